Source: an optimization exercise on an open RTL-to-GDS flow (aim: small area, a short achievable clock period and few clock cycles per item). Production flows keep margins and buffers that such runs may drop. Where RTL was checked, it was by simulation tests only, not by an equivalence proof against the original. The runs stand in the order in which they began. Some may have run side by side, so a run need not build on the results above it, and the first need not be the original design. The series may have gaps, and a smaller design here may also do less where the tests do not look. No functional check of the RTL was part of runs 2 to 9, 12, 14, 15, 20 and 33 to 38. Power and IR drop assume default switching activity.

[design/flow/config.mk]
export PLATFORM = sky130hd
export DESIGN_NAME = sbox_subbytes_pipe
export DESIGN_NICKNAME = sbox_subbytes_pipe
export VERILOG_FILES = /design/flow/design.v
export SDC_FILE = /design/flow/constraint.sdc
export NUM_CORES = 4
export LEC_CHECK = 0
export ABC_AREA = 1
export CAP_MARGIN = 20
export CELL_PAD_IN_SITES_DETAIL_PLACEMENT = 1
export CELL_PAD_IN_SITES_GLOBAL_PLACEMENT = 2
export CORE_MARGIN = 2
export CORE_UTILIZATION = 30
export PLACE_DENSITY = 0.5
export SLEW_MARGIN = 20
[design/flow/design.v]
package aes_sbox_pkg;
   typedef logic [7:0] byte_t;
   function automatic byte_t sbox_fwd(input byte_t b);
      case (b)
         8'h00: sbox_fwd = 8'h63;
         8'h01: sbox_fwd = 8'h7c;
         8'h02: sbox_fwd = 8'h77;
         8'h03: sbox_fwd = 8'h7b;
         8'h04: sbox_fwd = 8'hf2;
         8'h05: sbox_fwd = 8'h6b;
         8'h06: sbox_fwd = 8'h6f;
         8'h07: sbox_fwd = 8'hc5;
         8'h08: sbox_fwd = 8'h30;
         8'h09: sbox_fwd = 8'h01;
         8'h0a: sbox_fwd = 8'h67;
         8'h0b: sbox_fwd = 8'h2b;
         8'h0c: sbox_fwd = 8'hfe;
         8'h0d: sbox_fwd = 8'hd7;
         8'h0e: sbox_fwd = 8'hab;
         8'h0f: sbox_fwd = 8'h76;
         8'h10: sbox_fwd = 8'hca;
         8'h11: sbox_fwd = 8'h82;
         8'h12: sbox_fwd = 8'hc9;
         8'h13: sbox_fwd = 8'h7d;
         8'h14: sbox_fwd = 8'hfa;
         8'h15: sbox_fwd = 8'h59;
         8'h16: sbox_fwd = 8'h47;
         8'h17: sbox_fwd = 8'hf0;
         8'h18: sbox_fwd = 8'had;
         8'h19: sbox_fwd = 8'hd4;
         8'h1a: sbox_fwd = 8'ha2;
         8'h1b: sbox_fwd = 8'haf;
         8'h1c: sbox_fwd = 8'h9c;
         8'h1d: sbox_fwd = 8'ha4;
         8'h1e: sbox_fwd = 8'h72;
         8'h1f: sbox_fwd = 8'hc0;
         8'h20: sbox_fwd = 8'hb7;
         8'h21: sbox_fwd = 8'hfd;
         8'h22: sbox_fwd = 8'h93;
         8'h23: sbox_fwd = 8'h26;
         8'h24: sbox_fwd = 8'h36;
         8'h25: sbox_fwd = 8'h3f;
         8'h26: sbox_fwd = 8'hf7;
         8'h27: sbox_fwd = 8'hcc;
         8'h28: sbox_fwd = 8'h34;
         8'h29: sbox_fwd = 8'ha5;
         8'h2a: sbox_fwd = 8'he5;
         8'h2b: sbox_fwd = 8'hf1;
         8'h2c: sbox_fwd = 8'h71;
         8'h2d: sbox_fwd = 8'hd8;
         8'h2e: sbox_fwd = 8'h31;
         8'h2f: sbox_fwd = 8'h15;
         8'h30: sbox_fwd = 8'h04;
         8'h31: sbox_fwd = 8'hc7;
         8'h32: sbox_fwd = 8'h23;
         8'h33: sbox_fwd = 8'hc3;
         8'h34: sbox_fwd = 8'h18;
         8'h35: sbox_fwd = 8'h96;
         8'h36: sbox_fwd = 8'h05;
         8'h37: sbox_fwd = 8'h9a;
         8'h38: sbox_fwd = 8'h07;
         8'h39: sbox_fwd = 8'h12;
         8'h3a: sbox_fwd = 8'h80;
         8'h3b: sbox_fwd = 8'he2;
         8'h3c: sbox_fwd = 8'heb;
         8'h3d: sbox_fwd = 8'h27;
         8'h3e: sbox_fwd = 8'hb2;
         8'h3f: sbox_fwd = 8'h75;
         8'h40: sbox_fwd = 8'h09;
         8'h41: sbox_fwd = 8'h83;
         8'h42: sbox_fwd = 8'h2c;
         8'h43: sbox_fwd = 8'h1a;
         8'h44: sbox_fwd = 8'h1b;
         8'h45: sbox_fwd = 8'h6e;
         8'h46: sbox_fwd = 8'h5a;
         8'h47: sbox_fwd = 8'ha0;
         8'h48: sbox_fwd = 8'h52;
         8'h49: sbox_fwd = 8'h3b;
         8'h4a: sbox_fwd = 8'hd6;
         8'h4b: sbox_fwd = 8'hb3;
         8'h4c: sbox_fwd = 8'h29;
         8'h4d: sbox_fwd = 8'he3;
         8'h4e: sbox_fwd = 8'h2f;
         8'h4f: sbox_fwd = 8'h84;
         8'h50: sbox_fwd = 8'h53;
         8'h51: sbox_fwd = 8'hd1;
         8'h52: sbox_fwd = 8'h00;
         8'h53: sbox_fwd = 8'hed;
         8'h54: sbox_fwd = 8'h20;
         8'h55: sbox_fwd = 8'hfc;
         8'h56: sbox_fwd = 8'hb1;
         8'h57: sbox_fwd = 8'h5b;
         8'h58: sbox_fwd = 8'h6a;
         8'h59: sbox_fwd = 8'hcb;
         8'h5a: sbox_fwd = 8'hbe;
         8'h5b: sbox_fwd = 8'h39;
         8'h5c: sbox_fwd = 8'h4a;
         8'h5d: sbox_fwd = 8'h4c;
         8'h5e: sbox_fwd = 8'h58;
         8'h5f: sbox_fwd = 8'hcf;
         8'h60: sbox_fwd = 8'hd0;
         8'h61: sbox_fwd = 8'hef;
         8'h62: sbox_fwd = 8'haa;
         8'h63: sbox_fwd = 8'hfb;
         8'h64: sbox_fwd = 8'h43;
         8'h65: sbox_fwd = 8'h4d;
         8'h66: sbox_fwd = 8'h33;
         8'h67: sbox_fwd = 8'h85;
         8'h68: sbox_fwd = 8'h45;
         8'h69: sbox_fwd = 8'hf9;
         8'h6a: sbox_fwd = 8'h02;
         8'h6b: sbox_fwd = 8'h7f;
         8'h6c: sbox_fwd = 8'h50;
         8'h6d: sbox_fwd = 8'h3c;
         8'h6e: sbox_fwd = 8'h9f;
         8'h6f: sbox_fwd = 8'ha8;
         8'h70: sbox_fwd = 8'h51;
         8'h71: sbox_fwd = 8'ha3;
         8'h72: sbox_fwd = 8'h40;
         8'h73: sbox_fwd = 8'h8f;
         8'h74: sbox_fwd = 8'h92;
         8'h75: sbox_fwd = 8'h9d;
         8'h76: sbox_fwd = 8'h38;
         8'h77: sbox_fwd = 8'hf5;
         8'h78: sbox_fwd = 8'hbc;
         8'h79: sbox_fwd = 8'hb6;
         8'h7a: sbox_fwd = 8'hda;
         8'h7b: sbox_fwd = 8'h21;
         8'h7c: sbox_fwd = 8'h10;
         8'h7d: sbox_fwd = 8'hff;
         8'h7e: sbox_fwd = 8'hf3;
         8'h7f: sbox_fwd = 8'hd2;
         8'h80: sbox_fwd = 8'hcd;
         8'h81: sbox_fwd = 8'h0c;
         8'h82: sbox_fwd = 8'h13;
         8'h83: sbox_fwd = 8'hec;
         8'h84: sbox_fwd = 8'h5f;
         8'h85: sbox_fwd = 8'h97;
         8'h86: sbox_fwd = 8'h44;
         8'h87: sbox_fwd = 8'h17;
         8'h88: sbox_fwd = 8'hc4;
         8'h89: sbox_fwd = 8'ha7;
         8'h8a: sbox_fwd = 8'h7e;
         8'h8b: sbox_fwd = 8'h3d;
         8'h8c: sbox_fwd = 8'h64;
         8'h8d: sbox_fwd = 8'h5d;
         8'h8e: sbox_fwd = 8'h19;
         8'h8f: sbox_fwd = 8'h73;
         8'h90: sbox_fwd = 8'h60;
         8'h91: sbox_fwd = 8'h81;
         8'h92: sbox_fwd = 8'h4f;
         8'h93: sbox_fwd = 8'hdc;
         8'h94: sbox_fwd = 8'h22;
         8'h95: sbox_fwd = 8'h2a;
         8'h96: sbox_fwd = 8'h90;
         8'h97: sbox_fwd = 8'h88;
         8'h98: sbox_fwd = 8'h46;
         8'h99: sbox_fwd = 8'hee;
         8'h9a: sbox_fwd = 8'hb8;
         8'h9b: sbox_fwd = 8'h14;
         8'h9c: sbox_fwd = 8'hde;
         8'h9d: sbox_fwd = 8'h5e;
         8'h9e: sbox_fwd = 8'h0b;
         8'h9f: sbox_fwd = 8'hdb;
         8'ha0: sbox_fwd = 8'he0;
         8'ha1: sbox_fwd = 8'h32;
         8'ha2: sbox_fwd = 8'h3a;
         8'ha3: sbox_fwd = 8'h0a;
         8'ha4: sbox_fwd = 8'h49;
         8'ha5: sbox_fwd = 8'h06;
         8'ha6: sbox_fwd = 8'h24;
         8'ha7: sbox_fwd = 8'h5c;
         8'ha8: sbox_fwd = 8'hc2;
         8'ha9: sbox_fwd = 8'hd3;
         8'haa: sbox_fwd = 8'hac;
         8'hab: sbox_fwd = 8'h62;
         8'hac: sbox_fwd = 8'h91;
         8'had: sbox_fwd = 8'h95;
         8'hae: sbox_fwd = 8'he4;
         8'haf: sbox_fwd = 8'h79;
         8'hb0: sbox_fwd = 8'he7;
         8'hb1: sbox_fwd = 8'hc8;
         8'hb2: sbox_fwd = 8'h37;
         8'hb3: sbox_fwd = 8'h6d;
         8'hb4: sbox_fwd = 8'h8d;
         8'hb5: sbox_fwd = 8'hd5;
         8'hb6: sbox_fwd = 8'h4e;
         8'hb7: sbox_fwd = 8'ha9;
         8'hb8: sbox_fwd = 8'h6c;
         8'hb9: sbox_fwd = 8'h56;
         8'hba: sbox_fwd = 8'hf4;
         8'hbb: sbox_fwd = 8'hea;
         8'hbc: sbox_fwd = 8'h65;
         8'hbd: sbox_fwd = 8'h7a;
         8'hbe: sbox_fwd = 8'hae;
         8'hbf: sbox_fwd = 8'h08;
         8'hc0: sbox_fwd = 8'hba;
         8'hc1: sbox_fwd = 8'h78;
         8'hc2: sbox_fwd = 8'h25;
         8'hc3: sbox_fwd = 8'h2e;
         8'hc4: sbox_fwd = 8'h1c;
         8'hc5: sbox_fwd = 8'ha6;
         8'hc6: sbox_fwd = 8'hb4;
         8'hc7: sbox_fwd = 8'hc6;
         8'hc8: sbox_fwd = 8'he8;
         8'hc9: sbox_fwd = 8'hdd;
         8'hca: sbox_fwd = 8'h74;
         8'hcb: sbox_fwd = 8'h1f;
         8'hcc: sbox_fwd = 8'h4b;
         8'hcd: sbox_fwd = 8'hbd;
         8'hce: sbox_fwd = 8'h8b;
         8'hcf: sbox_fwd = 8'h8a;
         8'hd0: sbox_fwd = 8'h70;
         8'hd1: sbox_fwd = 8'h3e;
         8'hd2: sbox_fwd = 8'hb5;
         8'hd3: sbox_fwd = 8'h66;
         8'hd4: sbox_fwd = 8'h48;
         8'hd5: sbox_fwd = 8'h03;
         8'hd6: sbox_fwd = 8'hf6;
         8'hd7: sbox_fwd = 8'h0e;
         8'hd8: sbox_fwd = 8'h61;
         8'hd9: sbox_fwd = 8'h35;
         8'hda: sbox_fwd = 8'h57;
         8'hdb: sbox_fwd = 8'hb9;
         8'hdc: sbox_fwd = 8'h86;
         8'hdd: sbox_fwd = 8'hc1;
         8'hde: sbox_fwd = 8'h1d;
         8'hdf: sbox_fwd = 8'h9e;
         8'he0: sbox_fwd = 8'he1;
         8'he1: sbox_fwd = 8'hf8;
         8'he2: sbox_fwd = 8'h98;
         8'he3: sbox_fwd = 8'h11;
         8'he4: sbox_fwd = 8'h69;
         8'he5: sbox_fwd = 8'hd9;
         8'he6: sbox_fwd = 8'h8e;
         8'he7: sbox_fwd = 8'h94;
         8'he8: sbox_fwd = 8'h9b;
         8'he9: sbox_fwd = 8'h1e;
         8'hea: sbox_fwd = 8'h87;
         8'heb: sbox_fwd = 8'he9;
         8'hec: sbox_fwd = 8'hce;
         8'hed: sbox_fwd = 8'h55;
         8'hee: sbox_fwd = 8'h28;
         8'hef: sbox_fwd = 8'hdf;
         8'hf0: sbox_fwd = 8'h8c;
         8'hf1: sbox_fwd = 8'ha1;
         8'hf2: sbox_fwd = 8'h89;
         8'hf3: sbox_fwd = 8'h0d;
         8'hf4: sbox_fwd = 8'hbf;
         8'hf5: sbox_fwd = 8'he6;
         8'hf6: sbox_fwd = 8'h42;
         8'hf7: sbox_fwd = 8'h68;
         8'hf8: sbox_fwd = 8'h41;
         8'hf9: sbox_fwd = 8'h99;
         8'hfa: sbox_fwd = 8'h2d;
         8'hfb: sbox_fwd = 8'h0f;
         8'hfc: sbox_fwd = 8'hb0;
         8'hfd: sbox_fwd = 8'h54;
         8'hfe: sbox_fwd = 8'hbb;
         8'hff: sbox_fwd = 8'h16;
         default: sbox_fwd = 8'h00;
      endcase
   endfunction
   function automatic byte_t sbox_inv(input byte_t b);
      case (b)
         8'h00: sbox_inv = 8'h52;
         8'h01: sbox_inv = 8'h09;
         8'h02: sbox_inv = 8'h6a;
         8'h03: sbox_inv = 8'hd5;
         8'h04: sbox_inv = 8'h30;
         8'h05: sbox_inv = 8'h36;
         8'h06: sbox_inv = 8'ha5;
         8'h07: sbox_inv = 8'h38;
         8'h08: sbox_inv = 8'hbf;
         8'h09: sbox_inv = 8'h40;
         8'h0a: sbox_inv = 8'ha3;
         8'h0b: sbox_inv = 8'h9e;
         8'h0c: sbox_inv = 8'h81;
         8'h0d: sbox_inv = 8'hf3;
         8'h0e: sbox_inv = 8'hd7;
         8'h0f: sbox_inv = 8'hfb;
         8'h10: sbox_inv = 8'h7c;
         8'h11: sbox_inv = 8'he3;
         8'h12: sbox_inv = 8'h39;
         8'h13: sbox_inv = 8'h82;
         8'h14: sbox_inv = 8'h9b;
         8'h15: sbox_inv = 8'h2f;
         8'h16: sbox_inv = 8'hff;
         8'h17: sbox_inv = 8'h87;
         8'h18: sbox_inv = 8'h34;
         8'h19: sbox_inv = 8'h8e;
         8'h1a: sbox_inv = 8'h43;
         8'h1b: sbox_inv = 8'h44;
         8'h1c: sbox_inv = 8'hc4;
         8'h1d: sbox_inv = 8'hde;
         8'h1e: sbox_inv = 8'he9;
         8'h1f: sbox_inv = 8'hcb;
         8'h20: sbox_inv = 8'h54;
         8'h21: sbox_inv = 8'h7b;
         8'h22: sbox_inv = 8'h94;
         8'h23: sbox_inv = 8'h32;
         8'h24: sbox_inv = 8'ha6;
         8'h25: sbox_inv = 8'hc2;
         8'h26: sbox_inv = 8'h23;
         8'h27: sbox_inv = 8'h3d;
         8'h28: sbox_inv = 8'hee;
         8'h29: sbox_inv = 8'h4c;
         8'h2a: sbox_inv = 8'h95;
         8'h2b: sbox_inv = 8'h0b;
         8'h2c: sbox_inv = 8'h42;
         8'h2d: sbox_inv = 8'hfa;
         8'h2e: sbox_inv = 8'hc3;
         8'h2f: sbox_inv = 8'h4e;
         8'h30: sbox_inv = 8'h08;
         8'h31: sbox_inv = 8'h2e;
         8'h32: sbox_inv = 8'ha1;
         8'h33: sbox_inv = 8'h66;
         8'h34: sbox_inv = 8'h28;
         8'h35: sbox_inv = 8'hd9;
         8'h36: sbox_inv = 8'h24;
         8'h37: sbox_inv = 8'hb2;
         8'h38: sbox_inv = 8'h76;
         8'h39: sbox_inv = 8'h5b;
         8'h3a: sbox_inv = 8'ha2;
         8'h3b: sbox_inv = 8'h49;
         8'h3c: sbox_inv = 8'h6d;
         8'h3d: sbox_inv = 8'h8b;
         8'h3e: sbox_inv = 8'hd1;
         8'h3f: sbox_inv = 8'h25;
         8'h40: sbox_inv = 8'h72;
         8'h41: sbox_inv = 8'hf8;
         8'h42: sbox_inv = 8'hf6;
         8'h43: sbox_inv = 8'h64;
         8'h44: sbox_inv = 8'h86;
         8'h45: sbox_inv = 8'h68;
         8'h46: sbox_inv = 8'h98;
         8'h47: sbox_inv = 8'h16;
         8'h48: sbox_inv = 8'hd4;
         8'h49: sbox_inv = 8'ha4;
         8'h4a: sbox_inv = 8'h5c;
         8'h4b: sbox_inv = 8'hcc;
         8'h4c: sbox_inv = 8'h5d;
         8'h4d: sbox_inv = 8'h65;
         8'h4e: sbox_inv = 8'hb6;
         8'h4f: sbox_inv = 8'h92;
         8'h50: sbox_inv = 8'h6c;
         8'h51: sbox_inv = 8'h70;
         8'h52: sbox_inv = 8'h48;
         8'h53: sbox_inv = 8'h50;
         8'h54: sbox_inv = 8'hfd;
         8'h55: sbox_inv = 8'hed;
         8'h56: sbox_inv = 8'hb9;
         8'h57: sbox_inv = 8'hda;
         8'h58: sbox_inv = 8'h5e;
         8'h59: sbox_inv = 8'h15;
         8'h5a: sbox_inv = 8'h46;
         8'h5b: sbox_inv = 8'h57;
         8'h5c: sbox_inv = 8'ha7;
         8'h5d: sbox_inv = 8'h8d;
         8'h5e: sbox_inv = 8'h9d;
         8'h5f: sbox_inv = 8'h84;
         8'h60: sbox_inv = 8'h90;
         8'h61: sbox_inv = 8'hd8;
         8'h62: sbox_inv = 8'hab;
         8'h63: sbox_inv = 8'h00;
         8'h64: sbox_inv = 8'h8c;
         8'h65: sbox_inv = 8'hbc;
         8'h66: sbox_inv = 8'hd3;
         8'h67: sbox_inv = 8'h0a;
         8'h68: sbox_inv = 8'hf7;
         8'h69: sbox_inv = 8'he4;
         8'h6a: sbox_inv = 8'h58;
         8'h6b: sbox_inv = 8'h05;
         8'h6c: sbox_inv = 8'hb8;
         8'h6d: sbox_inv = 8'hb3;
         8'h6e: sbox_inv = 8'h45;
         8'h6f: sbox_inv = 8'h06;
         8'h70: sbox_inv = 8'hd0;
         8'h71: sbox_inv = 8'h2c;
         8'h72: sbox_inv = 8'h1e;
         8'h73: sbox_inv = 8'h8f;
         8'h74: sbox_inv = 8'hca;
         8'h75: sbox_inv = 8'h3f;
         8'h76: sbox_inv = 8'h0f;
         8'h77: sbox_inv = 8'h02;
         8'h78: sbox_inv = 8'hc1;
         8'h79: sbox_inv = 8'haf;
         8'h7a: sbox_inv = 8'hbd;
         8'h7b: sbox_inv = 8'h03;
         8'h7c: sbox_inv = 8'h01;
         8'h7d: sbox_inv = 8'h13;
         8'h7e: sbox_inv = 8'h8a;
         8'h7f: sbox_inv = 8'h6b;
         8'h80: sbox_inv = 8'h3a;
         8'h81: sbox_inv = 8'h91;
         8'h82: sbox_inv = 8'h11;
         8'h83: sbox_inv = 8'h41;
         8'h84: sbox_inv = 8'h4f;
         8'h85: sbox_inv = 8'h67;
         8'h86: sbox_inv = 8'hdc;
         8'h87: sbox_inv = 8'hea;
         8'h88: sbox_inv = 8'h97;
         8'h89: sbox_inv = 8'hf2;
         8'h8a: sbox_inv = 8'hcf;
         8'h8b: sbox_inv = 8'hce;
         8'h8c: sbox_inv = 8'hf0;
         8'h8d: sbox_inv = 8'hb4;
         8'h8e: sbox_inv = 8'he6;
         8'h8f: sbox_inv = 8'h73;
         8'h90: sbox_inv = 8'h96;
         8'h91: sbox_inv = 8'hac;
         8'h92: sbox_inv = 8'h74;
         8'h93: sbox_inv = 8'h22;
         8'h94: sbox_inv = 8'he7;
         8'h95: sbox_inv = 8'had;
         8'h96: sbox_inv = 8'h35;
         8'h97: sbox_inv = 8'h85;
         8'h98: sbox_inv = 8'he2;
         8'h99: sbox_inv = 8'hf9;
         8'h9a: sbox_inv = 8'h37;
         8'h9b: sbox_inv = 8'he8;
         8'h9c: sbox_inv = 8'h1c;
         8'h9d: sbox_inv = 8'h75;
         8'h9e: sbox_inv = 8'hdf;
         8'h9f: sbox_inv = 8'h6e;
         8'ha0: sbox_inv = 8'h47;
         8'ha1: sbox_inv = 8'hf1;
         8'ha2: sbox_inv = 8'h1a;
         8'ha3: sbox_inv = 8'h71;
         8'ha4: sbox_inv = 8'h1d;
         8'ha5: sbox_inv = 8'h29;
         8'ha6: sbox_inv = 8'hc5;
         8'ha7: sbox_inv = 8'h89;
         8'ha8: sbox_inv = 8'h6f;
         8'ha9: sbox_inv = 8'hb7;
         8'haa: sbox_inv = 8'h62;
         8'hab: sbox_inv = 8'h0e;
         8'hac: sbox_inv = 8'haa;
         8'had: sbox_inv = 8'h18;
         8'hae: sbox_inv = 8'hbe;
         8'haf: sbox_inv = 8'h1b;
         8'hb0: sbox_inv = 8'hfc;
         8'hb1: sbox_inv = 8'h56;
         8'hb2: sbox_inv = 8'h3e;
         8'hb3: sbox_inv = 8'h4b;
         8'hb4: sbox_inv = 8'hc6;
         8'hb5: sbox_inv = 8'hd2;
         8'hb6: sbox_inv = 8'h79;
         8'hb7: sbox_inv = 8'h20;
         8'hb8: sbox_inv = 8'h9a;
         8'hb9: sbox_inv = 8'hdb;
         8'hba: sbox_inv = 8'hc0;
         8'hbb: sbox_inv = 8'hfe;
         8'hbc: sbox_inv = 8'h78;
         8'hbd: sbox_inv = 8'hcd;
         8'hbe: sbox_inv = 8'h5a;
         8'hbf: sbox_inv = 8'hf4;
         8'hc0: sbox_inv = 8'h1f;
         8'hc1: sbox_inv = 8'hdd;
         8'hc2: sbox_inv = 8'ha8;
         8'hc3: sbox_inv = 8'h33;
         8'hc4: sbox_inv = 8'h88;
         8'hc5: sbox_inv = 8'h07;
         8'hc6: sbox_inv = 8'hc7;
         8'hc7: sbox_inv = 8'h31;
         8'hc8: sbox_inv = 8'hb1;
         8'hc9: sbox_inv = 8'h12;
         8'hca: sbox_inv = 8'h10;
         8'hcb: sbox_inv = 8'h59;
         8'hcc: sbox_inv = 8'h27;
         8'hcd: sbox_inv = 8'h80;
         8'hce: sbox_inv = 8'hec;
         8'hcf: sbox_inv = 8'h5f;
         8'hd0: sbox_inv = 8'h60;
         8'hd1: sbox_inv = 8'h51;
         8'hd2: sbox_inv = 8'h7f;
         8'hd3: sbox_inv = 8'ha9;
         8'hd4: sbox_inv = 8'h19;
         8'hd5: sbox_inv = 8'hb5;
         8'hd6: sbox_inv = 8'h4a;
         8'hd7: sbox_inv = 8'h0d;
         8'hd8: sbox_inv = 8'h2d;
         8'hd9: sbox_inv = 8'he5;
         8'hda: sbox_inv = 8'h7a;
         8'hdb: sbox_inv = 8'h9f;
         8'hdc: sbox_inv = 8'h93;
         8'hdd: sbox_inv = 8'hc9;
         8'hde: sbox_inv = 8'h9c;
         8'hdf: sbox_inv = 8'hef;
         8'he0: sbox_inv = 8'ha0;
         8'he1: sbox_inv = 8'he0;
         8'he2: sbox_inv = 8'h3b;
         8'he3: sbox_inv = 8'h4d;
         8'he4: sbox_inv = 8'hae;
         8'he5: sbox_inv = 8'h2a;
         8'he6: sbox_inv = 8'hf5;
         8'he7: sbox_inv = 8'hb0;
         8'he8: sbox_inv = 8'hc8;
         8'he9: sbox_inv = 8'heb;
         8'hea: sbox_inv = 8'hbb;
         8'heb: sbox_inv = 8'h3c;
         8'hec: sbox_inv = 8'h83;
         8'hed: sbox_inv = 8'h53;
         8'hee: sbox_inv = 8'h99;
         8'hef: sbox_inv = 8'h61;
         8'hf0: sbox_inv = 8'h17;
         8'hf1: sbox_inv = 8'h2b;
         8'hf2: sbox_inv = 8'h04;
         8'hf3: sbox_inv = 8'h7e;
         8'hf4: sbox_inv = 8'hba;
         8'hf5: sbox_inv = 8'h77;
         8'hf6: sbox_inv = 8'hd6;
         8'hf7: sbox_inv = 8'h26;
         8'hf8: sbox_inv = 8'he1;
         8'hf9: sbox_inv = 8'h69;
         8'hfa: sbox_inv = 8'h14;
         8'hfb: sbox_inv = 8'h63;
         8'hfc: sbox_inv = 8'h55;
         8'hfd: sbox_inv = 8'h21;
         8'hfe: sbox_inv = 8'h0c;
         8'hff: sbox_inv = 8'h7d;
         default: sbox_inv = 8'h00;
      endcase
   endfunction
endpackage
module sbox_lane_dual
(
   input  logic [7:0] in_byte,
   input  logic       inv,
   output logic [7:0] out_byte
);
   always_comb begin
      out_byte = inv ? aes_sbox_pkg::sbox_inv(in_byte) : aes_sbox_pkg::sbox_fwd(in_byte);
   end
endmodule
module sbox_subbytes_pipe
#(
   parameter int N_BYTES     = 16,
   parameter int PIPE_STAGES = 1,
   parameter int INV_EN      = 1
) (
   input  logic                 clk,
   input  logic                 rst_n,
   input  logic                 in_valid,
   output logic                 in_ready,
   input  logic [8*N_BYTES-1:0] in_data,
   input  logic                 in_inv,
   output logic                 out_valid,
   input  logic                 out_ready,
   output logic [8*N_BYTES-1:0] out_data,
   output logic                 out_inv,
   output logic                 busy
);
   localparam int DW   = 8*N_BYTES;
   localparam int LAST = PIPE_STAGES-1;
   logic [PIPE_STAGES-1:0]         vld_q, vld_d;
   logic [PIPE_STAGES-1:0][DW-1:0] data_q, data_d;
   logic [PIPE_STAGES-1:0]         inv_q, inv_d;
   logic          mode_in;
   logic          adv_last, adv_0;
   logic [DW-1:0] lut_in, lut_out;
   logic          lut_inv;
   assign mode_in = (INV_EN != 0) ? in_inv : 1'b0;
   assign adv_last = !vld_q[LAST] || out_ready;
   assign adv_0    = !vld_q[0] || adv_last;
   generate
      if (PIPE_STAGES == 1) begin : g_lut_comb_in
         assign lut_in  = in_data;
         assign lut_inv = mode_in;
      end else begin : g_lut_reg_in
         assign lut_in  = data_q[0];
         assign lut_inv = inv_q[0];
      end
   endgenerate
   generate
      for (genvar i = 0; i < N_BYTES; i++) begin : g_lane
         sbox_lane_dual u_lane (
            .in_byte  (lut_in[8*i +: 8]),
            .inv      (lut_inv),
            .out_byte (lut_out[8*i +: 8])
         );
      end
   endgenerate
   always_comb begin
      vld_d  = vld_q;
      data_d = data_q;
      inv_d  = inv_q;
      if (adv_0) begin
         vld_d[0] = in_valid;
         if (in_valid) begin
            data_d[0] = (PIPE_STAGES == 1) ? lut_out : in_data;
            inv_d[0]  = mode_in;
         end
      end
      if (PIPE_STAGES > 1 && adv_last) begin
         vld_d[LAST] = vld_q[0];
         if (vld_q[0]) begin
            data_d[LAST] = lut_out;
            inv_d[LAST]  = inv_q[0];
         end
      end
   end
   always_ff @(posedge clk) begin
      if (!rst_n) vld_q <= '0;
      else        vld_q <= vld_d;
      data_q <= data_d;
      inv_q  <= inv_d;
   end
   assign in_ready  = adv_0;
   assign out_valid = vld_q[LAST];
   assign out_data  = data_q[LAST];
   assign out_inv   = inv_q[LAST];
   assign busy      = |vld_q;
endmodule
[design/flow/constraint.sdc]
create_clock -name core_clock -period 5.0 [get_ports {clk}]
set_input_delay 1.0000 -clock core_clock [delete_from_list [all_inputs] [get_ports {clk}]]
set_output_delay 1.0000 -clock core_clock [all_outputs]
set_load 0.01 [all_outputs]
[design/flow/run.sh]
#!/bin/bash
# synth_recipe.tcl (not shown) runs the flow's synth.tcl, then flattens the netlist and writes it again
# the make line also repeats each setting of config.mk as NAME=value (left out here)
make -C /OpenROAD-flow-scripts/flow DESIGN_CONFIG=/design/flow/config.mk WORK_HOME=/design/flow/orfs CLKGATE_MAP_FILE= SYNTH_SCRIPT=/design/flow/synth_recipe.tcl finish
==> results of run 1 <==
## synth_stat cells (178+ instances only)
cell      instances  share of area [%]
clkbuf_1        450                2.0
nor2_1         1198                5.3
nand4_1         208                1.5
buf_2           458                2.7
o21ai_0         828                4.9
inv_1           881                3.9
nand2_1        7094                 31
o211ai_1        178                1.6
nand3_1        5095                 30
a21oi_1         572                3.4
buf_1           304                1.3
ha_1            351                5.2
## power by group through the flow
stage / Clock, mW / Combinational, mW / Sequential (mW)
after floorplan: 0 / 6.67 / 1.46
after global placement: 0 / 11.8 / 1.49
after detailed placement: 0 / 11.7 / 1.49
after CTS: 1.83 / 11.8 / 1.47
after global routing: 1.83 / 13.0 / 1.48
final: 1.79 / 12.6 / 1.47
## worst reg2reg max path: cells and delay by family, from the launching register on
family	cells	cell delay [ns]
compound gates	1	0.65
buf+inv	1	0.49
flops	1	0.36
## routing by layer
| metal | vias up | wire length, um |
|---|---|---|
| li1 | 59600 | - |
| met1 | 67600 | 283000 |
| met2 | 11900 | 290000 |
| met3 | 2884 | 94900 |
| met4 | 52 | 54700 |
| met5 | - | 349 |
## state kept, by name, indices dropped and copies added (netlist names)
register,count
data_q,128
inv_q,1
vld_q,1
## final timing paths
check	from	endpoint	slack, ns	cells after the start
max	in_data[72]	data_q[79]	0.95	15
min	vld_q	vld_q	0.57	2
max reg2reg	vld_q	data_q[84]	3.10	2
min reg2reg	vld_q	vld_q	0.57	2
## metrics by stage
stage	hold slack, ns	total power [mW]	cells
floorplan	0.643	8.13	18100
global placement	0.562	13.3	21500
detailed placement	0.563	13.2	21500
CTS	0.574	15.1	21500
global route	0.612	16.3	21500
finish	0.571	15.8	21500
## logic make-up (layout without fill, tap and decap cells)
family / Yosys count / after routing / synth area share [%]
flops: 130 / 130 / 4.57
buf+inv: 2201 / 1851 / 10.6
simple gates: 13800 / 13800 / 69.2
fa+ha+maj: 351 / 351 / 5.15
compound gates: 1664 / 1664 / 10.5
other cells: 0 / 26 / 0
## layout make-up
cell class / instances / share of cell area (%)
Antenna cell: 26 / 0.0703
Multi-Input combinational cell: 15800 / 78.1
Timing Repair Buffer: 888 / 8.07
Inverter: 931 / 3.80
Clock buffer: 21 / 0.568
Tap cell: 3743 / 5.06
Sequential cell: 130 / 4.21
Clock inverter: 11 / 0.0865
==> reports/qor.csv, run 1 <==
stage,metric,value,unit
sta,worst-case clock skew,0.0379,ns
final_layout,Final Instance Area,92500,sq um
global_routing,GRT overflow,0,
synth,Post-synth EDFFs,129,
global_routing,initial antenna violation count,53,
final_layout,synth-to-layout area growth,8.54,%
sta,Slew @ Worst Pin,1.17,ns
clock_network,clk latency of the worst-skew pair,0.64,ns
power_and_ir_drop,Cell Int Power,5.26,mW
sta,final setup margin,0.945,ns
sta,Max Slew Vio Count,0,
clock_network,Setup Buffers After CTS,0,
floorplanning,die extent in x,537,um
detailed_routing,DR DRC count,0,
floorplanning,row count,195,
global_routing,met2 GRT Util,68.5,%
clock_network,CTS tree,built,
detailed_routing,Vias per Instance,6.60,
worst_setup_path,CP max FO,9,
synth,count of state elements after synthesis,130,
power_and_ir_drop,register share of total power,9.3,%
detailed_routing,WL/cell,33.6,um
sta,RSZ-0062 raised after global routing,false,
sta,Slew headroom,21.8,%
floorplanning,full die area,288000,sq um
synth,main flop type after synthesis,edfxtp_1,
synth,Netlist cell types,37,
worst_setup_path,crit end category,flop,
clock_network,"CTS clk-pin slew, worst paths",0.09,ns
outcome,status,finished clean,
sta,total negative slack,0,ns
global_routing,M3 GR Usage,12.8,%
power_and_ir_drop,Sw Ratio,66.8,%
detailed_routing,total wire length,723000,um
final_layout,most common library cell in the layout ignoring fill and taps,nand2_1,
worst_setup_path,CP bufs+invs,4,
detailed_routing,ANT nets after route,0,
power_and_ir_drop,power share of the clock group,11.3,%
worst_setup_path,Setup CP Type,primary input to flop,
synth,Post-Syn Area,85300,sq um
synth,asr flop ratio synth,0,%
clock_network,clock sink count,130,
detailed_routing,DR vias,142000,
worst_setup_path,crit-path most repeated cell,nand2_1,
power_and_ir_drop,LEAKAGE,48.4,nW
final_layout,area of the multi-input gates,72300,sq um
power_and_ir_drop,Cell Pwr Density,171,nW/um^2
clock_network,clk root buf,clkbuf_16,
worst_setup_path,cell chain of the critical path,"clkdlybuf4s50_1, inv_1, ha_1, inv_1, nand2_1, nand2_1, inv_1, nand2_1, nand2_1, nor3_1, nor2_1, nand2_1, nand3_1, nand3_1, nand2_1",
synth,Synth warnings,2,
global_routing,vias in the first global route,135000,
min_path,Tightest Hold Check Type,flop to flop,
global_routing,GR peak layer,met2,
place,pre-CTS setup slack,0.517,ns
final_layout,Final Net Count,18200,
sta,Final Hold Viols,0,
final_layout,final core occ,32.8,%
place,# port buffers,264,
sta,Tmin final,4.05,ns
job,Max Cap Viol,0,
final_layout,Seq. cell area,3890,sq um
floorplanning,Core Region,283000,sq um
power_and_ir_drop,VDD IR-drop max,0.203,mV
global_routing,largest net degree at the start of global routing,122,
sta,Peak Freq,247,MHz
place,gpl congestion,1.09,
floorplanning,Die H,537,um
synth,sequential share of the synthesized area,4.57,%
synth,Syn Nets,18600,
floorplanning,Initial Utilization,30.2,%
global_routing,GR Util met1,62.7,%
floorplanning,I/O pins,265,
power_and_ir_drop,power share of the combinational group,79.4,%
global_routing,overall routing resource usage,47.6,%
detailed_routing,detailed router's first-iteration violation count,24200,
worst_setup_path,CP peak stage delay,0.54,ns
worst_setup_path,Crit path required time,5.48,ns
clock_network,post-CTS sizing,0,
synth,Mapped Cells,18100,
sta,Tcrit/Tclk final,81.1,%
synth,syn_area_per_cell,4.71,sq um
worst_setup_path,Worst setup SP type,primary input,
clock_network,number of buffers created by CTS,21,
power_and_ir_drop,Psw,10.6,mW
sta,"Setup violations, final",0,
place,Area after DPL,91900,sq um
worst_setup_path,CP max stage cell,clkdlybuf4s50_1,
final_layout,share of cells above drive strength 1,4.81,%
final_layout,filler instances,40800,
global_routing,first-pass GRT wire length,1020000,um
detailed_routing,drt first pass iters,8,
clock_network,htree depth,4,
worst_setup_path,Crit path arrival time,4.54,ns
final_layout,most frequent cells in the layout,"nand2_1 (7,094), nand3_1 (5,095), nor2_1 (1,197)",
clock_network,Max clock buf depth,3,
worst_setup_path,"delay-heaviest family, CP",simple AND/OR/NAND/NOR gates,
clock_network,hold buffers post-CTS,0,
place,Final HPWL DP,540000,um
Testbench counts, summed over its fixed seeds: cycles 8,008, items 8,000.
==> run 2, diff against run 1 <==
==> design/flow/design.v (replaced) <==
package aes_sbox_pkg;
   typedef logic [7:0] byte_t;
endpackage
module sbox_lane_s1 (
   input  logic [7:0] in_byte,
   input  logic       inv,
   output logic [11:0] cut
);
   wire w_y0 = in_byte[0];
   wire w_y1 = in_byte[1];
   wire w_y2 = in_byte[2];
   wire w_y3 = in_byte[3];
   wire w_y4 = in_byte[4];
   wire w_y5 = in_byte[5];
   wire w_y6 = in_byte[6];
   wire w_y7 = in_byte[7];
   wire w_inv = inv;
   wire w_ai2 = w_y1 ^ w_y4;
   wire w_ai7 = w_y6 ^ w_ai2;
   wire w_ya7 = w_ai7;
   wire w_U0 = w_inv ? w_ya7 : w_y7;
   wire w_ai0 = w_y0 ^ w_y5;
   wire w_ai8 = w_y3 ^ w_ai0;
   wire w_ya6 = w_ai8;
   wire w_U1 = w_inv ? w_ya6 : w_y6;
   wire w_ai1 = w_y2 ^ w_y7;
   wire w_ai11 = w_y4 ^ w_ai1;
   wire w_ya5 = w_ai11;
   wire w_U2 = w_inv ? w_ya5 : w_y5;
   wire w_ai3 = w_y3 ^ w_y6;
   wire w_ai5 = w_y1 ^ w_ai3;
   wire w_ya4 = w_ai5;
   wire w_U3 = w_inv ? w_ya4 : w_y4;
   wire w_ai10 = w_y2 ^ w_ai0;
   wire w_ya3 = w_ai10;
   wire w_U4 = w_inv ? w_ya3 : w_y3;
   wire w_ai6 = w_y7 ^ w_ai2;
   wire w_ya2 = ~w_ai6;
   wire w_U5 = w_inv ? w_ya2 : w_y2;
   wire w_ai4 = w_y0 ^ w_ai3;
   wire w_ya1 = w_ai4;
   wire w_U6 = w_inv ? w_ya1 : w_y1;
   wire w_ai9 = w_y5 ^ w_ai1;
   wire w_ya0 = ~w_ai9;
   wire w_U7 = w_inv ? w_ya0 : w_y0;
   wire w_T7 = w_U1 ^ w_U2;
   wire w_T18 = w_U3 ^ w_U7;
   wire w_T19 = w_T7 ^ w_T18;
   wire w_M4 = w_T19 & w_U7;
   wire w_T3 = w_U0 ^ w_U6;
   wire w_T4 = w_U3 ^ w_U5;
   wire w_T13 = w_T3 ^ w_T4;
   wire w_T1 = w_U0 ^ w_U3;
   wire w_T5 = w_U4 ^ w_U6;
   wire w_T6 = w_T1 ^ w_T5;
   wire w_M1 = w_T13 & w_T6;
   wire w_M5 = w_M4 ^ w_M1;
   wire w_T2 = w_U0 ^ w_U5;
   wire w_T10 = w_T6 ^ w_T7;
   wire w_T24 = w_T2 ^ w_T10;
   wire w_M17 = w_M5 ^ w_T24;
   wire w_M14 = w_T2 & w_T10;
   wire w_T11 = w_U1 ^ w_U5;
   wire w_T15 = w_T5 ^ w_T11;
   wire w_M11 = w_T1 & w_T15;
   wire w_M15 = w_M14 ^ w_M11;
   wire w_M21 = w_M17 ^ w_M15;
   wire w_T20 = w_T1 ^ w_T19;
   wire w_T9 = w_U7 ^ w_T7;
   wire w_T12 = w_U2 ^ w_U5;
   wire w_T16 = w_T5 ^ w_T12;
   wire w_T17 = w_T9 ^ w_T16;
   wire w_M9 = w_T20 & w_T17;
   wire w_M6 = w_T3 & w_T16;
   wire w_M10 = w_M9 ^ w_M6;
   wire w_M19 = w_M10 ^ w_M15;
   wire w_T25 = w_T20 ^ w_T17;
   wire w_M23 = w_M19 ^ w_T25;
   wire w_T26 = w_T3 ^ w_T16;
   wire w_M8 = w_T26 ^ w_M6;
   wire w_T21 = w_U6 ^ w_U7;
   wire w_T22 = w_T7 ^ w_T21;
   wire w_M7 = w_T22 & w_T9;
   wire w_M18 = w_M8 ^ w_M7;
   wire w_T27 = w_T1 ^ w_T12;
   wire w_M12 = w_T4 & w_T27;
   wire w_M13 = w_M12 ^ w_M11;
   wire w_M22 = w_M18 ^ w_M13;
   wire w_T14 = w_T6 ^ w_T11;
   wire w_M3 = w_T14 ^ w_M1;
   wire w_T23 = w_T2 ^ w_T22;
   wire w_T8 = w_U7 ^ w_T6;
   wire w_M2 = w_T23 & w_T8;
   wire w_M16 = w_M3 ^ w_M2;
   wire w_M20 = w_M16 ^ w_M13;
   wire w_M25 = w_M22 & w_M20;
   wire w_M28 = w_M23 ^ w_M25;
   wire w_M27 = w_M20 ^ w_M21;
   wire w_M29 = w_M28 & w_M27;
   wire w_M37 = w_M21 ^ w_M29;
   wire w_M31 = w_M20 & w_M23;
   wire w_M32 = w_M27 & w_M31;
   wire w_M33 = w_M27 ^ w_M25;
   wire w_M38 = w_M32 ^ w_M33;
   wire w_M26 = w_M21 ^ w_M25;
   wire w_M24 = w_M22 ^ w_M23;
   wire w_M30 = w_M26 & w_M24;
   wire w_M39 = w_M23 ^ w_M30;
   wire w_M34 = w_M21 & w_M22;
   wire w_M35 = w_M24 & w_M34;
   wire w_M36 = w_M24 ^ w_M25;
   wire w_M40 = w_M35 ^ w_M36;
   assign cut[0] = w_U0;
   assign cut[1] = w_U1;
   assign cut[2] = w_U2;
   assign cut[3] = w_U3;
   assign cut[4] = w_U4;
   assign cut[5] = w_U5;
   assign cut[6] = w_U6;
   assign cut[7] = w_U7;
   assign cut[8] = w_M37;
   assign cut[9] = w_M38;
   assign cut[10] = w_M39;
   assign cut[11] = w_M40;
endmodule
module sbox_lane_s2 (
   input  logic [11:0] cut,
   input  logic       inv,
   output logic [7:0] out_byte
);
   wire w_U0 = cut[0];
   wire w_U1 = cut[1];
   wire w_U2 = cut[2];
   wire w_U3 = cut[3];
   wire w_U4 = cut[4];
   wire w_U5 = cut[5];
   wire w_U6 = cut[6];
   wire w_U7 = cut[7];
   wire w_M37 = cut[8];
   wire w_M38 = cut[9];
   wire w_M39 = cut[10];
   wire w_M40 = cut[11];
   wire w_invq = inv;
   wire w_M42 = w_M37 ^ w_M39;
   wire w_M41 = w_M38 ^ w_M40;
   wire w_M45 = w_M42 ^ w_M41;
   wire w_T4 = w_U3 ^ w_U5;
   wire w_M62 = w_M45 & w_T4;
   wire w_M43 = w_M37 ^ w_M38;
   wire w_T5 = w_U4 ^ w_U6;
   wire w_T12 = w_U2 ^ w_U5;
   wire w_T16 = w_T5 ^ w_T12;
   wire w_M49 = w_M43 & w_T16;
   wire w_T1 = w_U0 ^ w_U3;
   wire w_M61 = w_M42 & w_T1;
   wire w_L5 = w_M49 ^ w_M61;
   wire w_L6 = w_M62 ^ w_L5;
   wire w_M44 = w_M39 ^ w_M40;
   wire w_T3 = w_U0 ^ w_U6;
   wire w_T13 = w_T3 ^ w_T4;
   wire w_M55 = w_M44 & w_T13;
   wire w_T7 = w_U1 ^ w_U2;
   wire w_T9 = w_U7 ^ w_T7;
   wire w_M50 = w_M38 & w_T9;
   wire w_T2 = w_U0 ^ w_U5;
   wire w_T21 = w_U6 ^ w_U7;
   wire w_T22 = w_T7 ^ w_T21;
   wire w_T23 = w_T2 ^ w_T22;
   wire w_M56 = w_M40 & w_T23;
   wire w_L1 = w_M50 ^ w_M56;
   wire w_L15 = w_M55 ^ w_L1;
   wire w_T11 = w_U1 ^ w_U5;
   wire w_T15 = w_T5 ^ w_T11;
   wire w_M52 = w_M42 & w_T15;
   wire w_T27 = w_T1 ^ w_T12;
   wire w_M53 = w_M45 & w_T27;
   wire w_L9 = w_M52 ^ w_M53;
   wire w_L24 = w_L15 ^ w_L9;
   wire w_S0 = w_L6 ^ w_L24;
   wire w_s7 = w_S0;
   wire w_T6 = w_T1 ^ w_T5;
   wire w_T10 = w_T6 ^ w_T7;
   wire w_M54 = w_M41 & w_T10;
   wire w_M58 = w_M43 & w_T3;
   wire w_L4 = w_M54 ^ w_M58;
   wire w_L10 = w_M53 ^ w_L4;
   wire w_L25 = w_L6 ^ w_L10;
   wire w_T18 = w_U3 ^ w_U7;
   wire w_T19 = w_T7 ^ w_T18;
   wire w_T20 = w_T1 ^ w_T19;
   wire w_M60 = w_M37 & w_T20;
   wire w_M46 = w_M44 & w_T6;
   wire w_M48 = w_M39 & w_U7;
   wire w_L2 = w_M46 ^ w_M48;
   wire w_L11 = w_M60 ^ w_L2;
   wire w_M57 = w_M39 & w_T19;
   wire w_L17 = w_M57 ^ w_L1;
   wire w_L29 = w_L11 ^ w_L17;
   wire w_S5 = w_L25 ^ w_L29;
   wire w_s2 = w_S5;
   wire w_M63 = w_M41 & w_T2;
   wire w_L19 = w_M63 ^ w_L4;
   wire w_L14 = w_M52 ^ w_M61;
   wire w_L28 = w_L11 ^ w_L14;
   wire w_S2 = ~(w_L19 ^ w_L28);
   wire w_s5 = w_S2;
   wire w_zi1 = w_s2 ^ w_s5;
   wire w_zi9 = w_s7 ^ w_zi1;
   wire w_z0 = ~w_zi9;
   wire w_T17 = w_T9 ^ w_T16;
   wire w_M51 = w_M37 & w_T17;
   wire w_M59 = w_M38 & w_T22;
   wire w_L8 = w_M51 ^ w_M59;
   wire w_L18 = w_M58 ^ w_L8;
   wire w_L23 = w_L18 ^ w_L2;
   wire w_S7 = ~(w_L6 ^ w_L23);
   wire w_o0 = w_invq ? w_z0 : w_S7;
   wire w_L0 = w_M61 ^ w_M62;
   wire w_L16 = w_M56 ^ w_L0;
   wire w_T8 = w_U7 ^ w_T6;
   wire w_M47 = w_M40 & w_T8;
   wire w_L3 = w_M47 ^ w_M55;
   wire w_L7 = w_M46 ^ w_L3;
   wire w_L26 = w_L7 ^ w_L9;
   wire w_S1 = ~(w_L16 ^ w_L26);
   wire w_s6 = w_S1;
   wire w_s0 = w_S7;
   wire w_L20 = w_L0 ^ w_L1;
   wire w_L12 = w_M48 ^ w_M51;
   wire w_L22 = w_L3 ^ w_L12;
   wire w_S4 = w_L20 ^ w_L22;
   wire w_s3 = w_S4;
   wire w_zi3 = w_s0 ^ w_s3;
   wire w_zi7 = w_s6 ^ w_zi3;
   wire w_z1 = w_zi7;
   wire w_L13 = w_M50 ^ w_L0;
   wire w_L27 = w_L8 ^ w_L10;
   wire w_S6 = ~(w_L13 ^ w_L27);
   wire w_o1 = w_invq ? w_z1 : w_S6;
   wire w_s1 = w_S6;
   wire w_L21 = w_L1 ^ w_L7;
   wire w_S3 = w_L6 ^ w_L21;
   wire w_s4 = w_S3;
   wire w_zi2 = w_s4 ^ w_s7;
   wire w_zi4 = w_s1 ^ w_zi2;
   wire w_z2 = ~w_zi4;
   wire w_o2 = w_invq ? w_z2 : w_S5;
   wire w_zi10 = w_s0 ^ w_zi1;
   wire w_z3 = w_zi10;
   wire w_o3 = w_invq ? w_z3 : w_S4;
   wire w_zi0 = w_s1 ^ w_s6;
   wire w_zi11 = w_s3 ^ w_zi0;
   wire w_z4 = w_zi11;
   wire w_o4 = w_invq ? w_z4 : w_S3;
   wire w_zi5 = w_s2 ^ w_zi2;
   wire w_z5 = w_zi5;
   wire w_o5 = w_invq ? w_z5 : w_S2;
   wire w_zi8 = w_s5 ^ w_zi3;
   wire w_z6 = w_zi8;
   wire w_o6 = w_invq ? w_z6 : w_S1;
   wire w_zi6 = w_s4 ^ w_zi0;
   wire w_z7 = w_zi6;
   wire w_o7 = w_invq ? w_z7 : w_S0;
   assign out_byte[0] = w_o0;
   assign out_byte[1] = w_o1;
   assign out_byte[2] = w_o2;
   assign out_byte[3] = w_o3;
   assign out_byte[4] = w_o4;
   assign out_byte[5] = w_o5;
   assign out_byte[6] = w_o6;
   assign out_byte[7] = w_o7;
endmodule
module sbox_subbytes_pipe
#(
   parameter int N_BYTES = 16
) (
   input  logic                 clk,
   input  logic                 rst_n,
   input  logic                 in_valid,
   output logic                 in_ready,
   input  logic [8*N_BYTES-1:0] in_data,
   input  logic                 in_inv,
   output logic                 out_valid,
   input  logic                 out_ready,
   output logic [8*N_BYTES-1:0] out_data,
   output logic                 out_inv,
   output logic                 busy
);
   localparam int NC = 12;    
   logic                     vld_q;
   logic                     inv_q;
   logic [N_BYTES*NC-1:0]    cut_d, cut_q;
   logic                     adv;
   assign adv = !vld_q || out_ready;
   generate
      for (genvar i = 0; i < N_BYTES; i++) begin : g_lane
         sbox_lane_s1 u_s1 (
            .in_byte (in_data[8*i +: 8]),
            .inv     (in_inv),
            .cut     (cut_d[NC*i +: NC])
         );
         sbox_lane_s2 u_s2 (
            .cut      (cut_q[NC*i +: NC]),
            .inv      (inv_q),
            .out_byte (out_data[8*i +: 8])
         );
      end
   endgenerate
   always_ff @(posedge clk) begin
      if (!rst_n)   vld_q <= 1'b0;
      else if (adv) vld_q <= in_valid;
      if (adv) begin
         cut_q <= cut_d;
         inv_q <= in_inv;
      end
   end
   assign in_ready  = adv;
   assign out_valid = vld_q;
   assign out_inv   = inv_q;
   assign busy      = vld_q;
endmodule
==> run 2 against run 1 <==
Still clean on timing, DRC and antenna. Hold slack better by 0.32 ns. Global-route usage is 27 points lower. Flip-flop and latch count is 64 higher. Final area is 42% lower. Critical endpoint is now out_data[29].
==> reports/qor.csv, run 2 <==
stage,metric,value,unit,change
sta,final setup margin,0.193,ns,-0.753 ns
sta,RSZ-0062 raised after global routing,true,,
final_layout,share of cells above drive strength 1,5.85,%,+1.0 points
place,Cells after DPL,11400,,-47%
synth,Post-synth EDFFs,193,,+50%
floorplanning,Die H,403,um,-25%
clock_network,clk root buf,clkbuf_16,,
place,gpl congestion,0.842,,-23%
sta,Peak Freq,208,MHz,-16%
detailed_routing,ANT nets after route,0,,unchanged
global_routing,initial antenna violation count,23,,-57%
place,Final HPWL DP,144000,um,-73%
clock_network,number of buffers created by CTS,17,,-19%
sta,Tmin final,4.81,ns,+0.753 ns
synth,Netlist cell types,44,,+19%
worst_setup_path,Crit path arrival time,3.81,ns,-0.73 ns
synth,asr flop ratio synth,0,%,unchanged
synth,"count leader, synth",nand2_1,,
worst_setup_path,CP max FO,5,,-4
worst_setup_path,CP bufs+invs,4,,unchanged
place,Area after DPL,51300,sq um,-44%
synth,Synth top cells by count,"nand2_1 (5,363), nand3_1 (1,231), inv_1 (858)",,
floorplanning,full die area,163000,sq um,-44%
global_routing,GRT overflow,0,,unchanged
clock_network,"CTS clk-pin slew, worst paths",0.08,ns,about the same
final_layout,most common library cell in the layout ignoring fill and taps,nand2_1,,
clock_network,hold buffers post-CTS,0,,unchanged
clock_network,CTS tree,built,,
detailed_routing,Vias per Instance,4.78,,-28%
synth,Synth warnings,1,,-1
global_routing,first-pass GRT wire length,281000,um,-72%
final_layout,max FFs per register,192,,+50%
worst_setup_path,crit-path most repeated cell,nand2_1,,
worst_setup_path,R2R depth,2,,unchanged
sta,Final Hold Viols,0,,unchanged
global_routing,overall routing resource usage,20.7,%,-27 points
worst_setup_path,Setup CP Type,flop to output port,,
floorplanning,Initial Utilization,30.2,%,about the same
synth,top cell type's share of synthesized area,42.1,%,+11 points
worst_setup_path,Worst setup SP type,flop,,
detailed_routing,DR vias,55000,,-61%
global_routing,vias in the first global route,54900,,-59%
detailed_routing,drt first pass iters,7,,-1
min_path,hold depth,2,,unchanged
final_layout,Final Net Count,9569,,-47%
clock_network,clock sink count,194,,+49%
final_layout,final core occ,33.8,%,+1.1 points
final_layout,Top Registers,"cut_q: 192 flops, inv_q: 1 flops, vld_q: 1 flops",,
worst_setup_path,Levels on crit path,16,,+1
final_layout,synth-to-layout area growth,12.0,%,
job,Max Cap Viol,0,,unchanged
detailed_routing,DR DRC count,0,,unchanged
worst_setup_path,cell chain of the critical path,"buf_4, xor2_2, xor2_2, nor2_2, xor2_2, nand2_1, nand2_1, inv_1, nand2_1, nand2_1, inv_1, nand2_1, nand3_1, nand3_1, nand2_1, clkdlybuf4s50_1",,
sta,"Setup violations, final",0,,unchanged
sta,Slew @ Worst Pin,0.853,ns,-0.316 ns
synth,syn_area_per_cell,5.13,sq um,+9.0%
synth,Syn Nets,9481,,-49%
clock_network,htree depth,4,,unchanged
floorplanning,I/O pins,265,,unchanged
clock_network,Max clock buf depth,2,,-1
final_layout,Final Instance Area,53600,sq um,-42%
sta,worst-case clock skew,0.0184,ns,-0.0195 ns
detailed_routing,detailed router's first-iteration violation count,2387,,-90%
floorplanning,Core Region,158000,sq um,-44%
global_routing,largest net degree at the start of global routing,130,,+6.6%
detailed_routing,total wire length,171000,um,-76%
floorplanning,die extent in x,403,um,-25%
worst_setup_path,crit end category,output port,,
detailed_routing,WL/cell,14.9,um,-56%
worst_setup_path,CP peak stage delay,0.57,ns,+0.03 ns
sta,Tcrit/Tclk final,96.1,%,+15 points
synth,Post-Syn Area,47800,sq um,-44%
outcome,status,finished clean,,
floorplanning,row count,146,,-25%
place,# port buffers,264,,unchanged
sta,Slew headroom,43.1,%,+21 points
min_path,Tightest Hold Check Type,flop to flop,,
synth,"top cells by area, synth","nand2_1 (42%), nand3_1 (13%), edfxtp_1 (12%), xnor2_1 (6.8%), inv_1 (6.7%)",,
synth,sequential share of the synthesized area,12.2,%,+7.6 points
clock_network,clk latency of the worst-skew pair,0.54,ns,-0.10 ns
synth,count of state elements after synthesis,194,,+49%
worst_setup_path,Crit path required time,4.00,ns,-1.48 ns
worst_setup_path,CP max stage cell,clkdlybuf4s50_1,,
place,pre-CTS setup slack,0.397,ns,-0.121 ns
final_layout,most frequent cells in the layout,"nand2_1 (5,335), nand3_1 (1,230), inv_1 (853)",,
synth,leading area contributor after synthesis,nand2_1,,
final_layout,non-filler cells in the finished layout,11500,,-47%
sta,Max Slew Vio Count,0,,unchanged
final_layout,Biggest register,cut_q,,
synth,Mapped Cells,9316,,-49%
synth,main flop type after synthesis,edfxtp_1,,
worst_setup_path,"delay-heaviest family, CP",simple AND/OR/NAND/NOR gates,,
[run 2: changes by cell type in the layout (fill, tap and decap cells not counted), sizes merged, moves of 46 or more]
cell           delta
nand3          -3854
xnor2           +386
ha              -319
nor2           -1008
a31oi            -46
o211ai          -178
nand2          -1633
a21oi           -554
nand4           -113
o21ai           -784
buf             -585
xor2            +336
edfxtp           +64
clkdlybuf4s50    +68
[run 2: area by class of cell]
| cell class | instances | area [sq um] |
|---|---|---|
| flip-flops and latches | 194 | 5820 |
| well taps | 2072 | 2590 |
| clock inverters | 13 | 136 |
| multi-input cells | 7928 | 37700 |
| diodes | 8 | 20.0 |
| inverters | 889 | 3350 |
| clock buffers | 17 | 425 |
| fillers | 21900 | 105000 |
| repair buffers | 374 | 3570 |
[run 2: stage by stage]
| step | TNS, ns | hold slack [ns] |
|---|---|---|
| after floorplan | 0 | 1.10 |
| after global placement | 0 | 0.892 |
| after detailed placement | 0 | 0.907 |
| after CTS | 0 | 0.918 |
| after global routing | -0.363 | 0.947 |
| final | 0 | 0.896 |
[run 2: repair_timing]
action / 4_1_cts / 5_1_grt
setup buffers: 0 / 85
endpoints found under the setup margin: 2 / 111
pin swaps: 0 / 17
resized for setup: 1 / 163
[run 2: kinds of logic after synthesis]
group                      Yosys count  share of synthesized area (%)
DFF                                194                           12.2
AOI/OAI and AO/OA                   88                           1.43
adders and majority gates           32                          0.837
xor gates and xnor gates           722                           13.7
buffers and inverters             1194                           11.2
and+or+nand+nor                   7086                           60.6
[run 2: layer usage]
layer	global-route usage, %	part of all wire (%)	vias up	wire length [um]
met4	3.32	1.2	30	2060
met1	27.8	49	25600	84600
li1	-	-	28800	-
met5	0	0.11	-	192
met2	35.5	47	377	79700
met3	2.90	2.6	116	4490
[run 2: path summary, 6_finish.rpt]
check	start	to	slack, ns
worst max-delay path	cut_q[39]	out_data[29]	0.19
worst max register to register	vld_q	cut_q[134]	3.20
worst min register to register	vld_q	vld_q	0.90
worst min-delay path	vld_q	vld_q	0.90
[run 2: worst min-delay path, stage by stage (launching register included)]
cell	delay, ns
dfxtp_1	0.38
nand2_8	0.33
a21boi_0	0.14
Power of run 2 is left out: the tool's default activity adds up to more than one toggle a clock period on the data nets, which glitch-free logic cannot reach.
==> run 3, diff against run 2 <==
--- a/design/flow/config.mk
+++ b/design/flow/config.mk
@@ -8,8 +8,9 @@
 export ABC_AREA = 1
 export CAP_MARGIN = 20
-export CELL_PAD_IN_SITES_DETAIL_PLACEMENT = 1
-export CELL_PAD_IN_SITES_GLOBAL_PLACEMENT = 2
+export CELL_PAD_IN_SITES_DETAIL_PLACEMENT = 0
+export CELL_PAD_IN_SITES_GLOBAL_PLACEMENT = 1
 export CORE_MARGIN = 2
-export CORE_UTILIZATION = 30
-export PLACE_DENSITY = 0.5
+export CORE_UTILIZATION = 55
+export PLACE_DENSITY = 0.65
+export SETUP_SLACK_MARGIN = 1.5
 export SLEW_MARGIN = 20
==> run 3 against run 2 <==
Still clean. Utilization grew 50 points. Sequential share of layout area decreased by 2.8 points. Critical path depth grew 2. Critical path type unchanged. Largest cell class unchanged.
==> reports/qor.csv, run 3 <==
stage,metric,value,unit,change
sta,Slew @ Worst Pin,1.09,ns,+0.242 ns
sta,total negative slack,0,ns,unchanged
synth,count of state elements after synthesis,194,,unchanged
global_routing,initial antenna violation count,24,,+4.3%
detailed_routing,Vias per Instance,5.87,,+23%
sta,"Setup violations, final",0,,unchanged
synth,Synth warnings,1,,unchanged
place,Area after DPL,50200,sq um,-2.3%
detailed_routing,detailed router's first-iteration violation count,7401,,+210%
detailed_routing,drt first pass iters,8,,+1
global_routing,largest net degree at the start of global routing,158,,+22%
synth,Simple-Gate Fraction of Synth Area,60.6,%,unchanged
synth,"top cells by area, synth","nand2_1 (42%), nand3_1 (13%), edfxtp_1 (12%), xnor2_1 (6.8%), inv_1 (6.7%)",,
final_layout,Biggest register,cut_q,,
clock_network,htree depth,4,,unchanged
synth,Synth top cells by count,"nand2_1 (5,363), nand3_1 (1,231), inv_1 (858)",,
synth,top cell type's share of synthesized area,42.1,%,unchanged
worst_setup_path,Setup CP Type,flop to output port,,
sta,RSZ-0062 raised after global routing,true,,
synth,post-synthesis mux area share,0,%,unchanged
detailed_routing,total wire length,210000,um,+23%
synth,post-synthesis adder-cell area fraction,0.837,%,unchanged
sta,Slew headroom,27.0,%,-16 points
floorplanning,I/O pins,265,,unchanged
synth,"count leader, synth",nand2_1,,
min_path,HP Start,in_data[75],,
synth,asr flop ratio synth,0,%,unchanged
clock_network,clk root buf,clkbuf_16,,
global_routing,GRT overflow,0,,unchanged
sta,final setup margin,0.541,ns,+0.348 ns
worst_setup_path,r2r setup slk,2.97,ns,-0.23 ns
worst_setup_path,Crit path arrival time,3.46,ns,-0.35 ns
synth,Syn Nets,9481,,unchanged
final_layout,share of cells above drive strength 1,39.1,%,+33 points
clock_network,"CTS clk-pin slew, worst paths",0.07,ns,about the same
worst_setup_path,reg2reg end,cut_q[130],,
place,pre-CTS setup slack,0.590,ns,+0.193 ns
final_layout,max FFs per register,192,,unchanged
synth,XOR/XNOR Fraction of Synth Area,13.7,%,unchanged
final_layout,most common library cell in the layout ignoring fill and taps,nand2_1,,
place,Final HPWL DP,107000,um,-26%
synth,main flop type after synthesis,edfxtp_1,,
final_layout,Final Instance Area,72200,sq um,+35%
clock_network,clock sink count,194,,unchanged
clock_network,number of buffers created by CTS,17,,unchanged
clock_network,hold buffers post-CTS,0,,unchanged
synth,sequential share of the synthesized area,12.2,%,unchanged
final_layout,Final Net Count,10400,,+9.1%
synth,compound-cell area share of the yosys netlist,1.43,%,unchanged
sta,Peak Freq,224,MHz,+7.8%
place,# port buffers,264,,unchanged
floorplanning,die extent in x,299,um,-26%
min_path,hold depth,3,,+1
final_layout,synth-to-layout area growth,50.9,%,
synth,Post-synth EDFFs,193,,unchanged
sta,worst-case clock skew,0.00845,ns,-0.00991 ns
floorplanning,Initial Utilization,55.3,%,+25 points
synth,Post-Syn Area,47800,sq um,unchanged
clock_network,CTS tree,built,,
place,gpl congestion,0.922,,+9.5%
detailed_routing,DR DRC count,0,,unchanged
sta,Max Slew Vio Count,0,,unchanged
clock_network,Max clock buf depth,2,,unchanged
final_layout,most frequent cells in the layout,"nand2_1 (4,000), nand2_2 (1,167), nand3_1 (901)",,
worst_setup_path,reg2reg start,vld_q,,
global_routing,vias in the first global route,55600,,+1.3%
worst_setup_path,Worst setup SP type,flop,,
detailed_routing,WL/cell,18.4,um,+23%
clock_network,clk latency of the worst-skew pair,0.52,ns,-0.02 ns
global_routing,overall routing resource usage,33.7,%,+13 points
worst_setup_path,CP max FO,4,,-1
synth,Mapped Cells,9316,,unchanged
floorplanning,full die area,89300,sq um,-45%
sta,Tcrit/Tclk final,89.2,%,-7.0 points
final_layout,Top Registers,"cut_q: 192 flops, inv_q: 1 flops, vld_q: 1 flops",,
min_path,Tightest Hold Check Type,primary input to flop,,
job,Max Cap Viol,0,,unchanged
outcome,status,finished clean,,
floorplanning,row count,108,,-26%
min_path,Hold Path End,cut_q[112],,
worst_setup_path,crit end category,output port,,
detailed_routing,DR vias,67300,,+22%
synth,Netlist cell types,44,,unchanged
detailed_routing,ANT nets after route,0,,unchanged
synth,syn_area_per_cell,5.13,sq um,unchanged
floorplanning,Die H,299,um,-26%
global_routing,first-pass GRT wire length,257000,um,-8.6%
worst_setup_path,Crit path required time,4.00,ns,about the same
synth,leading area contributor after synthesis,nand2_1,,
sta,Tmin final,4.46,ns,-0.348 ns
worst_setup_path,R2R depth,2,,unchanged
floorplanning,Core Region,86500,sq um,-45%
synth,largest family of logic cells by synthesized area,simple AND/OR/NAND/NOR gates,,
sta,Final Hold Viols,0,,unchanged
## run 3: cell count changes in the layout (fill, tap and decap cells not counted), moves of 228 or more
cell	previous run	this run
nand2_1	5335	4000
nand2_2	149	1167
buf_4	103	766
nand3_1	1230	901
nand2_4	1	311
inv_1	853	589
clkdlybuf4s50_1	260	7
nand3_2	11	263
buf_6	0	228
## run 3: layout make-up
cell class                 instances  area (sq um)
tap                             1155          1450
timing repair inverter             1          8.76
clock inverter                    15           214
inverter                         889          3490
antenna                           21          52.6
sequential                       194          5820
multi-input combinational       7930         50300
timing repair buffer            1244         10400
fill                            5184         14300
clock buffer                      17           425
## run 3: how the worst max path moves through the flow
stage                          start           end  slack, ns  cells past startpoint
after floorplan               in_inv     cut_q[32]       1.49                     22
after global placement    in_data[6]      cut_q[8]       0.64                     23
after detailed placement  in_data[6]      cut_q[8]       0.59                     23
after CTS                  cut_q[18]  out_data[13]       1.00                     16
after global routing       cut_q[78]  out_data[51]       0.35                     18
final                     cut_q[134]  out_data[92]       0.54                     18
## run 3: critical path: stages (launching register included)
cell and delay, ns:
edfxtp_1 0.59, xor2_2 0.37, nand2_2 0.16, nand2_2 0.14, nand2_4 0.07, nand3_4 0.08
buf_4 0.11, inv_1 0.03, nand2_1 0.07, nand2_1 0.07, nand2_1 0.10, nand2_2 0.11
xor2_2 0.20, nand2_1 0.15, nand2_2 0.11, nand2_1 0.14, nand3_1 0.09, nand2_1 0.15
buf_2 0.17
## run 3: what timing repair did
action                                   CTS  global route
endpoints found under the setup margin   192           193
resized for setup                       2359          2011
pin swaps                                825           942
setup buffers                            583           364
cloned                                     5            13
## run 3: routing by layer
metal  track usage, %  up-vias  routed length (um)
met5                0        -                  67
met3             4.19     1590               19900
li1                 -    30600                   -
met1             39.7    30400               72200
met4             15.4       10               17700
met2             60.9     4640              101000
## run 3: logic make-up after synthesis
| family | after synthesis |
|---|---|
| AOI/OAI and AO/OA | 88 |
| and+or+nand+nor | 7086 |
| DFF | 194 |
| xor gates and xnor gates | 722 |
| buffers and inverters | 1194 |
| adders and majority gates | 32 |
## run 3: metrics by stage
| step | cells | util [%] | hold slack [ns] |
|---|---|---|---|
| after floorplan | 9316 | - | 1.10 |
| after global placement | 10400 | 58.0 | 0.857 |
| after detailed placement | 10400 | 58.0 | 0.863 |
| after CTS | 11100 | 71.7 | 0.874 |
| after global routing | 11500 | 83.4 | 0.908 |
| final | 11500 | 83.4 | 0.903 |
Power of run 3 is left out for the same reason.
==> run 4, diff against run 3 <==
==> design/flow/flow/run.sh (new file) <==
#!/bin/bash
# Own flow: the standard layout, but synthesis maps the logic with an
# area-oriented ABC script (flow/abc.script) in place of ORFS's abc_area.script.
# Everything else (registers, flattening, renaming, later steps) is the standard flow.
set -euo pipefail
cd "$(dirname "$0")/.."
rm -rf myscripts
cp -r "$FLOW_HOME/scripts" myscripts
cp flow/abc.script myscripts/abc_area.script
bash standard.sh SCRIPTS_DIR="$PWD/myscripts" synth > synth.log 2>&1
bash standard.sh > layout.log 2>&1
==> design/flow/flow/abc.script (new file) <==
strash
dch
amap
topo
stime -c
buffer -c
upsize -c
dnsize -c
==> design/flow/standard.sh (new file) <==
#!/bin/bash
# synth_recipe.tcl (not shown) runs the flow's synth.tcl, then flattens the netlist and writes it again
# the make line also repeats each setting of config.mk as NAME=value (left out here)
make -C /OpenROAD-flow-scripts/flow DESIGN_CONFIG=/design/flow/config.mk WORK_HOME=/design/flow/orfs CLKGATE_MAP_FILE= SYNTH_SCRIPT=/design/flow/synth_recipe.tcl "${@:-finish}"
removed: design/flow/run.sh
==> run 4 against run 3 <==
The layout now fails its checks (negative setup slack). Final area fell by 35%. Register-to-register slack improved by 0.24 ns. Maximum frequency is 14% lower. Count of clock-buffer cells in the layout did not move. Clock skew grew 0.0022 ns. Flip-flop and latch count unchanged. Area after synthesis is 33% lower. Sequential share of layout area rose by 4.4 points. First-iteration DRC count fell by 57%. Critical path type unchanged. Largest cell class unchanged.
==> reports/qor.csv, run 4 <==
stage,metric,value,unit,change
outcome,status,finished with violations,,
outcome,layout check faults,negative setup slack,,
place,Area after DPL,36800,sq um,-27%
synth,top cell type's share of synthesized area,21.2,%,-21 points
global_routing,initial antenna violation count,6,,-75%
synth,"top cells by area, synth","o22ai_1 (21%), edfxtp_1 (18%), inv_1 (13%), nor2_1 (9.5%), a21oi_1 (7.7%)",,
synth,count of state elements after synthesis,194,,unchanged
floorplanning,Die H,245,um,-18%
worst_setup_path,Setup CP Type,flop to output port,,
floorplanning,row count,88,,-19%
place,# port buffers,264,,unchanged
sta,final setup margin,-0.158,ns,-0.699 ns
synth,Mapped Cells,5027,,-46%
synth,Synth warnings,1,,unchanged
synth,Post-synth EDFFs,193,,unchanged
sta,Final Hold Viols,0,,unchanged
detailed_routing,ANT nets after route,0,,unchanged
final_layout,share of cells above drive strength 1,39.3,%,+0.18 points
synth,Synth top cells by count,"inv_1 (1,085), o22ai_1 (1,082), nor2_1 (807)",,
floorplanning,die extent in x,245,um,-18%
detailed_routing,WL/cell,17.3,um,-5.5%
sta,Slew @ Worst Pin,1.03,ns,-0.0640 ns
final_layout,Final Instance Area,46700,sq um,-35%
worst_setup_path,crit end category,output port,,
worst_setup_path,Crit path required time,4.00,ns,about the same
clock_network,hold buffers post-CTS,0,,unchanged
final_layout,Final Net Count,5879,,-44%
clock_network,"CTS clk-pin slew, worst paths",0.08,ns,about the same
sta,Tmin final,5.16,ns,+0.699 ns
final_layout,Top Registers,"cut_q: 192 flops, inv_q: 1 flops, vld_q: 1 flops",,
synth,Netlist cell types,47,,+6.8%
final_layout,most common library cell in the layout ignoring fill and taps,inv_1,,
worst_setup_path,CP max FO,4,,unchanged
synth,Post-Syn Area,31900,sq um,-33%
worst_setup_path,Crit path arrival time,4.16,ns,+0.70 ns
clock_network,Max clock buf depth,2,,unchanged
final_layout,filler instances,3705,,-29%
global_routing,overall routing resource usage,30.5,%,-3.2 points
clock_network,CTS tree,built,,
synth,Syn Nets,5192,,-45%
clock_network,clk latency of the worst-skew pair,0.51,ns,about the same
detailed_routing,Vias per Instance,6.12,,+4.3%
floorplanning,Core Region,57500,sq um,-34%
global_routing,vias in the first global route,33800,,-39%
detailed_routing,drt first pass iters,6,,-2
detailed_routing,DR DRC count,0,,unchanged
clock_network,clk root buf,clkbuf_16,,
final_layout,area of the multi-input gates,28000,sq um,-44%
clock_network,clock sink count,194,,unchanged
clock_network,htree depth,4,,unchanged
place,gpl congestion,0.968,,+5.1%
global_routing,largest net degree at the start of global routing,148,,-6.3%
synth,asr flop ratio synth,0,%,unchanged
sta,Tcrit/Tclk final,103,%,+14 points
synth,sequential share of the synthesized area,18.2,%,+6.1 points
final_layout,Biggest register,cut_q,,
final_layout,Seq. cell area,5820,sq um,unchanged
global_routing,GRT overflow,0,,unchanged
detailed_routing,detailed router's first-iteration violation count,3193,,-57%
synth,leading area contributor after synthesis,o22ai_1,,
floorplanning,I/O pins,265,,unchanged
place,Final HPWL DP,68200,um,-36%
global_routing,first-pass GRT wire length,156000,um,-39%
final_layout,max FFs per register,192,,unchanged
sta,worst-case clock skew,0.0107,ns,+0.00223 ns
sta,Max Slew Vio Count,0,,unchanged
synth,main flop type after synthesis,edfxtp_1,,
floorplanning,full die area,59900,sq um,-33%
synth,syn_area_per_cell,6.34,sq um,+24%
sta,Slew headroom,31.3,%,+4.3 points
clock_network,number of buffers created by CTS,17,,unchanged
min_path,Tightest Hold Check Type,flop to flop,,
detailed_routing,DR vias,39700,,-41%
floorplanning,Initial Utilization,55.5,%,+0.17 points
sta,Peak Freq,194,MHz,-14%
synth,"count leader, synth",inv_1,,
job,Max Cap Viol,0,,unchanged
worst_setup_path,Worst setup SP type,flop,,
final_layout,most frequent cells in the layout,"inv_1 (841), nor2_1 (714), o22ai_1 (632)",,
final_layout,synth-to-layout area growth,46.4,%,
sta,RSZ-0062 raised after global routing,true,,
detailed_routing,total wire length,113000,um,-46%
sta,"Setup violations, final",4,,+4
## run 4: layout make-up
class / instances / share of cell area (%)
timing repair buffer: 853 / 14.7
multi-input combinational: 3471 / 59.9
tap: 765 / 2.05
sequential: 194 / 12.5
clock inverter: 15 / 0.418
inverter: 1177 / 9.53
antenna: 3 / 0.0161
clock buffer: 17 / 0.911
## run 4: timing repair
item / in CTS / in global routing
setup endpoints to repair: 192 / 192
gates cloned: 0 / 0
resized for setup: 846 / 777
pin swaps: 86 / 200
setup buffers: 236 / 267
## run 4: per-stage QoR
stage / cells / hold slack [ns] / utilization, % / setup WS [ns] / TNS (ns)
floorplan: 5027 / 0.667 / - / 0.572 / 0
finish: 6495 / 0.670 / 81.2 / -0.158 / -0.258
CTS: 6225 / 0.678 / 73.3 / 0.171 / 0
detailed placement: 5957 / 0.662 / 64.1 / -0.0273 / -0.0463
global placement: 5957 / 0.666 / 64.1 / 0.0677 / 0
global route: 6494 / 0.696 / 81.2 / -0.358 / -8.67
## run 4: cells by family (layout without fill, tap and decap cells)
family / after synthesis / in the layout / synth area share [%]
simple gates: 1089 / 1089 / 13.0
flops: 194 / 194 / 18.2
buf+inv: 1362 / 2062 / 18.0
fa+ha+maj: 32 / 32 / 1.26
other cells: 0 / 3 / 0
compound gates: 2293 / 2293 / 48.0
xor+xnor: 57 / 57 / 1.57
## run 4: final timing paths
path              slack [ns]            to  cells after the start  startpoint
setup / recovery       -0.16  out_data[42]                     17   cut_q[66]
hold / removal          0.67         vld_q                      2       vld_q
setup reg to reg        3.21    cut_q[118]                      3       vld_q
hold reg to reg         0.67         vld_q                      2       vld_q
## run 4: per-layer routing
layer | share of wire (%) | GRT usage, % | wire length, um
met4 | 3.3 | 8.25 | 3700
met1 | 41 | 39.4 | 46000
met2 | 50 | 53.2 | 56100
met5 | 0.038 | 0 | 43
met3 | 6.0 | 4.21 | 6800
## run 4: critical path, stage by stage, from the launching register on
cell      delay, ns
edfxtp_1       0.45
buf_4          0.18
a21oi_4        0.16
buf_4          0.16
nor2_1         0.04
a211oi_1       0.54
nand2_1        0.19
o21ai_1        0.28
inv_1          0.14
o22ai_2        0.16
nor2_1         0.08
a21oi_2        0.27
inv_1          0.15
o22ai_2        0.25
inv_1          0.10
o22ai_1        0.18
o22ai_1        0.12
clkbuf_2       0.19
Power of run 4 is left out for the same reason.
==> run 5, diff against run 4 <==
==> design/flow/flow/abc.script (replaced) <==
strash
dch
map -D 3000
topo
stime -c
buffer -c
upsize -c
dnsize -c
==> design/flow/config.mk (replaced) <==
export PLATFORM = sky130hd
export DESIGN_NAME = sbox_subbytes_pipe
export DESIGN_NICKNAME = sbox_subbytes_pipe
export VERILOG_FILES = /design/flow/design.v
export SDC_FILE = /design/flow/constraint.sdc
export NUM_CORES = 4
export LEC_CHECK = 0
export ABC_AREA = 1
export CAP_MARGIN = 20
export CELL_PAD_IN_SITES_DETAIL_PLACEMENT = 1
export CELL_PAD_IN_SITES_GLOBAL_PLACEMENT = 2
export CORE_MARGIN = 2
export CORE_UTILIZATION = 50
export PLACE_DENSITY = 0.6
export SLEW_MARGIN = 20
==> run 5 against run 4 <==
The layout still fails its checks (negative setup slack). Die area rose by 15%. Global-route usage shrank 6.4 points. Synthesized cell count shrank 13%. Worst setup slack improved by 0.072 ns. Highest routed layer unchanged. Non-clock buffer count is 392 lower.
==> reports/qor.csv, run 5 <==
stage,metric,value,unit,change
outcome,status,finished with violations,,
outcome,layout check faults,negative setup slack,,
synth,Post-Syn Area,33400,sq um,+4.7%
clock_network,"CTS clk-pin slew, worst paths",0.07,ns,about the same
floorplanning,Initial Utilization,50.6,%,-4.9 points
synth,Mapped Cells,4380,,-13%
worst_setup_path,CP max FO,3,,-1
sta,"Setup violations, final",4,,unchanged
floorplanning,die extent in x,262,um,+7.2%
sta,Tcrit/Tclk final,102,%,-1.4 points
floorplanning,row count,94,,+6.8%
detailed_routing,DR vias,28000,,-29%
worst_setup_path,Crit path arrival time,4.09,ns,-0.07 ns
clock_network,CTS tree,built,,
detailed_routing,Vias per Instance,5.05,,-17%
detailed_routing,detailed router's first-iteration violation count,1073,,-66%
place,gpl congestion,0.860,,-11%
worst_setup_path,Setup CP Type,flop to output port,,
place,# port buffers,264,,unchanged
synth,main flop type after synthesis,edfxtp_1,,
final_layout,Top Registers,"cut_q: 192 flops, inv_q: 1 flops, vld_q: 1 flops",,
final_layout,max FFs per register,192,,unchanged
synth,Syn Nets,4545,,-12%
clock_network,htree depth,4,,unchanged
synth,count of state elements after synthesis,194,,unchanged
synth,"top cells by area, synth","xor2_1 (22%), xnor2_1 (19%), edfxtp_1 (17%), nand2_1 (8.9%), inv_1 (4.2%)",,
floorplanning,Core Region,66000,sq um,+15%
synth,top cell type's share of synthesized area,22.3,%,+1.0 points
job,Max Cap Viol,0,,unchanged
detailed_routing,total wire length,93000,um,-17%
global_routing,initial antenna violation count,13,,+7
final_layout,Final Net Count,4835,,-18%
sta,Final Hold Viols,0,,unchanged
global_routing,vias in the first global route,28400,,-16%
synth,Netlist cell types,47,,unchanged
detailed_routing,ANT nets after route,0,,unchanged
sta,final setup margin,-0.0859,ns,+0.0725 ns
global_routing,first-pass GRT wire length,138000,um,-11%
final_layout,share of cells above drive strength 1,18.1,%,-21 points
clock_network,Max clock buf depth,2,,unchanged
clock_network,clk root buf,clkbuf_16,,
synth,leading area contributor after synthesis,xor2_1,,
detailed_routing,drt first pass iters,5,,-1
min_path,Tightest Hold Check Type,flop to flop,,
sta,Tmin final,5.09,ns,-0.0725 ns
worst_setup_path,crit end category,output port,,
final_layout,synth-to-layout area growth,21.2,%,
sta,Max Slew Vio Count,0,,unchanged
place,Cells after DPL,5344,,-10%
final_layout,filler instances,8014,,+120%
synth,"count leader, synth",xor2_1,,
final_layout,most frequent cells in the layout,"nand2_1 (780), xor2_1 (720), xnor2_1 (604)",,
synth,Post-synth EDFFs,193,,unchanged
clock_network,clock sink count,194,,unchanged
global_routing,overall routing resource usage,24.2,%,-6.4 points
final_layout,Biggest register,cut_q,,
global_routing,GRT overflow,0,,unchanged
clock_network,clk latency of the worst-skew pair,0.51,ns,about the same
worst_setup_path,Worst setup SP type,flop,,
sta,Slew headroom,38.4,%,+7.1 points
floorplanning,full die area,68800,sq um,+15%
sta,RSZ-0062 raised after global routing,true,,
synth,Synth warnings,1,,unchanged
floorplanning,I/O pins,265,,unchanged
synth,syn_area_per_cell,7.62,sq um,+20%
detailed_routing,DR DRC count,0,,unchanged
synth,Synth top cells by count,"xor2_1 (849), nand2_1 (788), xnor2_1 (710)",,
final_layout,non-filler cells in the finished layout,5553,,-15%
synth,sequential share of the synthesized area,17.4,%,-0.82 points
synth,asr flop ratio synth,0,%,unchanged
global_routing,largest net degree at the start of global routing,134,,-9.5%
detailed_routing,WL/cell,16.7,um,-3.4%
clock_network,number of buffers created by CTS,17,,unchanged
place,Final HPWL DP,68700,um,+0.76%
sta,Peak Freq,197,MHz,+1.4%
worst_setup_path,Crit path required time,4.00,ns,about the same
sta,Slew @ Worst Pin,0.924,ns,-0.107 ns
worst_setup_path,r2r setup slk,3.07,ns,-0.14 ns
floorplanning,Die H,262,um,+7.2%
clock_network,hold buffers post-CTS,0,,unchanged
sta,worst-case clock skew,0.00855,ns,-0.00213 ns
final_layout,most common library cell in the layout ignoring fill and taps,nand2_1,,
## run 5: metal layers
metal,wire (um),vias up,GRT usage [%]
met5,52,-,0
met4,2110,8,5.84
met3,2830,125,3.69
met2,49100,375,45.2
met1,38900,13500,28.8
li1,-,14000,-
## run 5: what timing repair did
item                       CTS  global route
setup endpoints to repair   76           123
pin swaps                   25           110
resized for setup           95           285
setup buffers               39           132
## run 5: final timing paths
check / start / end / cells after the start
worst max-delay path: cut_q[110] / out_data[77] / 13
worst min-delay path: vld_q / vld_q / 2
worst max register to register: vld_q / cut_q[54] / 2
worst min register to register: vld_q / vld_q / 2
## run 5: cell families (layout without fill, tap and decap cells)
group / count (synthesis) / count (layout) / share of synthesized area (%)
other: 0 / 6 / 0
muxes: 7 / 7 / 0.210
DFF: 194 / 194 / 17.4
buffers and inverters: 651 / 954 / 9.11
and+or+nand+nor: 1272 / 1272 / 15.8
AOI/OAI and AO/OA: 558 / 558 / 9.84
adders and majority gates: 32 / 32 / 1.20
xor gates and xnor gates: 1666 / 1666 / 46.4
## run 5: stage by stage
step | TNS [ns] | setup WS [ns] | utilization, % | instance area (sq um) | hold WS [ns]
finish | -0.197 | -0.0859 | 61.3 | 40400 | 0.955
global route | -4.79 | -0.278 | 61.3 | 40400 | 1.04
CTS | -0.0767 | -0.0655 | 57.0 | 37600 | 0.994
detailed placement | 0 | 0.203 | 54.7 | 36100 | 0.990
global placement | 0 | 0.331 | 54.7 | 36100 | 0.972
floorplan | 0 | 0.639 | - | 33400 | 1.10
## run 5: final cells by class
type | count | area [sq um] | share of cell area, %
flip-flops and latches | 194 | 5820 | 14.4
well taps | 864 | 1080 | 2.67
repair buffers | 461 | 4290 | 10.6
clock inverters | 12 | 158 | 0.390
diodes | 6 | 15.0 | 0.0371
multi-input cells | 3535 | 26900 | 66.5
inverters | 461 | 1740 | 4.29
clock buffers | 20 | 447 | 1.10
## run 5: critical path, stage by stage (launching register included)
cell and delay, ns:
edfxtp_1 0.45, xnor2_2 0.21, xnor2_1 0.33, nor2_1 0.11, nor2_2 0.29, xor2_2 0.31
buf_4 0.21, xor2_1 0.19, xnor2_1 0.19, xor2_2 0.28, xnor2_2 0.12, xor2_1 0.15
o21ai_1 0.14, clkdlybuf4s50_1 0.58
Power of run 5 is left out for the same reason.
==> run 6, diff against run 5 <==
==> design/flow/flow/abc.script (replaced) <==
strash
dch
&get -n
&nf -R 200
&put
topo
stime -c
buffer -c
upsize -c
dnsize -c
==> run 6 against run 5 <==
Still fails the layout checks on negative setup slack. Hold slack better by 0.0091 ns. Register-to-register slack worse by 0.46 ns. Global-route usage is 0.39 points higher. Critical endpoint is now out_data[108]. Critical path type unchanged.
==> reports/qor.csv, run 6 <==
stage,metric,value,unit,change
worst_setup_path,crit end category,output port,,
sta,Slew @ Worst Pin,0.899,ns,-0.0254 ns
clock_network,number of buffers created by CTS,17,,unchanged
place,Area after DPL,34800,sq um,-3.5%
final_layout,max FFs per register,192,,unchanged
global_routing,GRT overflow,0,,unchanged
final_layout,Top Registers,"cut_q: 192 flops, inv_q: 1 flops, vld_q: 1 flops",,
outcome,layout check faults,negative setup slack,,
synth,count of state elements after synthesis,194,,unchanged
synth,Post-synth EDFFs,193,,unchanged
worst_setup_path,Setup CP Type,flop to output port,,
sta,worst-case clock skew,0.0204,ns,+0.0118 ns
final_layout,Biggest register,cut_q,,
synth,leading area contributor after synthesis,xnor2_1,,
place,# port buffers,264,,unchanged
place,gpl congestion,0.859,,-0.15%
synth,sequential share of the synthesized area,18.1,%,+0.63 points
final_layout,synth-to-layout area growth,27.2,%,
global_routing,first-pass GRT wire length,135000,um,-2.6%
detailed_routing,DR top layer,met4,,
sta,"Setup violations, final",10,,+6
worst_setup_path,Worst setup SP type,flop,,
synth,top cell type's share of synthesized area,26.3,%,+4.1 points
detailed_routing,WL/cell,19.5,um,+16%
detailed_routing,DR vias,26800,,-4.4%
detailed_routing,DR DRC count,0,,unchanged
floorplanning,I/O pins,265,,unchanged
synth,Synth warnings,1,,unchanged
detailed_routing,detailed router's first-iteration violation count,1144,,+6.6%
final_layout,share of cells above drive strength 1,23.0,%,+4.9 points
place,Final HPWL DP,65400,um,-4.9%
min_path,HP Start,vld_q,,
sta,final setup margin,-0.107,ns,-0.0215 ns
sta,RSZ-0062 raised after global routing,true,,
min_path,Tightest Hold Check Type,flop to flop,,
synth,syn_area_per_cell,8.48,sq um,+11%
sta,Tcrit/Tclk final,102,%,+0.43 points
worst_setup_path,Crit path arrival time,4.11,ns,+0.02 ns
detailed_routing,met1 WL,38300,um,-1.4%
global_routing,overall routing resource usage,24.5,%,+0.39 points
detailed_routing,met3 WL,2230,um,-21%
detailed_routing,Vias per Instance,5.35,,+5.9%
outcome,status,finished with violations,,
clock_network,clock sink count,194,,unchanged
sta,worst hold margin,0.964,ns,+0.00909 ns
clock_network,"CTS clk-pin slew, worst paths",0.08,ns,about the same
floorplanning,die extent in x,258,um,-1.7%
worst_setup_path,reg2reg start,vld_q,,
floorplanning,Core Region,64100,sq um,-2.8%
sta,Tmin final,5.11,ns,+0.0215 ns
final_layout,Final Net Count,4311,,-11%
detailed_routing,total wire length,97800,um,+5.1%
synth,Netlist cell types,60,,+28%
synth,Syn Nets,3962,,-13%
sta,Max Slew Vio Count,0,,unchanged
global_routing,vias in the first global route,27400,,-3.5%
synth,Mapped Cells,3797,,-13%
synth,main flop type after synthesis,edfxtp_1,,
final_layout,most common library cell in the layout ignoring fill and taps,xnor2_1,,
final_layout,Final Instance Area,41000,sq um,+1.4%
synth,"top cells by area, synth","xnor2_1 (26%), edfxtp_1 (18%), xor2_1 (16%), xnor2_2 (4.4%), nand2_1 (4.4%)",,
clock_network,clk root buf,clkbuf_16,,
synth,Post-Syn Area,32200,sq um,-3.5%
worst_setup_path,CP Launch Point,cut_q[159],,
detailed_routing,drt first pass iters,5,,unchanged
floorplanning,row count,93,,-1.1%
global_routing,largest net degree at the start of global routing,175,,+31%
clock_network,clk latency of the worst-skew pair,0.51,ns,about the same
sta,Final Hold Viols,0,,unchanged
job,Max Cap Viol,0,,unchanged
global_routing,initial antenna violation count,4,,-9
sta,total negative slack,-0.581,ns,-0.384 ns
floorplanning,Die H,258,um,-1.7%
clock_network,CTS tree,built,,
worst_setup_path,CP max FO,5,,+2
worst_setup_path,Crit path required time,4.00,ns,about the same
sta,Slew headroom,40.1,%,+1.7 points
floorplanning,full die area,66500,sq um,-3.4%
clock_network,Max clock buf depth,2,,unchanged
final_layout,most frequent cells in the layout,"xnor2_1 (730), xor2_1 (443), nand2_1 (373)",,
synth,Synth top cells by count,"xnor2_1 (969), xor2_1 (581), nand2_1 (376)",,
synth,asr flop ratio synth,0,%,unchanged
sta,Peak Freq,196,MHz,-0.42%
floorplanning,Initial Utilization,50.2,%,-0.34 points
detailed_routing,ANT nets after route,0,,unchanged
clock_network,htree depth,4,,unchanged
synth,"count leader, synth",xnor2_1,,
detailed_routing,met2 WL,54600,um,+11%
[run 6: area by class of cell]
cell class,count,area [sq um]
Antenna cell,3,7.51
Inverter,114,434
Fill cell,7109,23100
Timing Repair Buffer,546,4920
Sequential cell,194,5820
Multi-Input combinational cell,3273,28200
Tap cell,855,1070
Clock inverter,13,111
Clock buffer,17,425
[run 6: worst max-delay path, stage by stage (launching register included)]
cell	delay [ns]
edfxtp_1	0.50
xor2_4	0.31
xor2_2	0.31
o21ai_0	0.16
a21oi_1	0.29
xor2_2	0.27
xor2_2	0.10
buf_4	0.18
xnor2_4	0.26
xnor2_2	0.18
o21ai_0	0.14
a21o_1	0.22
o21ai_0	0.09
clkdlybuf4s50_1	0.58
[run 6: what timing repair did]
action                     4_1_cts  5_1_grt
hold buffers                     0        0
hold endpoints to repair         0        0
gates resized for setup        177      354
setup endpoints to repair      109      125
setup buffers                   28      219
pin swaps                       36      175
[run 6: stage by stage]
step / setup slack [ns] / utilization [%] / cells
after CTS: -0.0139 / 57.4 / 4793
final: -0.107 / 63.9 / 5015
after global routing: -0.364 / 63.9 / 5015
after detailed placement: 0.205 / 54.3 / 4735
after floorplan: 0.508 / - / 3797
after global placement: 0.315 / 54.3 / 4735
[run 6: path summary, 6_finish.rpt]
path | to | slack (ns) | depth (start not counted)
setup / recovery | out_data[108] | -0.11 | 13
hold / removal | cut_q[178] | 0.96 | 2
setup reg to reg | cut_q[45] | 2.61 | 3
hold reg to reg | cut_q[178] | 0.96 | 2
[run 6: kinds of logic (layout without fill, tap and decap cells)]
group           count (synthesis)  after routing  synth area share, %
other cells                     0              3                    0
fa+ha+maj                      32             32                 1.24
simple gates                  786            786                 10.2
xor+xnor                     1688           1688                 49.3
buf+inv                       330            690                 5.91
compound gates                757            757                 15.0
mux                            10             10                0.318
flops                         194            194                 18.1
[run 6: routing by layer]
| layer | vias up | GRT usage [%] |
|---|---|---|
| met3 | 162 | 2.81 |
| met5 | - | 0 |
| li1 | 12800 | - |
| met4 | 0 | 7.59 |
| met2 | 451 | 47.7 |
| met1 | 13300 | 27.7 |
Power of run 6 is left out for the same reason.
==> run 7, diff against run 6 <==
--- a/design/flow/design.v
+++ b/design/flow/design.v
@@ -20,42 +20,45 @@
    wire w_ya7 = w_ai7;
    wire w_U0 = w_inv ? w_ya7 : w_y7;
-   wire w_ai0 = w_y0 ^ w_y5;
-   wire w_ai8 = w_y3 ^ w_ai0;
-   wire w_ya6 = w_ai8;
-   wire w_U1 = w_inv ? w_ya6 : w_y6;
-   wire w_ai1 = w_y2 ^ w_y7;
-   wire w_ai11 = w_y4 ^ w_ai1;
-   wire w_ya5 = w_ai11;
-   wire w_U2 = w_inv ? w_ya5 : w_y5;
    wire w_ai3 = w_y3 ^ w_y6;
    wire w_ai5 = w_y1 ^ w_ai3;
    wire w_ya4 = w_ai5;
    wire w_U3 = w_inv ? w_ya4 : w_y4;
-   wire w_ai10 = w_y2 ^ w_ai0;
-   wire w_ya3 = w_ai10;
-   wire w_U4 = w_inv ? w_ya3 : w_y3;
+   wire w_T1 = w_U0 ^ w_U3;
+   wire w_ai1 = w_y2 ^ w_y7;
+   wire w_ai11 = w_y4 ^ w_ai1;
+   wire w_ya5 = w_ai11;
+   wire w_U2 = w_inv ? w_ya5 : w_y5;
    wire w_ai6 = w_y7 ^ w_ai2;
    wire w_ya2 = ~w_ai6;
    wire w_U5 = w_inv ? w_ya2 : w_y2;
-   wire w_ai4 = w_y0 ^ w_ai3;
-   wire w_ya1 = w_ai4;
-   wire w_U6 = w_inv ? w_ya1 : w_y1;
+   wire w_T12 = w_U2 ^ w_U5;
+   wire w_T27 = w_T1 ^ w_T12;
+   wire w_T4 = w_U3 ^ w_U5;
    wire w_ai9 = w_y5 ^ w_ai1;
    wire w_ya0 = ~w_ai9;
    wire w_U7 = w_inv ? w_ya0 : w_y0;
+   wire w_ai0 = w_y0 ^ w_y5;
+   wire w_ai8 = w_y3 ^ w_ai0;
+   wire w_ya6 = w_ai8;
+   wire w_U1 = w_inv ? w_ya6 : w_y6;
    wire w_T7 = w_U1 ^ w_U2;
    wire w_T18 = w_U3 ^ w_U7;
    wire w_T19 = w_T7 ^ w_T18;
-   wire w_M4 = w_T19 & w_U7;
-   wire w_T3 = w_U0 ^ w_U6;
-   wire w_T4 = w_U3 ^ w_U5;
-   wire w_T13 = w_T3 ^ w_T4;
-   wire w_T1 = w_U0 ^ w_U3;
+   wire w_T20 = w_T1 ^ w_T19;
+   wire w_ai10 = w_y2 ^ w_ai0;
+   wire w_ya3 = w_ai10;
+   wire w_U4 = w_inv ? w_ya3 : w_y3;
+   wire w_ai4 = w_y0 ^ w_ai3;
+   wire w_ya1 = w_ai4;
+   wire w_U6 = w_inv ? w_ya1 : w_y1;
    wire w_T5 = w_U4 ^ w_U6;
    wire w_T6 = w_T1 ^ w_T5;
+   wire w_T10 = w_T6 ^ w_T7;
+   wire w_T3 = w_U0 ^ w_U6;
+   wire w_M4 = w_T19 & w_U7;
+   wire w_T13 = w_T3 ^ w_T4;
    wire w_M1 = w_T13 & w_T6;
    wire w_M5 = w_M4 ^ w_M1;
    wire w_T2 = w_U0 ^ w_U5;
-   wire w_T10 = w_T6 ^ w_T7;
    wire w_T24 = w_T2 ^ w_T10;
    wire w_M17 = w_M5 ^ w_T24;
@@ -66,7 +69,5 @@
    wire w_M15 = w_M14 ^ w_M11;
    wire w_M21 = w_M17 ^ w_M15;
-   wire w_T20 = w_T1 ^ w_T19;
    wire w_T9 = w_U7 ^ w_T7;
-   wire w_T12 = w_U2 ^ w_U5;
    wire w_T16 = w_T5 ^ w_T12;
    wire w_T17 = w_T9 ^ w_T16;
@@ -83,5 +84,4 @@
    wire w_M7 = w_T22 & w_T9;
    wire w_M18 = w_M8 ^ w_M7;
-   wire w_T27 = w_T1 ^ w_T12;
    wire w_M12 = w_T4 & w_T27;
    wire w_M13 = w_M12 ^ w_M11;
@@ -111,12 +111,12 @@
    wire w_M36 = w_M24 ^ w_M25;
    wire w_M40 = w_M35 ^ w_M36;
-   assign cut[0] = w_U0;
-   assign cut[1] = w_U1;
-   assign cut[2] = w_U2;
-   assign cut[3] = w_U3;
-   assign cut[4] = w_U4;
-   assign cut[5] = w_U5;
-   assign cut[6] = w_U6;
-   assign cut[7] = w_U7;
+   assign cut[0] = w_T27;
+   assign cut[1] = w_T4;
+   assign cut[2] = w_U7;
+   assign cut[3] = w_T20;
+   assign cut[4] = w_T10;
+   assign cut[5] = w_T1;
+   assign cut[6] = w_T3;
+   assign cut[7] = w_T6;
    assign cut[8] = w_M37;
    assign cut[9] = w_M38;
@@ -129,75 +129,82 @@
    output logic [7:0] out_byte
 );
-   wire w_U0 = cut[0];
-   wire w_U1 = cut[1];
-   wire w_U2 = cut[2];
-   wire w_U3 = cut[3];
-   wire w_U4 = cut[4];
-   wire w_U5 = cut[5];
-   wire w_U6 = cut[6];
-   wire w_U7 = cut[7];
-   wire w_M37 = cut[8];
-   wire w_M38 = cut[9];
-   wire w_M39 = cut[10];
-   wire w_M40 = cut[11];
+   wire w_r_T27 = cut[0];
+   wire w_r_T4 = cut[1];
+   wire w_r_U7 = cut[2];
+   wire w_r_T20 = cut[3];
+   wire w_r_T10 = cut[4];
+   wire w_r_T1 = cut[5];
+   wire w_r_T3 = cut[6];
+   wire w_r_T6 = cut[7];
+   wire w_r_M37 = cut[8];
+   wire w_r_M38 = cut[9];
+   wire w_r_M39 = cut[10];
+   wire w_r_M40 = cut[11];
    wire w_invq = inv;
-   wire w_M42 = w_M37 ^ w_M39;
-   wire w_M41 = w_M38 ^ w_M40;
+   wire w_s2_M37 = w_r_M37;
+   wire w_s2_M39 = w_r_M39;
+   wire w_M42 = w_s2_M37 ^ w_s2_M39;
+   wire w_s2_M38 = w_r_M38;
+   wire w_s2_M40 = w_r_M40;
+   wire w_M41 = w_s2_M38 ^ w_s2_M40;
    wire w_M45 = w_M42 ^ w_M41;
-   wire w_T4 = w_U3 ^ w_U5;
-   wire w_M62 = w_M45 & w_T4;
-   wire w_M43 = w_M37 ^ w_M38;
-   wire w_T5 = w_U4 ^ w_U6;
-   wire w_T12 = w_U2 ^ w_U5;
-   wire w_T16 = w_T5 ^ w_T12;
-   wire w_M49 = w_M43 & w_T16;
-   wire w_T1 = w_U0 ^ w_U3;
-   wire w_M61 = w_M42 & w_T1;
+   wire w_s2_T4 = w_r_T4;
+   wire w_M62 = w_M45 & w_s2_T4;
+   wire w_M43 = w_s2_M37 ^ w_s2_M38;
+   wire w_tb6 = w_r_T27 ^ w_r_T6;
+   wire w_s2_T16 = w_tb6;
+   wire w_M49 = w_M43 & w_s2_T16;
+   wire w_s2_T1 = w_r_T1;
+   wire w_M61 = w_M42 & w_s2_T1;
    wire w_L5 = w_M49 ^ w_M61;
    wire w_L6 = w_M62 ^ w_L5;
-   wire w_M44 = w_M39 ^ w_M40;
-   wire w_T3 = w_U0 ^ w_U6;
-   wire w_T13 = w_T3 ^ w_T4;
-   wire w_M55 = w_M44 & w_T13;
-   wire w_T7 = w_U1 ^ w_U2;
-   wire w_T9 = w_U7 ^ w_T7;
-   wire w_M50 = w_M38 & w_T9;
-   wire w_T2 = w_U0 ^ w_U5;
-   wire w_T21 = w_U6 ^ w_U7;
-   wire w_T22 = w_T7 ^ w_T21;
-   wire w_T23 = w_T2 ^ w_T22;
-   wire w_M56 = w_M40 & w_T23;
+   wire w_M44 = w_s2_M39 ^ w_s2_M40;
+   wire w_tb4 = w_r_T4 ^ w_r_T3;
+   wire w_s2_T13 = w_tb4;
+   wire w_M55 = w_M44 & w_s2_T13;
+   wire w_tb3 = w_r_U7 ^ w_r_T6;
+   wire w_tb8 = w_r_T10 ^ w_tb3;
+   wire w_s2_T9 = w_tb8;
+   wire w_M50 = w_s2_M38 & w_s2_T9;
+   wire w_tb0 = w_r_T4 ^ w_r_T1;
+   wire w_tb1 = w_r_T20 ^ w_r_T3;
+   wire w_tb9 = w_tb0 ^ w_tb1;
+   wire w_s2_T23 = w_tb9;
+   wire w_M56 = w_s2_M40 & w_s2_T23;
    wire w_L1 = w_M50 ^ w_M56;
    wire w_L15 = w_M55 ^ w_L1;
-   wire w_T11 = w_U1 ^ w_U5;
-   wire w_T15 = w_T5 ^ w_T11;
-   wire w_M52 = w_M42 & w_T15;
-   wire w_T27 = w_T1 ^ w_T12;
-   wire w_M53 = w_M45 & w_T27;
+   wire w_tb2 = w_r_T27 ^ w_r_T10;
+   wire w_s2_T15 = w_tb2;
+   wire w_M52 = w_M42 & w_s2_T15;
+   wire w_s2_T27 = w_r_T27;
+   wire w_M53 = w_M45 & w_s2_T27;
    wire w_L9 = w_M52 ^ w_M53;
    wire w_L24 = w_L15 ^ w_L9;
    wire w_S0 = w_L6 ^ w_L24;
    wire w_s7 = w_S0;
-   wire w_T6 = w_T1 ^ w_T5;
-   wire w_T10 = w_T6 ^ w_T7;
-   wire w_M54 = w_M41 & w_T10;
-   wire w_M58 = w_M43 & w_T3;
+   wire w_s2_T10 = w_r_T10;
+   wire w_M54 = w_M41 & w_s2_T10;
+   wire w_s2_T3 = w_r_T3;
+   wire w_M58 = w_M43 & w_s2_T3;
    wire w_L4 = w_M54 ^ w_M58;
    wire w_L10 = w_M53 ^ w_L4;
    wire w_L25 = w_L6 ^ w_L10;
-   wire w_T18 = w_U3 ^ w_U7;
-   wire w_T19 = w_T7 ^ w_T18;
-   wire w_T20 = w_T1 ^ w_T19;
-   wire w_M60 = w_M37 & w_T20;
-   wire w_M46 = w_M44 & w_T6;
-   wire w_M48 = w_M39 & w_U7;
+   wire w_s2_T20 = w_r_T20;
+   wire w_M60 = w_s2_M37 & w_s2_T20;
+   wire w_s2_T6 = w_r_T6;
+   wire w_M46 = w_M44 & w_s2_T6;
+   wire w_s2_U7 = w_r_U7;
+   wire w_M48 = w_s2_M39 & w_s2_U7;
    wire w_L2 = w_M46 ^ w_M48;
    wire w_L11 = w_M60 ^ w_L2;
-   wire w_M57 = w_M39 & w_T19;
+   wire w_tb5 = w_r_T20 ^ w_r_T1;
+   wire w_s2_T19 = w_tb5;
+   wire w_M57 = w_s2_M39 & w_s2_T19;
    wire w_L17 = w_M57 ^ w_L1;
    wire w_L29 = w_L11 ^ w_L17;
    wire w_S5 = w_L25 ^ w_L29;
    wire w_s2 = w_S5;
-   wire w_M63 = w_M41 & w_T2;
+   wire w_s2_T2 = w_tb0;
+   wire w_M63 = w_M41 & w_s2_T2;
    wire w_L19 = w_M63 ^ w_L4;
    wire w_L14 = w_M52 ^ w_M61;
@@ -208,7 +215,9 @@
    wire w_zi9 = w_s7 ^ w_zi1;
    wire w_z0 = ~w_zi9;
-   wire w_T17 = w_T9 ^ w_T16;
-   wire w_M51 = w_M37 & w_T17;
-   wire w_M59 = w_M38 & w_T22;
+   wire w_tb7 = w_r_U7 ^ w_tb2;
+   wire w_s2_T17 = w_tb7;
+   wire w_M51 = w_s2_M37 & w_s2_T17;
+   wire w_s2_T22 = w_tb1;
+   wire w_M59 = w_s2_M38 & w_s2_T22;
    wire w_L8 = w_M51 ^ w_M59;
    wire w_L18 = w_M58 ^ w_L8;
@@ -218,6 +227,6 @@
    wire w_L0 = w_M61 ^ w_M62;
    wire w_L16 = w_M56 ^ w_L0;
-   wire w_T8 = w_U7 ^ w_T6;
-   wire w_M47 = w_M40 & w_T8;
+   wire w_s2_T8 = w_tb3;
+   wire w_M47 = w_s2_M40 & w_s2_T8;
    wire w_L3 = w_M47 ^ w_M55;
    wire w_L7 = w_M46 ^ w_L3;
==> design/flow/flow/abc.script (replaced) <==
strash
dch
map -D 3000
topo
stime -c
buffer -c
upsize -c
dnsize -c
==> run 7 against run 6 <==
The run now finishes clean. Wire length decreased by 15%. Worst setup slack improved by 0.19 ns. Final cell count increased by 7.3%. Hold slack got worse by 0.072 ns. Count of clock-buffer cells in the layout increased by 5. Utilization decreased by 6.8 points. First-iteration DRC count decreased by 31%. Area after synthesis decreased by 3.3%. Sequential share of layout area increased by 2.3 points. Register-to-register slack improved by 0.50 ns. Clock skew decreased by 0.0083 ns. Largest cell class unchanged.
==> reports/qor.csv, run 7 <==
stage,metric,value,unit,change
final_layout,most frequent cells in the layout,"nand2_1 (871), xor2_1 (688), xnor2_1 (602)",,
floorplanning,I/O pins,265,,unchanged
worst_setup_path,reg2reg end,cut_q[191],,
detailed_routing,DR DRC count,0,,unchanged
clock_network,htree depth,4,,unchanged
final_layout,Seq. cell area,5820,sq um,unchanged
global_routing,first-pass GRT wire length,132000,um,-2.2%
clock_network,clock sink count,194,,unchanged
global_routing,GRT overflow,0,,unchanged
detailed_routing,drt first pass iters,5,,unchanged
worst_setup_path,crit end category,output port,,
final_layout,Final Net Count,4694,,+8.9%
sta,worst-case clock skew,0.0120,ns,-0.00833 ns
worst_setup_path,Worst setup SP type,flop,,
synth,Synth warnings,1,,unchanged
floorplanning,Core Region,61600,sq um,-3.9%
worst_setup_path,Setup CP Type,flop to output port,,
detailed_routing,total wire length,82700,um,-15%
synth,Post-Syn Area,31200,sq um,-3.3%
sta,Tmin final,4.92,ns,-0.185 ns
floorplanning,die extent in x,254,um,-1.6%
worst_setup_path,Crit path arrival time,3.92,ns,-0.19 ns
synth,"top cells by area, synth","xor2_1 (20%), edfxtp_1 (19%), xnor2_1 (18%), nand2_1 (11%), inv_1 (7.1%)",,
min_path,HP Start,vld_q,,
synth,leading area contributor after synthesis,xor2_1,,
place,gpl congestion,0.878,,+2.2%
min_path,Hold Path End,vld_q,,
sta,Max Slew Vio Count,0,,unchanged
synth,Mapped Cells,4376,,+15%
clock_network,number of buffers created by CTS,17,,unchanged
worst_setup_path,CP bufs+invs,3,,+1
global_routing,initial antenna violation count,1,,-3
final_layout,most common library cell in the layout ignoring fill and taps,nand2_1,,
floorplanning,Die H,254,um,-1.6%
worst_setup_path,CP max stage cell,clkdlybuf4s50_1,,
synth,Syn Nets,4541,,+15%
detailed_routing,WL/cell,15.4,um,-21%
final_layout,Biggest register,cut_q,,
final_layout,share of cells above drive strength 1,6.80,%,-16 points
worst_setup_path,reg2reg start,vld_q,,
min_path,Tightest Hold Check Type,flop to flop,,
outcome,status,finished clean,,
final_layout,# diodes,0,,-3
place,# port buffers,264,,unchanged
synth,Post-synth EDFFs,193,,unchanged
sta,Final Hold Viols,0,,unchanged
synth,asr flop ratio synth,0,%,unchanged
global_routing,met2 GRT Util,47.7,%,about the same
sta,Slew headroom,32.5,%,-7.6 points
place,Final HPWL DP,68100,um,+4.2%
global_routing,overall routing resource usage,25.0,%,+0.44 points
sta,Tcrit/Tclk final,98.4,%,-3.7 points
worst_setup_path,CP peak stage delay,0.63,ns,+0.05 ns
sta,final setup margin,0.0779,ns,+0.185 ns
synth,syn_area_per_cell,7.12,sq um,-16%
clock_network,Max clock buf depth,2,,unchanged
sta,Slew @ Worst Pin,1.01,ns,+0.114 ns
detailed_routing,Vias per Instance,4.95,,-7.4%
clock_network,hold buffers post-CTS,0,,unchanged
sta,RSZ-0062 raised after global routing,true,,
synth,Netlist cell types,54,,-10%
synth,Synth top cells by count,"nand2_1 (876), xor2_1 (721), xnor2_1 (637)",,
clock_network,"CTS clk-pin slew, worst paths",0.07,ns,about the same
clock_network,CTS tree,built,,
worst_setup_path,"delay-heaviest family, CP",buffers and inverters,,
worst_setup_path,CP max FO,4,,-1
floorplanning,row count,91,,-2.2%
job,Max Cap Viol,0,,unchanged
detailed_routing,ANT nets after route,0,,unchanged
final_layout,area of the multi-input gates,22400,sq um,-21%
worst_setup_path,cell chain of the critical path,"inv_1, nand2_1, nand2_1, xnor2_2, o21ai_1, nand2_2, xor2_4, buf_4, xor2_2, xnor2_1, a21oi_1, o21a_1, a21oi_1, clkdlybuf4s50_1",,
global_routing,GR Util met1,29.2,%,+1.5 points
place,pre-CTS setup slack,0.107,ns,-0.0986 ns
synth,"count leader, synth",nand2_1,,
final_layout,max FFs per register,192,,unchanged
clock_network,clk root buf,clkbuf_16,,
synth,sequential share of the synthesized area,18.7,%,+0.62 points
global_routing,vias in the first global route,27400,,-0.29%
sta,"Setup violations, final",0,,-10
min_path,hold depth,2,,unchanged
global_routing,GR peak layer,met2,,
synth,main flop type after synthesis,edfxtp_1,,
worst_setup_path,Crit path required time,4.00,ns,about the same
floorplanning,full die area,64300,sq um,-3.3%
global_routing,largest net degree at the start of global routing,129,,-26%
detailed_routing,DR vias,26600,,-0.68%
sta,Peak Freq,203,MHz,+3.8%
final_layout,Top Registers,"cut_q: 192 flops, inv_q: 1 flops, vld_q: 1 flops",,
detailed_routing,detailed router's first-iteration violation count,788,,-31%
worst_setup_path,R2R depth,2,,-1
synth,count of state elements after synthesis,194,,unchanged
final_layout,filler instances,7987,,+12%
final_layout,synth-to-layout area growth,13.0,%,
synth,top cell type's share of synthesized area,20.3,%,-6.1 points
global_routing,M3 GR Usage,3.22,%,+0.41 points
clock_network,clk latency of the worst-skew pair,0.50,ns,about the same
worst_setup_path,r2r setup slk,3.11,ns,+0.50 ns
floorplanning,Initial Utilization,50.6,%,+0.33 points
run 7: area by class of cell:
cell class / count / share of cell area (%)
clock inverter: 10 / 0.423
tap: 837 / 2.97
clock buffer: 22 / 1.32
sequential: 194 / 16.5
timing repair buffer: 318 / 8.86
multi-input combinational: 3398 / 63.5
inverter: 600 / 6.42
run 7: layer usage:
layer | share of wire (%) | vias up
met5 | 0 | -
met4 | 2.0 | 0
met3 | 2.4 | 85
met2 | 52 | 251
met1 | 43 | 12600
li1 | - | 13700
run 7: how the worst max path moves through the flow:
stage	startpoint	end	slack (ns)	depth (start not counted)
finish	cut_q[34]	out_data[22]	0.08	14
global route	cut_q[94]	out_data[59]	-0.18	15
CTS	cut_q[86]	out_data[61]	0.0005	12
detailed placement	in_data[42]	cut_q[68]	0.11	15
global placement	in_data[47]	cut_q[70]	0.16	15
floorplan	out_ready	in_ready	0.64	2
run 7: tightest hold or removal path, cell delays in order (launching register included):
cell and delay, ns:
dfxtp_1 0.37, nand2_8 0.33, a21boi_0 0.14
run 7: cell families (layout without fill, tap and decap cells):
family,count (synthesis),in the layout,share of synthesized area (%)
buf+inv,784,950,11.6
flops,194,194,18.7
xor+xnor,1389,1389,39.9
mux,13,13,0.418
simple gates,1381,1381,17.9
compound gates,583,583,10.2
fa+ha+maj,32,32,1.29
run 7: repair_timing:
item | in CTS | in global routing
pin swaps | 2 | 17
gates resized for setup | 18 | 88
setup endpoints to repair | 25 | 59
setup buffers | 5 | 23
run 7: through the flow:
| stage | std cells | area [sq um] | utilization (%) | hold slack, ns | setup TNS (ns) |
|---|---|---|---|---|---|
| after floorplan | 4376 | 31200 | - | 1.10 | 0 |
| after global placement | 5319 | 33800 | 54.8 | 0.886 | 0 |
| after detailed placement | 5319 | 33800 | 54.8 | 0.907 | 0 |
| after CTS | 5356 | 34500 | 56.0 | 0.918 | 0 |
| after global routing | 5379 | 35200 | 57.2 | 0.991 | -1.03 |
| final | 5379 | 35200 | 57.2 | 0.893 | 0 |
Power of run 7 is left out for the same reason.
==> run 8, diff against run 7 <==
==> design/flow/run.sh (new file) <==
#!/bin/bash
# synth_recipe.tcl (not shown) runs the flow's synth.tcl, then flattens the netlist and writes it again
# the make line also repeats each setting of config.mk as NAME=value (left out here)
make -C /OpenROAD-flow-scripts/flow DESIGN_CONFIG=/design/flow/config.mk WORK_HOME=/design/flow/orfs CLKGATE_MAP_FILE= SYNTH_SCRIPT=/design/flow/synth_recipe.tcl finish
removed: design/flow/flow/run.sh
removed: design/flow/flow/abc.script
removed: design/flow/standard.sh
==> run 8 against run 7 <==
The run now fails in global placement without I/O. Area after synthesis grew 29%. Synthesized cell count is 66% higher.
==> reports/qor.csv, run 8 <==
stage,metric,value,unit,change
outcome,status,did not finish,,
outcome,Last stage,global placement without I/O,,
outcome,Error,[ERROR GPL-0301] Utilization 108.682 % exceeds 100%.,,
floorplanning,die extent in x,288,um,+13%
synth,asr flop ratio synth,0,%,unchanged
synth,compound-cell area share of the yosys netlist,3.08,%,-7.1 points
synth,syn_area_per_cell,5.54,sq um,-22%
synth,Netlist cell types,49,,-9.3%
synth,"top cells by area, synth","nand2_1 (36%), edfxtp_1 (14%), xor2_1 (11%), nand3_1 (9.6%), xnor2_1 (7.3%)",,
synth,"count leader, synth",nand2_1,,
synth,sequential share of the synthesized area,14.5,%,-4.2 points
synth,Post-synth EDFFs,193,,unchanged
synth,Synth warnings,1,,unchanged
synth,leading area contributor after synthesis,nand2_1,,
synth,Simple-Gate Fraction of Synth Area,50.6,%,+33 points
floorplanning,row count,103,,+13%
synth,Post-Syn Area,40200,sq um,+29%
synth,Syn Nets,7427,,+64%
synth,largest family of logic cells by synthesized area,simple AND/OR/NAND/NOR gates,,
synth,top cell type's share of synthesized area,36.2,%,+16 points
floorplanning,Die H,288,um,+13%
synth,Mapped Cells,7262,,+66%
floorplanning,Initial Utilization,50.7,%,+0.15 points
synth,post-synthesis adder-cell area fraction,0.996,%,-0.29 points
synth,main flop type after synthesis,edfxtp_1,,
synth,XOR/XNOR Fraction of Synth Area,20.6,%,-19 points
synth,count of state elements after synthesis,194,,unchanged
synth,post-synthesis mux area share,0,%,-0.42 points
synth,Synth top cells by count,"nand2_1 (3,878), nand3_1 (771), inv_1 (677)",,
==> run 8: cell types whose count changed after synthesis, moves of 120 or more <==
cell,delta
a21oi_1,-120
nand3_1,+704
xor2_1,-223
nand2_1,+3002
xnor2_1,-303
nor2_1,-135
o21ai_0,-170
==> run 8: cell families after synthesis <==
family | after synthesis
AO/OA/AOI/OAI | 216
flip-flops | 194
buffers and inverters | 912
adder cells (fa/ha/maj) | 32
AND/OR/NAND/NOR | 5016
XOR/XNOR | 892
==> run 9, diff against run 8 <==
==> design/flow/flow/run.sh (new file) <==
#!/bin/bash
# Own flow: the standard layout (standard.sh) with two changes:
#  - synthesis maps the logic with flow/abc.script in place of ORFS's abc_area.script
#    (registers, flattening and renaming are the standard synthesis's);
#  - the port buffers that the standard flow inserts are sky130_fd_sc_hd__buf_2 cells
#    instead of the tool's default pick.
# Each step's full output goes to its own log file in this folder.
set -euo pipefail
cd "$(dirname "$0")/.."
rm -rf myscripts
cp -r "$FLOW_HOME/scripts" myscripts
cp flow/abc.script myscripts/abc_area.script
bash standard.sh SCRIPTS_DIR="$PWD/myscripts" synth > synth.log 2>&1
bash standard.sh BUFFER_PORTS_ARGS="-buffer_cell sky130_fd_sc_hd__buf_2" finish > layout.log 2>&1
==> design/flow/flow/abc.script (new file) <==
strash
dch
map -D 3000
topo
stime -c
buffer -c
upsize -c
dnsize -c
==> design/flow/standard.sh (new file) <==
#!/bin/bash
# synth_recipe.tcl (not shown) runs the flow's synth.tcl, then flattens the netlist and writes it again
# the make line also repeats each setting of config.mk as NAME=value (left out here)
make -C /OpenROAD-flow-scripts/flow DESIGN_CONFIG=/design/flow/config.mk WORK_HOME=/design/flow/orfs CLKGATE_MAP_FILE= SYNTH_SCRIPT=/design/flow/synth_recipe.tcl "${@:-finish}"
--- a/design/flow/config.mk
+++ b/design/flow/config.mk
@@ -8,8 +8,8 @@
 export ABC_AREA = 1
 export CAP_MARGIN = 20
-export CELL_PAD_IN_SITES_DETAIL_PLACEMENT = 1
-export CELL_PAD_IN_SITES_GLOBAL_PLACEMENT = 2
+export CELL_PAD_IN_SITES_DETAIL_PLACEMENT = 0
+export CELL_PAD_IN_SITES_GLOBAL_PLACEMENT = 1
 export CORE_MARGIN = 2
 export CORE_UTILIZATION = 50
-export PLACE_DENSITY = 0.6
+export PLACE_DENSITY = 0.62
 export SLEW_MARGIN = 20
removed: design/flow/run.sh
==> run 9 against run 8 <==
Now clean on timing, DRC and antenna. Synthesized cell count is 40% lower. Area after synthesis shrank 23%.
==> reports/qor.csv, run 9 <==
stage,metric,value,unit,change
detailed_routing,WL/cell,12.3,um,
final_layout,area of the multi-input gates,21700,sq um,
final_layout,Seq. cell area,5820,sq um,
job,Max Cap Viol,0,,
final_layout,synth-to-layout area growth,5.78,%,
global_routing,overall routing resource usage,20.6,%,
floorplanning,full die area,64300,sq um,
synth,Post-Syn Area,31200,sq um,-23%
floorplanning,I/O pins,265,,
sta,Tmin final,4.72,ns,
sta,total negative slack,0,ns,
sta,worst-case clock skew,0.0102,ns,
outcome,status,finished clean,,
floorplanning,Die H,254,um,-12%
sta,final setup margin,0.284,ns,
final_layout,most common library cell in the layout ignoring fill and taps,nand2_1,,
synth,top cell type's share of synthesized area,20.3,%,-16 points
floorplanning,Core Region,61600,sq um,
clock_network,hold buffers post-CTS,0,,
synth,count of state elements after synthesis,194,,unchanged
final_layout,most frequent cells in the layout,"nand2_1 (875), xor2_1 (721), xnor2_1 (637)",,
final_layout,Biggest register,cut_q,,
detailed_routing,Vias per Instance,4.61,,
worst_setup_path,crit end category,output port,,
worst_setup_path,CP max FO,4,,
clock_network,clk latency of the worst-skew pair,0.48,ns,
synth,Post-synth EDFFs,193,,unchanged
worst_setup_path,Worst setup SP type,flop,,
synth,syn_area_per_cell,7.12,sq um,+29%
synth,Synth warnings,1,,unchanged
global_routing,largest net degree at the start of global routing,129,,
floorplanning,Initial Utilization,50.6,%,-0.15 points
worst_setup_path,Setup CP Type,flop to output port,,
clock_network,number of buffers created by CTS,17,,
sta,RSZ-0062 raised after global routing,false,,
detailed_routing,detailed router's first-iteration violation count,1005,,
synth,leading area contributor after synthesis,xor2_1,,
clock_network,"CTS clk-pin slew, worst paths",0.07,ns,
synth,asr flop ratio synth,0,%,unchanged
final_layout,Top Registers,"cut_q: 192 flops, inv_q: 1 flops, vld_q: 1 flops",,
place,pre-CTS setup slack,0.430,ns,
detailed_routing,ANT nets after route,0,,
floorplanning,row count,91,,-12%
global_routing,GRT overflow,0,,
synth,"count leader, synth",nand2_1,,
clock_network,CTS tree,built,,
place,# port buffers,264,,
clock_network,Setup Buffers After CTS,0,,
clock_network,htree depth,4,,
detailed_routing,DR vias,24600,,
final_layout,Final Instance Area,33000,sq um,
worst_setup_path,Crit path required time,4.00,ns,
synth,Mapped Cells,4376,,-40%
sta,Tcrit/Tclk final,94.3,%,
clock_network,clk root buf,clkbuf_16,,
synth,Syn Nets,4541,,-39%
global_routing,vias in the first global route,23100,,
sta,Max Slew Vio Count,0,,
place,Area after DPL,32300,sq um,
sta,Slew @ Worst Pin,0.862,ns,
worst_setup_path,Crit path arrival time,3.72,ns,
synth,main flop type after synthesis,edfxtp_1,,
synth,sequential share of the synthesized area,18.7,%,+4.2 points
place,gpl congestion,0.888,,
final_layout,share of cells above drive strength 1,9.91,%,
synth,Netlist cell types,54,,+10%
floorplanning,die extent in x,254,um,-12%
final_layout,filler instances,6252,,
synth,"top cells by area, synth","xor2_1 (20%), edfxtp_1 (19%), xnor2_1 (18%), nand2_1 (11%), inv_1 (7.1%)",,
place,Final HPWL DP,56100,um,
sta,Slew headroom,42.5,%,
clock_network,clock sink count,194,,
min_path,Tightest Hold Check Type,primary input to flop,,
global_routing,first-pass GRT wire length,110000,um,
detailed_routing,drt first pass iters,5,,
sta,Peak Freq,212,MHz,
synth,Synth top cells by count,"nand2_1 (876), xor2_1 (721), xnor2_1 (637)",,
final_layout,max FFs per register,192,,
sta,"Setup violations, final",0,,
final_layout,Final Net Count,4652,,
global_routing,initial antenna violation count,2,,
detailed_routing,DR DRC count,0,,
clock_network,post-CTS sizing,0,,
clock_network,Max clock buf depth,2,,
detailed_routing,total wire length,65800,um,
sta,Final Hold Viols,0,,
==> run 9: changes by cell type after synthesis, moves of 35 or more <==
| cell | change |
|---|---|
| nand2_1 | -3002 |
| nand3_1 | -704 |
| xnor2_1 | +303 |
| xor2_1 | +223 |
| o21ai_0 | +170 |
| nor2_1 | +135 |
| a21oi_1 | +120 |
| inv_1 | -87 |
| nand2_2 | -50 |
| o21ai_1 | +35 |
==> run 9: cell families (layout without fill, tap and decap cells) <==
| logic type | count (synthesis) | count (layout) | share of synthesized area [%] |
|---|---|---|---|
| compound gates | 583 | 583 | 10.2 |
| buf+inv | 784 | 908 | 11.6 |
| flops | 194 | 194 | 18.7 |
| simple gates | 1381 | 1381 | 17.9 |
| xor+xnor | 1389 | 1389 | 39.9 |
| fa+ha+maj | 32 | 32 | 1.29 |
| mux | 13 | 13 | 0.418 |
| other cells | 0 | 2 | 0 |
==> run 9: worst max-delay path, cell delays in order, from the launching register on <==
cell      delay [ns]
edfxtp_1        0.44
inv_1           0.14
nand2_1         0.06
nand2_1         0.12
xnor2_1         0.10
nor2_1          0.12
xor2_1          0.42
xnor2_1         0.23
xnor2_1         0.29
xor2_1          0.35
xnor2_1         0.18
xor2_1          0.16
o21ai_0         0.41
buf_2           0.22
==> run 9: metal layers <==
metal  global-route usage (%)  vias to the layer above  routed length (um)
met1                     26.0                    10700               30600
met5                        0                        -                   0
met4                     6.03                        0                1460
met3                     2.37                       61                1500
li1                         -                    13600                   -
met2                     37.0                      223               32300
==> run 9: final timing paths <==
kind / slack [ns] / end / cells after the start / start
hold reg to reg: 1.03 / vld_q / 2 / vld_q
setup / recovery: 0.28 / out_data[101] / 13 / cut_q[155]
setup reg to reg: 3.16 / cut_q[185] / 2 / vld_q
hold / removal: 0.75 / vld_q / 3 / in_valid
==> run 9: final cells by class <==
class / count / share of cell area [%]
Timing Repair Buffer: 276 / 4.42
Multi-Input combinational cell: 3398 / 66.0
Antenna cell: 2 / 0.0152
Sequential cell: 194 / 17.6
Inverter: 600 / 6.86
Tap cell: 837 / 3.18
Clock buffer: 17 / 1.29
Clock inverter: 15 / 0.615
==> run 9: metrics by stage <==
stage               utilization (%)  std cells  hold slack (ns)
finish                         53.5       5339            0.753
global route                   53.5       5339            0.735
global placement               52.5       5305             1.07
CTS                            53.5       5337            0.714
floorplan                         -       4376             1.10
detailed placement             52.5       5305             1.10
Power of run 9 is left out for the same reason.
==> run 10, diff against run 9 <==
--- a/design/flow/design.v
+++ b/design/flow/design.v
@@ -296,10 +296,13 @@
    output logic                 busy
 );
+   localparam int DW = 8*N_BYTES;
    localparam int NC = 12;    
-   logic                     vld_q;
-   logic                     inv_q;
-   logic [N_BYTES*NC-1:0]    cut_d, cut_q;
-   logic                     adv;
-   assign adv = !vld_q || out_ready;
+   logic                  vld0_q, vld1_q;
+   logic                  inv0_q, inv1_q;
+   logic [N_BYTES*NC-1:0] cut_d, cut_q;
+   logic [DW-1:0]         sub_d, sub_q;
+   logic                  adv0, adv1;
+   assign adv1 = !vld1_q || out_ready;
+   assign adv0 = !vld0_q || adv1;
    generate
       for (genvar i = 0; i < N_BYTES; i++) begin : g_lane
@@ -311,20 +314,30 @@
          sbox_lane_s2 u_s2 (
             .cut      (cut_q[NC*i +: NC]),
-            .inv      (inv_q),
-            .out_byte (out_data[8*i +: 8])
+            .inv      (inv0_q),
+            .out_byte (sub_d[8*i +: 8])
          );
       end
    endgenerate
    always_ff @(posedge clk) begin
-      if (!rst_n)   vld_q <= 1'b0;
-      else if (adv) vld_q <= in_valid;
-      if (adv) begin
-         cut_q <= cut_d;
-         inv_q <= in_inv;
+      if (!rst_n) begin
+         vld0_q <= 1'b0;
+         vld1_q <= 1'b0;
+      end else begin
+         if (adv0) vld0_q <= in_valid;
+         if (adv1) vld1_q <= vld0_q;
+      end
+      if (adv0) begin
+         cut_q  <= cut_d;
+         inv0_q <= in_inv;
+      end
+      if (adv1) begin
+         sub_q  <= sub_d;
+         inv1_q <= inv0_q;
       end
    end
-   assign in_ready  = adv;
-   assign out_valid = vld_q;
-   assign out_inv   = inv_q;
-   assign busy      = vld_q;
+   assign in_ready  = adv0;
+   assign out_valid = vld1_q;
+   assign out_data  = sub_q;
+   assign out_inv   = inv1_q;
+   assign busy      = vld0_q | vld1_q;
 endmodule
--- a/design/flow/config.mk
+++ b/design/flow/config.mk
@@ -13,3 +13,4 @@
 export CORE_UTILIZATION = 50
 export PLACE_DENSITY = 0.62
+export SETUP_SLACK_MARGIN = 1.3
 export SLEW_MARGIN = 20
==> run 10 against run 9 <==
Area after synthesis up 9.3%. Utilization up 4.0 points. Wire length up 16%. Global-route usage up 0.36 points. Die area up 9.2%. Register-to-register slack worse by 1.4 ns. Non-clock buffer count up 28. Critical path depth up 6. Worst setup slack better by 1.2 ns. Clock skew up 0.0028 ns. Hold slack worse by 0.26 ns. Still clean on timing, DRC and antenna. Flip-flop and latch count up 130.
==> reports/qor.csv, run 10 <==
stage,metric,value,unit,change
floorplanning,row count,95,,+4.4%
clock_network,hold buffers post-CTS,0,,unchanged
final_layout,most common library cell in the layout ignoring fill and taps,nand2_1,,
detailed_routing,DR DRC count,0,,unchanged
final_layout,max FFs per register,192,,unchanged
worst_setup_path,cell chain of the critical path,"buf_16, buf_16, nand2_1, o21ai_2, inv_1, or2_0, nand2_1, inv_1, nand2_1, nand2_1, xnor2_1, ha_1, xnor2_2, xor2_1, xor2_2, buf_4, nor2_1, nor2_1, a21oi_1",,
worst_setup_path,Worst setup SP type,primary input,,
sta,total negative slack,0,ns,unchanged
place,# port buffers,264,,unchanged
sta,Max Slew Vio Count,0,,unchanged
worst_setup_path,CP peak stage delay,0.24,ns,-0.20 ns
synth,Synth warnings,1,,unchanged
global_routing,vias in the first global route,25100,,+8.9%
final_layout,Final Net Count,4829,,+3.8%
global_routing,first-pass GRT wire length,122000,um,+12%
sta,"Setup violations, final",0,,unchanged
detailed_routing,ANT nets after route,0,,unchanged
global_routing,overall routing resource usage,21.0,%,+0.36 points
clock_network,clk latency of the worst-skew pair,0.58,ns,+0.10 ns
worst_setup_path,Crit path arrival time,3.84,ns,+0.12 ns
synth,Synth top cells by count,"nand2_1 (890), xor2_1 (705), xnor2_1 (648)",,
synth,top cell type's share of synthesized area,28.4,%,+8.1 points
synth,sequential share of the synthesized area,28.5,%,+9.8 points
worst_setup_path,CP bufs+invs,5,,+3
detailed_routing,DR vias,26400,,+7.1%
min_path,Tightest Hold Check Type,flop to flop,,
global_routing,initial antenna violation count,13,,+11
synth,Post-Syn Area,34100,sq um,+9.3%
detailed_routing,WL/cell,13.7,um,+11%
min_path,hold depth,2,,-1
synth,"count leader, synth",nand2_1,,
synth,Netlist cell types,48,,-11%
sta,RSZ-0062 raised after global routing,true,,
detailed_routing,detailed router's first-iteration violation count,937,,-6.8%
clock_network,clk root buf,clkbuf_16,,
global_routing,largest net degree at the start of global routing,115,,-11%
worst_setup_path,crit end category,flop,,
sta,Tcrit/Tclk final,70.3,%,-24 points
clock_network,CTS tree,built,,
worst_setup_path,"delay-heaviest family, CP",XOR/XNOR gates,,
synth,count of state elements after synthesis,324,,+67%
final_layout,share of cells above drive strength 1,13.5,%,+3.6 points
clock_network,number of buffers created by CTS,43,,+26
detailed_routing,Vias per Instance,4.73,,+2.6%
synth,asr flop ratio synth,0,%,unchanged
final_layout,Top Registers,"cut_q: 192 flops, sub_q: 128 flops",,
worst_setup_path,CP max FO,45,,+41
synth,Simple-Gate Fraction of Synth Area,16.7,%,-1.2 points
final_layout,most frequent cells in the layout,"nand2_1 (881), xor2_1 (685), xnor2_1 (612)",,
final_layout,synth-to-layout area growth,13.6,%,
sta,worst-case clock skew,0.0130,ns,+0.00278 ns
floorplanning,Core Region,67300,sq um,+9.2%
global_routing,GR peak layer,met2,,
detailed_routing,total wire length,76100,um,+16%
worst_setup_path,R2R depth,11,,+9
clock_network,"CTS clk-pin slew, worst paths",0.05,ns,-0.02 ns
worst_setup_path,Crit path required time,5.32,ns,+1.32 ns
synth,XOR/XNOR Fraction of Synth Area,36.4,%,-3.5 points
detailed_routing,drt first pass iters,7,,+2
floorplanning,Die H,265,um,+4.5%
job,Max Cap Viol,0,,unchanged
synth,"top cells by area, synth","edfxtp_1 (28%), xor2_1 (18%), xnor2_1 (17%), nand2_1 (9.8%), inv_1 (6.2%)",,
synth,post-synthesis mux area share,0.500,%,+0.082 points
floorplanning,die extent in x,265,um,+4.5%
clock_network,htree depth,2,,-2
place,Final HPWL DP,59600,um,+6.1%
floorplanning,Initial Utilization,50.6,%,about the same
synth,largest family of logic cells by synthesized area,XOR/XNOR gates,,
sta,Tmin final,3.51,ns,-1.20 ns
clock_network,clock sink count,324,,+67%
synth,post-synthesis adder-cell area fraction,1.18,%,-0.11 points
sta,Slew @ Worst Pin,0.949,ns,+0.0868 ns
synth,Syn Nets,4533,,-0.18%
global_routing,M3 GR Usage,3.54,%,+1.2 points
sta,Final Hold Viols,0,,unchanged
sta,Slew headroom,36.7,%,-5.8 points
worst_setup_path,crit-path most repeated cell,nand2_1,,
floorplanning,full die area,70200,sq um,+9.2%
clock_network,Max clock buf depth,3,,+1
synth,compound-cell area share of the yosys netlist,9.15,%,-1.1 points
global_routing,GRT overflow,0,,unchanged
worst_setup_path,Setup CP Type,primary input to flop,,
synth,leading area contributor after synthesis,edfxtp_1,,
global_routing,met2 GRT Util,36.7,%,-0.25 points
outcome,status,finished clean,,
place,gpl congestion,0.868,,-2.3%
synth,main flop type after synthesis,edfxtp_1,,
sta,worst hold margin,0.489,ns,-0.264 ns
synth,syn_area_per_cell,7.80,sq um,+9.5%
synth,Post-synth EDFFs,322,,+67%
floorplanning,I/O pins,265,,unchanged
worst_setup_path,Levels on crit path,19,,+6
worst_setup_path,CP max stage cell,ha_1,,
synth,Mapped Cells,4368,,-0.18%
sta,Peak Freq,284,MHz,+34%
final_layout,Biggest register,cut_q,,
global_routing,GR Util met1,27.0,%,+0.97 points
run 10: cell types whose count changed after synthesis, sizes merged, moves of 7 or more:
cell	before	now
nor2	328	306
o21ai	364	351
buf	158	29
xnor2	658	670
nand2	890	909
edfxtp	193	322
nand3	67	85
inv	600	585
xor2	731	716
a211oi	7	14
run 10: cell families after synthesis:
family,after synthesis
flops,324
mux,17
xor+xnor,1386
fa+ha+maj,32
buf+inv,643
simple gates,1402
compound gates,564
run 10: repair_timing:
action / CTS / global route
cloned: 0 / 5
setup buffers: 2 / 21
resized for setup: 2 / 76
endpoints found under the hold margin: 0 / 0
pin swaps: 0 / 17
setup endpoints to repair: 39 / 64
run 10: final timing paths:
kind,startpoint,end,slack (ns)
min,vld0_q,vld1_q,0.49
max reg2reg,cut_q[105],sub_q[67],1.79
min reg2reg,vld0_q,vld1_q,0.49
max,in_inv,cut_q[178],1.49
run 10: final cells by class:
class                      instances  area, sq um
antenna                            4         10.0
timing repair inverter             1         11.3
timing repair buffer             304         1790
multi-input combinational       3401        22400
clock buffer                      52         1150
clock inverter                    26          259
fill                            6339        28600
tap                              873         1090
sequential                       324         9710
inverter                         589         2240
run 10: worst min-delay path, cell delays in order (launching register included):
cell and delay, ns:
dfxtp_1 0.33, inv_1 0.06, a21oi_1 0.05
run 10: through the flow:
| stage | cell area, sq um | utilization, % | cells | worst slack (ns) |
|---|---|---|---|---|
| final | 38700 | 57.5 | 5574 | 1.49 |
| after global routing | 38700 | 57.5 | 5573 | 1.26 |
| after CTS | 38000 | 56.4 | 5544 | 1.32 |
| after detailed placement | 36500 | 54.3 | 5464 | 0.489 |
| after global placement | 36500 | 54.3 | 5464 | 0.533 |
| after floorplan | 34300 | - | 4368 | 1.27 |
run 10: routing by layer:
metal	vias to the layer above	wire, um
met4	16	1420
met3	90	2900
li1	14300	-
met5	-	87
met1	11700	35000
met2	320	36700
Testbench counts for the RTL of run 10, summed over its fixed seeds: cycles 8,016, items 8,000.
Power of run 10 is left out for the same reason.
==> run 11, diff against run 10 <==
--- a/design/flow/config.mk
+++ b/design/flow/config.mk
@@ -13,4 +13,3 @@
 export CORE_UTILIZATION = 50
 export PLACE_DENSITY = 0.62
-export SETUP_SLACK_MARGIN = 1.3
 export SLEW_MARGIN = 20
==> run 11 against run 10 <==
Critical path type unchanged. First-iteration DRC count grew 18%. Worst setup slack worse by 0.35 ns. Highest routed layer unchanged. Final area shrank 2.5%.
==> reports/qor.csv, run 11 <==
stage,metric,value,unit,change
synth,leading area contributor after synthesis,edfxtp_1,,
synth,Post-Syn Area,34100,sq um,unchanged
worst_setup_path,crit end category,flop,,
floorplanning,Core Region,67300,sq um,unchanged
global_routing,vias in the first global route,25100,,+0.032%
worst_setup_path,Worst setup SP type,primary input,,
synth,Netlist cell types,48,,unchanged
worst_setup_path,R2R depth,12,,+1
sta,Peak Freq,259,MHz,-9.1%
detailed_routing,total wire length,74800,um,-1.7%
detailed_routing,Vias per Instance,4.73,,about the same
synth,Mapped Cells,4368,,unchanged
worst_setup_path,cell chain of the critical path,"clkbuf_8, inv_2, buf_12, a21oi_1, o21ai_0, o21ai_2, or2_1, nand2_1, inv_1, nand2_1, nand2_1, xnor2_1, ha_1, xnor2_1, xor2_1, xor2_1, nand2_1, nor2_1, a21oi_1",,
final_layout,most frequent cells in the layout,"nand2_1 (889), xor2_1 (705), xnor2_1 (648)",,
synth,count of state elements after synthesis,324,,unchanged
worst_setup_path,CP Launch Point,in_inv,,
synth,sequential share of the synthesized area,28.5,%,unchanged
sta,Tmin final,3.87,ns,+0.350 ns
job,Max Cap Viol,0,,unchanged
detailed_routing,drt first pass iters,5,,-2
global_routing,overall routing resource usage,21.2,%,+0.18 points
detailed_routing,ANT nets after route,0,,unchanged
synth,Synth warnings,1,,unchanged
floorplanning,Initial Utilization,50.6,%,unchanged
synth,"top cells by area, synth","edfxtp_1 (28%), xor2_1 (18%), xnor2_1 (17%), nand2_1 (9.8%), inv_1 (6.2%)",,
detailed_routing,detailed router's first-iteration violation count,1107,,+18%
final_layout,most common library cell in the layout ignoring fill and taps,nand2_1,,
clock_network,Max clock buf depth,3,,unchanged
worst_setup_path,CP bufs+invs,4,,-1
global_routing,initial antenna violation count,14,,+1
final_layout,Biggest register,cut_q,,
worst_setup_path,reg2reg start,cut_q[57],,
place,Final HPWL DP,60700,um,+1.8%
worst_setup_path,"delay-heaviest family, CP",XOR/XNOR gates,,
clock_network,hold buffers post-CTS,0,,unchanged
worst_setup_path,crit-path most repeated cell,nand2_1,,
clock_network,clk latency of the worst-skew pair,0.57,ns,about the same
place,# port buffers,264,,unchanged
outcome,status,finished clean,,
worst_setup_path,CP max stage cell,xor2_1,,
clock_network,post-CTS sizing,0,,-2
final_layout,Top Registers,"cut_q: 192 flops, sub_q: 128 flops",,
global_routing,GRT overflow,0,,unchanged
sta,Slew @ Worst Pin,0.855,ns,-0.0941 ns
synth,Synth top cells by count,"nand2_1 (890), xor2_1 (705), xnor2_1 (648)",,
sta,total negative slack,0,ns,unchanged
place,Area after DPL,36300,sq um,-0.51%
worst_setup_path,Setup CP Type,primary input to flop,,
detailed_routing,DR vias,26200,,-0.55%
final_layout,Final Instance Area,37700,sq um,-2.5%
clock_network,number of buffers created by CTS,42,,-2.3%
sta,Tcrit/Tclk final,77.3,%,+7.0 points
worst_setup_path,reg2reg end,sub_q[37],,
synth,Syn Nets,4533,,unchanged
floorplanning,row count,95,,unchanged
worst_setup_path,Levels on crit path,19,,unchanged
global_routing,first-pass GRT wire length,123000,um,+0.19%
worst_setup_path,r2r setup slk,1.72,ns,-0.07 ns
synth,top cell type's share of synthesized area,28.4,%,unchanged
synth,main flop type after synthesis,edfxtp_1,,
worst_setup_path,CP endpoint,cut_q[178],,
sta,Max Slew Vio Count,0,,unchanged
floorplanning,Die H,265,um,unchanged
synth,"count leader, synth",nand2_1,,
final_layout,max FFs per register,192,,unchanged
clock_network,Setup Buffers After CTS,0,,-2
sta,Final Hold Viols,0,,unchanged
floorplanning,full die area,70200,sq um,unchanged
synth,syn_area_per_cell,7.80,sq um,unchanged
worst_setup_path,Crit path required time,5.31,ns,about the same
min_path,Tightest Hold Check Type,flop to flop,,
place,gpl congestion,0.851,,-1.9%
worst_setup_path,CP peak stage delay,0.33,ns,+0.09 ns
sta,RSZ-0062 raised after global routing,false,,
clock_network,clk root buf,clkbuf_16,,
worst_setup_path,CP max FO,28,,-38%
final_layout,share of cells above drive strength 1,11.0,%,-2.6 points
synth,Post-synth EDFFs,322,,unchanged
clock_network,CTS tree,built,,
final_layout,synth-to-layout area growth,10.7,%,
detailed_routing,DR DRC count,0,,unchanged
sta,worst-case clock skew,0.0192,ns,+0.00617 ns
clock_network,clock sink count,324,,unchanged
worst_setup_path,Crit path arrival time,4.18,ns,+0.34 ns
clock_network,htree depth,2,,unchanged
global_routing,largest net degree at the start of global routing,128,,+11%
clock_network,"CTS clk-pin slew, worst paths",0.05,ns,about the same
floorplanning,I/O pins,265,,unchanged
synth,asr flop ratio synth,0,%,unchanged
detailed_routing,WL/cell,13.5,um,-1.3%
sta,Slew headroom,43.0,%,+6.3 points
floorplanning,die extent in x,265,um,unchanged
sta,"Setup violations, final",0,,unchanged
final_layout,Final Net Count,4802,,-0.56%
==> run 11: metrics by stage <==
stage	utilization (%)	hold slack, ns	instances	worst slack [ns]
detailed placement	54.0	0.487	5466	0.545
floorplan	-	0.424	4368	0.0674
finish	56.0	0.489	5548	1.13
global route	56.0	0.521	5543	0.783
global placement	54.0	0.485	5466	0.629
CTS	56.0	0.495	5543	1.16
==> run 11: how the worst min path moves through the flow <==
stage / startpoint / endpoint / slack [ns] / cells after the start
floorplan: inv0_q / inv1_q / 0.42 / 0
global placement: vld0_q / vld1_q / 0.49 / 2
detailed placement: vld0_q / vld1_q / 0.49 / 2
CTS: vld0_q / vld1_q / 0.49 / 2
global route: vld0_q / vld1_q / 0.52 / 2
finish: vld0_q / vld1_q / 0.49 / 2
==> run 11: worst min-delay path, stage by stage (launching register included) <==
cell and delay [ns]:
dfxtp_1 0.34, inv_1 0.06, a21oi_1 0.05
==> run 11: cell type report <==
class	instances	area, sq um
multi-input cells	3401	21800
diodes	5	12.5
fillers	6445	29600
inverters	589	2220
well taps	873	1090
clock inverters	23	228
clock buffers	54	1120
repair buffers	279	1510
flip-flops and latches	324	9710
==> run 11: cells by family after synthesis <==
family	count (synthesis)	synth area share, %
and+or+nand+nor	1402	16.7
xor gates and xnor gates	1386	36.4
buffers and inverters	643	7.48
AOI/OAI and AO/OA	564	9.15
DFF	324	28.5
adders and majority gates	32	1.18
muxes	17	0.500
==> run 11: metal layers <==
metal  global-route usage [%]  up-vias  wire [um]
li1                         -    14200          -
met1                     27.7    11500      35000
met2                     36.4      389      34600
met3                     3.96      110       3670
met4                     4.70       14       1460
met5                        0        -         90
Power of run 11 is left out for the same reason.
==> run 12, diff against run 11 <==
--- a/design/flow/design.v
+++ b/design/flow/design.v
@@ -5,5 +5,5 @@
    input  logic [7:0] in_byte,
    input  logic       inv,
-   output logic [11:0] cut
+   output logic [7:0] cut
 );
    wire w_y0 = in_byte[0];
@@ -21,65 +21,108 @@
    wire w_U0 = w_inv ? w_ya7 : w_y7;
    wire w_ai3 = w_y3 ^ w_y6;
-   wire w_ai5 = w_y1 ^ w_ai3;
-   wire w_ya4 = w_ai5;
-   wire w_U3 = w_inv ? w_ya4 : w_y4;
-   wire w_T1 = w_U0 ^ w_U3;
+   wire w_ai4 = w_y0 ^ w_ai3;
+   wire w_ya1 = w_ai4;
+   wire w_U6 = w_inv ? w_ya1 : w_y1;
+   wire w_T3 = w_U0 ^ w_U6;
+   wire w_ai6 = w_y7 ^ w_ai2;
+   wire w_ya2 = ~w_ai6;
+   wire w_U5 = w_inv ? w_ya2 : w_y2;
+   wire w_T2 = w_U0 ^ w_U5;
+   wire w_ai0 = w_y0 ^ w_y5;
+   wire w_ai10 = w_y2 ^ w_ai0;
+   wire w_ya3 = w_ai10;
+   wire w_U4 = w_inv ? w_ya3 : w_y3;
+   wire w_T5 = w_U4 ^ w_U6;
    wire w_ai1 = w_y2 ^ w_y7;
    wire w_ai11 = w_y4 ^ w_ai1;
    wire w_ya5 = w_ai11;
    wire w_U2 = w_inv ? w_ya5 : w_y5;
-   wire w_ai6 = w_y7 ^ w_ai2;
-   wire w_ya2 = ~w_ai6;
-   wire w_U5 = w_inv ? w_ya2 : w_y2;
    wire w_T12 = w_U2 ^ w_U5;
-   wire w_T27 = w_T1 ^ w_T12;
-   wire w_T4 = w_U3 ^ w_U5;
-   wire w_ai9 = w_y5 ^ w_ai1;
-   wire w_ya0 = ~w_ai9;
-   wire w_U7 = w_inv ? w_ya0 : w_y0;
-   wire w_ai0 = w_y0 ^ w_y5;
+   wire w_T16 = w_T5 ^ w_T12;
+   wire w_ai5 = w_y1 ^ w_ai3;
+   wire w_ya4 = w_ai5;
+   wire w_U3 = w_inv ? w_ya4 : w_y4;
+   wire w_T1 = w_U0 ^ w_U3;
    wire w_ai8 = w_y3 ^ w_ai0;
    wire w_ya6 = w_ai8;
    wire w_U1 = w_inv ? w_ya6 : w_y6;
    wire w_T7 = w_U1 ^ w_U2;
+   wire w_ai9 = w_y5 ^ w_ai1;
+   wire w_ya0 = ~w_ai9;
+   wire w_U7 = w_inv ? w_ya0 : w_y0;
    wire w_T18 = w_U3 ^ w_U7;
    wire w_T19 = w_T7 ^ w_T18;
    wire w_T20 = w_T1 ^ w_T19;
-   wire w_ai10 = w_y2 ^ w_ai0;
-   wire w_ya3 = w_ai10;
-   wire w_U4 = w_inv ? w_ya3 : w_y3;
-   wire w_ai4 = w_y0 ^ w_ai3;
-   wire w_ya1 = w_ai4;
-   wire w_U6 = w_inv ? w_ya1 : w_y1;
-   wire w_T5 = w_U4 ^ w_U6;
    wire w_T6 = w_T1 ^ w_T5;
    wire w_T10 = w_T6 ^ w_T7;
-   wire w_T3 = w_U0 ^ w_U6;
+   wire w_T9 = w_U7 ^ w_T7;
+   wire w_T17 = w_T9 ^ w_T16;
+   wire w_T11 = w_U1 ^ w_U5;
+   wire w_T15 = w_T5 ^ w_T11;
+   assign cut[0] = w_T3;
+   assign cut[1] = w_T2;
+   assign cut[2] = w_T16;
+   assign cut[3] = w_T1;
+   assign cut[4] = w_T20;
+   assign cut[5] = w_T10;
+   assign cut[6] = w_T17;
+   assign cut[7] = w_T15;
+endmodule
+module sbox_lane_s2 (
+   input  logic [7:0] cut_in,
+   output logic [11:0] cut_out
+);
+   wire w_a_T3 = cut_in[0];
+   wire w_a_T2 = cut_in[1];
+   wire w_a_T16 = cut_in[2];
+   wire w_a_T1 = cut_in[3];
+   wire w_a_T20 = cut_in[4];
+   wire w_a_T10 = cut_in[5];
+   wire w_a_T17 = cut_in[6];
+   wire w_a_T15 = cut_in[7];
+   wire w_ta0 = w_a_T10 ^ w_a_T15;
+   wire w_T27 = w_ta0;
+   wire w_ta3 = w_a_T2 ^ w_a_T1;
+   wire w_T4 = w_ta3;
+   wire w_ta11 = w_a_T17 ^ w_a_T15;
+   wire w_U7 = w_ta11;
+   wire w_T20 = w_a_T20;
+   wire w_T10 = w_a_T10;
+   wire w_T1 = w_a_T1;
+   wire w_T3 = w_a_T3;
+   wire w_ta4 = w_a_T16 ^ w_ta0;
+   wire w_T6 = w_ta4;
+   wire w_ta9 = w_a_T1 ^ w_a_T20;
+   wire w_T19 = w_ta9;
    wire w_M4 = w_T19 & w_U7;
-   wire w_T13 = w_T3 ^ w_T4;
+   wire w_ta5 = w_a_T3 ^ w_ta3;
+   wire w_T13 = w_ta5;
    wire w_M1 = w_T13 & w_T6;
    wire w_M5 = w_M4 ^ w_M1;
-   wire w_T2 = w_U0 ^ w_U5;
-   wire w_T24 = w_T2 ^ w_T10;
+   wire w_ta10 = w_a_T2 ^ w_a_T10;
+   wire w_T24 = w_ta10;
    wire w_M17 = w_M5 ^ w_T24;
+   wire w_T2 = w_a_T2;
    wire w_M14 = w_T2 & w_T10;
-   wire w_T11 = w_U1 ^ w_U5;
-   wire w_T15 = w_T5 ^ w_T11;
+   wire w_T15 = w_a_T15;
    wire w_M11 = w_T1 & w_T15;
    wire w_M15 = w_M14 ^ w_M11;
    wire w_M21 = w_M17 ^ w_M15;
-   wire w_T9 = w_U7 ^ w_T7;
-   wire w_T16 = w_T5 ^ w_T12;
-   wire w_T17 = w_T9 ^ w_T16;
+   wire w_T17 = w_a_T17;
    wire w_M9 = w_T20 & w_T17;
+   wire w_T16 = w_a_T16;
    wire w_M6 = w_T3 & w_T16;
    wire w_M10 = w_M9 ^ w_M6;
    wire w_M19 = w_M10 ^ w_M15;
-   wire w_T25 = w_T20 ^ w_T17;
+   wire w_ta8 = w_a_T20 ^ w_a_T17;
+   wire w_T25 = w_ta8;
    wire w_M23 = w_M19 ^ w_T25;
-   wire w_T26 = w_T3 ^ w_T16;
+   wire w_ta7 = w_a_T3 ^ w_a_T16;
+   wire w_T26 = w_ta7;
    wire w_M8 = w_T26 ^ w_M6;
-   wire w_T21 = w_U6 ^ w_U7;
-   wire w_T22 = w_T7 ^ w_T21;
+   wire w_ta1 = w_a_T3 ^ w_a_T20;
+   wire w_T22 = w_ta1;
+   wire w_ta2 = w_a_T16 ^ w_a_T17;
+   wire w_T9 = w_ta2;
    wire w_M7 = w_T22 & w_T9;
    wire w_M18 = w_M8 ^ w_M7;
@@ -87,8 +130,11 @@
    wire w_M13 = w_M12 ^ w_M11;
    wire w_M22 = w_M18 ^ w_M13;
-   wire w_T14 = w_T6 ^ w_T11;
+   wire w_ta12 = w_a_T1 ^ w_a_T15;
+   wire w_T14 = w_ta12;
    wire w_M3 = w_T14 ^ w_M1;
-   wire w_T23 = w_T2 ^ w_T22;
-   wire w_T8 = w_U7 ^ w_T6;
+   wire w_ta13 = w_a_T2 ^ w_ta1;
+   wire w_T23 = w_ta13;
+   wire w_ta6 = w_a_T10 ^ w_ta2;
+   wire w_T8 = w_ta6;
    wire w_M2 = w_T23 & w_T8;
    wire w_M16 = w_M3 ^ w_M2;
@@ -111,18 +157,18 @@
    wire w_M36 = w_M24 ^ w_M25;
    wire w_M40 = w_M35 ^ w_M36;
-   assign cut[0] = w_T27;
-   assign cut[1] = w_T4;
-   assign cut[2] = w_U7;
-   assign cut[3] = w_T20;
-   assign cut[4] = w_T10;
-   assign cut[5] = w_T1;
-   assign cut[6] = w_T3;
-   assign cut[7] = w_T6;
-   assign cut[8] = w_M37;
-   assign cut[9] = w_M38;
-   assign cut[10] = w_M39;
-   assign cut[11] = w_M40;
+   assign cut_out[0] = w_T27;
+   assign cut_out[1] = w_T4;
+   assign cut_out[2] = w_U7;
+   assign cut_out[3] = w_T20;
+   assign cut_out[4] = w_T10;
+   assign cut_out[5] = w_T1;
+   assign cut_out[6] = w_T3;
+   assign cut_out[7] = w_T6;
+   assign cut_out[8] = w_M37;
+   assign cut_out[9] = w_M38;
+   assign cut_out[10] = w_M39;
+   assign cut_out[11] = w_M40;
 endmodule
-module sbox_lane_s2 (
+module sbox_lane_s3 (
    input  logic [11:0] cut,
    input  logic       inv,
@@ -297,11 +343,14 @@
 );
    localparam int DW = 8*N_BYTES;
-   localparam int NC = 12;    
-   logic                  vld0_q, vld1_q;
-   logic                  inv0_q, inv1_q;
-   logic [N_BYTES*NC-1:0] cut_d, cut_q;
+   localparam int NA = 8;    
+   localparam int NB = 12;    
+   logic                  vld0_q, vld1_q, vld2_q;
+   logic                  inv0_q, inv1_q, inv2_q;
+   logic [N_BYTES*NA-1:0] a_d, a_q;
+   logic [N_BYTES*NB-1:0] b_d, b_q;
    logic [DW-1:0]         sub_d, sub_q;
-   logic                  adv0, adv1;
-   assign adv1 = !vld1_q || out_ready;
+   logic                  adv0, adv1, adv2;
+   assign adv2 = !vld2_q || out_ready;
+   assign adv1 = !vld1_q || adv2;
    assign adv0 = !vld0_q || adv1;
    generate
@@ -310,9 +359,13 @@
             .in_byte (in_data[8*i +: 8]),
             .inv     (in_inv),
-            .cut     (cut_d[NC*i +: NC])
+            .cut     (a_d[NA*i +: NA])
          );
          sbox_lane_s2 u_s2 (
-            .cut      (cut_q[NC*i +: NC]),
-            .inv      (inv0_q),
+            .cut_in  (a_q[NA*i +: NA]),
+            .cut_out (b_d[NB*i +: NB])
+         );
+         sbox_lane_s3 u_s3 (
+            .cut      (b_q[NB*i +: NB]),
+            .inv      (inv1_q),
             .out_byte (sub_d[8*i +: 8])
          );
@@ -323,21 +376,27 @@
          vld0_q <= 1'b0;
          vld1_q <= 1'b0;
+         vld2_q <= 1'b0;
       end else begin
          if (adv0) vld0_q <= in_valid;
          if (adv1) vld1_q <= vld0_q;
+         if (adv2) vld2_q <= vld1_q;
       end
       if (adv0) begin
-         cut_q  <= cut_d;
+         a_q    <= a_d;
          inv0_q <= in_inv;
       end
       if (adv1) begin
-         sub_q  <= sub_d;
+         b_q    <= b_d;
          inv1_q <= inv0_q;
       end
+      if (adv2) begin
+         sub_q  <= sub_d;
+         inv2_q <= inv1_q;
+      end
    end
    assign in_ready  = adv0;
-   assign out_valid = vld1_q;
+   assign out_valid = vld2_q;
    assign out_data  = sub_q;
-   assign out_inv   = inv1_q;
-   assign busy      = vld0_q | vld1_q;
+   assign out_inv   = inv2_q;
+   assign busy      = vld0_q | vld1_q | vld2_q;
 endmodule
==> run 12 against run 11 <==
Hold slack got worse by 0.061 ns. Still clean on timing, DRC and antenna. First-iteration DRC count is 7.7% lower. Utilization rose by 0.21 points.
==> reports/qor.csv, run 12 <==
stage,metric,value,unit,change
global_routing,GRT overflow,0,,unchanged
sta,Final Hold Viols,0,,unchanged
place,Final HPWL DP,60700,um,+0.12%
global_routing,first-pass GRT wire length,125000,um,+1.7%
final_layout,most common library cell in the layout ignoring fill and taps,xor2_1,,
sta,Slew headroom,40.3,%,-2.7 points
clock_network,htree depth,2,,unchanged
synth,leading area contributor after synthesis,edfxtp_1,,
clock_network,clk latency of the worst-skew pair,0.61,ns,+0.04 ns
synth,Syn Nets,4403,,-2.9%
worst_setup_path,crit end category,output port,,
floorplanning,I/O pins,265,,unchanged
floorplanning,Initial Utilization,50.5,%,-0.13 points
global_routing,vias in the first global route,25300,,+0.68%
clock_network,clk root buf,clkbuf_16,,
sta,Max Slew Vio Count,0,,unchanged
job,Max Cap Viol,0,,unchanged
synth,Post-Syn Area,37500,sq um,+10%
synth,main flop type after synthesis,edfxtp_1,,
synth,Synth top cells by count,"xor2_1 (836), xnor2_1 (689), nand2_1 (660)",,
detailed_routing,detailed router's first-iteration violation count,1022,,-7.7%
sta,Tcrit/Tclk final,67.8,%,-9.5 points
floorplanning,Die H,278,um,+4.9%
sta,worst-case clock skew,0.0131,ns,-0.00613 ns
sta,Peak Freq,295,MHz,+14%
worst_setup_path,Worst setup SP type,primary input,,
clock_network,post-CTS sizing,0,,unchanged
detailed_routing,DR DRC count,0,,unchanged
final_layout,synth-to-layout area growth,11.4,%,
place,gpl congestion,0.833,,-2.1%
final_layout,Final Net Count,4682,,-2.5%
clock_network,hold buffers post-CTS,0,,unchanged
sta,RSZ-0062 raised after global routing,false,,
synth,"count leader, synth",xor2_1,,
floorplanning,die extent in x,278,um,+4.9%
synth,asr flop ratio synth,0,%,unchanged
worst_setup_path,CP peak stage delay,0.32,ns,about the same
worst_setup_path,Crit path required time,4.00,ns,-1.31 ns
final_layout,Top Registers,"b_q: 192 flops, a_q: 128 flops, sub_q: 128 flops",,
detailed_routing,Vias per Instance,4.66,,-1.5%
sta,worst hold margin,0.428,ns,-0.0612 ns
synth,sequential share of the synthesized area,36.3,%,+7.7 points
outcome,status,finished clean,,
synth,top cell type's share of synthesized area,36.1,%,+7.7 points
sta,"Setup violations, final",0,,unchanged
detailed_routing,DR vias,25700,,-1.9%
place,# port buffers,264,,unchanged
final_layout,max FFs per register,192,,unchanged
global_routing,initial antenna violation count,28,,+14
worst_setup_path,CP max stage cell,nand2_8,,
sta,Slew @ Worst Pin,0.893,ns,+0.0386 ns
clock_network,Setup Buffers After CTS,0,,unchanged
global_routing,largest net degree at the start of global routing,190,,+48%
worst_setup_path,Crit path arrival time,2.39,ns,-1.79 ns
worst_setup_path,cell chain of the critical path,"buf_2, clkinvlp_4, nand2_8, nor2_4, nand2_8, buf_2",,
synth,syn_area_per_cell,8.89,sq um,+14%
synth,Mapped Cells,4222,,-3.3%
final_layout,most frequent cells in the layout,"xor2_1 (836), xnor2_1 (689), nand2_1 (658)",,
synth,Post-synth EDFFs,451,,+40%
synth,Synth warnings,1,,unchanged
detailed_routing,WL/cell,13.7,um,+1.7%
worst_setup_path,CP max FO,66,,+140%
clock_network,Max clock buf depth,3,,unchanged
synth,Netlist cell types,39,,-19%
clock_network,"CTS clk-pin slew, worst paths",0.06,ns,about the same
synth,"top cells by area, synth","edfxtp_1 (36%), xor2_1 (20%), xnor2_1 (16%), nand2_1 (6.6%), inv_1 (4.6%)",,
final_layout,filler instances,6941,,+7.7%
min_path,Tightest Hold Check Type,flop to flop,,
final_layout,share of cells above drive strength 1,10.7,%,-0.31 points
final_layout,Biggest register,b_q,,
detailed_routing,drt first pass iters,5,,unchanged
global_routing,overall routing resource usage,19.7,%,-1.5 points
clock_network,clock sink count,454,,+40%
sta,Tmin final,3.39,ns,-0.473 ns
synth,count of state elements after synthesis,454,,+40%
clock_network,CTS tree,built,,
clock_network,number of buffers created by CTS,54,,+29%
worst_setup_path,Setup CP Type,primary input to output port,,
detailed_routing,ANT nets after route,0,,unchanged
detailed_routing,total wire length,75700,um,+1.2%
floorplanning,Core Region,74300,sq um,+10%
floorplanning,row count,100,,+5.3%
floorplanning,full die area,77300,sq um,+10%
==> run 12: changes by cell type after synthesis, moves of 41 or more <==
cell,delta
nand2_1,-230
xor2_1,+131
edfxtp_1,+129
inv_1,-104
o21ai_2,-44
nor2_1,+43
xnor2_1,+41
==> run 12: worst max-delay path: cells and delay by family <==
kind,cells,cell delay (ns)
buffers and inverters,3,0.50
and+or+nand+nor,3,0.80
==> run 12: final cells by class <==
type | count | area, sq um | area share, %
Timing Repair Buffer | 275 | 1460 | 3.49
Clock buffer | 62 | 1400 | 3.35
Multi-Input combinational cell | 3248 | 22000 | 52.7
Sequential cell | 454 | 13600 | 32.5
Antenna cell | 9 | 22.5 | 0.0539
Inverter | 468 | 1770 | 4.24
Tap cell | 969 | 1210 | 2.90
Clock inverter | 37 | 319 | 0.763
==> run 12: kinds of logic (layout without fill, tap and decap cells) <==
| logic type | after synthesis | after routing | synth area share, % |
|---|---|---|---|
| AOI/OAI and AO/OA | 429 | 429 | 5.95 |
| xor gates and xnor gates | 1569 | 1569 | 37.6 |
| adders and majority gates | 48 | 48 | 1.60 |
| buffers and inverters | 520 | 842 | 5.20 |
| DFF | 454 | 454 | 36.3 |
| muxes | 27 | 27 | 0.720 |
| other | 0 | 9 | 0 |
| and+or+nand+nor | 1175 | 1175 | 12.7 |
==> run 12: through the flow <==
step / cells / area (sq um) / setup slack [ns] / utilization [%] / TNS, ns
2_1_floorplan: 4222 / 37600 / -0.0851 / - / -16.42
3_3_place_gp: 5414 / 40100 / 1.61 / 53.9 / 0
3_5_place_dp: 5414 / 40100 / 1.60 / 53.9 / 0
4_1_cts: 5513 / 41800 / 1.60 / 56.2 / 0
5_1_grt: 5517 / 41800 / 1.51 / 56.2 / 0
6_report: 5522 / 41800 / 1.61 / 56.2 / 0
==> run 12: layer usage <==
| layer | routed length, um | part of all wire (%) | track usage (%) |
|---|---|---|---|
| met2 | 36300 | 48 | 34.5 |
| met5 | 93 | 0.12 | 0 |
| met3 | 3570 | 4.7 | 3.53 |
| met4 | 1670 | 2.2 | 4.74 |
| met1 | 34100 | 45 | 25.1 |
==> run 12: worst paths after layout <==
path         startpoint   endpoint  slack (ns)  cells after the start
max           out_ready   in_ready        1.61                      6
min              inv0_q     inv1_q        0.43                      0
max reg2reg    b_q[119]  sub_q[74]        1.97                     11
min reg2reg      inv0_q     inv1_q        0.43                      0
Power of run 12 is left out for the same reason.
==> run 13, diff against run 12 <==
==> design/flow/design.v: back to that of run 10 <==
--- a/design/flow/config.mk
+++ b/design/flow/config.mk
@@ -13,3 +13,4 @@
 export CORE_UTILIZATION = 50
 export PLACE_DENSITY = 0.62
+export SETUP_SLACK_MARGIN = 1.7
 export SLEW_MARGIN = 20
==> run 13 against run 12 <==
Via count grew 8.0%. Maximum frequency is 0.58% higher. Area after synthesis is 9.2% lower.
==> reports/qor.csv, run 13 <==
stage,metric,value,unit,change
global_routing,first-pass GRT wire length,130000,um,+4.0%
global_routing,vias in the first global route,26100,,+3.2%
outcome,status,finished clean,,
detailed_routing,Vias per Instance,4.83,,+3.6%
synth,top cell type's share of synthesized area,28.4,%,-7.7 points
synth,syn_area_per_cell,7.80,sq um,-12%
sta,Slew @ Worst Pin,0.921,ns,+0.0275 ns
place,# port buffers,264,,unchanged
worst_setup_path,crit end category,flop,,
sta,RSZ-0062 raised after global routing,true,,
synth,Post-synth EDFFs,322,,-29%
floorplanning,Initial Utilization,50.6,%,+0.13 points
min_path,Tightest Hold Check Type,flop to flop,,
final_layout,max FFs per register,192,,unchanged
global_routing,GRT overflow,0,,unchanged
floorplanning,Die H,265,um,-4.7%
floorplanning,full die area,70200,sq um,-9.1%
global_routing,overall routing resource usage,22.5,%,+2.8 points
final_layout,Final Net Count,5013,,+7.1%
detailed_routing,DR vias,27800,,+8.0%
place,Final HPWL DP,60700,um,about the same
sta,Final Hold Viols,0,,unchanged
synth,Synth top cells by count,"nand2_1 (890), xor2_1 (705), xnor2_1 (648)",,
sta,Tcrit/Tclk final,67.5,%,-0.39 points
floorplanning,row count,95,,-5.0%
sta,Slew headroom,38.6,%,-1.7 points
synth,count of state elements after synthesis,324,,-29%
clock_network,htree depth,2,,unchanged
detailed_routing,DR DRC count,0,,unchanged
clock_network,number of buffers created by CTS,41,,-24%
synth,leading area contributor after synthesis,edfxtp_1,,
clock_network,"CTS clk-pin slew, worst paths",0.06,ns,about the same
worst_setup_path,CP max FO,5,,-92%
detailed_routing,ANT nets after route,0,,unchanged
sta,final setup margin,1.63,ns,+0.0195 ns
synth,Syn Nets,4533,,+3.0%
worst_setup_path,reg2reg start,cut_q[55],,
clock_network,CTS tree,built,,
synth,asr flop ratio synth,0,%,unchanged
worst_setup_path,Crit path arrival time,3.70,ns,+1.31 ns
sta,Max Slew Vio Count,0,,unchanged
worst_setup_path,Worst setup SP type,primary input,,
global_routing,largest net degree at the start of global routing,150,,-21%
synth,main flop type after synthesis,edfxtp_1,,
synth,Synth warnings,1,,unchanged
detailed_routing,detailed router's first-iteration violation count,1208,,+18%
place,gpl congestion,0.862,,+3.5%
floorplanning,Core Region,67300,sq um,-9.5%
final_layout,most common library cell in the layout ignoring fill and taps,nand2_1,,
floorplanning,die extent in x,265,um,-4.7%
sta,worst-case clock skew,0.0250,ns,+0.0119 ns
worst_setup_path,Crit path required time,5.33,ns,+1.33 ns
final_layout,most frequent cells in the layout,"nand2_1 (805), xor2_1 (595), inv_1 (515)",,
sta,Tmin final,3.37,ns,-0.0195 ns
worst_setup_path,R2R depth,10,,-1
min_path,hold depth,2,,+2
synth,Mapped Cells,4368,,+3.5%
place,pre-CTS setup slack,0.604,ns,-0.996 ns
synth,Netlist cell types,48,,+23%
synth,Post-Syn Area,34100,sq um,-9.2%
final_layout,synth-to-layout area growth,29.2,%,
worst_setup_path,r2r setup slk,1.92,ns,-0.05 ns
min_path,Hold Path End,vld1_q,,
detailed_routing,total wire length,84500,um,+12%
final_layout,Biggest register,cut_q,,
clock_network,Max clock buf depth,3,,unchanged
synth,"count leader, synth",nand2_1,,
detailed_routing,drt first pass iters,5,,unchanged
sta,total negative slack,0,ns,unchanged
synth,sequential share of the synthesized area,28.5,%,-7.7 points
final_layout,Top Registers,"cut_q: 192 flops, sub_q: 128 flops",,
clock_network,clk latency of the worst-skew pair,0.58,ns,-0.03 ns
global_routing,initial antenna violation count,9,,-68%
sta,Peak Freq,297,MHz,+0.58%
final_layout,share of cells above drive strength 1,26.2,%,+16 points
floorplanning,I/O pins,265,,unchanged
sta,"Setup violations, final",0,,unchanged
worst_setup_path,reg2reg end,sub_q[35],,
synth,"top cells by area, synth","edfxtp_1 (28%), xor2_1 (18%), xnor2_1 (17%), nand2_1 (9.8%), inv_1 (6.2%)",,
min_path,HP Start,vld0_q,,
job,Max Cap Viol,0,,unchanged
detailed_routing,WL/cell,14.7,um,+7.1%
clock_network,clock sink count,324,,-29%
worst_setup_path,Setup CP Type,primary input to flop,,
clock_network,clk root buf,clkbuf_16,,
==> run 13: changes by cell type after synthesis, sizes merged, moves of 50 or more <==
cell	change
nor2	-50
inv	+117
o21ai	+86
edfxtp	-129
xor2	-152
nand2	+246
==> run 13: cells by family (layout without fill, tap and decap cells) <==
logic type,Yosys count,after routing,synth area share (%)
fa+ha+maj,32,32,1.18
other cells,0,1,0
buf+inv,643,1154,7.48
mux,17,17,0.500
compound gates,564,564,9.15
xor+xnor,1386,1386,36.4
flops,324,324,28.5
simple gates,1402,1402,16.7
==> run 13: stage by stage <==
| stage | area (sq um) | cells | util [%] | hold WS (ns) |
|---|---|---|---|---|
| 2_1_floorplan | 34800 | 4368 | - | 0.424 |
| 3_3_place_gp | 37000 | 5460 | 55.0 | 0.484 |
| 3_5_place_dp | 37000 | 5460 | 55.0 | 0.490 |
| 4_1_cts | 39800 | 5595 | 59.2 | 0.498 |
| 5_1_grt | 44000 | 5753 | 65.4 | 0.545 |
| 6_report | 44000 | 5753 | 65.4 | 0.497 |
==> run 13: layout make-up <==
cell class / count / area, sq um
Multi-Input combinational cell: 3401 / 25800
Fill cell: 5757 / 23300
Timing Repair Buffer: 489 / 3660
Antenna cell: 1 / 2.50
Tap cell: 873 / 1090
Inverter: 589 / 2260
Clock buffer: 49 / 1060
Clock inverter: 25 / 347
Timing Repair inverter: 2 / 27.5
Sequential cell: 324 / 9710
==> run 13: repair_timing <==
item,in CTS,in global routing
hold buffers,0,0
cloned,9,3
pin swaps,69,295
setup buffers,52,153
endpoints found under the setup margin,64,86
resized for setup,149,614
==> run 13: worst max path at each step <==
stage	start	end	slack, ns
floorplan	in_inv	cut_q[178]	1.27
finish	in_data[121]	cut_q[189]	1.63
global route	in_data[35]	cut_q[58]	1.43
global placement	in_inv	cut_q[153]	0.67
detailed placement	in_inv	cut_q[153]	0.60
CTS	in_inv	cut_q[178]	1.66
==> run 13: routing by layer <==
layer	track usage, %	wire, um	up-vias
li1	-	-	14600
met1	28.7	36700	12600
met2	39.5	42300	407
met3	3.13	3050	131
met4	6.73	2320	16
met5	0	115	-
==> run 13: worst max-delay path, cell delays in order <==
cell and delay, ns:
buf_12 0.11, xnor2_4 0.17, xor2_1 0.17, nand2_1 0.11, o21ai_4 0.09, inv_2 0.08
or2_1 0.25, nand2_2 0.09, inv_2 0.05, nand2_2 0.06, nand2_2 0.06, xnor2_2 0.14
ha_1 0.30, xnor2_1 0.16, xor2_1 0.27, xor2_2 0.27, o21ai_1 0.13, xor2_1 0.17
Testbench counts for the RTL of run 13, summed over its fixed seeds: cycles 8,016, items 8,000.
Power of run 13 is left out for the same reason.
==> run 14, diff against run 13 <==
--- a/design/flow/design.v
+++ b/design/flow/design.v
@@ -5,5 +5,5 @@
    input  logic [7:0] in_byte,
    input  logic       inv,
-   output logic [11:0] cut
+   output logic [7:0] cut
 );
    wire w_y0 = in_byte[0];
@@ -21,65 +21,108 @@
    wire w_U0 = w_inv ? w_ya7 : w_y7;
    wire w_ai3 = w_y3 ^ w_y6;
-   wire w_ai5 = w_y1 ^ w_ai3;
-   wire w_ya4 = w_ai5;
-   wire w_U3 = w_inv ? w_ya4 : w_y4;
-   wire w_T1 = w_U0 ^ w_U3;
+   wire w_ai4 = w_y0 ^ w_ai3;
+   wire w_ya1 = w_ai4;
+   wire w_U6 = w_inv ? w_ya1 : w_y1;
+   wire w_T3 = w_U0 ^ w_U6;
+   wire w_ai6 = w_y7 ^ w_ai2;
+   wire w_ya2 = ~w_ai6;
+   wire w_U5 = w_inv ? w_ya2 : w_y2;
+   wire w_T2 = w_U0 ^ w_U5;
+   wire w_ai0 = w_y0 ^ w_y5;
+   wire w_ai10 = w_y2 ^ w_ai0;
+   wire w_ya3 = w_ai10;
+   wire w_U4 = w_inv ? w_ya3 : w_y3;
+   wire w_T5 = w_U4 ^ w_U6;
    wire w_ai1 = w_y2 ^ w_y7;
    wire w_ai11 = w_y4 ^ w_ai1;
    wire w_ya5 = w_ai11;
    wire w_U2 = w_inv ? w_ya5 : w_y5;
-   wire w_ai6 = w_y7 ^ w_ai2;
-   wire w_ya2 = ~w_ai6;
-   wire w_U5 = w_inv ? w_ya2 : w_y2;
    wire w_T12 = w_U2 ^ w_U5;
-   wire w_T27 = w_T1 ^ w_T12;
-   wire w_T4 = w_U3 ^ w_U5;
-   wire w_ai9 = w_y5 ^ w_ai1;
-   wire w_ya0 = ~w_ai9;
-   wire w_U7 = w_inv ? w_ya0 : w_y0;
-   wire w_ai0 = w_y0 ^ w_y5;
+   wire w_T16 = w_T5 ^ w_T12;
+   wire w_ai5 = w_y1 ^ w_ai3;
+   wire w_ya4 = w_ai5;
+   wire w_U3 = w_inv ? w_ya4 : w_y4;
+   wire w_T1 = w_U0 ^ w_U3;
    wire w_ai8 = w_y3 ^ w_ai0;
    wire w_ya6 = w_ai8;
    wire w_U1 = w_inv ? w_ya6 : w_y6;
    wire w_T7 = w_U1 ^ w_U2;
+   wire w_ai9 = w_y5 ^ w_ai1;
+   wire w_ya0 = ~w_ai9;
+   wire w_U7 = w_inv ? w_ya0 : w_y0;
    wire w_T18 = w_U3 ^ w_U7;
    wire w_T19 = w_T7 ^ w_T18;
    wire w_T20 = w_T1 ^ w_T19;
-   wire w_ai10 = w_y2 ^ w_ai0;
-   wire w_ya3 = w_ai10;
-   wire w_U4 = w_inv ? w_ya3 : w_y3;
-   wire w_ai4 = w_y0 ^ w_ai3;
-   wire w_ya1 = w_ai4;
-   wire w_U6 = w_inv ? w_ya1 : w_y1;
-   wire w_T5 = w_U4 ^ w_U6;
    wire w_T6 = w_T1 ^ w_T5;
    wire w_T10 = w_T6 ^ w_T7;
-   wire w_T3 = w_U0 ^ w_U6;
+   wire w_T9 = w_U7 ^ w_T7;
+   wire w_T17 = w_T9 ^ w_T16;
+   wire w_T11 = w_U1 ^ w_U5;
+   wire w_T15 = w_T5 ^ w_T11;
+   assign cut[0] = w_T3;
+   assign cut[1] = w_T2;
+   assign cut[2] = w_T16;
+   assign cut[3] = w_T1;
+   assign cut[4] = w_T20;
+   assign cut[5] = w_T10;
+   assign cut[6] = w_T17;
+   assign cut[7] = w_T15;
+endmodule
+module sbox_lane_s2 (
+   input  logic [7:0] cut_in,
+   output logic [11:0] cut_out
+);
+   wire w_a_T3 = cut_in[0];
+   wire w_a_T2 = cut_in[1];
+   wire w_a_T16 = cut_in[2];
+   wire w_a_T1 = cut_in[3];
+   wire w_a_T20 = cut_in[4];
+   wire w_a_T10 = cut_in[5];
+   wire w_a_T17 = cut_in[6];
+   wire w_a_T15 = cut_in[7];
+   wire w_ta0 = w_a_T10 ^ w_a_T15;
+   wire w_T27 = w_ta0;
+   wire w_ta3 = w_a_T2 ^ w_a_T1;
+   wire w_T4 = w_ta3;
+   wire w_ta11 = w_a_T17 ^ w_a_T15;
+   wire w_U7 = w_ta11;
+   wire w_T20 = w_a_T20;
+   wire w_T10 = w_a_T10;
+   wire w_T1 = w_a_T1;
+   wire w_T3 = w_a_T3;
+   wire w_ta4 = w_a_T16 ^ w_ta0;
+   wire w_T6 = w_ta4;
+   wire w_ta9 = w_a_T1 ^ w_a_T20;
+   wire w_T19 = w_ta9;
    wire w_M4 = w_T19 & w_U7;
-   wire w_T13 = w_T3 ^ w_T4;
+   wire w_ta5 = w_a_T3 ^ w_ta3;
+   wire w_T13 = w_ta5;
    wire w_M1 = w_T13 & w_T6;
    wire w_M5 = w_M4 ^ w_M1;
-   wire w_T2 = w_U0 ^ w_U5;
-   wire w_T24 = w_T2 ^ w_T10;
+   wire w_ta10 = w_a_T2 ^ w_a_T10;
+   wire w_T24 = w_ta10;
    wire w_M17 = w_M5 ^ w_T24;
+   wire w_T2 = w_a_T2;
    wire w_M14 = w_T2 & w_T10;
-   wire w_T11 = w_U1 ^ w_U5;
-   wire w_T15 = w_T5 ^ w_T11;
+   wire w_T15 = w_a_T15;
    wire w_M11 = w_T1 & w_T15;
    wire w_M15 = w_M14 ^ w_M11;
    wire w_M21 = w_M17 ^ w_M15;
-   wire w_T9 = w_U7 ^ w_T7;
-   wire w_T16 = w_T5 ^ w_T12;
-   wire w_T17 = w_T9 ^ w_T16;
+   wire w_T17 = w_a_T17;
    wire w_M9 = w_T20 & w_T17;
+   wire w_T16 = w_a_T16;
    wire w_M6 = w_T3 & w_T16;
    wire w_M10 = w_M9 ^ w_M6;
    wire w_M19 = w_M10 ^ w_M15;
-   wire w_T25 = w_T20 ^ w_T17;
+   wire w_ta8 = w_a_T20 ^ w_a_T17;
+   wire w_T25 = w_ta8;
    wire w_M23 = w_M19 ^ w_T25;
-   wire w_T26 = w_T3 ^ w_T16;
+   wire w_ta7 = w_a_T3 ^ w_a_T16;
+   wire w_T26 = w_ta7;
    wire w_M8 = w_T26 ^ w_M6;
-   wire w_T21 = w_U6 ^ w_U7;
-   wire w_T22 = w_T7 ^ w_T21;
+   wire w_ta1 = w_a_T3 ^ w_a_T20;
+   wire w_T22 = w_ta1;
+   wire w_ta2 = w_a_T16 ^ w_a_T17;
+   wire w_T9 = w_ta2;
    wire w_M7 = w_T22 & w_T9;
    wire w_M18 = w_M8 ^ w_M7;
@@ -87,8 +130,11 @@
    wire w_M13 = w_M12 ^ w_M11;
    wire w_M22 = w_M18 ^ w_M13;
-   wire w_T14 = w_T6 ^ w_T11;
+   wire w_ta12 = w_a_T1 ^ w_a_T15;
+   wire w_T14 = w_ta12;
    wire w_M3 = w_T14 ^ w_M1;
-   wire w_T23 = w_T2 ^ w_T22;
-   wire w_T8 = w_U7 ^ w_T6;
+   wire w_ta13 = w_a_T2 ^ w_ta1;
+   wire w_T23 = w_ta13;
+   wire w_ta6 = w_a_T10 ^ w_ta2;
+   wire w_T8 = w_ta6;
    wire w_M2 = w_T23 & w_T8;
    wire w_M16 = w_M3 ^ w_M2;
@@ -111,18 +157,18 @@
    wire w_M36 = w_M24 ^ w_M25;
    wire w_M40 = w_M35 ^ w_M36;
-   assign cut[0] = w_T27;
-   assign cut[1] = w_T4;
-   assign cut[2] = w_U7;
-   assign cut[3] = w_T20;
-   assign cut[4] = w_T10;
-   assign cut[5] = w_T1;
-   assign cut[6] = w_T3;
-   assign cut[7] = w_T6;
-   assign cut[8] = w_M37;
-   assign cut[9] = w_M38;
-   assign cut[10] = w_M39;
-   assign cut[11] = w_M40;
+   assign cut_out[0] = w_T27;
+   assign cut_out[1] = w_T4;
+   assign cut_out[2] = w_U7;
+   assign cut_out[3] = w_T20;
+   assign cut_out[4] = w_T10;
+   assign cut_out[5] = w_T1;
+   assign cut_out[6] = w_T3;
+   assign cut_out[7] = w_T6;
+   assign cut_out[8] = w_M37;
+   assign cut_out[9] = w_M38;
+   assign cut_out[10] = w_M39;
+   assign cut_out[11] = w_M40;
 endmodule
-module sbox_lane_s2 (
+module sbox_lane_s3 (
    input  logic [11:0] cut,
    input  logic       inv,
@@ -297,12 +343,13 @@
 );
    localparam int DW = 8*N_BYTES;
-   localparam int NC = 12;    
-   logic                  vld0_q, vld1_q;
-   logic                  inv0_q, inv1_q;
-   logic [N_BYTES*NC-1:0] cut_d, cut_q;
+   localparam int NA = 8;    
+   localparam int NB = 12;    
+   logic                  vld0_q, vld1_q, vld2_q;
+   logic                  inv0_q, inv1_q, inv2_q;
+   logic [N_BYTES*NA-1:0] a_d, a_q;
+   logic [N_BYTES*NB-1:0] b_d, b_q;
    logic [DW-1:0]         sub_d, sub_q;
-   logic                  adv0, adv1;
-   assign adv1 = !vld1_q || out_ready;
-   assign adv0 = !vld0_q || adv1;
+   logic                  adv;
+   assign adv = !vld2_q || out_ready;
    generate
       for (genvar i = 0; i < N_BYTES; i++) begin : g_lane
@@ -310,9 +357,13 @@
             .in_byte (in_data[8*i +: 8]),
             .inv     (in_inv),
-            .cut     (cut_d[NC*i +: NC])
+            .cut     (a_d[NA*i +: NA])
          );
          sbox_lane_s2 u_s2 (
-            .cut      (cut_q[NC*i +: NC]),
-            .inv      (inv0_q),
+            .cut_in  (a_q[NA*i +: NA]),
+            .cut_out (b_d[NB*i +: NB])
+         );
+         sbox_lane_s3 u_s3 (
+            .cut      (b_q[NB*i +: NB]),
+            .inv      (inv1_q),
             .out_byte (sub_d[8*i +: 8])
          );
@@ -323,21 +374,27 @@
          vld0_q <= 1'b0;
          vld1_q <= 1'b0;
+         vld2_q <= 1'b0;
       end else begin
-         if (adv0) vld0_q <= in_valid;
-         if (adv1) vld1_q <= vld0_q;
+         if (adv) vld0_q <= in_valid;
+         if (adv) vld1_q <= vld0_q;
+         if (adv) vld2_q <= vld1_q;
       end
-      if (adv0) begin
-         cut_q  <= cut_d;
+      if (adv) begin
+         a_q    <= a_d;
          inv0_q <= in_inv;
       end
-      if (adv1) begin
-         sub_q  <= sub_d;
+      if (adv) begin
+         b_q    <= b_d;
          inv1_q <= inv0_q;
       end
+      if (adv) begin
+         sub_q  <= sub_d;
+         inv2_q <= inv1_q;
+      end
    end
-   assign in_ready  = adv0;
-   assign out_valid = vld1_q;
+   assign in_ready  = adv;
+   assign out_valid = vld2_q;
    assign out_data  = sub_q;
-   assign out_inv   = inv1_q;
-   assign busy      = vld0_q | vld1_q;
+   assign out_inv   = inv2_q;
+   assign busy      = vld0_q | vld1_q | vld2_q;
 endmodule
--- a/design/flow/config.mk
+++ b/design/flow/config.mk
@@ -13,4 +13,4 @@
 export CORE_UTILIZATION = 50
 export PLACE_DENSITY = 0.62
-export SETUP_SLACK_MARGIN = 1.7
+export SETUP_SLACK_MARGIN = 2.0
 export SLEW_MARGIN = 20
==> run 14 against run 13 <==
Register-to-register slack improved by 0.18 ns. Final area decreased by 1.1%. Worst setup slack improved by 0.48 ns. Clock skew decreased by 0.0044 ns. Critical path depth decreased by 7. First-iteration DRC count decreased by 7.0%. Via count decreased by 5.8%. Area after synthesis increased by 10%. Count of clock-buffer cells in the layout increased by 13. Flip-flop and latch count increased by 130. Sequential share of layout area increased by 9.2 points. Wire length decreased by 9.2%.
==> reports/qor.csv, run 14 <==
stage,metric,value,unit,change
outcome,status,finished clean,,
sta,Tcrit/Tclk final,57.9,%,-9.5 points
clock_network,number of buffers created by CTS,54,,+32%
clock_network,Max clock buf depth,3,,unchanged
detailed_routing,detailed router's first-iteration violation count,1124,,-7.0%
clock_network,CTS tree,built,,
place,# port buffers,264,,unchanged
worst_setup_path,CP peak stage delay,0.48,ns,+0.18 ns
clock_network,"CTS clk-pin slew, worst paths",0.06,ns,about the same
sta,Tmin final,2.90,ns,-0.477 ns
place,Area after DPL,40000,sq um,+8.3%
final_layout,final core occ,58.6,%,-6.8 points
min_path,Tightest Hold Check Type,flop to flop,,
global_routing,first-pass GRT wire length,126000,um,-2.9%
sta,worst-case clock skew,0.0205,ns,-0.00444 ns
floorplanning,die extent in x,278,um,+4.9%
synth,Post-synth EDFFs,451,,+40%
sta,Slew headroom,46.7,%,+8.0 points
global_routing,largest net degree at the start of global routing,124,,-17%
final_layout,share of cells above drive strength 1,14.9,%,-11 points
final_layout,most common library cell in the layout ignoring fill and taps,xor2_1,,
clock_network,clk root buf,clkbuf_16,,
floorplanning,Initial Utilization,50.4,%,-0.17 points
global_routing,GR Util met1,26.0,%,-2.6 points
clock_network,clock sink count,454,,+40%
worst_setup_path,Setup CP Type,flop to flop,,
synth,leading area contributor after synthesis,edfxtp_1,,
synth,Post-Syn Area,37500,sq um,+10%
worst_setup_path,CP max stage cell,edfxtp_1,,
floorplanning,Die H,278,um,+4.9%
worst_setup_path,Worst setup SP type,flop,,
detailed_routing,ANT nets after route,0,,unchanged
detailed_routing,total wire length,76700,um,-9.2%
worst_setup_path,Crit path required time,5.32,ns,about the same
worst_setup_path,"delay-heaviest family, CP",XOR/XNOR gates,,
sta,Peak Freq,345,MHz,+16%
final_layout,Final Net Count,4744,,-5.4%
sta,Max Slew Vio Count,0,,unchanged
synth,syn_area_per_cell,8.88,sq um,+14%
sta,Final Hold Viols,0,,unchanged
synth,Netlist cell types,40,,-17%
floorplanning,Core Region,74300,sq um,+10%
global_routing,M3 GR Usage,3.01,%,-0.12 points
final_layout,Top Registers,"b_q: 192 flops, a_q: 128 flops, sub_q: 128 flops",,
sta,Slew @ Worst Pin,0.800,ns,-0.121 ns
place,gpl congestion,0.856,,-0.78%
final_layout,synth-to-layout area growth,16.1,%,
detailed_routing,DR vias,26100,,-5.8%
synth,Synth warnings,1,,unchanged
final_layout,max FFs per register,192,,unchanged
global_routing,GRT overflow,0,,unchanged
worst_setup_path,CP bufs+invs,0,,-3
synth,top cell type's share of synthesized area,36.1,%,+7.7 points
synth,count of state elements after synthesis,454,,+40%
detailed_routing,drt first pass iters,5,,unchanged
job,Max Cap Viol,0,,unchanged
synth,"top cells by area, synth","edfxtp_1 (36%), xor2_1 (19%), xnor2_1 (16%), nand2_1 (6.8%), inv_1 (4.6%)",,
global_routing,vias in the first global route,25500,,-2.4%
final_layout,most frequent cells in the layout,"xor2_1 (742), nand2_1 (678), xnor2_1 (654)",,
global_routing,initial antenna violation count,4,,-5
synth,sequential share of the synthesized area,36.3,%,+7.8 points
worst_setup_path,CP max FO,5,,unchanged
sta,total negative slack,0,ns,unchanged
final_layout,Biggest register,b_q,,
synth,Mapped Cells,4224,,-3.3%
floorplanning,full die area,77200,sq um,+9.9%
final_layout,Final Instance Area,43500,sq um,-1.1%
detailed_routing,WL/cell,13.8,um,-6.2%
worst_setup_path,Crit path arrival time,3.21,ns,-0.49 ns
global_routing,met2 GRT Util,33.9,%,-5.7 points
floorplanning,row count,100,,+5.3%
synth,Syn Nets,4405,,-2.8%
detailed_routing,Vias per Instance,4.69,,-2.8%
sta,worst hold margin,0.417,ns,-0.0792 ns
detailed_routing,DR DRC count,0,,unchanged
clock_network,clk latency of the worst-skew pair,0.61,ns,+0.03 ns
global_routing,GR peak layer,met2,,
synth,Synth top cells by count,"xor2_1 (823), xnor2_1 (705), nand2_1 (681)",,
synth,"count leader, synth",xor2_1,,
sta,"Setup violations, final",0,,unchanged
global_routing,overall routing resource usage,19.6,%,-2.9 points
sta,RSZ-0062 raised after global routing,true,,
worst_setup_path,crit end category,flop,,
synth,asr flop ratio synth,0,%,unchanged
clock_network,hold buffers post-CTS,0,,unchanged
synth,main flop type after synthesis,edfxtp_1,,
floorplanning,I/O pins,265,,unchanged
worst_setup_path,cell chain of the critical path,"xnor2_2, or2_1, nand2_2, nor2_4, xnor2_4, xnor2_4, xor2_4, xnor2_2, xor2_1, xor2_1, o21ai_1",,
clock_network,htree depth,2,,unchanged
place,Final HPWL DP,60000,um,-1.2%
[run 14: worst paths after layout]
| check | startpoint | to | slack (ns) | depth (start not counted) |
|---|---|---|---|---|
| max | b_q[165] | sub_q[104] | 2.10 | 11 |
| min | inv0_q | inv1_q | 0.42 | 0 |
| max reg2reg | b_q[165] | sub_q[104] | 2.10 | 11 |
| min reg2reg | inv0_q | inv1_q | 0.42 | 0 |
[run 14: logic make-up after synthesis]
| logic type | after synthesis | share of synthesized area, % |
|---|---|---|
| xor+xnor | 1567 | 37.5 |
| mux | 25 | 0.667 |
| fa+ha+maj | 48 | 1.60 |
| buf+inv | 517 | 5.18 |
| flops | 454 | 36.3 |
| compound gates | 427 | 5.90 |
| simple gates | 1186 | 12.8 |
[run 14: metal layers]
layer	up-vias	wire, um
met3	86	3060
met4	4	1420
met1	11800	35300
met2	334	36900
met5	-	27
li1	13900	-
[run 14: timing repair]
item / 4_1_cts / 5_1_grt
setup buffers: 6 / 51
pin swaps: 3 / 34
endpoints found under the hold margin: 0 / 0
gates resized for setup: 8 / 163
setup endpoints to repair: 20 / 96
[run 14: stage by stage]
step                      std cells  setup WS, ns
after CTS                      5521          2.00
final                          5573          2.10
after global routing           5573          1.90
after detailed placement       5419          1.68
after floorplan                4224         -3.34
after global placement         5419          1.77
[run 14: cell type report]
cell class	instances	area, sq um
Fill cell	6664	30800
Timing Repair Buffer	335	1920
Clock inverter	34	513
Antenna cell	1	2.50
Inverter	465	1750
Tap cell	969	1210
Clock buffer	62	1400
Multi-Input combinational cell	3253	23100
Sequential cell	454	13600
Power of run 14 is left out for the same reason.
==> run 15, diff against run 14 <==
--- a/design/flow/config.mk
+++ b/design/flow/config.mk
@@ -13,4 +13,4 @@
 export CORE_UTILIZATION = 50
 export PLACE_DENSITY = 0.62
-export SETUP_SLACK_MARGIN = 2.0
+export SETUP_SLACK_MARGIN = 2.3
 export SLEW_MARGIN = 20
==> run 15 against run 14 <==
First-iteration DRC count decreased by 9.2%. Global-route usage increased by 0.63 points. Still clean on timing, DRC and antenna. Synthesized cell count unchanged. Clock skew about the same. Wire length increased by 8.7%.
==> reports/qor.csv, run 15 <==
stage,metric,value,unit,change
synth,Post-synth EDFFs,451,,unchanged
worst_setup_path,CP max FO,3,,-2
final_layout,most common library cell in the layout ignoring fill and taps,nand2_1,,
sta,Tcrit/Tclk final,57.6,%,-0.27 points
worst_setup_path,reg2reg start,b_q[179],,
global_routing,overall routing resource usage,20.3,%,+0.63 points
floorplanning,I/O pins,265,,unchanged
synth,asr flop ratio synth,0,%,unchanged
synth,leading area contributor after synthesis,edfxtp_1,,
sta,Tmin final,2.88,ns,-0.0134 ns
clock_network,Max clock buf depth,3,,unchanged
floorplanning,full die area,77200,sq um,unchanged
synth,Syn Nets,4405,,unchanged
final_layout,final core occ,66.7,%,+8.2 points
place,Final HPWL DP,59100,um,-1.4%
sta,"Setup violations, final",0,,unchanged
synth,sequential share of the synthesized area,36.3,%,unchanged
job,Max Cap Viol,0,,unchanged
detailed_routing,drt first pass iters,5,,unchanged
sta,Max Slew Vio Count,0,,unchanged
floorplanning,die extent in x,278,um,unchanged
final_layout,Final Net Count,5057,,+6.6%
synth,syn_area_per_cell,8.88,sq um,unchanged
worst_setup_path,Crit path required time,5.35,ns,+0.03 ns
worst_setup_path,R2R depth,12,,+1
detailed_routing,DR vias,27700,,+5.8%
sta,RSZ-0062 raised after global routing,true,,
sta,Peak Freq,347,MHz,+0.46%
synth,"top cells by area, synth","edfxtp_1 (36%), xor2_1 (19%), xnor2_1 (16%), nand2_1 (6.8%), inv_1 (4.6%)",,
final_layout,max FFs per register,192,,unchanged
synth,Post-Syn Area,37500,sq um,unchanged
synth,Netlist cell types,40,,unchanged
clock_network,hold buffers post-CTS,0,,unchanged
place,gpl congestion,0.843,,-1.5%
floorplanning,Initial Utilization,50.4,%,unchanged
global_routing,first-pass GRT wire length,130000,um,+3.0%
worst_setup_path,reg2reg end,sub_q[114],,
clock_network,htree depth,2,,unchanged
synth,main flop type after synthesis,edfxtp_1,,
final_layout,most frequent cells in the layout,"nand2_1 (641), xor2_1 (582), xnor2_1 (522)",,
synth,Synth top cells by count,"xor2_1 (823), xnor2_1 (705), nand2_1 (681)",,
final_layout,Final Instance Area,49600,sq um,+14%
clock_network,number of buffers created by CTS,54,,unchanged
sta,Slew headroom,30.7,%,-16 points
synth,Synth warnings,1,,unchanged
final_layout,synth-to-layout area growth,32.3,%,
sta,Slew @ Worst Pin,1.04,ns,+0.240 ns
clock_network,"CTS clk-pin slew, worst paths",0.06,ns,about the same
place,# port buffers,264,,unchanged
clock_network,clk latency of the worst-skew pair,0.62,ns,about the same
floorplanning,Die H,278,um,unchanged
detailed_routing,Vias per Instance,4.69,,about the same
clock_network,CTS tree,built,,
place,Area after DPL,40100,sq um,+0.13%
final_layout,share of cells above drive strength 1,29.9,%,+15 points
outcome,status,finished clean,,
detailed_routing,detailed router's first-iteration violation count,1021,,-9.2%
worst_setup_path,Crit path arrival time,3.23,ns,+0.02 ns
detailed_routing,DR DRC count,0,,unchanged
min_path,Tightest Hold Check Type,flop to flop,,
final_layout,Top Registers,"b_q: 192 flops, a_q: 128 flops, sub_q: 128 flops",,
sta,worst hold margin,0.420,ns,+0.00275 ns
worst_setup_path,r2r setup slk,2.12,ns,about the same
detailed_routing,WL/cell,14.1,um,+2.7%
synth,Mapped Cells,4224,,unchanged
global_routing,largest net degree at the start of global routing,158,,+27%
min_path,hold depth,0,,unchanged
worst_setup_path,Setup CP Type,flop to flop,,
final_layout,non-filler cells in the finished layout,5899,,+5.8%
final_layout,filler instances,5975,,-10%
min_path,Hold Path End,inv1_q,,
floorplanning,row count,100,,unchanged
worst_setup_path,crit end category,flop,,
sta,worst-case clock skew,0.0208,ns,+0.000297 ns
sta,Final Hold Viols,0,,unchanged
synth,"count leader, synth",xor2_1,,
min_path,HP Start,inv0_q,,
detailed_routing,total wire length,83400,um,+8.7%
clock_network,clk root buf,clkbuf_16,,
place,Cells after DPL,5418,,-0.018%
global_routing,GRT overflow,0,,unchanged
global_routing,initial antenna violation count,29,,+25
detailed_routing,ANT nets after route,0,,unchanged
clock_network,clock sink count,454,,unchanged
global_routing,vias in the first global route,26700,,+4.9%
floorplanning,Core Region,74300,sq um,unchanged
final_layout,Biggest register,b_q,,
synth,top cell type's share of synthesized area,36.1,%,unchanged
synth,count of state elements after synthesis,454,,unchanged
worst_setup_path,Worst setup SP type,flop,,
==> run 15: changes by cell type in the layout (fill, tap and decap cells not counted), moves of 28 or more <==
cell / change
xnor2_2: +110
o21ai_0: -36
o21ai_1: +28
inv_2: +37
xor2_4: +39
nand2_1: -37
buf_4: +271
xor2_1: -160
inv_1: -39
xor2_2: +121
xnor2_1: -132
buf_6: +41
nor2_1: -53
==> run 15: critical path, cell delays in order (launching register included) <==
cell and delay [ns]:
edfxtp_1 0.46, xnor2_2 0.27, xnor2_2 0.15, inv_2 0.09, nor2_8 0.11, xor2_4 0.28
xor2_4 0.28, xor2_4 0.23, xor2_2 0.23, xor2_2 0.24, nand2_1 0.10, nand2_1 0.09
o22ai_2 0.07
==> run 15: final cells by class <==
type	count	area [sq um]	area share, %
antenna	11	27.5	0.0555
inverter	465	1760	3.55
clock inverter	39	425	0.858
timing repair buffer	648	4430	8.93
tap	969	1210	2.44
multi-input combinational	3253	26700	53.8
sequential	454	13600	27.4
clock buffer	60	1440	2.90
==> run 15: repair_timing <==
action                                  in CTS  in global routing
gates resized for setup                    252                567
setup buffers                              159                212
endpoints found under the setup margin     117                219
pin swaps                                  115                296
==> run 15: cell families (layout without fill, tap and decap cells) <==
| kind of cell | count (synthesis) | after routing | share of synthesized area (%) |
|---|---|---|---|
| DFF | 454 | 454 | 36.3 |
| other | 0 | 11 | 0 |
| muxes | 25 | 25 | 0.667 |
| and+or+nand+nor | 1186 | 1186 | 12.8 |
| AOI/OAI and AO/OA | 427 | 427 | 5.90 |
| xor gates and xnor gates | 1567 | 1567 | 37.5 |
| buffers and inverters | 517 | 1212 | 5.18 |
| adders and majority gates | 48 | 48 | 1.60 |
==> run 15: worst max path at each step <==
stage	from	to	slack (ns)	cells past startpoint
final	b_q[179]	sub_q[114]	2.12	12
after global routing	b_q[179]	sub_q[114]	1.91	12
after floorplan	out_ready	a_q[0]	-3.34	2
after global placement	in_inv	a_q[101]	1.76	6
after detailed placement	in_inv	a_q[14]	1.74	6
after CTS	b_q[167]	sub_q[106]	2.22	12
==> run 15: per-stage QoR <==
| stage | setup WS (ns) | TNS [ns] |
|---|---|---|
| finish | 2.12 | 0 |
| global route | 1.91 | 0 |
| CTS | 2.22 | 0 |
| detailed placement | 1.74 | 0 |
| global placement | 1.76 | 0 |
| floorplan | -3.34 | -1511.66 |
==> run 15: per-layer routing <==
layer  part of all wire (%)  track usage (%)  up-vias
met5                   0.24                0        -
met4                    2.5             5.07       34
met3                    4.8             4.23      161
met2                     50             35.3      388
met1                     43             25.6    12600
li1                       -                -    14500
Power of run 15 is left out for the same reason.
==> run 16, diff against run 15 <==
--- a/design/flow/design.v
+++ b/design/flow/design.v
@@ -172,6 +172,5 @@
 module sbox_lane_s3 (
    input  logic [11:0] cut,
-   input  logic       inv,
-   output logic [7:0] out_byte
+   output logic [7:0] fwd_byte
 );
    wire w_r_T27 = cut[0];
@@ -187,5 +186,4 @@
    wire w_r_M39 = cut[10];
    wire w_r_M40 = cut[11];
-   wire w_invq = inv;
    wire w_s2_M37 = w_r_M37;
    wire w_s2_M39 = w_r_M39;
@@ -205,95 +203,118 @@
    wire w_L5 = w_M49 ^ w_M61;
    wire w_L6 = w_M62 ^ w_L5;
+   wire w_s2_T3 = w_r_T3;
+   wire w_M58 = w_M43 & w_s2_T3;
+   wire w_tb2 = w_r_T27 ^ w_r_T10;
+   wire w_tb7 = w_r_U7 ^ w_tb2;
+   wire w_s2_T17 = w_tb7;
+   wire w_M51 = w_s2_M37 & w_s2_T17;
+   wire w_tb1 = w_r_T20 ^ w_r_T3;
+   wire w_s2_T22 = w_tb1;
+   wire w_M59 = w_s2_M38 & w_s2_T22;
+   wire w_L8 = w_M51 ^ w_M59;
+   wire w_L18 = w_M58 ^ w_L8;
    wire w_M44 = w_s2_M39 ^ w_s2_M40;
-   wire w_tb4 = w_r_T4 ^ w_r_T3;
-   wire w_s2_T13 = w_tb4;
-   wire w_M55 = w_M44 & w_s2_T13;
+   wire w_s2_T6 = w_r_T6;
+   wire w_M46 = w_M44 & w_s2_T6;
+   wire w_s2_U7 = w_r_U7;
+   wire w_M48 = w_s2_M39 & w_s2_U7;
+   wire w_L2 = w_M46 ^ w_M48;
+   wire w_L23 = w_L18 ^ w_L2;
+   wire w_S7 = ~(w_L6 ^ w_L23);
    wire w_tb3 = w_r_U7 ^ w_r_T6;
    wire w_tb8 = w_r_T10 ^ w_tb3;
    wire w_s2_T9 = w_tb8;
    wire w_M50 = w_s2_M38 & w_s2_T9;
-   wire w_tb0 = w_r_T4 ^ w_r_T1;
-   wire w_tb1 = w_r_T20 ^ w_r_T3;
-   wire w_tb9 = w_tb0 ^ w_tb1;
-   wire w_s2_T23 = w_tb9;
-   wire w_M56 = w_s2_M40 & w_s2_T23;
-   wire w_L1 = w_M50 ^ w_M56;
-   wire w_L15 = w_M55 ^ w_L1;
-   wire w_tb2 = w_r_T27 ^ w_r_T10;
-   wire w_s2_T15 = w_tb2;
-   wire w_M52 = w_M42 & w_s2_T15;
+   wire w_L0 = w_M61 ^ w_M62;
+   wire w_L13 = w_M50 ^ w_L0;
    wire w_s2_T27 = w_r_T27;
    wire w_M53 = w_M45 & w_s2_T27;
-   wire w_L9 = w_M52 ^ w_M53;
-   wire w_L24 = w_L15 ^ w_L9;
-   wire w_S0 = w_L6 ^ w_L24;
-   wire w_s7 = w_S0;
    wire w_s2_T10 = w_r_T10;
    wire w_M54 = w_M41 & w_s2_T10;
-   wire w_s2_T3 = w_r_T3;
-   wire w_M58 = w_M43 & w_s2_T3;
    wire w_L4 = w_M54 ^ w_M58;
    wire w_L10 = w_M53 ^ w_L4;
+   wire w_L27 = w_L8 ^ w_L10;
+   wire w_S6 = ~(w_L13 ^ w_L27);
    wire w_L25 = w_L6 ^ w_L10;
    wire w_s2_T20 = w_r_T20;
    wire w_M60 = w_s2_M37 & w_s2_T20;
-   wire w_s2_T6 = w_r_T6;
-   wire w_M46 = w_M44 & w_s2_T6;
-   wire w_s2_U7 = w_r_U7;
-   wire w_M48 = w_s2_M39 & w_s2_U7;
-   wire w_L2 = w_M46 ^ w_M48;
    wire w_L11 = w_M60 ^ w_L2;
    wire w_tb5 = w_r_T20 ^ w_r_T1;
    wire w_s2_T19 = w_tb5;
    wire w_M57 = w_s2_M39 & w_s2_T19;
+   wire w_tb0 = w_r_T4 ^ w_r_T1;
+   wire w_tb9 = w_tb0 ^ w_tb1;
+   wire w_s2_T23 = w_tb9;
+   wire w_M56 = w_s2_M40 & w_s2_T23;
+   wire w_L1 = w_M50 ^ w_M56;
    wire w_L17 = w_M57 ^ w_L1;
    wire w_L29 = w_L11 ^ w_L17;
    wire w_S5 = w_L25 ^ w_L29;
-   wire w_s2 = w_S5;
+   wire w_L20 = w_L0 ^ w_L1;
+   wire w_s2_T8 = w_tb3;
+   wire w_M47 = w_s2_M40 & w_s2_T8;
+   wire w_tb4 = w_r_T4 ^ w_r_T3;
+   wire w_s2_T13 = w_tb4;
+   wire w_M55 = w_M44 & w_s2_T13;
+   wire w_L3 = w_M47 ^ w_M55;
+   wire w_L12 = w_M48 ^ w_M51;
+   wire w_L22 = w_L3 ^ w_L12;
+   wire w_S4 = w_L20 ^ w_L22;
+   wire w_L7 = w_M46 ^ w_L3;
+   wire w_L21 = w_L1 ^ w_L7;
+   wire w_S3 = w_L6 ^ w_L21;
    wire w_s2_T2 = w_tb0;
    wire w_M63 = w_M41 & w_s2_T2;
    wire w_L19 = w_M63 ^ w_L4;
+   wire w_s2_T15 = w_tb2;
+   wire w_M52 = w_M42 & w_s2_T15;
    wire w_L14 = w_M52 ^ w_M61;
    wire w_L28 = w_L11 ^ w_L14;
    wire w_S2 = ~(w_L19 ^ w_L28);
+   wire w_L16 = w_M56 ^ w_L0;
+   wire w_L9 = w_M52 ^ w_M53;
+   wire w_L26 = w_L7 ^ w_L9;
+   wire w_S1 = ~(w_L16 ^ w_L26);
+   wire w_L15 = w_M55 ^ w_L1;
+   wire w_L24 = w_L15 ^ w_L9;
+   wire w_S0 = w_L6 ^ w_L24;
+   assign fwd_byte[0] = w_S7;
+   assign fwd_byte[1] = w_S6;
+   assign fwd_byte[2] = w_S5;
+   assign fwd_byte[3] = w_S4;
+   assign fwd_byte[4] = w_S3;
+   assign fwd_byte[5] = w_S2;
+   assign fwd_byte[6] = w_S1;
+   assign fwd_byte[7] = w_S0;
+endmodule
+module sbox_lane_out (
+   input  logic [7:0] fwd_byte,
+   input  logic       inv,
+   output logic [7:0] out_byte
+);
+   wire w_S7 = fwd_byte[0];
+   wire w_S6 = fwd_byte[1];
+   wire w_S5 = fwd_byte[2];
+   wire w_S4 = fwd_byte[3];
+   wire w_S3 = fwd_byte[4];
+   wire w_S2 = fwd_byte[5];
+   wire w_S1 = fwd_byte[6];
+   wire w_S0 = fwd_byte[7];
+   wire w_invq = inv;
+   wire w_s7 = w_S0;
+   wire w_s2 = w_S5;
    wire w_s5 = w_S2;
    wire w_zi1 = w_s2 ^ w_s5;
    wire w_zi9 = w_s7 ^ w_zi1;
    wire w_z0 = ~w_zi9;
-   wire w_tb7 = w_r_U7 ^ w_tb2;
-   wire w_s2_T17 = w_tb7;
-   wire w_M51 = w_s2_M37 & w_s2_T17;
-   wire w_s2_T22 = w_tb1;
-   wire w_M59 = w_s2_M38 & w_s2_T22;
-   wire w_L8 = w_M51 ^ w_M59;
-   wire w_L18 = w_M58 ^ w_L8;
-   wire w_L23 = w_L18 ^ w_L2;
-   wire w_S7 = ~(w_L6 ^ w_L23);
    wire w_o0 = w_invq ? w_z0 : w_S7;
-   wire w_L0 = w_M61 ^ w_M62;
-   wire w_L16 = w_M56 ^ w_L0;
-   wire w_s2_T8 = w_tb3;
-   wire w_M47 = w_s2_M40 & w_s2_T8;
-   wire w_L3 = w_M47 ^ w_M55;
-   wire w_L7 = w_M46 ^ w_L3;
-   wire w_L26 = w_L7 ^ w_L9;
-   wire w_S1 = ~(w_L16 ^ w_L26);
    wire w_s6 = w_S1;
    wire w_s0 = w_S7;
-   wire w_L20 = w_L0 ^ w_L1;
-   wire w_L12 = w_M48 ^ w_M51;
-   wire w_L22 = w_L3 ^ w_L12;
-   wire w_S4 = w_L20 ^ w_L22;
    wire w_s3 = w_S4;
    wire w_zi3 = w_s0 ^ w_s3;
    wire w_zi7 = w_s6 ^ w_zi3;
    wire w_z1 = w_zi7;
-   wire w_L13 = w_M50 ^ w_L0;
-   wire w_L27 = w_L8 ^ w_L10;
-   wire w_S6 = ~(w_L13 ^ w_L27);
    wire w_o1 = w_invq ? w_z1 : w_S6;
    wire w_s1 = w_S6;
-   wire w_L21 = w_L1 ^ w_L7;
-   wire w_S3 = w_L6 ^ w_L21;
    wire w_s4 = w_S3;
    wire w_zi2 = w_s4 ^ w_s7;
@@ -365,6 +386,10 @@
          sbox_lane_s3 u_s3 (
             .cut      (b_q[NB*i +: NB]),
-            .inv      (inv1_q),
-            .out_byte (sub_d[8*i +: 8])
+            .fwd_byte (sub_d[8*i +: 8])
+         );
+         sbox_lane_out u_out (
+            .fwd_byte (sub_q[8*i +: 8]),
+            .inv      (inv2_q),
+            .out_byte (out_data[8*i +: 8])
          );
       end
@@ -395,5 +420,4 @@
    assign in_ready  = adv;
    assign out_valid = vld2_q;
-   assign out_data  = sub_q;
    assign out_inv   = inv2_q;
    assign busy      = vld0_q | vld1_q | vld2_q;
--- a/design/flow/config.mk
+++ b/design/flow/config.mk
@@ -13,4 +13,4 @@
 export CORE_UTILIZATION = 50
 export PLACE_DENSITY = 0.62
-export SETUP_SLACK_MARGIN = 2.3
+export SETUP_SLACK_MARGIN = 2.2
 export SLEW_MARGIN = 20
==> run 16 against run 15 <==
Still clean on timing, DRC and antenna. Synthesized cell count is 0.36% higher. Area after synthesis up 2.8%. Final area shrank 13%. Hold slack hardly changed. Maximum frequency is 2.0% lower. Worst setup slack worse by 0.060 ns. Largest cell class unchanged.
==> reports/qor.csv, run 16 <==
stage,metric,value,unit,change
detailed_routing,total wire length,76900,um,-7.8%
worst_setup_path,CP max stage cell,edfxtp_1,,
global_routing,largest net degree at the start of global routing,169,,+7.0%
synth,syn_area_per_cell,9.09,sq um,+2.4%
floorplanning,Initial Utilization,50.6,%,+0.20 points
global_routing,GRT overflow,0,,unchanged
synth,Netlist cell types,33,,-18%
place,Final HPWL DP,57200,um,-3.2%
clock_network,clk latency of the worst-skew pair,0.61,ns,about the same
floorplanning,die extent in x,282,um,+1.3%
global_routing,first-pass GRT wire length,123000,um,-5.1%
clock_network,number of buffers created by CTS,54,,unchanged
final_layout,Seq. cell area,13600,sq um,unchanged
synth,Synth warnings,1,,unchanged
place,gpl congestion,0.842,,about the same
min_path,hold depth,0,,unchanged
clock_network,CTS tree,built,,
floorplanning,I/O pins,265,,unchanged
final_layout,max FFs per register,192,,unchanged
floorplanning,row count,101,,+1.0%
floorplanning,Die H,282,um,+1.3%
clock_network,Max clock buf depth,3,,unchanged
global_routing,overall routing resource usage,19.2,%,-1.1 points
clock_network,"CTS clk-pin slew, worst paths",0.06,ns,about the same
worst_setup_path,Crit path required time,4.00,ns,-1.35 ns
synth,Mapped Cells,4239,,+0.36%
detailed_routing,DR vias,25400,,-8.1%
detailed_routing,ANT nets after route,0,,unchanged
synth,count of state elements after synthesis,454,,unchanged
synth,main flop type after synthesis,edfxtp_1,,
sta,worst-case clock skew,0.0222,ns,+0.00141 ns
sta,Max Slew Vio Count,0,,unchanged
synth,leading area contributor after synthesis,edfxtp_1,,
place,# port buffers,264,,unchanged
sta,Peak Freq,340,MHz,-2.0%
sta,Slew @ Worst Pin,0.928,ns,-0.112 ns
final_layout,filler instances,7003,,+17%
floorplanning,full die area,79300,sq um,+2.7%
place,Cells after DPL,5359,,-1.1%
synth,"top cells by area, synth","edfxtp_1 (35%), xor2_1 (23%), xnor2_1 (13%), nand2_1 (4.5%), nor2_1 (4.3%)",,
sta,Slew headroom,38.1,%,+7.5 points
worst_setup_path,CP peak stage delay,0.45,ns,about the same
global_routing,initial antenna violation count,7,,-76%
sta,worst hold margin,0.421,ns,+0.000406 ns
synth,sequential share of the synthesized area,35.3,%,-0.97 points
min_path,Tightest Hold Check Type,flop to flop,,
worst_setup_path,crit end category,output port,,
sta,"Setup violations, final",0,,unchanged
synth,top cell type's share of synthesized area,35.2,%,-0.97 points
final_layout,non-filler cells in the finished layout,5494,,-6.9%
global_routing,vias in the first global route,24300,,-9.2%
final_layout,Top Registers,"b_q: 192 flops, a_q: 128 flops, sub_q: 128 flops",,
clock_network,clk root buf,clkbuf_16,,
final_layout,synth-to-layout area growth,11.8,%,
detailed_routing,WL/cell,14.0,um,-1.0%
worst_setup_path,Setup CP Type,flop to output port,,
sta,RSZ-0062 raised after global routing,true,,
place,Area after DPL,40100,sq um,+0.11%
sta,total negative slack,0,ns,unchanged
synth,asr flop ratio synth,0,%,unchanged
synth,Post-synth EDFFs,451,,unchanged
synth,Syn Nets,4420,,+0.34%
detailed_routing,detailed router's first-iteration violation count,1050,,+2.8%
worst_setup_path,Crit path arrival time,1.94,ns,-1.29 ns
worst_setup_path,R2R depth,8,,-4
worst_setup_path,CP max FO,2,,-1
final_layout,most frequent cells in the layout,"xor2_1 (1,003), xnor2_1 (549), nand2_1 (467)",,
worst_setup_path,Worst setup SP type,flop,,
sta,Tcrit/Tclk final,58.8,%,+1.2 points
synth,Post-Syn Area,38500,sq um,+2.8%
sta,Tmin final,2.94,ns,+0.0599 ns
job,Max Cap Viol,0,,unchanged
final_layout,share of cells above drive strength 1,13.8,%,-16 points
synth,"count leader, synth",xor2_1,,
sta,Final Hold Viols,0,,unchanged
final_layout,most common library cell in the layout ignoring fill and taps,xor2_1,,
floorplanning,Core Region,76100,sq um,+2.4%
clock_network,hold buffers post-CTS,0,,unchanged
outcome,status,finished clean,,
worst_setup_path,cell chain of the critical path,"xnor2_2, xor2_2, a21oi_4, buf_2",,
clock_network,htree depth,2,,unchanged
detailed_routing,DR DRC count,0,,unchanged
detailed_routing,drt first pass iters,5,,unchanged
clock_network,clock sink count,454,,unchanged
final_layout,area of the multi-input gates,22800,sq um,-15%
final_layout,Final Net Count,4597,,-9.1%
detailed_routing,Vias per Instance,4.63,,-1.3%
synth,Synth top cells by count,"xor2_1 (1,008), xnor2_1 (586), nand2_1 (467)",,
final_layout,Final Instance Area,43100,sq um,-13%
final_layout,Biggest register,b_q,,
[run 16: kinds of logic (layout without fill, tap and decap cells)]
group                      count (synthesis)  count (layout)  share of synthesized area, %
AOI/OAI and AO/OA                        413             413                          5.67
xor gates and xnor gates                1655            1655                          39.0
adders and majority gates                 48              48                          1.56
buffers and inverters                    595             816                          7.09
DFF                                      454             454                          35.3
muxes                                      1               1                        0.0292
other                                      0               4                             0
and+or+nand+nor                         1073            1073                          11.4
[run 16: per-layer routing]
metal / global-route usage (%) / wire length (um) / vias to the layer above
li1: - / - / 13600
met1: 26.5 / 36900 / 11400
met2: 32.2 / 35800 / 313
met3: 2.61 / 2880 / 78
met4: 4.08 / 1280 / 6
met5: 0 / 41 / -
[run 16: area by class of cell]
cell class	instances	share of cell area, %
Clock buffer	59	3.23
Sequential cell	454	31.6
Antenna cell	4	0.0232
Inverter	411	3.59
Timing Repair Buffer	304	4.54
Multi-Input combinational cell	3190	52.8
Clock inverter	41	1.20
Timing Repair inverter	1	0.0116
Tap cell	1030	2.99
[run 16: per-stage QoR]
stage | worst slack (ns) | utilization (%)
3_3_place_gp | 1.91 | 52.7
3_5_place_dp | 1.86 | 52.7
6_report | 2.06 | 56.6
4_1_cts | 2.06 | 56.3
2_1_floorplan | -3.34 | -
5_1_grt | 2.00 | 56.6
[run 16: repair_timing]
action	4_1_cts	5_1_grt
setup endpoints to repair	130	128
setup buffers	16	5
resized for setup	101	23
gates cloned	8	2
pin swaps	20	8
[run 16: path summary, 6_finish.rpt]
check / from / end / slack (ns)
setup / recovery: sub_q[66] / out_data[67] / 2.06
hold / removal: inv0_q / inv1_q / 0.42
setup reg to reg: b_q[95] / sub_q[58] / 2.48
hold reg to reg: inv0_q / inv1_q / 0.42
[run 16: critical path, delay by kind of cell (launching register included)]
kind,cells,cell delay (ns)
flip-flops,1,0.45
XOR/XNOR,2,0.49
buffers and inverters,1,0.17
AO/OA/AOI/OAI,1,0.22
Testbench counts for the RTL of run 16, summed over its fixed seeds: cycles 8,024, items 8,000.
Power of run 16 is left out for the same reason.
==> run 17, diff against run 16 <==
--- a/design/flow/config.mk
+++ b/design/flow/config.mk
@@ -12,5 +12,6 @@
 export CORE_MARGIN = 2
 export CORE_UTILIZATION = 50
+export CTS_BUF_LIST = sky130_fd_sc_hd__clkbuf_8
 export PLACE_DENSITY = 0.62
-export SETUP_SLACK_MARGIN = 2.2
+export SETUP_SLACK_MARGIN = 2.0
 export SLEW_MARGIN = 20
==> run 17 against run 16 <==
Worst setup slack got worse by 0.022 ns. Wire length is 0.62% lower. Flip-flop and latch count stayed put. Sequential share of layout area grew 0.66 points. Hold slack barely moved. Die area is the same. Final area shrank 2.1%. Still clean on timing, DRC and antenna. Non-clock buffer count is 20 lower. Maximum frequency decreased by 0.73%.
==> reports/qor.csv, run 17 <==
stage,metric,value,unit,change
job,Max Cap Viol,0,,unchanged
synth,Post-Syn Area,38500,sq um,unchanged
detailed_routing,DR DRC count,0,,unchanged
global_routing,first-pass GRT wire length,120000,um,-2.5%
clock_network,clk root buf,clkbuf_8,,
sta,worst hold margin,0.421,ns,+0.000459 ns
synth,Synth top cells by count,"xor2_1 (1,008), xnor2_1 (586), nand2_1 (467)",,
synth,Synth warnings,1,,unchanged
sta,Max Slew Vio Count,0,,unchanged
place,# port buffers,264,,unchanged
final_layout,Final Instance Area,42200,sq um,-2.1%
final_layout,most common library cell in the layout ignoring fill and taps,xor2_1,,
worst_setup_path,Crit path required time,4.00,ns,about the same
floorplanning,die extent in x,282,um,unchanged
clock_network,CTS tree,built,,
synth,sequential share of the synthesized area,35.3,%,unchanged
worst_setup_path,reg2reg start,b_q[95],,
global_routing,initial antenna violation count,9,,+2
final_layout,share of cells above drive strength 1,12.9,%,-0.95 points
global_routing,largest net degree at the start of global routing,169,,unchanged
worst_setup_path,CP endpoint,out_data[66],,
sta,Tmin final,2.96,ns,+0.0216 ns
synth,Mapped Cells,4239,,unchanged
final_layout,most frequent cells in the layout,"xor2_1 (1,008), xnor2_1 (569), nand2_1 (467)",,
worst_setup_path,r2r setup slk,2.53,ns,+0.05 ns
detailed_routing,detailed router's first-iteration violation count,1025,,-2.4%
synth,count of state elements after synthesis,454,,unchanged
synth,top cell type's share of synthesized area,35.2,%,unchanged
synth,asr flop ratio synth,0,%,unchanged
floorplanning,Initial Utilization,50.6,%,unchanged
worst_setup_path,Setup CP Type,flop to output port,,
sta,Final Hold Viols,0,,unchanged
place,Final HPWL DP,57200,um,unchanged
synth,"top cells by area, synth","edfxtp_1 (35%), xor2_1 (23%), xnor2_1 (13%), nand2_1 (4.5%), nor2_1 (4.3%)",,
global_routing,overall routing resource usage,18.6,%,-0.62 points
worst_setup_path,R2R depth,8,,unchanged
detailed_routing,total wire length,76400,um,-0.62%
final_layout,max FFs per register,192,,unchanged
synth,Netlist cell types,33,,unchanged
sta,Tcrit/Tclk final,59.3,%,+0.43 points
floorplanning,Core Region,76100,sq um,unchanged
synth,"count leader, synth",xor2_1,,
final_layout,Top Registers,"b_q: 192 flops, a_q: 128 flops, sub_q: 128 flops",,
sta,Slew @ Worst Pin,0.912,ns,-0.0157 ns
clock_network,clock sink count,454,,unchanged
floorplanning,full die area,79300,sq um,unchanged
floorplanning,row count,101,,unchanged
synth,Post-synth EDFFs,451,,unchanged
worst_setup_path,CP max FO,32,,+30
detailed_routing,drt first pass iters,5,,unchanged
worst_setup_path,Worst setup SP type,flop,,
place,Area after DPL,40100,sq um,unchanged
synth,syn_area_per_cell,9.09,sq um,unchanged
floorplanning,I/O pins,265,,unchanged
final_layout,synth-to-layout area growth,9.52,%,
global_routing,vias in the first global route,24300,,+0.16%
final_layout,Final Net Count,4606,,+0.20%
worst_setup_path,reg2reg end,sub_q[58],,
clock_network,number of buffers created by CTS,83,,+54%
sta,Slew headroom,39.2,%,+1.0 points
floorplanning,Die H,282,um,unchanged
sta,RSZ-0062 raised after global routing,true,,
worst_setup_path,crit end category,output port,,
worst_setup_path,CP Launch Point,inv2_q,,
clock_network,"CTS clk-pin slew, worst paths",0.05,ns,about the same
worst_setup_path,Crit path arrival time,1.96,ns,+0.02 ns
place,gpl congestion,0.842,,unchanged
sta,Peak Freq,337,MHz,-0.73%
synth,Syn Nets,4420,,unchanged
outcome,status,finished clean,,
detailed_routing,WL/cell,13.8,um,-1.1%
clock_network,htree depth,3,,+1
sta,worst-case clock skew,0.0356,ns,+0.0134 ns
synth,leading area contributor after synthesis,edfxtp_1,,
clock_network,Max clock buf depth,3,,unchanged
clock_network,clk latency of the worst-skew pair,0.67,ns,+0.06 ns
synth,main flop type after synthesis,edfxtp_1,,
sta,"Setup violations, final",0,,unchanged
final_layout,final core occ,55.5,%,-1.2 points
detailed_routing,Vias per Instance,4.62,,-0.17%
min_path,Tightest Hold Check Type,flop to flop,,
detailed_routing,DR vias,25500,,+0.29%
global_routing,GRT overflow,0,,unchanged
detailed_routing,ANT nets after route,0,,unchanged
final_layout,Biggest register,b_q,,
==> run 17: cell families (layout without fill, tap and decap cells) <==
family,Yosys count,count (layout),share of synthesized area [%]
XOR/XNOR,1655,1655,39.0
buffers and inverters,595,842,7.09
AND/OR/NAND/NOR,1073,1073,11.4
AO/OA/AOI/OAI,413,413,5.67
other,0,3,0
multiplexers,1,1,0.0292
flip-flops,454,454,35.3
adder cells (fa/ha/maj),48,48,1.56
==> run 17: critical path, cell delays in order (launching register included) <==
cell and delay, ns:
edfxtp_1 0.41, buf_12 0.20, clkbuf_16 0.24, a21oi_2 0.26, buf_2 0.19
==> run 17: layout make-up <==
| cell class | instances | area (sq um) |
|---|---|---|
| fillers | 7128 | 33900 |
| multi-input cells | 3190 | 22400 |
| flip-flops and latches | 454 | 13600 |
| repair buffers | 284 | 1710 |
| inverters | 411 | 1550 |
| well taps | 1030 | 1290 |
| clock buffers | 84 | 1160 |
| clock inverters | 62 | 445 |
| diodes | 3 | 7.51 |
| repair inverters | 1 | 5.00 |
==> run 17: routing by layer <==
metal	vias up	share of wire [%]	global-route usage, %
li1	13600	-	-
met1	11500	48	25.2
met2	323	47	31.0
met3	88	3.8	3.09
met4	6	1.4	4.36
met5	-	0.055	0
==> run 17: per-stage QoR <==
step | std cells | setup TNS, ns | worst slack [ns]
floorplan | 4239 | -1511.66 | -3.34
global placement | 5359 | 0 | 1.91
detailed placement | 5359 | 0 | 1.86
CTS | 5509 | 0 | 1.91
global route | 5519 | 0 | 1.96
finish | 5519 | 0 | 2.04
==> run 17: worst min-delay path by stage <==
| stage | start | to | slack (ns) | cells after the start |
|---|---|---|---|---|
| CTS | inv0_q | inv1_q | 0.42 | 0 |
| detailed placement | inv0_q | inv1_q | 0.41 | 0 |
| finish | inv0_q | inv1_q | 0.42 | 0 |
| global route | inv0_q | inv1_q | 0.44 | 0 |
| floorplan | inv0_q | inv1_q | 0.40 | 0 |
| global placement | inv0_q | inv1_q | 0.40 | 0 |
==> run 17: repair_timing <==
| item | 4_1_cts | 5_1_grt |
|---|---|---|
| setup endpoints to repair | 129 | 113 |
| setup buffers | 2 | 1 |
| hold buffers | 0 | 0 |
| endpoints found under the hold margin | 0 | 0 |
| resized for setup | 13 | 37 |
| gates cloned | 2 | 6 |
Power of run 17 is left out for the same reason.
==> run 18, diff against run 17 <==
--- a/design/flow/config.mk
+++ b/design/flow/config.mk
@@ -11,7 +11,6 @@
 export CELL_PAD_IN_SITES_GLOBAL_PLACEMENT = 1
 export CORE_MARGIN = 2
-export CORE_UTILIZATION = 50
-export CTS_BUF_LIST = sky130_fd_sc_hd__clkbuf_8
-export PLACE_DENSITY = 0.62
+export CORE_UTILIZATION = 62
+export PLACE_DENSITY = 0.72
 export SETUP_SLACK_MARGIN = 2.0
 export SLEW_MARGIN = 20
==> run 18 against run 17 <==
Sequential share of layout area grew 0.34 points. Flip-flop and latch count is the same. Final cell count shrank 4.4%. Still clean on timing, DRC and antenna. Hold slack gained 0.0023 ns. Wire length shrank 10%.
==> reports/qor.csv, run 18 <==
stage,metric,value,unit,change
place,Area after DPL,39900,sq um,-0.62%
global_routing,initial antenna violation count,13,,+4
worst_setup_path,Setup CP Type,flop to output port,,
sta,Max Slew Vio Count,0,,unchanged
sta,worst-case clock skew,0.0162,ns,-0.0194 ns
final_layout,Top Registers,"b_q: 192 flops, a_q: 128 flops, sub_q: 128 flops",,
synth,Syn Nets,4420,,unchanged
synth,sequential share of the synthesized area,35.3,%,unchanged
floorplanning,I/O pins,265,,unchanged
sta,Tcrit/Tclk final,59.2,%,-0.096 points
worst_setup_path,Crit path required time,4.00,ns,about the same
final_layout,Final Instance Area,41800,sq um,-1.0%
synth,Post-Syn Area,38500,sq um,unchanged
final_layout,synth-to-layout area growth,8.39,%,
detailed_routing,DR DRC count,0,,unchanged
worst_setup_path,CP bufs+invs,3,,unchanged
clock_network,clk latency of the worst-skew pair,0.60,ns,-0.07 ns
sta,Slew @ Worst Pin,0.848,ns,-0.0643 ns
detailed_routing,WL/cell,13.0,um,-6.2%
place,# port buffers,264,,unchanged
final_layout,final core occ,67.8,%,+12 points
synth,Synth top cells by count,"xor2_1 (1,008), xnor2_1 (586), nand2_1 (467)",,
clock_network,"CTS clk-pin slew, worst paths",0.06,ns,about the same
detailed_routing,drt first pass iters,5,,unchanged
clock_network,hold buffers post-CTS,0,,unchanged
sta,Slew headroom,43.5,%,+4.3 points
clock_network,htree depth,2,,-1
worst_setup_path,CP max stage cell,edfxtp_1,,
floorplanning,Die H,253,um,-10%
synth,syn_area_per_cell,9.09,sq um,unchanged
place,Final HPWL DP,54200,um,-5.3%
worst_setup_path,"delay-heaviest family, CP",buffers and inverters,,
synth,Mapped Cells,4239,,unchanged
worst_setup_path,CP max FO,97,,+200%
synth,count of state elements after synthesis,454,,unchanged
floorplanning,Core Region,61600,sq um,-19%
sta,"Setup violations, final",0,,unchanged
final_layout,most common library cell in the layout ignoring fill and taps,xor2_1,,
synth,Netlist cell types,33,,unchanged
synth,Post-synth EDFFs,451,,unchanged
final_layout,most frequent cells in the layout,"xor2_1 (1,008), xnor2_1 (586), nand2_1 (467)",,
sta,total negative slack,0,ns,unchanged
global_routing,first-pass GRT wire length,113000,um,-5.9%
final_layout,share of cells above drive strength 1,11.4,%,-1.5 points
global_routing,vias in the first global route,24100,,-0.79%
clock_network,Max clock buf depth,3,,unchanged
synth,leading area contributor after synthesis,edfxtp_1,,
global_routing,overall routing resource usage,21.3,%,+2.8 points
clock_network,CTS tree,built,,
min_path,Tightest Hold Check Type,flop to flop,,
sta,worst hold margin,0.423,ns,+0.00235 ns
floorplanning,die extent in x,253,um,-10%
synth,"top cells by area, synth","edfxtp_1 (35%), xor2_1 (23%), xnor2_1 (13%), nand2_1 (4.5%), nor2_1 (4.3%)",,
detailed_routing,DR vias,25400,,-0.42%
sta,RSZ-0062 raised after global routing,true,,
detailed_routing,detailed router's first-iteration violation count,1015,,-0.98%
final_layout,area of the multi-input gates,22200,sq um,-1.0%
final_layout,Seq. cell area,13600,sq um,unchanged
sta,Peak Freq,338,MHz,+0.16%
final_layout,Final Net Count,4571,,-0.76%
sta,Final Hold Viols,0,,unchanged
final_layout,max FFs per register,192,,unchanged
floorplanning,full die area,64200,sq um,-19%
synth,top cell type's share of synthesized area,35.2,%,unchanged
final_layout,Biggest register,b_q,,
clock_network,clk root buf,clkbuf_16,,
outcome,status,finished clean,,
worst_setup_path,Worst setup SP type,flop,,
synth,Synth warnings,1,,unchanged
synth,main flop type after synthesis,edfxtp_1,,
floorplanning,Initial Utilization,62.5,%,+12 points
worst_setup_path,Crit path arrival time,1.96,ns,about the same
global_routing,largest net degree at the start of global routing,155,,-8.3%
clock_network,number of buffers created by CTS,53,,-36%
synth,"count leader, synth",xor2_1,,
clock_network,clock sink count,454,,unchanged
synth,asr flop ratio synth,0,%,unchanged
worst_setup_path,cell chain of the critical path,"buf_4, buf_16, nor2_1, a21oi_1, buf_2",,
detailed_routing,ANT nets after route,0,,unchanged
worst_setup_path,crit end category,output port,,
place,gpl congestion,0.892,,+6.0%
worst_setup_path,CP peak stage delay,0.35,ns,-0.06 ns
floorplanning,row count,91,,-9.9%
detailed_routing,Vias per Instance,4.81,,+4.1%
job,Max Cap Viol,0,,unchanged
final_layout,filler instances,5171,,-27%
detailed_routing,total wire length,68500,um,-10%
sta,Tmin final,2.96,ns,-0.00478 ns
global_routing,GRT overflow,0,,unchanged
## run 18: per-layer routing
metal	wire, um	track usage [%]
met1	31000	27.0
met2	33400	37.3
met3	2550	3.21
met4	1530	6.91
met5	51	0
## run 18: stage by stage
step | setup slack [ns] | std cells
final | 2.04 | 5278
after global routing | 1.92 | 5277
after CTS | 1.98 | 5268
after detailed placement | 1.72 | 5167
after global placement | 1.74 | 5167
after floorplan | -3.34 | 4239
## run 18: layout make-up
type                            count  share of cell area, %
Sequential cell                   454                   32.6
Timing Repair inverter              1                 0.0120
Tap cell                          837                   2.51
Timing Repair Buffer              279                   3.68
Antenna cell                        9                 0.0539
Clock inverter                     32                  0.926
Multi-Input combinational cell   3190                   53.2
Clock buffer                       65                   3.39
Inverter                          411                   3.70
## run 18: kinds of logic (layout without fill, tap and decap cells)
group / after synthesis / in the layout / synth area share, %
compound gates: 413 / 413 / 5.67
xor+xnor: 1655 / 1655 / 39.0
fa+ha+maj: 48 / 48 / 1.56
buf+inv: 595 / 788 / 7.09
flops: 454 / 454 / 35.3
mux: 1 / 1 / 0.0292
other cells: 0 / 9 / 0
simple gates: 1073 / 1073 / 11.4
## run 18: final timing paths
path / start / end / slack (ns) / cells after the start
hold reg to reg: inv0_q / inv1_q / 0.42 / 0
setup / recovery: inv2_q / out_data[86] / 2.04 / 5
hold / removal: inv0_q / inv1_q / 0.42 / 0
setup reg to reg: a_q[117] / b_q[176] / 2.54 / 9
## run 18: what timing repair did
item                                   4_1_cts  5_1_grt
setup endpoints to repair                   97       18
setup buffers                                2        1
gates resized for setup                      3        1
endpoints found under the hold margin        0        0
gates cloned                                 2        0
Power of run 18 is left out for the same reason.
==> run 19, diff against run 18 <==
==> design/flow/flow/abc.script (replaced) <==
strash
dch
map -D 2500
topo
stime -c
buffer -c
upsize -c
dnsize -c
--- a/design/flow/config.mk
+++ b/design/flow/config.mk
@@ -11,6 +11,6 @@
 export CELL_PAD_IN_SITES_GLOBAL_PLACEMENT = 1
 export CORE_MARGIN = 2
-export CORE_UTILIZATION = 62
-export PLACE_DENSITY = 0.72
+export CORE_UTILIZATION = 50
+export PLACE_DENSITY = 0.62
 export SETUP_SLACK_MARGIN = 2.0
 export SLEW_MARGIN = 20
==> run 19 against run 18 <==
Still clean on timing, DRC and antenna. Critical path depth unchanged. Final area up 1.4%. Clock skew up 0.0058 ns. Register-to-register slack about the same. Utilization down 12 points. Final cell count up 3.7%. Via count down 0.35%. Global-route usage down 2.8 points. Worst setup slack better by 0.026 ns. Sequential share of layout area down 0.46 points. Die area up 24%. Maximum frequency up 0.87%.
==> reports/qor.csv, run 19 <==
stage,metric,value,unit,change
outcome,status,finished clean,,
synth,leading area contributor after synthesis,edfxtp_1,,
final_layout,Final Net Count,4576,,+0.11%
detailed_routing,DR vias,25300,,-0.35%
global_routing,GRT overflow,0,,unchanged
sta,RSZ-0062 raised after global routing,true,,
synth,Mapped Cells,4239,,unchanged
synth,Post-Syn Area,38500,sq um,unchanged
final_layout,most frequent cells in the layout,"xor2_1 (1,008), xnor2_1 (577), nand2_1 (467)",,
detailed_routing,ANT nets after route,0,,unchanged
floorplanning,Die H,282,um,+11%
detailed_routing,drt first pass iters,5,,unchanged
worst_setup_path,Crit path arrival time,1.93,ns,-0.03 ns
sta,"Setup violations, final",0,,unchanged
synth,count of state elements after synthesis,454,,unchanged
final_layout,most common library cell in the layout ignoring fill and taps,xor2_1,,
worst_setup_path,Worst setup SP type,flop,,
clock_network,number of buffers created by CTS,54,,+1.9%
worst_setup_path,CP bufs+invs,3,,unchanged
worst_setup_path,"delay-heaviest family, CP",buffers and inverters,,
worst_setup_path,crit end category,output port,,
floorplanning,row count,101,,+11%
min_path,Tightest Hold Check Type,flop to flop,,
synth,Post-synth EDFFs,451,,unchanged
clock_network,CTS tree,built,,
synth,sequential share of the synthesized area,35.3,%,unchanged
floorplanning,Core Region,76100,sq um,+24%
sta,Tcrit/Tclk final,58.7,%,-0.51 points
synth,"count leader, synth",xor2_1,,
sta,Slew headroom,37.6,%,-5.8 points
final_layout,synth-to-layout area growth,9.94,%,
floorplanning,I/O pins,265,,unchanged
worst_setup_path,CP max stage cell,edfxtp_1,,
global_routing,overall routing resource usage,18.5,%,-2.8 points
sta,Peak Freq,341,MHz,+0.87%
synth,"top cells by area, synth","edfxtp_1 (35%), xor2_1 (23%), xnor2_1 (13%), nand2_1 (4.5%), nor2_1 (4.3%)",,
synth,Synth top cells by count,"xor2_1 (1,008), xnor2_1 (586), nand2_1 (467)",,
clock_network,Max clock buf depth,3,,unchanged
worst_setup_path,r2r setup slk,2.53,ns,about the same
clock_network,clock sink count,454,,unchanged
final_layout,Top Registers,"b_q: 192 flops, a_q: 128 flops, sub_q: 128 flops",,
floorplanning,Initial Utilization,50.6,%,-12 points
final_layout,share of cells above drive strength 1,11.9,%,+0.52 points
sta,worst-case clock skew,0.0220,ns,+0.00576 ns
worst_setup_path,CP max FO,48,,-51%
sta,Slew @ Worst Pin,0.936,ns,+0.0875 ns
final_layout,final core occ,55.7,%,-12 points
clock_network,htree depth,2,,unchanged
sta,Max Slew Vio Count,0,,unchanged
floorplanning,full die area,79300,sq um,+24%
worst_setup_path,Crit path required time,4.00,ns,about the same
worst_setup_path,CP peak stage delay,0.36,ns,about the same
place,Final HPWL DP,57200,um,+5.6%
worst_setup_path,Setup CP Type,flop to output port,,
detailed_routing,detailed router's first-iteration violation count,1032,,+1.7%
global_routing,initial antenna violation count,8,,-5
clock_network,hold buffers post-CTS,0,,unchanged
final_layout,non-filler cells in the finished layout,5472,,+3.7%
global_routing,largest net degree at the start of global routing,169,,+9.0%
synth,Syn Nets,4420,,unchanged
clock_network,clk latency of the worst-skew pair,0.61,ns,about the same
place,gpl congestion,0.842,,-5.6%
final_layout,Biggest register,b_q,,
detailed_routing,DR DRC count,0,,unchanged
synth,Synth warnings,1,,unchanged
floorplanning,die extent in x,282,um,+11%
global_routing,vias in the first global route,24000,,-0.57%
sta,total negative slack,0,ns,unchanged
synth,asr flop ratio synth,0,%,unchanged
synth,Netlist cell types,33,,unchanged
detailed_routing,total wire length,75400,um,+10%
sta,Tmin final,2.93,ns,-0.0255 ns
sta,Final Hold Viols,0,,unchanged
clock_network,clk root buf,clkbuf_16,,
place,Cells after DPL,5359,,+3.7%
detailed_routing,WL/cell,13.8,um,+6.2%
global_routing,first-pass GRT wire length,120000,um,+5.8%
clock_network,"CTS clk-pin slew, worst paths",0.06,ns,about the same
place,# port buffers,264,,unchanged
detailed_routing,Vias per Instance,4.62,,-3.9%
synth,syn_area_per_cell,9.09,sq um,unchanged
final_layout,max FFs per register,192,,unchanged
job,Max Cap Viol,0,,unchanged
worst_setup_path,cell chain of the critical path,"buf_8, clkbuf_16, nor2_1, a21oi_2, buf_2",,
synth,top cell type's share of synthesized area,35.2,%,unchanged
synth,main flop type after synthesis,edfxtp_1,,
==> run 19: cell counts after synthesis <==
Identical to the previous run, type by type.
==> run 19: repair_timing <==
action                                  in CTS  in global routing
setup buffers                                1                  2
endpoints found under the setup margin     126                 46
gates cloned                                 2                  5
gates resized for setup                     12                 16
pin swaps                                    0                  1
==> run 19: layer usage <==
metal | vias to the layer above | wire (um) | GRT usage (%) | share of wire (%)
li1 | 13600 | - | - | -
met1 | 11400 | 36600 | 25.5 | 49
met2 | 307 | 34700 | 30.8 | 46
met3 | 78 | 2790 | 2.71 | 3.7
met4 | 6 | 1280 | 4.08 | 1.7
met5 | - | 41 | 0 | 0.054
==> run 19: per-stage QoR <==
stage	area, sq um	hold slack [ns]	setup slack, ns
detailed placement	40100	0.410	1.86
floorplan	38500	0.400	-3.34
global placement	40100	0.402	1.91
CTS	42100	0.424	1.99
finish	42400	0.420	2.07
global route	42400	0.442	1.97
==> run 19: cell families (layout without fill, tap and decap cells) <==
| family | Yosys count | in the layout | share of synthesized area, % |
|---|---|---|---|
| AOI/OAI and AO/OA | 413 | 413 | 5.67 |
| muxes | 1 | 1 | 0.0292 |
| adders and majority gates | 48 | 48 | 1.56 |
| DFF | 454 | 454 | 35.3 |
| other | 0 | 3 | 0 |
| buffers and inverters | 595 | 795 | 7.09 |
| and+or+nand+nor | 1073 | 1073 | 11.4 |
| xor gates and xnor gates | 1655 | 1655 | 39.0 |
==> run 19: final timing paths <==
check	start	to	depth (start not counted)
setup / recovery	inv2_q	out_data[16]	5
hold / removal	inv0_q	inv1_q	0
setup reg to reg	b_q[95]	sub_q[58]	8
hold reg to reg	inv0_q	inv1_q	0
==> run 19: final cells by class <==
| cell class | instances | area (sq um) |
|---|---|---|
| fillers | 7084 | 33700 |
| multi-input cells | 3190 | 22300 |
| flip-flops and latches | 454 | 13600 |
| repair buffers | 283 | 1690 |
| inverters | 411 | 1550 |
| clock buffers | 59 | 1390 |
| well taps | 1030 | 1290 |
| clock inverters | 41 | 517 |
| diodes | 3 | 7.51 |
| repair inverters | 1 | 5.00 |
Power of run 19 is left out for the same reason.
==> run 20, diff against run 19 <==
--- a/design/flow/design.v
+++ b/design/flow/design.v
@@ -172,5 +172,5 @@
 module sbox_lane_s3 (
    input  logic [11:0] cut,
-   output logic [7:0] fwd_byte
+   output logic [9:0] held
 );
    wire w_r_T27 = cut[0];
@@ -186,156 +186,170 @@
    wire w_r_M39 = cut[10];
    wire w_r_M40 = cut[11];
-   wire w_s2_M37 = w_r_M37;
    wire w_s2_M39 = w_r_M39;
+   wire w_s2_M40 = w_r_M40;
+   wire w_M44 = w_s2_M39 ^ w_s2_M40;
+   wire w_tb4 = w_r_T4 ^ w_r_T3;
+   wire w_s2_T13 = w_tb4;
+   wire w_M55 = w_M44 & w_s2_T13;
+   wire w_s2_T6 = w_r_T6;
+   wire w_M46 = w_M44 & w_s2_T6;
+   wire w_tb3 = w_r_U7 ^ w_r_T6;
+   wire w_s2_T8 = w_tb3;
+   wire w_M47 = w_s2_M40 & w_s2_T8;
+   wire w_rb0 = w_M46 ^ w_M47;
+   wire w_rb6 = w_M55 ^ w_rb0;
+   wire w_s2_M37 = w_r_M37;
    wire w_M42 = w_s2_M37 ^ w_s2_M39;
+   wire w_tb2 = w_r_T27 ^ w_r_T10;
+   wire w_s2_T15 = w_tb2;
+   wire w_M52 = w_M42 & w_s2_T15;
    wire w_s2_M38 = w_r_M38;
-   wire w_s2_M40 = w_r_M40;
+   wire w_tb1 = w_r_T20 ^ w_r_T3;
+   wire w_s2_T22 = w_tb1;
+   wire w_M59 = w_s2_M38 & w_s2_T22;
+   wire w_rb3 = w_M52 ^ w_M59;
+   wire w_tb5 = w_r_T20 ^ w_r_T1;
+   wire w_s2_T19 = w_tb5;
+   wire w_M57 = w_s2_M39 & w_s2_T19;
    wire w_M41 = w_s2_M38 ^ w_s2_M40;
+   wire w_tb0 = w_r_T4 ^ w_r_T1;
+   wire w_s2_T2 = w_tb0;
+   wire w_M63 = w_M41 & w_s2_T2;
+   wire w_rb4 = w_M57 ^ w_M63;
+   wire w_rb7 = w_rb3 ^ w_rb4;
+   wire w_rb12 = w_rb6 ^ w_rb7;
+   wire w_s2_T10 = w_r_T10;
+   wire w_M54 = w_M41 & w_s2_T10;
+   wire w_M43 = w_s2_M37 ^ w_s2_M38;
+   wire w_s2_T3 = w_r_T3;
+   wire w_M58 = w_M43 & w_s2_T3;
    wire w_M45 = w_M42 ^ w_M41;
    wire w_s2_T4 = w_r_T4;
    wire w_M62 = w_M45 & w_s2_T4;
-   wire w_M43 = w_s2_M37 ^ w_s2_M38;
+   wire w_rb2 = w_M58 ^ w_M62;
+   wire w_rb5 = w_M54 ^ w_rb2;
+   wire w_tb8 = w_r_T10 ^ w_tb3;
+   wire w_s2_T9 = w_tb8;
+   wire w_M50 = w_s2_M38 & w_s2_T9;
+   wire w_tb7 = w_r_U7 ^ w_tb2;
+   wire w_s2_T17 = w_tb7;
+   wire w_M51 = w_s2_M37 & w_s2_T17;
+   wire w_rb20 = w_M50 ^ w_M51;
+   wire w_rb33 = w_rb5 ^ w_rb20;
+   wire w_rb37 = w_rb12 ^ w_rb33;
+   wire w_R0 = w_rb37;
+   wire w_s2_T27 = w_r_T27;
+   wire w_M53 = w_M45 & w_s2_T27;
+   wire w_rb32 = w_M53 ^ w_rb2;
+   wire w_rb35 = w_rb12 ^ w_rb32;
+   wire w_R1 = w_rb35;
+   wire w_tb9 = w_tb0 ^ w_tb1;
+   wire w_s2_T23 = w_tb9;
+   wire w_M56 = w_s2_M40 & w_s2_T23;
+   wire w_rb10 = w_M53 ^ w_M56;
+   wire w_rb18 = w_M50 ^ w_M52;
+   wire w_rb21 = w_M62 ^ w_rb18;
    wire w_tb6 = w_r_T27 ^ w_r_T6;
    wire w_s2_T16 = w_tb6;
    wire w_M49 = w_M43 & w_s2_T16;
+   wire w_rb23 = w_M49 ^ w_rb4;
+   wire w_rb27 = w_rb21 ^ w_rb23;
+   wire w_rb34 = w_rb10 ^ w_rb27;
+   wire w_R2 = ~w_rb34;
    wire w_s2_T1 = w_r_T1;
    wire w_M61 = w_M42 & w_s2_T1;
-   wire w_L5 = w_M49 ^ w_M61;
-   wire w_L6 = w_M62 ^ w_L5;
-   wire w_s2_T3 = w_r_T3;
-   wire w_M58 = w_M43 & w_s2_T3;
-   wire w_tb2 = w_r_T27 ^ w_r_T10;
-   wire w_tb7 = w_r_U7 ^ w_tb2;
-   wire w_s2_T17 = w_tb7;
-   wire w_M51 = w_s2_M37 & w_s2_T17;
-   wire w_tb1 = w_r_T20 ^ w_r_T3;
-   wire w_s2_T22 = w_tb1;
-   wire w_M59 = w_s2_M38 & w_s2_T22;
-   wire w_L8 = w_M51 ^ w_M59;
-   wire w_L18 = w_M58 ^ w_L8;
-   wire w_M44 = w_s2_M39 ^ w_s2_M40;
-   wire w_s2_T6 = w_r_T6;
-   wire w_M46 = w_M44 & w_s2_T6;
+   wire w_rb1 = w_M50 ^ w_M61;
+   wire w_rb8 = w_M49 ^ w_rb1;
+   wire w_rb15 = w_rb6 ^ w_rb8;
+   wire w_rb30 = w_rb4 ^ w_rb15;
+   wire w_R3 = w_rb30;
+   wire w_rb38 = w_M56 ^ w_M62;
+   wire w_rb41 = w_rb15 ^ w_rb38;
+   wire w_R4 = w_rb41;
    wire w_s2_U7 = w_r_U7;
    wire w_M48 = w_s2_M39 & w_s2_U7;
-   wire w_L2 = w_M46 ^ w_M48;
-   wire w_L23 = w_L18 ^ w_L2;
-   wire w_S7 = ~(w_L6 ^ w_L23);
-   wire w_tb3 = w_r_U7 ^ w_r_T6;
-   wire w_tb8 = w_r_T10 ^ w_tb3;
-   wire w_s2_T9 = w_tb8;
-   wire w_M50 = w_s2_M38 & w_s2_T9;
-   wire w_L0 = w_M61 ^ w_M62;
-   wire w_L13 = w_M50 ^ w_L0;
-   wire w_s2_T27 = w_r_T27;
-   wire w_M53 = w_M45 & w_s2_T27;
-   wire w_s2_T10 = w_r_T10;
-   wire w_M54 = w_M41 & w_s2_T10;
-   wire w_L4 = w_M54 ^ w_M58;
-   wire w_L10 = w_M53 ^ w_L4;
-   wire w_L27 = w_L8 ^ w_L10;
-   wire w_S6 = ~(w_L13 ^ w_L27);
-   wire w_L25 = w_L6 ^ w_L10;
+   wire w_rb9 = w_M46 ^ w_M48;
+   wire w_rb14 = w_rb9 ^ w_rb10;
+   wire w_rb19 = w_rb7 ^ w_rb14;
+   wire w_rb13 = w_M51 ^ w_rb1;
+   wire w_rb24 = w_M58 ^ w_rb13;
+   wire w_rb25 = w_rb19 ^ w_rb24;
+   wire w_R5 = w_rb25;
+   wire w_rb11 = w_rb3 ^ w_rb5;
+   wire w_rb22 = w_M61 ^ w_rb9;
+   wire w_rb28 = w_rb11 ^ w_rb22;
+   wire w_R6 = w_rb28;
+   wire w_rb39 = w_rb0 ^ w_rb13;
+   wire w_rb40 = w_rb11 ^ w_rb39;
+   wire w_R7 = ~w_rb40;
+   wire w_rb17 = w_M52 ^ w_M53;
+   wire w_rb31 = w_rb0 ^ w_rb17;
+   wire w_R8 = w_rb31;
+   wire w_rb16 = w_rb5 ^ w_rb14;
    wire w_s2_T20 = w_r_T20;
    wire w_M60 = w_s2_M37 & w_s2_T20;
-   wire w_L11 = w_M60 ^ w_L2;
-   wire w_tb5 = w_r_T20 ^ w_r_T1;
-   wire w_s2_T19 = w_tb5;
-   wire w_M57 = w_s2_M39 & w_s2_T19;
-   wire w_tb0 = w_r_T4 ^ w_r_T1;
-   wire w_tb9 = w_tb0 ^ w_tb1;
-   wire w_s2_T23 = w_tb9;
-   wire w_M56 = w_s2_M40 & w_s2_T23;
-   wire w_L1 = w_M50 ^ w_M56;
-   wire w_L17 = w_M57 ^ w_L1;
-   wire w_L29 = w_L11 ^ w_L17;
-   wire w_S5 = w_L25 ^ w_L29;
-   wire w_L20 = w_L0 ^ w_L1;
-   wire w_s2_T8 = w_tb3;
-   wire w_M47 = w_s2_M40 & w_s2_T8;
-   wire w_tb4 = w_r_T4 ^ w_r_T3;
-   wire w_s2_T13 = w_tb4;
-   wire w_M55 = w_M44 & w_s2_T13;
-   wire w_L3 = w_M47 ^ w_M55;
-   wire w_L12 = w_M48 ^ w_M51;
-   wire w_L22 = w_L3 ^ w_L12;
-   wire w_S4 = w_L20 ^ w_L22;
-   wire w_L7 = w_M46 ^ w_L3;
-   wire w_L21 = w_L1 ^ w_L7;
-   wire w_S3 = w_L6 ^ w_L21;
-   wire w_s2_T2 = w_tb0;
-   wire w_M63 = w_M41 & w_s2_T2;
-   wire w_L19 = w_M63 ^ w_L4;
-   wire w_s2_T15 = w_tb2;
-   wire w_M52 = w_M42 & w_s2_T15;
-   wire w_L14 = w_M52 ^ w_M61;
-   wire w_L28 = w_L11 ^ w_L14;
-   wire w_S2 = ~(w_L19 ^ w_L28);
-   wire w_L16 = w_M56 ^ w_L0;
-   wire w_L9 = w_M52 ^ w_M53;
-   wire w_L26 = w_L7 ^ w_L9;
-   wire w_S1 = ~(w_L16 ^ w_L26);
-   wire w_L15 = w_M55 ^ w_L1;
-   wire w_L24 = w_L15 ^ w_L9;
-   wire w_S0 = w_L6 ^ w_L24;
-   assign fwd_byte[0] = w_S7;
-   assign fwd_byte[1] = w_S6;
-   assign fwd_byte[2] = w_S5;
-   assign fwd_byte[3] = w_S4;
-   assign fwd_byte[4] = w_S3;
-   assign fwd_byte[5] = w_S2;
-   assign fwd_byte[6] = w_S1;
-   assign fwd_byte[7] = w_S0;
+   wire w_rb26 = w_M57 ^ w_M60;
+   wire w_rb29 = w_rb8 ^ w_rb26;
+   wire w_rb36 = w_rb16 ^ w_rb29;
+   wire w_R9 = w_rb36;
+   assign held[0] = w_R0;
+   assign held[1] = w_R1;
+   assign held[2] = w_R2;
+   assign held[3] = w_R3;
+   assign held[4] = w_R4;
+   assign held[5] = w_R5;
+   assign held[6] = w_R6;
+   assign held[7] = w_R7;
+   assign held[8] = w_R8;
+   assign held[9] = w_R9;
 endmodule
 module sbox_lane_out (
-   input  logic [7:0] fwd_byte,
+   input  logic [9:0] held,
    input  logic       inv,
    output logic [7:0] out_byte
 );
-   wire w_S7 = fwd_byte[0];
-   wire w_S6 = fwd_byte[1];
-   wire w_S5 = fwd_byte[2];
-   wire w_S4 = fwd_byte[3];
-   wire w_S3 = fwd_byte[4];
-   wire w_S2 = fwd_byte[5];
-   wire w_S1 = fwd_byte[6];
-   wire w_S0 = fwd_byte[7];
+   wire w_R0 = held[0];
+   wire w_R1 = held[1];
+   wire w_R2 = held[2];
+   wire w_R3 = held[3];
+   wire w_R4 = held[4];
+   wire w_R5 = held[5];
+   wire w_R6 = held[6];
+   wire w_R7 = held[7];
+   wire w_R8 = held[8];
+   wire w_R9 = held[9];
    wire w_invq = inv;
-   wire w_s7 = w_S0;
-   wire w_s2 = w_S5;
-   wire w_s5 = w_S2;
-   wire w_zi1 = w_s2 ^ w_s5;
-   wire w_zi9 = w_s7 ^ w_zi1;
-   wire w_z0 = ~w_zi9;
-   wire w_o0 = w_invq ? w_z0 : w_S7;
-   wire w_s6 = w_S1;
-   wire w_s0 = w_S7;
-   wire w_s3 = w_S4;
-   wire w_zi3 = w_s0 ^ w_s3;
-   wire w_zi7 = w_s6 ^ w_zi3;
-   wire w_z1 = w_zi7;
-   wire w_o1 = w_invq ? w_z1 : w_S6;
-   wire w_s1 = w_S6;
-   wire w_s4 = w_S3;
-   wire w_zi2 = w_s4 ^ w_s7;
-   wire w_zi4 = w_s1 ^ w_zi2;
-   wire w_z2 = ~w_zi4;
-   wire w_o2 = w_invq ? w_z2 : w_S5;
-   wire w_zi10 = w_s0 ^ w_zi1;
-   wire w_z3 = w_zi10;
-   wire w_o3 = w_invq ? w_z3 : w_S4;
-   wire w_zi0 = w_s1 ^ w_s6;
-   wire w_zi11 = w_s3 ^ w_zi0;
-   wire w_z4 = w_zi11;
-   wire w_o4 = w_invq ? w_z4 : w_S3;
-   wire w_zi5 = w_s2 ^ w_zi2;
-   wire w_z5 = w_zi5;
-   wire w_o5 = w_invq ? w_z5 : w_S2;
-   wire w_zi8 = w_s5 ^ w_zi3;
-   wire w_z6 = w_zi8;
-   wire w_o6 = w_invq ? w_z6 : w_S1;
-   wire w_zi6 = w_s4 ^ w_zi0;
-   wire w_z7 = w_zi6;
-   wire w_o7 = w_invq ? w_z7 : w_S0;
+   wire w_lzp0 = w_R0 ^ w_R7;
+   wire w_lz0 = ~w_lzp0;
+   wire w_ls0 = w_R2 ^ w_R5;
+   wire w_o0 = w_invq ? w_lz0 : w_ls0;
+   wire w_lzp1 = w_R1 ^ w_R3;
+   wire w_lz1 = w_lzp1;
+   wire w_ls1 = w_R7 ^ w_R8;
+   wire w_o1 = w_invq ? w_lz1 : w_ls1;
+   wire w_lzp2 = w_R7;
+   wire w_lz2 = ~w_lzp2;
+   wire w_ls2 = w_R9;
+   wire w_o2 = w_invq ? w_lz2 : w_ls2;
+   wire w_lzp3 = w_R5;
+   wire w_lz3 = w_lzp3;
+   wire w_ls3 = w_R1 ^ w_R5;
+   wire w_o3 = w_invq ? w_lz3 : w_ls3;
+   wire w_lzp4 = w_R6;
+   wire w_lz4 = w_lzp4;
+   wire w_ls4 = w_R4;
+   wire w_o4 = w_invq ? w_lz4 : w_ls4;
+   wire w_lzp5 = w_R8 ^ w_R9;
+   wire w_lz5 = w_lzp5;
+   wire w_ls5 = w_R2 ^ w_R9;
+   wire w_o5 = w_invq ? w_lz5 : w_ls5;
+   wire w_lzp6 = w_R1 ^ w_R9;
+   wire w_lz6 = w_lzp6;
+   wire w_ls6 = w_R2 ^ w_R3;
+   wire w_o6 = w_invq ? w_lz6 : w_ls6;
+   wire w_lzp7 = w_R0 ^ w_R3;
+   wire w_lz7 = w_lzp7;
+   wire w_ls7 = w_R4 ^ w_R8;
+   wire w_o7 = w_invq ? w_lz7 : w_ls7;
    assign out_byte[0] = w_o0;
    assign out_byte[1] = w_o1;
@@ -366,9 +380,10 @@
    localparam int NA = 8;    
    localparam int NB = 12;    
+   localparam int NS = 10;    
    logic                  vld0_q, vld1_q, vld2_q;
    logic                  inv0_q, inv1_q, inv2_q;
    logic [N_BYTES*NA-1:0] a_d, a_q;
    logic [N_BYTES*NB-1:0] b_d, b_q;
-   logic [DW-1:0]         sub_d, sub_q;
+   logic [N_BYTES*NS-1:0] sub_d, sub_q;
    logic                  adv;
    assign adv = !vld2_q || out_ready;
@@ -386,8 +401,8 @@
          sbox_lane_s3 u_s3 (
             .cut      (b_q[NB*i +: NB]),
-            .fwd_byte (sub_d[8*i +: 8])
+            .held     (sub_d[NS*i +: NS])
          );
          sbox_lane_out u_out (
-            .fwd_byte (sub_q[8*i +: 8]),
+            .held     (sub_q[NS*i +: NS]),
             .inv      (inv2_q),
             .out_byte (out_data[8*i +: 8])
==> design/flow/flow/abc.script (replaced) <==
strash
dch
map -D 3000
topo
stime -c
buffer -c
upsize -c
dnsize -c
--- a/design/flow/config.mk
+++ b/design/flow/config.mk
@@ -11,6 +11,6 @@
 export CELL_PAD_IN_SITES_GLOBAL_PLACEMENT = 1
 export CORE_MARGIN = 2
-export CORE_UTILIZATION = 50
-export PLACE_DENSITY = 0.62
-export SETUP_SLACK_MARGIN = 2.0
+export CORE_UTILIZATION = 55
+export PLACE_DENSITY = 0.66
+export SETUP_SLACK_MARGIN = 2.2
 export SLEW_MARGIN = 20
==> run 20 against run 19 <==
Critical endpoint is now out_data[21]. Largest cell class unchanged. Sequential share of layout area is 1.1 points higher. Still clean. Highest routed layer unchanged. Final area is 3.5% higher. Area after synthesis up 3.1%. Worst setup slack got worse by 0.021 ns.
==> reports/qor.csv, run 20 <==
stage,metric,value,unit,change
outcome,status,finished clean,,
synth,Mapped Cells,4332,,+2.2%
clock_network,Max clock buf depth,3,,unchanged
worst_setup_path,"delay-heaviest family, CP",buffers and inverters,,
floorplanning,Core Region,71500,sq um,-6.0%
final_layout,filler instances,6327,,-11%
synth,main flop type after synthesis,edfxtp_1,,
synth,"top cells by area, synth","edfxtp_1 (37%), xor2_1 (21%), xnor2_1 (14%), nand2_1 (6.2%), inv_1 (3.3%)",,
worst_setup_path,reg2reg end,sub_q[77],,
synth,sequential share of the synthesized area,36.7,%,+1.4 points
floorplanning,I/O pins,265,,unchanged
detailed_routing,drt first pass iters,5,,unchanged
worst_setup_path,Crit path arrival time,1.95,ns,+0.02 ns
synth,count of state elements after synthesis,486,,+7.0%
worst_setup_path,crit end category,output port,,
clock_network,clk root buf,clkbuf_16,,
synth,Post-synth EDFFs,483,,+7.1%
synth,Syn Nets,4513,,+2.1%
final_layout,max FFs per register,192,,unchanged
place,Cells after DPL,5374,,+0.28%
synth,Post-Syn Area,39700,sq um,+3.1%
worst_setup_path,reg2reg start,b_q[93],,
floorplanning,die extent in x,273,um,-3.1%
clock_network,CTS tree,built,,
sta,Peak Freq,338,MHz,-0.72%
final_layout,area of the multi-input gates,22900,sq um,+2.4%
clock_network,htree depth,2,,unchanged
worst_setup_path,CP bufs+invs,4,,+1
floorplanning,full die area,74400,sq um,-6.2%
clock_network,hold buffers post-CTS,0,,unchanged
synth,leading area contributor after synthesis,edfxtp_1,,
synth,"count leader, synth",xor2_1,,
sta,Slew headroom,36.9,%,-0.76 points
min_path,hold depth,0,,unchanged
floorplanning,Die H,273,um,-3.1%
floorplanning,Initial Utilization,55.6,%,+4.9 points
sta,final setup margin,2.05,ns,-0.0213 ns
floorplanning,row count,98,,-3.0%
detailed_routing,DR vias,26600,,+5.1%
place,gpl congestion,0.854,,+1.5%
sta,"Setup violations, final",0,,unchanged
final_layout,most frequent cells in the layout,"xor2_1 (959), xnor2_1 (632), nand2_1 (627)",,
worst_setup_path,CP max stage cell,edfxtp_1,,
synth,asr flop ratio synth,0,%,unchanged
clock_network,number of buffers created by CTS,55,,+1.9%
sta,worst hold margin,0.439,ns,+0.0183 ns
sta,Final Hold Viols,0,,unchanged
place,Final HPWL DP,58600,um,+2.4%
worst_setup_path,CP max FO,9,,-81%
synth,Synth top cells by count,"xor2_1 (962), nand2_1 (652), xnor2_1 (635)",,
global_routing,overall routing resource usage,21.7,%,+3.2 points
sta,RSZ-0062 raised after global routing,true,,
sta,total negative slack,0,ns,unchanged
synth,syn_area_per_cell,9.17,sq um,+0.87%
sta,Max Slew Vio Count,0,,unchanged
final_layout,most common library cell in the layout ignoring fill and taps,xor2_1,,
final_layout,synth-to-layout area growth,10.3,%,
global_routing,GRT overflow,0,,unchanged
sta,Slew @ Worst Pin,0.947,ns,+0.0114 ns
final_layout,non-filler cells in the finished layout,5501,,+0.53%
sta,Tmin final,2.95,ns,+0.0213 ns
final_layout,Final Net Count,4686,,+2.4%
synth,Netlist cell types,36,,+9.1%
final_layout,Seq. cell area,14600,sq um,+7.1%
global_routing,first-pass GRT wire length,131000,um,+9.2%
worst_setup_path,Setup CP Type,flop to output port,,
clock_network,clock sink count,486,,+7.0%
detailed_routing,total wire length,81800,um,+8.4%
worst_setup_path,R2R depth,10,,+2
min_path,HP Start,inv0_q,,
worst_setup_path,Worst setup SP type,flop,,
detailed_routing,DR DRC count,0,,unchanged
worst_setup_path,CP peak stage delay,0.41,ns,+0.05 ns
worst_setup_path,cell chain of the critical path,"buf_12, inv_16, buf_12, nand2_4, nand2_2, xor2_2, buf_2",,
final_layout,Biggest register,b_q,,
final_layout,Top Registers,"b_q: 192 flops, sub_q: 160 flops, a_q: 128 flops",,
global_routing,vias in the first global route,25800,,+7.7%
place,pre-CTS setup slack,1.93,ns,+0.0736 ns
min_path,Tightest Hold Check Type,flop to flop,,
place,# port buffers,264,,unchanged
synth,Synth warnings,1,,unchanged
worst_setup_path,Crit path required time,4.00,ns,about the same
sta,Tcrit/Tclk final,59.1,%,+0.43 points
sta,worst-case clock skew,0.0244,ns,+0.00245 ns
job,Max Cap Viol,0,,unchanged
min_path,Hold Path End,inv1_q,,
detailed_routing,ANT nets after route,0,,unchanged
clock_network,clk latency of the worst-skew pair,0.62,ns,about the same
global_routing,initial antenna violation count,10,,+2
worst_setup_path,crit-path most repeated cell,buf_12,,
detailed_routing,WL/cell,14.9,um,+7.9%
synth,top cell type's share of synthesized area,36.5,%,+1.4 points
worst_setup_path,r2r setup slk,2.55,ns,+0.02 ns
global_routing,largest net degree at the start of global routing,154,,-8.9%
detailed_routing,detailed router's first-iteration violation count,1193,,+16%
clock_network,"CTS clk-pin slew, worst paths",0.06,ns,about the same
detailed_routing,Vias per Instance,4.84,,+4.6%
final_layout,share of cells above drive strength 1,13.1,%,+1.1 points
run 20: cells by family (layout without fill, tap and decap cells):
kind of cell,Yosys count,after routing,share of synthesized area (%)
xor gates and xnor gates,1652,1652,37.5
and+or+nand+nor,1161,1161,12.0
buffers and inverters,541,758,6.40
DFF,486,486,36.7
AOI/OAI and AO/OA,443,443,5.91
adders and majority gates,48,48,1.51
muxes,1,1,0.0252
other,0,2,0
run 20: worst max path at each step:
stage / slack (ns) / cells after the start / endpoint / from
2_1_floorplan: -3.82 / 2 / a_q[0] / out_ready
3_3_place_gp: 1.93 / 7 / a_q[36] / in_inv
3_5_place_dp: 1.93 / 7 / a_q[36] / in_inv
4_1_cts: 1.97 / 7 / out_data[21] / inv2_q
5_1_grt: 1.94 / 7 / out_data[109] / inv2_q
6_report: 2.05 / 7 / out_data[21] / inv2_q
run 20: repair_timing:
item | CTS | global route
hold endpoints to repair | 0 | 0
endpoints found under the setup margin | 129 | 130
pin swaps | 14 | 0
setup buffers | 6 | 5
resized for setup | 91 | 18
gates cloned | 10 | 3
run 20: stage by stage:
step	utilization (%)	instance area, sq um
finish	61.3	43800
global route	61.3	43800
CTS	61.1	43700
detailed placement	57.6	41200
global placement	57.6	41200
floorplan	-	39700
run 20: per-layer routing:
layer  up-vias  part of all wire [%]  global-route usage [%]
li1      14000                     -                       -
met1     12000                    44                    27.4
met2       376                    49                    37.9
met3       132                   4.6                    4.02
met4        14                   2.6                    6.06
met5         -                  0.12                       0
run 20: final cells by class:
class                           instances  share of cell area (%)
Multi-Input combinational cell       3305                    52.1
Sequential cell                       486                    33.2
Timing Repair Buffer                  296                    4.44
Clock buffer                           60                    3.23
Inverter                              359                    3.12
Tap cell                              950                    2.71
Clock inverter                         41                    1.04
Timing Repair inverter                  2                  0.0628
Antenna cell                            2                  0.0114
Power of run 20 is left out for the same reason.
==> run 21, diff against run 20 <==
==> design/flow/design.v: back to that of run 16 <==
--- a/design/flow/config.mk
+++ b/design/flow/config.mk
@@ -11,6 +11,6 @@
 export CELL_PAD_IN_SITES_GLOBAL_PLACEMENT = 1
 export CORE_MARGIN = 2
-export CORE_UTILIZATION = 55
-export PLACE_DENSITY = 0.66
-export SETUP_SLACK_MARGIN = 2.2
+export CORE_UTILIZATION = 50
+export PLACE_DENSITY = 0.62
+export SETUP_SLACK_MARGIN = 2.0
 export SLEW_MARGIN = 20
==> run 21 against run 20 <==
Flip-flop and latch count fell by 32. Non-clock buffer count fell by 13. Worst setup slack improved by 0.021 ns. Hold slack got worse by 0.018 ns. Utilization fell by 5.6 points. Register-to-register slack got worse by 0.02 ns. First-iteration DRC count fell by 13%. Die area rose by 6.6%. Wire length fell by 7.8%. Synthesized cell count fell by 2.1%.
==> reports/qor.csv, run 21 <==
stage,metric,value,unit,change
worst_setup_path,"delay-heaviest family, CP",buffers and inverters,,
global_routing,largest net degree at the start of global routing,169,,+9.7%
synth,main flop type after synthesis,edfxtp_1,,
clock_network,number of buffers created by CTS,54,,-1.8%
sta,RSZ-0062 raised after global routing,true,,
final_layout,most common library cell in the layout ignoring fill and taps,xor2_1,,
sta,Slew @ Worst Pin,0.936,ns,-0.0114 ns
synth,Mapped Cells,4239,,-2.1%
worst_setup_path,Levels on crit path,5,,-2
clock_network,CTS tree,built,,
global_routing,vias in the first global route,24000,,-7.2%
synth,largest family of logic cells by synthesized area,XOR/XNOR gates,,
floorplanning,row count,101,,+3.1%
outcome,status,finished clean,,
sta,Max Slew Vio Count,0,,unchanged
place,Cells after DPL,5359,,-0.28%
synth,Post-synth EDFFs,451,,-6.6%
floorplanning,I/O pins,265,,unchanged
place,# port buffers,264,,unchanged
worst_setup_path,CP max stage cell,edfxtp_1,,
final_layout,Final Net Count,4576,,-2.3%
synth,XOR/XNOR Fraction of Synth Area,39.0,%,+1.5 points
synth,"top cells by area, synth","edfxtp_1 (35%), xor2_1 (23%), xnor2_1 (13%), nand2_1 (4.5%), nor2_1 (4.3%)",,
worst_setup_path,CP max FO,48,,+39
place,pre-CTS setup slack,1.86,ns,-0.0736 ns
synth,Simple-Gate Fraction of Synth Area,11.4,%,-0.63 points
final_layout,Biggest register,b_q,,
global_routing,initial antenna violation count,8,,-2
synth,syn_area_per_cell,9.09,sq um,-0.86%
worst_setup_path,Setup CP Type,flop to output port,,
global_routing,overall routing resource usage,18.5,%,-3.2 points
sta,Tcrit/Tclk final,58.7,%,-0.43 points
clock_network,hold buffers post-CTS,0,,unchanged
place,gpl congestion,0.842,,-1.5%
detailed_routing,ANT nets after route,0,,unchanged
floorplanning,die extent in x,282,um,+3.3%
worst_setup_path,reg2reg start,b_q[95],,
worst_setup_path,CP Launch Point,inv2_q,,
detailed_routing,DR DRC count,0,,unchanged
detailed_routing,total wire length,75400,um,-7.8%
sta,Tmin final,2.93,ns,-0.0213 ns
synth,compound-cell area share of the yosys netlist,5.67,%,-0.24 points
final_layout,Top Registers,"b_q: 192 flops, a_q: 128 flops, sub_q: 128 flops",,
min_path,hold depth,0,,unchanged
synth,leading area contributor after synthesis,edfxtp_1,,
sta,"Setup violations, final",0,,unchanged
sta,final setup margin,2.07,ns,+0.0213 ns
detailed_routing,WL/cell,13.8,um,-7.3%
min_path,Tightest Hold Check Type,flop to flop,,
synth,sequential share of the synthesized area,35.3,%,-1.4 points
final_layout,max FFs per register,192,,unchanged
worst_setup_path,Crit path arrival time,1.93,ns,-0.02 ns
synth,asr flop ratio synth,0,%,unchanged
worst_setup_path,R2R depth,8,,-2
floorplanning,Die H,282,um,+3.3%
final_layout,most frequent cells in the layout,"xor2_1 (1,008), xnor2_1 (577), nand2_1 (467)",,
global_routing,GRT overflow,0,,unchanged
worst_setup_path,reg2reg end,sub_q[58],,
detailed_routing,drt first pass iters,5,,unchanged
floorplanning,full die area,79300,sq um,+6.6%
synth,Synth top cells by count,"xor2_1 (1,008), xnor2_1 (586), nand2_1 (467)",,
synth,Synth warnings,1,,unchanged
clock_network,clock sink count,454,,-6.6%
synth,post-synthesis adder-cell area fraction,1.56,%,+0.047 points
detailed_routing,DR vias,25300,,-4.9%
worst_setup_path,Crit path required time,4.00,ns,about the same
detailed_routing,detailed router's first-iteration violation count,1032,,-13%
synth,top cell type's share of synthesized area,35.2,%,-1.4 points
final_layout,share of cells above drive strength 1,11.9,%,-1.1 points
synth,post-synthesis mux area share,0.0292,%,+0.0040 points
sta,worst-case clock skew,0.0220,ns,-0.00245 ns
worst_setup_path,crit end category,output port,,
synth,Syn Nets,4420,,-2.1%
place,Final HPWL DP,57200,um,-2.4%
clock_network,"CTS clk-pin slew, worst paths",0.06,ns,about the same
clock_network,clk root buf,clkbuf_16,,
job,Max Cap Viol,0,,unchanged
clock_network,clk latency of the worst-skew pair,0.61,ns,about the same
synth,count of state elements after synthesis,454,,-6.6%
floorplanning,Core Region,76100,sq um,+6.4%
synth,Netlist cell types,33,,-8.3%
final_layout,final core occ,55.7,%,-5.6 points
worst_setup_path,CP peak stage delay,0.36,ns,-0.05 ns
worst_setup_path,CP endpoint,out_data[16],,
worst_setup_path,cell chain of the critical path,"buf_8, clkbuf_16, nor2_1, a21oi_2, buf_2",,
final_layout,synth-to-layout area growth,9.94,%,
detailed_routing,Vias per Instance,4.62,,-4.4%
sta,Final Hold Viols,0,,unchanged
synth,Post-Syn Area,38500,sq um,-3.0%
floorplanning,Initial Utilization,50.6,%,-4.9 points
sta,Slew headroom,37.6,%,+0.76 points
final_layout,non-filler cells in the finished layout,5472,,-0.53%
worst_setup_path,Worst setup SP type,flop,,
global_routing,first-pass GRT wire length,120000,um,-8.4%
synth,"count leader, synth",xor2_1,,
sta,Peak Freq,341,MHz,+0.73%
worst_setup_path,r2r setup slk,2.53,ns,-0.02 ns
clock_network,Max clock buf depth,3,,unchanged
worst_setup_path,CP bufs+invs,3,,-1
clock_network,htree depth,2,,unchanged
==> run 21: cell count changes in the layout (fill, tap and decap cells not counted), moves of 15 or more <==
cell      previous run  this run
o21ai_0            168       126
xor2_1             959      1008
a21oi_1            153       215
nand2_1            627       467
nor2_1             332       445
edfxtp_1           483       451
xnor2_1            632       577
o21ai_1             60        19
nand2_2             20         0
o21ai_2             30        15
inv_1              342       408
==> run 21: logic make-up (layout without fill, tap and decap cells) <==
logic type,Yosys count,in the layout
mux,1,1
fa+ha+maj,48,48
buf+inv,595,795
simple gates,1073,1073
xor+xnor,1655,1655
other cells,0,3
compound gates,413,413
flops,454,454
==> run 21: area by class of cell <==
class	count	area, sq um
Fill cell	7084	33700
Tap cell	1030	1290
Antenna cell	3	7.51
Inverter	411	1550
Timing Repair inverter	1	5.00
Timing Repair Buffer	283	1690
Sequential cell	454	13600
Multi-Input combinational cell	3190	22300
Clock inverter	41	517
Clock buffer	59	1390
==> run 21: how the worst min path moves through the flow <==
stage,startpoint,endpoint,slack [ns]
finish,inv0_q,inv1_q,0.42
global route,inv0_q,inv1_q,0.44
CTS,inv0_q,inv1_q,0.42
detailed placement,inv0_q,inv1_q,0.41
global placement,inv0_q,inv1_q,0.40
floorplan,inv0_q,inv1_q,0.40
==> run 21: metal layers <==
layer	global-route usage, %	share of wire [%]
met2	30.8	46
met3	2.71	3.7
met4	4.08	1.7
met5	0	0.054
met1	25.5	49
==> run 21: what timing repair did <==
action                                  CTS  global route
resized for setup                        12            16
pin swaps                                 0             1
endpoints found under the setup margin  126            46
gates cloned                              2             5
hold endpoints to repair                  0             0
setup buffers                             1             2
==> run 21: stage by stage <==
step	setup TNS (ns)	hold slack (ns)	area, sq um
6_report	0	0.420	42400
5_1_grt	0	0.442	42400
4_1_cts	0	0.424	42100
3_5_place_dp	0	0.410	40100
3_3_place_gp	0	0.402	40100
2_1_floorplan	-1511.66	0.400	38500
Testbench counts for the RTL of run 21, summed over its fixed seeds: cycles 8,024, items 8,000.
Power of run 21 is left out for the same reason.
==> run 22, diff against run 21 <==
--- a/design/flow/config.mk
+++ b/design/flow/config.mk
@@ -12,4 +12,6 @@
 export CORE_MARGIN = 2
 export CORE_UTILIZATION = 50
+export CTS_CLUSTER_DIAMETER = 100
+export CTS_CLUSTER_SIZE = 30
 export PLACE_DENSITY = 0.62
 export SETUP_SLACK_MARGIN = 2.0
==> run 22 against run 21 <==
Count of clock-buffer cells in the layout fell by 35. Via count fell by 1.5%. Still clean on timing, DRC and antenna. Worst setup slack got worse by 0.0058 ns. Utilization fell by 1.8 points. Clock skew rose by 0.017 ns. Non-clock buffer count fell by 6. Largest cell class unchanged. Die area did not move. Maximum frequency fell by 0.20%. Global-route usage fell by 0.46 points. Critical endpoint is now out_data[84].
==> reports/qor.csv, run 22 <==
stage,metric,value,unit,change
outcome,status,finished clean,,
clock_network,htree depth,1,,-1
floorplanning,row count,101,,unchanged
sta,Peak Freq,340,MHz,-0.20%
worst_setup_path,crit end category,output port,,
sta,total negative slack,0,ns,unchanged
sta,RSZ-0062 raised after global routing,true,,
sta,Tcrit/Tclk final,58.8,%,+0.12 points
clock_network,clk latency of the worst-skew pair,0.59,ns,-0.02 ns
place,Area after DPL,40100,sq um,unchanged
clock_network,CTS tree,built,,
global_routing,overall routing resource usage,18.0,%,-0.46 points
clock_network,clock sink count,454,,unchanged
detailed_routing,drt first pass iters,5,,unchanged
job,Max Cap Viol,0,,unchanged
detailed_routing,detailed router's first-iteration violation count,965,,-6.5%
synth,top cell type's share of synthesized area,35.2,%,unchanged
synth,"count leader, synth",xor2_1,,
worst_setup_path,CP Launch Point,inv2_q,,
final_layout,area of the multi-input gates,22300,sq um,-0.18%
sta,Slew @ Worst Pin,0.913,ns,-0.0223 ns
synth,Mapped Cells,4239,,unchanged
detailed_routing,ANT nets after route,0,,unchanged
global_routing,GRT overflow,0,,unchanged
detailed_routing,WL/cell,13.2,um,-4.0%
worst_setup_path,r2r setup slk,2.54,ns,about the same
worst_setup_path,R2R depth,9,,+1
detailed_routing,DR DRC count,0,,unchanged
synth,Synth warnings,1,,unchanged
synth,"top cells by area, synth","edfxtp_1 (35%), xor2_1 (23%), xnor2_1 (13%), nand2_1 (4.5%), nor2_1 (4.3%)",,
clock_network,clk root buf,clkbuf_16,,
sta,worst-case clock skew,0.0387,ns,+0.0167 ns
min_path,Tightest Hold Check Type,flop to flop,,
floorplanning,die extent in x,282,um,unchanged
synth,leading area contributor after synthesis,edfxtp_1,,
place,gpl congestion,0.842,,unchanged
synth,count of state elements after synthesis,454,,unchanged
floorplanning,Core Region,76100,sq um,unchanged
sta,Tmin final,2.94,ns,+0.00576 ns
synth,syn_area_per_cell,9.09,sq um,unchanged
sta,Slew headroom,39.1,%,+1.5 points
synth,Syn Nets,4420,,unchanged
place,# port buffers,264,,unchanged
worst_setup_path,Setup CP Type,flop to output port,,
final_layout,filler instances,7199,,+1.6%
synth,Post-synth EDFFs,451,,unchanged
clock_network,number of buffers created by CTS,22,,-59%
global_routing,vias in the first global route,23600,,-1.7%
final_layout,Seq. cell area,13600,sq um,unchanged
synth,main flop type after synthesis,edfxtp_1,,
final_layout,max FFs per register,192,,unchanged
floorplanning,Die H,282,um,unchanged
sta,Final Hold Viols,0,,unchanged
final_layout,Top Registers,"b_q: 192 flops, a_q: 128 flops, sub_q: 128 flops",,
worst_setup_path,CP endpoint,out_data[84],,
sta,final setup margin,2.06,ns,-0.00576 ns
clock_network,"CTS clk-pin slew, worst paths",0.10,ns,+0.04 ns
final_layout,synth-to-layout area growth,6.33,%,
clock_network,Max clock buf depth,3,,unchanged
synth,sequential share of the synthesized area,35.3,%,unchanged
synth,Netlist cell types,33,,unchanged
worst_setup_path,Crit path required time,4.00,ns,about the same
final_layout,Biggest register,b_q,,
final_layout,most common library cell in the layout ignoring fill and taps,xor2_1,,
floorplanning,Initial Utilization,50.6,%,unchanged
final_layout,Final Net Count,4538,,-0.83%
synth,asr flop ratio synth,0,%,unchanged
detailed_routing,total wire length,71500,um,-5.3%
floorplanning,I/O pins,265,,unchanged
synth,Post-Syn Area,38500,sq um,unchanged
detailed_routing,Vias per Instance,4.61,,-0.22%
worst_setup_path,reg2reg start,a_q[117],,
worst_setup_path,Crit path arrival time,1.94,ns,about the same
floorplanning,full die area,79300,sq um,unchanged
detailed_routing,DR vias,24900,,-1.5%
global_routing,largest net degree at the start of global routing,169,,unchanged
worst_setup_path,CP max FO,96,,+100%
place,pre-CTS setup slack,1.86,ns,unchanged
final_layout,most frequent cells in the layout,"xor2_1 (1,008), xnor2_1 (580), nand2_1 (467)",,
global_routing,initial antenna violation count,8,,unchanged
sta,"Setup violations, final",0,,unchanged
global_routing,first-pass GRT wire length,118000,um,-1.7%
sta,Max Slew Vio Count,0,,unchanged
worst_setup_path,reg2reg end,b_q[176],,
final_layout,final core occ,53.8,%,-1.8 points
synth,Synth top cells by count,"xor2_1 (1,008), xnor2_1 (586), nand2_1 (467)",,
worst_setup_path,Worst setup SP type,flop,,
final_layout,Final Instance Area,41000,sq um,-3.3%
place,Final HPWL DP,57200,um,unchanged
final_layout,share of cells above drive strength 1,10.6,%,-1.3 points
-- run 22: kinds of logic (layout without fill, tap and decap cells) --
logic type	count (synthesis)	in the layout	synth area share (%)
xor+xnor	1655	1655	39.0
simple gates	1073	1073	11.4
flops	454	454	35.3
compound gates	413	413	5.67
buf+inv	595	725	7.09
mux	1	1	0.0292
fa+ha+maj	48	48	1.56
other cells	0	2	0
-- run 22: final cells by class --
class	instances	share of cell area, %
clock buffers	24	1.41
flip-flops and latches	454	33.2
diodes	2	0.0122
well taps	1030	3.15
multi-input cells	3190	54.4
repair inverters	1	0.0122
clock inverters	12	0.296
inverters	411	3.78
repair buffers	277	3.78
-- run 22: metal layers --
| metal | GRT usage (%) | up-vias | share of wire, % |
|---|---|---|---|
| met5 | 0 | - | 0.059 |
| met4 | 2.22 | 6 | 1.1 |
| met3 | 2.06 | 44 | 3.3 |
| met2 | 30.6 | 269 | 47 |
| met1 | 25.4 | 11200 | 49 |
| li1 | - | 13400 | - |
-- run 22: worst max-delay path, stage by stage, from the launching register on --
cell and delay, ns:
edfxtp_1 0.33, buf_4 0.16, buf_16 0.35, nor2_1 0.09, a21oi_1 0.20, buf_2 0.17
-- run 22: how the worst min path moves through the flow --
stage	end	cells after the start	startpoint	slack [ns]
floorplan	inv1_q	0	inv0_q	0.40
global placement	inv1_q	0	inv0_q	0.40
detailed placement	inv1_q	0	inv0_q	0.41
CTS	inv1_q	0	inv0_q	0.41
global route	inv1_q	0	inv0_q	0.45
finish	inv1_q	0	inv0_q	0.42
-- run 22: through the flow --
step                      std cells  hold slack, ns
after CTS                      5398           0.415
after floorplan                4239           0.400
after global routing           5401           0.450
after detailed placement       5359           0.410
after global placement         5359           0.402
final                          5401           0.422
-- run 22: what timing repair did --
action	4_1_cts	5_1_grt
setup endpoints to repair	111	35
hold buffers	0	0
hold endpoints to repair	0	0
gates resized for setup	12	4
setup buffers	1	1
gates cloned	2	0
Power of run 22 is left out for the same reason.
==> run 23, diff against run 22 <==
--- a/design/flow/config.mk
+++ b/design/flow/config.mk
@@ -12,6 +12,6 @@
 export CORE_MARGIN = 2
 export CORE_UTILIZATION = 50
-export CTS_CLUSTER_DIAMETER = 100
-export CTS_CLUSTER_SIZE = 30
+export CTS_CLUSTER_DIAMETER = 80
+export CTS_CLUSTER_SIZE = 24
 export PLACE_DENSITY = 0.62
 export SETUP_SLACK_MARGIN = 2.0
==> run 23 against run 22 <==
Final area is 1.5% higher. Non-clock buffer count increased by 8. Die area unchanged. Final cell count increased by 0.54%. Critical path depth down 1. Register-to-register slack about the same. Still clean. Clock skew down 0.019 ns. Worst setup slack hardly changed. Utilization up 0.81 points. Sequential share of layout area fell by 0.49 points.
==> reports/qor.csv, run 23 <==
stage,metric,value,unit,change
detailed_routing,DR vias,25100,,+0.80%
final_layout,Seq. cell area,13600,sq um,unchanged
floorplanning,Die H,282,um,unchanged
final_layout,area of the multi-input gates,22400,sq um,+0.37%
min_path,HP Start,inv0_q,,
place,gpl congestion,0.842,,unchanged
outcome,status,finished clean,,
final_layout,synth-to-layout area growth,7.93,%,
global_routing,initial antenna violation count,7,,-1
floorplanning,die extent in x,282,um,unchanged
synth,count of state elements after synthesis,454,,unchanged
worst_setup_path,R2R depth,7,,-2
worst_setup_path,r2r setup slk,2.54,ns,about the same
final_layout,filler instances,7137,,-0.86%
clock_network,Max clock buf depth,3,,unchanged
sta,Tcrit/Tclk final,58.8,%,about the same
final_layout,Top Registers,"b_q: 192 flops, a_q: 128 flops, sub_q: 128 flops",,
worst_setup_path,Crit path required time,4.00,ns,about the same
job,Max Cap Viol,0,,unchanged
synth,Mapped Cells,4239,,unchanged
synth,Synth top cells by count,"xor2_1 (1,008), xnor2_1 (586), nand2_1 (467)",,
synth,top cell type's share of synthesized area,35.2,%,unchanged
synth,asr flop ratio synth,0,%,unchanged
final_layout,max FFs per register,192,,unchanged
sta,Slew @ Worst Pin,0.895,ns,-0.0178 ns
synth,Synth warnings,1,,unchanged
worst_setup_path,reg2reg end,b_q[118],,
sta,Peak Freq,340,MHz,about the same
floorplanning,Core Region,76100,sq um,unchanged
final_layout,Final Net Count,4555,,+0.37%
place,# port buffers,264,,unchanged
clock_network,hold buffers post-CTS,0,,unchanged
sta,Tmin final,2.94,ns,+0.000380 ns
detailed_routing,detailed router's first-iteration violation count,1042,,+8.0%
synth,Netlist cell types,33,,unchanged
global_routing,vias in the first global route,23700,,+0.50%
detailed_routing,WL/cell,13.8,um,+4.6%
synth,"count leader, synth",xor2_1,,
sta,worst-case clock skew,0.0199,ns,-0.0187 ns
clock_network,htree depth,1,,unchanged
sta,RSZ-0062 raised after global routing,true,,
detailed_routing,DR DRC count,0,,unchanged
detailed_routing,Vias per Instance,4.63,,+0.26%
floorplanning,row count,101,,unchanged
clock_network,clk latency of the worst-skew pair,0.62,ns,+0.03 ns
synth,Syn Nets,4420,,unchanged
worst_setup_path,Crit path arrival time,1.94,ns,about the same
min_path,hold depth,0,,unchanged
synth,syn_area_per_cell,9.09,sq um,unchanged
floorplanning,Initial Utilization,50.6,%,unchanged
synth,leading area contributor after synthesis,edfxtp_1,,
global_routing,overall routing resource usage,18.1,%,+0.10 points
sta,Final Hold Viols,0,,unchanged
worst_setup_path,reg2reg start,a_q[77],,
floorplanning,I/O pins,265,,unchanged
sta,"Setup violations, final",0,,unchanged
min_path,Tightest Hold Check Type,flop to flop,,
global_routing,GRT overflow,0,,unchanged
final_layout,most common library cell in the layout ignoring fill and taps,xor2_1,,
final_layout,most frequent cells in the layout,"xor2_1 (1,008), xnor2_1 (577), nand2_1 (467)",,
detailed_routing,ANT nets after route,0,,unchanged
clock_network,clock sink count,454,,unchanged
worst_setup_path,Setup CP Type,flop to output port,,
worst_setup_path,CP max FO,32,,-67%
final_layout,share of cells above drive strength 1,11.7,%,+1.0 points
detailed_routing,total wire length,75100,um,+5.1%
clock_network,clk root buf,clkbuf_16,,
synth,sequential share of the synthesized area,35.3,%,unchanged
global_routing,largest net degree at the start of global routing,169,,unchanged
floorplanning,full die area,79300,sq um,unchanged
min_path,Hold Path End,inv1_q,,
clock_network,number of buffers created by CTS,31,,+41%
worst_setup_path,crit end category,output port,,
final_layout,Biggest register,b_q,,
sta,Slew headroom,40.3,%,+1.2 points
global_routing,first-pass GRT wire length,118000,um,+0.49%
synth,Post-synth EDFFs,451,,unchanged
synth,main flop type after synthesis,edfxtp_1,,
sta,final setup margin,2.06,ns,-0.000380 ns
clock_network,CTS tree,built,,
synth,Post-Syn Area,38500,sq um,unchanged
clock_network,"CTS clk-pin slew, worst paths",0.08,ns,-0.02 ns
place,pre-CTS setup slack,1.86,ns,unchanged
worst_setup_path,Worst setup SP type,flop,,
synth,"top cells by area, synth","edfxtp_1 (35%), xor2_1 (23%), xnor2_1 (13%), nand2_1 (4.5%), nor2_1 (4.3%)",,
place,Final HPWL DP,57200,um,unchanged
sta,Max Slew Vio Count,0,,unchanged
detailed_routing,drt first pass iters,5,,unchanged
## run 23: cell types whose count changed in the layout (fill, tap and decap cells not counted), sizes merged
cell	previous run	this run
clkbuf	25	38
clkinv	7	13
buf	275	279
inv	415	419
clkinvlp	2	5
bufbuf	1	0
## run 23: worst max-delay path by stage
stage	cells past startpoint	from	end	slack, ns
2_1_floorplan	2	out_ready	a_q[0]	-3.34
3_3_place_gp	7	in_inv	a_q[4]	1.91
3_5_place_dp	7	in_inv	a_q[6]	1.86
4_1_cts	5	inv2_q	out_data[83]	1.96
5_1_grt	4	inv2_q	out_data[68]	2.00
6_report	4	inv2_q	out_data[68]	2.06
## run 23: logic make-up (layout without fill, tap and decap cells)
group	count (synthesis)	after routing	synth area share, %
buffers and inverters	595	754	7.09
flip-flops	454	454	35.3
AND/OR/NAND/NOR	1073	1073	11.4
AO/OA/AOI/OAI	413	413	5.67
XOR/XNOR	1655	1655	39.0
other	0	2	0
multiplexers	1	1	0.0292
adder cells (fa/ha/maj)	48	48	1.56
## run 23: critical path, cell delays in order (launching register included)
cell and delay, ns:
edfxtp_1 0.42, buf_12 0.20, clkbuf_16 0.24, a21oi_2 0.27, buf_2 0.18
## run 23: per-layer routing
layer / vias to the layer above / track usage, % / wire (um)
li1: 13500 / - / -
met1: 11300 / 25.4 / 36800
met2: 266 / 30.7 / 35000
met3: 47 / 2.25 / 2370
met4: 6 / 2.58 / 915
met5: - / 0 / 41
## run 23: area by class of cell
| cell class | count | area share, % |
|---|---|---|
| flip-flops and latches | 454 | 32.7 |
| multi-input cells | 3190 | 53.7 |
| diodes | 2 | 0.0120 |
| clock inverters | 25 | 0.701 |
| inverters | 411 | 3.72 |
| repair inverters | 1 | 0.0120 |
| repair buffers | 285 | 4.12 |
| well taps | 1030 | 3.10 |
| clock buffers | 32 | 1.87 |
## run 23: through the flow
step	util, %	instance area [sq um]	std cells	hold slack (ns)	setup TNS (ns)
global placement	52.7	40100	5359	0.402	0
global route	54.7	41600	5430	0.450	0
floorplan	-	38500	4239	0.400	-1511.66
finish	54.7	41600	5430	0.428	0
CTS	54.3	41300	5419	0.431	0
detailed placement	52.7	40100	5359	0.410	0
## run 23: what timing repair did
action / in CTS / in global routing
pin swaps: 0 / 2
gates cloned: 2 / 6
endpoints found under the setup margin: 129 / 102
setup buffers: 1 / 3
resized for setup: 14 / 24
Power of run 23 is left out for the same reason.
==> run 24, diff against run 23 <==
--- a/design/flow/config.mk
+++ b/design/flow/config.mk
@@ -11,8 +11,8 @@
 export CELL_PAD_IN_SITES_GLOBAL_PLACEMENT = 1
 export CORE_MARGIN = 2
-export CORE_UTILIZATION = 50
-export CTS_CLUSTER_DIAMETER = 80
-export CTS_CLUSTER_SIZE = 24
-export PLACE_DENSITY = 0.62
-export SETUP_SLACK_MARGIN = 2.0
+export CORE_UTILIZATION = 60
+export CTS_CLUSTER_DIAMETER = 100
+export CTS_CLUSTER_SIZE = 30
+export PLACE_DENSITY = 0.7
+export SETUP_SLACK_MARGIN = 2.05
 export SLEW_MARGIN = 20
==> run 24 against run 23 <==
Still clean. First-iteration DRC count increased by 1.2%. Flip-flop and latch count unchanged. Maximum frequency increased by 0.90%. Synthesized cell count unchanged. Register-to-register slack improved by 0.03 ns. Die area decreased by 16%. Clock skew about the same. Area after synthesis unchanged. Largest cell class unchanged. Highest routed layer unchanged.
==> reports/qor.csv, run 24 <==
stage,metric,value,unit,change
place,Final HPWL DP,54000,um,-5.6%
synth,"top cells by area, synth","edfxtp_1 (35%), xor2_1 (23%), xnor2_1 (13%), nand2_1 (4.5%), nor2_1 (4.3%)",,
synth,top cell type's share of synthesized area,35.2,%,unchanged
floorplanning,full die area,66300,sq um,-16%
final_layout,most common library cell in the layout ignoring fill and taps,xor2_1,,
clock_network,htree depth,1,,unchanged
sta,"Setup violations, final",0,,unchanged
clock_network,Max clock buf depth,3,,unchanged
final_layout,Final Net Count,4535,,-0.44%
global_routing,initial antenna violation count,9,,+2
synth,count of state elements after synthesis,454,,unchanged
detailed_routing,detailed router's first-iteration violation count,1055,,+1.2%
outcome,status,finished clean,,
clock_network,clk root buf,clkbuf_16,,
clock_network,CTS tree,built,,
worst_setup_path,Setup CP Type,flop to output port,,
worst_setup_path,Worst setup SP type,flop,,
sta,Peak Freq,343,MHz,+0.90%
detailed_routing,ANT nets after route,0,,unchanged
synth,sequential share of the synthesized area,35.3,%,unchanged
place,gpl congestion,0.850,,+0.91%
synth,"count leader, synth",xor2_1,,
synth,Netlist cell types,33,,unchanged
final_layout,synth-to-layout area growth,5.54,%,
synth,Synth top cells by count,"xor2_1 (1,008), xnor2_1 (586), nand2_1 (467)",,
floorplanning,Core Region,63300,sq um,-17%
detailed_routing,WL/cell,13.0,um,-6.1%
global_routing,first-pass GRT wire length,114000,um,-3.6%
detailed_routing,Vias per Instance,4.80,,+3.8%
synth,syn_area_per_cell,9.09,sq um,unchanged
detailed_routing,DR vias,25000,,-0.33%
synth,Mapped Cells,4239,,unchanged
sta,Max Slew Vio Count,0,,unchanged
final_layout,final core occ,64.2,%,+9.6 points
synth,Syn Nets,4420,,unchanged
sta,Slew headroom,40.7,%,+0.42 points
min_path,Tightest Hold Check Type,flop to flop,,
clock_network,clk latency of the worst-skew pair,0.56,ns,-0.06 ns
sta,worst-case clock skew,0.0200,ns,+0.0000234 ns
floorplanning,I/O pins,265,,unchanged
clock_network,hold buffers post-CTS,0,,unchanged
final_layout,Top Registers,"b_q: 192 flops, a_q: 128 flops, sub_q: 128 flops",,
global_routing,GRT overflow,0,,unchanged
synth,asr flop ratio synth,0,%,unchanged
clock_network,clock sink count,454,,unchanged
detailed_routing,total wire length,67700,um,-9.8%
global_routing,vias in the first global route,24000,,+1.4%
final_layout,Biggest register,b_q,,
job,Max Cap Viol,0,,unchanged
floorplanning,row count,92,,-8.9%
worst_setup_path,crit end category,output port,,
synth,main flop type after synthesis,edfxtp_1,,
synth,Post-Syn Area,38500,sq um,unchanged
worst_setup_path,CP max FO,48,,+50%
synth,Post-synth EDFFs,451,,unchanged
detailed_routing,DR DRC count,0,,unchanged
sta,RSZ-0062 raised after global routing,true,,
synth,leading area contributor after synthesis,edfxtp_1,,
final_layout,max FFs per register,192,,unchanged
floorplanning,Die H,257,um,-8.6%
synth,Synth warnings,1,,unchanged
global_routing,largest net degree at the start of global routing,150,,-11%
global_routing,overall routing resource usage,20.3,%,+2.2 points
floorplanning,die extent in x,257,um,-8.6%
worst_setup_path,Crit path required time,4.00,ns,about the same
clock_network,"CTS clk-pin slew, worst paths",0.11,ns,+0.03 ns
final_layout,most frequent cells in the layout,"xor2_1 (1,008), xnor2_1 (582), nand2_1 (467)",,
sta,Tcrit/Tclk final,58.3,%,-0.52 points
final_layout,share of cells above drive strength 1,10.4,%,-1.2 points
worst_setup_path,Crit path arrival time,1.91,ns,-0.03 ns
clock_network,number of buffers created by CTS,20,,-35%
sta,Slew @ Worst Pin,0.889,ns,-0.00631 ns
place,# port buffers,264,,unchanged
floorplanning,Initial Utilization,60.9,%,+10 points
sta,Tmin final,2.91,ns,-0.0262 ns
detailed_routing,drt first pass iters,5,,unchanged
sta,Final Hold Viols,0,,unchanged
==> run 24: changes by cell type in the layout (fill, tap and decap cells not counted), sizes merged <==
cell,change
diode,+1
clkinv,-10
buf,-3
inv,-6
bufinv,+1
clkinvlp,-4
clkbuf,-11
bufbuf,+1
==> run 24: logic make-up (layout without fill, tap and decap cells) <==
family	count (synthesis)	in the layout	synth area share (%)
adders and majority gates	48	48	1.56
and+or+nand+nor	1073	1073	11.4
AOI/OAI and AO/OA	413	413	5.67
muxes	1	1	0.0292
other	0	3	0
buffers and inverters	595	722	7.09
DFF	454	454	35.3
xor gates and xnor gates	1655	1655	39.0
==> run 24: worst max-delay path, stage by stage (launching register included) <==
cell and delay, ns:
edfxtp_1 0.40, buf_4 0.18, bufbuf_16 0.34, a21oi_1 0.24, buf_2 0.17
==> run 24: area by class of cell <==
type                       instances  area, sq um
multi-input combinational       3190        22200
fill                            5477        22600
clock buffer                      27          548
sequential                       454        13600
timing repair buffer             277         1570
tap                              846         1060
antenna                            3         7.51
clock inverter                     7         92.6
inverter                         411         1550
==> run 24: metal layers <==
| layer | up-vias | track usage (%) | share of wire [%] |
|---|---|---|---|
| met5 | - | 0 | 0.056 |
| met4 | 6 | 3.44 | 1.5 |
| met3 | 65 | 2.67 | 3.4 |
| met2 | 284 | 36.2 | 48 |
| met1 | 11200 | 26.8 | 47 |
| li1 | 13400 | - | - |
==> run 24: per-stage QoR <==
step / setup slack, ns / area [sq um] / instances / hold slack, ns / setup TNS (ns)
detailed placement: 1.74 / 39900 / 5174 / 0.414 / 0
global route: 1.98 / 40700 / 5215 / 0.456 / 0
finish: 2.09 / 40700 / 5215 / 0.436 / 0
global placement: 1.80 / 39900 / 5174 / 0.406 / 0
floorplan: -3.34 / 38500 / 4239 / 0.400 / -1511.66
CTS: 2.05 / 40600 / 5212 / 0.441 / 0
==> run 24: final timing paths <==
path / cells past startpoint / startpoint / endpoint / slack, ns
worst min register to register: 0 / inv1_q / inv2_q / 0.44
worst max-delay path: 4 / inv2_q / out_data[26] / 2.09
worst min-delay path: 0 / inv1_q / inv2_q / 0.44
worst max register to register: 9 / a_q[117] / b_q[176] / 2.57
==> run 24: repair_timing <==
item / 4_1_cts / 5_1_grt
setup endpoints to repair: 108 / 62
gates resized for setup: 5 / 8
gates cloned: 2 / 0
setup buffers: 2 / 0
Power of run 24 is left out for the same reason.
==> run 25, diff against run 24 <==
==> design/flow/flow/abc.script (replaced) <==
strash
&get -n
&dch -f
&nf -R 1000
&put
topo
stime -c
buffer -c
upsize -c
dnsize -c
==> run 25 against run 24 <==
Critical endpoint is now out_data[62]. Count of clock-buffer cells in the layout fell by 6. Synthesized cell count fell by 15%. Register-to-register slack barely moved.
==> reports/qor.csv, run 25 <==
stage,metric,value,unit,change
outcome,status,finished clean,,
floorplanning,Initial Utilization,61.0,%,+0.15 points
global_routing,initial antenna violation count,20,,+11
worst_setup_path,crit end category,output port,,
clock_network,htree depth,1,,unchanged
clock_network,clock sink count,454,,unchanged
clock_network,number of buffers created by CTS,21,,+5.0%
final_layout,Final Net Count,3911,,-14%
final_layout,Biggest register,b_q,,
synth,"top cells by area, synth","edfxtp_1 (36%), xnor2_1 (25%), xor2_1 (16%), nand2_1 (3.9%), buf_4 (2.5%)",,
synth,syn_area_per_cell,10.5,sq um,+15%
synth,Netlist cell types,38,,+15%
global_routing,first-pass GRT wire length,109000,um,-4.6%
clock_network,"CTS clk-pin slew, worst paths",0.10,ns,about the same
final_layout,max FFs per register,192,,unchanged
synth,sequential share of the synthesized area,36.0,%,+0.69 points
synth,main flop type after synthesis,edfxtp_1,,
final_layout,most frequent cells in the layout,"xnor2_1 (1,063), xor2_1 (687), edfxtp_1 (451)",,
synth,Synth warnings,1,,unchanged
synth,Post-synth EDFFs,451,,unchanged
global_routing,largest net degree at the start of global routing,150,,unchanged
detailed_routing,detailed router's first-iteration violation count,872,,-17%
sta,Final Hold Viols,0,,unchanged
worst_setup_path,Crit path arrival time,1.91,ns,about the same
floorplanning,row count,91,,-1.1%
synth,Post-Syn Area,37800,sq um,-1.9%
synth,Mapped Cells,3608,,-15%
final_layout,final core occ,64.5,%,+0.28 points
worst_setup_path,Setup CP Type,flop to output port,,
detailed_routing,WL/cell,14.5,um,+11%
final_layout,Top Registers,"b_q: 192 flops, a_q: 128 flops, sub_q: 128 flops",,
min_path,Tightest Hold Check Type,flop to flop,,
global_routing,vias in the first global route,22700,,-5.3%
detailed_routing,Vias per Instance,4.98,,+3.7%
clock_network,clk latency of the worst-skew pair,0.56,ns,about the same
detailed_routing,ANT nets after route,0,,unchanged
sta,RSZ-0062 raised after global routing,true,,
sta,Max Slew Vio Count,0,,unchanged
place,# port buffers,264,,unchanged
synth,Synth top cells by count,"xnor2_1 (1,064), xor2_1 (689), edfxtp_1 (451)",,
floorplanning,Die H,255,um,-0.95%
worst_setup_path,Crit path required time,4.00,ns,about the same
synth,leading area contributor after synthesis,edfxtp_1,,
detailed_routing,DR vias,22800,,-8.8%
sta,Slew headroom,31.2,%,-9.5 points
clock_network,clk root buf,clkbuf_16,,
detailed_routing,DR DRC count,0,,unchanged
sta,Slew @ Worst Pin,1.03,ns,+0.143 ns
floorplanning,I/O pins,265,,unchanged
job,Max Cap Viol,0,,unchanged
synth,asr flop ratio synth,0,%,unchanged
final_layout,most common library cell in the layout ignoring fill and taps,xnor2_1,,
sta,Peak Freq,343,MHz,about the same
global_routing,overall routing resource usage,20.3,%,-0.096 points
sta,total negative slack,0,ns,unchanged
sta,"Setup violations, final",0,,unchanged
place,Area after DPL,39100,sq um,-1.9%
floorplanning,die extent in x,255,um,-0.95%
floorplanning,full die area,65000,sq um,-1.9%
sta,Tcrit/Tclk final,58.3,%,about the same
worst_setup_path,CP max FO,65,,+35%
final_layout,synth-to-layout area growth,5.74,%,
final_layout,Final Instance Area,40000,sq um,-1.7%
synth,Syn Nets,3789,,-14%
sta,Tmin final,2.91,ns,-0.000970 ns
detailed_routing,drt first pass iters,7,,+2
synth,top cell type's share of synthesized area,35.8,%,+0.69 points
worst_setup_path,Worst setup SP type,flop,,
sta,worst-case clock skew,0.0253,ns,+0.00536 ns
synth,"count leader, synth",xnor2_1,,
clock_network,hold buffers post-CTS,0,,unchanged
global_routing,GRT overflow,0,,unchanged
place,gpl congestion,0.891,,+4.9%
place,Final HPWL DP,54300,um,+0.52%
clock_network,Max clock buf depth,3,,unchanged
detailed_routing,total wire length,66300,um,-2.2%
clock_network,CTS tree,built,,
synth,count of state elements after synthesis,454,,unchanged
floorplanning,Core Region,61900,sq um,-2.2%
final_layout,share of cells above drive strength 1,12.7,%,+2.2 points
==> run 25: cell types whose count changed in the layout (fill, tap and decap cells not counted), sizes merged, moves of 32 or more <==
cell	delta
xnor2	+511
nor2b	+33
nor2	-229
inv	-404
and2	+32
a21oi	-53
xor2	-312
o21ai	-57
nand2	-56
nand3	-67
mux2i	+32
or2	-47
==> run 25: final timing paths <==
kind                            startpoint      endpoint  slack, ns  depth (start not counted)
worst max-delay path                inv2_q  out_data[62]       2.09                          4
worst min-delay path                inv0_q        inv1_q       0.44                          0
worst max register to register     a_q[99]      b_q[152]       2.57                          9
worst min register to register      inv0_q        inv1_q       0.44                          0
==> run 25: timing repair <==
item                                    4_1_cts  5_1_grt
endpoints found under the setup margin      100      128
gates resized for setup                       2       25
setup buffers                                 1        1
cloned                                        0        2
==> run 25: critical path: stages (launching register included) <==
cell	delay [ns]
edfxtp_1	0.52
buf_12	0.28
nor2_1	0.09
a21oi_1	0.25
buf_2	0.19
==> run 25: area by class of cell <==
class	instances	area, sq um
Tap cell	837	1050
Clock inverter	9	105
Fill cell	5108	22000
Antenna cell	11	27.5
Clock buffer	21	526
Multi-Input combinational cell	2966	23000
Timing Repair Buffer	280	1580
Sequential cell	454	13600
Inverter	7	30.0
==> run 25: metal layers <==
| layer | vias up | wire (um) | track usage [%] |
|---|---|---|---|
| met3 | 82 | 2700 | 3.39 |
| met2 | 268 | 33900 | 37.8 |
| li1 | 11800 | - | - |
| met4 | 18 | 1310 | 4.23 |
| met1 | 10700 | 28200 | 24.4 |
| met5 | - | 104 | 0 |
==> run 25: kinds of logic (layout without fill, tap and decap cells) <==
kind of cell | Yosys count | count (layout) | synth area share, %
XOR/XNOR | 1854 | 1854 | 46.1
buffers and inverters | 188 | 317 | 3.19
multiplexers | 32 | 32 | 0.848
AND/OR/NAND/NOR | 734 | 734 | 8.19
adder cells (fa/ha/maj) | 48 | 48 | 1.59
AO/OA/AOI/OAI | 298 | 298 | 4.10
other | 0 | 11 | 0
flip-flops | 454 | 454 | 36.0
==> run 25: stage by stage <==
step,worst slack (ns),std cells,hold slack (ns)
detailed placement,1.78,4540,0.412
finish,2.09,4585,0.440
CTS,1.89,4571,0.445
floorplan,-3.36,3608,0.400
global placement,1.84,4540,0.404
global route,2.01,4580,0.452
Power of run 25 is left out for the same reason.
==> run 26, diff against run 25 <==
==> design/flow/flow/abc.script (replaced) <==
strash
dch
map -D 3000
strash
dch
map -D 3000
topo
stime -c
buffer -c
upsize -c
dnsize -c
==> run 26 against run 25 <==
Worst setup slack lost 0.018 ns. Wire length rose by 5.6%. Largest cell class unchanged. Still clean. Final area increased by 0.60%. Count of clock-buffer cells in the layout rose by 7.
==> reports/qor.csv, run 26 <==
stage,metric,value,unit,change
outcome,status,finished clean,,
sta,Slew @ Worst Pin,0.935,ns,-0.0975 ns
synth,compound-cell area share of the yosys netlist,6.70,%,+2.6 points
synth,largest family of logic cells by synthesized area,XOR/XNOR gates,,
worst_setup_path,crit end category,output port,,
worst_setup_path,r2r setup slk,2.57,ns,about the same
detailed_routing,DR vias,25200,,+11%
synth,count of state elements after synthesis,454,,unchanged
synth,asr flop ratio synth,0,%,unchanged
detailed_routing,drt first pass iters,6,,-1
sta,worst hold margin,0.447,ns,+0.00665 ns
global_routing,vias in the first global route,23800,,+4.8%
synth,post-synthesis adder-cell area fraction,1.59,%,-0.0038 points
detailed_routing,WL/cell,13.6,um,-5.9%
place,Final HPWL DP,54500,um,+0.27%
synth,syn_area_per_cell,9.10,sq um,-13%
clock_network,htree depth,1,,unchanged
place,gpl congestion,0.864,,-3.0%
synth,"top cells by area, synth","edfxtp_1 (36%), xor2_1 (21%), xnor2_1 (15%), nand2_1 (5.4%), a21oi_1 (3.7%)",,
worst_setup_path,Setup CP Type,flop to output port,,
synth,Netlist cell types,42,,+11%
global_routing,overall routing resource usage,21.3,%,+1.1 points
synth,"count leader, synth",xor2_1,,
synth,top cell type's share of synthesized area,35.8,%,-0.086 points
synth,Synth top cells by count,"xor2_1 (902), xnor2_1 (663), nand2_1 (542)",,
synth,Synth warnings,1,,unchanged
final_layout,max FFs per register,192,,unchanged
clock_network,number of buffers created by CTS,24,,+14%
floorplanning,row count,92,,+1.1%
sta,worst-case clock skew,0.0281,ns,+0.00277 ns
detailed_routing,DR DRC count,0,,unchanged
sta,Tcrit/Tclk final,58.6,%,+0.36 points
final_layout,share of cells above drive strength 1,10.1,%,-2.5 points
clock_network,clk latency of the worst-skew pair,0.59,ns,+0.03 ns
synth,sequential share of the synthesized area,35.9,%,-0.087 points
synth,Mapped Cells,4162,,+15%
global_routing,GRT overflow,0,,unchanged
floorplanning,Die H,255,um,+0.12%
clock_network,CTS tree,built,,
global_routing,initial antenna violation count,11,,-45%
sta,Slew headroom,37.7,%,+6.5 points
final_layout,most common library cell in the layout ignoring fill and taps,xor2_1,,
final_layout,synth-to-layout area growth,6.12,%,
final_layout,Final Net Count,4463,,+14%
sta,Max Slew Vio Count,0,,unchanged
floorplanning,I/O pins,265,,unchanged
floorplanning,Initial Utilization,60.4,%,-0.63 points
sta,Final Hold Viols,0,,unchanged
worst_setup_path,Worst setup SP type,flop,,
synth,leading area contributor after synthesis,edfxtp_1,,
job,Max Cap Viol,0,,unchanged
floorplanning,full die area,65200,sq um,+0.24%
floorplanning,die extent in x,255,um,+0.12%
worst_setup_path,Crit path required time,4.00,ns,about the same
worst_setup_path,CP endpoint,out_data[104],,
worst_setup_path,reg2reg start,a_q[21],,
sta,"Setup violations, final",0,,unchanged
clock_network,"CTS clk-pin slew, worst paths",0.11,ns,about the same
clock_network,clk root buf,clkbuf_16,,
sta,Peak Freq,341,MHz,-0.62%
worst_setup_path,reg2reg end,b_q[32],,
final_layout,most frequent cells in the layout,"xor2_1 (902), xnor2_1 (662), nand2_1 (542)",,
synth,Simple-Gate Fraction of Synth Area,11.6,%,+3.4 points
sta,RSZ-0062 raised after global routing,true,,
detailed_routing,detailed router's first-iteration violation count,1064,,+22%
global_routing,largest net degree at the start of global routing,170,,+13%
clock_network,clock sink count,454,,unchanged
worst_setup_path,Crit path arrival time,1.93,ns,+0.02 ns
detailed_routing,ANT nets after route,0,,unchanged
worst_setup_path,CP max FO,44,,-32%
detailed_routing,total wire length,70000,um,+5.6%
clock_network,Max clock buf depth,3,,unchanged
final_layout,Biggest register,b_q,,
synth,post-synthesis mux area share,0,%,-0.85 points
global_routing,first-pass GRT wire length,114000,um,+5.1%
sta,Tmin final,2.93,ns,+0.0182 ns
synth,main flop type after synthesis,edfxtp_1,,
final_layout,filler instances,5415,,+6.0%
floorplanning,Core Region,62700,sq um,+1.3%
final_layout,Top Registers,"b_q: 192 flops, a_q: 128 flops, sub_q: 128 flops",,
detailed_routing,Vias per Instance,4.90,,-1.5%
synth,Syn Nets,4343,,+15%
place,# port buffers,264,,unchanged
synth,Post-Syn Area,37900,sq um,+0.24%
worst_setup_path,R2R depth,9,,unchanged
synth,Post-synth EDFFs,451,,unchanged
worst_setup_path,CP Launch Point,inv2_q,,
min_path,Tightest Hold Check Type,flop to flop,,
synth,XOR/XNOR Fraction of Synth Area,38.0,%,-8.1 points
==> run 26: cell types whose count changed after synthesis, sizes merged, moves of 31 or more <==
| cell | previous run | this run |
|---|---|---|
| o21ai | 103 | 175 |
| nor2b | 33 | 0 |
| nand2 | 411 | 549 |
| or2 | 0 | 76 |
| and2 | 32 | 1 |
| inv | 7 | 315 |
| mux2i | 32 | 0 |
| xnor2 | 1103 | 679 |
| nor2 | 233 | 352 |
| xor2 | 751 | 924 |
| nand3 | 0 | 71 |
| a21oi | 173 | 280 |
==> run 26: kinds of logic after synthesis <==
kind of cell,after synthesis
buf+inv,498
fa+ha+maj,48
flops,454
xor+xnor,1603
simple gates,1069
compound gates,490
==> run 26: metal layers <==
metal  GRT usage (%)  share of wire [%]  wire length [um]  up-vias
met1            27.3                 45             31800    11400
met5               0               0.18               126        -
li1                -                  -                 -    13400
met2            38.0                 48             33700      325
met4            4.36                1.7              1170       20
met3            3.49                4.6              3220       86
==> run 26: what timing repair did <==
item                       4_1_cts  5_1_grt
setup buffers                    2        0
hold buffers                     0        0
setup endpoints to repair      120       85
gates cloned                     3        0
resized for setup                7        2
==> run 26: area by class of cell <==
| cell class | count | area [sq um] | share of cell area (%) |
|---|---|---|---|
| clock inverter | 15 | 205 | 0.511 |
| clock buffer | 28 | 647 | 1.61 |
| inverter | 315 | 1190 | 2.96 |
| tap | 846 | 1060 | 2.63 |
| multi-input combinational | 3210 | 21900 | 54.6 |
| timing repair buffer | 276 | 1550 | 3.86 |
| timing repair inverter | 1 | 5.00 | 0.0125 |
| antenna | 2 | 5.00 | 0.0125 |
| sequential | 454 | 13600 | 33.8 |
==> run 26: how the worst min path moves through the flow <==
stage / startpoint / cells past startpoint / slack, ns / to
after floorplan: inv0_q / 0 / 0.40 / inv1_q
after global placement: inv1_q / 0 / 0.41 / inv2_q
after detailed placement: inv1_q / 0 / 0.43 / inv2_q
after CTS: inv1_q / 0 / 0.45 / inv2_q
after global routing: inv1_q / 0 / 0.46 / inv2_q
final: inv1_q / 0 / 0.45 / inv2_q
==> run 26: metrics by stage <==
step / util, % / instances / setup TNS (ns) / instance area (sq um) / setup WS, ns
3_3_place_gp: 62.5 / 5097 / 0 / 39200 / 1.45
6_report: 64.1 / 5147 / 0 / 40200 / 2.07
3_5_place_dp: 62.5 / 5097 / 0 / 39200 / 1.37
4_1_cts: 64.0 / 5145 / 0 / 40200 / 2.04
5_1_grt: 64.1 / 5146 / 0 / 40200 / 1.96
2_1_floorplan: - / 4162 / -1511.66 / 37900 / -3.34
==> run 26: critical path, stage by stage (launching register included) <==
cell	delay (ns)
edfxtp_1	0.43
buf_12	0.17
bufbuf_16	0.33
a21oi_1	0.22
buf_2	0.17
Power of run 26 is left out for the same reason.
==> run 27, diff against run 26 <==
--- a/design/flow/design.v
+++ b/design/flow/design.v
@@ -172,5 +172,5 @@
 module sbox_lane_s3 (
    input  logic [11:0] cut,
-   output logic [7:0] fwd_byte
+   output logic [7:0] held
 );
    wire w_r_T27 = cut[0];
@@ -279,26 +279,26 @@
    wire w_L24 = w_L15 ^ w_L9;
    wire w_S0 = w_L6 ^ w_L24;
-   assign fwd_byte[0] = w_S7;
-   assign fwd_byte[1] = w_S6;
-   assign fwd_byte[2] = w_S5;
-   assign fwd_byte[3] = w_S4;
-   assign fwd_byte[4] = w_S3;
-   assign fwd_byte[5] = w_S2;
-   assign fwd_byte[6] = w_S1;
-   assign fwd_byte[7] = w_S0;
+   assign held[0] = w_S7;
+   assign held[1] = w_S6;
+   assign held[2] = w_S5;
+   assign held[3] = w_S4;
+   assign held[4] = w_S3;
+   assign held[5] = w_S2;
+   assign held[6] = w_S1;
+   assign held[7] = w_S0;
 endmodule
 module sbox_lane_out (
-   input  logic [7:0] fwd_byte,
+   input  logic [7:0] held,
    input  logic       inv,
    output logic [7:0] out_byte
 );
-   wire w_S7 = fwd_byte[0];
-   wire w_S6 = fwd_byte[1];
-   wire w_S5 = fwd_byte[2];
-   wire w_S4 = fwd_byte[3];
-   wire w_S3 = fwd_byte[4];
-   wire w_S2 = fwd_byte[5];
-   wire w_S1 = fwd_byte[6];
-   wire w_S0 = fwd_byte[7];
+   wire w_S7 = held[0];
+   wire w_S6 = held[1];
+   wire w_S5 = held[2];
+   wire w_S4 = held[3];
+   wire w_S3 = held[4];
+   wire w_S2 = held[5];
+   wire w_S1 = held[6];
+   wire w_S0 = held[7];
    wire w_invq = inv;
    wire w_s7 = w_S0;
@@ -366,9 +366,10 @@
    localparam int NA = 8;    
    localparam int NB = 12;    
+   localparam int NS = 8;    
    logic                  vld0_q, vld1_q, vld2_q;
    logic                  inv0_q, inv1_q, inv2_q;
    logic [N_BYTES*NA-1:0] a_d, a_q;
    logic [N_BYTES*NB-1:0] b_d, b_q;
-   logic [DW-1:0]         sub_d, sub_q;
+   logic [N_BYTES*NS-1:0] sub_d, sub_q;
    logic                  adv;
    assign adv = !vld2_q || out_ready;
@@ -386,8 +387,8 @@
          sbox_lane_s3 u_s3 (
             .cut      (b_q[NB*i +: NB]),
-            .fwd_byte (sub_d[8*i +: 8])
+            .held     (sub_d[NS*i +: NS])
          );
          sbox_lane_out u_out (
-            .fwd_byte (sub_q[8*i +: 8]),
+            .held     (sub_q[NS*i +: NS]),
             .inv      (inv2_q),
             .out_byte (out_data[8*i +: 8])
==> design/flow/flow/abc.script (replaced) <==
strash
&get -n
&dch -f
&nf -R 1000
&put
topo
stime -c
buffer -c
upsize -c
dnsize -c
==> run 27 against run 26 <==
Register-to-register slack hardly changed. Final cell count fell by 11%. Synthesized cell count down 13%. Clock skew is 0.0028 ns lower. Utilization rose by 0.44 points. Die area is 0.24% lower. Via count decreased by 9.6%. Largest cell class unchanged. Highest routed layer unchanged.
==> reports/qor.csv, run 27 <==
stage,metric,value,unit,change
floorplanning,full die area,65000,sq um,-0.24%
clock_network,clk latency of the worst-skew pair,0.56,ns,-0.03 ns
floorplanning,Initial Utilization,61.0,%,+0.63 points
worst_setup_path,Crit path required time,4.00,ns,about the same
clock_network,CTS tree,built,,
synth,syn_area_per_cell,10.5,sq um,+15%
detailed_routing,detailed router's first-iteration violation count,872,,-18%
final_layout,max FFs per register,192,,unchanged
global_routing,vias in the first global route,22700,,-4.6%
global_routing,overall routing resource usage,20.3,%,-1.1 points
detailed_routing,DR vias,22800,,-9.6%
synth,asr flop ratio synth,0,%,unchanged
synth,Synth warnings,1,,unchanged
clock_network,clk root buf,clkbuf_16,,
floorplanning,Die H,255,um,-0.12%
final_layout,most common library cell in the layout ignoring fill and taps,xnor2_1,,
worst_setup_path,crit end category,output port,,
sta,worst-case clock skew,0.0253,ns,-0.00277 ns
final_layout,synth-to-layout area growth,5.74,%,
global_routing,first-pass GRT wire length,109000,um,-4.9%
final_layout,most frequent cells in the layout,"xnor2_1 (1,063), xor2_1 (687), edfxtp_1 (451)",,
sta,Final Hold Viols,0,,unchanged
place,Final HPWL DP,54300,um,-0.27%
synth,sequential share of the synthesized area,36.0,%,+0.087 points
synth,Mapped Cells,3608,,-13%
synth,"top cells by area, synth","edfxtp_1 (36%), xnor2_1 (25%), xor2_1 (16%), nand2_1 (3.9%), buf_4 (2.5%)",,
detailed_routing,Vias per Instance,4.98,,+1.5%
sta,RSZ-0062 raised after global routing,true,,
min_path,Tightest Hold Check Type,flop to flop,,
sta,Slew @ Worst Pin,1.03,ns,+0.0975 ns
synth,Post-synth EDFFs,451,,unchanged
floorplanning,Core Region,61900,sq um,-1.3%
synth,main flop type after synthesis,edfxtp_1,,
final_layout,filler instances,5108,,-5.7%
global_routing,GRT overflow,0,,unchanged
synth,top cell type's share of synthesized area,35.8,%,+0.086 points
detailed_routing,ANT nets after route,0,,unchanged
synth,count of state elements after synthesis,454,,unchanged
final_layout,share of cells above drive strength 1,12.7,%,+2.5 points
synth,Synth top cells by count,"xnor2_1 (1,064), xor2_1 (689), edfxtp_1 (451)",,
synth,Post-Syn Area,37800,sq um,-0.24%
floorplanning,die extent in x,255,um,-0.12%
detailed_routing,DR DRC count,0,,unchanged
worst_setup_path,Crit path arrival time,1.91,ns,-0.02 ns
worst_setup_path,Worst setup SP type,flop,,
synth,"count leader, synth",xnor2_1,,
place,# port buffers,264,,unchanged
synth,leading area contributor after synthesis,edfxtp_1,,
clock_network,htree depth,1,,unchanged
synth,Netlist cell types,38,,-9.5%
clock_network,Max clock buf depth,3,,unchanged
clock_network,clock sink count,454,,unchanged
final_layout,Biggest register,b_q,,
job,Max Cap Viol,0,,unchanged
worst_setup_path,Setup CP Type,flop to output port,,
sta,Tcrit/Tclk final,58.3,%,-0.36 points
detailed_routing,drt first pass iters,7,,+1
final_layout,non-filler cells in the finished layout,4585,,-11%
floorplanning,I/O pins,265,,unchanged
detailed_routing,total wire length,66300,um,-5.3%
final_layout,Final Net Count,3911,,-12%
final_layout,Top Registers,"b_q: 192 flops, a_q: 128 flops, sub_q: 128 flops",,
sta,Max Slew Vio Count,0,,unchanged
detailed_routing,WL/cell,14.5,um,+6.3%
outcome,status,finished clean,,
sta,"Setup violations, final",0,,unchanged
place,Cells after DPL,4540,,-11%
sta,Peak Freq,343,MHz,+0.63%
clock_network,"CTS clk-pin slew, worst paths",0.10,ns,about the same
clock_network,number of buffers created by CTS,21,,-13%
global_routing,largest net degree at the start of global routing,150,,-12%
floorplanning,row count,91,,-1.1%
synth,Syn Nets,3789,,-13%
sta,worst hold margin,0.440,ns,-0.00665 ns
global_routing,initial antenna violation count,20,,+9
place,gpl congestion,0.891,,+3.1%
sta,Tmin final,2.91,ns,-0.0182 ns
sta,Slew headroom,31.2,%,-6.5 points
worst_setup_path,CP max FO,65,,+48%
sta,total negative slack,0,ns,unchanged
-- run 27: path summary, 6_finish.rpt --
| path | end | slack [ns] | from | cells past startpoint |
|---|---|---|---|---|
| worst max-delay path | out_data[62] | 2.09 | inv2_q | 4 |
| worst min register to register | inv1_q | 0.44 | inv0_q | 0 |
| worst min-delay path | inv1_q | 0.44 | inv0_q | 0 |
| worst max register to register | b_q[152] | 2.57 | a_q[99] | 9 |
-- run 27: cell type report --
class	count	area, sq um	area share (%)
inverter	7	30.0	0.0752
multi-input combinational	2966	23000	57.6
sequential	454	13600	34.0
antenna	11	27.5	0.0689
clock inverter	9	105	0.263
timing repair buffer	280	1580	3.96
tap	837	1050	2.62
clock buffer	21	526	1.32
-- run 27: kinds of logic after synthesis --
family / after synthesis / synth area share, %
xor gates and xnor gates: 1854 / 46.1
and+or+nand+nor: 734 / 8.19
muxes: 32 / 0.848
adders and majority gates: 48 / 1.59
buffers and inverters: 188 / 3.19
AOI/OAI and AO/OA: 298 / 4.10
DFF: 454 / 36.0
-- run 27: stage by stage --
step / worst slack (ns) / utilization [%] / area [sq um]
2_1_floorplan: -3.36 / - / 37800
3_3_place_gp: 1.84 / 63.2 / 39100
3_5_place_dp: 1.78 / 63.2 / 39100
4_1_cts: 1.89 / 64.2 / 39800
5_1_grt: 2.01 / 64.5 / 39900
6_report: 2.09 / 64.5 / 40000
-- run 27: worst max-delay path, cell delays in order, from the launching register on --
cell	delay [ns]
edfxtp_1	0.52
buf_12	0.28
nor2_1	0.09
a21oi_1	0.25
buf_2	0.19
-- run 27: timing repair --
| item | in CTS | in global routing |
|---|---|---|
| setup buffers | 1 | 1 |
| hold buffers | 0 | 0 |
| gates resized for setup | 2 | 25 |
| gates cloned | 0 | 2 |
| setup endpoints to repair | 100 | 128 |
| endpoints found under the hold margin | 0 | 0 |
-- run 27: per-layer routing --
layer  up-vias  track usage, %  routed length (um)
met1     10700            24.4               28200
met2       268            37.8               33900
met4        18            4.23                1310
met5         -               0                 104
met3        82            3.39                2700
li1      11800               -                   -
Testbench counts for the RTL of run 27, summed over its fixed seeds: cycles 8,024, items 8,000.
Power of run 27 is left out for the same reason.
==> run 28, diff against run 27 <==
--- a/design/flow/design.v
+++ b/design/flow/design.v
@@ -172,5 +172,5 @@
 module sbox_lane_s3 (
    input  logic [11:0] cut,
-   output logic [7:0] held
+   output logic [7:0] fwd_byte
 );
    wire w_r_T27 = cut[0];
@@ -279,26 +279,26 @@
    wire w_L24 = w_L15 ^ w_L9;
    wire w_S0 = w_L6 ^ w_L24;
-   assign held[0] = w_S7;
-   assign held[1] = w_S6;
-   assign held[2] = w_S5;
-   assign held[3] = w_S4;
-   assign held[4] = w_S3;
-   assign held[5] = w_S2;
-   assign held[6] = w_S1;
-   assign held[7] = w_S0;
+   assign fwd_byte[0] = w_S7;
+   assign fwd_byte[1] = w_S6;
+   assign fwd_byte[2] = w_S5;
+   assign fwd_byte[3] = w_S4;
+   assign fwd_byte[4] = w_S3;
+   assign fwd_byte[5] = w_S2;
+   assign fwd_byte[6] = w_S1;
+   assign fwd_byte[7] = w_S0;
 endmodule
 module sbox_lane_out (
-   input  logic [7:0] held,
+   input  logic [7:0] fwd_byte,
    input  logic       inv,
    output logic [7:0] out_byte
 );
-   wire w_S7 = held[0];
-   wire w_S6 = held[1];
-   wire w_S5 = held[2];
-   wire w_S4 = held[3];
-   wire w_S3 = held[4];
-   wire w_S2 = held[5];
-   wire w_S1 = held[6];
-   wire w_S0 = held[7];
+   wire w_S7 = fwd_byte[0];
+   wire w_S6 = fwd_byte[1];
+   wire w_S5 = fwd_byte[2];
+   wire w_S4 = fwd_byte[3];
+   wire w_S3 = fwd_byte[4];
+   wire w_S2 = fwd_byte[5];
+   wire w_S1 = fwd_byte[6];
+   wire w_S0 = fwd_byte[7];
    wire w_invq = inv;
    wire w_s7 = w_S0;
@@ -366,10 +366,9 @@
    localparam int NA = 8;    
    localparam int NB = 12;    
-   localparam int NS = 8;    
    logic                  vld0_q, vld1_q, vld2_q;
    logic                  inv0_q, inv1_q, inv2_q;
    logic [N_BYTES*NA-1:0] a_d, a_q;
    logic [N_BYTES*NB-1:0] b_d, b_q;
-   logic [N_BYTES*NS-1:0] sub_d, sub_q;
+   logic [DW-1:0]         sub_d, sub_q;
    logic                  adv;
    assign adv = !vld2_q || out_ready;
@@ -387,8 +386,8 @@
          sbox_lane_s3 u_s3 (
             .cut      (b_q[NB*i +: NB]),
-            .held     (sub_d[NS*i +: NS])
+            .fwd_byte (sub_d[8*i +: 8])
          );
          sbox_lane_out u_out (
-            .held     (sub_q[NS*i +: NS]),
+            .fwd_byte (sub_q[8*i +: 8]),
             .inv      (inv2_q),
             .out_byte (out_data[8*i +: 8])
==> design/flow/flow/abc.script (replaced) <==
strash
&get -n
&dch -f
&nf -R 1000
&put
topo
stime -c
==> run 28 against run 27 <==
First-iteration DRC count up 23%. Final area decreased by 2.9%. Critical path depth did not move. Sequential share of layout area grew 1.0 points. Via count increased by 1.2%. Worst setup slack improved by 0.025 ns.
==> reports/qor.csv, run 28 <==
stage,metric,value,unit,change
worst_setup_path,reg2reg end,b_q[106],,
global_routing,first-pass GRT wire length,111000,um,+2.3%
final_layout,Seq. cell area,13600,sq um,unchanged
global_routing,GRT overflow,0,,unchanged
worst_setup_path,Crit path required time,4.00,ns,about the same
detailed_routing,DR DRC count,0,,unchanged
final_layout,most frequent cells in the layout,"xnor2_1 (1,099), xor2_1 (748), edfxtp_1 (451)",,
final_layout,Top Registers,"b_q: 192 flops, a_q: 128 flops, sub_q: 128 flops",,
floorplanning,die extent in x,250,um,-2.0%
clock_network,hold buffers post-CTS,0,,unchanged
detailed_routing,Vias per Instance,5.10,,+2.4%
final_layout,most common library cell in the layout ignoring fill and taps,xnor2_1,,
final_layout,share of cells above drive strength 1,9.13,%,-3.5 points
sta,Peak Freq,346,MHz,+0.86%
global_routing,vias in the first global route,23400,,+2.7%
floorplanning,I/O pins,265,,unchanged
synth,Post-Syn Area,36300,sq um,-4.0%
final_layout,final core occ,64.6,%,+0.10 points
place,# port buffers,264,,unchanged
worst_setup_path,cell chain of the critical path,"buf_4, clkbuf_16, a21oi_2, buf_2",,
outcome,status,finished clean,,
worst_setup_path,Worst setup SP type,flop,,
sta,Max Slew Vio Count,0,,unchanged
worst_setup_path,CP max FO,28,,-57%
synth,Mapped Cells,3555,,-1.5%
detailed_routing,detailed router's first-iteration violation count,1073,,+23%
min_path,HP Start,inv0_q,,
synth,Syn Nets,3736,,-1.4%
clock_network,"CTS clk-pin slew, worst paths",0.11,ns,about the same
floorplanning,full die area,62400,sq um,-4.0%
final_layout,Final Net Count,3918,,+0.18%
synth,count of state elements after synthesis,454,,unchanged
worst_setup_path,r2r setup slk,2.36,ns,-0.21 ns
place,gpl congestion,0.890,,-0.20%
synth,Synth top cells by count,"xnor2_1 (1,103), xor2_1 (751), edfxtp_1 (451)",,
detailed_routing,WL/cell,15.2,um,+4.9%
sta,Slew headroom,31.9,%,+0.71 points
final_layout,area of the multi-input gates,21800,sq um,-5.4%
min_path,Tightest Hold Check Type,flop to flop,,
synth,asr flop ratio synth,0,%,unchanged
worst_setup_path,crit end category,output port,,
worst_setup_path,Setup CP Type,flop to output port,,
detailed_routing,total wire length,68700,um,+3.6%
sta,worst-case clock skew,0.0188,ns,-0.00651 ns
clock_network,htree depth,1,,unchanged
worst_setup_path,R2R depth,9,,unchanged
min_path,hold depth,0,,unchanged
synth,Netlist cell types,21,,-45%
synth,"count leader, synth",xnor2_1,,
clock_network,number of buffers created by CTS,21,,unchanged
worst_setup_path,CP peak stage delay,0.40,ns,-0.12 ns
synth,Post-synth EDFFs,451,,unchanged
sta,Slew @ Worst Pin,1.02,ns,-0.0106 ns
sta,Tcrit/Tclk final,57.8,%,-0.50 points
sta,Final Hold Viols,0,,unchanged
sta,Tmin final,2.89,ns,-0.0249 ns
sta,RSZ-0062 raised after global routing,true,,
floorplanning,row count,90,,-1.1%
synth,leading area contributor after synthesis,edfxtp_1,,
global_routing,overall routing resource usage,21.2,%,+0.99 points
place,Final HPWL DP,51900,um,-4.5%
final_layout,max FFs per register,192,,unchanged
global_routing,initial antenna violation count,5,,-75%
sta,"Setup violations, final",0,,unchanged
synth,"top cells by area, synth","edfxtp_1 (37%), xnor2_1 (27%), xor2_1 (18%), nand2_1 (4.3%), buf_4 (2.7%)",,
clock_network,clk root buf,clkbuf_16,,
clock_network,clock sink count,454,,unchanged
floorplanning,Die H,250,um,-2.0%
synth,main flop type after synthesis,edfxtp_1,,
final_layout,synth-to-layout area growth,6.95,%,
detailed_routing,drt first pass iters,5,,-2
detailed_routing,DR vias,23100,,+1.2%
synth,Synth warnings,1,,unchanged
floorplanning,Core Region,60000,sq um,-3.1%
min_path,Hold Path End,inv1_q,,
synth,sequential share of the synthesized area,37.5,%,+1.5 points
synth,syn_area_per_cell,10.2,sq um,-2.6%
global_routing,largest net degree at the start of global routing,186,,+24%
clock_network,CTS tree,built,,
clock_network,clk latency of the worst-skew pair,0.57,ns,about the same
final_layout,Biggest register,b_q,,
synth,top cell type's share of synthesized area,37.3,%,+1.5 points
worst_setup_path,CP max stage cell,edfxtp_1,,
worst_setup_path,Crit path arrival time,1.89,ns,-0.02 ns
job,Max Cap Viol,0,,unchanged
floorplanning,Initial Utilization,60.4,%,-0.59 points
detailed_routing,ANT nets after route,0,,unchanged
worst_setup_path,reg2reg start,a_q[69],,
clock_network,Max clock buf depth,3,,unchanged
final_layout,filler instances,4919,,-3.7%
[run 28: cell count changes after synthesis, moves of 30 or more]
cell / delta
xor2_1: +62
xor2_2: -48
xnor2_1: +39
o21ai_0: +30
and2_0: +32
clkbuf_1: -34
[run 28: timing repair]
action	CTS	global route
gates cloned	3	4
endpoints found under the setup margin	114	167
gates resized for setup	19	10
setup buffers	7	0
[run 28: critical path, delay by kind of cell, from the launching register on]
kind	cells	cell delay, ns
flip-flops	1	0.40
buffers and inverters	3	0.62
AO/OA/AOI/OAI	1	0.31
[run 28: cell families after synthesis]
| family | synth area share (%) |
|---|---|
| flip-flops | 37.5 |
| adder cells (fa/ha/maj) | 1.66 |
| AND/OR/NAND/NOR | 8.22 |
| multiplexers | 0.883 |
| buffers and inverters | 2.72 |
| AO/OA/AOI/OAI | 4.22 |
| XOR/XNOR | 44.8 |
[run 28: how the worst max path moves through the flow]
stage | startpoint | end
floorplan | inv2_q | out_data[0]
global placement | out_ready | sub_q[5]
detailed placement | out_ready | sub_q[1]
CTS | inv2_q | out_data[23]
global route | inv2_q | out_data[23]
finish | inv2_q | out_data[47]
[run 28: metrics by stage]
| stage | area (sq um) | std cells | hold WS, ns | setup TNS [ns] | setup slack, ns |
|---|---|---|---|---|---|
| floorplan | 36300 | 3555 | 0.400 | -92.75 | -0.726 |
| finish | 38800 | 4530 | 0.440 | 0 | 2.11 |
| CTS | 38600 | 4525 | 0.433 | 0 | 2.01 |
| detailed placement | 37700 | 4482 | 0.407 | 0 | 1.45 |
| global route | 38800 | 4530 | 0.441 | 0 | 2.02 |
| global placement | 37700 | 4482 | 0.402 | 0 | 1.53 |
[run 28: per-layer routing]
layer / track usage (%) / wire length (um) / vias up
li1: - / - / 11800
met1: 25.8 / 29300 / 10800
met2: 40.2 / 35400 / 322
met3: 2.00 / 2140 / 98
met4: 5.20 / 1760 / 8
met5: 0 / 55 / -
[run 28: final cells by class]
class                      count  share of cell area, %
multi-input combinational   2966                   56.2
sequential                   454                   35.1
timing repair buffer         286                   4.32
tap                          782                   2.52
clock buffer                  21                   1.36
clock inverter                12                  0.355
inverter                       7                  0.136
timing repair inverter         1                 0.0419
antenna                        1                0.00645
Testbench counts for the RTL of run 28, summed over its fixed seeds: cycles 8,024, items 8,000.
Power of run 28 is left out for the same reason.
==> run 29, diff against run 28 <==
==> design/flow/flow/abc.script (replaced) <==
strash
&get -n
&dch
&nf -R 1000
&dch
&nf -R 1000
&put
topo
stime -c
==> run 29 against run 28 <==
Hold slack improved by 0.00054 ns. Count of clock-buffer cells in the layout up 5. Global-route usage up 0.20 points. Maximum frequency fell by 0.37%. Worst setup slack lost 0.011 ns. Synthesized cell count is 1.2% higher. Die area shrank 0.36%. Final cell count up 0.86%. Register-to-register slack better by 0.08 ns. Flip-flop and latch count unchanged. Non-clock buffer count down 3. Largest cell class unchanged. Highest routed layer unchanged.
==> reports/qor.csv, run 29 <==
stage,metric,value,unit,change
outcome,status,finished clean,,
detailed_routing,total wire length,69600,um,+1.4%
synth,Synth warnings,1,,unchanged
worst_setup_path,CP max FO,22,,-21%
floorplanning,I/O pins,265,,unchanged
detailed_routing,ANT nets after route,0,,unchanged
worst_setup_path,CP max stage cell,edfxtp_1,,
clock_network,number of buffers created by CTS,23,,+9.5%
sta,worst-case clock skew,0.0286,ns,+0.00981 ns
min_path,HP Start,inv1_q,,
synth,syn_area_per_cell,10.0,sq um,-1.5%
synth,sequential share of the synthesized area,37.7,%,+0.14 points
worst_setup_path,Crit path required time,4.00,ns,about the same
global_routing,largest net degree at the start of global routing,147,,-21%
place,Cells after DPL,4512,,+0.67%
clock_network,htree depth,1,,unchanged
floorplanning,die extent in x,249,um,-0.18%
place,gpl congestion,0.874,,-1.8%
sta,Slew @ Worst Pin,1.03,ns,+0.00592 ns
floorplanning,Core Region,59200,sq um,-1.3%
clock_network,clk latency of the worst-skew pair,0.58,ns,about the same
global_routing,GRT overflow,0,,unchanged
sta,Max Slew Vio Count,0,,unchanged
worst_setup_path,r2r setup slk,2.44,ns,+0.08 ns
detailed_routing,WL/cell,15.2,um,+0.55%
final_layout,most frequent cells in the layout,"xnor2_1 (974), xor2_1 (786), edfxtp_1 (451)",,
sta,final setup margin,2.10,ns,-0.0108 ns
worst_setup_path,Setup CP Type,flop to output port,,
place,Final HPWL DP,53200,um,+2.5%
sta,Tcrit/Tclk final,58.0,%,+0.22 points
sta,worst hold margin,0.440,ns,+0.000538 ns
clock_network,"CTS clk-pin slew, worst paths",0.11,ns,about the same
detailed_routing,DR vias,23500,,+1.8%
sta,Peak Freq,345,MHz,-0.37%
global_routing,vias in the first global route,23300,,-0.047%
floorplanning,Initial Utilization,61.0,%,+0.57 points
floorplanning,Die H,249,um,-0.18%
final_layout,Final Net Count,3959,,+1.0%
clock_network,clock sink count,454,,unchanged
sta,Slew headroom,31.5,%,-0.39 points
detailed_routing,met3 WL,2280,um,+6.7%
detailed_routing,DR top layer,met5,,
final_layout,non-filler cells in the finished layout,4569,,+0.86%
final_layout,Biggest register,b_q,,
synth,Syn Nets,3777,,+1.1%
final_layout,most common library cell in the layout ignoring fill and taps,xnor2_1,,
final_layout,max FFs per register,192,,unchanged
floorplanning,row count,89,,-1.1%
synth,Mapped Cells,3596,,+1.2%
clock_network,clk root buf,clkbuf_16,,
synth,top cell type's share of synthesized area,37.5,%,+0.14 points
job,Max Cap Viol,0,,unchanged
clock_network,CTS tree,built,,
synth,count of state elements after synthesis,454,,unchanged
detailed_routing,DR DRC count,0,,unchanged
worst_setup_path,CP peak stage delay,0.40,ns,about the same
min_path,hold depth,0,,unchanged
worst_setup_path,cell chain of the critical path,"buf_4, clkbuf_16, nor2_1, a21oi_2, buf_2",,
detailed_routing,detailed router's first-iteration violation count,917,,-15%
synth,asr flop ratio synth,0,%,unchanged
global_routing,first-pass GRT wire length,112000,um,+0.92%
synth,"top cells by area, synth","edfxtp_1 (37%), xnor2_1 (24%), xor2_1 (19%), nand2_1 (4.2%), a21oi_1 (3.5%)",,
sta,total negative slack,0,ns,unchanged
detailed_routing,drt first pass iters,5,,unchanged
synth,main flop type after synthesis,edfxtp_1,,
synth,Netlist cell types,30,,+43%
worst_setup_path,Crit path arrival time,1.90,ns,about the same
synth,Synth top cells by count,"xnor2_1 (980), xor2_1 (788), edfxtp_1 (451)",,
sta,RSZ-0062 raised after global routing,true,,
sta,Final Hold Viols,0,,unchanged
detailed_routing,met2 WL,36500,um,+3.3%
min_path,Tightest Hold Check Type,flop to flop,,
worst_setup_path,reg2reg end,sub_q[39],,
global_routing,overall routing resource usage,21.4,%,+0.20 points
sta,"Setup violations, final",0,,unchanged
final_layout,share of cells above drive strength 1,9.10,%,-0.029 points
synth,"count leader, synth",xnor2_1,,
final_layout,Top Registers,"b_q: 192 flops, a_q: 128 flops, sub_q: 128 flops",,
worst_setup_path,R2R depth,7,,-2
synth,leading area contributor after synthesis,edfxtp_1,,
synth,Post-synth EDFFs,451,,unchanged
worst_setup_path,reg2reg start,b_q[59],,
worst_setup_path,Worst setup SP type,flop,,
synth,Post-Syn Area,36100,sq um,-0.36%
global_routing,initial antenna violation count,7,,+2
detailed_routing,met1 WL,29800,um,+1.4%
sta,Tmin final,2.90,ns,+0.0108 ns
clock_network,Max clock buf depth,3,,unchanged
place,# port buffers,264,,unchanged
detailed_routing,Vias per Instance,5.15,,+0.93%
worst_setup_path,crit end category,output port,,
min_path,Hold Path End,inv2_q,,
place,pre-CTS setup slack,1.83,ns,+0.378 ns
floorplanning,full die area,62200,sq um,-0.36%
final_layout,filler instances,4808,,-2.3%
final_layout,synth-to-layout area growth,7.32,%,
==> run 29: cell types whose count changed in the layout (fill, tap and decap cells not counted), moves of 16 or more <==
cell      change
xor2_1       +38
nor2b_1      -31
a21oi_1      +78
and4b_1      +16
clkinv_1     +21
mux2i_1      -32
xnor2_1     -125
o21ai_0      +26
nand2b_1     -18
==> run 29: metrics by stage <==
stage | utilization, % | cell area [sq um]
after floorplan | - | 36200
final | 65.4 | 38800
after CTS | 65.0 | 38500
after detailed placement | 63.5 | 37600
after global placement | 63.5 | 37600
after global routing | 65.4 | 38800
==> run 29: how the worst max path moves through the flow <==
stage                     startpoint      endpoint  slack (ns)
final                         inv2_q  out_data[18]        2.10
after global placement     out_ready      in_ready        1.86
after detailed placement   out_ready      in_ready        1.83
after CTS                  sub_q[23]  out_data[18]        1.95
after floorplan               inv2_q   out_data[0]       -0.73
after global routing       sub_q[38]  out_data[39]        2.03
==> run 29: cell families after synthesis <==
kind of cell             Yosys count  share of synthesized area [%]
adder cells (fa/ha/maj)           48                           1.66
AO/OA/AOI/OAI                    455                           6.77
AND/OR/NAND/NOR                  714                           8.09
XOR/XNOR                        1768                           42.9
buffers and inverters            157                           2.96
flip-flops                       454                           37.7
==> run 29: final cells by class <==
class | instances | area [sq um] | share of cell area [%]
Antenna cell | 4 | 10.0 | 0.0258
Inverter | 29 | 135 | 0.349
Timing Repair inverter | 2 | 27.5 | 0.0710
Timing Repair Buffer | 283 | 1640 | 4.23
Sequential cell | 454 | 13600 | 35.1
Clock buffer | 26 | 587 | 1.51
Tap cell | 773 | 967 | 2.49
Multi-Input combinational cell | 2985 | 21600 | 55.7
Clock inverter | 13 | 223 | 0.574
==> run 29: timing repair <==
action                     in CTS  in global routing
setup buffers                   2                  5
cloned                          3                  4
hold buffers                    0                  0
gates resized for setup         9                 26
pin swaps                       0                  0
setup endpoints to repair     129                116
==> run 29: routing by layer <==
layer / up-vias / track usage [%]
met5: - / 0
met4: 2 / 4.41
met3: 64 / 2.23
met2: 296 / 40.6
met1: 11000 / 26.2
li1: 12200 / -
==> run 29: worst max-delay path, delay by kind of cell, from the launching register on <==
family          cells  cell delay, ns
buf+inv             3            0.63
flops               1            0.40
simple gates        1            0.08
compound gates      1            0.20
Power of run 29 is left out for the same reason.
==> run 30, diff against run 29 <==
==> design/flow/flow/abc.script (replaced) <==
strash
&get -n
&dch -f
&nf -R 1000
&put
topo
stime -c
--- a/design/flow/config.mk
+++ b/design/flow/config.mk
@@ -15,4 +15,4 @@
 export CTS_CLUSTER_SIZE = 30
 export PLACE_DENSITY = 0.7
-export SETUP_SLACK_MARGIN = 2.05
+export SETUP_SLACK_MARGIN = 2.15
 export SLEW_MARGIN = 20
==> run 30 against run 29 <==
Worst setup slack better by 0.049 ns. Wire length is 1.8% higher. Register-to-register slack worse by 0.08 ns. Critical endpoint is now out_data[19]. Maximum frequency is 1.7% higher. First-iteration DRC count is 22% higher. Area after synthesis is 0.36% higher. Highest routed layer unchanged.
==> reports/qor.csv, run 30 <==
stage,metric,value,unit,change
outcome,status,finished clean,,
synth,compound-cell area share of the yosys netlist,4.22,%,-2.6 points
global_routing,first-pass GRT wire length,112000,um,about the same
sta,final setup margin,2.15,ns,+0.0492 ns
detailed_routing,WL/cell,15.6,um,+2.2%
detailed_routing,total wire length,70900,um,+1.8%
sta,Final Hold Viols,0,,unchanged
final_layout,Seq. cell area,13600,sq um,unchanged
synth,Post-Syn Area,36300,sq um,+0.36%
detailed_routing,DR vias,23400,,-0.61%
final_layout,max FFs per register,192,,unchanged
synth,count of state elements after synthesis,454,,unchanged
worst_setup_path,CP max FO,2,,-91%
sta,RSZ-0062 raised after global routing,true,,
clock_network,clk latency of the worst-skew pair,0.57,ns,about the same
place,Cells after DPL,4482,,-0.66%
sta,Tcrit/Tclk final,57.0,%,-0.98 points
worst_setup_path,R2R depth,9,,+2
worst_setup_path,Worst setup SP type,flop,,
synth,Mapped Cells,3555,,-1.1%
detailed_routing,DR DRC count,0,,unchanged
clock_network,Max clock buf depth,3,,unchanged
clock_network,number of buffers created by CTS,21,,-8.7%
worst_setup_path,"delay-heaviest family, CP",flip-flops,,
final_layout,Final Net Count,3940,,-0.48%
synth,post-synthesis mux area share,0.883,%,+0.88 points
detailed_routing,detailed router's first-iteration violation count,1118,,+22%
synth,"count leader, synth",xnor2_1,,
synth,sequential share of the synthesized area,37.5,%,-0.14 points
synth,Simple-Gate Fraction of Synth Area,8.22,%,+0.13 points
worst_setup_path,CP max stage cell,edfxtp_1,,
worst_setup_path,Crit path required time,4.00,ns,about the same
detailed_routing,Vias per Instance,5.14,,-0.22%
floorplanning,Core Region,60000,sq um,+1.3%
synth,Post-synth EDFFs,451,,unchanged
worst_setup_path,cell chain of the critical path,"xnor2_2, xor2_2, a21oi_4, buf_2",,
sta,Slew headroom,30.9,%,-0.65 points
final_layout,area of the multi-input gates,22300,sq um,+3.4%
worst_setup_path,CP bufs+invs,1,,-2
place,Final HPWL DP,51900,um,-2.4%
sta,Max Slew Vio Count,0,,unchanged
final_layout,most common library cell in the layout ignoring fill and taps,xnor2_1,,
synth,main flop type after synthesis,edfxtp_1,,
detailed_routing,ANT nets after route,0,,unchanged
floorplanning,die extent in x,250,um,+0.18%
floorplanning,row count,90,,+1.1%
clock_network,clock sink count,454,,unchanged
final_layout,Biggest register,b_q,,
clock_network,clk root buf,clkbuf_16,,
sta,"Setup violations, final",0,,unchanged
floorplanning,Die H,250,um,+0.18%
floorplanning,I/O pins,265,,unchanged
final_layout,synth-to-layout area growth,9.08,%,
min_path,Tightest Hold Check Type,flop to flop,,
floorplanning,full die area,62400,sq um,+0.36%
place,# port buffers,264,,unchanged
worst_setup_path,crit end category,output port,,
global_routing,vias in the first global route,23400,,+0.43%
global_routing,largest net degree at the start of global routing,186,,+27%
place,pre-CTS setup slack,1.45,ns,-0.378 ns
synth,Syn Nets,3736,,-1.1%
synth,XOR/XNOR Fraction of Synth Area,44.8,%,+1.9 points
synth,Synth top cells by count,"xnor2_1 (1,103), xor2_1 (751), edfxtp_1 (451)",,
final_layout,Top Registers,"b_q: 192 flops, a_q: 128 flops, sub_q: 128 flops",,
synth,largest family of logic cells by synthesized area,XOR/XNOR gates,,
clock_network,CTS tree,built,,
final_layout,filler instances,4818,,+0.21%
final_layout,most frequent cells in the layout,"xnor2_1 (1,073), xor2_1 (734), edfxtp_1 (451)",,
synth,Netlist cell types,21,,-30%
sta,Peak Freq,351,MHz,+1.7%
job,Max Cap Viol,0,,unchanged
min_path,hold depth,0,,unchanged
detailed_routing,drt first pass iters,5,,unchanged
sta,Tmin final,2.85,ns,-0.0492 ns
clock_network,htree depth,1,,unchanged
global_routing,GRT overflow,0,,unchanged
worst_setup_path,r2r setup slk,2.36,ns,-0.08 ns
synth,Synth warnings,1,,unchanged
synth,syn_area_per_cell,10.2,sq um,+1.5%
clock_network,hold buffers post-CTS,0,,unchanged
sta,worst-case clock skew,0.0191,ns,-0.00949 ns
worst_setup_path,CP peak stage delay,0.49,ns,+0.09 ns
worst_setup_path,Setup CP Type,flop to output port,,
place,gpl congestion,0.890,,+1.8%
clock_network,"CTS clk-pin slew, worst paths",0.11,ns,about the same
synth,leading area contributor after synthesis,edfxtp_1,,
worst_setup_path,Levels on crit path,4,,-1
synth,asr flop ratio synth,0,%,unchanged
synth,post-synthesis adder-cell area fraction,1.66,%,-0.0060 points
final_layout,# diodes,0,,-4
floorplanning,Initial Utilization,60.4,%,-0.57 points
final_layout,share of cells above drive strength 1,11.5,%,+2.4 points
synth,"top cells by area, synth","edfxtp_1 (37%), xnor2_1 (27%), xor2_1 (18%), nand2_1 (4.3%), buf_4 (2.7%)",,
global_routing,overall routing resource usage,21.5,%,+0.052 points
sta,Slew @ Worst Pin,1.04,ns,+0.00977 ns
final_layout,non-filler cells in the finished layout,4551,,-0.39%
worst_setup_path,Crit path arrival time,1.85,ns,-0.05 ns
synth,top cell type's share of synthesized area,37.3,%,-0.14 points
global_routing,initial antenna violation count,4,,-3
run 30: changes by cell type after synthesis, sizes merged, moves of 16 or more:
cell / before / now
nor2b: 2 / 33
o21ai: 129 / 103
clkinv: 29 / 7
and4b: 16 / 0
mux2i: 0 / 32
xor2: 788 / 751
nand2b: 6 / 24
xnor2: 980 / 1103
a21oi: 251 / 173
run 30: final timing paths:
path,start,to
min,inv0_q,inv1_q
max,sub_q[18],out_data[19]
min reg2reg,inv0_q,inv1_q
max reg2reg,a_q[69],b_q[106]
run 30: worst register-to-register path, delay by kind of cell, from the launching register on:
kind                      cells  cell delay, ns
xor gates and xnor gates      5            1.26
DFF                           1            0.53
and+or+nand+nor               3            0.52
AOI/OAI and AO/OA             1            0.08
run 30: cells by family after synthesis:
kind of cell               Yosys count
and+or+nand+nor                    734
AOI/OAI and AO/OA                  298
muxes                               32
DFF                                454
xor gates and xnor gates          1854
adders and majority gates           48
buffers and inverters              135
run 30: cell type report:
type                       instances  share of cell area [%]
tap                              782                    2.47
multi-input combinational       2966                    56.4
clock inverter                    12                   0.348
timing repair inverter             1                  0.0411
clock buffer                      21                    1.33
sequential                       454                    34.4
timing repair buffer             308                    4.89
inverter                           7                   0.133
run 30: metal layers:
| metal | part of all wire (%) | global-route usage [%] |
|---|---|---|
| met5 | 0.078 | 0 |
| met4 | 2.3 | 5.39 |
| met3 | 3.0 | 1.98 |
| met2 | 52 | 40.6 |
| met1 | 42 | 26.2 |
run 30: what timing repair did:
action | in CTS | in global routing
cloned | 4 | 7
setup buffers | 10 | 15
setup endpoints to repair | 197 | 129
pin swaps | 1 | 12
resized for setup | 25 | 103
run 30: through the flow:
step,instance area [sq um],setup TNS (ns),utilization [%],hold slack [ns]
floorplan,36300,-92.75,-,0.400
global placement,37700,0,62.9,0.402
finish,39600,0,65.9,0.440
global route,39600,0,65.9,0.441
detailed placement,37700,0,62.9,0.407
CTS,38700,0,64.5,0.433
Power of run 30 is left out for the same reason.
==> run 31, diff against run 30 <==
--- a/design/flow/config.mk
+++ b/design/flow/config.mk
@@ -11,8 +11,8 @@
 export CELL_PAD_IN_SITES_GLOBAL_PLACEMENT = 1
 export CORE_MARGIN = 2
-export CORE_UTILIZATION = 60
+export CORE_UTILIZATION = 70
 export CTS_CLUSTER_DIAMETER = 100
 export CTS_CLUSTER_SIZE = 30
-export PLACE_DENSITY = 0.7
-export SETUP_SLACK_MARGIN = 2.15
+export PLACE_DENSITY = 0.8
+export SETUP_SLACK_MARGIN = 2.05
 export SLEW_MARGIN = 20
==> run 31 against run 30 <==
Global-route usage is 3.8 points higher. Highest routed layer is now met4. Area after synthesis unchanged. Critical path depth is 1 higher. Final cell count shrank 3.0%. Count of clock-buffer cells in the layout is 1 lower. Critical path type unchanged. Critical endpoint is now out_data[93]. Sequential share of layout area increased by 1.1 points. Register-to-register slack better by 0.05 ns.
==> reports/qor.csv, run 31 <==
stage,metric,value,unit,change
final_layout,Top Registers,"b_q: 192 flops, a_q: 128 flops, sub_q: 128 flops",,
place,Cells after DPL,4379,,-2.3%
global_routing,largest net degree at the start of global routing,210,,+13%
final_layout,most common library cell in the layout ignoring fill and taps,xnor2_1,,
clock_network,"CTS clk-pin slew, worst paths",0.10,ns,about the same
floorplanning,full die area,53600,sq um,-14%
final_layout,filler instances,3660,,-24%
detailed_routing,detailed router's first-iteration violation count,1303,,+17%
detailed_routing,WL/cell,15.5,um,-0.67%
synth,Syn Nets,3736,,unchanged
final_layout,non-filler cells in the finished layout,4414,,-3.0%
synth,main flop type after synthesis,edfxtp_1,,
job,Max Cap Viol,0,,unchanged
sta,Slew @ Worst Pin,0.917,ns,-0.120 ns
sta,worst-case clock skew,0.0277,ns,+0.00857 ns
clock_network,hold buffers post-CTS,0,,unchanged
synth,Post-synth EDFFs,451,,unchanged
sta,Max Slew Vio Count,0,,unchanged
sta,Tcrit/Tclk final,58.4,%,+1.4 points
final_layout,final core occ,74.7,%,+8.8 points
synth,top cell type's share of synthesized area,37.3,%,unchanged
worst_setup_path,r2r setup slk,2.41,ns,+0.05 ns
worst_setup_path,cell chain of the critical path,"buf_4, buf_16, nor2_1, a21oi_1, buf_2",,
clock_network,CTS tree,built,,
place,Area after DPL,37600,sq um,-0.39%
synth,count of state elements after synthesis,454,,unchanged
final_layout,most frequent cells in the layout,"xnor2_1 (1,101), xor2_1 (751), edfxtp_1 (451)",,
final_layout,Final Instance Area,38300,sq um,-3.1%
synth,Post-Syn Area,36300,sq um,unchanged
floorplanning,Die H,232,um,-7.3%
final_layout,synth-to-layout area growth,5.69,%,
sta,Peak Freq,342,MHz,-2.5%
detailed_routing,total wire length,68300,um,-3.7%
sta,"Setup violations, final",0,,unchanged
clock_network,clk latency of the worst-skew pair,0.56,ns,about the same
final_layout,max FFs per register,192,,unchanged
sta,Final Hold Viols,0,,unchanged
detailed_routing,ANT nets after route,0,,unchanged
synth,leading area contributor after synthesis,edfxtp_1,,
synth,Mapped Cells,3555,,unchanged
worst_setup_path,Setup CP Type,flop to output port,,
worst_setup_path,CP max FO,65,,+63
synth,asr flop ratio synth,0,%,unchanged
final_layout,share of cells above drive strength 1,8.23,%,-3.2 points
worst_setup_path,crit end category,output port,,
global_routing,overall routing resource usage,25.3,%,+3.8 points
detailed_routing,DR DRC count,0,,unchanged
synth,"top cells by area, synth","edfxtp_1 (37%), xnor2_1 (27%), xor2_1 (18%), nand2_1 (4.3%), buf_4 (2.7%)",,
worst_setup_path,CP peak stage delay,0.36,ns,-0.13 ns
worst_setup_path,Crit path arrival time,1.92,ns,+0.07 ns
synth,syn_area_per_cell,10.2,sq um,unchanged
global_routing,vias in the first global route,23800,,+1.4%
floorplanning,die extent in x,232,um,-7.3%
sta,worst hold margin,0.441,ns,+0.00132 ns
detailed_routing,Vias per Instance,5.30,,+3.2%
synth,sequential share of the synthesized area,37.5,%,unchanged
sta,RSZ-0062 raised after global routing,false,,
global_routing,initial antenna violation count,2,,-2
final_layout,Final Net Count,3909,,-0.79%
global_routing,first-pass GRT wire length,113000,um,+0.36%
sta,Tmin final,2.92,ns,+0.0721 ns
place,# port buffers,264,,unchanged
worst_setup_path,"delay-heaviest family, CP",buffers and inverters,,
synth,Simple-Gate Fraction of Synth Area,8.22,%,unchanged
worst_setup_path,CP max stage cell,edfxtp_1,,
floorplanning,row count,83,,-7.8%
synth,Netlist cell types,21,,unchanged
sta,Slew headroom,38.9,%,+8.0 points
final_layout,Biggest register,b_q,,
clock_network,clock sink count,454,,unchanged
min_path,Tightest Hold Check Type,flop to flop,,
global_routing,GRT overflow,0,,unchanged
place,Final HPWL DP,51800,um,about the same
floorplanning,Initial Utilization,70.7,%,+10 points
synth,compound-cell area share of the yosys netlist,4.22,%,unchanged
synth,post-synthesis adder-cell area fraction,1.66,%,unchanged
clock_network,number of buffers created by CTS,19,,-9.5%
synth,Synth warnings,1,,unchanged
clock_network,htree depth,1,,unchanged
clock_network,Max clock buf depth,3,,unchanged
synth,largest family of logic cells by synthesized area,XOR/XNOR gates,,
floorplanning,Core Region,51300,sq um,-15%
synth,Synth top cells by count,"xnor2_1 (1,103), xor2_1 (751), edfxtp_1 (451)",,
synth,post-synthesis mux area share,0.883,%,unchanged
detailed_routing,drt first pass iters,5,,unchanged
worst_setup_path,Worst setup SP type,flop,,
place,gpl congestion,0.898,,+0.89%
synth,XOR/XNOR Fraction of Synth Area,44.8,%,unchanged
detailed_routing,DR vias,23400,,+0.077%
clock_network,clk root buf,clkbuf_16,,
worst_setup_path,Crit path required time,4.00,ns,about the same
floorplanning,I/O pins,265,,unchanged
outcome,status,finished clean,,
synth,"count leader, synth",xnor2_1,,
worst_setup_path,CP bufs+invs,3,,+2
[run 31: area by class of cell]
type / instances / area [sq um] / share of cell area (%)
inverter: 7 / 52.6 / 0.137
timing repair inverter: 1 / 16.3 / 0.0424
tap: 680 / 851 / 2.22
clock buffer: 20 / 479 / 1.25
sequential: 454 / 13600 / 35.5
antenna: 2 / 5.00 / 0.0131
multi-input combinational: 2966 / 21700 / 56.6
timing repair buffer: 279 / 1570 / 4.09
clock inverter: 5 / 58.8 / 0.153
[run 31: through the flow]
stage                     setup WS, ns  setup TNS (ns)
final                             2.08               0
after global routing              2.05               0
after CTS                         2.07               0
after detailed placement          1.48               0
after global placement            1.59               0
after floorplan                 -0.726          -92.75
[run 31: worst reg2reg max path, delay by kind of cell, from the launching register on]
| kind | cells | cell delay [ns] |
|---|---|---|
| xor gates and xnor gates | 6 | 1.82 |
| and+or+nand+nor | 1 | 0.09 |
| DFF | 1 | 0.47 |
[run 31: per-layer routing]
layer / part of all wire, % / vias up / routed length (um) / track usage, %
met5: 0 / - / 0 / 0
met4: 2.2 / 0 / 1470 / 6.51
met2: 50 / 494 / 34000 / 45.7
li1: - / 11800 / - / -
met3: 4.7 / 86 / 3210 / 2.53
met1: 43 / 11000 / 29600 / 32.4
[run 31: kinds of logic (layout without fill, tap and decap cells)]
logic type | count (synthesis) | count (layout)
buf+inv | 135 | 312
simple gates | 734 | 734
compound gates | 298 | 298
mux | 32 | 32
flops | 454 | 454
xor+xnor | 1854 | 1854
fa+ha+maj | 48 | 48
other cells | 0 | 2
[run 31: repair_timing]
item                                    4_1_cts  5_1_grt
setup buffers                                 3        0
gates resized for setup                       3        4
cloned                                        4        0
endpoints found under the hold margin         0        0
endpoints found under the setup margin      130       13
[run 31: path summary, 6_finish.rpt]
| path | start | to | depth (start not counted) |
|---|---|---|---|
| max reg2reg | b_q[71] | sub_q[42] | 7 |
| max | inv2_q | out_data[93] | 5 |
| min reg2reg | inv1_q | inv2_q | 0 |
| min | inv1_q | inv2_q | 0 |
Power of run 31 is left out for the same reason.
==> run 32, diff against run 31 <==
--- a/design/flow/design.v
+++ b/design/flow/design.v
@@ -172,5 +172,5 @@
 module sbox_lane_s3 (
    input  logic [11:0] cut,
-   output logic [7:0] fwd_byte
+   output logic [7:0] held
 );
    wire w_r_T27 = cut[0];
@@ -279,26 +279,26 @@
    wire w_L24 = w_L15 ^ w_L9;
    wire w_S0 = w_L6 ^ w_L24;
-   assign fwd_byte[0] = w_S7;
-   assign fwd_byte[1] = w_S6;
-   assign fwd_byte[2] = w_S5;
-   assign fwd_byte[3] = w_S4;
-   assign fwd_byte[4] = w_S3;
-   assign fwd_byte[5] = w_S2;
-   assign fwd_byte[6] = w_S1;
-   assign fwd_byte[7] = w_S0;
+   assign held[0] = w_S7;
+   assign held[1] = w_S6;
+   assign held[2] = w_S5;
+   assign held[3] = w_S4;
+   assign held[4] = w_S3;
+   assign held[5] = w_S2;
+   assign held[6] = w_S1;
+   assign held[7] = w_S0;
 endmodule
 module sbox_lane_out (
-   input  logic [7:0] fwd_byte,
+   input  logic [7:0] held,
    input  logic       inv,
    output logic [7:0] out_byte
 );
-   wire w_S7 = fwd_byte[0];
-   wire w_S6 = fwd_byte[1];
-   wire w_S5 = fwd_byte[2];
-   wire w_S4 = fwd_byte[3];
-   wire w_S3 = fwd_byte[4];
-   wire w_S2 = fwd_byte[5];
-   wire w_S1 = fwd_byte[6];
-   wire w_S0 = fwd_byte[7];
+   wire w_S7 = held[0];
+   wire w_S6 = held[1];
+   wire w_S5 = held[2];
+   wire w_S4 = held[3];
+   wire w_S3 = held[4];
+   wire w_S2 = held[5];
+   wire w_S1 = held[6];
+   wire w_S0 = held[7];
    wire w_invq = inv;
    wire w_s7 = w_S0;
@@ -366,9 +366,10 @@
    localparam int NA = 8;    
    localparam int NB = 12;    
+   localparam int NS = 8;    
    logic                  vld0_q, vld1_q, vld2_q;
    logic                  inv0_q, inv1_q, inv2_q;
    logic [N_BYTES*NA-1:0] a_d, a_q;
    logic [N_BYTES*NB-1:0] b_d, b_q;
-   logic [DW-1:0]         sub_d, sub_q;
+   logic [N_BYTES*NS-1:0] sub_d, sub_q;
    logic                  adv;
    assign adv = !vld2_q || out_ready;
@@ -386,8 +387,8 @@
          sbox_lane_s3 u_s3 (
             .cut      (b_q[NB*i +: NB]),
-            .fwd_byte (sub_d[8*i +: 8])
+            .held     (sub_d[NS*i +: NS])
          );
          sbox_lane_out u_out (
-            .fwd_byte (sub_q[8*i +: 8]),
+            .held     (sub_q[NS*i +: NS]),
             .inv      (inv2_q),
             .out_byte (out_data[8*i +: 8])
--- a/design/flow/config.mk
+++ b/design/flow/config.mk
@@ -11,8 +11,8 @@
 export CELL_PAD_IN_SITES_GLOBAL_PLACEMENT = 1
 export CORE_MARGIN = 2
-export CORE_UTILIZATION = 70
+export CORE_UTILIZATION = 60
 export CTS_CLUSTER_DIAMETER = 100
 export CTS_CLUSTER_SIZE = 30
-export PLACE_DENSITY = 0.8
+export PLACE_DENSITY = 0.7
 export SETUP_SLACK_MARGIN = 2.05
 export SLEW_MARGIN = 20
==> run 32 against run 31 <==
Still clean. Hold slack got worse by 0.0012 ns. Global-route usage fell by 4.0 points. Final cell count rose by 2.6%. Utilization fell by 10 points. Worst setup slack improved by 0.034 ns. Count of clock-buffer cells in the layout rose by 1. Area after synthesis did not move. Critical path depth fell by 1. Register-to-register slack got worse by 0.05 ns. Critical endpoint is now out_data[47]. Largest cell class unchanged.
==> reports/qor.csv, run 32 <==
stage,metric,value,unit,change
floorplanning,Initial Utilization,60.4,%,-10 points
worst_setup_path,R2R depth,9,,+2
global_routing,GRT overflow,0,,unchanged
sta,Final Hold Viols,0,,unchanged
floorplanning,die extent in x,250,um,+7.9%
synth,"top cells by area, synth","edfxtp_1 (37%), xnor2_1 (27%), xor2_1 (18%), nand2_1 (4.3%), buf_4 (2.7%)",,
worst_setup_path,CP peak stage delay,0.40,ns,+0.04 ns
min_path,Tightest Hold Check Type,flop to flop,,
floorplanning,I/O pins,265,,unchanged
worst_setup_path,crit end category,output port,,
clock_network,Max clock buf depth,3,,unchanged
detailed_routing,drt first pass iters,5,,unchanged
global_routing,overall routing resource usage,21.2,%,-4.0 points
clock_network,CTS tree,built,,
synth,Mapped Cells,3555,,unchanged
final_layout,share of cells above drive strength 1,9.13,%,+0.90 points
synth,leading area contributor after synthesis,edfxtp_1,,
detailed_routing,ANT nets after route,0,,unchanged
min_path,Hold Path End,inv1_q,,
clock_network,clock sink count,454,,unchanged
synth,top cell type's share of synthesized area,37.3,%,unchanged
outcome,status,finished clean,,
worst_setup_path,CP max FO,28,,-57%
clock_network,number of buffers created by CTS,21,,+2
worst_setup_path,r2r setup slk,2.36,ns,-0.05 ns
clock_network,clk latency of the worst-skew pair,0.57,ns,about the same
worst_setup_path,reg2reg start,a_q[69],,
sta,Max Slew Vio Count,0,,unchanged
detailed_routing,Vias per Instance,5.10,,-3.8%
global_routing,first-pass GRT wire length,111000,um,-1.2%
floorplanning,row count,90,,+8.4%
synth,asr flop ratio synth,0,%,unchanged
place,Final HPWL DP,51900,um,about the same
synth,syn_area_per_cell,10.2,sq um,unchanged
final_layout,most common library cell in the layout ignoring fill and taps,xnor2_1,,
place,# port buffers,264,,unchanged
synth,sequential share of the synthesized area,37.5,%,unchanged
synth,"count leader, synth",xnor2_1,,
final_layout,Top Registers,"b_q: 192 flops, a_q: 128 flops, sub_q: 128 flops",,
global_routing,initial antenna violation count,5,,+3
floorplanning,Die H,250,um,+7.9%
sta,Tmin final,2.89,ns,-0.0337 ns
clock_network,hold buffers post-CTS,0,,unchanged
min_path,HP Start,inv0_q,,
clock_network,htree depth,1,,unchanged
synth,Synth warnings,1,,unchanged
sta,final setup margin,2.11,ns,+0.0337 ns
detailed_routing,detailed router's first-iteration violation count,1073,,-18%
final_layout,synth-to-layout area growth,6.95,%,
detailed_routing,total wire length,68700,um,+0.58%
clock_network,"CTS clk-pin slew, worst paths",0.11,ns,about the same
worst_setup_path,"delay-heaviest family, CP",buffers and inverters,,
final_layout,most frequent cells in the layout,"xnor2_1 (1,099), xor2_1 (748), edfxtp_1 (451)",,
synth,count of state elements after synthesis,454,,unchanged
sta,Tcrit/Tclk final,57.8,%,-0.67 points
job,Max Cap Viol,0,,unchanged
floorplanning,full die area,62400,sq um,+16%
synth,Post-Syn Area,36300,sq um,unchanged
worst_setup_path,CP bufs+invs,3,,unchanged
sta,RSZ-0062 raised after global routing,true,,
clock_network,clk root buf,clkbuf_16,,
sta,worst-case clock skew,0.0188,ns,-0.00890 ns
synth,Synth top cells by count,"xnor2_1 (1,103), xor2_1 (751), edfxtp_1 (451)",,
min_path,hold depth,0,,unchanged
sta,Slew @ Worst Pin,1.02,ns,+0.105 ns
final_layout,max FFs per register,192,,unchanged
global_routing,vias in the first global route,23400,,-1.8%
final_layout,Biggest register,b_q,,
global_routing,largest net degree at the start of global routing,186,,-11%
synth,main flop type after synthesis,edfxtp_1,,
synth,Post-synth EDFFs,451,,unchanged
worst_setup_path,Crit path required time,4.00,ns,about the same
place,gpl congestion,0.890,,-0.88%
worst_setup_path,Crit path arrival time,1.89,ns,-0.03 ns
worst_setup_path,reg2reg end,b_q[106],,
floorplanning,Core Region,60000,sq um,+17%
synth,Netlist cell types,21,,unchanged
detailed_routing,WL/cell,15.2,um,-2.0%
sta,Peak Freq,346,MHz,+1.2%
detailed_routing,DR DRC count,0,,unchanged
synth,Syn Nets,3736,,unchanged
sta,"Setup violations, final",0,,unchanged
place,pre-CTS setup slack,1.45,ns,-0.0253 ns
worst_setup_path,Setup CP Type,flop to output port,,
worst_setup_path,cell chain of the critical path,"buf_4, clkbuf_16, a21oi_2, buf_2",,
worst_setup_path,CP max stage cell,edfxtp_1,,
worst_setup_path,Worst setup SP type,flop,,
sta,Slew headroom,31.9,%,-7.0 points
detailed_routing,DR vias,23100,,-1.2%
final_layout,Final Net Count,3918,,+0.23%
## run 32: cell counts after synthesis
No cell type changed its count.
## run 32: kinds of logic after synthesis
family / Yosys count / synth area share, %
adder cells (fa/ha/maj): 48 / 1.66
multiplexers: 32 / 0.883
AO/OA/AOI/OAI: 298 / 4.22
XOR/XNOR: 1854 / 44.8
flip-flops: 454 / 37.5
AND/OR/NAND/NOR: 734 / 8.22
buffers and inverters: 135 / 2.72
## run 32: worst max-delay path by stage
stage	end	from	slack [ns]	depth (start not counted)
finish	out_data[47]	inv2_q	2.11	4
floorplan	out_data[0]	inv2_q	-0.73	3
CTS	out_data[23]	inv2_q	2.01	6
global placement	sub_q[5]	out_ready	1.53	5
detailed placement	sub_q[1]	out_ready	1.45	5
global route	out_data[23]	inv2_q	2.02	6
## run 32: what timing repair did
item	4_1_cts	5_1_grt
hold endpoints to repair	0	0
cloned	3	4
setup endpoints to repair	114	167
resized for setup	19	10
setup buffers	7	0
## run 32: per-stage QoR
stage | hold slack, ns | std cells | util [%] | TNS (ns) | instance area (sq um)
2_1_floorplan | 0.400 | 3555 | - | -92.75 | 36300
3_5_place_dp | 0.407 | 4482 | 62.9 | 0 | 37700
3_3_place_gp | 0.402 | 4482 | 62.9 | 0 | 37700
5_1_grt | 0.441 | 4530 | 64.6 | 0 | 38800
6_report | 0.440 | 4530 | 64.6 | 0 | 38800
4_1_cts | 0.433 | 4525 | 64.4 | 0 | 38600
## run 32: cell type report
cell class	count	area [sq um]
multi-input cells	2966	21800
fillers	4919	21200
flip-flops and latches	454	13600
repair buffers	286	1680
well taps	782	978
clock buffers	21	526
clock inverters	12	138
inverters	7	52.6
repair inverters	1	16.3
diodes	1	2.50
## run 32: layer usage
metal | track usage (%) | vias to the layer above | wire (um)
met1 | 25.8 | 10800 | 29300
li1 | - | 11800 | -
met5 | 0 | - | 55
met2 | 40.2 | 322 | 35400
met4 | 5.20 | 8 | 1760
met3 | 2.00 | 98 | 2140
Testbench counts for the RTL of run 32, summed over its fixed seeds: cycles 8,024, items 8,000.
Power of run 32 is left out for the same reason.
==> run 33, diff against run 32 <==
--- a/design/flow/design.v
+++ b/design/flow/design.v
@@ -16,48 +16,56 @@
    wire w_y7 = in_byte[7];
    wire w_inv = inv;
-   wire w_ai2 = w_y1 ^ w_y4;
-   wire w_ai7 = w_y6 ^ w_ai2;
-   wire w_ya7 = w_ai7;
-   wire w_U0 = w_inv ? w_ya7 : w_y7;
-   wire w_ai3 = w_y3 ^ w_y6;
-   wire w_ai4 = w_y0 ^ w_ai3;
-   wire w_ya1 = w_ai4;
-   wire w_U6 = w_inv ? w_ya1 : w_y1;
-   wire w_T3 = w_U0 ^ w_U6;
-   wire w_ai6 = w_y7 ^ w_ai2;
-   wire w_ya2 = ~w_ai6;
-   wire w_U5 = w_inv ? w_ya2 : w_y2;
-   wire w_T2 = w_U0 ^ w_U5;
-   wire w_ai0 = w_y0 ^ w_y5;
-   wire w_ai10 = w_y2 ^ w_ai0;
-   wire w_ya3 = w_ai10;
-   wire w_U4 = w_inv ? w_ya3 : w_y3;
-   wire w_T5 = w_U4 ^ w_U6;
-   wire w_ai1 = w_y2 ^ w_y7;
-   wire w_ai11 = w_y4 ^ w_ai1;
-   wire w_ya5 = w_ai11;
-   wire w_U2 = w_inv ? w_ya5 : w_y5;
-   wire w_T12 = w_U2 ^ w_U5;
-   wire w_T16 = w_T5 ^ w_T12;
-   wire w_ai5 = w_y1 ^ w_ai3;
-   wire w_ya4 = w_ai5;
-   wire w_U3 = w_inv ? w_ya4 : w_y4;
-   wire w_T1 = w_U0 ^ w_U3;
-   wire w_ai8 = w_y3 ^ w_ai0;
-   wire w_ya6 = w_ai8;
-   wire w_U1 = w_inv ? w_ya6 : w_y6;
-   wire w_T7 = w_U1 ^ w_U2;
-   wire w_ai9 = w_y5 ^ w_ai1;
-   wire w_ya0 = ~w_ai9;
-   wire w_U7 = w_inv ? w_ya0 : w_y0;
-   wire w_T18 = w_U3 ^ w_U7;
-   wire w_T19 = w_T7 ^ w_T18;
-   wire w_T20 = w_T1 ^ w_T19;
-   wire w_T6 = w_T1 ^ w_T5;
-   wire w_T10 = w_T6 ^ w_T7;
-   wire w_T9 = w_U7 ^ w_T7;
-   wire w_T17 = w_T9 ^ w_T16;
-   wire w_T11 = w_U1 ^ w_U5;
-   wire w_T15 = w_T5 ^ w_T11;
+   wire w_aix1 = w_y0 ^ w_y4;
+   wire w_aix6 = w_y1 ^ w_y3;
+   wire w_aix11 = w_aix1 ^ w_aix6;
+   wire w_ai_T3 = w_aix11;
+   wire w_afx10 = w_y1 ^ w_y7;
+   wire w_af_T3 = w_afx10;
+   wire w_T3 = w_inv ? w_ai_T3 : w_af_T3;
+   wire w_aix3 = w_y6 ^ w_y7;
+   wire w_ai_T2 = ~w_aix3;
+   wire w_afx7 = w_y2 ^ w_y7;
+   wire w_af_T2 = w_afx7;
+   wire w_T2 = w_inv ? w_ai_T2 : w_af_T2;
+   wire w_aix0 = w_y1 ^ w_y6;
+   wire w_aix4 = w_y5 ^ w_aix0;
+   wire w_aix14 = w_y3 ^ w_aix4;
+   wire w_ai_T16 = ~w_aix14;
+   wire w_afx0 = w_y1 ^ w_y3;
+   wire w_afx1 = w_y2 ^ w_afx0;
+   wire w_afx6 = w_y5 ^ w_afx1;
+   wire w_af_T16 = w_afx6;
+   wire w_T16 = w_inv ? w_ai_T16 : w_af_T16;
+   wire w_aix5 = w_y3 ^ w_y4;
+   wire w_ai_T1 = w_aix5;
+   wire w_afx8 = w_y4 ^ w_y7;
+   wire w_af_T1 = w_afx8;
+   wire w_T1 = w_inv ? w_ai_T1 : w_af_T1;
+   wire w_aix2 = w_y0 ^ w_y3;
+   wire w_aix8 = w_aix0 ^ w_aix2;
+   wire w_ai_T20 = ~w_aix8;
+   wire w_afx2 = w_y5 ^ w_y6;
+   wire w_afx3 = w_y7 ^ w_afx2;
+   wire w_afx5 = w_y0 ^ w_afx3;
+   wire w_af_T20 = w_afx5;
+   wire w_T20 = w_inv ? w_ai_T20 : w_af_T20;
+   wire w_aix10 = w_aix2 ^ w_aix3;
+   wire w_ai_T10 = w_aix10;
+   wire w_afx9 = w_y4 ^ w_afx3;
+   wire w_afx11 = w_afx0 ^ w_afx9;
+   wire w_af_T10 = w_afx11;
+   wire w_T10 = w_inv ? w_ai_T10 : w_af_T10;
+   wire w_aix13 = w_aix1 ^ w_aix4;
+   wire w_ai_T17 = w_aix13;
+   wire w_afx4 = w_y6 ^ w_afx1;
+   wire w_afx12 = w_y0 ^ w_afx4;
+   wire w_af_T17 = w_afx12;
+   wire w_T17 = w_inv ? w_ai_T17 : w_af_T17;
+   wire w_aix7 = w_y2 ^ w_y7;
+   wire w_aix9 = w_aix0 ^ w_aix7;
+   wire w_aix12 = w_aix1 ^ w_aix9;
+   wire w_ai_T15 = ~w_aix12;
+   wire w_af_T15 = w_afx4;
+   wire w_T15 = w_inv ? w_ai_T15 : w_af_T15;
    assign cut[0] = w_T3;
    assign cut[1] = w_T2;
@@ -368,5 +376,8 @@
    localparam int NS = 8;    
    logic                  vld0_q, vld1_q, vld2_q;
-   logic                  inv0_q, inv1_q, inv2_q;
+   logic                  inv0_q;
+   logic [1:0]            inv1_q;    
+   logic [3:0]            inv2_q;    
+   logic [N_BYTES-1:0]    lane_inv;
    logic [N_BYTES*NA-1:0] a_d, a_q;
    logic [N_BYTES*NB-1:0] b_d, b_q;
@@ -391,5 +402,5 @@
          sbox_lane_out u_out (
             .held     (sub_q[NS*i +: NS]),
-            .inv      (inv2_q),
+            .inv      (lane_inv[i]),
             .out_byte (out_data[8*i +: 8])
          );
@@ -412,14 +423,19 @@
       if (adv) begin
          b_q    <= b_d;
-         inv1_q <= inv0_q;
+         inv1_q <= {~inv0_q, inv0_q};
       end
       if (adv) begin
          sub_q  <= sub_d;
-         inv2_q <= inv1_q;
+         inv2_q <= {~inv1_q[1], inv1_q[1], ~inv1_q[0], inv1_q[0]};
       end
    end
    assign in_ready  = adv;
    assign out_valid = vld2_q;
-   assign out_inv   = inv2_q;
+   for (genvar i = 0; i < N_BYTES; i++) begin : g_mode
+      assign lane_inv[i] = (((i / 4) % 4) == 0) ? inv2_q[0] :
+                           (((i / 4) % 4) == 1) ? ~inv2_q[1] :
+                           (((i / 4) % 4) == 2) ? ~inv2_q[2] : inv2_q[3];
+   end
+   assign out_inv   = inv2_q[0];
    assign busy      = vld0_q | vld1_q | vld2_q;
 endmodule
--- a/design/flow/config.mk
+++ b/design/flow/config.mk
@@ -15,4 +15,4 @@
 export CTS_CLUSTER_SIZE = 30
 export PLACE_DENSITY = 0.7
-export SETUP_SLACK_MARGIN = 2.05
+export SETUP_SLACK_MARGIN = 2.15
 export SLEW_MARGIN = 20
==> run 33 against run 32 <==
Clock skew is 0.0022 ns higher. Worst setup slack better by 0.064 ns. Wire length is 0.99% lower. Utilization is 1.4 points higher. Synthesized cell count shrank 0.70%. Maximum frequency increased by 2.3%. Die area about the same. Area after synthesis is essentially flat.
==> reports/qor.csv, run 33 <==
stage,metric,value,unit,change
final_layout,most frequent cells in the layout,"xnor2_1 (1,069), xor2_1 (712), nand2_1 (466)",,
floorplanning,I/O pins,265,,unchanged
sta,Slew headroom,26.1,%,-5.8 points
final_layout,most common library cell in the layout ignoring fill and taps,xnor2_1,,
clock_network,"CTS clk-pin slew, worst paths",0.11,ns,about the same
sta,total negative slack,0,ns,unchanged
job,Max Cap Viol,0,,unchanged
final_layout,# diodes,0,,-1
clock_network,number of buffers created by CTS,22,,+4.8%
detailed_routing,ANT nets after route,0,,unchanged
worst_setup_path,CP max FO,19,,-32%
synth,sequential share of the synthesized area,37.8,%,+0.30 points
clock_network,Max clock buf depth,3,,unchanged
final_layout,Top Registers,"b_q: 192 flops, a_q: 128 flops, sub_q: 128 flops",,
global_routing,first-pass GRT wire length,111000,um,+0.15%
place,Final HPWL DP,52700,um,+1.6%
final_layout,Final Net Count,3946,,+0.71%
sta,Max Slew Vio Count,0,,unchanged
worst_setup_path,Setup CP Type,flop to output port,,
synth,Mapped Cells,3530,,-0.70%
worst_setup_path,crit end category,output port,,
synth,leading area contributor after synthesis,edfxtp_1,,
synth,syn_area_per_cell,10.3,sq um,+0.78%
synth,"top cells by area, synth","edfxtp_1 (38%), xnor2_1 (27%), xor2_1 (18%), nand2_1 (4.8%), buf_4 (2.6%)",,
sta,Tmin final,2.82,ns,-0.0638 ns
place,# port buffers,264,,unchanged
clock_network,clock sink count,458,,+0.88%
synth,Post-Syn Area,36300,sq um,about the same
detailed_routing,WL/cell,14.9,um,-1.6%
worst_setup_path,Crit path arrival time,1.82,ns,-0.07 ns
final_layout,synth-to-layout area growth,9.23,%,
detailed_routing,Vias per Instance,5.03,,-1.4%
synth,Syn Nets,3711,,-0.67%
synth,count of state elements after synthesis,458,,+0.88%
synth,top cell type's share of synthesized area,37.7,%,+0.30 points
sta,worst-case clock skew,0.0210,ns,+0.00215 ns
synth,Post-synth EDFFs,455,,+0.89%
synth,Synth warnings,1,,unchanged
detailed_routing,total wire length,68000,um,-0.99%
synth,"count leader, synth",xnor2_1,,
detailed_routing,DR vias,22900,,-0.84%
sta,RSZ-0062 raised after global routing,true,,
worst_setup_path,Crit path required time,4.00,ns,about the same
min_path,Tightest Hold Check Type,flop to flop,,
final_layout,Biggest register,b_q,,
clock_network,CTS tree,built,,
synth,Netlist cell types,20,,-4.8%
floorplanning,row count,90,,unchanged
detailed_routing,drt first pass iters,5,,unchanged
final_layout,max FFs per register,192,,unchanged
floorplanning,full die area,62500,sq um,about the same
global_routing,initial antenna violation count,0,,-5
clock_network,htree depth,1,,unchanged
synth,Synth top cells by count,"xnor2_1 (1,101), xor2_1 (738), nand2_1 (466)",,
floorplanning,Core Region,60000,sq um,unchanged
detailed_routing,DR DRC count,0,,unchanged
final_layout,share of cells above drive strength 1,11.8,%,+2.7 points
clock_network,clk root buf,clkbuf_16,,
place,gpl congestion,0.884,,-0.67%
floorplanning,Initial Utilization,60.5,%,about the same
global_routing,overall routing resource usage,21.4,%,+0.14 points
synth,asr flop ratio synth,0,%,unchanged
detailed_routing,detailed router's first-iteration violation count,926,,-14%
sta,Tcrit/Tclk final,56.5,%,-1.3 points
synth,main flop type after synthesis,edfxtp_1,,
floorplanning,Die H,250,um,about the same
floorplanning,die extent in x,250,um,about the same
global_routing,vias in the first global route,23000,,-1.4%
sta,Final Hold Viols,0,,unchanged
sta,"Setup violations, final",0,,unchanged
global_routing,largest net degree at the start of global routing,198,,+6.5%
sta,Peak Freq,354,MHz,+2.3%
clock_network,clk latency of the worst-skew pair,0.58,ns,about the same
outcome,status,finished clean,,
global_routing,GRT overflow,0,,unchanged
sta,Slew @ Worst Pin,1.11,ns,+0.0873 ns
worst_setup_path,Worst setup SP type,flop,,
==> run 33: area by class of cell <==
class / count / area, sq um
multi-input combinational: 2936 / 22100
sequential: 458 / 13700
clock buffer: 23 / 576
fill: 4656 / 20400
tap: 782 / 978
timing repair inverter: 2 / 32.5
inverter: 8 / 56.3
timing repair buffer: 337 / 1970
clock inverter: 11 / 191
==> run 33: worst paths after layout <==
check	startpoint	endpoint	slack (ns)	cells past startpoint
min reg2reg	inv1_q[0]	inv2_q[0]	0.48	0
max reg2reg	a_q[61]	b_q[92]	2.45	9
min	inv1_q[0]	inv2_q[0]	0.48	0
max	inv2_q[0]	out_data[27]	2.18	4
==> run 33: critical path, cell delays in order (launching register included) <==
cell and delay, ns:
edfxtp_1 0.48, buf_4 0.19, clkbuf_16 0.18, a21oi_1 0.21, buf_2 0.17
==> run 33: logic make-up after synthesis <==
logic type,after synthesis,share of synthesized area (%)
AOI/OAI and AO/OA,280,3.93
xor gates and xnor gates,1839,44.4
adders and majority gates,48,1.66
buffers and inverters,136,2.73
DFF,458,37.8
muxes,47,1.35
and+or+nand+nor,722,8.12
==> run 33: per-layer routing <==
layer	global-route usage [%]	share of wire (%)
met1	27.8	45
met2	38.6	50
met3	1.89	3.1
met4	4.96	1.9
met5	0	0
==> run 33: through the flow <==
stage / hold WS, ns / std cells / utilization (%) / setup WS (ns) / instance area (sq um)
after global placement: 0.438 / 4458 / 62.9 / 1.95 / 37800
after detailed placement: 0.446 / 4458 / 62.9 / 1.90 / 37800
final: 0.476 / 4557 / 66.0 / 2.18 / 39600
after global routing: 0.482 / 4557 / 66.0 / 2.08 / 39600
after CTS: 0.474 / 4529 / 65.1 / 2.15 / 39100
after floorplan: 0.435 / 3530 / - / 1.95 / 36300
==> run 33: repair_timing <==
item	in CTS	in global routing
setup buffers	35	27
cloned	2	1
endpoints found under the hold margin	0	0
endpoints found under the setup margin	118	95
pin swaps	5	17
hold buffers	0	0
gates resized for setup	36	66
Power of run 33 is left out for the same reason.
==> run 34, diff against run 33 <==
--- a/design/flow/config.mk
+++ b/design/flow/config.mk
@@ -15,4 +15,4 @@
 export CTS_CLUSTER_SIZE = 30
 export PLACE_DENSITY = 0.7
-export SETUP_SLACK_MARGIN = 2.15
+export SETUP_SLACK_MARGIN = 2.25
 export SLEW_MARGIN = 20
==> run 34 against run 33 <==
Final cell count is 2.0% higher. Hold slack about the same. First-iteration DRC count increased by 3.1%. Non-clock buffer count up 89. Flip-flop and latch count did not move. Count of clock-buffer cells in the layout did not move. Maximum frequency about the same. Final area rose by 3.6%. Utilization up 2.4 points. Sequential share of layout area shrank 1.2 points. Clock skew grew 0.0022 ns. Critical endpoint is now out_data[19]. Highest routed layer unchanged.
==> reports/qor.csv, run 34 <==
stage,metric,value,unit,change
global_routing,M3 GR Usage,2.11,%,+0.22 points
worst_setup_path,CP max stage cell,edfxtp_1,,
synth,largest family of logic cells by synthesized area,XOR/XNOR gates,,
synth,main flop type after synthesis,edfxtp_1,,
floorplanning,die extent in x,250,um,unchanged
synth,asr flop ratio synth,0,%,unchanged
synth,"top cells by area, synth","edfxtp_1 (38%), xnor2_1 (27%), xor2_1 (18%), nand2_1 (4.8%), buf_4 (2.6%)",,
detailed_routing,total wire length,70800,um,+4.2%
sta,total negative slack,0,ns,unchanged
final_layout,most common library cell in the layout ignoring fill and taps,xnor2_1,,
global_routing,GR Util met1,28.1,%,+0.36 points
detailed_routing,drt first pass iters,5,,unchanged
synth,top cell type's share of synthesized area,37.7,%,unchanged
min_path,Tightest Hold Check Type,flop to flop,,
final_layout,area of the multi-input gates,22600,sq um,+2.3%
place,Final HPWL DP,52700,um,unchanged
clock_network,clk root buf,clkbuf_16,,
detailed_routing,DR vias,23400,,+2.3%
sta,Slew @ Worst Pin,1.11,ns,+0.00105 ns
detailed_routing,Vias per Instance,5.04,,+0.33%
synth,sequential share of the synthesized area,37.8,%,unchanged
synth,Synth warnings,1,,unchanged
final_layout,# diodes,0,,unchanged
worst_setup_path,Crit path arrival time,1.82,ns,about the same
sta,Peak Freq,354,MHz,about the same
global_routing,overall routing resource usage,21.8,%,+0.46 points
outcome,status,finished clean,,
clock_network,clk latency of the worst-skew pair,0.58,ns,about the same
synth,XOR/XNOR Fraction of Synth Area,44.4,%,unchanged
synth,Mapped Cells,3530,,unchanged
worst_setup_path,Crit path required time,4.00,ns,about the same
floorplanning,full die area,62500,sq um,unchanged
worst_setup_path,CP bufs+invs,1,,-2
floorplanning,Die H,250,um,unchanged
clock_network,Max clock buf depth,3,,unchanged
place,# port buffers,264,,unchanged
clock_network,hold buffers post-CTS,0,,unchanged
clock_network,clock sink count,458,,unchanged
synth,count of state elements after synthesis,458,,unchanged
place,gpl congestion,0.884,,unchanged
final_layout,synth-to-layout area growth,13.2,%,
final_layout,share of cells above drive strength 1,15.6,%,+3.8 points
detailed_routing,DR DRC count,0,,unchanged
sta,Slew headroom,26.0,%,-0.070 points
job,Max Cap Viol,0,,unchanged
final_layout,Biggest register,b_q,,
sta,Max Slew Vio Count,0,,unchanged
floorplanning,row count,90,,unchanged
floorplanning,Core Region,60000,sq um,unchanged
synth,Synth top cells by count,"xnor2_1 (1,101), xor2_1 (738), nand2_1 (466)",,
final_layout,max FFs per register,192,,unchanged
synth,post-synthesis adder-cell area fraction,1.66,%,unchanged
worst_setup_path,cell chain of the critical path,"xnor2_2, xor2_1, a21oi_1, buf_2",,
detailed_routing,detailed router's first-iteration violation count,955,,+3.1%
synth,post-synthesis mux area share,1.35,%,unchanged
clock_network,CTS tree,built,,
sta,"Setup violations, final",0,,unchanged
worst_setup_path,r2r setup slk,2.45,ns,about the same
detailed_routing,ANT nets after route,0,,unchanged
sta,RSZ-0062 raised after global routing,true,,
sta,worst-case clock skew,0.0231,ns,+0.00216 ns
detailed_routing,WL/cell,15.2,um,+2.2%
sta,Tmin final,2.82,ns,-0.00213 ns
worst_setup_path,Worst setup SP type,flop,,
synth,Post-Syn Area,36300,sq um,unchanged
global_routing,first-pass GRT wire length,114000,um,+2.0%
global_routing,GRT overflow,0,,unchanged
global_routing,largest net degree at the start of global routing,198,,unchanged
final_layout,filler instances,4488,,-3.6%
synth,syn_area_per_cell,10.3,sq um,unchanged
global_routing,met2 GRT Util,39.2,%,+0.69 points
synth,Post-synth EDFFs,455,,unchanged
worst_setup_path,"delay-heaviest family, CP",flip-flops,,
global_routing,initial antenna violation count,0,,unchanged
synth,compound-cell area share of the yosys netlist,3.93,%,unchanged
global_routing,GR peak layer,met2,,
global_routing,vias in the first global route,23500,,+2.3%
final_layout,Top Registers,"b_q: 192 flops, a_q: 128 flops, sub_q: 128 flops",,
worst_setup_path,Setup CP Type,flop to output port,,
worst_setup_path,CP max FO,3,,-16
final_layout,Final Net Count,4035,,+2.3%
clock_network,htree depth,1,,unchanged
synth,leading area contributor after synthesis,edfxtp_1,,
clock_network,"CTS clk-pin slew, worst paths",0.11,ns,about the same
clock_network,number of buffers created by CTS,22,,unchanged
synth,Netlist cell types,20,,unchanged
sta,Final Hold Viols,0,,unchanged
synth,Syn Nets,3711,,unchanged
synth,"count leader, synth",xnor2_1,,
synth,Simple-Gate Fraction of Synth Area,8.12,%,unchanged
floorplanning,I/O pins,265,,unchanged
worst_setup_path,crit end category,output port,,
sta,Tcrit/Tclk final,56.4,%,about the same
worst_setup_path,CP peak stage delay,0.50,ns,+0.02 ns
final_layout,Seq. cell area,13700,sq um,unchanged
floorplanning,Initial Utilization,60.5,%,unchanged
final_layout,most frequent cells in the layout,"xnor2_1 (1,051), xor2_1 (705), nand2_1 (466)",,
[run 34: cell count changes in the layout (fill, tap and decap cells not counted), sizes merged]
cell	delta
clkbuf	+2
buf	+87
[run 34: final cells by class]
type	instances	share of cell area, %
repair buffers	426	7.03
clock inverters	11	0.466
inverters	8	0.137
clock buffers	23	1.40
repair inverters	2	0.0792
well taps	782	2.38
multi-input cells	2936	55.1
flip-flops and latches	458	33.4
[run 34: worst paths after layout]
check / to / from / cells past startpoint
setup / recovery: out_data[19] / sub_q[21] / 4
hold / removal: inv2_q[0] / inv1_q[0] / 0
setup reg to reg: b_q[116] / a_q[79] / 9
hold reg to reg: inv2_q[0] / inv1_q[0] / 0
[run 34: logic make-up (layout without fill, tap and decap cells)]
kind of cell,count (synthesis),count (layout)
AOI/OAI and AO/OA,280,280
xor gates and xnor gates,1839,1839
adders and majority gates,48,48
buffers and inverters,136,470
DFF,458,458
muxes,47,47
and+or+nand+nor,722,722
[run 34: what timing repair did]
item | 4_1_cts | 5_1_grt
setup buffers | 92 | 52
pin swaps | 41 | 82
gates resized for setup | 124 | 151
cloned | 4 | 6
endpoints found under the setup margin | 130 | 132
[run 34: stage by stage]
| step | utilization, % | hold WS, ns | setup WS [ns] | cells | area [sq um] |
|---|---|---|---|---|---|
| after detailed placement | 62.9 | 0.446 | 1.90 | 4458 | 37800 |
| after CTS | 66.6 | 0.474 | 2.15 | 4588 | 39900 |
| after global placement | 62.9 | 0.438 | 1.95 | 4458 | 37800 |
| after global routing | 68.4 | 0.482 | 2.09 | 4646 | 41100 |
| final | 68.4 | 0.476 | 2.18 | 4646 | 41100 |
| after floorplan | - | 0.435 | 1.95 | 3530 | 36300 |
[run 34: routing by layer]
metal,up-vias,share of wire [%],routed length (um)
met1,11000,45,31500
li1,12000,-,-
met5,-,0,0
met3,84,3.2,2260
met2,345,50,35500
met4,0,2.2,1530
[run 34: worst reg2reg max path, stage by stage, from the launching register on]
cell,delay [ns]
edfxtp_1,0.50
xor2_1,0.32
xor2_1,0.26
and2_0,0.26
xnor2_1,0.10
xnor2_1,0.36
nand2b_1,0.15
xor2_1,0.19
nand2_1,0.08
o21ai_0,0.07
Power of run 34 is left out for the same reason.
==> run 35, diff against run 34 <==
--- a/design/flow/design.v
+++ b/design/flow/design.v
@@ -180,5 +180,5 @@
 module sbox_lane_s3 (
    input  logic [11:0] cut,
-   output logic [7:0] held
+   output logic [9:0] held
 );
    wire w_r_T27 = cut[0];
@@ -194,156 +194,170 @@
    wire w_r_M39 = cut[10];
    wire w_r_M40 = cut[11];
-   wire w_s2_M37 = w_r_M37;
    wire w_s2_M39 = w_r_M39;
+   wire w_s2_M40 = w_r_M40;
+   wire w_M44 = w_s2_M39 ^ w_s2_M40;
+   wire w_tb4 = w_r_T4 ^ w_r_T3;
+   wire w_s2_T13 = w_tb4;
+   wire w_M55 = w_M44 & w_s2_T13;
+   wire w_s2_T6 = w_r_T6;
+   wire w_M46 = w_M44 & w_s2_T6;
+   wire w_tb3 = w_r_U7 ^ w_r_T6;
+   wire w_s2_T8 = w_tb3;
+   wire w_M47 = w_s2_M40 & w_s2_T8;
+   wire w_rb0 = w_M46 ^ w_M47;
+   wire w_rb6 = w_M55 ^ w_rb0;
+   wire w_s2_M37 = w_r_M37;
    wire w_M42 = w_s2_M37 ^ w_s2_M39;
+   wire w_tb2 = w_r_T27 ^ w_r_T10;
+   wire w_s2_T15 = w_tb2;
+   wire w_M52 = w_M42 & w_s2_T15;
    wire w_s2_M38 = w_r_M38;
-   wire w_s2_M40 = w_r_M40;
+   wire w_tb1 = w_r_T20 ^ w_r_T3;
+   wire w_s2_T22 = w_tb1;
+   wire w_M59 = w_s2_M38 & w_s2_T22;
+   wire w_rb3 = w_M52 ^ w_M59;
+   wire w_tb5 = w_r_T20 ^ w_r_T1;
+   wire w_s2_T19 = w_tb5;
+   wire w_M57 = w_s2_M39 & w_s2_T19;
    wire w_M41 = w_s2_M38 ^ w_s2_M40;
+   wire w_tb0 = w_r_T4 ^ w_r_T1;
+   wire w_s2_T2 = w_tb0;
+   wire w_M63 = w_M41 & w_s2_T2;
+   wire w_rb4 = w_M57 ^ w_M63;
+   wire w_rb7 = w_rb3 ^ w_rb4;
+   wire w_rb12 = w_rb6 ^ w_rb7;
+   wire w_s2_T10 = w_r_T10;
+   wire w_M54 = w_M41 & w_s2_T10;
+   wire w_M43 = w_s2_M37 ^ w_s2_M38;
+   wire w_s2_T3 = w_r_T3;
+   wire w_M58 = w_M43 & w_s2_T3;
    wire w_M45 = w_M42 ^ w_M41;
    wire w_s2_T4 = w_r_T4;
    wire w_M62 = w_M45 & w_s2_T4;
-   wire w_M43 = w_s2_M37 ^ w_s2_M38;
+   wire w_rb2 = w_M58 ^ w_M62;
+   wire w_rb5 = w_M54 ^ w_rb2;
+   wire w_tb8 = w_r_T10 ^ w_tb3;
+   wire w_s2_T9 = w_tb8;
+   wire w_M50 = w_s2_M38 & w_s2_T9;
+   wire w_tb7 = w_r_U7 ^ w_tb2;
+   wire w_s2_T17 = w_tb7;
+   wire w_M51 = w_s2_M37 & w_s2_T17;
+   wire w_rb20 = w_M50 ^ w_M51;
+   wire w_rb33 = w_rb5 ^ w_rb20;
+   wire w_rb37 = w_rb12 ^ w_rb33;
+   wire w_R0 = w_rb37;
+   wire w_s2_T27 = w_r_T27;
+   wire w_M53 = w_M45 & w_s2_T27;
+   wire w_rb32 = w_M53 ^ w_rb2;
+   wire w_rb35 = w_rb12 ^ w_rb32;
+   wire w_R1 = w_rb35;
+   wire w_tb9 = w_tb0 ^ w_tb1;
+   wire w_s2_T23 = w_tb9;
+   wire w_M56 = w_s2_M40 & w_s2_T23;
+   wire w_rb10 = w_M53 ^ w_M56;
+   wire w_rb18 = w_M50 ^ w_M52;
+   wire w_rb21 = w_M62 ^ w_rb18;
    wire w_tb6 = w_r_T27 ^ w_r_T6;
    wire w_s2_T16 = w_tb6;
    wire w_M49 = w_M43 & w_s2_T16;
+   wire w_rb23 = w_M49 ^ w_rb4;
+   wire w_rb27 = w_rb21 ^ w_rb23;
+   wire w_rb34 = w_rb10 ^ w_rb27;
+   wire w_R2 = ~w_rb34;
    wire w_s2_T1 = w_r_T1;
    wire w_M61 = w_M42 & w_s2_T1;
-   wire w_L5 = w_M49 ^ w_M61;
-   wire w_L6 = w_M62 ^ w_L5;
-   wire w_s2_T3 = w_r_T3;
-   wire w_M58 = w_M43 & w_s2_T3;
-   wire w_tb2 = w_r_T27 ^ w_r_T10;
-   wire w_tb7 = w_r_U7 ^ w_tb2;
-   wire w_s2_T17 = w_tb7;
-   wire w_M51 = w_s2_M37 & w_s2_T17;
-   wire w_tb1 = w_r_T20 ^ w_r_T3;
-   wire w_s2_T22 = w_tb1;
-   wire w_M59 = w_s2_M38 & w_s2_T22;
-   wire w_L8 = w_M51 ^ w_M59;
-   wire w_L18 = w_M58 ^ w_L8;
-   wire w_M44 = w_s2_M39 ^ w_s2_M40;
-   wire w_s2_T6 = w_r_T6;
-   wire w_M46 = w_M44 & w_s2_T6;
+   wire w_rb1 = w_M50 ^ w_M61;
+   wire w_rb8 = w_M49 ^ w_rb1;
+   wire w_rb15 = w_rb6 ^ w_rb8;
+   wire w_rb30 = w_rb4 ^ w_rb15;
+   wire w_R3 = w_rb30;
+   wire w_rb38 = w_M56 ^ w_M62;
+   wire w_rb41 = w_rb15 ^ w_rb38;
+   wire w_R4 = w_rb41;
    wire w_s2_U7 = w_r_U7;
    wire w_M48 = w_s2_M39 & w_s2_U7;
-   wire w_L2 = w_M46 ^ w_M48;
-   wire w_L23 = w_L18 ^ w_L2;
-   wire w_S7 = ~(w_L6 ^ w_L23);
-   wire w_tb3 = w_r_U7 ^ w_r_T6;
-   wire w_tb8 = w_r_T10 ^ w_tb3;
-   wire w_s2_T9 = w_tb8;
-   wire w_M50 = w_s2_M38 & w_s2_T9;
-   wire w_L0 = w_M61 ^ w_M62;
-   wire w_L13 = w_M50 ^ w_L0;
-   wire w_s2_T27 = w_r_T27;
-   wire w_M53 = w_M45 & w_s2_T27;
-   wire w_s2_T10 = w_r_T10;
-   wire w_M54 = w_M41 & w_s2_T10;
-   wire w_L4 = w_M54 ^ w_M58;
-   wire w_L10 = w_M53 ^ w_L4;
-   wire w_L27 = w_L8 ^ w_L10;
-   wire w_S6 = ~(w_L13 ^ w_L27);
-   wire w_L25 = w_L6 ^ w_L10;
+   wire w_rb9 = w_M46 ^ w_M48;
+   wire w_rb14 = w_rb9 ^ w_rb10;
+   wire w_rb19 = w_rb7 ^ w_rb14;
+   wire w_rb13 = w_M51 ^ w_rb1;
+   wire w_rb24 = w_M58 ^ w_rb13;
+   wire w_rb25 = w_rb19 ^ w_rb24;
+   wire w_R5 = w_rb25;
+   wire w_rb11 = w_rb3 ^ w_rb5;
+   wire w_rb22 = w_M61 ^ w_rb9;
+   wire w_rb28 = w_rb11 ^ w_rb22;
+   wire w_R6 = w_rb28;
+   wire w_rb39 = w_rb0 ^ w_rb13;
+   wire w_rb40 = w_rb11 ^ w_rb39;
+   wire w_R7 = ~w_rb40;
+   wire w_rb17 = w_M52 ^ w_M53;
+   wire w_rb31 = w_rb0 ^ w_rb17;
+   wire w_R8 = w_rb31;
+   wire w_rb16 = w_rb5 ^ w_rb14;
    wire w_s2_T20 = w_r_T20;
    wire w_M60 = w_s2_M37 & w_s2_T20;
-   wire w_L11 = w_M60 ^ w_L2;
-   wire w_tb5 = w_r_T20 ^ w_r_T1;
-   wire w_s2_T19 = w_tb5;
-   wire w_M57 = w_s2_M39 & w_s2_T19;
-   wire w_tb0 = w_r_T4 ^ w_r_T1;
-   wire w_tb9 = w_tb0 ^ w_tb1;
-   wire w_s2_T23 = w_tb9;
-   wire w_M56 = w_s2_M40 & w_s2_T23;
-   wire w_L1 = w_M50 ^ w_M56;
-   wire w_L17 = w_M57 ^ w_L1;
-   wire w_L29 = w_L11 ^ w_L17;
-   wire w_S5 = w_L25 ^ w_L29;
-   wire w_L20 = w_L0 ^ w_L1;
-   wire w_s2_T8 = w_tb3;
-   wire w_M47 = w_s2_M40 & w_s2_T8;
-   wire w_tb4 = w_r_T4 ^ w_r_T3;
-   wire w_s2_T13 = w_tb4;
-   wire w_M55 = w_M44 & w_s2_T13;
-   wire w_L3 = w_M47 ^ w_M55;
-   wire w_L12 = w_M48 ^ w_M51;
-   wire w_L22 = w_L3 ^ w_L12;
-   wire w_S4 = w_L20 ^ w_L22;
-   wire w_L7 = w_M46 ^ w_L3;
-   wire w_L21 = w_L1 ^ w_L7;
-   wire w_S3 = w_L6 ^ w_L21;
-   wire w_s2_T2 = w_tb0;
-   wire w_M63 = w_M41 & w_s2_T2;
-   wire w_L19 = w_M63 ^ w_L4;
-   wire w_s2_T15 = w_tb2;
-   wire w_M52 = w_M42 & w_s2_T15;
-   wire w_L14 = w_M52 ^ w_M61;
-   wire w_L28 = w_L11 ^ w_L14;
-   wire w_S2 = ~(w_L19 ^ w_L28);
-   wire w_L16 = w_M56 ^ w_L0;
-   wire w_L9 = w_M52 ^ w_M53;
-   wire w_L26 = w_L7 ^ w_L9;
-   wire w_S1 = ~(w_L16 ^ w_L26);
-   wire w_L15 = w_M55 ^ w_L1;
-   wire w_L24 = w_L15 ^ w_L9;
-   wire w_S0 = w_L6 ^ w_L24;
-   assign held[0] = w_S7;
-   assign held[1] = w_S6;
-   assign held[2] = w_S5;
-   assign held[3] = w_S4;
-   assign held[4] = w_S3;
-   assign held[5] = w_S2;
-   assign held[6] = w_S1;
-   assign held[7] = w_S0;
+   wire w_rb26 = w_M57 ^ w_M60;
+   wire w_rb29 = w_rb8 ^ w_rb26;
+   wire w_rb36 = w_rb16 ^ w_rb29;
+   wire w_R9 = w_rb36;
+   assign held[0] = w_R0;
+   assign held[1] = w_R1;
+   assign held[2] = w_R2;
+   assign held[3] = w_R3;
+   assign held[4] = w_R4;
+   assign held[5] = w_R5;
+   assign held[6] = w_R6;
+   assign held[7] = w_R7;
+   assign held[8] = w_R8;
+   assign held[9] = w_R9;
 endmodule
 module sbox_lane_out (
-   input  logic [7:0] held,
+   input  logic [9:0] held,
    input  logic       inv,
    output logic [7:0] out_byte
 );
-   wire w_S7 = held[0];
-   wire w_S6 = held[1];
-   wire w_S5 = held[2];
-   wire w_S4 = held[3];
-   wire w_S3 = held[4];
-   wire w_S2 = held[5];
-   wire w_S1 = held[6];
-   wire w_S0 = held[7];
+   wire w_R0 = held[0];
+   wire w_R1 = held[1];
+   wire w_R2 = held[2];
+   wire w_R3 = held[3];
+   wire w_R4 = held[4];
+   wire w_R5 = held[5];
+   wire w_R6 = held[6];
+   wire w_R7 = held[7];
+   wire w_R8 = held[8];
+   wire w_R9 = held[9];
    wire w_invq = inv;
-   wire w_s7 = w_S0;
-   wire w_s2 = w_S5;
-   wire w_s5 = w_S2;
-   wire w_zi1 = w_s2 ^ w_s5;
-   wire w_zi9 = w_s7 ^ w_zi1;
-   wire w_z0 = ~w_zi9;
-   wire w_o0 = w_invq ? w_z0 : w_S7;
-   wire w_s6 = w_S1;
-   wire w_s0 = w_S7;
-   wire w_s3 = w_S4;
-   wire w_zi3 = w_s0 ^ w_s3;
-   wire w_zi7 = w_s6 ^ w_zi3;
-   wire w_z1 = w_zi7;
-   wire w_o1 = w_invq ? w_z1 : w_S6;
-   wire w_s1 = w_S6;
-   wire w_s4 = w_S3;
-   wire w_zi2 = w_s4 ^ w_s7;
-   wire w_zi4 = w_s1 ^ w_zi2;
-   wire w_z2 = ~w_zi4;
-   wire w_o2 = w_invq ? w_z2 : w_S5;
-   wire w_zi10 = w_s0 ^ w_zi1;
-   wire w_z3 = w_zi10;
-   wire w_o3 = w_invq ? w_z3 : w_S4;
-   wire w_zi0 = w_s1 ^ w_s6;
-   wire w_zi11 = w_s3 ^ w_zi0;
-   wire w_z4 = w_zi11;
-   wire w_o4 = w_invq ? w_z4 : w_S3;
-   wire w_zi5 = w_s2 ^ w_zi2;
-   wire w_z5 = w_zi5;
-   wire w_o5 = w_invq ? w_z5 : w_S2;
-   wire w_zi8 = w_s5 ^ w_zi3;
-   wire w_z6 = w_zi8;
-   wire w_o6 = w_invq ? w_z6 : w_S1;
-   wire w_zi6 = w_s4 ^ w_zi0;
-   wire w_z7 = w_zi6;
-   wire w_o7 = w_invq ? w_z7 : w_S0;
+   wire w_lzp0 = w_R0 ^ w_R7;
+   wire w_lz0 = ~w_lzp0;
+   wire w_ls0 = w_R2 ^ w_R5;
+   wire w_o0 = w_invq ? w_lz0 : w_ls0;
+   wire w_lzp1 = w_R1 ^ w_R3;
+   wire w_lz1 = w_lzp1;
+   wire w_ls1 = w_R7 ^ w_R8;
+   wire w_o1 = w_invq ? w_lz1 : w_ls1;
+   wire w_lzp2 = w_R7;
+   wire w_lz2 = ~w_lzp2;
+   wire w_ls2 = w_R9;
+   wire w_o2 = w_invq ? w_lz2 : w_ls2;
+   wire w_lzp3 = w_R5;
+   wire w_lz3 = w_lzp3;
+   wire w_ls3 = w_R1 ^ w_R5;
+   wire w_o3 = w_invq ? w_lz3 : w_ls3;
+   wire w_lzp4 = w_R6;
+   wire w_lz4 = w_lzp4;
+   wire w_ls4 = w_R4;
+   wire w_o4 = w_invq ? w_lz4 : w_ls4;
+   wire w_lzp5 = w_R8 ^ w_R9;
+   wire w_lz5 = w_lzp5;
+   wire w_ls5 = w_R2 ^ w_R9;
+   wire w_o5 = w_invq ? w_lz5 : w_ls5;
+   wire w_lzp6 = w_R1 ^ w_R9;
+   wire w_lz6 = w_lzp6;
+   wire w_ls6 = w_R2 ^ w_R3;
+   wire w_o6 = w_invq ? w_lz6 : w_ls6;
+   wire w_lzp7 = w_R0 ^ w_R3;
+   wire w_lz7 = w_lzp7;
+   wire w_ls7 = w_R4 ^ w_R8;
+   wire w_o7 = w_invq ? w_lz7 : w_ls7;
    assign out_byte[0] = w_o0;
    assign out_byte[1] = w_o1;
@@ -374,5 +388,5 @@
    localparam int NA = 8;    
    localparam int NB = 12;    
-   localparam int NS = 8;    
+   localparam int NS = 10;    
    logic                  vld0_q, vld1_q, vld2_q;
    logic                  inv0_q;
--- a/design/flow/config.mk
+++ b/design/flow/config.mk
@@ -15,4 +15,4 @@
 export CTS_CLUSTER_SIZE = 30
 export PLACE_DENSITY = 0.7
-export SETUP_SLACK_MARGIN = 2.25
+export SETUP_SLACK_MARGIN = 2.35
 export SLEW_MARGIN = 20
==> run 35 against run 34 <==
Count of clock-buffer cells in the layout grew 3. Largest cell class unchanged. Register-to-register slack improved by 0.05 ns. Maximum frequency is 2.6% lower. Still clean on timing, DRC and antenna. Critical endpoint is now out_data[101]. Sequential share of layout area increased by 1.3 points.
==> reports/qor.csv, run 35 <==
stage,metric,value,unit,change
synth,Synth warnings,1,,unchanged
global_routing,first-pass GRT wire length,120000,um,+5.9%
synth,Netlist cell types,20,,unchanged
synth,sequential share of the synthesized area,39.0,%,+1.2 points
clock_network,CTS tree,built,,
clock_network,htree depth,1,,unchanged
synth,"count leader, synth",xnor2_1,,
clock_network,number of buffers created by CTS,22,,unchanged
synth,main flop type after synthesis,edfxtp_1,,
sta,worst-case clock skew,0.0498,ns,+0.0267 ns
place,gpl congestion,0.890,,+0.76%
floorplanning,row count,91,,+1.1%
synth,Syn Nets,3778,,+1.8%
synth,leading area contributor after synthesis,edfxtp_1,,
final_layout,share of cells above drive strength 1,14.5,%,-1.1 points
min_path,hold depth,0,,unchanged
worst_setup_path,"delay-heaviest family, CP",buffers and inverters,,
sta,total negative slack,0,ns,unchanged
detailed_routing,Vias per Instance,5.11,,+1.3%
worst_setup_path,CP Launch Point,inv2_q[3],,
final_layout,synth-to-layout area growth,12.6,%,
final_layout,most frequent cells in the layout,"xnor2_1 (1,017), xor2_1 (807), edfxtp_1 (487)",,
final_layout,filler instances,4756,,+6.0%
worst_setup_path,CP peak stage delay,0.39,ns,-0.11 ns
worst_setup_path,CP endpoint,out_data[101],,
global_routing,largest net degree at the start of global routing,158,,-20%
worst_setup_path,reg2reg start,b_q[93],,
global_routing,overall routing resource usage,22.9,%,+1.1 points
worst_setup_path,CP max FO,7,,+4
worst_setup_path,CP bufs+invs,3,,+2
place,Final HPWL DP,55500,um,+5.4%
sta,Tcrit/Tclk final,57.9,%,+1.5 points
synth,syn_area_per_cell,10.5,sq um,+1.7%
sta,Slew headroom,34.1,%,+8.1 points
synth,top cell type's share of synthesized area,38.9,%,+1.2 points
floorplanning,Initial Utilization,60.8,%,+0.39 points
worst_setup_path,CP max stage cell,edfxtp_1,,
clock_network,Max clock buf depth,3,,unchanged
floorplanning,die extent in x,254,um,+1.8%
final_layout,Final Net Count,4006,,-0.72%
worst_setup_path,cell chain of the critical path,"buf_6, buf_12, mux2i_2, xnor2_2, buf_2",,
sta,Peak Freq,345,MHz,-2.6%
worst_setup_path,R2R depth,7,,-2
worst_setup_path,reg2reg end,sub_q[76],,
global_routing,GRT overflow,0,,unchanged
floorplanning,Die H,254,um,+1.8%
detailed_routing,WL/cell,16.4,um,+7.8%
synth,Post-synth EDFFs,487,,+7.0%
worst_setup_path,Crit path arrival time,1.90,ns,+0.08 ns
worst_setup_path,Levels on crit path,5,,+1
min_path,Tightest Hold Check Type,flop to flop,,
sta,Slew @ Worst Pin,0.988,ns,-0.122 ns
place,# port buffers,264,,unchanged
clock_network,clock sink count,490,,+7.0%
detailed_routing,drt first pass iters,6,,+1
sta,Final Hold Viols,0,,unchanged
detailed_routing,met2 WL,38600,um,+8.6%
job,Max Cap Viol,0,,unchanged
outcome,status,finished clean,,
synth,asr flop ratio synth,0,%,unchanged
detailed_routing,ANT nets after route,0,,unchanged
sta,RSZ-0062 raised after global routing,true,,
final_layout,Biggest register,b_q,,
worst_setup_path,Crit path required time,4.00,ns,about the same
synth,count of state elements after synthesis,490,,+7.0%
final_layout,most common library cell in the layout ignoring fill and taps,xnor2_1,,
detailed_routing,detailed router's first-iteration violation count,1181,,+24%
synth,"top cells by area, synth","edfxtp_1 (39%), xnor2_1 (24%), xor2_1 (19%), nand2_1 (4.7%), buf_4 (2.6%)",,
detailed_routing,met1 WL,34500,um,+9.3%
sta,Tmin final,2.90,ns,+0.0756 ns
worst_setup_path,Worst setup SP type,flop,,
floorplanning,I/O pins,265,,unchanged
worst_setup_path,Setup CP Type,flop to output port,,
final_layout,max FFs per register,192,,unchanged
detailed_routing,DR top layer,met4,,
detailed_routing,DR DRC count,0,,unchanged
global_routing,initial antenna violation count,0,,unchanged
worst_setup_path,crit end category,output port,,
final_layout,Top Registers,"b_q: 192 flops, sub_q: 160 flops, a_q: 128 flops",,
floorplanning,Core Region,61800,sq um,+3.0%
synth,Mapped Cells,3597,,+1.9%
final_layout,# diodes,0,,unchanged
detailed_routing,total wire length,76800,um,+8.4%
floorplanning,full die area,64700,sq um,+3.6%
global_routing,vias in the first global route,23900,,+1.3%
synth,Synth top cells by count,"xnor2_1 (1,050), xor2_1 (812), edfxtp_1 (487)",,
detailed_routing,DR vias,23900,,+1.9%
clock_network,clk latency of the worst-skew pair,0.60,ns,+0.02 ns
clock_network,"CTS clk-pin slew, worst paths",0.11,ns,about the same
synth,Post-Syn Area,37600,sq um,+3.7%
worst_setup_path,r2r setup slk,2.50,ns,+0.05 ns
detailed_routing,met3 WL,2620,um,+16%
clock_network,clk root buf,clkbuf_16,,
sta,"Setup violations, final",0,,unchanged
sta,Max Slew Vio Count,0,,unchanged
[run 35: stage by stage]
stage / setup slack, ns / hold slack (ns) / instance area, sq um / cells / util, %
3_3_place_gp: 1.85 / 0.446 / 39200 / 4579 / 63.4
2_1_floorplan: 1.90 / 0.435 / 37700 / 3597 / -
3_5_place_dp: 1.80 / 0.452 / 39200 / 4580 / 63.5
5_1_grt: 2.01 / 0.515 / 42400 / 4674 / 68.5
6_report: 2.10 / 0.480 / 42400 / 4674 / 68.5
4_1_cts: 2.08 / 0.481 / 41400 / 4659 / 67.0
[run 35: cells by family (layout without fill, tap and decap cells)]
logic type      Yosys count  after routing  synth area share, %
xor+xnor               1862           1862                 43.4
simple gates            730            730                 7.70
flops                   490            490                 39.0
compound gates          253            253                 3.50
buf+inv                 136            376                 2.63
mux                      78             78                 2.18
fa+ha+maj                48             48                 1.60
[run 35: layout make-up]
cell class | instances | area (sq um) | share of cell area, %
Tap cell | 837 | 1050 | 2.47
Timing Repair Buffer | 328 | 2630 | 6.21
Sequential cell | 490 | 14700 | 34.7
Timing Repair inverter | 4 | 60.1 | 0.142
Clock buffer | 26 | 566 | 1.34
Multi-Input combinational cell | 2971 | 23200 | 54.8
Inverter | 8 | 56.3 | 0.133
Clock inverter | 10 | 119 | 0.281
[run 35: what timing repair did]
item                                    4_1_cts  5_1_grt
endpoints found under the setup margin      130      152
setup buffers                                25       10
gates resized for setup                     205      142
hold buffers                                  0        0
pin swaps                                    47       32
cloned                                       18        5
[run 35: how the worst min path moves through the flow]
stage                start         to
floorplan           inv0_q  inv1_q[0]
global placement    inv0_q  inv1_q[0]
detailed placement  inv0_q  inv1_q[0]
CTS                 inv0_q  inv1_q[0]
global route        inv0_q  inv1_q[0]
finish              inv0_q  inv1_q[0]
[run 35: worst reg2reg max path, stage by stage (launching register included)]
cell and delay [ns]:
edfxtp_1 0.50, xor2_1 0.39, xor2_1 0.23, nand2_1 0.17
xor2_1 0.23, xnor2_1 0.39, xnor2_1 0.19, xnor2_1 0.16
[run 35: layer usage]
metal  global-route usage (%)  vias to the layer above
met2                     41.2                      327
met1                     30.4                    11400
met5                        0                        -
li1                         -                    12100
met3                     2.03                       68
met4                     4.02                        0
Power of run 35 is left out for the same reason.
==> run 36, diff against run 35 <==
--- a/design/flow/config.mk
+++ b/design/flow/config.mk
@@ -15,4 +15,4 @@
 export CTS_CLUSTER_SIZE = 30
 export PLACE_DENSITY = 0.7
-export SETUP_SLACK_MARGIN = 2.35
+export SETUP_SLACK_MARGIN = 2.25
 export SLEW_MARGIN = 20
==> run 36 against run 35 <==
Final area is 0.74% higher. Final cell count hardly changed. Hold slack worse by 0.0015 ns. Sequential share of layout area is 0.25 points lower. Largest cell class unchanged. Worst setup slack worse by 0.081 ns. Highest routed layer is now met5. Synthesized cell count stayed put. First-iteration DRC count is 9.2% lower. Area after synthesis stayed put. Global-route usage is 0.33 points higher. Wire length is 1.5% higher. Clock skew is 0.023 ns lower. Utilization is 0.50 points higher.
==> reports/qor.csv, run 36 <==
stage,metric,value,unit,change
worst_setup_path,R2R depth,7,,unchanged
sta,Slew headroom,27.7,%,-6.4 points
clock_network,number of buffers created by CTS,25,,+14%
synth,Netlist cell types,20,,unchanged
worst_setup_path,crit-path most repeated cell,buf_12,,
sta,Tcrit/Tclk final,59.6,%,+1.6 points
synth,Post-Syn Area,37600,sq um,unchanged
floorplanning,full die area,64700,sq um,unchanged
synth,leading area contributor after synthesis,edfxtp_1,,
floorplanning,row count,91,,unchanged
global_routing,overall routing resource usage,23.2,%,+0.33 points
final_layout,synth-to-layout area growth,13.4,%,
final_layout,Biggest register,b_q,,
clock_network,htree depth,1,,unchanged
synth,post-synthesis adder-cell area fraction,1.60,%,unchanged
synth,Synth warnings,1,,unchanged
sta,total negative slack,0,ns,unchanged
clock_network,clock sink count,490,,unchanged
clock_network,clk root buf,clkbuf_16,,
detailed_routing,drt first pass iters,5,,-1
worst_setup_path,CP Launch Point,inv2_q[3],,
place,gpl congestion,0.879,,-1.3%
worst_setup_path,CP bufs+invs,3,,unchanged
synth,count of state elements after synthesis,490,,unchanged
job,Max Cap Viol,0,,unchanged
detailed_routing,DR vias,24000,,+0.44%
clock_network,CTS tree,built,,
worst_setup_path,CP peak stage delay,0.46,ns,+0.07 ns
synth,XOR/XNOR Fraction of Synth Area,43.4,%,unchanged
global_routing,vias in the first global route,24400,,+2.2%
sta,Max Slew Vio Count,0,,unchanged
final_layout,Final Net Count,4003,,-0.075%
synth,Mapped Cells,3597,,unchanged
detailed_routing,total wire length,77900,um,+1.5%
synth,syn_area_per_cell,10.5,sq um,unchanged
final_layout,Top Registers,"b_q: 192 flops, sub_q: 160 flops, a_q: 128 flops",,
floorplanning,Core Region,61800,sq um,unchanged
synth,Synth top cells by count,"xnor2_1 (1,050), xor2_1 (812), edfxtp_1 (487)",,
synth,top cell type's share of synthesized area,38.9,%,unchanged
worst_setup_path,Crit path required time,4.00,ns,about the same
floorplanning,Die H,254,um,unchanged
floorplanning,I/O pins,265,,unchanged
place,Final HPWL DP,54600,um,-1.6%
synth,"top cells by area, synth","edfxtp_1 (39%), xnor2_1 (24%), xor2_1 (19%), nand2_1 (4.7%), buf_4 (2.6%)",,
sta,worst-case clock skew,0.0268,ns,-0.0230 ns
clock_network,clk latency of the worst-skew pair,0.61,ns,about the same
worst_setup_path,crit end category,output port,,
floorplanning,die extent in x,254,um,unchanged
detailed_routing,detailed router's first-iteration violation count,1072,,-9.2%
synth,largest family of logic cells by synthesized area,XOR/XNOR gates,,
detailed_routing,WL/cell,16.7,um,+1.4%
worst_setup_path,Worst setup SP type,flop,,
sta,Slew @ Worst Pin,1.08,ns,+0.0962 ns
sta,worst hold margin,0.479,ns,-0.00152 ns
floorplanning,Initial Utilization,60.8,%,unchanged
synth,"count leader, synth",xnor2_1,,
worst_setup_path,CP endpoint,out_data[101],,
synth,Post-synth EDFFs,487,,unchanged
worst_setup_path,Setup CP Type,flop to output port,,
worst_setup_path,r2r setup slk,2.45,ns,-0.05 ns
synth,compound-cell area share of the yosys netlist,3.50,%,unchanged
worst_setup_path,reg2reg start,b_q[81],,
worst_setup_path,reg2reg end,sub_q[69],,
worst_setup_path,Levels on crit path,5,,unchanged
sta,Tmin final,2.98,ns,+0.0806 ns
global_routing,first-pass GRT wire length,122000,um,+1.2%
min_path,Tightest Hold Check Type,flop to flop,,
detailed_routing,ANT nets after route,0,,unchanged
global_routing,GRT overflow,0,,unchanged
worst_setup_path,CP max stage cell,edfxtp_1,,
synth,main flop type after synthesis,edfxtp_1,,
worst_setup_path,Crit path arrival time,1.98,ns,+0.08 ns
synth,asr flop ratio synth,0,%,unchanged
global_routing,initial antenna violation count,5,,+5
synth,post-synthesis mux area share,2.18,%,unchanged
worst_setup_path,"delay-heaviest family, CP",buffers and inverters,,
detailed_routing,Vias per Instance,5.13,,+0.38%
synth,Simple-Gate Fraction of Synth Area,7.70,%,unchanged
final_layout,most frequent cells in the layout,"xnor2_1 (1,024), xor2_1 (812), edfxtp_1 (487)",,
sta,"Setup violations, final",0,,unchanged
worst_setup_path,cell chain of the critical path,"buf_12, buf_12, mux2i_4, xnor2_2, buf_2",,
global_routing,largest net degree at the start of global routing,202,,+28%
clock_network,Max clock buf depth,3,,unchanged
sta,Peak Freq,336,MHz,-2.7%
outcome,status,finished clean,,
sta,Final Hold Viols,0,,unchanged
sta,RSZ-0062 raised after global routing,true,,
final_layout,most common library cell in the layout ignoring fill and taps,xnor2_1,,
detailed_routing,DR DRC count,0,,unchanged
final_layout,max FFs per register,192,,unchanged
final_layout,share of cells above drive strength 1,14.6,%,+0.022 points
worst_setup_path,CP max FO,6,,-1
final_layout,filler instances,4670,,-1.8%
clock_network,"CTS clk-pin slew, worst paths",0.11,ns,about the same
place,# port buffers,264,,unchanged
synth,sequential share of the synthesized area,39.0,%,unchanged
synth,Syn Nets,3778,,unchanged
==> run 36: cell types whose count changed in the layout (fill, tap and decap cells not counted), moves of 6 or more <==
cell / change
a21oi_4: +10
a21oi_1: -7
nand2_1: -7
xnor2_1: +7
xnor2_2: -7
buf_16: +6
==> run 36: cell type report <==
class / count / area (sq um) / area share [%]
clock buffer: 28 / 637 / 1.49
timing repair buffer: 323 / 2690 / 6.31
antenna: 2 / 5.00 / 0.0117
clock inverter: 15 / 208 / 0.487
multi-input combinational: 2971 / 23300 / 54.6
sequential: 490 / 14700 / 34.4
tap: 837 / 1050 / 2.45
inverter: 8 / 56.3 / 0.132
timing repair inverter: 3 / 48.8 / 0.114
==> run 36: worst min-delay path by stage <==
| stage | cells after the start | to | startpoint | slack [ns] |
|---|---|---|---|---|
| finish | 0 | inv2_q[0] | inv1_q[0] | 0.48 |
| global route | 0 | inv2_q[0] | inv1_q[0] | 0.51 |
| CTS | 0 | inv2_q[0] | inv1_q[0] | 0.48 |
| detailed placement | 0 | inv1_q[0] | inv0_q | 0.45 |
| global placement | 0 | inv1_q[0] | inv0_q | 0.45 |
| floorplan | 0 | inv1_q[0] | inv0_q | 0.43 |
==> run 36: through the flow <==
step	setup slack (ns)	util, %	cells	instance area [sq um]
after floorplan	1.90	-	3597	37700
after global placement	1.93	63.3	4578	39200
after detailed placement	1.91	63.3	4578	39200
after CTS	2.00	67.3	4663	41600
after global routing	1.96	69.0	4677	42700
final	2.02	69.0	4677	42700
==> run 36: kinds of logic after synthesis <==
kind of cell	after synthesis
compound gates	253
xor+xnor	1862
fa+ha+maj	48
buf+inv	136
flops	490
mux	78
simple gates	730
==> run 36: worst reg2reg max path: stages (launching register included) <==
cell and delay [ns]:
edfxtp_1 0.48, xnor2_1 0.34, xnor2_1 0.18, nand2_1 0.16, xor2_1 0.23, xnor2_1 0.41, xnor2_1 0.17, xnor2_1 0.36
==> run 36: timing repair <==
action / 4_1_cts / 5_1_grt
endpoints found under the setup margin: 130 / 139
resized for setup: 203 / 187
setup buffers: 17 / 8
cloned: 25 / 4
pin swaps: 29 / 45
hold buffers: 0 / 0
==> run 36: metal layers <==
layer | GRT usage, % | wire [um]
met4 | 5.85 | 1830
met2 | 42.0 | 39200
met1 | 29.5 | 34000
met5 | 0 | 14
met3 | 2.68 | 2830
Power of run 36 is left out for the same reason.
==> run 37, diff against run 36 <==
--- a/design/flow/design.v
+++ b/design/flow/design.v
@@ -180,5 +180,6 @@
 module sbox_lane_s3 (
    input  logic [11:0] cut,
-   output logic [9:0] held
+   input  logic       inv,
+   output logic [7:0] out_byte
 );
    wire w_r_T27 = cut[0];
@@ -194,170 +195,134 @@
    wire w_r_M39 = cut[10];
    wire w_r_M40 = cut[11];
+   wire w_invq = inv;
+   wire w_s2_M37 = w_r_M37;
    wire w_s2_M39 = w_r_M39;
+   wire w_M42 = w_s2_M37 ^ w_s2_M39;
+   wire w_s2_M38 = w_r_M38;
    wire w_s2_M40 = w_r_M40;
+   wire w_M41 = w_s2_M38 ^ w_s2_M40;
+   wire w_M45 = w_M42 ^ w_M41;
+   wire w_s2_T4 = w_r_T4;
+   wire w_M62 = w_M45 & w_s2_T4;
+   wire w_M43 = w_s2_M37 ^ w_s2_M38;
+   wire w_tb6 = w_r_T27 ^ w_r_T6;
+   wire w_s2_T16 = w_tb6;
+   wire w_M49 = w_M43 & w_s2_T16;
+   wire w_s2_T1 = w_r_T1;
+   wire w_M61 = w_M42 & w_s2_T1;
+   wire w_L5 = w_M49 ^ w_M61;
+   wire w_L6 = w_M62 ^ w_L5;
    wire w_M44 = w_s2_M39 ^ w_s2_M40;
    wire w_tb4 = w_r_T4 ^ w_r_T3;
    wire w_s2_T13 = w_tb4;
    wire w_M55 = w_M44 & w_s2_T13;
-   wire w_s2_T6 = w_r_T6;
-   wire w_M46 = w_M44 & w_s2_T6;
    wire w_tb3 = w_r_U7 ^ w_r_T6;
-   wire w_s2_T8 = w_tb3;
-   wire w_M47 = w_s2_M40 & w_s2_T8;
-   wire w_rb0 = w_M46 ^ w_M47;
-   wire w_rb6 = w_M55 ^ w_rb0;
-   wire w_s2_M37 = w_r_M37;
-   wire w_M42 = w_s2_M37 ^ w_s2_M39;
+   wire w_tb8 = w_r_T10 ^ w_tb3;
+   wire w_s2_T9 = w_tb8;
+   wire w_M50 = w_s2_M38 & w_s2_T9;
+   wire w_tb0 = w_r_T4 ^ w_r_T1;
+   wire w_tb1 = w_r_T20 ^ w_r_T3;
+   wire w_tb9 = w_tb0 ^ w_tb1;
+   wire w_s2_T23 = w_tb9;
+   wire w_M56 = w_s2_M40 & w_s2_T23;
+   wire w_L1 = w_M50 ^ w_M56;
+   wire w_L15 = w_M55 ^ w_L1;
    wire w_tb2 = w_r_T27 ^ w_r_T10;
    wire w_s2_T15 = w_tb2;
    wire w_M52 = w_M42 & w_s2_T15;
-   wire w_s2_M38 = w_r_M38;
-   wire w_tb1 = w_r_T20 ^ w_r_T3;
-   wire w_s2_T22 = w_tb1;
-   wire w_M59 = w_s2_M38 & w_s2_T22;
-   wire w_rb3 = w_M52 ^ w_M59;
+   wire w_s2_T27 = w_r_T27;
+   wire w_M53 = w_M45 & w_s2_T27;
+   wire w_L9 = w_M52 ^ w_M53;
+   wire w_L24 = w_L15 ^ w_L9;
+   wire w_S0 = w_L6 ^ w_L24;
+   wire w_s7 = w_S0;
+   wire w_s2_T10 = w_r_T10;
+   wire w_M54 = w_M41 & w_s2_T10;
+   wire w_s2_T3 = w_r_T3;
+   wire w_M58 = w_M43 & w_s2_T3;
+   wire w_L4 = w_M54 ^ w_M58;
+   wire w_L10 = w_M53 ^ w_L4;
+   wire w_L25 = w_L6 ^ w_L10;
+   wire w_s2_T20 = w_r_T20;
+   wire w_M60 = w_s2_M37 & w_s2_T20;
+   wire w_s2_T6 = w_r_T6;
+   wire w_M46 = w_M44 & w_s2_T6;
+   wire w_s2_U7 = w_r_U7;
+   wire w_M48 = w_s2_M39 & w_s2_U7;
+   wire w_L2 = w_M46 ^ w_M48;
+   wire w_L11 = w_M60 ^ w_L2;
    wire w_tb5 = w_r_T20 ^ w_r_T1;
    wire w_s2_T19 = w_tb5;
    wire w_M57 = w_s2_M39 & w_s2_T19;
-   wire w_M41 = w_s2_M38 ^ w_s2_M40;
-   wire w_tb0 = w_r_T4 ^ w_r_T1;
+   wire w_L17 = w_M57 ^ w_L1;
+   wire w_L29 = w_L11 ^ w_L17;
+   wire w_S5 = w_L25 ^ w_L29;
+   wire w_s2 = w_S5;
    wire w_s2_T2 = w_tb0;
    wire w_M63 = w_M41 & w_s2_T2;
-   wire w_rb4 = w_M57 ^ w_M63;
-   wire w_rb7 = w_rb3 ^ w_rb4;
-   wire w_rb12 = w_rb6 ^ w_rb7;
-   wire w_s2_T10 = w_r_T10;
-   wire w_M54 = w_M41 & w_s2_T10;
-   wire w_M43 = w_s2_M37 ^ w_s2_M38;
-   wire w_s2_T3 = w_r_T3;
-   wire w_M58 = w_M43 & w_s2_T3;
-   wire w_M45 = w_M42 ^ w_M41;
-   wire w_s2_T4 = w_r_T4;
-   wire w_M62 = w_M45 & w_s2_T4;
-   wire w_rb2 = w_M58 ^ w_M62;
-   wire w_rb5 = w_M54 ^ w_rb2;
-   wire w_tb8 = w_r_T10 ^ w_tb3;
-   wire w_s2_T9 = w_tb8;
-   wire w_M50 = w_s2_M38 & w_s2_T9;
+   wire w_L19 = w_M63 ^ w_L4;
+   wire w_L14 = w_M52 ^ w_M61;
+   wire w_L28 = w_L11 ^ w_L14;
+   wire w_S2 = ~(w_L19 ^ w_L28);
+   wire w_s5 = w_S2;
+   wire w_zi1 = w_s2 ^ w_s5;
+   wire w_zi9 = w_s7 ^ w_zi1;
+   wire w_z0 = ~w_zi9;
    wire w_tb7 = w_r_U7 ^ w_tb2;
    wire w_s2_T17 = w_tb7;
    wire w_M51 = w_s2_M37 & w_s2_T17;
-   wire w_rb20 = w_M50 ^ w_M51;
-   wire w_rb33 = w_rb5 ^ w_rb20;
-   wire w_rb37 = w_rb12 ^ w_rb33;
-   wire w_R0 = w_rb37;
-   wire w_s2_T27 = w_r_T27;
-   wire w_M53 = w_M45 & w_s2_T27;
-   wire w_rb32 = w_M53 ^ w_rb2;
-   wire w_rb35 = w_rb12 ^ w_rb32;
-   wire w_R1 = w_rb35;
-   wire w_tb9 = w_tb0 ^ w_tb1;
-   wire w_s2_T23 = w_tb9;
-   wire w_M56 = w_s2_M40 & w_s2_T23;
-   wire w_rb10 = w_M53 ^ w_M56;
-   wire w_rb18 = w_M50 ^ w_M52;
-   wire w_rb21 = w_M62 ^ w_rb18;
-   wire w_tb6 = w_r_T27 ^ w_r_T6;
-   wire w_s2_T16 = w_tb6;
-   wire w_M49 = w_M43 & w_s2_T16;
-   wire w_rb23 = w_M49 ^ w_rb4;
-   wire w_rb27 = w_rb21 ^ w_rb23;
-   wire w_rb34 = w_rb10 ^ w_rb27;
-   wire w_R2 = ~w_rb34;
-   wire w_s2_T1 = w_r_T1;
-   wire w_M61 = w_M42 & w_s2_T1;
-   wire w_rb1 = w_M50 ^ w_M61;
-   wire w_rb8 = w_M49 ^ w_rb1;
-   wire w_rb15 = w_rb6 ^ w_rb8;
-   wire w_rb30 = w_rb4 ^ w_rb15;
-   wire w_R3 = w_rb30;
-   wire w_rb38 = w_M56 ^ w_M62;
-   wire w_rb41 = w_rb15 ^ w_rb38;
-   wire w_R4 = w_rb41;
-   wire w_s2_U7 = w_r_U7;
-   wire w_M48 = w_s2_M39 & w_s2_U7;
-   wire w_rb9 = w_M46 ^ w_M48;
-   wire w_rb14 = w_rb9 ^ w_rb10;
-   wire w_rb19 = w_rb7 ^ w_rb14;
-   wire w_rb13 = w_M51 ^ w_rb1;
-   wire w_rb24 = w_M58 ^ w_rb13;
-   wire w_rb25 = w_rb19 ^ w_rb24;
-   wire w_R5 = w_rb25;
-   wire w_rb11 = w_rb3 ^ w_rb5;
-   wire w_rb22 = w_M61 ^ w_rb9;
-   wire w_rb28 = w_rb11 ^ w_rb22;
-   wire w_R6 = w_rb28;
-   wire w_rb39 = w_rb0 ^ w_rb13;
-   wire w_rb40 = w_rb11 ^ w_rb39;
-   wire w_R7 = ~w_rb40;
-   wire w_rb17 = w_M52 ^ w_M53;
-   wire w_rb31 = w_rb0 ^ w_rb17;
-   wire w_R8 = w_rb31;
-   wire w_rb16 = w_rb5 ^ w_rb14;
-   wire w_s2_T20 = w_r_T20;
-   wire w_M60 = w_s2_M37 & w_s2_T20;
-   wire w_rb26 = w_M57 ^ w_M60;
-   wire w_rb29 = w_rb8 ^ w_rb26;
-   wire w_rb36 = w_rb16 ^ w_rb29;
-   wire w_R9 = w_rb36;
-   assign held[0] = w_R0;
-   assign held[1] = w_R1;
-   assign held[2] = w_R2;
-   assign held[3] = w_R3;
-   assign held[4] = w_R4;
-   assign held[5] = w_R5;
-   assign held[6] = w_R6;
-   assign held[7] = w_R7;
-   assign held[8] = w_R8;
-   assign held[9] = w_R9;
-endmodule
-module sbox_lane_out (
-   input  logic [9:0] held,
-   input  logic       inv,
-   output logic [7:0] out_byte
-);
-   wire w_R0 = held[0];
-   wire w_R1 = held[1];
-   wire w_R2 = held[2];
-   wire w_R3 = held[3];
-   wire w_R4 = held[4];
-   wire w_R5 = held[5];
-   wire w_R6 = held[6];
-   wire w_R7 = held[7];
-   wire w_R8 = held[8];
-   wire w_R9 = held[9];
-   wire w_invq = inv;
-   wire w_lzp0 = w_R0 ^ w_R7;
-   wire w_lz0 = ~w_lzp0;
-   wire w_ls0 = w_R2 ^ w_R5;
-   wire w_o0 = w_invq ? w_lz0 : w_ls0;
-   wire w_lzp1 = w_R1 ^ w_R3;
-   wire w_lz1 = w_lzp1;
-   wire w_ls1 = w_R7 ^ w_R8;
-   wire w_o1 = w_invq ? w_lz1 : w_ls1;
-   wire w_lzp2 = w_R7;
-   wire w_lz2 = ~w_lzp2;
-   wire w_ls2 = w_R9;
-   wire w_o2 = w_invq ? w_lz2 : w_ls2;
-   wire w_lzp3 = w_R5;
-   wire w_lz3 = w_lzp3;
-   wire w_ls3 = w_R1 ^ w_R5;
-   wire w_o3 = w_invq ? w_lz3 : w_ls3;
-   wire w_lzp4 = w_R6;
-   wire w_lz4 = w_lzp4;
-   wire w_ls4 = w_R4;
-   wire w_o4 = w_invq ? w_lz4 : w_ls4;
-   wire w_lzp5 = w_R8 ^ w_R9;
-   wire w_lz5 = w_lzp5;
-   wire w_ls5 = w_R2 ^ w_R9;
-   wire w_o5 = w_invq ? w_lz5 : w_ls5;
-   wire w_lzp6 = w_R1 ^ w_R9;
-   wire w_lz6 = w_lzp6;
-   wire w_ls6 = w_R2 ^ w_R3;
-   wire w_o6 = w_invq ? w_lz6 : w_ls6;
-   wire w_lzp7 = w_R0 ^ w_R3;
-   wire w_lz7 = w_lzp7;
-   wire w_ls7 = w_R4 ^ w_R8;
-   wire w_o7 = w_invq ? w_lz7 : w_ls7;
+   wire w_s2_T22 = w_tb1;
+   wire w_M59 = w_s2_M38 & w_s2_T22;
+   wire w_L8 = w_M51 ^ w_M59;
+   wire w_L18 = w_M58 ^ w_L8;
+   wire w_L23 = w_L18 ^ w_L2;
+   wire w_S7 = ~(w_L6 ^ w_L23);
+   wire w_o0 = w_invq ? w_z0 : w_S7;
+   wire w_L0 = w_M61 ^ w_M62;
+   wire w_L16 = w_M56 ^ w_L0;
+   wire w_s2_T8 = w_tb3;
+   wire w_M47 = w_s2_M40 & w_s2_T8;
+   wire w_L3 = w_M47 ^ w_M55;
+   wire w_L7 = w_M46 ^ w_L3;
+   wire w_L26 = w_L7 ^ w_L9;
+   wire w_S1 = ~(w_L16 ^ w_L26);
+   wire w_s6 = w_S1;
+   wire w_s0 = w_S7;
+   wire w_L20 = w_L0 ^ w_L1;
+   wire w_L12 = w_M48 ^ w_M51;
+   wire w_L22 = w_L3 ^ w_L12;
+   wire w_S4 = w_L20 ^ w_L22;
+   wire w_s3 = w_S4;
+   wire w_zi3 = w_s0 ^ w_s3;
+   wire w_zi7 = w_s6 ^ w_zi3;
+   wire w_z1 = w_zi7;
+   wire w_L13 = w_M50 ^ w_L0;
+   wire w_L27 = w_L8 ^ w_L10;
+   wire w_S6 = ~(w_L13 ^ w_L27);
+   wire w_o1 = w_invq ? w_z1 : w_S6;
+   wire w_s1 = w_S6;
+   wire w_L21 = w_L1 ^ w_L7;
+   wire w_S3 = w_L6 ^ w_L21;
+   wire w_s4 = w_S3;
+   wire w_zi2 = w_s4 ^ w_s7;
+   wire w_zi4 = w_s1 ^ w_zi2;
+   wire w_z2 = ~w_zi4;
+   wire w_o2 = w_invq ? w_z2 : w_S5;
+   wire w_zi10 = w_s0 ^ w_zi1;
+   wire w_z3 = w_zi10;
+   wire w_o3 = w_invq ? w_z3 : w_S4;
+   wire w_zi0 = w_s1 ^ w_s6;
+   wire w_zi11 = w_s3 ^ w_zi0;
+   wire w_z4 = w_zi11;
+   wire w_o4 = w_invq ? w_z4 : w_S3;
+   wire w_zi5 = w_s2 ^ w_zi2;
+   wire w_z5 = w_zi5;
+   wire w_o5 = w_invq ? w_z5 : w_S2;
+   wire w_zi8 = w_s5 ^ w_zi3;
+   wire w_z6 = w_zi8;
+   wire w_o6 = w_invq ? w_z6 : w_S1;
+   wire w_zi6 = w_s4 ^ w_zi0;
+   wire w_z7 = w_zi6;
+   wire w_o7 = w_invq ? w_z7 : w_S0;
    assign out_byte[0] = w_o0;
    assign out_byte[1] = w_o1;
@@ -388,13 +353,9 @@
    localparam int NA = 8;    
    localparam int NB = 12;    
-   localparam int NS = 10;    
    logic                  vld0_q, vld1_q, vld2_q;
-   logic                  inv0_q;
-   logic [1:0]            inv1_q;    
-   logic [3:0]            inv2_q;    
-   logic [N_BYTES-1:0]    lane_inv;
+   logic                  inv0_q, inv1_q, inv2_q;
    logic [N_BYTES*NA-1:0] a_d, a_q;
    logic [N_BYTES*NB-1:0] b_d, b_q;
-   logic [N_BYTES*NS-1:0] sub_d, sub_q;
+   logic [DW-1:0]         sub_d, sub_q;
    logic                  adv;
    assign adv = !vld2_q || out_ready;
@@ -412,10 +373,6 @@
          sbox_lane_s3 u_s3 (
             .cut      (b_q[NB*i +: NB]),
-            .held     (sub_d[NS*i +: NS])
-         );
-         sbox_lane_out u_out (
-            .held     (sub_q[NS*i +: NS]),
-            .inv      (lane_inv[i]),
-            .out_byte (out_data[8*i +: 8])
+            .inv      (inv1_q),
+            .out_byte (sub_d[8*i +: 8])
          );
       end
@@ -437,19 +394,15 @@
       if (adv) begin
          b_q    <= b_d;
-         inv1_q <= {~inv0_q, inv0_q};
+         inv1_q <= inv0_q;
       end
       if (adv) begin
          sub_q  <= sub_d;
-         inv2_q <= {~inv1_q[1], inv1_q[1], ~inv1_q[0], inv1_q[0]};
+         inv2_q <= inv1_q;
       end
    end
    assign in_ready  = adv;
    assign out_valid = vld2_q;
-   for (genvar i = 0; i < N_BYTES; i++) begin : g_mode
-      assign lane_inv[i] = (((i / 4) % 4) == 0) ? inv2_q[0] :
-                           (((i / 4) % 4) == 1) ? ~inv2_q[1] :
-                           (((i / 4) % 4) == 2) ? ~inv2_q[2] : inv2_q[3];
-   end
-   assign out_inv   = inv2_q[0];
+   assign out_data  = sub_q;
+   assign out_inv   = inv2_q;
    assign busy      = vld0_q | vld1_q | vld2_q;
 endmodule
--- a/design/flow/config.mk
+++ b/design/flow/config.mk
@@ -15,4 +15,4 @@
 export CTS_CLUSTER_SIZE = 30
 export PLACE_DENSITY = 0.7
-export SETUP_SLACK_MARGIN = 2.25
+export SETUP_SLACK_MARGIN = 2.15
 export SLEW_MARGIN = 20
==> run 37 against run 36 <==
Synthesized cell count shrank 6.9%. Final area shrank 2.3%. Worst setup slack gained 0.079 ns. Sequential share of layout area shrank 1.8 points. Maximum frequency grew 2.7%. Critical path type is now flop to flop. Largest cell class unchanged.
==> reports/qor.csv, run 37 <==
stage,metric,value,unit,change
clock_network,clock sink count,454,,-7.3%
final_layout,Top Registers,"b_q: 192 flops, a_q: 128 flops, sub_q: 128 flops",,
detailed_routing,Vias per Instance,5.11,,-0.31%
min_path,hold depth,0,,unchanged
global_routing,vias in the first global route,23500,,-3.5%
synth,main flop type after synthesis,edfxtp_1,,
synth,sequential share of the synthesized area,38.9,%,-0.14 points
place,pre-CTS setup slack,1.68,ns,-0.230 ns
synth,Syn Nets,3530,,-6.6%
worst_setup_path,Crit path required time,5.33,ns,+1.33 ns
detailed_routing,DR DRC count,0,,unchanged
synth,top cell type's share of synthesized area,38.7,%,-0.15 points
worst_setup_path,R2R depth,11,,+4
worst_setup_path,CP Launch Point,b_q[189],,
synth,Synth top cells by count,"xnor2_1 (1,016), xor2_1 (784), edfxtp_1 (451)",,
synth,Post-Syn Area,35000,sq um,-7.0%
place,# port buffers,264,,unchanged
clock_network,Max clock buf depth,3,,unchanged
synth,Post-synth EDFFs,451,,-7.4%
place,gpl congestion,0.908,,+3.3%
synth,asr flop ratio synth,0,%,unchanged
sta,Peak Freq,345,MHz,+2.7%
worst_setup_path,crit end category,flop,,
synth,Netlist cell types,22,,+10%
global_routing,GRT overflow,0,,unchanged
global_routing,overall routing resource usage,22.1,%,-1.1 points
sta,"Setup violations, final",0,,unchanged
final_layout,Final Net Count,3953,,-1.2%
detailed_routing,drt first pass iters,5,,unchanged
global_routing,first-pass GRT wire length,112000,um,-8.3%
detailed_routing,detailed router's first-iteration violation count,1086,,+1.3%
worst_setup_path,"delay-heaviest family, CP",XOR/XNOR gates,,
floorplanning,die extent in x,245,um,-3.5%
detailed_routing,DR vias,23300,,-3.0%
floorplanning,Initial Utilization,60.6,%,-0.22 points
sta,Tcrit/Tclk final,58.0,%,-1.6 points
sta,Max Slew Vio Count,0,,unchanged
place,Cells after DPL,4390,,-4.1%
clock_network,CTS tree,built,,
min_path,Tightest Hold Check Type,flop to flop,,
place,Final HPWL DP,51700,um,-5.4%
clock_network,htree depth,1,,unchanged
min_path,HP Start,inv0_q,,
worst_setup_path,reg2reg start,b_q[189],,
detailed_routing,WL/cell,15.4,um,-7.5%
synth,"count leader, synth",xnor2_1,,
worst_setup_path,CP max FO,3,,-3
detailed_routing,total wire length,70100,um,-10%
worst_setup_path,r2r setup slk,2.10,ns,-0.35 ns
floorplanning,full die area,60200,sq um,-6.9%
worst_setup_path,CP max stage cell,edfxtp_1,,
worst_setup_path,reg2reg end,sub_q[122],,
final_layout,Seq. cell area,13600,sq um,-7.4%
sta,total negative slack,0,ns,unchanged
sta,Slew @ Worst Pin,1.03,ns,-0.0577 ns
global_routing,initial antenna violation count,2,,-3
worst_setup_path,crit-path most repeated cell,xnor2_2,,
final_layout,most common library cell in the layout ignoring fill and taps,xnor2_1,,
final_layout,synth-to-layout area growth,19.2,%,
clock_network,clk latency of the worst-skew pair,0.58,ns,-0.03 ns
clock_network,number of buffers created by CTS,23,,-8.0%
floorplanning,row count,88,,-3.3%
worst_setup_path,CP bufs+invs,1,,-2
final_layout,share of cells above drive strength 1,19.4,%,+4.9 points
job,Max Cap Viol,0,,unchanged
synth,"top cells by area, synth","edfxtp_1 (39%), xnor2_1 (25%), xor2_1 (20%), nand2_1 (4.8%), o21ai_0 (2.4%)",,
outcome,status,finished clean,,
floorplanning,Die H,245,um,-3.5%
sta,RSZ-0062 raised after global routing,true,,
worst_setup_path,CP peak stage delay,0.45,ns,about the same
synth,Mapped Cells,3349,,-6.9%
sta,Slew headroom,31.6,%,+3.8 points
synth,count of state elements after synthesis,454,,-7.3%
final_layout,area of the multi-input gates,23800,sq um,+2.3%
synth,leading area contributor after synthesis,edfxtp_1,,
synth,syn_area_per_cell,10.4,sq um,-0.14%
clock_network,hold buffers post-CTS,0,,unchanged
worst_setup_path,cell chain of the critical path,"xnor2_2, xnor2_1, nand2_1, xor2_2, xnor2_2, xor2_1, buf_4, xor2_2, xnor2_2, xnor2_1, mux2_1",,
worst_setup_path,Worst setup SP type,flop,,
detailed_routing,ANT nets after route,0,,unchanged
final_layout,non-filler cells in the finished layout,4553,,-2.7%
sta,Final Hold Viols,0,,unchanged
global_routing,largest net degree at the start of global routing,108,,-47%
worst_setup_path,Crit path arrival time,3.23,ns,+1.25 ns
sta,final setup margin,2.10,ns,+0.0792 ns
clock_network,clk root buf,clkbuf_16,,
worst_setup_path,Setup CP Type,flop to flop,,
sta,Tmin final,2.90,ns,-0.0792 ns
synth,Synth warnings,1,,unchanged
sta,worst-case clock skew,0.0295,ns,+0.00274 ns
final_layout,filler instances,4117,,-12%
final_layout,Biggest register,b_q,,
floorplanning,Core Region,57700,sq um,-6.7%
final_layout,max FFs per register,192,,unchanged
clock_network,"CTS clk-pin slew, worst paths",0.11,ns,about the same
final_layout,most frequent cells in the layout,"xnor2_1 (852), xor2_1 (676), edfxtp_1 (451)",,
floorplanning,I/O pins,265,,unchanged
min_path,Hold Path End,inv1_q,,
[run 37: worst reg2reg max path, delay by kind of cell, from the launching register on]
kind	cells	cell delay, ns
AND/OR/NAND/NOR	1	0.12
multiplexers	1	0.31
flip-flops	1	0.45
XOR/XNOR	8	1.60
buffers and inverters	1	0.17
[run 37: how the worst max path moves through the flow]
stage | slack (ns) | cells past startpoint | to
floorplan | 0.27 | 0 | inv2_q
global placement | 1.75 | 11 | sub_q[91]
detailed placement | 1.68 | 10 | sub_q[56]
CTS | 2.13 | 10 | sub_q[91]
global route | 1.94 | 11 | sub_q[122]
finish | 2.10 | 11 | sub_q[122]
[run 37: cell type report]
cell class / count / area share (%)
Tap cell: 765 / 2.30
Inverter: 12 / 0.171
Sequential cell: 454 / 32.6
Clock inverter: 14 / 0.510
Timing Repair Buffer: 395 / 5.71
Multi-Input combinational cell: 2883 / 57.2
Clock buffer: 25 / 1.40
Timing Repair inverter: 3 / 0.105
Antenna cell: 2 / 0.0120
[run 37: stage by stage]
step | hold WS, ns | util, % | cell area (sq um)
floorplan | 0.400 | - | 35000
global placement | 0.410 | 64.9 | 37400
detailed placement | 0.411 | 64.9 | 37400
CTS | 0.439 | 68.3 | 39400
global route | 0.458 | 72.2 | 41700
finish | 0.439 | 72.2 | 41700
[run 37: what timing repair did]
item	4_1_cts	5_1_grt
setup buffers	49	69
endpoints found under the setup margin	87	121
endpoints found under the hold margin	0	0
cloned	2	1
gates resized for setup	101	233
pin swaps	26	98
[run 37: cell families (layout without fill, tap and decap cells)]
kind of cell    count (synthesis)  after routing  synth area share [%]
xor+xnor                     1805           1805                  45.4
simple gates                  684            684                  7.82
flops                         454            454                  38.9
compound gates                279            279                  4.05
mux                            67             67                  2.00
fa+ha+maj                      48             48                  1.72
buf+inv                        12            449                 0.129
other cells                     0              2                     0
[run 37: per-layer routing]
layer	global-route usage, %	vias to the layer above	part of all wire, %
met2	42.2	360	53
li1	-	11800	-
met4	4.56	0	2.1
met3	2.17	71	3.5
met1	26.9	11100	41
met5	0	-	0
Power of run 37 is left out for the same reason.
==> run 38, diff against run 37 <==
==> design/flow/design.v (replaced) <==
package aes_sbox_pkg;
   typedef logic [7:0] byte_t;
endpackage
module sbox_lane_s1 (
   input  logic [7:0] in_byte,
   input  logic       inv,
   output logic [7:0] cut
);
   wire w_y0 = in_byte[0];
   wire w_y1 = in_byte[1];
   wire w_y2 = in_byte[2];
   wire w_y3 = in_byte[3];
   wire w_y4 = in_byte[4];
   wire w_y5 = in_byte[5];
   wire w_y6 = in_byte[6];
   wire w_y7 = in_byte[7];
   wire w_inv = inv;
   wire w_ai3 = w_y3 ^ w_y6;
   wire w_ai5 = w_y1 ^ w_ai3;
   wire w_ya4 = w_ai5;
   wire w_U3 = w_inv ? w_ya4 : w_y4;
   wire w_ai2 = w_y1 ^ w_y4;
   wire w_ai6 = w_y7 ^ w_ai2;
   wire w_ya2 = ~w_ai6;
   wire w_U5 = w_inv ? w_ya2 : w_y2;
   wire w_ax2 = w_U3 ^ w_U5;
   wire w_A0 = w_ax2;
   wire w_ai1 = w_y2 ^ w_y7;
   wire w_ai9 = w_y5 ^ w_ai1;
   wire w_ya0 = ~w_ai9;
   wire w_U7 = w_inv ? w_ya0 : w_y0;
   wire w_A1 = w_U7;
   wire w_ai7 = w_y6 ^ w_ai2;
   wire w_ya7 = w_ai7;
   wire w_U0 = w_inv ? w_ya7 : w_y7;
   wire w_ai4 = w_y0 ^ w_ai3;
   wire w_ya1 = w_ai4;
   wire w_U6 = w_inv ? w_ya1 : w_y1;
   wire w_ax4 = w_U0 ^ w_U6;
   wire w_A2 = w_ax4;
   wire w_ax6 = w_U0 ^ w_U5;
   wire w_A3 = w_ax6;
   wire w_ai11 = w_y4 ^ w_ai1;
   wire w_ya5 = w_ai11;
   wire w_U2 = w_inv ? w_ya5 : w_y5;
   wire w_ax1 = w_U0 ^ w_U2;
   wire w_ax7 = w_ax1 ^ w_ax2;
   wire w_A4 = w_ax7;
   wire w_ai0 = w_y0 ^ w_y5;
   wire w_ai8 = w_y3 ^ w_ai0;
   wire w_ya6 = w_ai8;
   wire w_U1 = w_inv ? w_ya6 : w_y6;
   wire w_ai10 = w_y2 ^ w_ai0;
   wire w_ya3 = w_ai10;
   wire w_U4 = w_inv ? w_ya3 : w_y3;
   wire w_ax0 = w_U5 ^ w_U6;
   wire w_ax3 = w_U4 ^ w_ax0;
   wire w_ax10 = w_U1 ^ w_ax3;
   wire w_A5 = w_ax10;
   wire w_ax5 = w_U1 ^ w_U7;
   wire w_ax8 = w_ax1 ^ w_ax5;
   wire w_A6 = w_ax8;
   wire w_ax9 = w_U2 ^ w_ax3;
   wire w_A7 = w_ax9;
   assign cut[0] = w_A0;
   assign cut[1] = w_A1;
   assign cut[2] = w_A2;
   assign cut[3] = w_A3;
   assign cut[4] = w_A4;
   assign cut[5] = w_A5;
   assign cut[6] = w_A6;
   assign cut[7] = w_A7;
endmodule
module sbox_lane_s2 (
   input  logic [7:0] cut_in,
   output logic [11:0] cut_out
);
   wire w_a_A0 = cut_in[0];
   wire w_a_A1 = cut_in[1];
   wire w_a_A2 = cut_in[2];
   wire w_a_A3 = cut_in[3];
   wire w_a_A4 = cut_in[4];
   wire w_a_A5 = cut_in[5];
   wire w_a_A6 = cut_in[6];
   wire w_a_A7 = cut_in[7];
   wire w_T27 = w_a_A4;
   wire w_T4 = w_a_A0;
   wire w_U7 = w_a_A1;
   wire w_T20 = w_a_A6;
   wire w_ta4 = w_a_A4 ^ w_a_A5;
   wire w_T10 = w_ta4;
   wire w_ta1 = w_a_A0 ^ w_a_A3;
   wire w_T1 = w_ta1;
   wire w_T3 = w_a_A2;
   wire w_ta3 = w_a_A4 ^ w_a_A7;
   wire w_T6 = w_ta3;
   wire w_ta11 = w_a_A6 ^ w_ta1;
   wire w_T19 = w_ta11;
   wire w_M4 = w_T19 & w_U7;
   wire w_ta6 = w_a_A0 ^ w_a_A2;
   wire w_T13 = w_ta6;
   wire w_M1 = w_T13 & w_T6;
   wire w_M5 = w_M4 ^ w_M1;
   wire w_ta8 = w_a_A3 ^ w_ta4;
   wire w_T24 = w_ta8;
   wire w_M17 = w_M5 ^ w_T24;
   wire w_T2 = w_a_A3;
   wire w_M14 = w_T2 & w_T10;
   wire w_T15 = w_a_A5;
   wire w_M11 = w_T1 & w_T15;
   wire w_M15 = w_M14 ^ w_M11;
   wire w_M21 = w_M17 ^ w_M15;
   wire w_ta0 = w_a_A1 ^ w_a_A5;
   wire w_T17 = w_ta0;
   wire w_M9 = w_T20 & w_T17;
   wire w_T16 = w_a_A7;
   wire w_M6 = w_T3 & w_T16;
   wire w_M10 = w_M9 ^ w_M6;
   wire w_M19 = w_M10 ^ w_M15;
   wire w_ta9 = w_a_A6 ^ w_ta0;
   wire w_T25 = w_ta9;
   wire w_M23 = w_M19 ^ w_T25;
   wire w_ta5 = w_a_A2 ^ w_a_A7;
   wire w_T26 = w_ta5;
   wire w_M8 = w_T26 ^ w_M6;
   wire w_ta2 = w_a_A2 ^ w_a_A6;
   wire w_T22 = w_ta2;
   wire w_ta13 = w_a_A7 ^ w_ta0;
   wire w_T9 = w_ta13;
   wire w_M7 = w_T22 & w_T9;
   wire w_M18 = w_M8 ^ w_M7;
   wire w_M12 = w_T4 & w_T27;
   wire w_M13 = w_M12 ^ w_M11;
   wire w_M22 = w_M18 ^ w_M13;
   wire w_ta10 = w_a_A5 ^ w_ta1;
   wire w_T14 = w_ta10;
   wire w_M3 = w_T14 ^ w_M1;
   wire w_ta12 = w_a_A3 ^ w_ta2;
   wire w_T23 = w_ta12;
   wire w_ta7 = w_a_A1 ^ w_ta3;
   wire w_T8 = w_ta7;
   wire w_M2 = w_T23 & w_T8;
   wire w_M16 = w_M3 ^ w_M2;
   wire w_M20 = w_M16 ^ w_M13;
   wire w_M25 = w_M22 & w_M20;
   wire w_M28 = w_M23 ^ w_M25;
   wire w_M27 = w_M20 ^ w_M21;
   wire w_M29 = w_M28 & w_M27;
   wire w_M37 = w_M21 ^ w_M29;
   wire w_M31 = w_M20 & w_M23;
   wire w_M32 = w_M27 & w_M31;
   wire w_M33 = w_M27 ^ w_M25;
   wire w_M38 = w_M32 ^ w_M33;
   wire w_M26 = w_M21 ^ w_M25;
   wire w_M24 = w_M22 ^ w_M23;
   wire w_M30 = w_M26 & w_M24;
   wire w_M39 = w_M23 ^ w_M30;
   wire w_M34 = w_M21 & w_M22;
   wire w_M35 = w_M24 & w_M34;
   wire w_M36 = w_M24 ^ w_M25;
   wire w_M40 = w_M35 ^ w_M36;
   assign cut_out[0] = w_T27;
   assign cut_out[1] = w_T4;
   assign cut_out[2] = w_U7;
   assign cut_out[3] = w_T20;
   assign cut_out[4] = w_T10;
   assign cut_out[5] = w_T1;
   assign cut_out[6] = w_T3;
   assign cut_out[7] = w_T6;
   assign cut_out[8] = w_M37;
   assign cut_out[9] = w_M38;
   assign cut_out[10] = w_M39;
   assign cut_out[11] = w_M40;
endmodule
module sbox_lane_s3 (
   input  logic [11:0] cut,
   output logic [7:0] held
);
   wire w_r_T27 = cut[0];
   wire w_r_T4 = cut[1];
   wire w_r_U7 = cut[2];
   wire w_r_T20 = cut[3];
   wire w_r_T10 = cut[4];
   wire w_r_T1 = cut[5];
   wire w_r_T3 = cut[6];
   wire w_r_T6 = cut[7];
   wire w_r_M37 = cut[8];
   wire w_r_M38 = cut[9];
   wire w_r_M39 = cut[10];
   wire w_r_M40 = cut[11];
   wire w_s2_M37 = w_r_M37;
   wire w_s2_M39 = w_r_M39;
   wire w_M42 = w_s2_M37 ^ w_s2_M39;
   wire w_s2_M38 = w_r_M38;
   wire w_s2_M40 = w_r_M40;
   wire w_M41 = w_s2_M38 ^ w_s2_M40;
   wire w_M45 = w_M42 ^ w_M41;
   wire w_s2_T4 = w_r_T4;
   wire w_M62 = w_M45 & w_s2_T4;
   wire w_M43 = w_s2_M37 ^ w_s2_M38;
   wire w_tb6 = w_r_T27 ^ w_r_T6;
   wire w_s2_T16 = w_tb6;
   wire w_M49 = w_M43 & w_s2_T16;
   wire w_s2_T1 = w_r_T1;
   wire w_M61 = w_M42 & w_s2_T1;
   wire w_L5 = w_M49 ^ w_M61;
   wire w_L6 = w_M62 ^ w_L5;
   wire w_s2_T3 = w_r_T3;
   wire w_M58 = w_M43 & w_s2_T3;
   wire w_tb2 = w_r_T27 ^ w_r_T10;
   wire w_tb7 = w_r_U7 ^ w_tb2;
   wire w_s2_T17 = w_tb7;
   wire w_M51 = w_s2_M37 & w_s2_T17;
   wire w_tb1 = w_r_T20 ^ w_r_T3;
   wire w_s2_T22 = w_tb1;
   wire w_M59 = w_s2_M38 & w_s2_T22;
   wire w_L8 = w_M51 ^ w_M59;
   wire w_L18 = w_M58 ^ w_L8;
   wire w_M44 = w_s2_M39 ^ w_s2_M40;
   wire w_s2_T6 = w_r_T6;
   wire w_M46 = w_M44 & w_s2_T6;
   wire w_s2_U7 = w_r_U7;
   wire w_M48 = w_s2_M39 & w_s2_U7;
   wire w_L2 = w_M46 ^ w_M48;
   wire w_L23 = w_L18 ^ w_L2;
   wire w_S7 = ~(w_L6 ^ w_L23);
   wire w_tb3 = w_r_U7 ^ w_r_T6;
   wire w_tb8 = w_r_T10 ^ w_tb3;
   wire w_s2_T9 = w_tb8;
   wire w_M50 = w_s2_M38 & w_s2_T9;
   wire w_L0 = w_M61 ^ w_M62;
   wire w_L13 = w_M50 ^ w_L0;
   wire w_s2_T27 = w_r_T27;
   wire w_M53 = w_M45 & w_s2_T27;
   wire w_s2_T10 = w_r_T10;
   wire w_M54 = w_M41 & w_s2_T10;
   wire w_L4 = w_M54 ^ w_M58;
   wire w_L10 = w_M53 ^ w_L4;
   wire w_L27 = w_L8 ^ w_L10;
   wire w_S6 = ~(w_L13 ^ w_L27);
   wire w_L25 = w_L6 ^ w_L10;
   wire w_s2_T20 = w_r_T20;
   wire w_M60 = w_s2_M37 & w_s2_T20;
   wire w_L11 = w_M60 ^ w_L2;
   wire w_tb5 = w_r_T20 ^ w_r_T1;
   wire w_s2_T19 = w_tb5;
   wire w_M57 = w_s2_M39 & w_s2_T19;
   wire w_tb0 = w_r_T4 ^ w_r_T1;
   wire w_tb9 = w_tb0 ^ w_tb1;
   wire w_s2_T23 = w_tb9;
   wire w_M56 = w_s2_M40 & w_s2_T23;
   wire w_L1 = w_M50 ^ w_M56;
   wire w_L17 = w_M57 ^ w_L1;
   wire w_L29 = w_L11 ^ w_L17;
   wire w_S5 = w_L25 ^ w_L29;
   wire w_L20 = w_L0 ^ w_L1;
   wire w_s2_T8 = w_tb3;
   wire w_M47 = w_s2_M40 & w_s2_T8;
   wire w_tb4 = w_r_T4 ^ w_r_T3;
   wire w_s2_T13 = w_tb4;
   wire w_M55 = w_M44 & w_s2_T13;
   wire w_L3 = w_M47 ^ w_M55;
   wire w_L12 = w_M48 ^ w_M51;
   wire w_L22 = w_L3 ^ w_L12;
   wire w_S4 = w_L20 ^ w_L22;
   wire w_L7 = w_M46 ^ w_L3;
   wire w_L21 = w_L1 ^ w_L7;
   wire w_S3 = w_L6 ^ w_L21;
   wire w_s2_T2 = w_tb0;
   wire w_M63 = w_M41 & w_s2_T2;
   wire w_L19 = w_M63 ^ w_L4;
   wire w_s2_T15 = w_tb2;
   wire w_M52 = w_M42 & w_s2_T15;
   wire w_L14 = w_M52 ^ w_M61;
   wire w_L28 = w_L11 ^ w_L14;
   wire w_S2 = ~(w_L19 ^ w_L28);
   wire w_L16 = w_M56 ^ w_L0;
   wire w_L9 = w_M52 ^ w_M53;
   wire w_L26 = w_L7 ^ w_L9;
   wire w_S1 = ~(w_L16 ^ w_L26);
   wire w_L15 = w_M55 ^ w_L1;
   wire w_L24 = w_L15 ^ w_L9;
   wire w_S0 = w_L6 ^ w_L24;
   assign held[0] = w_S7;
   assign held[1] = w_S6;
   assign held[2] = w_S5;
   assign held[3] = w_S4;
   assign held[4] = w_S3;
   assign held[5] = w_S2;
   assign held[6] = w_S1;
   assign held[7] = w_S0;
endmodule
module sbox_lane_out (
   input  logic [7:0] held,
   input  logic       inv,
   output logic [7:0] out_byte
);
   wire w_S7 = held[0];
   wire w_S6 = held[1];
   wire w_S5 = held[2];
   wire w_S4 = held[3];
   wire w_S3 = held[4];
   wire w_S2 = held[5];
   wire w_S1 = held[6];
   wire w_S0 = held[7];
   wire w_invq = inv;
   wire w_s7 = w_S0;
   wire w_s2 = w_S5;
   wire w_s5 = w_S2;
   wire w_zi1 = w_s2 ^ w_s5;
   wire w_zi9 = w_s7 ^ w_zi1;
   wire w_z0 = ~w_zi9;
   wire w_o0 = w_invq ? w_z0 : w_S7;
   wire w_s6 = w_S1;
   wire w_s0 = w_S7;
   wire w_s3 = w_S4;
   wire w_zi3 = w_s0 ^ w_s3;
   wire w_zi7 = w_s6 ^ w_zi3;
   wire w_z1 = w_zi7;
   wire w_o1 = w_invq ? w_z1 : w_S6;
   wire w_s1 = w_S6;
   wire w_s4 = w_S3;
   wire w_zi2 = w_s4 ^ w_s7;
   wire w_zi4 = w_s1 ^ w_zi2;
   wire w_z2 = ~w_zi4;
   wire w_o2 = w_invq ? w_z2 : w_S5;
   wire w_zi10 = w_s0 ^ w_zi1;
   wire w_z3 = w_zi10;
   wire w_o3 = w_invq ? w_z3 : w_S4;
   wire w_zi0 = w_s1 ^ w_s6;
   wire w_zi11 = w_s3 ^ w_zi0;
   wire w_z4 = w_zi11;
   wire w_o4 = w_invq ? w_z4 : w_S3;
   wire w_zi5 = w_s2 ^ w_zi2;
   wire w_z5 = w_zi5;
   wire w_o5 = w_invq ? w_z5 : w_S2;
   wire w_zi8 = w_s5 ^ w_zi3;
   wire w_z6 = w_zi8;
   wire w_o6 = w_invq ? w_z6 : w_S1;
   wire w_zi6 = w_s4 ^ w_zi0;
   wire w_z7 = w_zi6;
   wire w_o7 = w_invq ? w_z7 : w_S0;
   assign out_byte[0] = w_o0;
   assign out_byte[1] = w_o1;
   assign out_byte[2] = w_o2;
   assign out_byte[3] = w_o3;
   assign out_byte[4] = w_o4;
   assign out_byte[5] = w_o5;
   assign out_byte[6] = w_o6;
   assign out_byte[7] = w_o7;
endmodule
module sbox_subbytes_pipe
#(
   parameter int N_BYTES = 16
) (
   input  logic                 clk,
   input  logic                 rst_n,
   input  logic                 in_valid,
   output logic                 in_ready,
   input  logic [8*N_BYTES-1:0] in_data,
   input  logic                 in_inv,
   output logic                 out_valid,
   input  logic                 out_ready,
   output logic [8*N_BYTES-1:0] out_data,
   output logic                 out_inv,
   output logic                 busy
);
   localparam int DW = 8*N_BYTES;
   localparam int NA = 8;    
   localparam int NB = 12;    
   localparam int NS = 8;    
   logic                  vld0_q, vld1_q, vld2_q;
   logic                  inv0_q;
   logic [1:0]            inv1_q;    
   logic [3:0]            inv2_q;    
   logic [N_BYTES-1:0]    lane_inv;
   logic [N_BYTES*NA-1:0] a_d, a_q;
   logic [N_BYTES*NB-1:0] b_d, b_q;
   logic [N_BYTES*NS-1:0] sub_d, sub_q;
   logic                  adv;
   assign adv = !vld2_q || out_ready;
   generate
      for (genvar i = 0; i < N_BYTES; i++) begin : g_lane
         sbox_lane_s1 u_s1 (
            .in_byte (in_data[8*i +: 8]),
            .inv     (in_inv),
            .cut     (a_d[NA*i +: NA])
         );
         sbox_lane_s2 u_s2 (
            .cut_in  (a_q[NA*i +: NA]),
            .cut_out (b_d[NB*i +: NB])
         );
         sbox_lane_s3 u_s3 (
            .cut      (b_q[NB*i +: NB]),
            .held     (sub_d[NS*i +: NS])
         );
         sbox_lane_out u_out (
            .held     (sub_q[NS*i +: NS]),
            .inv      (lane_inv[i]),
            .out_byte (out_data[8*i +: 8])
         );
      end
   endgenerate
   always_ff @(posedge clk) begin
      if (!rst_n) begin
         vld0_q <= 1'b0;
         vld1_q <= 1'b0;
         vld2_q <= 1'b0;
      end else begin
         if (adv) vld0_q <= in_valid;
         if (adv) vld1_q <= vld0_q;
         if (adv) vld2_q <= vld1_q;
      end
      if (adv) begin
         a_q    <= a_d;
         inv0_q <= in_inv;
      end
      if (adv) begin
         b_q    <= b_d;
         inv1_q <= {~inv0_q, inv0_q};
      end
      if (adv) begin
         sub_q  <= sub_d;
         inv2_q <= {~inv1_q[1], inv1_q[1], ~inv1_q[0], inv1_q[0]};
      end
   end
   assign in_ready  = adv;
   assign out_valid = vld2_q;
   for (genvar i = 0; i < N_BYTES; i++) begin : g_mode
      assign lane_inv[i] = (((i / 4) % 4) == 0) ? inv2_q[0] :
                           (((i / 4) % 4) == 1) ? ~inv2_q[1] :
                           (((i / 4) % 4) == 2) ? ~inv2_q[2] : inv2_q[3];
   end
   assign out_inv   = inv2_q[0];
   assign busy      = vld0_q | vld1_q | vld2_q;
endmodule
==> run 38 against run 37 <==
Synthesized cell count up 5.0%. Critical path type is now flop to output port. Sequential share of layout area rose by 2.2 points. Clock skew increased by 0.0020 ns. Maximum frequency is 2.2% lower. Non-clock buffer count fell by 50. Still clean on timing, DRC and antenna. Critical path depth decreased by 6. Utilization fell by 5.6 points. Area after synthesis increased by 2.9%. Count of clock-buffer cells in the layout rose by 2.
==> reports/qor.csv, run 38 <==
stage,metric,value,unit,change
clock_network,clk latency of the worst-skew pair,0.57,ns,about the same
sta,Tmin final,2.96,ns,+0.0639 ns
final_layout,Biggest register,b_q,,
floorplanning,die extent in x,249,um,+1.4%
global_routing,first-pass GRT wire length,110000,um,-1.3%
sta,"Setup violations, final",0,,unchanged
synth,"top cells by area, synth","edfxtp_1 (38%), xnor2_1 (27%), xor2_1 (17%), nand2_1 (4.8%), buf_4 (2.7%)",,
synth,Post-synth EDFFs,455,,+0.89%
detailed_routing,detailed router's first-iteration violation count,944,,-13%
worst_setup_path,Crit path arrival time,1.96,ns,-1.27 ns
min_path,hold depth,0,,unchanged
synth,Synth top cells by count,"xnor2_1 (1,090), xor2_1 (717), nand2_1 (462)",,
detailed_routing,total wire length,67100,um,-4.4%
detailed_routing,WL/cell,14.8,um,-4.1%
final_layout,share of cells above drive strength 1,12.3,%,-7.2 points
detailed_routing,ANT nets after route,0,,unchanged
clock_network,htree depth,1,,unchanged
synth,Syn Nets,3696,,+4.7%
synth,Post-Syn Area,36000,sq um,+2.9%
worst_setup_path,reg2reg end,b_q[189],,
final_layout,filler instances,4691,,+14%
worst_setup_path,CP max FO,6,,+3
worst_setup_path,reg2reg start,a_q[120],,
global_routing,GRT overflow,0,,unchanged
detailed_routing,DR DRC count,0,,unchanged
min_path,Tightest Hold Check Type,flop to flop,,
final_layout,max FFs per register,192,,unchanged
floorplanning,row count,89,,+1.1%
place,Final HPWL DP,52800,um,+2.2%
global_routing,vias in the first global route,22800,,-3.3%
worst_setup_path,Crit path required time,4.00,ns,-1.33 ns
final_layout,synth-to-layout area growth,9.51,%,
synth,asr flop ratio synth,0,%,unchanged
global_routing,largest net degree at the start of global routing,100,,-7.4%
clock_network,clk root buf,clkbuf_16,,
synth,Mapped Cells,3515,,+5.0%
min_path,HP Start,inv0_q,,
min_path,Hold Path End,inv1_q[0],,
synth,sequential share of the synthesized area,38.1,%,-0.75 points
place,# port buffers,264,,unchanged
outcome,status,finished clean,,
final_layout,most frequent cells in the layout,"xnor2_1 (1,063), xor2_1 (688), nand2_1 (462)",,
clock_network,clock sink count,458,,+0.88%
floorplanning,full die area,61900,sq um,+2.8%
final_layout,Final Net Count,3938,,-0.38%
sta,worst-case clock skew,0.0316,ns,+0.00203 ns
final_layout,area of the multi-input gates,21800,sq um,-8.5%
floorplanning,Die H,249,um,+1.4%
worst_setup_path,Setup CP Type,flop to output port,,
synth,Synth warnings,1,,unchanged
detailed_routing,Vias per Instance,5.03,,-1.6%
clock_network,CTS tree,built,,
sta,Final Hold Viols,0,,unchanged
final_layout,Seq. cell area,13700,sq um,+0.88%
sta,Tcrit/Tclk final,59.3,%,+1.3 points
synth,leading area contributor after synthesis,edfxtp_1,,
detailed_routing,DR vias,22900,,-1.8%
worst_setup_path,crit end category,output port,,
final_layout,Top Registers,"b_q: 192 flops, a_q: 128 flops, sub_q: 128 flops",,
worst_setup_path,Worst setup SP type,flop,,
synth,syn_area_per_cell,10.2,sq um,-2.0%
floorplanning,I/O pins,265,,unchanged
clock_network,number of buffers created by CTS,22,,-4.3%
sta,Max Slew Vio Count,0,,unchanged
global_routing,initial antenna violation count,5,,+3
floorplanning,Core Region,59100,sq um,+2.5%
worst_setup_path,R2R depth,8,,-3
clock_network,"CTS clk-pin slew, worst paths",0.12,ns,about the same
clock_network,Max clock buf depth,3,,unchanged
worst_setup_path,r2r setup slk,2.37,ns,+0.27 ns
sta,Slew @ Worst Pin,1.03,ns,+0.0000506 ns
floorplanning,Initial Utilization,60.9,%,+0.23 points
synth,"count leader, synth",xnor2_1,,
global_routing,overall routing resource usage,21.2,%,-0.97 points
final_layout,most common library cell in the layout ignoring fill and taps,xnor2_1,,
sta,total negative slack,0,ns,unchanged
synth,main flop type after synthesis,edfxtp_1,,
final_layout,# diodes,0,,-2
synth,count of state elements after synthesis,458,,+0.88%
job,Max Cap Viol,0,,unchanged
synth,Netlist cell types,24,,+9.1%
sta,Peak Freq,338,MHz,-2.2%
synth,top cell type's share of synthesized area,38.0,%,-0.75 points
detailed_routing,drt first pass iters,5,,unchanged
sta,RSZ-0062 raised after global routing,true,,
place,gpl congestion,0.889,,-2.0%
sta,Slew headroom,31.6,%,about the same
run 38: layout make-up:
| type | count | share of cell area, % |
|---|---|---|
| repair buffers | 345 | 5.29 |
| flip-flops and latches | 458 | 34.8 |
| repair inverters | 1 | 0.0413 |
| multi-input cells | 2912 | 55.3 |
| clock inverters | 9 | 0.330 |
| well taps | 773 | 2.45 |
| clock buffers | 27 | 1.52 |
| inverters | 17 | 0.229 |
run 38: repair_timing:
item,in CTS,in global routing
pin swaps,4,14
setup endpoints to repair,110,88
resized for setup,44,85
setup buffers,26,39
gates cloned,1,2
hold buffers,0,0
run 38: how the worst max path moves through the flow:
stage | cells after the start | to | from | slack, ns
2_1_floorplan | 2 | in_ready | out_ready | 1.95
6_report | 5 | out_data[20] | inv2_q[0] | 2.04
3_3_place_gp | 6 | a_q[69] | in_inv | 1.81
5_1_grt | 5 | out_data[23] | inv2_q[0] | 2.01
3_5_place_dp | 6 | a_q[13] | in_inv | 1.75
4_1_cts | 4 | out_data[23] | inv2_q[0] | 2.03
run 38: logic make-up (layout without fill, tap and decap cells):
family	count (synthesis)	after routing	share of synthesized area [%]
AOI/OAI and AO/OA	308	308	4.39
xor gates and xnor gates	1807	1807	44.0
adders and majority gates	48	48	1.67
buffers and inverters	145	399	2.85
DFF	458	458	38.1
muxes	33	33	0.925
and+or+nand+nor	716	716	8.04
run 38: stage by stage:
step	hold slack [ns]	instances	setup WS, ns	util (%)	cell area (sq um)
2_1_floorplan	0.435	3515	1.95	-	36000
3_3_place_gp	0.474	4438	1.81	63.3	37500
3_5_place_dp	0.479	4438	1.75	63.3	37500
4_1_cts	0.505	4501	2.03	65.3	38600
5_1_grt	0.522	4542	2.01	66.6	39400
6_report	0.503	4542	2.04	66.6	39400
run 38: metal layers:
| metal | vias up | GRT usage [%] | routed length (um) |
|---|---|---|---|
| li1 | 11800 | - | - |
| met1 | 10700 | 27.9 | 30400 |
| met2 | 324 | 38.0 | 33300 |
| met3 | 77 | 1.95 | 2220 |
| met4 | 6 | 4.17 | 1140 |
| met5 | - | 0 | 31 |
run 38: worst max-delay path, stage by stage, from the launching register on:
cell	delay [ns]
edfxtp_1	0.43
buf_6	0.14
buf_6	0.12
buf_12	0.14
a21oi_2	0.33
buf_2	0.22
Power of run 38 is left out for the same reason.
==> run 39, diff against run 38 <==
--- a/design/flow/design.v
+++ b/design/flow/design.v
@@ -371,8 +371,5 @@
    localparam int NS = 8;    
    logic                  vld0_q, vld1_q, vld2_q;
-   logic                  inv0_q;
-   logic [1:0]            inv1_q;    
-   logic [3:0]            inv2_q;    
-   logic [N_BYTES-1:0]    lane_inv;
+   logic                  inv0_q, inv1_q, inv2_q;
    logic [N_BYTES*NA-1:0] a_d, a_q;
    logic [N_BYTES*NB-1:0] b_d, b_q;
@@ -397,5 +394,5 @@
          sbox_lane_out u_out (
             .held     (sub_q[NS*i +: NS]),
-            .inv      (lane_inv[i]),
+            .inv      (inv2_q),
             .out_byte (out_data[8*i +: 8])
          );
@@ -418,19 +415,14 @@
       if (adv) begin
          b_q    <= b_d;
-         inv1_q <= {~inv0_q, inv0_q};
+         inv1_q <= inv0_q;
       end
       if (adv) begin
          sub_q  <= sub_d;
-         inv2_q <= {~inv1_q[1], inv1_q[1], ~inv1_q[0], inv1_q[0]};
+         inv2_q <= inv1_q;
       end
    end
    assign in_ready  = adv;
    assign out_valid = vld2_q;
-   for (genvar i = 0; i < N_BYTES; i++) begin : g_mode
-      assign lane_inv[i] = (((i / 4) % 4) == 0) ? inv2_q[0] :
-                           (((i / 4) % 4) == 1) ? ~inv2_q[1] :
-                           (((i / 4) % 4) == 2) ? ~inv2_q[2] : inv2_q[3];
-   end
-   assign out_inv   = inv2_q[0];
+   assign out_inv   = inv2_q;
    assign busy      = vld0_q | vld1_q | vld2_q;
 endmodule
--- a/design/flow/config.mk
+++ b/design/flow/config.mk
@@ -15,4 +15,4 @@
 export CTS_CLUSTER_SIZE = 30
 export PLACE_DENSITY = 0.7
-export SETUP_SLACK_MARGIN = 2.15
+export SETUP_SLACK_MARGIN = 2.05
 export SLEW_MARGIN = 20
==> run 39 against run 38 <==
Synthesized cell count rose by 0.17%. Critical path depth is the same. Final cell count decreased by 1.2%. Maximum frequency grew 2.5%. Area after synthesis fell by 0.34%. Still clean.
==> reports/qor.csv, run 39 <==
stage,metric,value,unit,change
outcome,status,finished clean,,
clock_network,htree depth,1,,unchanged
worst_setup_path,Setup CP Type,flop to output port,,
detailed_routing,WL/cell,14.9,um,+1.2%
sta,Final Hold Viols,0,,unchanged
global_routing,vias in the first global route,23000,,+1.2%
synth,main flop type after synthesis,edfxtp_1,,
clock_network,clk root buf,clkbuf_16,,
sta,Peak Freq,346,MHz,+2.5%
detailed_routing,DR vias,22900,,+0.12%
final_layout,Top Registers,"b_q: 192 flops, a_q: 128 flops, sub_q: 128 flops",,
place,Final HPWL DP,51400,um,-2.6%
final_layout,synth-to-layout area growth,7.01,%,
synth,count of state elements after synthesis,454,,-0.87%
worst_setup_path,crit end category,output port,,
job,Max Cap Viol,0,,unchanged
detailed_routing,drt first pass iters,5,,unchanged
detailed_routing,Vias per Instance,5.10,,+1.3%
clock_network,Max clock buf depth,3,,unchanged
floorplanning,Initial Utilization,60.8,%,-0.093 points
worst_setup_path,Worst setup SP type,flop,,
detailed_routing,ANT nets after route,0,,unchanged
place,# port buffers,264,,unchanged
synth,Netlist cell types,25,,+4.2%
sta,worst-case clock skew,0.0177,ns,-0.0139 ns
floorplanning,die extent in x,248,um,-0.17%
global_routing,largest net degree at the start of global routing,198,,+98%
synth,Mapped Cells,3521,,+0.17%
sta,"Setup violations, final",0,,unchanged
synth,sequential share of the synthesized area,37.9,%,-0.20 points
clock_network,"CTS clk-pin slew, worst paths",0.11,ns,about the same
synth,top cell type's share of synthesized area,37.8,%,-0.21 points
global_routing,overall routing resource usage,21.0,%,-0.15 points
global_routing,first-pass GRT wire length,110000,um,about the same
clock_network,CTS tree,built,,
floorplanning,Core Region,59000,sq um,-0.19%
worst_setup_path,Crit path required time,4.00,ns,about the same
synth,Post-Syn Area,35900,sq um,-0.34%
worst_setup_path,CP max FO,23,,+17
clock_network,clk latency of the worst-skew pair,0.57,ns,about the same
global_routing,initial antenna violation count,1,,-4
sta,Tcrit/Tclk final,57.8,%,-1.4 points
synth,asr flop ratio synth,0,%,unchanged
floorplanning,Die H,248,um,-0.17%
sta,Slew @ Worst Pin,1.15,ns,+0.119 ns
final_layout,Biggest register,b_q,,
clock_network,hold buffers post-CTS,0,,unchanged
floorplanning,row count,89,,unchanged
clock_network,clock sink count,454,,-0.87%
sta,RSZ-0062 raised after global routing,true,,
worst_setup_path,Crit path arrival time,1.89,ns,-0.07 ns
worst_setup_path,CP peak stage delay,0.40,ns,-0.03 ns
synth,Synth top cells by count,"xnor2_1 (1,090), xor2_1 (704), edfxtp_1 (451)",,
worst_setup_path,CP max stage cell,edfxtp_1,,
final_layout,Final Net Count,3884,,-1.4%
min_path,Tightest Hold Check Type,flop to flop,,
synth,Post-synth EDFFs,451,,-0.88%
clock_network,number of buffers created by CTS,20,,-9.1%
synth,Syn Nets,3702,,+0.16%
final_layout,most frequent cells in the layout,"xnor2_1 (1,084), xor2_1 (699), edfxtp_1 (451)",,
final_layout,# diodes,0,,unchanged
sta,final setup margin,2.11,ns,+0.0716 ns
final_layout,Seq. cell area,13600,sq um,-0.88%
synth,"top cells by area, synth","edfxtp_1 (38%), xnor2_1 (27%), xor2_1 (17%), nand2_1 (4.1%), a21oi_1 (2.7%)",,
final_layout,most common library cell in the layout ignoring fill and taps,xnor2_1,,
detailed_routing,detailed router's first-iteration violation count,969,,+2.6%
sta,Slew headroom,23.6,%,-8.0 points
place,pre-CTS setup slack,1.87,ns,+0.113 ns
floorplanning,full die area,61700,sq um,-0.33%
synth,leading area contributor after synthesis,edfxtp_1,,
worst_setup_path,cell chain of the critical path,"buf_6, buf_16, nor2_1, a21oi_1, buf_2",,
final_layout,max FFs per register,192,,unchanged
synth,syn_area_per_cell,10.2,sq um,-0.51%
final_layout,share of cells above drive strength 1,9.18,%,-3.1 points
detailed_routing,DR DRC count,0,,unchanged
synth,"count leader, synth",xnor2_1,,
place,gpl congestion,0.851,,-4.3%
final_layout,area of the multi-input gates,21400,sq um,-1.9%
global_routing,GRT overflow,0,,unchanged
detailed_routing,total wire length,67000,um,about the same
sta,Max Slew Vio Count,0,,unchanged
final_layout,filler instances,4753,,+1.3%
floorplanning,I/O pins,265,,unchanged
synth,Synth warnings,1,,unchanged
sta,Tmin final,2.89,ns,-0.0716 ns
final_layout,final core occ,65.0,%,-1.6 points
## run 39: changes by cell type after synthesis, moves of 3 or more
cell / change
a21oi_1: +70
xor2_1: -13
nor2_1: +71
edfxtp_1: -4
o21ai_0: -57
nand2_1: -68
or2_0: +3
## run 39: logic make-up (layout without fill, tap and decap cells)
| group | after synthesis | after routing | share of synthesized area, % |
|---|---|---|---|
| adder cells (fa/ha/maj) | 48 | 48 | 1.67 |
| XOR/XNOR | 1794 | 1794 | 43.8 |
| multiplexers | 31 | 31 | 0.865 |
| AND/OR/NAND/NOR | 724 | 724 | 8.19 |
| flip-flops | 454 | 454 | 37.9 |
| buffers and inverters | 146 | 339 | 2.87 |
| AO/OA/AOI/OAI | 324 | 324 | 4.65 |
## run 39: metrics by stage
stage               instance area (sq um)  hold WS, ns  setup TNS [ns]  cells
floorplan                           35900        0.400          -92.75   3521
global placement                    37300        0.405               0   4437
detailed placement                  37300        0.411               0   4437
CTS                                 38200        0.443               0   4476
global route                        38400        0.459               0   4487
finish                              38400        0.444               0   4487
## run 39: metal layers
metal | global-route usage (%) | share of wire [%]
met1 | 26.1 | 43
met2 | 39.0 | 51
met5 | 0 | 0
met4 | 5.46 | 2.1
met3 | 1.89 | 3.2
## run 39: worst max-delay path, delay by kind of cell, from the launching register on
| kind | cells | cell delay, ns |
|---|---|---|
| AND/OR/NAND/NOR | 1 | 0.07 |
| buffers and inverters | 3 | 0.61 |
| flip-flops | 1 | 0.40 |
| AO/OA/AOI/OAI | 1 | 0.22 |
## run 39: final cells by class
cell class              count  area share [%]
multi-input cells        2921            55.7
flip-flops and latches    454            35.4
repair buffers            287            4.35
well taps                 773            2.52
clock buffers              26            1.42
clock inverters             7           0.248
inverters                  18           0.245
repair inverters            1          0.0424
## run 39: timing repair
action / CTS / global route
gates resized for setup: 17 / 17
setup endpoints to repair: 124 / 84
setup buffers: 3 / 8
cloned: 3 / 3
pin swaps: 0 / 1
## run 39: final timing paths
path / start / endpoint / slack [ns] / cells after the start
max: inv2_q / out_data[79] / 2.11 / 5
min: inv1_q / inv2_q / 0.44 / 0
max reg2reg: a_q[96] / b_q[154] / 2.36 / 8
min reg2reg: inv1_q / inv2_q / 0.44 / 0
Testbench counts for the RTL of run 39, summed over its fixed seeds: cycles 8,024, items 8,000.
Power of run 39 is left out for the same reason.

## afterwards: timing with drivers on the ports
The results above use ideal ports. As a check the final layouts listed here were re-extracted and re-timed, cells and wires unchanged. Step 1 sets driving cells, clkbuf_16 on the clock port and buf_2 on the other inputs (assumed; they add their load-dependent delay and slew). Step 2 adds t to the input delays and takes it off the output delays; t is the mean of the earliest and latest rising clock arrival at the registers after step 1. Input paths then give back, and output paths get back, about the clock's delay inside the block. Three values: ideal ports, drivers, drivers and shift; two values: the first two.
run	t, ns	setup WS [ns]	slew at the worst register clock pin (ns)	pins driven straight from the clock port
run 1	0.713	0.945 / 1.009 / 0.297	0.11 / 0.11	1
run 2	0.605	0.193 / 0.116 / 0.295	0.09 / 0.09	1
run 3	0.585	0.541 / 0.473 / 0.808	0.08 / 0.08	1
run 4	0.567	-0.158 / -0.220 / -0.219	0.09 / 0.09	1
run 5	0.573	-0.086 / -0.153 / 0.104	0.08 / 0.08	1
run 6	0.568	-0.107 / -0.176 / 0.050	0.08 / 0.08	1
run 7	0.555	0.078 / 0.014 / 0.132	0.08 / 0.08	1
run 9	0.542	0.284 / 0.221 / 0.439	0.08 / 0.08	1
run 10	0.638	1.485 / 1.461 / 0.823	0.06 / 0.06	1
run 11	0.626	1.135 / 1.167 / 0.541	0.06 / 0.06	1
run 12	0.671	1.608 / 1.581 / 1.581	0.06 / 0.06	1
run 13	0.629	1.627 / 1.465 / 0.837	0.06 / 0.06	1
run 14	0.664	2.104 / 2.104 / 1.708	0.06 / 0.06	1
run 15	0.671	2.118 / 2.118 / 1.872	0.06 / 0.06	1
run 16	0.667	2.058 / 1.991 / 1.850	0.06 / 0.06	1
run 17	0.716	2.036 / 1.972 / 1.850	0.07 / 0.07	1
run 18	0.655	2.041 / 1.978 / 1.676	0.06 / 0.06	1
run 19	0.669	2.067 / 2.000 / 1.852	0.06 / 0.06	1
run 20	0.673	2.045 / 1.981 / 1.894	0.06 / 0.06	1
run 21	0.669	2.067 / 2.000 / 1.852	0.06 / 0.06	1
run 22	0.636	2.061 / 1.997 / 1.869	0.12 / 0.12	1
run 23	0.682	2.060 / 1.994 / 1.863	0.09 / 0.09	1
run 24	0.619	2.087 / 2.020 / 1.729	0.11 / 0.11	1
run 25	0.617	2.087 / 2.025 / 1.792	0.11 / 0.11	1
run 26	0.647	2.069 / 2.002 / 1.585	0.12 / 0.12	1
run 27	0.617	2.087 / 2.025 / 1.792	0.11 / 0.11	1
run 28	0.626	2.112 / 2.044 / 1.692	0.11 / 0.11	1
run 29	0.635	2.102 / 2.034 / 1.813	0.11 / 0.11	1
run 30	0.627	2.151 / 2.084 / 1.729	0.11 / 0.11	1
run 31	0.607	2.079 / 2.014 / 1.770	0.12 / 0.12	1
run 32	0.626	2.112 / 2.044 / 1.692	0.11 / 0.11	1
run 33	0.632	2.176 / 2.114 / 2.256	0.11 / 0.11	1
run 34	0.633	2.178 / 2.114 / 2.270	0.11 / 0.11	1
run 35	0.646	2.103 / 2.039 / 2.281	0.12 / 0.12	1
run 36	0.663	2.022 / 1.957 / 2.182	0.11 / 0.11	1
run 37	0.631	2.101 / 2.101 / 2.101	0.11 / 0.11	1
run 38	0.623	2.037 / 1.974 / 1.728	0.12 / 0.12	1
run 39	0.627	2.109 / 2.046 / 1.853	0.11 / 0.11	1
For run 13, which loses most, drivers alone change the setup slack by -0.162 ns; drivers and shift together by -0.790 ns.
